This is an optimization exercise on Yosys and OpenROAD, whose aim is small area and a short achievable clock period, not a production implementation.
Where RTL was checked, it was by simulation tests only, not by an equivalence proof against the original.
Order is by start time. A run may have started before the one above it ended, and the first run may already hold edits.
Some runs may be left out. An edit can pass the tests and still lose a function that they never use.
For runs 2 to 5, 7 to 10, 14 to 19, 21 to 23, 25 and 26, only the layout was checked, not whether the RTL still works.
Power is estimated from default activity; no workload was simulated.

===== config.mk =====
export PLATFORM = sky130hd
export DESIGN_NAME = exec_mem_top
export DESIGN_NICKNAME = exec_mem_top
export VERILOG_FILES = /design/flow/design.v
export SDC_FILE = /design/flow/constraint.sdc
export NUM_CORES = 4
export LEC_CHECK = 0
export CAP_MARGIN = 20
export CORE_MARGIN = 2
export CORE_UTILIZATION = 40
export SLEW_MARGIN = 20

===== constraint.sdc =====
create_clock -name core_clock -period 4.5 [get_ports {i_clock}]
set_input_delay 0.9000 -clock core_clock [delete_from_list [all_inputs] [get_ports {i_clock}]]
set_output_delay 0.9000 -clock core_clock [all_outputs]
set_load 0.01 [all_outputs]

===== design.v =====
`timescale 1ns/100ps
`default_nettype none
package cpu_pkg;
    localparam int unsigned DATA_WIDTH      = 32;    
    localparam int unsigned INST_ADDR_WIDTH = 32;    
    localparam int unsigned REG_ADDR_WIDTH  = 5;     
    localparam int unsigned DMEM_DEPTH     = 64;
    localparam int unsigned DMEM_ADDR_BITS = 6;
    localparam int unsigned PC_STEP = 4;             
    typedef logic [DATA_WIDTH-1:0]      data_t;
    typedef logic [INST_ADDR_WIDTH-1:0] inst_addr_t;
    typedef logic [REG_ADDR_WIDTH-1:0]  reg_addr_t;
    typedef enum logic [3:0] {
        ALU_ADD = 4'd0,
        ALU_SUB = 4'd1,
        ALU_AND = 4'd2,
        ALU_OR  = 4'd3,
        ALU_XOR = 4'd4,
        ALU_SLL = 4'd5,
        ALU_SRL = 4'd6,
        ALU_SLT = 4'd7
    } alu_op_e;
    typedef enum logic [1:0] {
        WB_RESULT   = 2'd0,                          
        WB_LOAD     = 2'd1,                          
        WB_PC_PLUS4 = 2'd2                           
    } wb_sel_e;
endpackage
`default_nettype wire
`timescale 1ns/100ps
`default_nettype none
module execute_stage (
    input  logic [3:0]       i_alu_op,       
    input  cpu_pkg::data_t   i_operand_a,    
    input  cpu_pkg::data_t   i_operand_b,    
    output cpu_pkg::data_t   o_result        
);
    logic [4:0] shift_amount;                
    cpu_pkg::data_t      sum;
    cpu_pkg::data_t      difference;
    cpu_pkg::data_t      bit_and;
    cpu_pkg::data_t      bit_or;
    cpu_pkg::data_t      bit_xor;
    cpu_pkg::data_t      shift_left;
    cpu_pkg::data_t      shift_right;
    logic       less_than;                   
    assign shift_amount = i_operand_b[4:0];
    assign sum        = i_operand_a + i_operand_b;
    assign difference = i_operand_a - i_operand_b;
    assign bit_and = i_operand_a & i_operand_b;
    assign bit_or  = i_operand_a | i_operand_b;
    assign bit_xor = i_operand_a ^ i_operand_b;
    assign shift_left  = i_operand_a << shift_amount;
    assign shift_right = i_operand_a >> shift_amount;
    assign less_than = $signed(i_operand_a) < $signed(i_operand_b);
    always_comb begin
        case (i_alu_op)
            cpu_pkg::ALU_ADD: begin
                o_result = sum;
            end
            cpu_pkg::ALU_SUB: begin
                o_result = difference;
            end
            cpu_pkg::ALU_AND: begin
                o_result = bit_and;
            end
            cpu_pkg::ALU_OR: begin
                o_result = bit_or;
            end
            cpu_pkg::ALU_XOR: begin
                o_result = bit_xor;
            end
            cpu_pkg::ALU_SLL: begin
                o_result = shift_left;
            end
            cpu_pkg::ALU_SRL: begin
                o_result = shift_right;
            end
            cpu_pkg::ALU_SLT: begin
                o_result = {{(cpu_pkg::DATA_WIDTH-1){1'b0}}, less_than};    
            end
            default: begin
                o_result = sum;              
            end
        endcase
    end
endmodule
`default_nettype wire
`timescale 1ns/100ps
`default_nettype none
module ex_mem_register (
    input  logic                i_clock,
    input  logic                i_reset,
    input  logic                i_flush,             
    input  cpu_pkg::inst_addr_t i_pc,
    input  cpu_pkg::data_t      i_result,
    input  cpu_pkg::data_t      i_store_data,
    input  logic                i_mem_wr_enable,
    input  cpu_pkg::reg_addr_t  i_reg_wr_addr,
    input  logic                i_reg_wr_enable,
    input  logic [1:0]          i_wb_sel,
    output cpu_pkg::inst_addr_t o_pc,
    output cpu_pkg::data_t      o_result,
    output cpu_pkg::data_t      o_store_data,
    output logic                o_mem_wr_enable,
    output cpu_pkg::reg_addr_t  o_reg_wr_addr,
    output logic                o_reg_wr_enable,
    output logic [1:0]          o_wb_sel
);
    always_ff @(posedge i_clock) begin
        if (i_reset) begin
            o_pc            <= '0;
            o_result        <= '0;
            o_store_data    <= '0;
            o_mem_wr_enable <= 1'b0;
            o_reg_wr_addr   <= '0;
            o_reg_wr_enable <= 1'b0;
            o_wb_sel        <= cpu_pkg::WB_RESULT;
        end else begin
            o_pc            <= i_pc;
            o_result        <= i_result;
            o_store_data    <= i_store_data;
            o_reg_wr_addr   <= i_reg_wr_addr;
            o_wb_sel        <= i_wb_sel;
            o_mem_wr_enable <= i_flush ? 1'b0 : i_mem_wr_enable;
            o_reg_wr_enable <= i_flush ? 1'b0 : i_reg_wr_enable;
        end
    end
endmodule
`default_nettype wire
`timescale 1ns/100ps
`default_nettype none
module memory_stage (
    input  logic                i_clock,
    input  logic                i_reset,
    input  cpu_pkg::inst_addr_t i_pc,
    input  cpu_pkg::data_t      i_result,             
    input  cpu_pkg::data_t      i_store_data,
    input  logic                i_mem_wr_enable,
    input  cpu_pkg::reg_addr_t  i_reg_wr_addr,
    input  logic                i_reg_wr_enable,
    input  logic [1:0]          i_wb_sel,
    output cpu_pkg::data_t      o_wb_data,
    output cpu_pkg::reg_addr_t  o_wb_reg_addr,
    output logic                o_wb_reg_wr_enable
);
    cpu_pkg::data_t                     dmem [cpu_pkg::DMEM_DEPTH];     
    logic [cpu_pkg::DMEM_ADDR_BITS-1:0] word_index;
    cpu_pkg::data_t                     load_data;
    cpu_pkg::data_t                     pc_plus4;
    cpu_pkg::data_t                     wb_data_next;
    assign word_index = i_result[cpu_pkg::DMEM_ADDR_BITS+1:2];
    assign load_data = dmem[word_index];
    assign pc_plus4 = i_pc + cpu_pkg::PC_STEP;
    always_ff @(posedge i_clock) begin
        if (i_mem_wr_enable) begin
            dmem[word_index] <= i_store_data;
        end
    end
    always_comb begin
        case (i_wb_sel)
            cpu_pkg::WB_RESULT: begin
                wb_data_next = i_result;
            end
            cpu_pkg::WB_LOAD: begin
                wb_data_next = load_data;
            end
            cpu_pkg::WB_PC_PLUS4: begin
                wb_data_next = pc_plus4;     
            end
            default: begin
                wb_data_next = i_result;
            end
        endcase
    end
    always_ff @(posedge i_clock) begin
        if (i_reset) begin
            o_wb_data          <= '0;
            o_wb_reg_addr      <= '0;
            o_wb_reg_wr_enable <= 1'b0;
        end else begin
            o_wb_data          <= wb_data_next;
            o_wb_reg_addr      <= i_reg_wr_addr;
            o_wb_reg_wr_enable <= i_reg_wr_enable;
        end
    end
endmodule
`default_nettype wire
`timescale 1ns/100ps
`default_nettype none
module exec_mem_top (
    input  logic                i_clock,
    input  logic                i_reset,
    input  cpu_pkg::inst_addr_t i_pc,
    input  logic [3:0]          i_alu_op,
    input  cpu_pkg::data_t      i_operand_a,
    input  cpu_pkg::data_t      i_operand_b,
    input  cpu_pkg::data_t      i_store_data,
    input  logic                i_mem_wr_enable,
    input  cpu_pkg::reg_addr_t  i_reg_wr_addr,
    input  logic                i_reg_wr_enable,
    input  logic [1:0]          i_wb_sel,
    input  logic                i_flush,
    output cpu_pkg::data_t      o_wb_data,
    output cpu_pkg::reg_addr_t  o_wb_reg_addr,
    output logic                o_wb_reg_wr_enable
);
    cpu_pkg::data_t      ex_result;                   
    cpu_pkg::inst_addr_t mem_pc;
    cpu_pkg::data_t      mem_result;
    cpu_pkg::data_t      mem_store_data;
    logic       mem_mem_wr_enable;
    cpu_pkg::reg_addr_t  mem_reg_wr_addr;
    logic       mem_reg_wr_enable;
    logic [1:0]          mem_wb_sel;
    execute_stage u_execute_stage (
        .i_alu_op    (i_alu_op),
        .i_operand_a (i_operand_a),
        .i_operand_b (i_operand_b),
        .o_result    (ex_result)
    );
    ex_mem_register u_ex_mem_register (
        .i_clock         (i_clock),
        .i_reset         (i_reset),
        .i_flush         (i_flush),
        .i_pc            (i_pc),
        .i_result        (ex_result),
        .i_store_data    (i_store_data),
        .i_mem_wr_enable (i_mem_wr_enable),
        .i_reg_wr_addr   (i_reg_wr_addr),
        .i_reg_wr_enable (i_reg_wr_enable),
        .i_wb_sel        (i_wb_sel),
        .o_pc            (mem_pc),
        .o_result        (mem_result),
        .o_store_data    (mem_store_data),
        .o_mem_wr_enable (mem_mem_wr_enable),
        .o_reg_wr_addr   (mem_reg_wr_addr),
        .o_reg_wr_enable (mem_reg_wr_enable),
        .o_wb_sel        (mem_wb_sel)
    );
    memory_stage u_memory_stage (
        .i_clock            (i_clock),
        .i_reset            (i_reset),
        .i_pc               (mem_pc),
        .i_result           (mem_result),
        .i_store_data       (mem_store_data),
        .i_mem_wr_enable    (mem_mem_wr_enable),
        .i_reg_wr_addr      (mem_reg_wr_addr),
        .i_reg_wr_enable    (mem_reg_wr_enable),
        .i_wb_sel           (mem_wb_sel),
        .o_wb_data          (o_wb_data),
        .o_wb_reg_addr      (o_wb_reg_addr),
        .o_wb_reg_wr_enable (o_wb_reg_wr_enable)
    );
endmodule
`default_nettype wire

===== run.sh =====
#!/bin/bash
# synth_recipe.tcl (not shown) runs the flow's synth.tcl, then flattens the netlist and writes it again
# the make line also repeats each setting of config.mk as NAME=value (left out here)
make -C /OpenROAD-flow-scripts/flow DESIGN_CONFIG=/design/flow/config.mk WORK_HOME=/design/flow/orfs CLKGATE_MAP_FILE= SYNTH_SCRIPT=/design/flow/synth_recipe.tcl finish

==> results of run 1 <==
[metal layers]
| layer | up-vias | wire [um] | part of all wire (%) | track usage [%] |
|---|---|---|---|---|
| met1 | 29830 | 125400 | 41 | 39.40 |
| li1 | 23720 | - | - | - |
| met2 | 3790 | 138700 | 45 | 41.34 |
| met3 | 449 | 34900 | 11 | 5.633 |
| met4 | 10 | 9332 | 3.0 | 7.583 |
| met5 | - | 54 | 0.018 | 0 |
[metrics by stage]
step / cell area [um2] / hold slack [ns] / std cells / total power (uW)
after global placement: 96010 / 0.4231 / 8677 / 28560
final: 103100 / 0.4407 / 9081 / 46060
after CTS: 103000 / 0.4488 / 9078 / 46120
after floorplan: 86920 / 0.4138 / 5514 / 25600
after detailed placement: 96070 / 0.4323 / 8679 / 28570
after global routing: 103100 / 0.4717 / 9078 / 47260
[state kept, by name (all words and copies together), names as in the netlist]
signal / cells
u_memory_stage.o_wb_reg_wr_enable: 1
u_ex_mem_register.o_wb_sel: 2
u_memory_stage.dmem: 2048
u_ex_mem_register.o_reg_wr_addr: 5
u_ex_mem_register.o_store_data: 32
u_ex_mem_register.o_pc: 32
u_ex_mem_register.o_mem_wr_enable: 1
u_memory_stage.o_wb_data: 32
u_ex_mem_register.o_reg_wr_enable: 1
u_memory_stage.o_wb_reg_addr: 5
u_ex_mem_register.o_result: 32
[worst max-delay path by stage]
stage	startpoint	endpoint	depth (start not counted)
final	u_ex_mem_register.o_result[5]$_SDFF_PP0_	u_memory_stage.o_wb_data[7]$_SDFF_PP0_	7
after global routing	u_ex_mem_register.o_result[5]$_SDFF_PP0_	u_memory_stage.o_wb_data[28]$_SDFF_PP0_	9
after CTS	u_ex_mem_register.o_result[5]$_SDFF_PP0_	u_memory_stage.o_wb_data[28]$_SDFF_PP0_	9
after detailed placement	i_operand_a[0]	u_ex_mem_register.o_result[16]$_SDFF_PP0_	15
after global placement	i_operand_a[0]	u_ex_mem_register.o_result[20]$_SDFF_PP0_	15
after floorplan	i_operand_b[3]	u_ex_mem_register.o_result[29]$_SDFF_PP0_	15
[area by class of cell]
type                            count  area, um2
Antenna cell                        3      7.507
Clock buffer                      271       5682
Clock inverter                    128       1292
Fill cell                       18420     113500
Inverter                           98      367.9
Multi-Input combinational cell   2837      21020
Sequential cell                  2191      64410
Tap cell                         2854       3571
Timing Repair Buffer              699       6713
[logic make-up after synthesis]
kind of cell,count (synthesis),synth area share [%]
AOI/OAI and AO/OA,1782,15.07
xor gates and xnor gates,54,0.5441
adders and majority gates,102,1.485
buffers and inverters,486,2.427
DFF,2191,74.04
muxes,100,1.775
and+or+nand+nor,799,4.657
[power breakdown]
part	internal, uW	switching [uW]
Clock	9880	7890
Sequential	22400	176
Combinational	1940	3740
Total	34300	11800
[cells in the mapped netlist (37+ instances only)]
cell	instances	area (um2)
mux4_2	43	968.4
a21oi_1	213	1066
nor3_1	66	330.3
buf_2	161	805.8
o21ai_0	90	450.4
mux2i_1	54	540.5
nand3_1	68	340.3
nand4_1	81	506.7
nand2_1	129	484.2
a22oi_1	806	6051
edfxtp_1	2048	61500
nor4_1	37	231.5
clkbuf_1	153	574.3
a22o_1	116	1016
inv_1	93	349.1
xnor2_1	41	359.1
nor2_1	221	829.6
a31oi_1	130	813.3
a221oi_1	158	1384
nor2b_1	112	700.7
ha_1	100	1251
a41oi_1	87	762.0
buf_1	54	202.7
dfxtp_1	143	2863
==> results.cfg, run 1 <==
[status]
status = complete, no violations

[setup_path]
r2r-end = u_memory_stage.o_wb_data[7]$_SDFF_PP0_
max_stage_delay_ns = 1.01
required_ns = 5.22
critPathKind = flop to flop
path_cells = or3_2 > buf_4 > a41oi_1 > a21oi_1 > nand3_1 > a221oi_1 > nor3_1
cp_max_fo = 14
r2r-start = u_ex_mem_register.o_result[5]$_SDFF_PP0_
cp_top_family = compound AO/OA/AOI/OAI gates
path_buf_inv = 1
ff2ff_path_depth = 7
slowest_stage = dfxtp_1
crit_path_end_kind = flop
crit_arrival_ns = 4.69
ff2ff_setup_slack_ns = 0.52
start_kind = flop

[floorplanning]
fp.coreArea_um2 = 216500
num_rows = 171
start_util_pct = 40.15
io_pins = 182
dieArea_um2 = 221100
die_w_um = 470.2
die_h_um = 470.2

[layout]
utilization_pct = 47.60
fin_nets = 6288
drive_gt1_share_pct = 16.52
final_common_cell = edfxtp_1
syn_to_final_growth_pct = 18.56
layout_common_cells = edfxtp_1 (2048), a22oi_1 (806), buf_4 (438)

[clock_network]
cts_setup_buffers = 0
ctsHoldBuffers = 0
clockRootBuffer = clkbuf_16
cts_tree = done
numCtsBuffers = 215
cts.clk_slew.worst_paths_ns = 0.06
clock_sinks = 2191
cts_max_level = 4
cts-resized-gates = 0
clock_latency_ns = 0.88
clockBufferDepth = 3

[synthesis]
synth_warnings = 3
syn-mean-instance-area_um2 = 15.76
syn_area_um2 = 86920
async_flop_share_pct = 0
synthesis.instances = 5514
synth_ff_type = edfxtp_1
ys_seq_area_share_pct = 74.04
synth_edf_count = 2048
synthDistinctLibCells = 92
synth-seq-cells = 2191

[global_route]
grt_max_degree = 83
grt_pass1_wl_mm = 429.8
grt_pass1_vias = 54130
grt_use_total_pct = 27.15
antenna_found_initial = 19
gr-total-overflow = 0

[sta]
relSlewSlack_pct = 24.57
fin_ws_ns = 0.5229
rsz0062_at_grt = no
max_freq_ghz = 0.2514
tightest_slew_ns = 1.131
timing.final.crit_share_pct = 88.38
hold_violations = 0
setup_violations = 0
fin_crit_ns = 3.977
setup_tns_ns = 0
slew_viol_final = 0
fin_worst_skew_ns = 0.09006

[run]
drv_cap = 0

[place]
portBuffers = 181
dp_hpwl_mm = 198.0
dp_worst_setup_slack_ns = 0.1112
place_congestion = 0.9966

[drt]
wirelength_mm = 308.4
ant_nets = 0
drt-vias-per-instance = 6.365
post_drt_wl_per_cell_um = 33.96
vias = 57810
drc = 0
firstDrtPassIters = 7
initialDrtViolationCount = 8877

[pwr]
power.density_nw_per_um2 = 446.9
ir_drop_mv = 0.3899
p_leak_uw = 0.03070

[hold_path]
whs_path_depth = 1
hold_end = u_memory_stage.o_wb_reg_addr[2]$_SDFF_PP0_
holdCritStartpoint = u_ex_mem_register.o_reg_wr_addr[2]$_SDFF_PP0_
min_path_type = flop to flop
==> run 2: changes to the inputs <==
==> design.v (replaced) <==
`timescale 1ns/100ps
`default_nettype none
package cpu_pkg;
    localparam int unsigned DATA_WIDTH      = 32;    
    localparam int unsigned INST_ADDR_WIDTH = 32;    
    localparam int unsigned REG_ADDR_WIDTH  = 5;     
    localparam int unsigned DMEM_DEPTH     = 64;
    localparam int unsigned DMEM_ADDR_BITS = 6;
    localparam int unsigned PC_STEP = 4;             
    typedef logic [DATA_WIDTH-1:0]      data_t;
    typedef logic [INST_ADDR_WIDTH-1:0] inst_addr_t;
    typedef logic [REG_ADDR_WIDTH-1:0]  reg_addr_t;
    typedef enum logic [3:0] {
        ALU_ADD = 4'd0,
        ALU_SUB = 4'd1,
        ALU_AND = 4'd2,
        ALU_OR  = 4'd3,
        ALU_XOR = 4'd4,
        ALU_SLL = 4'd5,
        ALU_SRL = 4'd6,
        ALU_SLT = 4'd7
    } alu_op_e;
    typedef enum logic [1:0] {
        WB_RESULT   = 2'd0,                          
        WB_LOAD     = 2'd1,                          
        WB_PC_PLUS4 = 2'd2                           
    } wb_sel_e;
endpackage
`default_nettype wire
`timescale 1ns/100ps
`default_nettype none
module execute_stage (
    input  logic [3:0]       i_alu_op,       
    input  cpu_pkg::data_t   i_operand_a,    
    input  cpu_pkg::data_t   i_operand_b,    
    input  cpu_pkg::inst_addr_t i_pc,
    input  logic [1:0]       i_wb_sel,
    output cpu_pkg::data_t   o_result,       
    output logic [cpu_pkg::DMEM_ADDR_BITS-1:0] o_word_index
);
    logic [2:0] op;                          
    logic       is_sub;                      
    logic       is_sll;
    cpu_pkg::data_t sum;
    cpu_pkg::data_t b_eff;
    cpu_pkg::data_t shift_in;
    cpu_pkg::data_t shift_out;
    cpu_pkg::data_t shift_res;
    cpu_pkg::data_t alu;
    cpu_pkg::data_t pc_plus4;
    logic       less_than;
    assign op     = i_alu_op[3] ? 3'd0 : i_alu_op[2:0];
    assign is_sub = (op == 3'd1) || (op == 3'd7);
    assign is_sll = (op == 3'd5);
    assign b_eff = i_operand_b ^ {cpu_pkg::DATA_WIDTH{is_sub}};
    assign sum   = i_operand_a + b_eff + {31'd0, is_sub};
    assign less_than = (i_operand_a[31] ^ i_operand_b[31]) ? i_operand_a[31] : sum[31];
    always_comb begin
        for (int i = 0; i < 32; i++) begin
            shift_in[i] = is_sll ? i_operand_a[31-i] : i_operand_a[i];
        end
        shift_out = shift_in >> i_operand_b[4:0];
        for (int i = 0; i < 32; i++) begin
            shift_res[i] = is_sll ? shift_out[31-i] : shift_out[i];
        end
    end
    always_comb begin
        case (op)
            3'd2:    alu = i_operand_a & i_operand_b;
            3'd3:    alu = i_operand_a | i_operand_b;
            3'd4:    alu = i_operand_a ^ i_operand_b;
            3'd5,
            3'd6:    alu = shift_res;
            3'd7:    alu = {31'd0, less_than};
            default: alu = sum;
        endcase
    end
    assign pc_plus4 = i_pc + cpu_pkg::PC_STEP;
    assign o_word_index = alu[cpu_pkg::DMEM_ADDR_BITS+1:2];
    assign o_result     = (i_wb_sel == cpu_pkg::WB_PC_PLUS4) ? pc_plus4 : alu;
endmodule
`default_nettype wire
`timescale 1ns/100ps
`default_nettype none
module ex_mem_register (
    input  logic                i_clock,
    input  logic                i_reset,
    input  logic                i_flush,             
    input  cpu_pkg::data_t      i_result,
    input  logic [cpu_pkg::DMEM_ADDR_BITS-1:0] i_word_index,
    input  cpu_pkg::data_t      i_store_data,
    input  logic                i_mem_wr_enable,
    input  cpu_pkg::reg_addr_t  i_reg_wr_addr,
    input  logic                i_reg_wr_enable,
    input  logic [1:0]          i_wb_sel,
    output cpu_pkg::data_t      o_result,
    output logic [cpu_pkg::DMEM_ADDR_BITS-1:0] o_word_index,
    output cpu_pkg::data_t      o_store_data,
    output logic                o_mem_wr_enable,
    output cpu_pkg::reg_addr_t  o_reg_wr_addr,
    output logic                o_reg_wr_enable,
    output logic                o_load,
    output logic                o_killed
);
    always_ff @(posedge i_clock) begin
        o_result        <= i_result;
        o_word_index    <= i_word_index;
        o_store_data    <= i_store_data;
        o_reg_wr_addr   <= i_reg_wr_addr;
        o_load          <= (i_wb_sel == cpu_pkg::WB_LOAD);
        o_reg_wr_enable <= i_reg_wr_enable & ~i_flush;
        o_mem_wr_enable <= i_mem_wr_enable & ~i_flush & ~i_reset;
        o_killed        <= i_reset;
    end
endmodule
`default_nettype wire
`timescale 1ns/100ps
`default_nettype none
module memory_stage (
    input  logic                i_clock,
    input  logic                i_reset,
    input  logic                i_killed,             
    input  cpu_pkg::data_t      i_result,
    input  logic [cpu_pkg::DMEM_ADDR_BITS-1:0] i_word_index,
    input  cpu_pkg::data_t      i_store_data,
    input  logic                i_mem_wr_enable,
    input  cpu_pkg::reg_addr_t  i_reg_wr_addr,
    input  logic                i_reg_wr_enable,
    input  logic                i_load,
    output cpu_pkg::data_t      o_wb_data,
    output cpu_pkg::reg_addr_t  o_wb_reg_addr,
    output logic                o_wb_reg_wr_enable
);
    logic [cpu_pkg::DMEM_DEPTH-1:0][cpu_pkg::DATA_WIDTH-1:0] dmem;
    logic [cpu_pkg::DMEM_DEPTH-1:0] word_select;
    cpu_pkg::data_t                 load_data;
    logic                           clear;
    always_comb begin
        for (int i = 0; i < cpu_pkg::DMEM_DEPTH; i++) begin
            word_select[i] = (i_word_index == i);
        end
    end
    always_comb begin
        load_data = '0;
        for (int i = 0; i < cpu_pkg::DMEM_DEPTH; i++) begin
            load_data = load_data | (dmem[i] & {cpu_pkg::DATA_WIDTH{word_select[i]}});
        end
    end
    always_ff @(posedge i_clock) begin
        for (int i = 0; i < cpu_pkg::DMEM_DEPTH; i++) begin
            if (i_mem_wr_enable && word_select[i]) begin
                dmem[i] <= i_store_data;
            end
        end
    end
    assign clear = i_reset | i_killed;
    always_ff @(posedge i_clock) begin
        if (clear) begin
            o_wb_data          <= '0;
            o_wb_reg_addr      <= '0;
            o_wb_reg_wr_enable <= 1'b0;
        end else begin
            o_wb_data          <= i_load ? load_data : i_result;
            o_wb_reg_addr      <= i_reg_wr_addr;
            o_wb_reg_wr_enable <= i_reg_wr_enable;
        end
    end
endmodule
`default_nettype wire
`timescale 1ns/100ps
`default_nettype none
module exec_mem_top (
    input  logic                i_clock,
    input  logic                i_reset,
    input  cpu_pkg::inst_addr_t i_pc,
    input  logic [3:0]          i_alu_op,
    input  cpu_pkg::data_t      i_operand_a,
    input  cpu_pkg::data_t      i_operand_b,
    input  cpu_pkg::data_t      i_store_data,
    input  logic                i_mem_wr_enable,
    input  cpu_pkg::reg_addr_t  i_reg_wr_addr,
    input  logic                i_reg_wr_enable,
    input  logic [1:0]          i_wb_sel,
    input  logic                i_flush,
    output cpu_pkg::data_t      o_wb_data,
    output cpu_pkg::reg_addr_t  o_wb_reg_addr,
    output logic                o_wb_reg_wr_enable
);
    cpu_pkg::data_t      ex_result;
    logic [cpu_pkg::DMEM_ADDR_BITS-1:0] ex_word_index;
    cpu_pkg::data_t      mem_result;
    logic [cpu_pkg::DMEM_ADDR_BITS-1:0] mem_word_index;
    cpu_pkg::data_t      mem_store_data;
    logic                mem_mem_wr_enable;
    cpu_pkg::reg_addr_t  mem_reg_wr_addr;
    logic                mem_reg_wr_enable;
    logic                mem_load;
    logic                mem_killed;
    execute_stage u_execute_stage (
        .i_alu_op     (i_alu_op),
        .i_operand_a  (i_operand_a),
        .i_operand_b  (i_operand_b),
        .i_pc         (i_pc),
        .i_wb_sel     (i_wb_sel),
        .o_result     (ex_result),
        .o_word_index (ex_word_index)
    );
    ex_mem_register u_ex_mem_register (
        .i_clock         (i_clock),
        .i_reset         (i_reset),
        .i_flush         (i_flush),
        .i_result        (ex_result),
        .i_word_index    (ex_word_index),
        .i_store_data    (i_store_data),
        .i_mem_wr_enable (i_mem_wr_enable),
        .i_reg_wr_addr   (i_reg_wr_addr),
        .i_reg_wr_enable (i_reg_wr_enable),
        .i_wb_sel        (i_wb_sel),
        .o_result        (mem_result),
        .o_word_index    (mem_word_index),
        .o_store_data    (mem_store_data),
        .o_mem_wr_enable (mem_mem_wr_enable),
        .o_reg_wr_addr   (mem_reg_wr_addr),
        .o_reg_wr_enable (mem_reg_wr_enable),
        .o_load          (mem_load),
        .o_killed        (mem_killed)
    );
    memory_stage u_memory_stage (
        .i_clock            (i_clock),
        .i_reset            (i_reset),
        .i_killed           (mem_killed),
        .i_result           (mem_result),
        .i_word_index       (mem_word_index),
        .i_store_data       (mem_store_data),
        .i_mem_wr_enable    (mem_mem_wr_enable),
        .i_reg_wr_addr      (mem_reg_wr_addr),
        .i_reg_wr_enable    (mem_reg_wr_enable),
        .i_load             (mem_load),
        .o_wb_data          (o_wb_data),
        .o_wb_reg_addr      (o_wb_reg_addr),
        .o_wb_reg_wr_enable (o_wb_reg_wr_enable)
    );
endmodule
`default_nettype wire
==> run 2 against run 1 <==
Sequential power hardly changed; non-clock buffer count fell by 54; clock power shrank 4%; setup slack worse by 0.084 ns; routed wire length increased by 18%; critical endpoint is now u_ex_mem_register.o_result[28]$_DFF_P_; sequential cell count down 26.
==> results.cfg, run 2 <==
[place]
portBuffers = 181
dp_worst_setup_slack_ns = -0.6437
placed_cells = 7968
dp_hpwl_mm = 223.4
place_congestion = 0.9507

[run]
drv_cap = 0

[synthesis]
synth-seq-cells = 2165
synth_edf_count = 2048
syn-mean-instance-area_um2 = 16.80
synth_warnings = 3
async_flop_share_pct = 0
synth_ff_type = edfxtp_1
synthesis.instances = 4919
synthDistinctLibCells = 73
synth_commonest_cells = edfxtp_1 (2048), a22oi_1 (744), clkbuf_1 (234)
syn_area_um2 = 82660
synth_top_cells_by_area = edfxtp_1 (74%), a22oi_1 (6.8%), dfxtp_1 (2.8%), a221oi_1 (1.6%), nand4_1 (1.5%)
ys_seq_area_share_pct = 77.23
synth_top_area_share_pct = 74.40
synth_largest_area_cell = edfxtp_1
yosysMostFrequentCell = edfxtp_1

[setup_path]
path_buf_inv = 3
critPathKind = input port to flop
crit_arrival_ns = 4.77
slowest_stage = clkdlybuf4s50_1
ff2ff_path_depth = 8
start_kind = input port
crit_cells = 16
path_cells = clkdlybuf4s50_1 > xnor2_1 > nand2_2 > xnor2_1 > inv_1 > fa_1 > nand2b_1 > a2111oi_2 > buf_4 > o21ai_0 > a211o_1 > and3_1 > o31ai_1 > xor2_1 > a221oi_1 > a21oi_1
cp_max_fo = 4
crit_path_end_kind = flop
required_ns = 5.21
max_stage_delay_ns = 0.45
cp_top_family = compound AO/OA/AOI/OAI gates
crit_top_cell = xnor2_1

[floorplanning]
fp.coreArea_um2 = 205000
die_w_um = 458.6
die_h_um = 458.6
dieArea_um2 = 210300
io_pins = 182
num_rows = 166
start_util_pct = 40.32

[sta]
timing.final.crit_share_pct = 90.25
setup_violations = 0
fin_crit_ns = 4.061
tightest_slew_ns = 1.300
hold_violations = 0
fin_worst_skew_ns = 0.08325
fin_ws_ns = 0.4390
max_freq_ghz = 0.2462
rsz0062_at_grt = no
slew_viol_final = 0
hold_ws_ns = 0.4229
relSlewSlack_pct = 12.74

[layout]
final_common_cell = edfxtp_1
largest_reg_flops = 2048
layout_common_cells = edfxtp_1 (2048), a22oi_1 (744), buf_4 (379)
regMostFlops = u_memory_stage.dmem
drive_gt1_share_pct = 17.26
syn_to_final_growth_pct = 19.39
final_cell_count_no_fill = 8376
fin_nets = 5734

[hold_path]
min_path_type = flop to flop
whs_path_depth = 1

[clock_network]
cts.clk_slew.worst_paths_ns = 0.07
cts_max_level = 4
clock_sinks = 2165
clockRootBuffer = clkbuf_16
ctsHoldBuffers = 0
clockBufferDepth = 3
clock_latency_ns = 0.91
numCtsBuffers = 208
cts_tree = done

[drt]
drc = 0
wirelength_mm = 365.2
post_drt_wl_per_cell_um = 43.60
firstDrtPassIters = 8
initialDrtViolationCount = 12600
vias = 57890
drt-vias-per-instance = 6.911
ant_nets = 0

[pwr]
ir_drop_mv = 0.4410
p_leak_uw = 0.03156
power.density_nw_per_um2 = 440.2

[global_route]
grt_use_met1_pct = 43.44
grt_use_total_pct = 33.93
antenna_found_initial = 19
grt_pass1_wl_mm = 479.3
use_met2_pct = 51.74
gr-total-overflow = 0
gr-usage-met3_pct = 10.04
grt.busiest_layer = met2
grt_max_degree = 65
grt_pass1_vias = 52860

[status]
status = complete, no violations
## run 2: changes by cell type in the layout (fill, tap and decap cells not counted), sizes merged, moves of 34 or more
cell   delta
a31oi   -122
nand4   +119
nor2b   -100
nor2     -97
a41oi    -87
a21oi    -84
and2     +75
a22oi    -62
buf      -58
inv      -34
## run 2: timing repair
| action | in CTS | in global routing |
|---|---|---|
| setup endpoints to repair | 0 | 2 |
| resized for setup | 0 | 2 |
| setup buffers | 0 | 0 |
## run 2: path summary, 6_finish.rpt
check | startpoint | to | slack (ns)
max | i_alu_op[1] | u_ex_mem_register.o_result[28]$_DFF_P_ | 0.44
max reg2reg | u_ex_mem_register.o_word_index[0]$_DFF_P_ | u_memory_stage.o_wb_data[26]$_SDFF_PP0_ | 0.51
min | u_ex_mem_register.o_reg_wr_addr[1]$_DFF_P_ | u_memory_stage.o_wb_reg_addr[1]$_SDFF_PP0_ | 0.42
min reg2reg | u_ex_mem_register.o_reg_wr_addr[1]$_DFF_P_ | u_memory_stage.o_wb_reg_addr[1]$_SDFF_PP0_ | 0.42
## run 2: power by group
| part | internal (uW) | leakage (uW) | switching, uW |
|---|---|---|---|
| Clock | 9260 | 0.00321 | 7820 |
| Combinational | 1270 | 0.00895 | 2430 |
| Sequential | 22300 | 0.0194 | 386 |
## run 2: kinds of logic after synthesis
kind of cell / Yosys count / synth area share [%]
compound gates: 1383 / 12.41
xor+xnor: 86 / 0.9112
simple gates: 754 / 4.774
buf+inv: 351 / 1.670
flops: 2165 / 77.23
mux: 84 / 1.541
fa+ha+maj: 96 / 1.462
## run 2: layout make-up
type,instances,area (um2)
Multi-Input combinational cell,2403,18070
Tap cell,2688,3363
Timing Repair Buffer,645,6369
Sequential cell,2165,63950
Antenna cell,16,40.04
Fill cell,16970,106300
Clock buffer,291,5752
Clock inverter,97,877.1
Inverter,71,266.5
## run 2: stage by stage
step | utilization [%] | area (um2) | total power (uW) | setup TNS [ns]
floorplan | - | 82660 | 24470 | 0
CTS | 48.04 | 98490 | 43260 | 0
detailed placement | 44.81 | 91860 | 26640 | -3.800
global placement | 44.76 | 91760 | 26610 | -4.307
finish | 48.14 | 98690 | 43440 | 0
global route | 48.13 | 98670 | 44310 | 0
## run 2: metal layers
metal | up-vias | wire length [um]
met1 | 29200 | 123400
met2 | 5764 | 160400
li1 | 21570 | -
met5 | - | 145
met4 | 20 | 25950
met3 | 1334 | 55400
==> run 3: changes to the inputs <==
--- a/design.v
+++ b/design.v
@@ -30,39 +30,49 @@
 `timescale 1ns/100ps
 `default_nettype none
-module execute_stage (
-    input  logic [3:0]       i_alu_op,       
-    input  cpu_pkg::data_t   i_operand_a,    
-    input  cpu_pkg::data_t   i_operand_b,    
+module execute_stage #(
+    parameter int unsigned SPLIT = 16
+) (
+    input  logic [3:0]          i_alu_op,       
+    input  cpu_pkg::data_t      i_operand_a,    
+    input  cpu_pkg::data_t      i_operand_b,    
     input  cpu_pkg::inst_addr_t i_pc,
-    input  logic [1:0]       i_wb_sel,
-    output cpu_pkg::data_t   o_result,       
-    output logic [cpu_pkg::DMEM_ADDR_BITS-1:0] o_word_index
+    input  logic [1:0]          i_wb_sel,
+    output cpu_pkg::data_t      o_result,       
+    output logic                o_carry,        
+    output logic                o_lt_from_sum,  
+    output logic [7:0]          o_index_lo,     
+    output logic [7:0]          o_index_hi      
 );
-    logic [2:0] op;                          
-    logic       is_sub;                      
-    logic       is_sll;
-    cpu_pkg::data_t sum;
-    cpu_pkg::data_t b_eff;
-    cpu_pkg::data_t shift_in;
-    cpu_pkg::data_t shift_out;
-    cpu_pkg::data_t shift_res;
-    cpu_pkg::data_t alu;
-    cpu_pkg::data_t pc_plus4;
-    logic       less_than;
-    assign op     = i_alu_op[3] ? 3'd0 : i_alu_op[2:0];
-    assign is_sub = (op == 3'd1) || (op == 3'd7);
-    assign is_sll = (op == 3'd5);
-    assign b_eff = i_operand_b ^ {cpu_pkg::DATA_WIDTH{is_sub}};
-    assign sum   = i_operand_a + b_eff + {31'd0, is_sub};
-    assign less_than = (i_operand_a[31] ^ i_operand_b[31]) ? i_operand_a[31] : sum[31];
-    always_comb begin
-        for (int i = 0; i < 32; i++) begin
-            shift_in[i] = is_sll ? i_operand_a[31-i] : i_operand_a[i];
-        end
-        shift_out = shift_in >> i_operand_b[4:0];
-        for (int i = 0; i < 32; i++) begin
-            shift_res[i] = is_sll ? shift_out[31-i] : shift_out[i];
-        end
-    end
+    localparam int unsigned HI = cpu_pkg::DATA_WIDTH - SPLIT;
+    logic [2:0]     op;                      
+    logic           is_sub;                  
+    logic           is_arith;                
+    logic           link;
+    logic [SPLIT:0] add_lo;
+    logic [SPLIT:0] sub_lo;
+    logic [HI-1:0]  add_hi;
+    logic [HI-1:0]  sub_hi;
+    logic [SPLIT:0] sum_lo;                  
+    logic [HI-1:0]  sum_hi;                  
+    logic [SPLIT:0] pc_lo;
+    logic           signs_differ;
+    cpu_pkg::data_t shift_left;
+    cpu_pkg::data_t shift_right;
+    cpu_pkg::data_t alu;                     
+    logic [5:0]     word_index;
+    assign op       = i_alu_op[3] ? 3'd0 : i_alu_op[2:0];
+    assign is_sub   = (op == 3'd1) || (op == 3'd7);
+    assign is_arith = (op == 3'd0) || is_sub;
+    assign link     = (i_wb_sel == cpu_pkg::WB_PC_PLUS4);
+    assign add_lo = {1'b0, i_operand_a[SPLIT-1:0]} + {1'b0, i_operand_b[SPLIT-1:0]};
+    assign add_hi = i_operand_a[31:SPLIT] + i_operand_b[31:SPLIT];
+    assign sub_lo = {1'b0, i_operand_a[SPLIT-1:0]} + {1'b0, ~i_operand_b[SPLIT-1:0]} + 1'b1;
+    assign sub_hi = i_operand_a[31:SPLIT] + ~i_operand_b[31:SPLIT];
+    assign sum_lo = ({(SPLIT+1){is_sub}} & sub_lo) | ({(SPLIT+1){~is_sub}} & add_lo);
+    assign sum_hi = ({HI{is_sub}} & sub_hi) | ({HI{~is_sub}} & add_hi);
+    assign pc_lo = {1'b0, i_pc[SPLIT-1:0]} + cpu_pkg::PC_STEP;
+    assign signs_differ = i_operand_a[31] ^ i_operand_b[31];
+    assign shift_left  = i_operand_a << i_operand_b[4:0];
+    assign shift_right = i_operand_a >> i_operand_b[4:0];
     always_comb begin
         case (op)
@@ -70,13 +80,20 @@
             3'd3:    alu = i_operand_a | i_operand_b;
             3'd4:    alu = i_operand_a ^ i_operand_b;
-            3'd5,
-            3'd6:    alu = shift_res;
-            3'd7:    alu = {31'd0, less_than};
-            default: alu = sum;
+            3'd5:    alu = shift_left;
+            3'd6:    alu = shift_right;
+            3'd7:    alu = signs_differ ? {31'd0, i_operand_a[31]} : {sum_hi, sum_lo[SPLIT-1:0]};
+            default: alu = {sum_hi, sum_lo[SPLIT-1:0]};
         endcase
     end
-    assign pc_plus4 = i_pc + cpu_pkg::PC_STEP;
-    assign o_word_index = alu[cpu_pkg::DMEM_ADDR_BITS+1:2];
-    assign o_result     = (i_wb_sel == cpu_pkg::WB_PC_PLUS4) ? pc_plus4 : alu;
+    assign word_index = (op == 3'd7) ? 6'd0 : alu[7:2];
+    always_comb begin
+        for (int i = 0; i < 8; i++) begin
+            o_index_lo[i] = (word_index[2:0] == i);
+            o_index_hi[i] = (word_index[5:3] == i);
+        end
+    end
+    assign o_result      = link ? {i_pc[31:SPLIT], pc_lo[SPLIT-1:0]} : alu;
+    assign o_carry       = link ? pc_lo[SPLIT] : (is_arith && !(op == 3'd7 && signs_differ) && sum_lo[SPLIT]);
+    assign o_lt_from_sum = !link && (op == 3'd7) && !signs_differ;
 endmodule
 `default_nettype wire
@@ -88,5 +105,8 @@
     input  logic                i_flush,             
     input  cpu_pkg::data_t      i_result,
-    input  logic [cpu_pkg::DMEM_ADDR_BITS-1:0] i_word_index,
+    input  logic                i_carry,
+    input  logic                i_lt_from_sum,
+    input  logic [7:0]          i_index_lo,
+    input  logic [7:0]          i_index_hi,
     input  cpu_pkg::data_t      i_store_data,
     input  logic                i_mem_wr_enable,
@@ -95,5 +115,8 @@
     input  logic [1:0]          i_wb_sel,
     output cpu_pkg::data_t      o_result,
-    output logic [cpu_pkg::DMEM_ADDR_BITS-1:0] o_word_index,
+    output logic                o_carry,
+    output logic                o_lt_from_sum,
+    output logic [7:0]          o_index_lo,
+    output logic [7:0]          o_index_hi,
     output cpu_pkg::data_t      o_store_data,
     output logic                o_mem_wr_enable,
@@ -105,5 +128,8 @@
     always_ff @(posedge i_clock) begin
         o_result        <= i_result;
-        o_word_index    <= i_word_index;
+        o_carry         <= i_carry;
+        o_lt_from_sum   <= i_lt_from_sum;
+        o_index_lo      <= i_index_lo;
+        o_index_hi      <= i_index_hi;
         o_store_data    <= i_store_data;
         o_reg_wr_addr   <= i_reg_wr_addr;
@@ -117,10 +143,15 @@
 `timescale 1ns/100ps
 `default_nettype none
-module memory_stage (
+module memory_stage #(
+    parameter int unsigned SPLIT = 16
+) (
     input  logic                i_clock,
     input  logic                i_reset,
     input  logic                i_killed,             
     input  cpu_pkg::data_t      i_result,
-    input  logic [cpu_pkg::DMEM_ADDR_BITS-1:0] i_word_index,
+    input  logic                i_carry,
+    input  logic                i_lt_from_sum,
+    input  logic [7:0]          i_index_lo,
+    input  logic [7:0]          i_index_hi,
     input  cpu_pkg::data_t      i_store_data,
     input  logic                i_mem_wr_enable,
@@ -132,17 +163,28 @@
     output logic                o_wb_reg_wr_enable
 );
+    localparam int unsigned HI = cpu_pkg::DATA_WIDTH - SPLIT;
     logic [cpu_pkg::DMEM_DEPTH-1:0][cpu_pkg::DATA_WIDTH-1:0] dmem;
     logic [cpu_pkg::DMEM_DEPTH-1:0] word_select;
     cpu_pkg::data_t                 load_data;
+    cpu_pkg::data_t                 group_data [8];
+    logic [HI-1:0]                  result_hi;
+    cpu_pkg::data_t                 result;
     logic                           clear;
+    assign result_hi = i_result[31:SPLIT] + {{(HI-1){1'b0}}, i_carry};
+    assign result    = i_lt_from_sum ? {31'd0, result_hi[HI-1]}
+                                     : {result_hi, i_result[SPLIT-1:0]};
     always_comb begin
         for (int i = 0; i < cpu_pkg::DMEM_DEPTH; i++) begin
-            word_select[i] = (i_word_index == i);
+            word_select[i] = i_index_hi[i / 8] & i_index_lo[i % 8];
         end
     end
     always_comb begin
         load_data = '0;
-        for (int i = 0; i < cpu_pkg::DMEM_DEPTH; i++) begin
-            load_data = load_data | (dmem[i] & {cpu_pkg::DATA_WIDTH{word_select[i]}});
+        for (int h = 0; h < 8; h++) begin
+            group_data[h] = '0;
+            for (int l = 0; l < 8; l++) begin
+                group_data[h] = group_data[h] | (dmem[8*h+l] & {cpu_pkg::DATA_WIDTH{i_index_lo[l]}});
+            end
+            load_data = load_data | (group_data[h] & {cpu_pkg::DATA_WIDTH{i_index_hi[h]}});
         end
     end
@@ -161,5 +203,5 @@
             o_wb_reg_wr_enable <= 1'b0;
         end else begin
-            o_wb_data          <= i_load ? load_data : i_result;
+            o_wb_data          <= i_load ? load_data : result;
             o_wb_reg_addr      <= i_reg_wr_addr;
             o_wb_reg_wr_enable <= i_reg_wr_enable;
@@ -187,8 +229,15 @@
     output logic                o_wb_reg_wr_enable
 );
+    localparam int unsigned SPLIT = 16;
     cpu_pkg::data_t      ex_result;
-    logic [cpu_pkg::DMEM_ADDR_BITS-1:0] ex_word_index;
+    logic                ex_carry;
+    logic                ex_lt_from_sum;
+    logic [7:0]          ex_index_lo;
+    logic [7:0]          ex_index_hi;
     cpu_pkg::data_t      mem_result;
-    logic [cpu_pkg::DMEM_ADDR_BITS-1:0] mem_word_index;
+    logic                mem_carry;
+    logic                mem_lt_from_sum;
+    logic [7:0]          mem_index_lo;
+    logic [7:0]          mem_index_hi;
     cpu_pkg::data_t      mem_store_data;
     logic                mem_mem_wr_enable;
@@ -197,12 +246,15 @@
     logic                mem_load;
     logic                mem_killed;
-    execute_stage u_execute_stage (
-        .i_alu_op     (i_alu_op),
-        .i_operand_a  (i_operand_a),
-        .i_operand_b  (i_operand_b),
-        .i_pc         (i_pc),
-        .i_wb_sel     (i_wb_sel),
-        .o_result     (ex_result),
-        .o_word_index (ex_word_index)
+    execute_stage #(.SPLIT(SPLIT)) u_execute_stage (
+        .i_alu_op      (i_alu_op),
+        .i_operand_a   (i_operand_a),
+        .i_operand_b   (i_operand_b),
+        .i_pc          (i_pc),
+        .i_wb_sel      (i_wb_sel),
+        .o_result      (ex_result),
+        .o_carry       (ex_carry),
+        .o_lt_from_sum (ex_lt_from_sum),
+        .o_index_lo    (ex_index_lo),
+        .o_index_hi    (ex_index_hi)
     );
     ex_mem_register u_ex_mem_register (
@@ -211,5 +263,8 @@
         .i_flush         (i_flush),
         .i_result        (ex_result),
-        .i_word_index    (ex_word_index),
+        .i_carry         (ex_carry),
+        .i_lt_from_sum   (ex_lt_from_sum),
+        .i_index_lo      (ex_index_lo),
+        .i_index_hi      (ex_index_hi),
         .i_store_data    (i_store_data),
         .i_mem_wr_enable (i_mem_wr_enable),
@@ -218,5 +273,8 @@
         .i_wb_sel        (i_wb_sel),
         .o_result        (mem_result),
-        .o_word_index    (mem_word_index),
+        .o_carry         (mem_carry),
+        .o_lt_from_sum   (mem_lt_from_sum),
+        .o_index_lo      (mem_index_lo),
+        .o_index_hi      (mem_index_hi),
         .o_store_data    (mem_store_data),
         .o_mem_wr_enable (mem_mem_wr_enable),
@@ -226,10 +284,13 @@
         .o_killed        (mem_killed)
     );
-    memory_stage u_memory_stage (
+    memory_stage #(.SPLIT(SPLIT)) u_memory_stage (
         .i_clock            (i_clock),
         .i_reset            (i_reset),
         .i_killed           (mem_killed),
         .i_result           (mem_result),
-        .i_word_index       (mem_word_index),
+        .i_carry            (mem_carry),
+        .i_lt_from_sum      (mem_lt_from_sum),
+        .i_index_lo         (mem_index_lo),
+        .i_index_hi         (mem_index_hi),
         .i_store_data       (mem_store_data),
         .i_mem_wr_enable    (mem_mem_wr_enable),
--- a/config.mk
+++ b/config.mk
@@ -9,3 +9,7 @@
 export CORE_MARGIN = 2
 export CORE_UTILIZATION = 40
+export CTS_CLUSTER_DIAMETER = 80
+export CTS_CLUSTER_SIZE = 30
+export HOLD_SLACK_MARGIN = 0
+export SETUP_SLACK_MARGIN = 2.0
 export SLEW_MARGIN = 20
==> run 3 against run 2 <==
Still clean on timing, DRC and antenna; cell count grew 2.9%; synthesized area grew 3.4%; synthesized cell count grew 8.1%; first-iteration DRC count shrank 31%; setup slack gained 1.3 ns; sequential power is essentially flat; clock power shrank 29%; combinational power grew 120%; clock skew shrank 0.019 ns; global-route usage shrank 6.1 points; sequential cell count grew 12; core utilization is essentially flat; critical endpoint is now u_memory_stage.o_wb_data[16]$_SDFF_PP0_.
==> results.cfg, run 3 <==
[synthesis]
synth_warnings = 4
synth_largest_area_cell = edfxtp_1
synth_commonest_cells = edfxtp_1 (2048), a22oi_1 (1184), clkbuf_1 (328)
syn-mean-instance-area_um2 = 16.07
synthDistinctLibCells = 79
synth_edf_count = 2048
synth_ff_type = edfxtp_1
synthesis.instances = 5318
ys_seq_area_share_pct = 74.99
async_flop_share_pct = 0
synth_top_cells_by_area = edfxtp_1 (72%), a22oi_1 (10%), dfxtp_1 (3.0%), nand4_1 (2.2%), ha_1 (1.6%)
syn_area_um2 = 85450
yosysMostFrequentCell = edfxtp_1
synth_top_area_share_pct = 71.97
synth-seq-cells = 2177

[pwr]
seqPwrFrac_pct = 53.0
power.density_nw_per_um2 = 423.7
clkPwrFrac_pct = 27.9
pwr-share-comb_pct = 19.2
swShare_pct = 29.12
ir_drop_mv = 0.3796
switchingPower_uw = 12620
internal_power_uw = 30730
p_leak_uw = 0.03227
total_power_uw = 43350

[global_route]
grt_use_total_pct = 27.82
grt_max_degree = 65
gr-total-overflow = 0
grt_pass1_vias = 52660
antenna_found_initial = 19
grt_pass1_wl_mm = 426.3

[drt]
drc = 0
vias = 56660
firstDrtPassIters = 8
ant_nets = 0
wirelength_mm = 318.6
initialDrtViolationCount = 8708
drt-vias-per-instance = 6.571
post_drt_wl_per_cell_um = 36.95

[clock_network]
cts.clk_slew.worst_paths_ns = 0.12
ctsHoldBuffers = 0
numCtsBuffers = 101
clock_latency_ns = 0.81
cts_max_level = 3
clock_sinks = 2177
cts_tree = done
clockBufferDepth = 3
clockRootBuffer = clkbuf_16

[run]
drv_cap = 0

[layout]
largest_reg_flops = 2048
regMostFlops = u_memory_stage.dmem
layout_common_cells = edfxtp_1 (2048), a22oi_1 (932), nand4_1 (299)
fin_nets = 5969
drive_gt1_share_pct = 23.39
utilization_pct = 48.19
syn_to_final_growth_pct = 19.73
nFillCells = 17830
final_common_cell = edfxtp_1

[setup_path]
critPathKind = flop to flop
ff2ff_setup_slack_ns = 1.70
crit_path_end_kind = flop
path_cells = buf_12 > buf_4 > a22oi_1 > nand4_1 > a22oi_2 > nand4_1 > a21oi_2 > nor2_1
slowest_stage = nand4_1
max_stage_delay_ns = 0.70
crit_arrival_ns = 3.47
r2r-end = u_memory_stage.o_wb_data[16]$_SDFF_PP0_
cp_max_fo = 11
start_kind = flop
required_ns = 5.17
crit_top_cell = nand4_1
ff2ff_path_depth = 8
r2r-start = u_ex_mem_register.o_index_lo[5]$_DFF_P_

[sta]
timing.final.crit_share_pct = 62.32
max_freq_ghz = 0.3566
setup_tns_ns = 0
rsz0062_at_grt = yes
fin_crit_ns = 2.804
fin_worst_skew_ns = 0.06397
relSlewSlack_pct = 26.78
setup_violations = 0
hold_violations = 0
slew_viol_final = 0
tightest_slew_ns = 1.098

[floorplanning]
die_w_um = 466.2
die_h_um = 466.2
num_rows = 169
fp.coreArea_um2 = 212300
start_util_pct = 40.25
io_pins = 182
dieArea_um2 = 217300

[place]
portBuffers = 181
place_congestion = 0.9419
dp_hpwl_mm = 173.7

[hold_path]
min_path_type = flop to flop
hold_end = u_memory_stage.o_wb_reg_addr[2]$_SDFF_PP0_
holdCritStartpoint = u_ex_mem_register.o_reg_wr_addr[2]$_DFF_P_
whs_path_depth = 1

[status]
status = complete, no violations
[run 3: metal layers]
| metal | wire length [um] | global-route usage [%] | part of all wire (%) |
|---|---|---|---|
| met5 | 500 | 0.1757 | 0.16 |
| met4 | 14720 | 11.06 | 4.6 |
| met3 | 37910 | 6.609 | 12 |
| met2 | 145800 | 43.05 | 46 |
| met1 | 119700 | 37.90 | 38 |
[run 3: cells by family (layout without fill, tap and decap cells)]
| logic type | Yosys count | after routing | share of synthesized area (%) |
|---|---|---|---|
| XOR/XNOR | 48 | 48 | 0.4920 |
| AO/OA/AOI/OAI | 1574 | 1574 | 13.44 |
| multiplexers | 122 | 122 | 2.122 |
| AND/OR/NAND/NOR | 820 | 831 | 5.119 |
| buffers and inverters | 467 | 935 | 2.185 |
| flip-flops | 2177 | 2177 | 74.99 |
| other | 0 | 4 | 0 |
| adder cells (fa/ha/maj) | 110 | 110 | 1.646 |
[run 3: power groups by stage]
stage,Combinational (uW),Clock (uW),Sequential [uW]
2_1_floorplan,3350,0,23000
3_3_place_gp,5970,0,23600
5_1_grt,8490,12800,23000
3_5_place_dp,5970,0,23600
6_report,8310,12100,23000
4_1_cts,7260,12200,22900
[run 3: what timing repair did]
action                                  in CTS  in global routing
gates cloned                                35                 23
endpoints found under the setup margin    1676                167
gates resized for setup                    550                396
pin swaps                                  156                260
setup buffers                              116                 79
[run 3: worst max-delay path: cells and delay by family, from the launching register on]
kind / cells / cell delay, ns
AOI/OAI and AO/OA: 3 / 0.92
buffers and inverters: 2 / 0.37
and+or+nand+nor: 3 / 0.96
DFF: 1 / 0.39
[run 3: worst max path at each step]
stage / start / to / slack (ns) / depth (start not counted)
final: u_ex_mem_register.o_index_lo[5]$_DFF_P_ / u_memory_stage.o_wb_data[16]$_SDFF_PP0_ / 1.70 / 8
after global routing: u_ex_mem_register.o_index_lo[5]$_DFF_P_ / u_memory_stage.o_wb_data[16]$_SDFF_PP0_ / 1.64 / 8
after CTS: u_ex_mem_register.o_index_lo[7]$_DFF_P_ / u_memory_stage.o_wb_data[27]$_SDFF_PP0_ / 1.74 / 8
after detailed placement: i_operand_a[17] / u_ex_mem_register.o_result[28]$_DFF_P_ / 0.45 / 11
after global placement: i_operand_a[18] / u_ex_mem_register.o_result[28]$_DFF_P_ / 0.44 / 11
after floorplan: i_operand_b[3] / u_ex_mem_register.o_result[14]$_DFF_P_ / 1.30 / 15
[run 3: layout make-up]
class                      count  area (um2)  area share [%]
sequential                  2177       64260           62.81
multi-input combinational   2685       22360           21.85
timing repair buffer         663        8013           7.832
tap                         2821        3530           3.450
clock buffer                 119        2794           2.731
clock inverter                66       957.2          0.9356
inverter                      87       389.1          0.3803
antenna                        4       10.01        0.009784
[run 3: stage by stage]
step | setup slack, ns | instance area [um2] | std cells | hold slack [ns]
global placement | 0.4383 | 92100 | 8180 | 0.4077
floorplan | 1.296 | 86030 | 5318 | 0.4057
global route | 1.644 | 102300 | 8619 | 0.4556
finish | 1.696 | 102300 | 8622 | 0.4360
CTS | 1.737 | 99470 | 8516 | 0.4403
detailed placement | 0.4497 | 92100 | 8180 | 0.4164
==> run 4: changes to the inputs <==
--- a/design.v
+++ b/design.v
@@ -41,6 +41,5 @@
     output logic                o_carry,        
     output logic                o_lt_from_sum,  
-    output logic [7:0]          o_index_lo,     
-    output logic [7:0]          o_index_hi      
+    output logic [cpu_pkg::DMEM_DEPTH-1:0] o_word_select   
 );
     localparam int unsigned HI = cpu_pkg::DATA_WIDTH - SPLIT;
@@ -88,7 +87,6 @@
     assign word_index = (op == 3'd7) ? 6'd0 : alu[7:2];
     always_comb begin
-        for (int i = 0; i < 8; i++) begin
-            o_index_lo[i] = (word_index[2:0] == i);
-            o_index_hi[i] = (word_index[5:3] == i);
+        for (int i = 0; i < cpu_pkg::DMEM_DEPTH; i++) begin
+            o_word_select[i] = (word_index == i);
         end
     end
@@ -107,6 +105,5 @@
     input  logic                i_carry,
     input  logic                i_lt_from_sum,
-    input  logic [7:0]          i_index_lo,
-    input  logic [7:0]          i_index_hi,
+    input  logic [cpu_pkg::DMEM_DEPTH-1:0] i_word_select,
     input  cpu_pkg::data_t      i_store_data,
     input  logic                i_mem_wr_enable,
@@ -117,6 +114,5 @@
     output logic                o_carry,
     output logic                o_lt_from_sum,
-    output logic [7:0]          o_index_lo,
-    output logic [7:0]          o_index_hi,
+    output logic [cpu_pkg::DMEM_DEPTH-1:0] o_word_select,
     output cpu_pkg::data_t      o_store_data,
     output logic                o_mem_wr_enable,
@@ -130,6 +126,5 @@
         o_carry         <= i_carry;
         o_lt_from_sum   <= i_lt_from_sum;
-        o_index_lo      <= i_index_lo;
-        o_index_hi      <= i_index_hi;
+        o_word_select   <= i_word_select;
         o_store_data    <= i_store_data;
         o_reg_wr_addr   <= i_reg_wr_addr;
@@ -152,6 +147,5 @@
     input  logic                i_carry,
     input  logic                i_lt_from_sum,
-    input  logic [7:0]          i_index_lo,
-    input  logic [7:0]          i_index_hi,
+    input  logic [cpu_pkg::DMEM_DEPTH-1:0] i_word_select,    
     input  cpu_pkg::data_t      i_store_data,
     input  logic                i_mem_wr_enable,
@@ -165,7 +159,5 @@
     localparam int unsigned HI = cpu_pkg::DATA_WIDTH - SPLIT;
     logic [cpu_pkg::DMEM_DEPTH-1:0][cpu_pkg::DATA_WIDTH-1:0] dmem;
-    logic [cpu_pkg::DMEM_DEPTH-1:0] word_select;
     cpu_pkg::data_t                 load_data;
-    cpu_pkg::data_t                 group_data [8];
     logic [HI-1:0]                  result_hi;
     cpu_pkg::data_t                 result;
@@ -175,21 +167,12 @@
                                      : {result_hi, i_result[SPLIT-1:0]};
     always_comb begin
+        load_data = '0;
         for (int i = 0; i < cpu_pkg::DMEM_DEPTH; i++) begin
-            word_select[i] = i_index_hi[i / 8] & i_index_lo[i % 8];
-        end
-    end
-    always_comb begin
-        load_data = '0;
-        for (int h = 0; h < 8; h++) begin
-            group_data[h] = '0;
-            for (int l = 0; l < 8; l++) begin
-                group_data[h] = group_data[h] | (dmem[8*h+l] & {cpu_pkg::DATA_WIDTH{i_index_lo[l]}});
-            end
-            load_data = load_data | (group_data[h] & {cpu_pkg::DATA_WIDTH{i_index_hi[h]}});
+            load_data = load_data | (dmem[i] & {cpu_pkg::DATA_WIDTH{i_word_select[i]}});
         end
     end
     always_ff @(posedge i_clock) begin
         for (int i = 0; i < cpu_pkg::DMEM_DEPTH; i++) begin
-            if (i_mem_wr_enable && word_select[i]) begin
+            if (i_mem_wr_enable && i_word_select[i]) begin
                 dmem[i] <= i_store_data;
             end
@@ -233,11 +216,9 @@
     logic                ex_carry;
     logic                ex_lt_from_sum;
-    logic [7:0]          ex_index_lo;
-    logic [7:0]          ex_index_hi;
+    logic [cpu_pkg::DMEM_DEPTH-1:0] ex_word_select;
     cpu_pkg::data_t      mem_result;
     logic                mem_carry;
     logic                mem_lt_from_sum;
-    logic [7:0]          mem_index_lo;
-    logic [7:0]          mem_index_hi;
+    logic [cpu_pkg::DMEM_DEPTH-1:0] mem_word_select;
     cpu_pkg::data_t      mem_store_data;
     logic                mem_mem_wr_enable;
@@ -255,6 +236,5 @@
         .o_carry       (ex_carry),
         .o_lt_from_sum (ex_lt_from_sum),
-        .o_index_lo    (ex_index_lo),
-        .o_index_hi    (ex_index_hi)
+        .o_word_select (ex_word_select)
     );
     ex_mem_register u_ex_mem_register (
@@ -265,6 +245,5 @@
         .i_carry         (ex_carry),
         .i_lt_from_sum   (ex_lt_from_sum),
-        .i_index_lo      (ex_index_lo),
-        .i_index_hi      (ex_index_hi),
+        .i_word_select   (ex_word_select),
         .i_store_data    (i_store_data),
         .i_mem_wr_enable (i_mem_wr_enable),
@@ -275,6 +254,5 @@
         .o_carry         (mem_carry),
         .o_lt_from_sum   (mem_lt_from_sum),
-        .o_index_lo      (mem_index_lo),
-        .o_index_hi      (mem_index_hi),
+        .o_word_select   (mem_word_select),
         .o_store_data    (mem_store_data),
         .o_mem_wr_enable (mem_mem_wr_enable),
@@ -291,6 +269,5 @@
         .i_carry            (mem_carry),
         .i_lt_from_sum      (mem_lt_from_sum),
-        .i_index_lo         (mem_index_lo),
-        .i_index_hi         (mem_index_hi),
+        .i_word_select      (mem_word_select),
         .i_store_data       (mem_store_data),
         .i_mem_wr_enable    (mem_mem_wr_enable),
==> run 4 against run 3 <==
Total power shrank 5.4%; clock power grew 6%; routed wire length grew 27%; first-iteration DRC count grew 53%; sequential power is essentially flat; highest routed layer unchanged; synthesized cell count shrank 3.9%; register-to-register slack is essentially flat; sequential share of layout area grew 0.18 points; critical path type unchanged; critical path depth is the same; largest power group unchanged.
==> results.cfg, run 4 <==
[synthesis]
yosysMostFrequentCell = edfxtp_1
syn_area_um2 = 85570
ys_seq_area_share_pct = 76.01
synth_warnings = 3
async_flop_share_pct = 0
synth_edf_count = 2048
synth_top_cells_by_area = edfxtp_1 (72%), a22oi_1 (4.5%), dfxtp_1 (4.1%), a221oi_1 (2.9%), a22o_1 (2.8%)
syn-mean-instance-area_um2 = 16.75
synth_commonest_cells = edfxtp_1 (2048), a22oi_1 (509), a221oi_1 (286)
synth_largest_area_cell = edfxtp_1
synth_top_area_share_pct = 71.87
synth-seq-cells = 2225
synth_ff_type = edfxtp_1
synthDistinctLibCells = 80
synthesis.instances = 5108

[clock_network]
clock_latency_ns = 0.88
clockRootBuffer = clkbuf_16
cts_tree = done
numCtsBuffers = 106
cts_max_level = 3
ctsHoldBuffers = 0
clock_sinks = 2225
clockBufferDepth = 3
cts.clk_slew.worst_paths_ns = 0.12

[floorplanning]
num_rows = 169
start_util_pct = 40.31
dieArea_um2 = 217600
die_w_um = 466.5
io_pins = 182
die_h_um = 466.5
fp.coreArea_um2 = 212300

[hold_path]
holdCritStartpoint = u_ex_mem_register.o_result[1]$_DFF_P_
min_path_type = flop to flop

[pwr]
p_leak_uw = 0.03411
ir_drop_mv = 0.3739
power.density_nw_per_um2 = 394.9

[sta]
hold_violations = 0
fin_ws_ns = 1.704
slew_viol_final = 0
setup_tns_ns = 0
fin_crit_ns = 2.796
relSlewSlack_pct = 16.31
max_freq_ghz = 0.3577
tightest_slew_ns = 1.255
fin_worst_skew_ns = 0.09593
setup_violations = 0
timing.final.crit_share_pct = 62.13
rsz0062_at_grt = yes

[drt]
wirelength_mm = 403.5
drt-vias-per-instance = 7.130
drc = 0
ant_nets = 0
initialDrtViolationCount = 13310
vias = 62060
firstDrtPassIters = 9
post_drt_wl_per_cell_um = 46.36

[setup_path]
cp_max_fo = 8
crit_path_end_kind = flop
crit_arrival_ns = 3.52
required_ns = 5.22
start_kind = flop
startpoint = u_ex_mem_register.o_word_select[10]$_DFF_P_
r2r-start = u_ex_mem_register.o_word_select[10]$_DFF_P_
critPathKind = flop to flop

[global_route]
gr-total-overflow = 0
grt_use_met1_pct = 45.44
gr-usage-met3_pct = 12.80
grt_pass1_wl_mm = 520.0
use_met2_pct = 52.60
antenna_found_initial = 35
grt_pass1_vias = 55600
grt.busiest_layer = met2
grt_max_degree = 65
grt_use_total_pct = 35.86

[place]
dp_worst_setup_slack_ns = 0.09938
portBuffers = 181
dp_hpwl_mm = 227.8
place_congestion = 0.9619

[layout]
layout_common_cells = edfxtp_1 (2048), a22oi_1 (490), buf_4 (450)
nFillCells = 17740
largestRegisters = u_memory_stage.dmem (2048), u_ex_mem_register.o_word_select (64)
syn_to_final_growth_pct = 21.34
largest_reg_flops = 2048
drive_gt1_share_pct = 27.23
fin_nets = 6012
final_common_cell = edfxtp_1
regMostFlops = u_memory_stage.dmem

[run]
drv_cap = 0

[status]
status = complete, no violations
-- run 4: cell types whose count changed in the layout (fill, tap and decap cells not counted), sizes merged, moves of 30 or more --
cell / previous run / this run
a221oi: 18 / 286
nand3: 30 / 128
dfxtp: 129 / 177
a22oi: 1184 / 509
and2: 21 / 88
or4: 3 / 33
buf: 469 / 682
a22o: 2 / 272
nand4: 299 / 124
and3: 82 / 8
-- run 4: logic make-up after synthesis --
family / synth area share (%)
adder cells (fa/ha/maj): 1.541
XOR/XNOR: 0.4708
AND/OR/NAND/NOR: 4.806
flip-flops: 76.01
AO/OA/AOI/OAI: 13.07
multiplexers: 2.318
buffers and inverters: 1.781
-- run 4: final cells by class --
| cell class | count | area, um2 | area share [%] |
|---|---|---|---|
| sequential | 2225 | 65410 | 62.99 |
| multi-input combinational | 2507 | 22120 | 21.30 |
| timing repair buffer | 838 | 8362 | 8.053 |
| tap | 2821 | 3530 | 3.399 |
| clock buffer | 128 | 2818 | 2.714 |
| clock inverter | 73 | 1199 | 1.154 |
| inverter | 87 | 336.6 | 0.3241 |
| antenna | 25 | 62.56 | 0.06025 |
-- run 4: report_power, final --
group | total (uW) | internal (uW) | switching (uW)
combinational | 4990 | 1890 | 3100
clock | 12800 | 5340 | 7430
sequential | 23200 | 22800 | 490
-- run 4: routing by layer --
metal	wire, um	vias up
met4	33670	44
met2	169500	6543
met5	311	-
met1	134200	31400
met3	65790	1626
li1	-	22440
-- run 4: worst paths after layout --
| path | cells past startpoint | slack [ns] | to |
|---|---|---|---|
| max | 8 | 1.70 | u_memory_stage.o_wb_data[8]$_SDFF_PP0_ |
| min | 2 | 0.39 | u_memory_stage.o_wb_data[1]$_SDFF_PP0_ |
| min reg2reg | 2 | 0.39 | u_memory_stage.o_wb_data[1]$_SDFF_PP0_ |
| max reg2reg | 8 | 1.70 | u_memory_stage.o_wb_data[8]$_SDFF_PP0_ |
-- run 4: what timing repair did --
item                                     CTS  global route
pin swaps                                165           166
setup buffers                            239            71
gates cloned                              22             2
endpoints found under the setup margin  1351           129
gates resized for setup                  726           283
-- run 4: stage by stage --
| stage | cell area [um2] | hold WS [ns] | instances | util, % | power (uW) |
|---|---|---|---|---|---|
| 3_5_place_dp | 93410 | 0.4174 | 8143 | 44.00 | 27410 |
| 6_report | 103800 | 0.3939 | 8704 | 48.91 | 41000 |
| 3_3_place_gp | 93400 | 0.4135 | 8143 | 44.00 | 27400 |
| 5_1_grt | 103800 | 0.3950 | 8684 | 48.89 | 41600 |
| 2_1_floorplan | 86190 | 0.4057 | 5108 | - | 25240 |
| 4_1_cts | 102000 | 0.3693 | 8605 | 48.02 | 40340 |
-- run 4: worst max-delay path: stages, from the launching register on --
cell and delay, ns:
dfxtp_4 0.42, buf_4 0.19, buf_4 0.22, a22oi_2 0.18, nand3_2 0.16, or4_4 0.56
o41ai_4 0.58, buf_4 0.27, a21oi_2 0.06
==> run 5: changes to the inputs <==
--- a/design.v
+++ b/design.v
@@ -163,12 +163,39 @@
     cpu_pkg::data_t                 result;
     logic                           clear;
+    logic                           load_pick;
+    cpu_pkg::data_t                 result_pick;
+    cpu_pkg::data_t                 wb_data_next;
     assign result_hi = i_result[31:SPLIT] + {{(HI-1){1'b0}}, i_carry};
     assign result    = i_lt_from_sum ? {31'd0, result_hi[HI-1]}
                                      : {result_hi, i_result[SPLIT-1:0]};
-    always_comb begin
-        load_data = '0;
-        for (int i = 0; i < cpu_pkg::DMEM_DEPTH; i++) begin
-            load_data = load_data | (dmem[i] & {cpu_pkg::DATA_WIDTH{i_word_select[i]}});
+    for (genvar b = 0; b < cpu_pkg::DATA_WIDTH; b++) begin : g_read
+        logic [21:0] level1;                 
+        logic [5:0]  level2;                 
+        logic [1:0]  level3;                 
+        for (genvar g = 0; g < 20; g++) begin : g_l1
+            gate_aoi222 u_aoi (
+                .a1 (i_word_select[3*g]),   .a2 (dmem[3*g][b]),
+                .b1 (i_word_select[3*g+1]), .b2 (dmem[3*g+1][b]),
+                .c1 (i_word_select[3*g+2]), .c2 (dmem[3*g+2][b]),
+                .y  (level1[g])
+            );
+        end
+        for (genvar g = 20; g < 22; g++) begin : g_l1b
+            gate_aoi22 u_aoi (
+                .a1 (i_word_select[60+2*(g-20)]),   .a2 (dmem[60+2*(g-20)][b]),
+                .b1 (i_word_select[60+2*(g-20)+1]), .b2 (dmem[60+2*(g-20)+1][b]),
+                .y  (level1[g])
+            );
+        end
+        for (genvar g = 0; g < 5; g++) begin : g_l2
+            gate_nand4 u_nand (
+                .a (level1[4*g]), .b (level1[4*g+1]), .c (level1[4*g+2]), .d (level1[4*g+3]),
+                .y (level2[g])
+            );
         end
+        gate_nand2 u_l2 (.a (level1[20]), .b (level1[21]), .y (level2[5]));
+        gate_nor3 u_l3a (.a (level2[0]), .b (level2[1]), .c (level2[2]), .y (level3[0]));
+        gate_nor3 u_l3b (.a (level2[3]), .b (level2[4]), .c (level2[5]), .y (level3[1]));
+        gate_nand2 u_l4 (.a (level3[0]), .b (level3[1]), .y (load_data[b]));
     end
     always_ff @(posedge i_clock) begin
@@ -180,11 +207,18 @@
     end
     assign clear = i_reset | i_killed;
+    assign load_pick   = i_load & ~clear;
+    assign result_pick = result & {cpu_pkg::DATA_WIDTH{~i_load & ~clear}};
+    for (genvar b = 0; b < cpu_pkg::DATA_WIDTH; b++) begin : g_wb
+        gate_ao21 u_pick (
+            .a1 (load_data[b]), .a2 (load_pick), .b1 (result_pick[b]),
+            .y  (wb_data_next[b])
+        );
+    end
     always_ff @(posedge i_clock) begin
+        o_wb_data <= wb_data_next;
         if (clear) begin
-            o_wb_data          <= '0;
             o_wb_reg_addr      <= '0;
             o_wb_reg_wr_enable <= 1'b0;
         end else begin
-            o_wb_data          <= i_load ? load_data : result;
             o_wb_reg_addr      <= i_reg_wr_addr;
             o_wb_reg_wr_enable <= i_reg_wr_enable;
@@ -193,4 +227,41 @@
 endmodule
 `default_nettype wire
+module gate_aoi222 (
+    input  logic a1, a2, b1, b2, c1, c2,
+    output logic y
+);
+    assign y = ~((a1 & a2) | (b1 & b2) | (c1 & c2));
+endmodule
+module gate_aoi22 (
+    input  logic a1, a2, b1, b2,
+    output logic y
+);
+    assign y = ~((a1 & a2) | (b1 & b2));
+endmodule
+module gate_nand4 (
+    input  logic a, b, c, d,
+    output logic y
+);
+    assign y = ~(a & b & c & d);
+endmodule
+module gate_nor3 (
+    input  logic a, b, c,
+    output logic y
+);
+    assign y = ~(a | b | c);
+endmodule
+module gate_ao21 (
+    input  logic a1, a2, b1,
+    output logic y
+);
+    assign y = (a1 & a2) | b1;
+endmodule
+module gate_nand2 (
+    input  logic a, b,
+    output logic y
+);
+    assign y = ~(a & b);
+endmodule
+`default_nettype wire
 `timescale 1ns/100ps
 `default_nettype none
==> flow/run.sh (new file) <==
#!/bin/bash
set -euo pipefail
export BUFFER_PORTS_ARGS="-buffer_cell sky130_fd_sc_hd__buf_2"
bash standard.sh > standard.log 2>&1
==> standard.sh (new file) <==
#!/bin/bash
# synth_recipe.tcl (not shown) runs the flow's synth.tcl, then flattens the netlist and writes it again
# the make line also repeats each setting of config.mk as NAME=value (left out here)
make -C /OpenROAD-flow-scripts/flow DESIGN_CONFIG=/design/flow/config.mk WORK_HOME=/design/flow/orfs CLKGATE_MAP_FILE= SYNTH_SCRIPT=/design/flow/synth_recipe.tcl "${@:-finish}"
--- a/config.mk
+++ b/config.mk
@@ -10,6 +10,7 @@
 export CORE_UTILIZATION = 40
 export CTS_CLUSTER_DIAMETER = 80
-export CTS_CLUSTER_SIZE = 30
+export CTS_CLUSTER_SIZE = 26
 export HOLD_SLACK_MARGIN = 0
 export SETUP_SLACK_MARGIN = 2.0
 export SLEW_MARGIN = 20
+export SYNTH_HIERARCHICAL = 1
removed: run.sh
==> run 5 against run 4 <==
Still clean on timing, DRC and antenna; routed wire length is 33% lower; sequential share of layout area up 4.6 points; register-to-register slack improved by 0.05 ns; core utilization shrank 2.9 points; sequential power about the same; largest cell class unchanged; via count down 17%; setup slack better by 0.039 ns.
==> results.cfg, run 5 <==
[status]
status = complete, no violations

[sta]
setup_violations = 0
tightest_slew_ns = 1.136
setup_tns_ns = 0
rsz0062_at_grt = yes
timing.final.crit_share_pct = 61.27
fin_ws_ns = 1.743
hold_ws_ns = 0.1878
slew_viol_final = 0
fin_worst_skew_ns = 0.04576
max_freq_ghz = 0.3627
fin_crit_ns = 2.757
hold_violations = 0
relSlewSlack_pct = 24.26

[drt]
initialDrtViolationCount = 9593
drt-vias-per-instance = 6.450
post_drt_wl_per_cell_um = 33.78
ant_nets = 0
vias = 51330
wirelength_mm = 268.8
drc = 0
firstDrtPassIters = 8

[setup_path]
r2r-end = u_memory_stage.o_wb_data[15]$_DFF_P_
required_ns = 5.25
critPathKind = input port to flop
start_kind = input port
crit_path_end_kind = flop
ff2ff_path_depth = 7
crit_end = u_ex_mem_register.o_word_select[47]$_DFF_P_
cp_max_fo = 8
r2r-start = u_ex_mem_register.o_word_select[24]$_DFF_P_
startpoint = i_operand_b[1]
ff2ff_setup_slack_ns = 1.75
crit_arrival_ns = 3.51

[clock_network]
clockRootBuffer = clkbuf_16
clock_sinks = 2225
numCtsBuffers = 107
clockBufferDepth = 3
cts_max_level = 3
clock_latency_ns = 0.81
cts_tree = done
cts.clk_slew.worst_paths_ns = 0.10

[pwr]
ir_drop_mv = 0.3185
power.density_nw_per_um2 = 408.1
p_leak_uw = 0.03073

[layout]
utilization_pct = 45.97
drive_gt1_share_pct = 22.13
fin_nets = 5327
nFillCells = 17840
largestRegisters = u_memory_stage.dmem (2048), u_ex_mem_register.o_word_select (64)
regMostFlops = u_memory_stage.dmem
final_common_cell = edfxtp_1
final_area_um2 = 96340
largest_reg_flops = 2048
layout_common_cells = edfxtp_1 (2048), a222oi_1 (640), nand4_1 (170)
syn_to_final_growth_pct = 14.29

[synthesis]
synth_edf_count = 2048
async_flop_share_pct = 0
syn_area_um2 = 84300
ys_seq_area_share_pct = 77.16
synth_largest_area_cell = edfxtp_1
synth_ff_type = edfxtp_1
yosysMostFrequentCell = edfxtp_1
syn-mean-instance-area_um2 = 18.21
synth_top_area_share_pct = 72.96
synthesis.instances = 4628
synth_top_cells_by_area = edfxtp_1 (73%), a222oi_1 (7.6%), dfxtp_1 (4.2%), ha_1 (1.6%), mux4_2 (1.3%)
synth_warnings = 9
synth_commonest_cells = edfxtp_1 (2048), a222oi_1 (640), nor2_1 (213)
synthDistinctLibCells = 99
synth-seq-cells = 2225

[floorplanning]
die_h_um = 463.1
fp.coreArea_um2 = 209600
die_w_um = 463.1
start_util_pct = 40.22
dieArea_um2 = 214400
io_pins = 182
num_rows = 168

[place]
place_congestion = 0.9708
place_area_um2 = 89780
dp_hpwl_mm = 158.0
dp_worst_setup_slack_ns = 0.3475
portBuffers = 181

[global_route]
grt_use_total_pct = 24.13
gr-total-overflow = 0
gr-usage-met3_pct = 3.949
grt_pass1_vias = 48230
use_met2_pct = 38.35
grt_pass1_wl_mm = 371.5
grt_max_degree = 65
antenna_found_initial = 12
grt.busiest_layer = met2
grt_use_met1_pct = 33.60

[hold_path]
min_path_type = input port to flop

[run]
drv_cap = 0
==> run 5: report_power, final <==
group | switching, uW | internal, uW
Combinational | 3410 | 1520
Clock | 6720 | 4650
Sequential | 228 | 22800
==> run 5: timing repair <==
item,in CTS,in global routing
setup buffers,44,36
pin swaps,199,159
endpoints found under the setup margin,1103,305
hold buffers,0,0
resized for setup,325,154
cloned,29,1
hold endpoints to repair,0,0
==> run 5: per-module statistics from Yosys, one instance, submodules excluded, a selection <==
module / flip-flops and latches / times used / cells
gate_nand2: 0 / 64 / 1
gate_nand4: 0 / 160 / 1
gate_ao21: 0 / 32 / 1
gate_aoi222: 0 / 640 / 1
ex_mem_register: 139 / 1 / 142
gate_nor3: 0 / 64 / 1
gate_aoi22: 0 / 64 / 1
==> run 5: area by class of cell <==
type | instances | area (um2) | area share, %
sequential | 2225 | 65150 | 67.63
multi-input combinational | 2220 | 20010 | 20.77
timing repair buffer | 425 | 3892 | 4.040
tap | 2805 | 3510 | 3.643
clock buffer | 148 | 2841 | 2.949
clock inverter | 35 | 526.8 | 0.5468
inverter | 89 | 379.1 | 0.3935
antenna | 10 | 25.02 | 0.02597
==> run 5: worst max-delay path, cell delays in order <==
cell        delay [ns]
buf_12            0.12
clkinvlp_4        0.13
ha_4              0.25
a211oi_4          0.24
nor3_2            0.10
o32a_1            0.38
o21ba_4           0.27
xnor2_4           0.24
a211oi_4          0.10
buf_12            0.15
or3_4             0.47
nor2_4            0.13
==> run 5: per-stage QoR <==
stage	cells	power, uW
finish	7957	39320
global route	7949	40270
CTS	7909	39210
detailed placement	7653	27700
global placement	7653	27670
floorplan	4628	25410
==> run 5: layer usage <==
metal,wire [um],vias up
met5,101,-
met4,10700,14
met3,27960,423
met2,125200,3188
met1,104900,26690
li1,-,21020
==> run 5: worst min path at each step <==
stage                                                               to                                  startpoint  depth (start not counted)  slack (ns)
after CTS                    u_ex_mem_register.o_store_data[6]$_DFF_P_                             i_store_data[6]                          1        0.13
final                        u_ex_mem_register.o_store_data[6]$_DFF_P_                             i_store_data[6]                          1        0.19
after detailed placement  u_memory_stage.o_wb_reg_wr_enable$_SDFF_PP0_   u_ex_mem_register.o_reg_wr_enable$_DFF_P_                          1        0.42
after global placement      u_memory_stage.o_wb_reg_addr[2]$_SDFF_PP0_  u_ex_mem_register.o_reg_wr_addr[2]$_DFF_P_                          1        0.41
after global routing         u_ex_mem_register.o_store_data[6]$_DFF_P_                             i_store_data[6]                          1        0.17
after floorplan             u_memory_stage.o_wb_reg_addr[0]$_SDFF_PP0_  u_ex_mem_register.o_reg_wr_addr[0]$_DFF_P_                          1        0.41
==> run 5: cells by family after synthesis <==
| logic type | synth area share, % |
|---|---|
| AOI/OAI and AO/OA | 11.74 |
| buffers and inverters | 0.9396 |
| xor gates and xnor gates | 0.4675 |
| adders and majority gates | 1.743 |
| muxes | 2.330 |
| DFF | 77.16 |
| and+or+nand+nor | 5.625 |
==> run 6: changes to the inputs <==
--- a/design.v
+++ b/design.v
@@ -163,7 +163,4 @@
     cpu_pkg::data_t                 result;
     logic                           clear;
-    logic                           load_pick;
-    cpu_pkg::data_t                 result_pick;
-    cpu_pkg::data_t                 wb_data_next;
     assign result_hi = i_result[31:SPLIT] + {{(HI-1){1'b0}}, i_carry};
     assign result    = i_lt_from_sum ? {31'd0, result_hi[HI-1]}
@@ -207,18 +204,11 @@
     end
     assign clear = i_reset | i_killed;
-    assign load_pick   = i_load & ~clear;
-    assign result_pick = result & {cpu_pkg::DATA_WIDTH{~i_load & ~clear}};
-    for (genvar b = 0; b < cpu_pkg::DATA_WIDTH; b++) begin : g_wb
-        gate_ao21 u_pick (
-            .a1 (load_data[b]), .a2 (load_pick), .b1 (result_pick[b]),
-            .y  (wb_data_next[b])
-        );
-    end
     always_ff @(posedge i_clock) begin
-        o_wb_data <= wb_data_next;
         if (clear) begin
+            o_wb_data          <= '0;
             o_wb_reg_addr      <= '0;
             o_wb_reg_wr_enable <= 1'b0;
         end else begin
+            o_wb_data          <= i_load ? load_data : result;
             o_wb_reg_addr      <= i_reg_wr_addr;
             o_wb_reg_wr_enable <= i_reg_wr_enable;
@@ -251,10 +241,4 @@
     assign y = ~(a | b | c);
 endmodule
-module gate_ao21 (
-    input  logic a1, a2, b1,
-    output logic y
-);
-    assign y = (a1 & a2) | b1;
-endmodule
 module gate_nand2 (
     input  logic a, b,
==> run.sh (new file) <==
#!/bin/bash
# synth_recipe.tcl (not shown) runs the flow's synth.tcl, then flattens the netlist and writes it again
# the make line also repeats each setting of config.mk as NAME=value (left out here)
make -C /OpenROAD-flow-scripts/flow DESIGN_CONFIG=/design/flow/config.mk WORK_HOME=/design/flow/orfs CLKGATE_MAP_FILE= SYNTH_SCRIPT=/design/flow/synth_recipe.tcl finish
--- a/config.mk
+++ b/config.mk
@@ -10,5 +10,5 @@
 export CORE_UTILIZATION = 40
 export CTS_CLUSTER_DIAMETER = 80
-export CTS_CLUSTER_SIZE = 26
+export CTS_CLUSTER_SIZE = 30
 export HOLD_SLACK_MARGIN = 0
 export SETUP_SLACK_MARGIN = 2.0
removed: flow/run.sh
removed: standard.sh
==> run 6 against run 5 <==
Core utilization increased by 1.6 points; combinational power increased by 15%; sequential cell count unchanged; critical path depth decreased by 4; sequential share of layout area decreased by 2.2 points; synthesized area about the same; register-to-register slack got worse by 0.13 ns; via count increased by 2.1%; hold slack improved by 0.25 ns; first-iteration DRC count increased by 0.68%; global-route usage increased by 0.63 points; total power increased by 3.0%; largest cell class unchanged.
==> results.cfg, run 6 <==
[drt]
drt-vias-per-instance = 6.417
drc = 0
vias = 52390
post_drt_wl_per_cell_um = 33.98
ant_nets = 0
initialDrtViolationCount = 9658
wirelength_mm = 277.4
firstDrtPassIters = 10

[synthesis]
synth_edf_count = 2048
synthesis.instances = 4634
synth_ff_type = edfxtp_1
yosysMostFrequentCell = edfxtp_1
synth_top_cells_by_area = edfxtp_1 (73%), a222oi_1 (7.6%), dfxtp_1 (4.2%), ha_1 (1.6%), nand4_1 (1.3%)
synth-seq-cells = 2225
synth.area.mux_share_pct = 2.331
async_flop_share_pct = 0
syn_area_um2 = 84260
synth_compound_area_share_pct = 11.66
synth-adder-area-share_pct = 1.743
ys_seq_area_share_pct = 77.19
synth_warnings = 9
synthDistinctLibCells = 101
synth_top_area_share_pct = 72.99
synth-simple-area-share_pct = 5.616
synth_comb_area_leader = compound AO/OA/AOI/OAI gates
synth_largest_area_cell = edfxtp_1
syn-mean-instance-area_um2 = 18.18
synth_commonest_cells = edfxtp_1 (2048), a222oi_1 (640), nor2_1 (220)
synth_xor_area_share_pct = 0.4989

[clock_network]
ctsHoldBuffers = 0
clock_latency_ns = 0.80
numCtsBuffers = 99
cts_tree = done
cts_max_level = 3
cts.clk_slew.worst_paths_ns = 0.10
clock_sinks = 2225
clockRootBuffer = clkbuf_16
clockBufferDepth = 3

[floorplanning]
num_rows = 168
start_util_pct = 40.21
fp.coreArea_um2 = 209600
die_w_um = 463.0
die_h_um = 463.0
dieArea_um2 = 214300
io_pins = 182

[layout]
layout_common_cells = edfxtp_1 (2048), a222oi_1 (640), buf_4 (328)
final_cell_count_no_fill = 8164
final_common_cell = edfxtp_1
syn_to_final_growth_pct = 18.42
final_area_um2 = 99780
largestRegisters = u_memory_stage.dmem (2048), u_ex_mem_register.o_word_select (64)
regMostFlops = u_memory_stage.dmem
fin_nets = 5538
utilization_pct = 47.61
drive_gt1_share_pct = 26.16
nFillCells = 17620
largest_reg_flops = 2048

[sta]
setup_tns_ns = 0
max_freq_ghz = 0.3476
timing.final.crit_share_pct = 63.93
setup_violations = 0
relSlewSlack_pct = 24.73
rsz0062_at_grt = yes
tightest_slew_ns = 1.129
hold_violations = 0
slew_viol_final = 0
fin_worst_skew_ns = 0.05974
fin_crit_ns = 2.877

[setup_path]
path_cells = buf_12 > buf_12 > a222oi_1 > nand4_1 > nor3_4 > nand2_2 > a22oi_2 > nor2_1
critPathKind = flop to flop
cp_top_family = simple AND/OR/NAND/NOR gates
start_kind = flop
max_stage_delay_ns = 0.57
required_ns = 5.16
crit_top_cell = buf_12
r2r-start = u_ex_mem_register.o_word_select[12]$_DFF_P_
cp_max_fo = 4
crit_arrival_ns = 3.53
path_buf_inv = 2
startpoint = u_ex_mem_register.o_word_select[12]$_DFF_P_
slowest_stage = nor3_4
crit_path_end_kind = flop

[global_route]
grt_use_met1_pct = 34.77
gr-total-overflow = 0
grt_pass1_wl_mm = 381.0
gr-usage-met3_pct = 3.090
use_met2_pct = 39.16
grt_pass1_vias = 48790
grt_use_total_pct = 24.77
grt.busiest_layer = met2
grt_max_degree = 65
antenna_found_initial = 6

[pwr]
p_leak_uw = 0.03204
ir_drop_mv = 0.3283
power.density_nw_per_um2 = 405.7

[hold_path]
holdCritStartpoint = u_ex_mem_register.o_reg_wr_addr[2]$_DFF_P_
min_path_type = flop to flop

[place]
place_congestion = 0.9702
place_area_um2 = 91390
dp_hpwl_mm = 170.4
portBuffers = 181
placed_cells = 7749

[status]
status = complete, no violations

[run]
drv_cap = 0
run 6: final timing paths:
path | endpoint | slack (ns) | depth (start not counted)
hold reg to reg | u_memory_stage.o_wb_reg_addr[2]$_SDFF_PP0_ | 0.43 | 1
setup / recovery | u_memory_stage.o_wb_data[9]$_SDFF_PP0_ | 1.62 | 8
hold / removal | u_memory_stage.o_wb_reg_addr[2]$_SDFF_PP0_ | 0.43 | 1
setup reg to reg | u_memory_stage.o_wb_data[9]$_SDFF_PP0_ | 1.62 | 8
run 6: area by class of cell:
type                       count  area [um2]  share of cell area, %
multi-input combinational   2221       20740                  20.78
antenna                        3       7.507               0.007523
sequential                  2225       65300                  65.44
tap                         2805        3510                  3.517
clock inverter                56       882.1                 0.8840
timing repair buffer         645        6279                  6.292
inverter                      86       372.9                 0.3737
timing repair inverter         1       8.758               0.008777
clock buffer                 122        2691                  2.697
run 6: repair_timing:
| item | in CTS | in global routing |
|---|---|---|
| pin swaps | 302 | 234 |
| endpoints found under the setup margin | 2179 | 118 |
| gates resized for setup | 708 | 243 |
| cloned | 14 | 5 |
| setup buffers | 129 | 86 |
run 6: cells by family after synthesis:
logic type | count (synthesis)
adders and majority gates | 115
and+or+nand+nor | 865
buffers and inverters | 191
xor gates and xnor gates | 48
DFF | 2225
muxes | 103
AOI/OAI and AO/OA | 1087
run 6: layer usage:
layer / wire [um] / up-vias
met4: 13410 / 6
met2: 128000 / 3244
met1: 108000 / 27270
met3: 27990 / 437
li1: - / 21440
met5: 41 / -
run 6: power breakdown:
| part | switching [uW] | total (uW) | leakage (uW) | internal (uW) |
|---|---|---|---|---|
| logic | 3760 | 5670 | 0.0104 | 1910 |
| clock network | 6680 | 11800 | 0.00172 | 5100 |
| registers | 275 | 23000 | 0.0199 | 22800 |
run 6: Yosys stat by module, one instance, submodules excluded, a selection:
module           flip-flops and latches  cell area, um2  times used  cells inside
gate_nand4                            0           6.256         160             1
gate_nand2                            0           3.754          64             1
ex_mem_register                     139            2808           1           142
gate_nor3                             0           10.01          64             1
gate_aoi22                            0           12.51          64             1
gate_aoi222                           0           10.01         640             1
run 6: through the flow:
| step | worst slack [ns] | total power, uW | hold slack [ns] |
|---|---|---|---|
| global route | 1.671 | 41420 | 0.4498 |
| CTS | 1.754 | 40120 | 0.4381 |
| finish | 1.623 | 40480 | 0.4329 |
| floorplan | 1.194 | 25430 | 0.4057 |
| detailed placement | 0.08027 | 28040 | 0.4171 |
| global placement | 0.1349 | 28010 | 0.4088 |
==> run 7: changes to the inputs <==
--- a/design.v
+++ b/design.v
@@ -115,4 +115,5 @@
     output logic                o_lt_from_sum,
     output logic [cpu_pkg::DMEM_DEPTH-1:0] o_word_select,
+    output logic [cpu_pkg::DMEM_DEPTH-1:0] o_load_select,
     output cpu_pkg::data_t      o_store_data,
     output logic                o_mem_wr_enable,
@@ -127,4 +128,5 @@
         o_lt_from_sum   <= i_lt_from_sum;
         o_word_select   <= i_word_select;
+        o_load_select   <= i_word_select & {cpu_pkg::DMEM_DEPTH{i_wb_sel == cpu_pkg::WB_LOAD}};
         o_store_data    <= i_store_data;
         o_reg_wr_addr   <= i_reg_wr_addr;
@@ -148,4 +150,5 @@
     input  logic                i_lt_from_sum,
     input  logic [cpu_pkg::DMEM_DEPTH-1:0] i_word_select,    
+    input  logic [cpu_pkg::DMEM_DEPTH-1:0] i_load_select,    
     input  cpu_pkg::data_t      i_store_data,
     input  logic                i_mem_wr_enable,
@@ -163,16 +166,21 @@
     cpu_pkg::data_t                 result;
     logic                           clear;
+    logic                           load_pick;
+    cpu_pkg::data_t                 result_pick;
+    cpu_pkg::data_t                 wb_data_next;
     assign result_hi = i_result[31:SPLIT] + {{(HI-1){1'b0}}, i_carry};
     assign result    = i_lt_from_sum ? {31'd0, result_hi[HI-1]}
                                      : {result_hi, i_result[SPLIT-1:0]};
     for (genvar b = 0; b < cpu_pkg::DATA_WIDTH; b++) begin : g_read
+        logic [cpu_pkg::DMEM_DEPTH-1:0] select;
         logic [21:0] level1;                 
         logic [5:0]  level2;                 
-        logic [1:0]  level3;                 
+        logic [2:0]  level3;                 
+        assign select = (b < 16) ? i_word_select : i_load_select;
         for (genvar g = 0; g < 20; g++) begin : g_l1
             gate_aoi222 u_aoi (
-                .a1 (i_word_select[3*g]),   .a2 (dmem[3*g][b]),
-                .b1 (i_word_select[3*g+1]), .b2 (dmem[3*g+1][b]),
-                .c1 (i_word_select[3*g+2]), .c2 (dmem[3*g+2][b]),
+                .a1 (select[3*g]),   .a2 (dmem[3*g][b]),
+                .b1 (select[3*g+1]), .b2 (dmem[3*g+1][b]),
+                .c1 (select[3*g+2]), .c2 (dmem[3*g+2][b]),
                 .y  (level1[g])
             );
@@ -180,10 +188,10 @@
         for (genvar g = 20; g < 22; g++) begin : g_l1b
             gate_aoi22 u_aoi (
-                .a1 (i_word_select[60+2*(g-20)]),   .a2 (dmem[60+2*(g-20)][b]),
-                .b1 (i_word_select[60+2*(g-20)+1]), .b2 (dmem[60+2*(g-20)+1][b]),
+                .a1 (select[60+2*(g-20)]),   .a2 (dmem[60+2*(g-20)][b]),
+                .b1 (select[60+2*(g-20)+1]), .b2 (dmem[60+2*(g-20)+1][b]),
                 .y  (level1[g])
             );
         end
-        for (genvar g = 0; g < 5; g++) begin : g_l2
+        for (genvar g = 0; g < 4; g++) begin : g_l2
             gate_nand4 u_nand (
                 .a (level1[4*g]), .b (level1[4*g+1]), .c (level1[4*g+2]), .d (level1[4*g+3]),
@@ -191,8 +199,10 @@
             );
         end
-        gate_nand2 u_l2 (.a (level1[20]), .b (level1[21]), .y (level2[5]));
-        gate_nor3 u_l3a (.a (level2[0]), .b (level2[1]), .c (level2[2]), .y (level3[0]));
-        gate_nor3 u_l3b (.a (level2[3]), .b (level2[4]), .c (level2[5]), .y (level3[1]));
-        gate_nand2 u_l4 (.a (level3[0]), .b (level3[1]), .y (load_data[b]));
+        gate_nand3 u_l2a (.a (level1[16]), .b (level1[17]), .c (level1[18]), .y (level2[4]));
+        gate_nand3 u_l2b (.a (level1[19]), .b (level1[20]), .c (level1[21]), .y (level2[5]));
+        for (genvar g = 0; g < 3; g++) begin : g_l3
+            gate_nor2 u_nor (.a (level2[2*g]), .b (level2[2*g+1]), .y (level3[g]));
+        end
+        gate_nand3 u_l4 (.a (level3[0]), .b (level3[1]), .c (level3[2]), .y (load_data[b]));
     end
     always_ff @(posedge i_clock) begin
@@ -204,11 +214,18 @@
     end
     assign clear = i_reset | i_killed;
+    assign load_pick   = i_load & ~clear;
+    assign result_pick = result & {cpu_pkg::DATA_WIDTH{~i_load & ~clear}};
+    for (genvar b = 0; b < cpu_pkg::DATA_WIDTH; b++) begin : g_wb
+        gate_ao21 u_pick (
+            .a1 (load_data[b]), .a2 (load_pick), .b1 (result_pick[b]),
+            .y  (wb_data_next[b])
+        );
+    end
     always_ff @(posedge i_clock) begin
+        o_wb_data <= wb_data_next;
         if (clear) begin
-            o_wb_data          <= '0;
             o_wb_reg_addr      <= '0;
             o_wb_reg_wr_enable <= 1'b0;
         end else begin
-            o_wb_data          <= i_load ? load_data : result;
             o_wb_reg_addr      <= i_reg_wr_addr;
             o_wb_reg_wr_enable <= i_reg_wr_enable;
@@ -235,15 +252,21 @@
     assign y = ~(a & b & c & d);
 endmodule
-module gate_nor3 (
+module gate_nand3 (
     input  logic a, b, c,
     output logic y
 );
-    assign y = ~(a | b | c);
+    assign y = ~(a & b & c);
 endmodule
-module gate_nand2 (
+module gate_nor2 (
     input  logic a, b,
     output logic y
 );
-    assign y = ~(a & b);
+    assign y = ~(a | b);
+endmodule
+module gate_ao21 (
+    input  logic a1, a2, b1,
+    output logic y
+);
+    assign y = (a1 & a2) | b1;
 endmodule
 `default_nettype wire
@@ -276,4 +299,5 @@
     logic                mem_lt_from_sum;
     logic [cpu_pkg::DMEM_DEPTH-1:0] mem_word_select;
+    logic [cpu_pkg::DMEM_DEPTH-1:0] mem_load_select;
     cpu_pkg::data_t      mem_store_data;
     logic                mem_mem_wr_enable;
@@ -310,4 +334,5 @@
         .o_lt_from_sum   (mem_lt_from_sum),
         .o_word_select   (mem_word_select),
+        .o_load_select   (mem_load_select),
         .o_store_data    (mem_store_data),
         .o_mem_wr_enable (mem_mem_wr_enable),
@@ -325,4 +350,5 @@
         .i_lt_from_sum      (mem_lt_from_sum),
         .i_word_select      (mem_word_select),
+        .i_load_select      (mem_load_select),
         .i_store_data       (mem_store_data),
         .i_mem_wr_enable    (mem_mem_wr_enable),
==> flow/run.sh (new file) <==
#!/bin/bash
set -euo pipefail
export BUFFER_PORTS_ARGS="-buffer_cell sky130_fd_sc_hd__buf_2"
bash standard.sh > standard.log 2>&1
==> standard.sh (new file) <==
#!/bin/bash
# synth_recipe.tcl (not shown) runs the flow's synth.tcl, then flattens the netlist and writes it again
# the make line also repeats each setting of config.mk as NAME=value (left out here)
make -C /OpenROAD-flow-scripts/flow DESIGN_CONFIG=/design/flow/config.mk WORK_HOME=/design/flow/orfs CLKGATE_MAP_FILE= SYNTH_SCRIPT=/design/flow/synth_recipe.tcl "${@:-finish}"
--- a/config.mk
+++ b/config.mk
@@ -10,5 +10,5 @@
 export CORE_UTILIZATION = 40
 export CTS_CLUSTER_DIAMETER = 80
-export CTS_CLUSTER_SIZE = 30
+export CTS_CLUSTER_SIZE = 26
 export HOLD_SLACK_MARGIN = 0
 export SETUP_SLACK_MARGIN = 2.0
removed: run.sh
==> run 7 against run 6 <==
Total power is 4.0% lower; largest power group unchanged; clock skew up 0.046 ns; routed wire length down 5.2%; design area down 2.0%.
==> results.cfg, run 7 <==
[status]
status = complete, no violations

[setup_path]
critPathKind = input port to flop
ff2ff_path_depth = 5
cp_max_fo = 8
r2r-start = u_ex_mem_register.o_word_select[23]$_DFF_P_
required_ns = 5.22
crit_path_end_kind = flop
start_kind = input port
r2r-end = u_memory_stage.o_wb_data[0]$_DFF_P_
crit_arrival_ns = 3.71
ff2ff_setup_slack_ns = 1.97

[drt]
initialDrtViolationCount = 8655
firstDrtPassIters = 9
post_drt_wl_per_cell_um = 32.19
ant_nets = 0
wirelength_mm = 263.0
drt-vias-per-instance = 6.333
drc = 0
vias = 51750

[sta]
slew_viol_final = 0
rsz0062_at_grt = yes
timing.final.crit_share_pct = 66.33
fin_crit_ns = 2.985
fin_worst_skew_ns = 0.1062
tightest_slew_ns = 1.200
relSlewSlack_pct = 19.14
hold_violations = 0
setup_tns_ns = 0
setup_violations = 0
max_freq_ghz = 0.3350

[pwr]
ir_drop_mv = 0.3595
power.density_nw_per_um2 = 397.7
swShare_pct = 24.41
switchingPower_uw = 9490
seqPwrFrac_pct = 60.8
p_leak_uw = 0.03152
clkPwrFrac_pct = 29.8
internal_power_uw = 29390
pwr-share-comb_pct = 9.4

[global_route]
grt_pass1_vias = 48980
grt_pass1_wl_mm = 367.3
grt_max_degree = 67
grt_use_total_pct = 23.22
antenna_found_initial = 21
gr-total-overflow = 0

[place]
portBuffers = 181
place_area_um2 = 91640
placed_cells = 7873
place_congestion = 0.9612
dp_hpwl_mm = 165.6

[clock_network]
clock_sinks = 2289
cts_tree = done
clock_latency_ns = 0.84
clockRootBuffer = clkbuf_16
clockBufferDepth = 3
cts_max_level = 3
ctsHoldBuffers = 0
cts.clk_slew.worst_paths_ns = 0.10
numCtsBuffers = 106

[synthesis]
synth_top_cells_by_area = edfxtp_1 (71%), a222oi_1 (7.4%), dfxtp_1 (5.6%), ha_1 (1.6%), nor2_1 (1.3%)
synth_warnings = 9
synth-seq-cells = 2289
syn_area_um2 = 86010
synth_top_area_share_pct = 71.50
synth_edf_count = 2048
syn-mean-instance-area_um2 = 17.91
yosysMostFrequentCell = edfxtp_1
async_flop_share_pct = 0
ys_seq_area_share_pct = 77.11
synth_largest_area_cell = edfxtp_1
synth_ff_type = edfxtp_1
synth_commonest_cells = edfxtp_1 (2048), a222oi_1 (640), nor2_1 (309)
synthesis.instances = 4802
synthDistinctLibCells = 98

[hold_path]
hold_end = u_ex_mem_register.o_store_data[31]$_DFF_P_
holdCritStartpoint = i_store_data[31]
min_path_type = input port to flop
whs_path_depth = 1

[layout]
final_area_um2 = 97780
register_area_um2 = 66420
final_common_cell = edfxtp_1
drive_gt1_share_pct = 20.55
multi_input_area_um2 = 20620
largest_reg_flops = 2048
layout_common_cells = edfxtp_1 (2048), a222oi_1 (640), nor2_1 (221)
nFillCells = 18290
regMostFlops = u_memory_stage.dmem
largestRegisters = u_memory_stage.dmem (2048), u_ex_mem_register.o_load_select (64), u_ex_mem_register.o_word_select (64)
syn_to_final_growth_pct = 13.67
utilization_pct = 45.65
final_cell_count_no_fill = 8172
fin_nets = 5488

[floorplanning]
fp.coreArea_um2 = 214200
dieArea_um2 = 218800
num_rows = 170
die_h_um = 467.7
io_pins = 182
die_w_um = 467.7
start_util_pct = 40.16

[run]
drv_cap = 0
## run 7: cell count changes after synthesis, sizes merged, moves of 6 or more
cell / before / now
nor2: 220 / 309
clkbuf: 79 / 73
dfxtp: 177 / 241
a22oi: 103 / 83
buf: 26 / 38
and2: 82 / 98
a21o: 7 / 39
nor3: 94 / 31
and3b: 1 / 65
nand2: 172 / 99
o21ai: 91 / 84
nand4: 175 / 141
nand3: 26 / 119
## run 7: logic make-up (layout without fill, tap and decap cells)
| kind of cell | Yosys count | in the layout | synth area share (%) |
|---|---|---|---|
| flip-flops | 2289 | 2289 | 77.11 |
| AO/OA/AOI/OAI | 1094 | 1094 | 11.50 |
| AND/OR/NAND/NOR | 956 | 957 | 5.880 |
| buffers and inverters | 200 | 720 | 1.062 |
| adder cells (fa/ha/maj) | 115 | 115 | 1.708 |
| multiplexers | 103 | 103 | 2.284 |
| XOR/XNOR | 45 | 45 | 0.4582 |
| other | 0 | 11 | 0 |
## run 7: through the flow
stage,worst slack (ns),hold slack [ns],power (uW)
5_1_grt,1.487,0.1474,39950
4_1_cts,1.649,0.1155,38710
3_3_place_gp,0.2807,0.4168,27090
6_report,1.515,0.1636,38880
3_5_place_dp,0.2270,0.4111,27110
2_1_floorplan,1.035,0.4057,25610
## run 7: worst max-delay path by stage
stage,startpoint,endpoint,depth (start not counted)
after floorplan,i_operand_b[2],u_ex_mem_register.o_load_select[37]$_DFF_P_,16
after global placement,i_operand_b[1],u_ex_mem_register.o_load_select[52]$_DFF_P_,12
after detailed placement,i_operand_b[1],u_ex_mem_register.o_load_select[31]$_DFF_P_,12
after CTS,i_operand_b[1],u_ex_mem_register.o_load_select[16]$_DFF_P_,13
after global routing,i_operand_b[1],u_ex_mem_register.o_load_select[38]$_DFF_P_,14
final,i_operand_b[1],u_ex_mem_register.o_load_select[38]$_DFF_P_,14
## run 7: routing by layer
metal	share of wire (%)	GRT usage (%)
met1	39	31.99
met2	48	38.06
met3	9.9	3.768
met4	2.8	6.711
met5	0.038	0
## run 7: cell type report
cell class              count  share of cell area, %
flip-flops and latches   2289                  67.93
multi-input cells        2314                  21.09
well taps                2838                  3.632
inverters                  89                 0.3826
diodes                     11                0.02815
clock inverters            23                 0.4709
repair buffers            429                  3.431
clock buffers             179                  3.040
## run 7: modules after synthesis, one instance, submodules excluded, a selection
module	flops+latches	copies in the design	cell area [um2]
gate_aoi22	0	64	12.51
gate_nand4	0	128	6.256
gate_nand3	0	96	5.005
ex_mem_register	203	1	4766
gate_aoi222	0	640	10.01
gate_nor2	0	96	3.754
gate_ao21	0	32	7.507
## run 7: repair_timing
action	in CTS	in global routing
resized for setup	280	205
cloned	2	4
pin swaps	65	83
setup endpoints to repair	1670	245
setup buffers	36	43
## run 7: critical path, cell delays in order
cell and delay (ns):
buf_12 0.11, buf_12 0.12, buf_16 0.14, fa_2 0.37, a21oi_4 0.19, o21ai_2 0.09
a21oi_2 0.16, o22ai_2 0.11, xnor2_2 0.29, o211ai_1 0.24, or3_4 0.51, buf_12 0.18
nor2_4 0.11, and3b_1 0.15
## run 7: power by group through the flow
| stage | logic [uW] | clock network (uW) | registers (uW) |
|---|---|---|---|
| 2_1_floorplan | 1480 | 0 | 24100 |
| 3_3_place_gp | 2960 | 0 | 24100 |
| 3_5_place_dp | 2980 | 0 | 24100 |
| 4_1_cts | 3310 | 11700 | 23700 |
| 5_1_grt | 3780 | 12500 | 23700 |
| 6_report | 3640 | 11600 | 23700 |
==> run 8: changes to the inputs <==
--- a/design.v
+++ b/design.v
@@ -31,5 +31,5 @@
 `default_nettype none
 module execute_stage #(
-    parameter int unsigned SPLIT = 16
+    parameter int unsigned SPLIT = 16        
 ) (
     input  logic [3:0]          i_alu_op,       
@@ -41,57 +41,1141 @@
     output logic                o_carry,        
     output logic                o_lt_from_sum,  
-    output logic [cpu_pkg::DMEM_DEPTH-1:0] o_word_select   
+    output logic [cpu_pkg::DMEM_DEPTH-1:0] o_word_select,   
+    output logic [cpu_pkg::DMEM_DEPTH-1:0] o_load_select    
 );
-    localparam int unsigned HI = cpu_pkg::DATA_WIDTH - SPLIT;
     logic [2:0]     op;                      
-    logic           is_sub;                  
-    logic           is_arith;                
+    logic           is_add;
+    logic           is_sub;
+    logic           is_slt;
     logic           link;
-    logic [SPLIT:0] add_lo;
-    logic [SPLIT:0] sub_lo;
-    logic [HI-1:0]  add_hi;
-    logic [HI-1:0]  sub_hi;
-    logic [SPLIT:0] sum_lo;                  
-    logic [HI-1:0]  sum_hi;                  
+    logic           load;
+    logic           not_load;
+    logic [15:0]    add_lo;
+    logic [15:0]    sub_lo;
+    logic           add_carry;
+    logic           sub_carry;
+    logic [15:0]    add_hi;
+    logic [15:0]    sub_hi;
     logic [SPLIT:0] pc_lo;
     logic           signs_differ;
+    logic           pick_add;                
+    logic           pick_sub;                
     cpu_pkg::data_t shift_left;
     cpu_pkg::data_t shift_right;
+    cpu_pkg::data_t other;                   
     cpu_pkg::data_t alu;                     
-    logic [5:0]     word_index;
+    logic [5:0]     index;                   
+    logic [5:0]     index_n;
+    logic [7:0]     low_n;                   
+    logic [7:0]     high_n;                  
     assign op       = i_alu_op[3] ? 3'd0 : i_alu_op[2:0];
-    assign is_sub   = (op == 3'd1) || (op == 3'd7);
-    assign is_arith = (op == 3'd0) || is_sub;
+    assign is_add   = (op == 3'd0);
+    assign is_sub   = (op == 3'd1);
+    assign is_slt   = (op == 3'd7);
     assign link     = (i_wb_sel == cpu_pkg::WB_PC_PLUS4);
-    assign add_lo = {1'b0, i_operand_a[SPLIT-1:0]} + {1'b0, i_operand_b[SPLIT-1:0]};
-    assign add_hi = i_operand_a[31:SPLIT] + i_operand_b[31:SPLIT];
-    assign sub_lo = {1'b0, i_operand_a[SPLIT-1:0]} + {1'b0, ~i_operand_b[SPLIT-1:0]} + 1'b1;
-    assign sub_hi = i_operand_a[31:SPLIT] + ~i_operand_b[31:SPLIT];
-    assign sum_lo = ({(SPLIT+1){is_sub}} & sub_lo) | ({(SPLIT+1){~is_sub}} & add_lo);
-    assign sum_hi = ({HI{is_sub}} & sub_hi) | ({HI{~is_sub}} & add_hi);
+    assign load     = (i_wb_sel == cpu_pkg::WB_LOAD);
+    assign not_load = ~load;
+    ks_add16_co u_add_lo (.i_a (i_operand_a[15:0]),  .i_b (i_operand_b[15:0]),  .o_sum (add_lo), .o_cout (add_carry));
+    ks_add16    u_add_hi (.i_a (i_operand_a[31:16]), .i_b (i_operand_b[31:16]), .o_sum (add_hi));
+    ks_sub16_co u_sub_lo (.i_a (i_operand_a[15:0]),  .i_b (i_operand_b[15:0]),  .o_sum (sub_lo), .o_cout (sub_carry));
+    ks_sub16    u_sub_hi (.i_a (i_operand_a[31:16]), .i_b (i_operand_b[31:16]), .o_sum (sub_hi));
     assign pc_lo = {1'b0, i_pc[SPLIT-1:0]} + cpu_pkg::PC_STEP;
     assign signs_differ = i_operand_a[31] ^ i_operand_b[31];
     assign shift_left  = i_operand_a << i_operand_b[4:0];
     assign shift_right = i_operand_a >> i_operand_b[4:0];
+    assign pick_add = is_add;
+    assign pick_sub = is_sub | (is_slt & ~signs_differ);
     always_comb begin
         case (op)
-            3'd2:    alu = i_operand_a & i_operand_b;
-            3'd3:    alu = i_operand_a | i_operand_b;
-            3'd4:    alu = i_operand_a ^ i_operand_b;
-            3'd5:    alu = shift_left;
-            3'd6:    alu = shift_right;
-            3'd7:    alu = signs_differ ? {31'd0, i_operand_a[31]} : {sum_hi, sum_lo[SPLIT-1:0]};
-            default: alu = {sum_hi, sum_lo[SPLIT-1:0]};
+            3'd2:    other = i_operand_a & i_operand_b;
+            3'd3:    other = i_operand_a | i_operand_b;
+            3'd4:    other = i_operand_a ^ i_operand_b;
+            3'd5:    other = shift_left;
+            3'd6:    other = shift_right;
+            3'd7:    other = {31'd0, signs_differ & i_operand_a[31]};
+            default: other = '0;
         endcase
     end
-    assign word_index = (op == 3'd7) ? 6'd0 : alu[7:2];
-    always_comb begin
-        for (int i = 0; i < cpu_pkg::DMEM_DEPTH; i++) begin
-            o_word_select[i] = (word_index == i);
-        end
+    assign alu = ({32{pick_add}} & {add_hi, add_lo})
+               | ({32{pick_sub}} & {sub_hi, sub_lo})
+               | other;
+    for (genvar j = 0; j < 6; j++) begin : g_index
+        gate_aoi221 u_index (
+            .a1 (is_add), .a2 (add_lo[j+2]),
+            .b1 (is_sub), .b2 (sub_lo[j+2]),
+            .c1 (other[j+2]),
+            .y  (index_n[j])
+        );
+        gate_inv u_index_p (.a (index_n[j]), .y (index[j]));
+    end
+    for (genvar k = 0; k < 8; k++) begin : g_decode
+        gate_nand3 u_low (
+            .a (k[0] ? index[0] : index_n[0]),
+            .b (k[1] ? index[1] : index_n[1]),
+            .c (k[2] ? index[2] : index_n[2]),
+            .y (low_n[k])
+        );
+        gate_nand3 u_high (
+            .a (k[0] ? index[3] : index_n[3]),
+            .b (k[1] ? index[4] : index_n[4]),
+            .c (k[2] ? index[5] : index_n[5]),
+            .y (high_n[k])
+        );
+    end
+    for (genvar i = 0; i < cpu_pkg::DMEM_DEPTH; i++) begin : g_select
+        gate_nor2 u_word (.a (low_n[i % 8]), .b (high_n[i / 8]), .y (o_word_select[i]));
+        gate_nor3 u_load (.a (low_n[i % 8]), .b (high_n[i / 8]), .c (not_load), .y (o_load_select[i]));
     end
     assign o_result      = link ? {i_pc[31:SPLIT], pc_lo[SPLIT-1:0]} : alu;
-    assign o_carry       = link ? pc_lo[SPLIT] : (is_arith && !(op == 3'd7 && signs_differ) && sum_lo[SPLIT]);
-    assign o_lt_from_sum = !link && (op == 3'd7) && !signs_differ;
+    assign o_carry       = link ? pc_lo[SPLIT] : ((pick_add & add_carry) | (pick_sub & sub_carry));
+    assign o_lt_from_sum = !link && is_slt && !signs_differ;
+endmodule
+module ks_add16_co (
+    input  logic [15:0] i_a,
+    input  logic [15:0] i_b,
+    output logic [15:0] o_sum,
+    output logic        o_cout
+);
+    logic pn0;
+    logic gn0;
+    logic pn1;
+    logic gn1;
+    logic pn2;
+    logic gn2;
+    logic pn3;
+    logic gn3;
+    logic pn4;
+    logic gn4;
+    logic pn5;
+    logic gn5;
+    logic pn6;
+    logic gn6;
+    logic pn7;
+    logic gn7;
+    logic pn8;
+    logic gn8;
+    logic pn9;
+    logic gn9;
+    logic pn10;
+    logic gn10;
+    logic pn11;
+    logic gn11;
+    logic pn12;
+    logic gn12;
+    logic pn13;
+    logic gn13;
+    logic pn14;
+    logic gn14;
+    logic pn15;
+    logic gn15;
+    logic g1_1;
+    logic g1_2;
+    logic p1_2;
+    logic g1_3;
+    logic p1_3;
+    logic g1_4;
+    logic p1_4;
+    logic g1_5;
+    logic p1_5;
+    logic g1_6;
+    logic p1_6;
+    logic g1_7;
+    logic p1_7;
+    logic g1_8;
+    logic p1_8;
+    logic g1_9;
+    logic p1_9;
+    logic g1_10;
+    logic p1_10;
+    logic g1_11;
+    logic p1_11;
+    logic g1_12;
+    logic p1_12;
+    logic g1_13;
+    logic p1_13;
+    logic g1_14;
+    logic p1_14;
+    logic g1_15;
+    logic p1_15;
+    logic gn0_i;
+    logic g2_2;
+    logic g2_3;
+    logic g2_4;
+    logic p2_4;
+    logic g2_5;
+    logic p2_5;
+    logic g2_6;
+    logic p2_6;
+    logic g2_7;
+    logic p2_7;
+    logic g2_8;
+    logic p2_8;
+    logic g2_9;
+    logic p2_9;
+    logic g2_10;
+    logic p2_10;
+    logic g2_11;
+    logic p2_11;
+    logic g2_12;
+    logic p2_12;
+    logic g2_13;
+    logic p2_13;
+    logic g2_14;
+    logic p2_14;
+    logic g2_15;
+    logic p2_15;
+    logic g3_4;
+    logic g1_1_i;
+    logic g3_5;
+    logic g3_6;
+    logic g3_7;
+    logic g3_8;
+    logic p3_8;
+    logic g3_9;
+    logic p3_9;
+    logic g3_10;
+    logic p3_10;
+    logic g3_11;
+    logic p3_11;
+    logic g3_12;
+    logic p3_12;
+    logic g3_13;
+    logic p3_13;
+    logic g3_14;
+    logic p3_14;
+    logic g3_15;
+    logic p3_15;
+    logic g4_8;
+    logic g4_9;
+    logic g2_2_i;
+    logic g4_10;
+    logic g2_3_i;
+    logic g4_11;
+    logic g4_12;
+    logic g4_13;
+    logic g4_14;
+    logic g4_15;
+    logic g4_15_i;
+    gate_xnor2 u1 (.a (i_a[0]), .b (i_b[0]), .y (pn0));
+    gate_nand2 u2 (.a (i_a[0]), .b (i_b[0]), .y (gn0));
+    gate_xnor2 u3 (.a (i_a[1]), .b (i_b[1]), .y (pn1));
+    gate_nand2 u4 (.a (i_a[1]), .b (i_b[1]), .y (gn1));
+    gate_xnor2 u5 (.a (i_a[2]), .b (i_b[2]), .y (pn2));
+    gate_nand2 u6 (.a (i_a[2]), .b (i_b[2]), .y (gn2));
+    gate_xnor2 u7 (.a (i_a[3]), .b (i_b[3]), .y (pn3));
+    gate_nand2 u8 (.a (i_a[3]), .b (i_b[3]), .y (gn3));
+    gate_xnor2 u9 (.a (i_a[4]), .b (i_b[4]), .y (pn4));
+    gate_nand2 u10 (.a (i_a[4]), .b (i_b[4]), .y (gn4));
+    gate_xnor2 u11 (.a (i_a[5]), .b (i_b[5]), .y (pn5));
+    gate_nand2 u12 (.a (i_a[5]), .b (i_b[5]), .y (gn5));
+    gate_xnor2 u13 (.a (i_a[6]), .b (i_b[6]), .y (pn6));
+    gate_nand2 u14 (.a (i_a[6]), .b (i_b[6]), .y (gn6));
+    gate_xnor2 u15 (.a (i_a[7]), .b (i_b[7]), .y (pn7));
+    gate_nand2 u16 (.a (i_a[7]), .b (i_b[7]), .y (gn7));
+    gate_xnor2 u17 (.a (i_a[8]), .b (i_b[8]), .y (pn8));
+    gate_nand2 u18 (.a (i_a[8]), .b (i_b[8]), .y (gn8));
+    gate_xnor2 u19 (.a (i_a[9]), .b (i_b[9]), .y (pn9));
+    gate_nand2 u20 (.a (i_a[9]), .b (i_b[9]), .y (gn9));
+    gate_xnor2 u21 (.a (i_a[10]), .b (i_b[10]), .y (pn10));
+    gate_nand2 u22 (.a (i_a[10]), .b (i_b[10]), .y (gn10));
+    gate_xnor2 u23 (.a (i_a[11]), .b (i_b[11]), .y (pn11));
+    gate_nand2 u24 (.a (i_a[11]), .b (i_b[11]), .y (gn11));
+    gate_xnor2 u25 (.a (i_a[12]), .b (i_b[12]), .y (pn12));
+    gate_nand2 u26 (.a (i_a[12]), .b (i_b[12]), .y (gn12));
+    gate_xnor2 u27 (.a (i_a[13]), .b (i_b[13]), .y (pn13));
+    gate_nand2 u28 (.a (i_a[13]), .b (i_b[13]), .y (gn13));
+    gate_xnor2 u29 (.a (i_a[14]), .b (i_b[14]), .y (pn14));
+    gate_nand2 u30 (.a (i_a[14]), .b (i_b[14]), .y (gn14));
+    gate_xnor2 u31 (.a (i_a[15]), .b (i_b[15]), .y (pn15));
+    gate_nand2 u32 (.a (i_a[15]), .b (i_b[15]), .y (gn15));
+    gate_o21ai u33 (.a (pn1), .b (gn0), .c (gn1), .y (g1_1));
+    gate_o21ai u34 (.a (pn2), .b (gn1), .c (gn2), .y (g1_2));
+    gate_nor2 u35 (.a (pn2), .b (pn1), .y (p1_2));
+    gate_o21ai u36 (.a (pn3), .b (gn2), .c (gn3), .y (g1_3));
+    gate_nor2 u37 (.a (pn3), .b (pn2), .y (p1_3));
+    gate_o21ai u38 (.a (pn4), .b (gn3), .c (gn4), .y (g1_4));
+    gate_nor2 u39 (.a (pn4), .b (pn3), .y (p1_4));
+    gate_o21ai u40 (.a (pn5), .b (gn4), .c (gn5), .y (g1_5));
+    gate_nor2 u41 (.a (pn5), .b (pn4), .y (p1_5));
+    gate_o21ai u42 (.a (pn6), .b (gn5), .c (gn6), .y (g1_6));
+    gate_nor2 u43 (.a (pn6), .b (pn5), .y (p1_6));
+    gate_o21ai u44 (.a (pn7), .b (gn6), .c (gn7), .y (g1_7));
+    gate_nor2 u45 (.a (pn7), .b (pn6), .y (p1_7));
+    gate_o21ai u46 (.a (pn8), .b (gn7), .c (gn8), .y (g1_8));
+    gate_nor2 u47 (.a (pn8), .b (pn7), .y (p1_8));
+    gate_o21ai u48 (.a (pn9), .b (gn8), .c (gn9), .y (g1_9));
+    gate_nor2 u49 (.a (pn9), .b (pn8), .y (p1_9));
+    gate_o21ai u50 (.a (pn10), .b (gn9), .c (gn10), .y (g1_10));
+    gate_nor2 u51 (.a (pn10), .b (pn9), .y (p1_10));
+    gate_o21ai u52 (.a (pn11), .b (gn10), .c (gn11), .y (g1_11));
+    gate_nor2 u53 (.a (pn11), .b (pn10), .y (p1_11));
+    gate_o21ai u54 (.a (pn12), .b (gn11), .c (gn12), .y (g1_12));
+    gate_nor2 u55 (.a (pn12), .b (pn11), .y (p1_12));
+    gate_o21ai u56 (.a (pn13), .b (gn12), .c (gn13), .y (g1_13));
+    gate_nor2 u57 (.a (pn13), .b (pn12), .y (p1_13));
+    gate_o21ai u58 (.a (pn14), .b (gn13), .c (gn14), .y (g1_14));
+    gate_nor2 u59 (.a (pn14), .b (pn13), .y (p1_14));
+    gate_o21ai u60 (.a (pn15), .b (gn14), .c (gn15), .y (g1_15));
+    gate_nor2 u61 (.a (pn15), .b (pn14), .y (p1_15));
+    gate_inv u62 (.a (gn0), .y (gn0_i));
+    gate_a21oi u63 (.a (p1_2), .b (gn0_i), .c (g1_2), .y (g2_2));
+    gate_a21oi u64 (.a (p1_3), .b (g1_1), .c (g1_3), .y (g2_3));
+    gate_a21oi u65 (.a (p1_4), .b (g1_2), .c (g1_4), .y (g2_4));
+    gate_nand2 u66 (.a (p1_4), .b (p1_2), .y (p2_4));
+    gate_a21oi u67 (.a (p1_5), .b (g1_3), .c (g1_5), .y (g2_5));
+    gate_nand2 u68 (.a (p1_5), .b (p1_3), .y (p2_5));
+    gate_a21oi u69 (.a (p1_6), .b (g1_4), .c (g1_6), .y (g2_6));
+    gate_nand2 u70 (.a (p1_6), .b (p1_4), .y (p2_6));
+    gate_a21oi u71 (.a (p1_7), .b (g1_5), .c (g1_7), .y (g2_7));
+    gate_nand2 u72 (.a (p1_7), .b (p1_5), .y (p2_7));
+    gate_a21oi u73 (.a (p1_8), .b (g1_6), .c (g1_8), .y (g2_8));
+    gate_nand2 u74 (.a (p1_8), .b (p1_6), .y (p2_8));
+    gate_a21oi u75 (.a (p1_9), .b (g1_7), .c (g1_9), .y (g2_9));
+    gate_nand2 u76 (.a (p1_9), .b (p1_7), .y (p2_9));
+    gate_a21oi u77 (.a (p1_10), .b (g1_8), .c (g1_10), .y (g2_10));
+    gate_nand2 u78 (.a (p1_10), .b (p1_8), .y (p2_10));
+    gate_a21oi u79 (.a (p1_11), .b (g1_9), .c (g1_11), .y (g2_11));
+    gate_nand2 u80 (.a (p1_11), .b (p1_9), .y (p2_11));
+    gate_a21oi u81 (.a (p1_12), .b (g1_10), .c (g1_12), .y (g2_12));
+    gate_nand2 u82 (.a (p1_12), .b (p1_10), .y (p2_12));
+    gate_a21oi u83 (.a (p1_13), .b (g1_11), .c (g1_13), .y (g2_13));
+    gate_nand2 u84 (.a (p1_13), .b (p1_11), .y (p2_13));
+    gate_a21oi u85 (.a (p1_14), .b (g1_12), .c (g1_14), .y (g2_14));
+    gate_nand2 u86 (.a (p1_14), .b (p1_12), .y (p2_14));
+    gate_a21oi u87 (.a (p1_15), .b (g1_13), .c (g1_15), .y (g2_15));
+    gate_nand2 u88 (.a (p1_15), .b (p1_13), .y (p2_15));
+    gate_o21ai u89 (.a (p2_4), .b (gn0), .c (g2_4), .y (g3_4));
+    gate_inv u90 (.a (g1_1), .y (g1_1_i));
+    gate_o21ai u91 (.a (p2_5), .b (g1_1_i), .c (g2_5), .y (g3_5));
+    gate_o21ai u92 (.a (p2_6), .b (g2_2), .c (g2_6), .y (g3_6));
+    gate_o21ai u93 (.a (p2_7), .b (g2_3), .c (g2_7), .y (g3_7));
+    gate_o21ai u94 (.a (p2_8), .b (g2_4), .c (g2_8), .y (g3_8));
+    gate_nor2 u95 (.a (p2_8), .b (p2_4), .y (p3_8));
+    gate_o21ai u96 (.a (p2_9), .b (g2_5), .c (g2_9), .y (g3_9));
+    gate_nor2 u97 (.a (p2_9), .b (p2_5), .y (p3_9));
+    gate_o21ai u98 (.a (p2_10), .b (g2_6), .c (g2_10), .y (g3_10));
+    gate_nor2 u99 (.a (p2_10), .b (p2_6), .y (p3_10));
+    gate_o21ai u100 (.a (p2_11), .b (g2_7), .c (g2_11), .y (g3_11));
+    gate_nor2 u101 (.a (p2_11), .b (p2_7), .y (p3_11));
+    gate_o21ai u102 (.a (p2_12), .b (g2_8), .c (g2_12), .y (g3_12));
+    gate_nor2 u103 (.a (p2_12), .b (p2_8), .y (p3_12));
+    gate_o21ai u104 (.a (p2_13), .b (g2_9), .c (g2_13), .y (g3_13));
+    gate_nor2 u105 (.a (p2_13), .b (p2_9), .y (p3_13));
+    gate_o21ai u106 (.a (p2_14), .b (g2_10), .c (g2_14), .y (g3_14));
+    gate_nor2 u107 (.a (p2_14), .b (p2_10), .y (p3_14));
+    gate_o21ai u108 (.a (p2_15), .b (g2_11), .c (g2_15), .y (g3_15));
+    gate_nor2 u109 (.a (p2_15), .b (p2_11), .y (p3_15));
+    gate_a21oi u110 (.a (p3_8), .b (gn0_i), .c (g3_8), .y (g4_8));
+    gate_a21oi u111 (.a (p3_9), .b (g1_1), .c (g3_9), .y (g4_9));
+    gate_inv u112 (.a (g2_2), .y (g2_2_i));
+    gate_a21oi u113 (.a (p3_10), .b (g2_2_i), .c (g3_10), .y (g4_10));
+    gate_inv u114 (.a (g2_3), .y (g2_3_i));
+    gate_a21oi u115 (.a (p3_11), .b (g2_3_i), .c (g3_11), .y (g4_11));
+    gate_a21oi u116 (.a (p3_12), .b (g3_4), .c (g3_12), .y (g4_12));
+    gate_a21oi u117 (.a (p3_13), .b (g3_5), .c (g3_13), .y (g4_13));
+    gate_a21oi u118 (.a (p3_14), .b (g3_6), .c (g3_14), .y (g4_14));
+    gate_a21oi u119 (.a (p3_15), .b (g3_7), .c (g3_15), .y (g4_15));
+    gate_inv u120 (.a (pn0), .y (o_sum[0]));
+    gate_xor2 u121 (.a (pn1), .b (gn0), .y (o_sum[1]));
+    gate_xnor2 u122 (.a (pn2), .b (g1_1), .y (o_sum[2]));
+    gate_xor2 u123 (.a (pn3), .b (g2_2), .y (o_sum[3]));
+    gate_xor2 u124 (.a (pn4), .b (g2_3), .y (o_sum[4]));
+    gate_xnor2 u125 (.a (pn5), .b (g3_4), .y (o_sum[5]));
+    gate_xnor2 u126 (.a (pn6), .b (g3_5), .y (o_sum[6]));
+    gate_xnor2 u127 (.a (pn7), .b (g3_6), .y (o_sum[7]));
+    gate_xnor2 u128 (.a (pn8), .b (g3_7), .y (o_sum[8]));
+    gate_xor2 u129 (.a (pn9), .b (g4_8), .y (o_sum[9]));
+    gate_xor2 u130 (.a (pn10), .b (g4_9), .y (o_sum[10]));
+    gate_xor2 u131 (.a (pn11), .b (g4_10), .y (o_sum[11]));
+    gate_xor2 u132 (.a (pn12), .b (g4_11), .y (o_sum[12]));
+    gate_xor2 u133 (.a (pn13), .b (g4_12), .y (o_sum[13]));
+    gate_xor2 u134 (.a (pn14), .b (g4_13), .y (o_sum[14]));
+    gate_xor2 u135 (.a (pn15), .b (g4_14), .y (o_sum[15]));
+    gate_inv u136 (.a (g4_15), .y (g4_15_i));
+    assign o_cout = g4_15_i;
+endmodule
+module ks_add16 (
+    input  logic [15:0] i_a,
+    input  logic [15:0] i_b,
+    output logic [15:0] o_sum
+);
+    logic pn0;
+    logic gn0;
+    logic pn1;
+    logic gn1;
+    logic pn2;
+    logic gn2;
+    logic pn3;
+    logic gn3;
+    logic pn4;
+    logic gn4;
+    logic pn5;
+    logic gn5;
+    logic pn6;
+    logic gn6;
+    logic pn7;
+    logic gn7;
+    logic pn8;
+    logic gn8;
+    logic pn9;
+    logic gn9;
+    logic pn10;
+    logic gn10;
+    logic pn11;
+    logic gn11;
+    logic pn12;
+    logic gn12;
+    logic pn13;
+    logic gn13;
+    logic pn14;
+    logic gn14;
+    logic pn15;
+    logic gn15;
+    logic g1_1;
+    logic g1_2;
+    logic p1_2;
+    logic g1_3;
+    logic p1_3;
+    logic g1_4;
+    logic p1_4;
+    logic g1_5;
+    logic p1_5;
+    logic g1_6;
+    logic p1_6;
+    logic g1_7;
+    logic p1_7;
+    logic g1_8;
+    logic p1_8;
+    logic g1_9;
+    logic p1_9;
+    logic g1_10;
+    logic p1_10;
+    logic g1_11;
+    logic p1_11;
+    logic g1_12;
+    logic p1_12;
+    logic g1_13;
+    logic p1_13;
+    logic g1_14;
+    logic p1_14;
+    logic g1_15;
+    logic p1_15;
+    logic gn0_i;
+    logic g2_2;
+    logic g2_3;
+    logic g2_4;
+    logic p2_4;
+    logic g2_5;
+    logic p2_5;
+    logic g2_6;
+    logic p2_6;
+    logic g2_7;
+    logic p2_7;
+    logic g2_8;
+    logic p2_8;
+    logic g2_9;
+    logic p2_9;
+    logic g2_10;
+    logic p2_10;
+    logic g2_11;
+    logic p2_11;
+    logic g2_12;
+    logic p2_12;
+    logic g2_13;
+    logic p2_13;
+    logic g2_14;
+    logic p2_14;
+    logic g2_15;
+    logic p2_15;
+    logic g3_4;
+    logic g1_1_i;
+    logic g3_5;
+    logic g3_6;
+    logic g3_7;
+    logic g3_8;
+    logic p3_8;
+    logic g3_9;
+    logic p3_9;
+    logic g3_10;
+    logic p3_10;
+    logic g3_11;
+    logic p3_11;
+    logic g3_12;
+    logic p3_12;
+    logic g3_13;
+    logic p3_13;
+    logic g3_14;
+    logic p3_14;
+    logic g3_15;
+    logic p3_15;
+    logic g4_8;
+    logic g4_9;
+    logic g2_2_i;
+    logic g4_10;
+    logic g2_3_i;
+    logic g4_11;
+    logic g4_12;
+    logic g4_13;
+    logic g4_14;
+    logic g4_15;
+    gate_xnor2 u1 (.a (i_a[0]), .b (i_b[0]), .y (pn0));
+    gate_nand2 u2 (.a (i_a[0]), .b (i_b[0]), .y (gn0));
+    gate_xnor2 u3 (.a (i_a[1]), .b (i_b[1]), .y (pn1));
+    gate_nand2 u4 (.a (i_a[1]), .b (i_b[1]), .y (gn1));
+    gate_xnor2 u5 (.a (i_a[2]), .b (i_b[2]), .y (pn2));
+    gate_nand2 u6 (.a (i_a[2]), .b (i_b[2]), .y (gn2));
+    gate_xnor2 u7 (.a (i_a[3]), .b (i_b[3]), .y (pn3));
+    gate_nand2 u8 (.a (i_a[3]), .b (i_b[3]), .y (gn3));
+    gate_xnor2 u9 (.a (i_a[4]), .b (i_b[4]), .y (pn4));
+    gate_nand2 u10 (.a (i_a[4]), .b (i_b[4]), .y (gn4));
+    gate_xnor2 u11 (.a (i_a[5]), .b (i_b[5]), .y (pn5));
+    gate_nand2 u12 (.a (i_a[5]), .b (i_b[5]), .y (gn5));
+    gate_xnor2 u13 (.a (i_a[6]), .b (i_b[6]), .y (pn6));
+    gate_nand2 u14 (.a (i_a[6]), .b (i_b[6]), .y (gn6));
+    gate_xnor2 u15 (.a (i_a[7]), .b (i_b[7]), .y (pn7));
+    gate_nand2 u16 (.a (i_a[7]), .b (i_b[7]), .y (gn7));
+    gate_xnor2 u17 (.a (i_a[8]), .b (i_b[8]), .y (pn8));
+    gate_nand2 u18 (.a (i_a[8]), .b (i_b[8]), .y (gn8));
+    gate_xnor2 u19 (.a (i_a[9]), .b (i_b[9]), .y (pn9));
+    gate_nand2 u20 (.a (i_a[9]), .b (i_b[9]), .y (gn9));
+    gate_xnor2 u21 (.a (i_a[10]), .b (i_b[10]), .y (pn10));
+    gate_nand2 u22 (.a (i_a[10]), .b (i_b[10]), .y (gn10));
+    gate_xnor2 u23 (.a (i_a[11]), .b (i_b[11]), .y (pn11));
+    gate_nand2 u24 (.a (i_a[11]), .b (i_b[11]), .y (gn11));
+    gate_xnor2 u25 (.a (i_a[12]), .b (i_b[12]), .y (pn12));
+    gate_nand2 u26 (.a (i_a[12]), .b (i_b[12]), .y (gn12));
+    gate_xnor2 u27 (.a (i_a[13]), .b (i_b[13]), .y (pn13));
+    gate_nand2 u28 (.a (i_a[13]), .b (i_b[13]), .y (gn13));
+    gate_xnor2 u29 (.a (i_a[14]), .b (i_b[14]), .y (pn14));
+    gate_nand2 u30 (.a (i_a[14]), .b (i_b[14]), .y (gn14));
+    gate_xnor2 u31 (.a (i_a[15]), .b (i_b[15]), .y (pn15));
+    gate_nand2 u32 (.a (i_a[15]), .b (i_b[15]), .y (gn15));
+    gate_o21ai u33 (.a (pn1), .b (gn0), .c (gn1), .y (g1_1));
+    gate_o21ai u34 (.a (pn2), .b (gn1), .c (gn2), .y (g1_2));
+    gate_nor2 u35 (.a (pn2), .b (pn1), .y (p1_2));
+    gate_o21ai u36 (.a (pn3), .b (gn2), .c (gn3), .y (g1_3));
+    gate_nor2 u37 (.a (pn3), .b (pn2), .y (p1_3));
+    gate_o21ai u38 (.a (pn4), .b (gn3), .c (gn4), .y (g1_4));
+    gate_nor2 u39 (.a (pn4), .b (pn3), .y (p1_4));
+    gate_o21ai u40 (.a (pn5), .b (gn4), .c (gn5), .y (g1_5));
+    gate_nor2 u41 (.a (pn5), .b (pn4), .y (p1_5));
+    gate_o21ai u42 (.a (pn6), .b (gn5), .c (gn6), .y (g1_6));
+    gate_nor2 u43 (.a (pn6), .b (pn5), .y (p1_6));
+    gate_o21ai u44 (.a (pn7), .b (gn6), .c (gn7), .y (g1_7));
+    gate_nor2 u45 (.a (pn7), .b (pn6), .y (p1_7));
+    gate_o21ai u46 (.a (pn8), .b (gn7), .c (gn8), .y (g1_8));
+    gate_nor2 u47 (.a (pn8), .b (pn7), .y (p1_8));
+    gate_o21ai u48 (.a (pn9), .b (gn8), .c (gn9), .y (g1_9));
+    gate_nor2 u49 (.a (pn9), .b (pn8), .y (p1_9));
+    gate_o21ai u50 (.a (pn10), .b (gn9), .c (gn10), .y (g1_10));
+    gate_nor2 u51 (.a (pn10), .b (pn9), .y (p1_10));
+    gate_o21ai u52 (.a (pn11), .b (gn10), .c (gn11), .y (g1_11));
+    gate_nor2 u53 (.a (pn11), .b (pn10), .y (p1_11));
+    gate_o21ai u54 (.a (pn12), .b (gn11), .c (gn12), .y (g1_12));
+    gate_nor2 u55 (.a (pn12), .b (pn11), .y (p1_12));
+    gate_o21ai u56 (.a (pn13), .b (gn12), .c (gn13), .y (g1_13));
+    gate_nor2 u57 (.a (pn13), .b (pn12), .y (p1_13));
+    gate_o21ai u58 (.a (pn14), .b (gn13), .c (gn14), .y (g1_14));
+    gate_nor2 u59 (.a (pn14), .b (pn13), .y (p1_14));
+    gate_o21ai u60 (.a (pn15), .b (gn14), .c (gn15), .y (g1_15));
+    gate_nor2 u61 (.a (pn15), .b (pn14), .y (p1_15));
+    gate_inv u62 (.a (gn0), .y (gn0_i));
+    gate_a21oi u63 (.a (p1_2), .b (gn0_i), .c (g1_2), .y (g2_2));
+    gate_a21oi u64 (.a (p1_3), .b (g1_1), .c (g1_3), .y (g2_3));
+    gate_a21oi u65 (.a (p1_4), .b (g1_2), .c (g1_4), .y (g2_4));
+    gate_nand2 u66 (.a (p1_4), .b (p1_2), .y (p2_4));
+    gate_a21oi u67 (.a (p1_5), .b (g1_3), .c (g1_5), .y (g2_5));
+    gate_nand2 u68 (.a (p1_5), .b (p1_3), .y (p2_5));
+    gate_a21oi u69 (.a (p1_6), .b (g1_4), .c (g1_6), .y (g2_6));
+    gate_nand2 u70 (.a (p1_6), .b (p1_4), .y (p2_6));
+    gate_a21oi u71 (.a (p1_7), .b (g1_5), .c (g1_7), .y (g2_7));
+    gate_nand2 u72 (.a (p1_7), .b (p1_5), .y (p2_7));
+    gate_a21oi u73 (.a (p1_8), .b (g1_6), .c (g1_8), .y (g2_8));
+    gate_nand2 u74 (.a (p1_8), .b (p1_6), .y (p2_8));
+    gate_a21oi u75 (.a (p1_9), .b (g1_7), .c (g1_9), .y (g2_9));
+    gate_nand2 u76 (.a (p1_9), .b (p1_7), .y (p2_9));
+    gate_a21oi u77 (.a (p1_10), .b (g1_8), .c (g1_10), .y (g2_10));
+    gate_nand2 u78 (.a (p1_10), .b (p1_8), .y (p2_10));
+    gate_a21oi u79 (.a (p1_11), .b (g1_9), .c (g1_11), .y (g2_11));
+    gate_nand2 u80 (.a (p1_11), .b (p1_9), .y (p2_11));
+    gate_a21oi u81 (.a (p1_12), .b (g1_10), .c (g1_12), .y (g2_12));
+    gate_nand2 u82 (.a (p1_12), .b (p1_10), .y (p2_12));
+    gate_a21oi u83 (.a (p1_13), .b (g1_11), .c (g1_13), .y (g2_13));
+    gate_nand2 u84 (.a (p1_13), .b (p1_11), .y (p2_13));
+    gate_a21oi u85 (.a (p1_14), .b (g1_12), .c (g1_14), .y (g2_14));
+    gate_nand2 u86 (.a (p1_14), .b (p1_12), .y (p2_14));
+    gate_a21oi u87 (.a (p1_15), .b (g1_13), .c (g1_15), .y (g2_15));
+    gate_nand2 u88 (.a (p1_15), .b (p1_13), .y (p2_15));
+    gate_o21ai u89 (.a (p2_4), .b (gn0), .c (g2_4), .y (g3_4));
+    gate_inv u90 (.a (g1_1), .y (g1_1_i));
+    gate_o21ai u91 (.a (p2_5), .b (g1_1_i), .c (g2_5), .y (g3_5));
+    gate_o21ai u92 (.a (p2_6), .b (g2_2), .c (g2_6), .y (g3_6));
+    gate_o21ai u93 (.a (p2_7), .b (g2_3), .c (g2_7), .y (g3_7));
+    gate_o21ai u94 (.a (p2_8), .b (g2_4), .c (g2_8), .y (g3_8));
+    gate_nor2 u95 (.a (p2_8), .b (p2_4), .y (p3_8));
+    gate_o21ai u96 (.a (p2_9), .b (g2_5), .c (g2_9), .y (g3_9));
+    gate_nor2 u97 (.a (p2_9), .b (p2_5), .y (p3_9));
+    gate_o21ai u98 (.a (p2_10), .b (g2_6), .c (g2_10), .y (g3_10));
+    gate_nor2 u99 (.a (p2_10), .b (p2_6), .y (p3_10));
+    gate_o21ai u100 (.a (p2_11), .b (g2_7), .c (g2_11), .y (g3_11));
+    gate_nor2 u101 (.a (p2_11), .b (p2_7), .y (p3_11));
+    gate_o21ai u102 (.a (p2_12), .b (g2_8), .c (g2_12), .y (g3_12));
+    gate_nor2 u103 (.a (p2_12), .b (p2_8), .y (p3_12));
+    gate_o21ai u104 (.a (p2_13), .b (g2_9), .c (g2_13), .y (g3_13));
+    gate_nor2 u105 (.a (p2_13), .b (p2_9), .y (p3_13));
+    gate_o21ai u106 (.a (p2_14), .b (g2_10), .c (g2_14), .y (g3_14));
+    gate_nor2 u107 (.a (p2_14), .b (p2_10), .y (p3_14));
+    gate_o21ai u108 (.a (p2_15), .b (g2_11), .c (g2_15), .y (g3_15));
+    gate_nor2 u109 (.a (p2_15), .b (p2_11), .y (p3_15));
+    gate_a21oi u110 (.a (p3_8), .b (gn0_i), .c (g3_8), .y (g4_8));
+    gate_a21oi u111 (.a (p3_9), .b (g1_1), .c (g3_9), .y (g4_9));
+    gate_inv u112 (.a (g2_2), .y (g2_2_i));
+    gate_a21oi u113 (.a (p3_10), .b (g2_2_i), .c (g3_10), .y (g4_10));
+    gate_inv u114 (.a (g2_3), .y (g2_3_i));
+    gate_a21oi u115 (.a (p3_11), .b (g2_3_i), .c (g3_11), .y (g4_11));
+    gate_a21oi u116 (.a (p3_12), .b (g3_4), .c (g3_12), .y (g4_12));
+    gate_a21oi u117 (.a (p3_13), .b (g3_5), .c (g3_13), .y (g4_13));
+    gate_a21oi u118 (.a (p3_14), .b (g3_6), .c (g3_14), .y (g4_14));
+    gate_a21oi u119 (.a (p3_15), .b (g3_7), .c (g3_15), .y (g4_15));
+    gate_inv u120 (.a (pn0), .y (o_sum[0]));
+    gate_xor2 u121 (.a (pn1), .b (gn0), .y (o_sum[1]));
+    gate_xnor2 u122 (.a (pn2), .b (g1_1), .y (o_sum[2]));
+    gate_xor2 u123 (.a (pn3), .b (g2_2), .y (o_sum[3]));
+    gate_xor2 u124 (.a (pn4), .b (g2_3), .y (o_sum[4]));
+    gate_xnor2 u125 (.a (pn5), .b (g3_4), .y (o_sum[5]));
+    gate_xnor2 u126 (.a (pn6), .b (g3_5), .y (o_sum[6]));
+    gate_xnor2 u127 (.a (pn7), .b (g3_6), .y (o_sum[7]));
+    gate_xnor2 u128 (.a (pn8), .b (g3_7), .y (o_sum[8]));
+    gate_xor2 u129 (.a (pn9), .b (g4_8), .y (o_sum[9]));
+    gate_xor2 u130 (.a (pn10), .b (g4_9), .y (o_sum[10]));
+    gate_xor2 u131 (.a (pn11), .b (g4_10), .y (o_sum[11]));
+    gate_xor2 u132 (.a (pn12), .b (g4_11), .y (o_sum[12]));
+    gate_xor2 u133 (.a (pn13), .b (g4_12), .y (o_sum[13]));
+    gate_xor2 u134 (.a (pn14), .b (g4_13), .y (o_sum[14]));
+    gate_xor2 u135 (.a (pn15), .b (g4_14), .y (o_sum[15]));
+endmodule
+module ks_sub16_co (
+    input  logic [15:0] i_a,
+    input  logic [15:0] i_b,
+    output logic [15:0] o_sum,
+    output logic        o_cout
+);
+    logic pn0;
+    logic gn0;
+    logic pn1;
+    logic gn1;
+    logic pn2;
+    logic gn2;
+    logic pn3;
+    logic gn3;
+    logic pn4;
+    logic gn4;
+    logic pn5;
+    logic gn5;
+    logic pn6;
+    logic gn6;
+    logic pn7;
+    logic gn7;
+    logic pn8;
+    logic gn8;
+    logic pn9;
+    logic gn9;
+    logic pn10;
+    logic gn10;
+    logic pn11;
+    logic gn11;
+    logic pn12;
+    logic gn12;
+    logic pn13;
+    logic gn13;
+    logic pn14;
+    logic gn14;
+    logic pn15;
+    logic gn15;
+    logic g1_1;
+    logic g1_2;
+    logic p1_2;
+    logic g1_3;
+    logic p1_3;
+    logic g1_4;
+    logic p1_4;
+    logic g1_5;
+    logic p1_5;
+    logic g1_6;
+    logic p1_6;
+    logic g1_7;
+    logic p1_7;
+    logic g1_8;
+    logic p1_8;
+    logic g1_9;
+    logic p1_9;
+    logic g1_10;
+    logic p1_10;
+    logic g1_11;
+    logic p1_11;
+    logic g1_12;
+    logic p1_12;
+    logic g1_13;
+    logic p1_13;
+    logic g1_14;
+    logic p1_14;
+    logic g1_15;
+    logic p1_15;
+    logic gn0_i;
+    logic g2_2;
+    logic g2_3;
+    logic g2_4;
+    logic p2_4;
+    logic g2_5;
+    logic p2_5;
+    logic g2_6;
+    logic p2_6;
+    logic g2_7;
+    logic p2_7;
+    logic g2_8;
+    logic p2_8;
+    logic g2_9;
+    logic p2_9;
+    logic g2_10;
+    logic p2_10;
+    logic g2_11;
+    logic p2_11;
+    logic g2_12;
+    logic p2_12;
+    logic g2_13;
+    logic p2_13;
+    logic g2_14;
+    logic p2_14;
+    logic g2_15;
+    logic p2_15;
+    logic g3_4;
+    logic g1_1_i;
+    logic g3_5;
+    logic g3_6;
+    logic g3_7;
+    logic g3_8;
+    logic p3_8;
+    logic g3_9;
+    logic p3_9;
+    logic g3_10;
+    logic p3_10;
+    logic g3_11;
+    logic p3_11;
+    logic g3_12;
+    logic p3_12;
+    logic g3_13;
+    logic p3_13;
+    logic g3_14;
+    logic p3_14;
+    logic g3_15;
+    logic p3_15;
+    logic g4_8;
+    logic g4_9;
+    logic g2_2_i;
+    logic g4_10;
+    logic g2_3_i;
+    logic g4_11;
+    logic g4_12;
+    logic g4_13;
+    logic g4_14;
+    logic g4_15;
+    logic g4_15_i;
+    gate_xor2 u1 (.a (i_a[0]), .b (i_b[0]), .y (pn0));
+    gate_g0n_cin_sub u2 (.a (i_a[0]), .b (i_b[0]), .y (gn0));
+    gate_xor2 u3 (.a (i_a[1]), .b (i_b[1]), .y (pn1));
+    gate_gn_sub u4 (.a (i_a[1]), .b (i_b[1]), .y (gn1));
+    gate_xor2 u5 (.a (i_a[2]), .b (i_b[2]), .y (pn2));
+    gate_gn_sub u6 (.a (i_a[2]), .b (i_b[2]), .y (gn2));
+    gate_xor2 u7 (.a (i_a[3]), .b (i_b[3]), .y (pn3));
+    gate_gn_sub u8 (.a (i_a[3]), .b (i_b[3]), .y (gn3));
+    gate_xor2 u9 (.a (i_a[4]), .b (i_b[4]), .y (pn4));
+    gate_gn_sub u10 (.a (i_a[4]), .b (i_b[4]), .y (gn4));
+    gate_xor2 u11 (.a (i_a[5]), .b (i_b[5]), .y (pn5));
+    gate_gn_sub u12 (.a (i_a[5]), .b (i_b[5]), .y (gn5));
+    gate_xor2 u13 (.a (i_a[6]), .b (i_b[6]), .y (pn6));
+    gate_gn_sub u14 (.a (i_a[6]), .b (i_b[6]), .y (gn6));
+    gate_xor2 u15 (.a (i_a[7]), .b (i_b[7]), .y (pn7));
+    gate_gn_sub u16 (.a (i_a[7]), .b (i_b[7]), .y (gn7));
+    gate_xor2 u17 (.a (i_a[8]), .b (i_b[8]), .y (pn8));
+    gate_gn_sub u18 (.a (i_a[8]), .b (i_b[8]), .y (gn8));
+    gate_xor2 u19 (.a (i_a[9]), .b (i_b[9]), .y (pn9));
+    gate_gn_sub u20 (.a (i_a[9]), .b (i_b[9]), .y (gn9));
+    gate_xor2 u21 (.a (i_a[10]), .b (i_b[10]), .y (pn10));
+    gate_gn_sub u22 (.a (i_a[10]), .b (i_b[10]), .y (gn10));
+    gate_xor2 u23 (.a (i_a[11]), .b (i_b[11]), .y (pn11));
+    gate_gn_sub u24 (.a (i_a[11]), .b (i_b[11]), .y (gn11));
+    gate_xor2 u25 (.a (i_a[12]), .b (i_b[12]), .y (pn12));
+    gate_gn_sub u26 (.a (i_a[12]), .b (i_b[12]), .y (gn12));
+    gate_xor2 u27 (.a (i_a[13]), .b (i_b[13]), .y (pn13));
+    gate_gn_sub u28 (.a (i_a[13]), .b (i_b[13]), .y (gn13));
+    gate_xor2 u29 (.a (i_a[14]), .b (i_b[14]), .y (pn14));
+    gate_gn_sub u30 (.a (i_a[14]), .b (i_b[14]), .y (gn14));
+    gate_xor2 u31 (.a (i_a[15]), .b (i_b[15]), .y (pn15));
+    gate_gn_sub u32 (.a (i_a[15]), .b (i_b[15]), .y (gn15));
+    gate_o21ai u33 (.a (pn1), .b (gn0), .c (gn1), .y (g1_1));
+    gate_o21ai u34 (.a (pn2), .b (gn1), .c (gn2), .y (g1_2));
+    gate_nor2 u35 (.a (pn2), .b (pn1), .y (p1_2));
+    gate_o21ai u36 (.a (pn3), .b (gn2), .c (gn3), .y (g1_3));
+    gate_nor2 u37 (.a (pn3), .b (pn2), .y (p1_3));
+    gate_o21ai u38 (.a (pn4), .b (gn3), .c (gn4), .y (g1_4));
+    gate_nor2 u39 (.a (pn4), .b (pn3), .y (p1_4));
+    gate_o21ai u40 (.a (pn5), .b (gn4), .c (gn5), .y (g1_5));
+    gate_nor2 u41 (.a (pn5), .b (pn4), .y (p1_5));
+    gate_o21ai u42 (.a (pn6), .b (gn5), .c (gn6), .y (g1_6));
+    gate_nor2 u43 (.a (pn6), .b (pn5), .y (p1_6));
+    gate_o21ai u44 (.a (pn7), .b (gn6), .c (gn7), .y (g1_7));
+    gate_nor2 u45 (.a (pn7), .b (pn6), .y (p1_7));
+    gate_o21ai u46 (.a (pn8), .b (gn7), .c (gn8), .y (g1_8));
+    gate_nor2 u47 (.a (pn8), .b (pn7), .y (p1_8));
+    gate_o21ai u48 (.a (pn9), .b (gn8), .c (gn9), .y (g1_9));
+    gate_nor2 u49 (.a (pn9), .b (pn8), .y (p1_9));
+    gate_o21ai u50 (.a (pn10), .b (gn9), .c (gn10), .y (g1_10));
+    gate_nor2 u51 (.a (pn10), .b (pn9), .y (p1_10));
+    gate_o21ai u52 (.a (pn11), .b (gn10), .c (gn11), .y (g1_11));
+    gate_nor2 u53 (.a (pn11), .b (pn10), .y (p1_11));
+    gate_o21ai u54 (.a (pn12), .b (gn11), .c (gn12), .y (g1_12));
+    gate_nor2 u55 (.a (pn12), .b (pn11), .y (p1_12));
+    gate_o21ai u56 (.a (pn13), .b (gn12), .c (gn13), .y (g1_13));
+    gate_nor2 u57 (.a (pn13), .b (pn12), .y (p1_13));
+    gate_o21ai u58 (.a (pn14), .b (gn13), .c (gn14), .y (g1_14));
+    gate_nor2 u59 (.a (pn14), .b (pn13), .y (p1_14));
+    gate_o21ai u60 (.a (pn15), .b (gn14), .c (gn15), .y (g1_15));
+    gate_nor2 u61 (.a (pn15), .b (pn14), .y (p1_15));
+    gate_inv u62 (.a (gn0), .y (gn0_i));
+    gate_a21oi u63 (.a (p1_2), .b (gn0_i), .c (g1_2), .y (g2_2));
+    gate_a21oi u64 (.a (p1_3), .b (g1_1), .c (g1_3), .y (g2_3));
+    gate_a21oi u65 (.a (p1_4), .b (g1_2), .c (g1_4), .y (g2_4));
+    gate_nand2 u66 (.a (p1_4), .b (p1_2), .y (p2_4));
+    gate_a21oi u67 (.a (p1_5), .b (g1_3), .c (g1_5), .y (g2_5));
+    gate_nand2 u68 (.a (p1_5), .b (p1_3), .y (p2_5));
+    gate_a21oi u69 (.a (p1_6), .b (g1_4), .c (g1_6), .y (g2_6));
+    gate_nand2 u70 (.a (p1_6), .b (p1_4), .y (p2_6));
+    gate_a21oi u71 (.a (p1_7), .b (g1_5), .c (g1_7), .y (g2_7));
+    gate_nand2 u72 (.a (p1_7), .b (p1_5), .y (p2_7));
+    gate_a21oi u73 (.a (p1_8), .b (g1_6), .c (g1_8), .y (g2_8));
+    gate_nand2 u74 (.a (p1_8), .b (p1_6), .y (p2_8));
+    gate_a21oi u75 (.a (p1_9), .b (g1_7), .c (g1_9), .y (g2_9));
+    gate_nand2 u76 (.a (p1_9), .b (p1_7), .y (p2_9));
+    gate_a21oi u77 (.a (p1_10), .b (g1_8), .c (g1_10), .y (g2_10));
+    gate_nand2 u78 (.a (p1_10), .b (p1_8), .y (p2_10));
+    gate_a21oi u79 (.a (p1_11), .b (g1_9), .c (g1_11), .y (g2_11));
+    gate_nand2 u80 (.a (p1_11), .b (p1_9), .y (p2_11));
+    gate_a21oi u81 (.a (p1_12), .b (g1_10), .c (g1_12), .y (g2_12));
+    gate_nand2 u82 (.a (p1_12), .b (p1_10), .y (p2_12));
+    gate_a21oi u83 (.a (p1_13), .b (g1_11), .c (g1_13), .y (g2_13));
+    gate_nand2 u84 (.a (p1_13), .b (p1_11), .y (p2_13));
+    gate_a21oi u85 (.a (p1_14), .b (g1_12), .c (g1_14), .y (g2_14));
+    gate_nand2 u86 (.a (p1_14), .b (p1_12), .y (p2_14));
+    gate_a21oi u87 (.a (p1_15), .b (g1_13), .c (g1_15), .y (g2_15));
+    gate_nand2 u88 (.a (p1_15), .b (p1_13), .y (p2_15));
+    gate_o21ai u89 (.a (p2_4), .b (gn0), .c (g2_4), .y (g3_4));
+    gate_inv u90 (.a (g1_1), .y (g1_1_i));
+    gate_o21ai u91 (.a (p2_5), .b (g1_1_i), .c (g2_5), .y (g3_5));
+    gate_o21ai u92 (.a (p2_6), .b (g2_2), .c (g2_6), .y (g3_6));
+    gate_o21ai u93 (.a (p2_7), .b (g2_3), .c (g2_7), .y (g3_7));
+    gate_o21ai u94 (.a (p2_8), .b (g2_4), .c (g2_8), .y (g3_8));
+    gate_nor2 u95 (.a (p2_8), .b (p2_4), .y (p3_8));
+    gate_o21ai u96 (.a (p2_9), .b (g2_5), .c (g2_9), .y (g3_9));
+    gate_nor2 u97 (.a (p2_9), .b (p2_5), .y (p3_9));
+    gate_o21ai u98 (.a (p2_10), .b (g2_6), .c (g2_10), .y (g3_10));
+    gate_nor2 u99 (.a (p2_10), .b (p2_6), .y (p3_10));
+    gate_o21ai u100 (.a (p2_11), .b (g2_7), .c (g2_11), .y (g3_11));
+    gate_nor2 u101 (.a (p2_11), .b (p2_7), .y (p3_11));
+    gate_o21ai u102 (.a (p2_12), .b (g2_8), .c (g2_12), .y (g3_12));
+    gate_nor2 u103 (.a (p2_12), .b (p2_8), .y (p3_12));
+    gate_o21ai u104 (.a (p2_13), .b (g2_9), .c (g2_13), .y (g3_13));
+    gate_nor2 u105 (.a (p2_13), .b (p2_9), .y (p3_13));
+    gate_o21ai u106 (.a (p2_14), .b (g2_10), .c (g2_14), .y (g3_14));
+    gate_nor2 u107 (.a (p2_14), .b (p2_10), .y (p3_14));
+    gate_o21ai u108 (.a (p2_15), .b (g2_11), .c (g2_15), .y (g3_15));
+    gate_nor2 u109 (.a (p2_15), .b (p2_11), .y (p3_15));
+    gate_a21oi u110 (.a (p3_8), .b (gn0_i), .c (g3_8), .y (g4_8));
+    gate_a21oi u111 (.a (p3_9), .b (g1_1), .c (g3_9), .y (g4_9));
+    gate_inv u112 (.a (g2_2), .y (g2_2_i));
+    gate_a21oi u113 (.a (p3_10), .b (g2_2_i), .c (g3_10), .y (g4_10));
+    gate_inv u114 (.a (g2_3), .y (g2_3_i));
+    gate_a21oi u115 (.a (p3_11), .b (g2_3_i), .c (g3_11), .y (g4_11));
+    gate_a21oi u116 (.a (p3_12), .b (g3_4), .c (g3_12), .y (g4_12));
+    gate_a21oi u117 (.a (p3_13), .b (g3_5), .c (g3_13), .y (g4_13));
+    gate_a21oi u118 (.a (p3_14), .b (g3_6), .c (g3_14), .y (g4_14));
+    gate_a21oi u119 (.a (p3_15), .b (g3_7), .c (g3_15), .y (g4_15));
+    assign o_sum[0] = pn0;
+    gate_xor2 u120 (.a (pn1), .b (gn0), .y (o_sum[1]));
+    gate_xnor2 u121 (.a (pn2), .b (g1_1), .y (o_sum[2]));
+    gate_xor2 u122 (.a (pn3), .b (g2_2), .y (o_sum[3]));
+    gate_xor2 u123 (.a (pn4), .b (g2_3), .y (o_sum[4]));
+    gate_xnor2 u124 (.a (pn5), .b (g3_4), .y (o_sum[5]));
+    gate_xnor2 u125 (.a (pn6), .b (g3_5), .y (o_sum[6]));
+    gate_xnor2 u126 (.a (pn7), .b (g3_6), .y (o_sum[7]));
+    gate_xnor2 u127 (.a (pn8), .b (g3_7), .y (o_sum[8]));
+    gate_xor2 u128 (.a (pn9), .b (g4_8), .y (o_sum[9]));
+    gate_xor2 u129 (.a (pn10), .b (g4_9), .y (o_sum[10]));
+    gate_xor2 u130 (.a (pn11), .b (g4_10), .y (o_sum[11]));
+    gate_xor2 u131 (.a (pn12), .b (g4_11), .y (o_sum[12]));
+    gate_xor2 u132 (.a (pn13), .b (g4_12), .y (o_sum[13]));
+    gate_xor2 u133 (.a (pn14), .b (g4_13), .y (o_sum[14]));
+    gate_xor2 u134 (.a (pn15), .b (g4_14), .y (o_sum[15]));
+    gate_inv u135 (.a (g4_15), .y (g4_15_i));
+    assign o_cout = g4_15_i;
+endmodule
+module ks_sub16 (
+    input  logic [15:0] i_a,
+    input  logic [15:0] i_b,
+    output logic [15:0] o_sum
+);
+    logic pn0;
+    logic gn0;
+    logic pn1;
+    logic gn1;
+    logic pn2;
+    logic gn2;
+    logic pn3;
+    logic gn3;
+    logic pn4;
+    logic gn4;
+    logic pn5;
+    logic gn5;
+    logic pn6;
+    logic gn6;
+    logic pn7;
+    logic gn7;
+    logic pn8;
+    logic gn8;
+    logic pn9;
+    logic gn9;
+    logic pn10;
+    logic gn10;
+    logic pn11;
+    logic gn11;
+    logic pn12;
+    logic gn12;
+    logic pn13;
+    logic gn13;
+    logic pn14;
+    logic gn14;
+    logic pn15;
+    logic gn15;
+    logic g1_1;
+    logic g1_2;
+    logic p1_2;
+    logic g1_3;
+    logic p1_3;
+    logic g1_4;
+    logic p1_4;
+    logic g1_5;
+    logic p1_5;
+    logic g1_6;
+    logic p1_6;
+    logic g1_7;
+    logic p1_7;
+    logic g1_8;
+    logic p1_8;
+    logic g1_9;
+    logic p1_9;
+    logic g1_10;
+    logic p1_10;
+    logic g1_11;
+    logic p1_11;
+    logic g1_12;
+    logic p1_12;
+    logic g1_13;
+    logic p1_13;
+    logic g1_14;
+    logic p1_14;
+    logic g1_15;
+    logic p1_15;
+    logic gn0_i;
+    logic g2_2;
+    logic g2_3;
+    logic g2_4;
+    logic p2_4;
+    logic g2_5;
+    logic p2_5;
+    logic g2_6;
+    logic p2_6;
+    logic g2_7;
+    logic p2_7;
+    logic g2_8;
+    logic p2_8;
+    logic g2_9;
+    logic p2_9;
+    logic g2_10;
+    logic p2_10;
+    logic g2_11;
+    logic p2_11;
+    logic g2_12;
+    logic p2_12;
+    logic g2_13;
+    logic p2_13;
+    logic g2_14;
+    logic p2_14;
+    logic g2_15;
+    logic p2_15;
+    logic g3_4;
+    logic g1_1_i;
+    logic g3_5;
+    logic g3_6;
+    logic g3_7;
+    logic g3_8;
+    logic p3_8;
+    logic g3_9;
+    logic p3_9;
+    logic g3_10;
+    logic p3_10;
+    logic g3_11;
+    logic p3_11;
+    logic g3_12;
+    logic p3_12;
+    logic g3_13;
+    logic p3_13;
+    logic g3_14;
+    logic p3_14;
+    logic g3_15;
+    logic p3_15;
+    logic g4_8;
+    logic g4_9;
+    logic g2_2_i;
+    logic g4_10;
+    logic g2_3_i;
+    logic g4_11;
+    logic g4_12;
+    logic g4_13;
+    logic g4_14;
+    logic g4_15;
+    gate_xor2 u1 (.a (i_a[0]), .b (i_b[0]), .y (pn0));
+    gate_gn_sub u2 (.a (i_a[0]), .b (i_b[0]), .y (gn0));
+    gate_xor2 u3 (.a (i_a[1]), .b (i_b[1]), .y (pn1));
+    gate_gn_sub u4 (.a (i_a[1]), .b (i_b[1]), .y (gn1));
+    gate_xor2 u5 (.a (i_a[2]), .b (i_b[2]), .y (pn2));
+    gate_gn_sub u6 (.a (i_a[2]), .b (i_b[2]), .y (gn2));
+    gate_xor2 u7 (.a (i_a[3]), .b (i_b[3]), .y (pn3));
+    gate_gn_sub u8 (.a (i_a[3]), .b (i_b[3]), .y (gn3));
+    gate_xor2 u9 (.a (i_a[4]), .b (i_b[4]), .y (pn4));
+    gate_gn_sub u10 (.a (i_a[4]), .b (i_b[4]), .y (gn4));
+    gate_xor2 u11 (.a (i_a[5]), .b (i_b[5]), .y (pn5));
+    gate_gn_sub u12 (.a (i_a[5]), .b (i_b[5]), .y (gn5));
+    gate_xor2 u13 (.a (i_a[6]), .b (i_b[6]), .y (pn6));
+    gate_gn_sub u14 (.a (i_a[6]), .b (i_b[6]), .y (gn6));
+    gate_xor2 u15 (.a (i_a[7]), .b (i_b[7]), .y (pn7));
+    gate_gn_sub u16 (.a (i_a[7]), .b (i_b[7]), .y (gn7));
+    gate_xor2 u17 (.a (i_a[8]), .b (i_b[8]), .y (pn8));
+    gate_gn_sub u18 (.a (i_a[8]), .b (i_b[8]), .y (gn8));
+    gate_xor2 u19 (.a (i_a[9]), .b (i_b[9]), .y (pn9));
+    gate_gn_sub u20 (.a (i_a[9]), .b (i_b[9]), .y (gn9));
+    gate_xor2 u21 (.a (i_a[10]), .b (i_b[10]), .y (pn10));
+    gate_gn_sub u22 (.a (i_a[10]), .b (i_b[10]), .y (gn10));
+    gate_xor2 u23 (.a (i_a[11]), .b (i_b[11]), .y (pn11));
+    gate_gn_sub u24 (.a (i_a[11]), .b (i_b[11]), .y (gn11));
+    gate_xor2 u25 (.a (i_a[12]), .b (i_b[12]), .y (pn12));
+    gate_gn_sub u26 (.a (i_a[12]), .b (i_b[12]), .y (gn12));
+    gate_xor2 u27 (.a (i_a[13]), .b (i_b[13]), .y (pn13));
+    gate_gn_sub u28 (.a (i_a[13]), .b (i_b[13]), .y (gn13));
+    gate_xor2 u29 (.a (i_a[14]), .b (i_b[14]), .y (pn14));
+    gate_gn_sub u30 (.a (i_a[14]), .b (i_b[14]), .y (gn14));
+    gate_xor2 u31 (.a (i_a[15]), .b (i_b[15]), .y (pn15));
+    gate_gn_sub u32 (.a (i_a[15]), .b (i_b[15]), .y (gn15));
+    gate_o21ai u33 (.a (pn1), .b (gn0), .c (gn1), .y (g1_1));
+    gate_o21ai u34 (.a (pn2), .b (gn1), .c (gn2), .y (g1_2));
+    gate_nor2 u35 (.a (pn2), .b (pn1), .y (p1_2));
+    gate_o21ai u36 (.a (pn3), .b (gn2), .c (gn3), .y (g1_3));
+    gate_nor2 u37 (.a (pn3), .b (pn2), .y (p1_3));
+    gate_o21ai u38 (.a (pn4), .b (gn3), .c (gn4), .y (g1_4));
+    gate_nor2 u39 (.a (pn4), .b (pn3), .y (p1_4));
+    gate_o21ai u40 (.a (pn5), .b (gn4), .c (gn5), .y (g1_5));
+    gate_nor2 u41 (.a (pn5), .b (pn4), .y (p1_5));
+    gate_o21ai u42 (.a (pn6), .b (gn5), .c (gn6), .y (g1_6));
+    gate_nor2 u43 (.a (pn6), .b (pn5), .y (p1_6));
+    gate_o21ai u44 (.a (pn7), .b (gn6), .c (gn7), .y (g1_7));
+    gate_nor2 u45 (.a (pn7), .b (pn6), .y (p1_7));
+    gate_o21ai u46 (.a (pn8), .b (gn7), .c (gn8), .y (g1_8));
+    gate_nor2 u47 (.a (pn8), .b (pn7), .y (p1_8));
+    gate_o21ai u48 (.a (pn9), .b (gn8), .c (gn9), .y (g1_9));
+    gate_nor2 u49 (.a (pn9), .b (pn8), .y (p1_9));
+    gate_o21ai u50 (.a (pn10), .b (gn9), .c (gn10), .y (g1_10));
+    gate_nor2 u51 (.a (pn10), .b (pn9), .y (p1_10));
+    gate_o21ai u52 (.a (pn11), .b (gn10), .c (gn11), .y (g1_11));
+    gate_nor2 u53 (.a (pn11), .b (pn10), .y (p1_11));
+    gate_o21ai u54 (.a (pn12), .b (gn11), .c (gn12), .y (g1_12));
+    gate_nor2 u55 (.a (pn12), .b (pn11), .y (p1_12));
+    gate_o21ai u56 (.a (pn13), .b (gn12), .c (gn13), .y (g1_13));
+    gate_nor2 u57 (.a (pn13), .b (pn12), .y (p1_13));
+    gate_o21ai u58 (.a (pn14), .b (gn13), .c (gn14), .y (g1_14));
+    gate_nor2 u59 (.a (pn14), .b (pn13), .y (p1_14));
+    gate_o21ai u60 (.a (pn15), .b (gn14), .c (gn15), .y (g1_15));
+    gate_nor2 u61 (.a (pn15), .b (pn14), .y (p1_15));
+    gate_inv u62 (.a (gn0), .y (gn0_i));
+    gate_a21oi u63 (.a (p1_2), .b (gn0_i), .c (g1_2), .y (g2_2));
+    gate_a21oi u64 (.a (p1_3), .b (g1_1), .c (g1_3), .y (g2_3));
+    gate_a21oi u65 (.a (p1_4), .b (g1_2), .c (g1_4), .y (g2_4));
+    gate_nand2 u66 (.a (p1_4), .b (p1_2), .y (p2_4));
+    gate_a21oi u67 (.a (p1_5), .b (g1_3), .c (g1_5), .y (g2_5));
+    gate_nand2 u68 (.a (p1_5), .b (p1_3), .y (p2_5));
+    gate_a21oi u69 (.a (p1_6), .b (g1_4), .c (g1_6), .y (g2_6));
+    gate_nand2 u70 (.a (p1_6), .b (p1_4), .y (p2_6));
+    gate_a21oi u71 (.a (p1_7), .b (g1_5), .c (g1_7), .y (g2_7));
+    gate_nand2 u72 (.a (p1_7), .b (p1_5), .y (p2_7));
+    gate_a21oi u73 (.a (p1_8), .b (g1_6), .c (g1_8), .y (g2_8));
+    gate_nand2 u74 (.a (p1_8), .b (p1_6), .y (p2_8));
+    gate_a21oi u75 (.a (p1_9), .b (g1_7), .c (g1_9), .y (g2_9));
+    gate_nand2 u76 (.a (p1_9), .b (p1_7), .y (p2_9));
+    gate_a21oi u77 (.a (p1_10), .b (g1_8), .c (g1_10), .y (g2_10));
+    gate_nand2 u78 (.a (p1_10), .b (p1_8), .y (p2_10));
+    gate_a21oi u79 (.a (p1_11), .b (g1_9), .c (g1_11), .y (g2_11));
+    gate_nand2 u80 (.a (p1_11), .b (p1_9), .y (p2_11));
+    gate_a21oi u81 (.a (p1_12), .b (g1_10), .c (g1_12), .y (g2_12));
+    gate_nand2 u82 (.a (p1_12), .b (p1_10), .y (p2_12));
+    gate_a21oi u83 (.a (p1_13), .b (g1_11), .c (g1_13), .y (g2_13));
+    gate_nand2 u84 (.a (p1_13), .b (p1_11), .y (p2_13));
+    gate_a21oi u85 (.a (p1_14), .b (g1_12), .c (g1_14), .y (g2_14));
+    gate_nand2 u86 (.a (p1_14), .b (p1_12), .y (p2_14));
+    gate_a21oi u87 (.a (p1_15), .b (g1_13), .c (g1_15), .y (g2_15));
+    gate_nand2 u88 (.a (p1_15), .b (p1_13), .y (p2_15));
+    gate_o21ai u89 (.a (p2_4), .b (gn0), .c (g2_4), .y (g3_4));
+    gate_inv u90 (.a (g1_1), .y (g1_1_i));
+    gate_o21ai u91 (.a (p2_5), .b (g1_1_i), .c (g2_5), .y (g3_5));
+    gate_o21ai u92 (.a (p2_6), .b (g2_2), .c (g2_6), .y (g3_6));
+    gate_o21ai u93 (.a (p2_7), .b (g2_3), .c (g2_7), .y (g3_7));
+    gate_o21ai u94 (.a (p2_8), .b (g2_4), .c (g2_8), .y (g3_8));
+    gate_nor2 u95 (.a (p2_8), .b (p2_4), .y (p3_8));
+    gate_o21ai u96 (.a (p2_9), .b (g2_5), .c (g2_9), .y (g3_9));
+    gate_nor2 u97 (.a (p2_9), .b (p2_5), .y (p3_9));
+    gate_o21ai u98 (.a (p2_10), .b (g2_6), .c (g2_10), .y (g3_10));
+    gate_nor2 u99 (.a (p2_10), .b (p2_6), .y (p3_10));
+    gate_o21ai u100 (.a (p2_11), .b (g2_7), .c (g2_11), .y (g3_11));
+    gate_nor2 u101 (.a (p2_11), .b (p2_7), .y (p3_11));
+    gate_o21ai u102 (.a (p2_12), .b (g2_8), .c (g2_12), .y (g3_12));
+    gate_nor2 u103 (.a (p2_12), .b (p2_8), .y (p3_12));
+    gate_o21ai u104 (.a (p2_13), .b (g2_9), .c (g2_13), .y (g3_13));
+    gate_nor2 u105 (.a (p2_13), .b (p2_9), .y (p3_13));
+    gate_o21ai u106 (.a (p2_14), .b (g2_10), .c (g2_14), .y (g3_14));
+    gate_nor2 u107 (.a (p2_14), .b (p2_10), .y (p3_14));
+    gate_o21ai u108 (.a (p2_15), .b (g2_11), .c (g2_15), .y (g3_15));
+    gate_nor2 u109 (.a (p2_15), .b (p2_11), .y (p3_15));
+    gate_a21oi u110 (.a (p3_8), .b (gn0_i), .c (g3_8), .y (g4_8));
+    gate_a21oi u111 (.a (p3_9), .b (g1_1), .c (g3_9), .y (g4_9));
+    gate_inv u112 (.a (g2_2), .y (g2_2_i));
+    gate_a21oi u113 (.a (p3_10), .b (g2_2_i), .c (g3_10), .y (g4_10));
+    gate_inv u114 (.a (g2_3), .y (g2_3_i));
+    gate_a21oi u115 (.a (p3_11), .b (g2_3_i), .c (g3_11), .y (g4_11));
+    gate_a21oi u116 (.a (p3_12), .b (g3_4), .c (g3_12), .y (g4_12));
+    gate_a21oi u117 (.a (p3_13), .b (g3_5), .c (g3_13), .y (g4_13));
+    gate_a21oi u118 (.a (p3_14), .b (g3_6), .c (g3_14), .y (g4_14));
+    gate_a21oi u119 (.a (p3_15), .b (g3_7), .c (g3_15), .y (g4_15));
+    gate_inv u120 (.a (pn0), .y (o_sum[0]));
+    gate_xor2 u121 (.a (pn1), .b (gn0), .y (o_sum[1]));
+    gate_xnor2 u122 (.a (pn2), .b (g1_1), .y (o_sum[2]));
+    gate_xor2 u123 (.a (pn3), .b (g2_2), .y (o_sum[3]));
+    gate_xor2 u124 (.a (pn4), .b (g2_3), .y (o_sum[4]));
+    gate_xnor2 u125 (.a (pn5), .b (g3_4), .y (o_sum[5]));
+    gate_xnor2 u126 (.a (pn6), .b (g3_5), .y (o_sum[6]));
+    gate_xnor2 u127 (.a (pn7), .b (g3_6), .y (o_sum[7]));
+    gate_xnor2 u128 (.a (pn8), .b (g3_7), .y (o_sum[8]));
+    gate_xor2 u129 (.a (pn9), .b (g4_8), .y (o_sum[9]));
+    gate_xor2 u130 (.a (pn10), .b (g4_9), .y (o_sum[10]));
+    gate_xor2 u131 (.a (pn11), .b (g4_10), .y (o_sum[11]));
+    gate_xor2 u132 (.a (pn12), .b (g4_11), .y (o_sum[12]));
+    gate_xor2 u133 (.a (pn13), .b (g4_12), .y (o_sum[13]));
+    gate_xor2 u134 (.a (pn14), .b (g4_13), .y (o_sum[14]));
+    gate_xor2 u135 (.a (pn15), .b (g4_14), .y (o_sum[15]));
 endmodule
 `default_nettype wire
@@ -106,4 +1190,5 @@
     input  logic                i_lt_from_sum,
     input  logic [cpu_pkg::DMEM_DEPTH-1:0] i_word_select,
+    input  logic [cpu_pkg::DMEM_DEPTH-1:0] i_load_select,
     input  cpu_pkg::data_t      i_store_data,
     input  logic                i_mem_wr_enable,
@@ -128,5 +1213,5 @@
         o_lt_from_sum   <= i_lt_from_sum;
         o_word_select   <= i_word_select;
-        o_load_select   <= i_word_select & {cpu_pkg::DMEM_DEPTH{i_wb_sel == cpu_pkg::WB_LOAD}};
+        o_load_select   <= i_load_select;
         o_store_data    <= i_store_data;
         o_reg_wr_addr   <= i_reg_wr_addr;
@@ -264,4 +1349,64 @@
     assign y = ~(a | b);
 endmodule
+module gate_nor3 (
+    input  logic a, b, c,
+    output logic y
+);
+    assign y = ~(a | b | c);
+endmodule
+module gate_aoi221 (
+    input  logic a1, a2, b1, b2, c1,
+    output logic y
+);
+    assign y = ~((a1 & a2) | (b1 & b2) | c1);
+endmodule
+module gate_inv (
+    input  logic a,
+    output logic y
+);
+    assign y = ~a;
+endmodule
+module gate_nand2 (
+    input  logic a, b,
+    output logic y
+);
+    assign y = ~(a & b);
+endmodule
+module gate_xor2 (
+    input  logic a, b,
+    output logic y
+);
+    assign y = a ^ b;
+endmodule
+module gate_xnor2 (
+    input  logic a, b,
+    output logic y
+);
+    assign y = ~(a ^ b);
+endmodule
+module gate_a21oi (
+    input  logic a, b, c,
+    output logic y
+);
+    assign y = ~((a & b) | c);
+endmodule
+module gate_o21ai (
+    input  logic a, b, c,
+    output logic y
+);
+    assign y = ~((a | b) & c);
+endmodule
+module gate_gn_sub (
+    input  logic a, b,
+    output logic y
+);
+    assign y = ~(a & ~b);
+endmodule
+module gate_g0n_cin_sub (
+    input  logic a, b,
+    output logic y
+);
+    assign y = ~a & b;
+endmodule
 module gate_ao21 (
     input  logic a1, a2, b1,
@@ -295,4 +1440,5 @@
     logic                ex_lt_from_sum;
     logic [cpu_pkg::DMEM_DEPTH-1:0] ex_word_select;
+    logic [cpu_pkg::DMEM_DEPTH-1:0] ex_load_select;
     cpu_pkg::data_t      mem_result;
     logic                mem_carry;
@@ -315,5 +1461,6 @@
         .o_carry       (ex_carry),
         .o_lt_from_sum (ex_lt_from_sum),
-        .o_word_select (ex_word_select)
+        .o_word_select (ex_word_select),
+        .o_load_select (ex_load_select)
     );
     ex_mem_register u_ex_mem_register (
@@ -325,4 +1472,5 @@
         .i_lt_from_sum   (ex_lt_from_sum),
         .i_word_select   (ex_word_select),
+        .i_load_select   (ex_load_select),
         .i_store_data    (i_store_data),
         .i_mem_wr_enable (i_mem_wr_enable),
==> run 8 against run 7 <==
Design area is 1.8% higher; setup slack better by 0.28 ns; hold slack better by 0.017 ns; sequential power hardly changed; cell count is 3.9% higher; total power is 1.9% higher; clock skew is 0.038 ns lower; first-iteration DRC count is 5.0% higher; synthesized area is 0.80% higher; core utilization is 0.63 points higher; non-clock buffer count is 61 higher; critical path type unchanged; largest cell class unchanged; largest power group unchanged; highest routed layer is now met4.
==> results.cfg, run 8 <==
[layout]
final_common_cell = edfxtp_1
regMostFlops = u_memory_stage.dmem
layout_common_cells = edfxtp_1 (2048), a222oi_1 (642), buf_4 (250)
fin_nets = 5776
nFillCells = 18350
drive_gt1_share_pct = 21.93
largest_reg_flops = 2048
largestRegisters = u_memory_stage.dmem (2048), u_ex_mem_register.o_load_select (64), u_ex_mem_register.o_word_select (64)
final_cell_count_no_fill = 8491
syn_to_final_growth_pct = 14.79
final_area_um2 = 99530

[sta]
slew_viol_final = 0
setup_violations = 0
fin_crit_ns = 2.709
relSlewSlack_pct = 32.34
timing.final.crit_share_pct = 60.21
setup_tns_ns = 0
hold_violations = 0
fin_worst_skew_ns = 0.06796
tightest_slew_ns = 1.015
max_freq_ghz = 0.3691
rsz0062_at_grt = yes

[setup_path]
ff2ff_setup_slack_ns = 1.84
required_ns = 5.20
start_kind = input port
r2r-start = u_ex_mem_register.o_load_select[39]$_DFF_P_
ff2ff_path_depth = 6
crit_path_end_kind = flop
cp_max_fo = 23
critPathKind = input port to flop
r2r-end = u_memory_stage.o_wb_data[21]$_DFF_P_
crit_arrival_ns = 3.41

[drt]
firstDrtPassIters = 10
drt-vias-per-instance = 6.313
initialDrtViolationCount = 9092
post_drt_wl_per_cell_um = 32.44
ant_nets = 0
wirelength_mm = 275.4
vias = 53600
drc = 0

[floorplanning]
die_h_um = 469.6
dieArea_um2 = 220500
io_pins = 182
fp.coreArea_um2 = 215000
start_util_pct = 40.32
num_rows = 170
die_w_um = 469.6

[synthesis]
syn-mean-instance-area_um2 = 17.22
synth_edf_count = 2048
ys_seq_area_share_pct = 76.49
yosysMostFrequentCell = edfxtp_1
synth_top_cells_by_area = edfxtp_1 (71%), a222oi_1 (7.4%), dfxtp_1 (5.6%), nor2_1 (1.4%), ha_1 (1.0%)
synth_commonest_cells = edfxtp_1 (2048), a222oi_1 (642), nor2_1 (329)
synth_ff_type = edfxtp_1
synth_top_area_share_pct = 70.93
syn_area_um2 = 86700
synth_largest_area_cell = edfxtp_1
synthesis.instances = 5035
synthDistinctLibCells = 83
async_flop_share_pct = 0
synth-seq-cells = 2289
synth_warnings = 9

[global_route]
grt_use_total_pct = 24.11
antenna_found_initial = 9
grt_max_degree = 65
grt_pass1_wl_mm = 384.8
gr-total-overflow = 0
grt_pass1_vias = 50740

[clock_network]
cts_tree = done
clockBufferDepth = 3
ctsHoldBuffers = 0
numCtsBuffers = 109
cts_max_level = 3
clockRootBuffer = clkbuf_16
clock_latency_ns = 0.82
cts.clk_slew.worst_paths_ns = 0.10
clock_sinks = 2289

[place]
placed_cells = 8195
portBuffers = 181
place_congestion = 0.9677
dp_hpwl_mm = 178.9
place_area_um2 = 93090

[hold_path]
min_path_type = input port to flop
holdCritStartpoint = i_store_data[4]
whs_path_depth = 1
hold_end = u_ex_mem_register.o_store_data[4]$_DFF_P_

[pwr]
ir_drop_mv = 0.3460
power.density_nw_per_um2 = 398.2
p_leak_uw = 0.03187

[status]
status = complete, no violations

[run]
drv_cap = 0
==> run 8: how the worst max path moves through the flow <==
| stage | to | cells after the start | startpoint |
|---|---|---|---|
| 3_5_place_dp | u_ex_mem_register.o_load_select[48]$_DFF_P_ | 12 | i_operand_b[1] |
| 2_1_floorplan | u_ex_mem_register.o_load_select[13]$_DFF_P_ | 11 | i_operand_b[1] |
| 3_3_place_gp | u_ex_mem_register.o_load_select[34]$_DFF_P_ | 11 | i_operand_b[1] |
| 5_1_grt | u_ex_mem_register.o_load_select[38]$_DFF_P_ | 16 | i_operand_b[1] |
| 4_1_cts | u_memory_stage.o_wb_data[21]$_DFF_P_ | 6 | u_ex_mem_register.o_load_select[15]$_DFF_P_ |
| 6_report | u_ex_mem_register.o_load_select[48]$_DFF_P_ | 14 | i_operand_b[2] |
==> run 8: report_power, final <==
part	switching (uW)	internal, uW	leakage, uW
sequential	278	23300	0.0204
clock	6810	4890	0.00169
combinational	2950	1360	0.00978
==> run 8: kinds of logic after synthesis <==
family,synth area share (%)
fa+ha+maj,1.010
compound gates,12.84
mux,1.134
xor+xnor,1.485
flops,76.49
buf+inv,0.8918
simple gates,6.147
==> run 8: area by class of cell <==
| class | instances | area (um2) | area share (%) |
|---|---|---|---|
| Antenna cell | 3 | 7.507 | 0.007543 |
| Clock buffer | 168 | 3012 | 3.026 |
| Clock inverter | 31 | 530.5 | 0.5330 |
| Inverter | 94 | 409.1 | 0.4111 |
| Multi-Input combinational cell | 2578 | 21490 | 21.59 |
| Sequential cell | 2289 | 66420 | 66.74 |
| Tap cell | 2838 | 3551 | 3.568 |
| Timing Repair Buffer | 490 | 4108 | 4.127 |
==> run 8: repair_timing <==
item | 4_1_cts | 5_1_grt
resized for setup | 325 | 114
pin swaps | 157 | 40
endpoints found under the hold margin | 0 | 0
gates cloned | 15 | 1
endpoints found under the setup margin | 391 | 183
setup buffers | 70 | 8
==> run 8: per-layer routing <==
metal  up-vias  global-route usage (%)  wire length [um]
li1      22530                       -                 -
met3       323                   3.660             24670
met4         0                   7.023              9002
met2      2895                   38.30            128100
met5         -                       0                 0
met1     27850                   34.40            113700
==> run 8: worst max-delay path: stages <==
cell and delay (ns):
buf_12 0.18, buf_4 0.20, nor2_1 0.06, buf_4 0.20, and3_4 0.19, a211o_1 0.30, a311oi_2 0.25, o21ai_2 0.11
a221oi_4 0.21, buf_6 0.19, buf_6 0.12, nand3_4 0.11, buf_12 0.18, nor3_2 0.15
==> run 8: through the flow <==
step / hold slack, ns / worst slack [ns] / utilization [%] / power (uW)
finish: 0.1806 / 1.791 / 46.28 / 39630
global placement: 0.4098 / 0.2370 / 43.29 / 27670
floorplan: 0.4057 / 1.104 / - / 25810
detailed placement: 0.4161 / 0.1899 / 43.29 / 27690
global route: 0.1341 / 1.784 / 46.28 / 40670
CTS: 0.1190 / 1.867 / 46.01 / 39630
==> run 8: per-module statistics from Yosys, one instance, submodules excluded, excerpt <==
| module | cells inside | flip-flops and latches | copies in the design |
|---|---|---|---|
| gate_ao21 | 1 | 0 | 32 |
| gate_aoi22 | 1 | 0 | 64 |
| gate_aoi222 | 1 | 0 | 640 |
| gate_gn_sub | 1 | 0 | 30 |
| gate_nor2 | 1 | 0 | 244 |
| gate_nor3 | 1 | 0 | 64 |
| ks_sub16_co | 1 | 0 | 1 |
==> run 9: changes to the inputs <==
==> design.v: back to that of run 5 <==
--- a/config.mk
+++ b/config.mk
@@ -8,5 +8,5 @@
 export CAP_MARGIN = 20
 export CORE_MARGIN = 2
-export CORE_UTILIZATION = 40
+export CORE_UTILIZATION = 50
 export CTS_CLUSTER_DIAMETER = 80
 export CTS_CLUSTER_SIZE = 26
==> run 9 against run 8 <==
Still clean on timing, DRC and antenna; clock-buffer cell count fell by 21; global-route usage up 5.8 points; fmax is 4.1% lower; via count decreased by 5.1%; cell count is 14% lower; first-iteration DRC count is 1.4% higher; design area is 4.3% lower; critical path type unchanged; highest routed layer unchanged.
==> results.cfg, run 9 <==
[sta]
setup_violations = 0
max_freq_ghz = 0.3539
hold_violations = 0
fin_crit_ns = 2.826
slew_viol_final = 0
fin_worst_skew_ns = 0.05535
rsz0062_at_grt = yes
timing.final.crit_share_pct = 62.79
relSlewSlack_pct = 21.76
setup_tns_ns = 0
tightest_slew_ns = 1.174

[floorplanning]
num_rows = 150
io_pins = 182
die_w_um = 414.6
dieArea_um2 = 171900
fp.coreArea_um2 = 167200
die_h_um = 414.6
start_util_pct = 50.41

[clock_network]
clock_sinks = 2225
numCtsBuffers = 109
cts_tree = done
cts_max_level = 3
clock_latency_ns = 0.79
clockBufferDepth = 3
ctsHoldBuffers = 0
cts.clk_slew.worst_paths_ns = 0.10
clockRootBuffer = clkbuf_16

[global_route]
grt_pass1_vias = 47420
antenna_found_initial = 5
grt_max_degree = 65
grt_pass1_wl_mm = 365.8
gr-total-overflow = 0
grt_use_total_pct = 29.90

[pwr]
power.density_nw_per_um2 = 414.2
total_power_uw = 39440
p_leak_uw = 0.03066
ir_drop_mv = 0.3323

[synthesis]
synth_warnings = 9
synth-seq-cells = 2225
async_flop_share_pct = 0
synthDistinctLibCells = 99
syn_area_um2 = 84300
synth_edf_count = 2048
synth_top_area_share_pct = 72.96
ys_seq_area_share_pct = 77.16
synth_ff_type = edfxtp_1
synth_top_cells_by_area = edfxtp_1 (73%), a222oi_1 (7.6%), dfxtp_1 (4.2%), ha_1 (1.6%), mux4_2 (1.3%)
syn-mean-instance-area_um2 = 18.21
synth_largest_area_cell = edfxtp_1
synthesis.instances = 4628
synth_commonest_cells = edfxtp_1 (2048), a222oi_1 (640), nor2_1 (213)
yosysMostFrequentCell = edfxtp_1

[layout]
regMostFlops = u_memory_stage.dmem
largestRegisters = u_memory_stage.dmem (2048), u_ex_mem_register.o_word_select (64)
layout_common_cells = edfxtp_1 (2048), a222oi_1 (640), buf_4 (182)
syn_to_final_growth_pct = 12.96
largest_reg_flops = 2048
fin_nets = 5314
drive_gt1_share_pct = 22.51
final_common_cell = edfxtp_1

[place]
dp_hpwl_mm = 156.1
place_congestion = 0.9212
portBuffers = 181

[drt]
wirelength_mm = 263.6
drc = 0
ant_nets = 0
vias = 50850
drt-vias-per-instance = 6.925
met3RoutedLength_mm = 29.43
initialDrtViolationCount = 9219
wirelength_met1_mm = 104.6
post_drt_wl_per_cell_um = 35.90
firstDrtPassIters = 9
met2_length_mm = 116.5
highest_layer = met4

[run]
drv_cap = 0

[setup_path]
start_kind = input port
crit_path_end_kind = flop
cp_max_fo = 6
crit_arrival_ns = 3.52
critPathKind = input port to flop
required_ns = 5.19

[hold_path]
min_path_type = input port to flop

[status]
status = complete, no violations
-- run 9: changes by cell type in the layout (fill, tap and decap cells not counted), moves of 42 or more --
cell	previous run	this run
nor2_1	249	162
a21oi_2	87	8
xor2_1	58	12
and2_1	82	31
o21ai_1	96	19
a21oi_1	34	76
nand3_1	114	21
dfxtp_1	169	101
mux4_2	14	58
buf_4	250	182
-- run 9: worst paths after layout --
path / slack (ns) / startpoint / depth (start not counted) / end
max reg2reg: 1.91 / u_ex_mem_register.o_word_select[17]$_DFF_P_ / 6 / u_memory_stage.o_wb_data[26]$_DFF_P_
min reg2reg: 0.43 / u_ex_mem_register.o_reg_wr_addr[3]$_DFF_P_ / 1 / u_memory_stage.o_wb_reg_addr[3]$_SDFF_PP0_
max: 1.67 / i_operand_b[1] / 11 / u_ex_mem_register.o_word_select[37]$_DFF_P_
min: 0.21 / i_store_data[29] / 1 / u_ex_mem_register.o_store_data[29]$_DFF_P_
-- run 9: cell families after synthesis --
family	after synthesis	synth area share (%)
AO/OA/AOI/OAI	1094	11.74
XOR/XNOR	45	0.4675
adder cells (fa/ha/maj)	115	1.743
buffers and inverters	186	0.9396
flip-flops	2225	77.16
multiplexers	103	2.330
AND/OR/NAND/NOR	860	5.625
-- run 9: cell type report --
class / count / area (um2)
Tap cell: 2204 / 2758
Timing Repair Buffer: 410 / 3219
Fill cell: 12800 / 72000
Antenna cell: 2 / 5.005
Multi-Input combinational cell: 2219 / 20130
Timing Repair inverter: 1 / 8.758
Sequential cell: 2225 / 65180
Inverter: 89 / 386.6
Clock buffer: 147 / 3003
Clock inverter: 45 / 536.8
-- run 9: routing by layer --
| metal | global-route usage (%) | vias to the layer above |
|---|---|---|
| met1 | 43.83 | 26320 |
| met5 | 0 | - |
| li1 | - | 20990 |
| met3 | 5.801 | 431 |
| met4 | 12.40 | 0 |
| met2 | 44.06 | 3098 |
-- run 9: metrics by stage --
stage	utilization, %	cells	area [um2]	hold slack (ns)	worst slack (ns)
4_1_cts	56.46	7327	94420	0.1640	1.806
3_5_place_dp	53.32	7070	89160	0.4124	0.4218
6_report	56.95	7342	95230	0.2146	1.674
3_3_place_gp	53.32	7070	89160	0.4074	0.4692
2_1_floorplan	-	4628	84830	0.4057	1.194
5_1_grt	56.94	7341	95220	0.1786	1.673
-- run 9: per-module statistics from Yosys, one instance, submodules excluded, excerpt --
module           flops+latches  cells  times used
gate_aoi22                   0      1          64
gate_nand4                   0      1         160
gate_nand2                   0      1          64
gate_aoi222                  0      1         640
gate_nor3                    0      1          64
gate_ao21                    0      1          32
ex_mem_register            139    142           1
-- run 9: what timing repair did --
action,CTS,global route
gates cloned,7,2
setup buffers,58,11
setup endpoints to repair,729,851
resized for setup,288,183
pin swaps,127,125
-- run 9: power by group --
| part | internal, uW | switching (uW) |
|---|---|---|
| clock | 5000 | 6640 |
| sequential | 22800 | 237 |
| combinational | 1510 | 3280 |
-- run 9: worst max-delay path, stage by stage --
cell and delay (ns):
buf_12 0.12, buf_12 0.11, mux4_2 0.51, a22o_1 0.25, a21o_1 0.23, a2111oi_4 0.50
o31ai_4 0.20, a211oi_4 0.29, buf_6 0.21, nand2_4 0.09, nor2_1 0.10
==> run 10: changes to the inputs <==
--- a/config.mk
+++ b/config.mk
@@ -8,9 +8,9 @@
 export CAP_MARGIN = 20
 export CORE_MARGIN = 2
-export CORE_UTILIZATION = 50
+export CORE_UTILIZATION = 40
 export CTS_CLUSTER_DIAMETER = 80
 export CTS_CLUSTER_SIZE = 26
 export HOLD_SLACK_MARGIN = 0
-export SETUP_SLACK_MARGIN = 2.0
+export SETUP_SLACK_MARGIN = 2.4
 export SLEW_MARGIN = 20
 export SYNTH_HIERARCHICAL = 1
==> run 10 against run 9 <==
Largest cell class unchanged; sequential power barely moved; sequential share of layout area shrank 1.9 points; combinational power rose by 8.8%; still clean; setup slack improved by 0.085 ns; die area increased by 25%; core utilization decreased by 10 points; first-iteration DRC count up 6.5%; critical path type is now flop to flop.
==> results.cfg, run 10 <==
[status]
status = complete, no violations

[clock_network]
cts_tree = done
clock_latency_ns = 0.83
clockBufferDepth = 3
clock_sinks = 2225
cts.clk_slew.worst_paths_ns = 0.10
numCtsBuffers = 105
ctsHoldBuffers = 0
cts_max_level = 3
clockRootBuffer = clkbuf_16

[synthesis]
synth_edf_count = 2048
syn_area_um2 = 84300
yosysMostFrequentCell = edfxtp_1
synthDistinctLibCells = 99
synth_ff_type = edfxtp_1
synthesis.instances = 4628
synth-seq-cells = 2225
synth_largest_area_cell = edfxtp_1
synth_warnings = 9
async_flop_share_pct = 0
syn-mean-instance-area_um2 = 18.21
synth_commonest_cells = edfxtp_1 (2048), a222oi_1 (640), nor2_1 (213)
synth_top_area_share_pct = 72.96
synth_top_cells_by_area = edfxtp_1 (73%), a222oi_1 (7.6%), dfxtp_1 (4.2%), ha_1 (1.6%), mux4_2 (1.3%)
ys_seq_area_share_pct = 77.16

[floorplanning]
io_pins = 182
die_h_um = 463.1
fp.coreArea_um2 = 209600
die_w_um = 463.1
start_util_pct = 40.22
num_rows = 168
dieArea_um2 = 214400

[hold_path]
min_path_type = input port to flop
hold_end = u_ex_mem_register.o_store_data[5]$_DFF_P_
whs_path_depth = 1
holdCritStartpoint = i_store_data[5]

[pwr]
p_leak_uw = 0.03145
power.density_nw_per_um2 = 402.9
ir_drop_mv = 0.3918

[sta]
fin_worst_skew_ns = 0.03888
tightest_slew_ns = 0.9540
setup_violations = 0
timing.final.crit_share_pct = 60.91
max_freq_ghz = 0.3649
rsz0062_at_grt = yes
setup_tns_ns = 0
relSlewSlack_pct = 35.93
slew_viol_final = 0
fin_crit_ns = 2.741
hold_violations = 0

[drt]
drc = 0
wirelength_mm = 273.8
firstDrtPassIters = 8
drt-vias-per-instance = 6.452
post_drt_wl_per_cell_um = 34.05
ant_nets = 0
vias = 51880
initialDrtViolationCount = 9821

[setup_path]
cp_max_fo = 7
ff2ff_setup_slack_ns = 1.76
crit_arrival_ns = 3.45
critPathKind = flop to flop
r2r-start = u_ex_mem_register.o_word_select[21]$_DFF_P_
crit_path_end_kind = flop
ff2ff_path_depth = 7
start_kind = flop
required_ns = 5.21
r2r-end = u_memory_stage.o_wb_data[14]$_DFF_P_

[global_route]
antenna_found_initial = 9
gr-total-overflow = 0
grt_pass1_wl_mm = 374.4
grt_pass1_vias = 48410
grt_use_total_pct = 24.37
grt_max_degree = 65

[place]
placed_cells = 7667
portBuffers = 181
place_congestion = 0.9693
dp_hpwl_mm = 160.5

[run]
drv_cap = 0

[layout]
final_common_cell = edfxtp_1
largest_reg_flops = 2048
syn_to_final_growth_pct = 16.38
fin_nets = 5417
layout_common_cells = edfxtp_1 (2048), a222oi_1 (640), buf_4 (212)
largestRegisters = u_memory_stage.dmem (2048), u_ex_mem_register.o_word_select (64)
drive_gt1_share_pct = 25.70
final_cell_count_no_fill = 8040
regMostFlops = u_memory_stage.dmem
## run 10: cells by family (layout without fill, tap and decap cells)
kind of cell,after synthesis,count (layout),synth area share (%)
xor gates and xnor gates,45,45,0.4675
DFF,2225,2225,77.16
and+or+nand+nor,860,863,5.625
buffers and inverters,186,781,0.9396
adders and majority gates,115,115,1.743
AOI/OAI and AO/OA,1094,1094,11.74
other,0,9,0
muxes,103,103,2.330
## run 10: Yosys stat by module, one instance, submodules excluded, a selection
module,area (um2),flops+latches,copies in the design,cells inside
gate_nor3,10.01,0,64,1
gate_aoi222,10.01,0,640,1
gate_nand4,6.256,0,160,1
ex_mem_register,2808,139,1,142
gate_aoi22,12.51,0,64,1
gate_ao21,7.507,0,32,1
## run 10: area by class of cell
class	count	area (um2)
repair inverters	2	17.52
clock buffers	143	2791
flip-flops and latches	2225	65290
inverters	89	382.9
repair buffers	515	4970
diodes	9	22.52
well taps	2805	3510
fillers	17660	111500
multi-input cells	2220	20620
clock inverters	32	503.0
## run 10: power breakdown
group,switching (uW),internal (uW)
registers,227,22800
logic,3520,1690
clock network,6590,4730
## run 10: worst max-delay path by stage
stage | from | to | cells after the start
final | u_ex_mem_register.o_word_select[21]$_DFF_P_ | u_memory_stage.o_wb_data[14]$_DFF_P_ | 7
after global routing | i_operand_b[1] | u_ex_mem_register.o_word_select[43]$_DFF_P_ | 14
after CTS | u_ex_mem_register.o_word_select[21]$_DFF_P_ | u_memory_stage.o_wb_data[19]$_DFF_P_ | 6
after detailed placement | i_operand_b[1] | u_ex_mem_register.o_word_select[34]$_DFF_P_ | 11
after global placement | i_operand_b[1] | u_ex_mem_register.o_word_select[37]$_DFF_P_ | 11
after floorplan | i_operand_b[2] | u_ex_mem_register.o_result[15]$_DFF_P_ | 13
## run 10: routing by layer
| metal | up-vias | wire, um | global-route usage (%) |
|---|---|---|---|
| li1 | 21180 | - | - |
| met1 | 27010 | 105800 | 34.06 |
| met2 | 3286 | 128400 | 38.59 |
| met3 | 398 | 28990 | 3.788 |
| met4 | 4 | 10550 | 9.066 |
| met5 | - | 25 | 0 |
## run 10: critical path, cell delays in order (launching register included)
cell and delay, ns:
dfxtp_4 0.38, buf_12 0.15, buf_6 0.12, a222oi_1 0.49, nand4_1 0.41, nor3_4 0.71
nand2_1 0.16, a21o_1 0.19
## run 10: what timing repair did
item                                    4_1_cts  5_1_grt
setup buffers                                92       72
endpoints found under the setup margin     2215     1536
cloned                                       20        5
pin swaps                                   309      204
endpoints found under the hold margin         0        0
resized for setup                           629      168
## run 10: per-stage QoR
stage	util [%]	setup WS [ns]	total power (uW)	cell area [um2]	hold WS, ns
CTS	46.16	1.842	39340	96730	0.1263
detailed placement	42.89	0.2799	27690	89890	0.4186
finish	46.81	1.759	39530	98110	0.1677
global placement	42.89	0.2991	27650	89880	0.4103
global route	46.80	1.753	40440	98090	0.1518
floorplan	-	1.194	25410	84860	0.4057
==> run 11: changes to the inputs <==
--- a/design.v
+++ b/design.v
@@ -31,5 +31,5 @@
 `default_nettype none
 module execute_stage #(
-    parameter int unsigned SPLIT = 16
+    parameter int unsigned SPLIT = 16        
 ) (
     input  logic [3:0]          i_alu_op,       
@@ -41,57 +41,919 @@
     output logic                o_carry,        
     output logic                o_lt_from_sum,  
-    output logic [cpu_pkg::DMEM_DEPTH-1:0] o_word_select   
+    output logic [cpu_pkg::DMEM_DEPTH-1:0] o_word_select    
 );
-    localparam int unsigned HI = cpu_pkg::DATA_WIDTH - SPLIT;
     logic [2:0]     op;                      
-    logic           is_sub;                  
-    logic           is_arith;                
+    logic           is_add;
+    logic           is_sub;
+    logic           is_slt;
     logic           link;
-    logic [SPLIT:0] add_lo;
-    logic [SPLIT:0] sub_lo;
-    logic [HI-1:0]  add_hi;
-    logic [HI-1:0]  sub_hi;
-    logic [SPLIT:0] sum_lo;                  
-    logic [HI-1:0]  sum_hi;                  
+    logic [15:0]    add_lo;
+    logic [15:0]    sub_lo;
+    logic           add_carry;
+    logic           sub_carry;
+    logic [15:0]    add_hi;
+    logic [15:0]    sub_hi;
     logic [SPLIT:0] pc_lo;
     logic           signs_differ;
+    logic           pick_add;                
+    logic           pick_sub;                
     cpu_pkg::data_t shift_left;
     cpu_pkg::data_t shift_right;
+    cpu_pkg::data_t other;                   
     cpu_pkg::data_t alu;                     
-    logic [5:0]     word_index;
+    logic [5:0]     index;                   
+    logic [5:0]     index_n;
+    logic [7:0]     low_n;                   
+    logic [7:0]     high_n;                  
     assign op       = i_alu_op[3] ? 3'd0 : i_alu_op[2:0];
-    assign is_sub   = (op == 3'd1) || (op == 3'd7);
-    assign is_arith = (op == 3'd0) || is_sub;
+    assign is_add   = (op == 3'd0);
+    assign is_sub   = (op == 3'd1);
+    assign is_slt   = (op == 3'd7);
     assign link     = (i_wb_sel == cpu_pkg::WB_PC_PLUS4);
-    assign add_lo = {1'b0, i_operand_a[SPLIT-1:0]} + {1'b0, i_operand_b[SPLIT-1:0]};
-    assign add_hi = i_operand_a[31:SPLIT] + i_operand_b[31:SPLIT];
-    assign sub_lo = {1'b0, i_operand_a[SPLIT-1:0]} + {1'b0, ~i_operand_b[SPLIT-1:0]} + 1'b1;
-    assign sub_hi = i_operand_a[31:SPLIT] + ~i_operand_b[31:SPLIT];
-    assign sum_lo = ({(SPLIT+1){is_sub}} & sub_lo) | ({(SPLIT+1){~is_sub}} & add_lo);
-    assign sum_hi = ({HI{is_sub}} & sub_hi) | ({HI{~is_sub}} & add_hi);
+    ks_add16_co u_add_lo (.i_a (i_operand_a[15:0]),  .i_b (i_operand_b[15:0]),  .o_sum (add_lo), .o_cout (add_carry));
+    ks_add16    u_add_hi (.i_a (i_operand_a[31:16]), .i_b (i_operand_b[31:16]), .o_sum (add_hi));
+    ks_sub16_co u_sub_lo (.i_a (i_operand_a[15:0]),  .i_b (i_operand_b[15:0]),  .o_sum (sub_lo), .o_cout (sub_carry));
+    ks_sub16    u_sub_hi (.i_a (i_operand_a[31:16]), .i_b (i_operand_b[31:16]), .o_sum (sub_hi));
     assign pc_lo = {1'b0, i_pc[SPLIT-1:0]} + cpu_pkg::PC_STEP;
     assign signs_differ = i_operand_a[31] ^ i_operand_b[31];
     assign shift_left  = i_operand_a << i_operand_b[4:0];
     assign shift_right = i_operand_a >> i_operand_b[4:0];
+    assign pick_add = is_add;
+    assign pick_sub = is_sub | (is_slt & ~signs_differ);
     always_comb begin
         case (op)
-            3'd2:    alu = i_operand_a & i_operand_b;
-            3'd3:    alu = i_operand_a | i_operand_b;
-            3'd4:    alu = i_operand_a ^ i_operand_b;
-            3'd5:    alu = shift_left;
-            3'd6:    alu = shift_right;
-            3'd7:    alu = signs_differ ? {31'd0, i_operand_a[31]} : {sum_hi, sum_lo[SPLIT-1:0]};
-            default: alu = {sum_hi, sum_lo[SPLIT-1:0]};
+            3'd2:    other = i_operand_a & i_operand_b;
+            3'd3:    other = i_operand_a | i_operand_b;
+            3'd4:    other = i_operand_a ^ i_operand_b;
+            3'd5:    other = shift_left;
+            3'd6:    other = shift_right;
+            3'd7:    other = {31'd0, signs_differ & i_operand_a[31]};
+            default: other = '0;
         endcase
     end
-    assign word_index = (op == 3'd7) ? 6'd0 : alu[7:2];
-    always_comb begin
-        for (int i = 0; i < cpu_pkg::DMEM_DEPTH; i++) begin
-            o_word_select[i] = (word_index == i);
-        end
+    assign alu = ({32{pick_add}} & {add_hi, add_lo})
+               | ({32{pick_sub}} & {sub_hi, sub_lo})
+               | other;
+    for (genvar j = 0; j < 6; j++) begin : g_index
+        gate_aoi221 u_index (
+            .a1 (is_add), .a2 (add_lo[j+2]),
+            .b1 (is_sub), .b2 (sub_lo[j+2]),
+            .c1 (other[j+2]),
+            .y  (index_n[j])
+        );
+        gate_inv u_index_p (.a (index_n[j]), .y (index[j]));
+    end
+    for (genvar k = 0; k < 8; k++) begin : g_decode
+        gate_nand3 u_low (
+            .a (k[0] ? index[0] : index_n[0]),
+            .b (k[1] ? index[1] : index_n[1]),
+            .c (k[2] ? index[2] : index_n[2]),
+            .y (low_n[k])
+        );
+        gate_nand3 u_high (
+            .a (k[0] ? index[3] : index_n[3]),
+            .b (k[1] ? index[4] : index_n[4]),
+            .c (k[2] ? index[5] : index_n[5]),
+            .y (high_n[k])
+        );
+    end
+    for (genvar i = 0; i < cpu_pkg::DMEM_DEPTH; i++) begin : g_select
+        gate_nor2 u_word (.a (low_n[i % 8]), .b (high_n[i / 8]), .y (o_word_select[i]));
     end
     assign o_result      = link ? {i_pc[31:SPLIT], pc_lo[SPLIT-1:0]} : alu;
-    assign o_carry       = link ? pc_lo[SPLIT] : (is_arith && !(op == 3'd7 && signs_differ) && sum_lo[SPLIT]);
-    assign o_lt_from_sum = !link && (op == 3'd7) && !signs_differ;
+    assign o_carry       = link ? pc_lo[SPLIT] : ((pick_add & add_carry) | (pick_sub & sub_carry));
+    assign o_lt_from_sum = !link && is_slt && !signs_differ;
+endmodule
+module ks_add16_co (
+    input  logic [15:0] i_a,
+    input  logic [15:0] i_b,
+    output logic [15:0] o_sum,
+    output logic        o_cout
+);
+    logic pn0;
+    logic gn0;
+    logic pn1;
+    logic gn1;
+    logic pn2;
+    logic gn2;
+    logic pn3;
+    logic gn3;
+    logic pn4;
+    logic gn4;
+    logic pn5;
+    logic gn5;
+    logic pn6;
+    logic gn6;
+    logic pn7;
+    logic gn7;
+    logic pn8;
+    logic gn8;
+    logic pn9;
+    logic gn9;
+    logic pn10;
+    logic gn10;
+    logic pn11;
+    logic gn11;
+    logic pn12;
+    logic gn12;
+    logic pn13;
+    logic gn13;
+    logic pn14;
+    logic gn14;
+    logic pn15;
+    logic gn15;
+    logic g1_1;
+    logic g1_3;
+    logic p1_3;
+    logic g1_5;
+    logic p1_5;
+    logic g1_7;
+    logic p1_7;
+    logic g1_9;
+    logic p1_9;
+    logic g1_11;
+    logic p1_11;
+    logic g1_13;
+    logic p1_13;
+    logic g1_15;
+    logic p1_15;
+    logic g1_1_i;
+    logic g2_2;
+    logic g2_3;
+    logic g1_5_i;
+    logic g2_6;
+    logic p1_5_i;
+    logic p2_6;
+    logic g2_7;
+    logic p2_7;
+    logic g1_9_i;
+    logic g2_10;
+    logic p1_9_i;
+    logic p2_10;
+    logic g2_11;
+    logic p2_11;
+    logic g1_13_i;
+    logic g2_14;
+    logic p1_13_i;
+    logic p2_14;
+    logic g2_15;
+    logic p2_15;
+    logic g3_4;
+    logic g2_3_i;
+    logic g3_5;
+    logic g3_6;
+    logic g3_7;
+    logic g3_12;
+    logic p3_12;
+    logic g2_11_i;
+    logic g3_13;
+    logic p2_11_i;
+    logic p3_13;
+    logic g3_14;
+    logic p3_14;
+    logic g3_15;
+    logic p3_15;
+    logic g3_7_i;
+    logic g4_8;
+    logic g4_9;
+    logic g4_10;
+    logic g4_11;
+    logic g4_12;
+    logic g4_13;
+    logic g4_14;
+    logic g4_15;
+    logic g4_15_i;
+    gate_xnor2 u1 (.a (i_a[0]), .b (i_b[0]), .y (pn0));
+    gate_nand2 u2 (.a (i_a[0]), .b (i_b[0]), .y (gn0));
+    gate_xnor2 u3 (.a (i_a[1]), .b (i_b[1]), .y (pn1));
+    gate_nand2 u4 (.a (i_a[1]), .b (i_b[1]), .y (gn1));
+    gate_xnor2 u5 (.a (i_a[2]), .b (i_b[2]), .y (pn2));
+    gate_nand2 u6 (.a (i_a[2]), .b (i_b[2]), .y (gn2));
+    gate_xnor2 u7 (.a (i_a[3]), .b (i_b[3]), .y (pn3));
+    gate_nand2 u8 (.a (i_a[3]), .b (i_b[3]), .y (gn3));
+    gate_xnor2 u9 (.a (i_a[4]), .b (i_b[4]), .y (pn4));
+    gate_nand2 u10 (.a (i_a[4]), .b (i_b[4]), .y (gn4));
+    gate_xnor2 u11 (.a (i_a[5]), .b (i_b[5]), .y (pn5));
+    gate_nand2 u12 (.a (i_a[5]), .b (i_b[5]), .y (gn5));
+    gate_xnor2 u13 (.a (i_a[6]), .b (i_b[6]), .y (pn6));
+    gate_nand2 u14 (.a (i_a[6]), .b (i_b[6]), .y (gn6));
+    gate_xnor2 u15 (.a (i_a[7]), .b (i_b[7]), .y (pn7));
+    gate_nand2 u16 (.a (i_a[7]), .b (i_b[7]), .y (gn7));
+    gate_xnor2 u17 (.a (i_a[8]), .b (i_b[8]), .y (pn8));
+    gate_nand2 u18 (.a (i_a[8]), .b (i_b[8]), .y (gn8));
+    gate_xnor2 u19 (.a (i_a[9]), .b (i_b[9]), .y (pn9));
+    gate_nand2 u20 (.a (i_a[9]), .b (i_b[9]), .y (gn9));
+    gate_xnor2 u21 (.a (i_a[10]), .b (i_b[10]), .y (pn10));
+    gate_nand2 u22 (.a (i_a[10]), .b (i_b[10]), .y (gn10));
+    gate_xnor2 u23 (.a (i_a[11]), .b (i_b[11]), .y (pn11));
+    gate_nand2 u24 (.a (i_a[11]), .b (i_b[11]), .y (gn11));
+    gate_xnor2 u25 (.a (i_a[12]), .b (i_b[12]), .y (pn12));
+    gate_nand2 u26 (.a (i_a[12]), .b (i_b[12]), .y (gn12));
+    gate_xnor2 u27 (.a (i_a[13]), .b (i_b[13]), .y (pn13));
+    gate_nand2 u28 (.a (i_a[13]), .b (i_b[13]), .y (gn13));
+    gate_xnor2 u29 (.a (i_a[14]), .b (i_b[14]), .y (pn14));
+    gate_nand2 u30 (.a (i_a[14]), .b (i_b[14]), .y (gn14));
+    gate_xnor2 u31 (.a (i_a[15]), .b (i_b[15]), .y (pn15));
+    gate_nand2 u32 (.a (i_a[15]), .b (i_b[15]), .y (gn15));
+    gate_o21ai u33 (.a (pn1), .b (gn0), .c (gn1), .y (g1_1));
+    gate_o21ai u34 (.a (pn3), .b (gn2), .c (gn3), .y (g1_3));
+    gate_nor2 u35 (.a (pn3), .b (pn2), .y (p1_3));
+    gate_o21ai u36 (.a (pn5), .b (gn4), .c (gn5), .y (g1_5));
+    gate_nor2 u37 (.a (pn5), .b (pn4), .y (p1_5));
+    gate_o21ai u38 (.a (pn7), .b (gn6), .c (gn7), .y (g1_7));
+    gate_nor2 u39 (.a (pn7), .b (pn6), .y (p1_7));
+    gate_o21ai u40 (.a (pn9), .b (gn8), .c (gn9), .y (g1_9));
+    gate_nor2 u41 (.a (pn9), .b (pn8), .y (p1_9));
+    gate_o21ai u42 (.a (pn11), .b (gn10), .c (gn11), .y (g1_11));
+    gate_nor2 u43 (.a (pn11), .b (pn10), .y (p1_11));
+    gate_o21ai u44 (.a (pn13), .b (gn12), .c (gn13), .y (g1_13));
+    gate_nor2 u45 (.a (pn13), .b (pn12), .y (p1_13));
+    gate_o21ai u46 (.a (pn15), .b (gn14), .c (gn15), .y (g1_15));
+    gate_nor2 u47 (.a (pn15), .b (pn14), .y (p1_15));
+    gate_inv u48 (.a (g1_1), .y (g1_1_i));
+    gate_o21ai u49 (.a (pn2), .b (g1_1_i), .c (gn2), .y (g2_2));
+    gate_a21oi u50 (.a (p1_3), .b (g1_1), .c (g1_3), .y (g2_3));
+    gate_inv u51 (.a (g1_5), .y (g1_5_i));
+    gate_o21ai u52 (.a (pn6), .b (g1_5_i), .c (gn6), .y (g2_6));
+    gate_inv u53 (.a (p1_5), .y (p1_5_i));
+    gate_nor2 u54 (.a (pn6), .b (p1_5_i), .y (p2_6));
+    gate_a21oi u55 (.a (p1_7), .b (g1_5), .c (g1_7), .y (g2_7));
+    gate_nand2 u56 (.a (p1_7), .b (p1_5), .y (p2_7));
+    gate_inv u57 (.a (g1_9), .y (g1_9_i));
+    gate_o21ai u58 (.a (pn10), .b (g1_9_i), .c (gn10), .y (g2_10));
+    gate_inv u59 (.a (p1_9), .y (p1_9_i));
+    gate_nor2 u60 (.a (pn10), .b (p1_9_i), .y (p2_10));
+    gate_a21oi u61 (.a (p1_11), .b (g1_9), .c (g1_11), .y (g2_11));
+    gate_nand2 u62 (.a (p1_11), .b (p1_9), .y (p2_11));
+    gate_inv u63 (.a (g1_13), .y (g1_13_i));
+    gate_o21ai u64 (.a (pn14), .b (g1_13_i), .c (gn14), .y (g2_14));
+    gate_inv u65 (.a (p1_13), .y (p1_13_i));
+    gate_nor2 u66 (.a (pn14), .b (p1_13_i), .y (p2_14));
+    gate_a21oi u67 (.a (p1_15), .b (g1_13), .c (g1_15), .y (g2_15));
+    gate_nand2 u68 (.a (p1_15), .b (p1_13), .y (p2_15));
+    gate_o21ai u69 (.a (pn4), .b (g2_3), .c (gn4), .y (g3_4));
+    gate_inv u70 (.a (g2_3), .y (g2_3_i));
+    gate_a21oi u71 (.a (p1_5), .b (g2_3_i), .c (g1_5), .y (g3_5));
+    gate_a21oi u72 (.a (p2_6), .b (g2_3_i), .c (g2_6), .y (g3_6));
+    gate_o21ai u73 (.a (p2_7), .b (g2_3), .c (g2_7), .y (g3_7));
+    gate_o21ai u74 (.a (pn12), .b (g2_11), .c (gn12), .y (g3_12));
+    gate_nor2 u75 (.a (pn12), .b (p2_11), .y (p3_12));
+    gate_inv u76 (.a (g2_11), .y (g2_11_i));
+    gate_a21oi u77 (.a (p1_13), .b (g2_11_i), .c (g1_13), .y (g3_13));
+    gate_inv u78 (.a (p2_11), .y (p2_11_i));
+    gate_nand2 u79 (.a (p1_13), .b (p2_11_i), .y (p3_13));
+    gate_a21oi u80 (.a (p2_14), .b (g2_11_i), .c (g2_14), .y (g3_14));
+    gate_nand2 u81 (.a (p2_14), .b (p2_11_i), .y (p3_14));
+    gate_o21ai u82 (.a (p2_15), .b (g2_11), .c (g2_15), .y (g3_15));
+    gate_nor2 u83 (.a (p2_15), .b (p2_11), .y (p3_15));
+    gate_inv u84 (.a (g3_7), .y (g3_7_i));
+    gate_o21ai u85 (.a (pn8), .b (g3_7_i), .c (gn8), .y (g4_8));
+    gate_a21oi u86 (.a (p1_9), .b (g3_7), .c (g1_9), .y (g4_9));
+    gate_a21oi u87 (.a (p2_10), .b (g3_7), .c (g2_10), .y (g4_10));
+    gate_o21ai u88 (.a (p2_11), .b (g3_7_i), .c (g2_11), .y (g4_11));
+    gate_a21oi u89 (.a (p3_12), .b (g3_7), .c (g3_12), .y (g4_12));
+    gate_o21ai u90 (.a (p3_13), .b (g3_7_i), .c (g3_13), .y (g4_13));
+    gate_o21ai u91 (.a (p3_14), .b (g3_7_i), .c (g3_14), .y (g4_14));
+    gate_a21oi u92 (.a (p3_15), .b (g3_7), .c (g3_15), .y (g4_15));
+    gate_inv u93 (.a (pn0), .y (o_sum[0]));
+    gate_xor2 u94 (.a (pn1), .b (gn0), .y (o_sum[1]));
+    gate_xnor2 u95 (.a (pn2), .b (g1_1), .y (o_sum[2]));
+    gate_xnor2 u96 (.a (pn3), .b (g2_2), .y (o_sum[3]));
+    gate_xor2 u97 (.a (pn4), .b (g2_3), .y (o_sum[4]));
+    gate_xnor2 u98 (.a (pn5), .b (g3_4), .y (o_sum[5]));
+    gate_xor2 u99 (.a (pn6), .b (g3_5), .y (o_sum[6]));
+    gate_xor2 u100 (.a (pn7), .b (g3_6), .y (o_sum[7]));
+    gate_xnor2 u101 (.a (pn8), .b (g3_7), .y (o_sum[8]));
+    gate_xnor2 u102 (.a (pn9), .b (g4_8), .y (o_sum[9]));
+    gate_xor2 u103 (.a (pn10), .b (g4_9), .y (o_sum[10]));
+    gate_xor2 u104 (.a (pn11), .b (g4_10), .y (o_sum[11]));
+    gate_xnor2 u105 (.a (pn12), .b (g4_11), .y (o_sum[12]));
+    gate_xor2 u106 (.a (pn13), .b (g4_12), .y (o_sum[13]));
+    gate_xnor2 u107 (.a (pn14), .b (g4_13), .y (o_sum[14]));
+    gate_xnor2 u108 (.a (pn15), .b (g4_14), .y (o_sum[15]));
+    gate_inv u109 (.a (g4_15), .y (g4_15_i));
+    assign o_cout = g4_15_i;
+endmodule
+module ks_add16 (
+    input  logic [15:0] i_a,
+    input  logic [15:0] i_b,
+    output logic [15:0] o_sum
+);
+    logic pn0;
+    logic gn0;
+    logic pn1;
+    logic gn1;
+    logic pn2;
+    logic gn2;
+    logic pn3;
+    logic gn3;
+    logic pn4;
+    logic gn4;
+    logic pn5;
+    logic gn5;
+    logic pn6;
+    logic gn6;
+    logic pn7;
+    logic gn7;
+    logic pn8;
+    logic gn8;
+    logic pn9;
+    logic gn9;
+    logic pn10;
+    logic gn10;
+    logic pn11;
+    logic gn11;
+    logic pn12;
+    logic gn12;
+    logic pn13;
+    logic gn13;
+    logic pn14;
+    logic gn14;
+    logic pn15;
+    logic gn15;
+    logic g1_1;
+    logic g1_3;
+    logic p1_3;
+    logic g1_5;
+    logic p1_5;
+    logic g1_7;
+    logic p1_7;
+    logic g1_9;
+    logic p1_9;
+    logic g1_11;
+    logic p1_11;
+    logic g1_13;
+    logic p1_13;
+    logic g1_15;
+    logic p1_15;
+    logic g1_1_i;
+    logic g2_2;
+    logic g2_3;
+    logic g1_5_i;
+    logic g2_6;
+    logic p1_5_i;
+    logic p2_6;
+    logic g2_7;
+    logic p2_7;
+    logic g1_9_i;
+    logic g2_10;
+    logic p1_9_i;
+    logic p2_10;
+    logic g2_11;
+    logic p2_11;
+    logic g1_13_i;
+    logic g2_14;
+    logic p1_13_i;
+    logic p2_14;
+    logic g2_15;
+    logic p2_15;
+    logic g3_4;
+    logic g2_3_i;
+    logic g3_5;
+    logic g3_6;
+    logic g3_7;
+    logic g3_12;
+    logic p3_12;
+    logic g2_11_i;
+    logic g3_13;
+    logic p2_11_i;
+    logic p3_13;
+    logic g3_14;
+    logic p3_14;
+    logic g3_15;
+    logic p3_15;
+    logic g3_7_i;
+    logic g4_8;
+    logic g4_9;
+    logic g4_10;
+    logic g4_11;
+    logic g4_12;
+    logic g4_13;
+    logic g4_14;
+    logic g4_15;
+    gate_xnor2 u1 (.a (i_a[0]), .b (i_b[0]), .y (pn0));
+    gate_nand2 u2 (.a (i_a[0]), .b (i_b[0]), .y (gn0));
+    gate_xnor2 u3 (.a (i_a[1]), .b (i_b[1]), .y (pn1));
+    gate_nand2 u4 (.a (i_a[1]), .b (i_b[1]), .y (gn1));
+    gate_xnor2 u5 (.a (i_a[2]), .b (i_b[2]), .y (pn2));
+    gate_nand2 u6 (.a (i_a[2]), .b (i_b[2]), .y (gn2));
+    gate_xnor2 u7 (.a (i_a[3]), .b (i_b[3]), .y (pn3));
+    gate_nand2 u8 (.a (i_a[3]), .b (i_b[3]), .y (gn3));
+    gate_xnor2 u9 (.a (i_a[4]), .b (i_b[4]), .y (pn4));
+    gate_nand2 u10 (.a (i_a[4]), .b (i_b[4]), .y (gn4));
+    gate_xnor2 u11 (.a (i_a[5]), .b (i_b[5]), .y (pn5));
+    gate_nand2 u12 (.a (i_a[5]), .b (i_b[5]), .y (gn5));
+    gate_xnor2 u13 (.a (i_a[6]), .b (i_b[6]), .y (pn6));
+    gate_nand2 u14 (.a (i_a[6]), .b (i_b[6]), .y (gn6));
+    gate_xnor2 u15 (.a (i_a[7]), .b (i_b[7]), .y (pn7));
+    gate_nand2 u16 (.a (i_a[7]), .b (i_b[7]), .y (gn7));
+    gate_xnor2 u17 (.a (i_a[8]), .b (i_b[8]), .y (pn8));
+    gate_nand2 u18 (.a (i_a[8]), .b (i_b[8]), .y (gn8));
+    gate_xnor2 u19 (.a (i_a[9]), .b (i_b[9]), .y (pn9));
+    gate_nand2 u20 (.a (i_a[9]), .b (i_b[9]), .y (gn9));
+    gate_xnor2 u21 (.a (i_a[10]), .b (i_b[10]), .y (pn10));
+    gate_nand2 u22 (.a (i_a[10]), .b (i_b[10]), .y (gn10));
+    gate_xnor2 u23 (.a (i_a[11]), .b (i_b[11]), .y (pn11));
+    gate_nand2 u24 (.a (i_a[11]), .b (i_b[11]), .y (gn11));
+    gate_xnor2 u25 (.a (i_a[12]), .b (i_b[12]), .y (pn12));
+    gate_nand2 u26 (.a (i_a[12]), .b (i_b[12]), .y (gn12));
+    gate_xnor2 u27 (.a (i_a[13]), .b (i_b[13]), .y (pn13));
+    gate_nand2 u28 (.a (i_a[13]), .b (i_b[13]), .y (gn13));
+    gate_xnor2 u29 (.a (i_a[14]), .b (i_b[14]), .y (pn14));
+    gate_nand2 u30 (.a (i_a[14]), .b (i_b[14]), .y (gn14));
+    gate_xnor2 u31 (.a (i_a[15]), .b (i_b[15]), .y (pn15));
+    gate_nand2 u32 (.a (i_a[15]), .b (i_b[15]), .y (gn15));
+    gate_o21ai u33 (.a (pn1), .b (gn0), .c (gn1), .y (g1_1));
+    gate_o21ai u34 (.a (pn3), .b (gn2), .c (gn3), .y (g1_3));
+    gate_nor2 u35 (.a (pn3), .b (pn2), .y (p1_3));
+    gate_o21ai u36 (.a (pn5), .b (gn4), .c (gn5), .y (g1_5));
+    gate_nor2 u37 (.a (pn5), .b (pn4), .y (p1_5));
+    gate_o21ai u38 (.a (pn7), .b (gn6), .c (gn7), .y (g1_7));
+    gate_nor2 u39 (.a (pn7), .b (pn6), .y (p1_7));
+    gate_o21ai u40 (.a (pn9), .b (gn8), .c (gn9), .y (g1_9));
+    gate_nor2 u41 (.a (pn9), .b (pn8), .y (p1_9));
+    gate_o21ai u42 (.a (pn11), .b (gn10), .c (gn11), .y (g1_11));
+    gate_nor2 u43 (.a (pn11), .b (pn10), .y (p1_11));
+    gate_o21ai u44 (.a (pn13), .b (gn12), .c (gn13), .y (g1_13));
+    gate_nor2 u45 (.a (pn13), .b (pn12), .y (p1_13));
+    gate_o21ai u46 (.a (pn15), .b (gn14), .c (gn15), .y (g1_15));
+    gate_nor2 u47 (.a (pn15), .b (pn14), .y (p1_15));
+    gate_inv u48 (.a (g1_1), .y (g1_1_i));
+    gate_o21ai u49 (.a (pn2), .b (g1_1_i), .c (gn2), .y (g2_2));
+    gate_a21oi u50 (.a (p1_3), .b (g1_1), .c (g1_3), .y (g2_3));
+    gate_inv u51 (.a (g1_5), .y (g1_5_i));
+    gate_o21ai u52 (.a (pn6), .b (g1_5_i), .c (gn6), .y (g2_6));
+    gate_inv u53 (.a (p1_5), .y (p1_5_i));
+    gate_nor2 u54 (.a (pn6), .b (p1_5_i), .y (p2_6));
+    gate_a21oi u55 (.a (p1_7), .b (g1_5), .c (g1_7), .y (g2_7));
+    gate_nand2 u56 (.a (p1_7), .b (p1_5), .y (p2_7));
+    gate_inv u57 (.a (g1_9), .y (g1_9_i));
+    gate_o21ai u58 (.a (pn10), .b (g1_9_i), .c (gn10), .y (g2_10));
+    gate_inv u59 (.a (p1_9), .y (p1_9_i));
+    gate_nor2 u60 (.a (pn10), .b (p1_9_i), .y (p2_10));
+    gate_a21oi u61 (.a (p1_11), .b (g1_9), .c (g1_11), .y (g2_11));
+    gate_nand2 u62 (.a (p1_11), .b (p1_9), .y (p2_11));
+    gate_inv u63 (.a (g1_13), .y (g1_13_i));
+    gate_o21ai u64 (.a (pn14), .b (g1_13_i), .c (gn14), .y (g2_14));
+    gate_inv u65 (.a (p1_13), .y (p1_13_i));
+    gate_nor2 u66 (.a (pn14), .b (p1_13_i), .y (p2_14));
+    gate_a21oi u67 (.a (p1_15), .b (g1_13), .c (g1_15), .y (g2_15));
+    gate_nand2 u68 (.a (p1_15), .b (p1_13), .y (p2_15));
+    gate_o21ai u69 (.a (pn4), .b (g2_3), .c (gn4), .y (g3_4));
+    gate_inv u70 (.a (g2_3), .y (g2_3_i));
+    gate_a21oi u71 (.a (p1_5), .b (g2_3_i), .c (g1_5), .y (g3_5));
+    gate_a21oi u72 (.a (p2_6), .b (g2_3_i), .c (g2_6), .y (g3_6));
+    gate_o21ai u73 (.a (p2_7), .b (g2_3), .c (g2_7), .y (g3_7));
+    gate_o21ai u74 (.a (pn12), .b (g2_11), .c (gn12), .y (g3_12));
+    gate_nor2 u75 (.a (pn12), .b (p2_11), .y (p3_12));
+    gate_inv u76 (.a (g2_11), .y (g2_11_i));
+    gate_a21oi u77 (.a (p1_13), .b (g2_11_i), .c (g1_13), .y (g3_13));
+    gate_inv u78 (.a (p2_11), .y (p2_11_i));
+    gate_nand2 u79 (.a (p1_13), .b (p2_11_i), .y (p3_13));
+    gate_a21oi u80 (.a (p2_14), .b (g2_11_i), .c (g2_14), .y (g3_14));
+    gate_nand2 u81 (.a (p2_14), .b (p2_11_i), .y (p3_14));
+    gate_o21ai u82 (.a (p2_15), .b (g2_11), .c (g2_15), .y (g3_15));
+    gate_nor2 u83 (.a (p2_15), .b (p2_11), .y (p3_15));
+    gate_inv u84 (.a (g3_7), .y (g3_7_i));
+    gate_o21ai u85 (.a (pn8), .b (g3_7_i), .c (gn8), .y (g4_8));
+    gate_a21oi u86 (.a (p1_9), .b (g3_7), .c (g1_9), .y (g4_9));
+    gate_a21oi u87 (.a (p2_10), .b (g3_7), .c (g2_10), .y (g4_10));
+    gate_o21ai u88 (.a (p2_11), .b (g3_7_i), .c (g2_11), .y (g4_11));
+    gate_a21oi u89 (.a (p3_12), .b (g3_7), .c (g3_12), .y (g4_12));
+    gate_o21ai u90 (.a (p3_13), .b (g3_7_i), .c (g3_13), .y (g4_13));
+    gate_o21ai u91 (.a (p3_14), .b (g3_7_i), .c (g3_14), .y (g4_14));
+    gate_a21oi u92 (.a (p3_15), .b (g3_7), .c (g3_15), .y (g4_15));
+    gate_inv u93 (.a (pn0), .y (o_sum[0]));
+    gate_xor2 u94 (.a (pn1), .b (gn0), .y (o_sum[1]));
+    gate_xnor2 u95 (.a (pn2), .b (g1_1), .y (o_sum[2]));
+    gate_xnor2 u96 (.a (pn3), .b (g2_2), .y (o_sum[3]));
+    gate_xor2 u97 (.a (pn4), .b (g2_3), .y (o_sum[4]));
+    gate_xnor2 u98 (.a (pn5), .b (g3_4), .y (o_sum[5]));
+    gate_xor2 u99 (.a (pn6), .b (g3_5), .y (o_sum[6]));
+    gate_xor2 u100 (.a (pn7), .b (g3_6), .y (o_sum[7]));
+    gate_xnor2 u101 (.a (pn8), .b (g3_7), .y (o_sum[8]));
+    gate_xnor2 u102 (.a (pn9), .b (g4_8), .y (o_sum[9]));
+    gate_xor2 u103 (.a (pn10), .b (g4_9), .y (o_sum[10]));
+    gate_xor2 u104 (.a (pn11), .b (g4_10), .y (o_sum[11]));
+    gate_xnor2 u105 (.a (pn12), .b (g4_11), .y (o_sum[12]));
+    gate_xor2 u106 (.a (pn13), .b (g4_12), .y (o_sum[13]));
+    gate_xnor2 u107 (.a (pn14), .b (g4_13), .y (o_sum[14]));
+    gate_xnor2 u108 (.a (pn15), .b (g4_14), .y (o_sum[15]));
+endmodule
+module ks_sub16_co (
+    input  logic [15:0] i_a,
+    input  logic [15:0] i_b,
+    output logic [15:0] o_sum,
+    output logic        o_cout
+);
+    logic pn0;
+    logic gn0;
+    logic pn1;
+    logic gn1;
+    logic pn2;
+    logic gn2;
+    logic pn3;
+    logic gn3;
+    logic pn4;
+    logic gn4;
+    logic pn5;
+    logic gn5;
+    logic pn6;
+    logic gn6;
+    logic pn7;
+    logic gn7;
+    logic pn8;
+    logic gn8;
+    logic pn9;
+    logic gn9;
+    logic pn10;
+    logic gn10;
+    logic pn11;
+    logic gn11;
+    logic pn12;
+    logic gn12;
+    logic pn13;
+    logic gn13;
+    logic pn14;
+    logic gn14;
+    logic pn15;
+    logic gn15;
+    logic g1_1;
+    logic g1_3;
+    logic p1_3;
+    logic g1_5;
+    logic p1_5;
+    logic g1_7;
+    logic p1_7;
+    logic g1_9;
+    logic p1_9;
+    logic g1_11;
+    logic p1_11;
+    logic g1_13;
+    logic p1_13;
+    logic g1_15;
+    logic p1_15;
+    logic g1_1_i;
+    logic g2_2;
+    logic g2_3;
+    logic g1_5_i;
+    logic g2_6;
+    logic p1_5_i;
+    logic p2_6;
+    logic g2_7;
+    logic p2_7;
+    logic g1_9_i;
+    logic g2_10;
+    logic p1_9_i;
+    logic p2_10;
+    logic g2_11;
+    logic p2_11;
+    logic g1_13_i;
+    logic g2_14;
+    logic p1_13_i;
+    logic p2_14;
+    logic g2_15;
+    logic p2_15;
+    logic g3_4;
+    logic g2_3_i;
+    logic g3_5;
+    logic g3_6;
+    logic g3_7;
+    logic g3_12;
+    logic p3_12;
+    logic g2_11_i;
+    logic g3_13;
+    logic p2_11_i;
+    logic p3_13;
+    logic g3_14;
+    logic p3_14;
+    logic g3_15;
+    logic p3_15;
+    logic g3_7_i;
+    logic g4_8;
+    logic g4_9;
+    logic g4_10;
+    logic g4_11;
+    logic g4_12;
+    logic g4_13;
+    logic g4_14;
+    logic g4_15;
+    logic g4_15_i;
+    gate_xor2 u1 (.a (i_a[0]), .b (i_b[0]), .y (pn0));
+    gate_g0n_cin_sub u2 (.a (i_a[0]), .b (i_b[0]), .y (gn0));
+    gate_xor2 u3 (.a (i_a[1]), .b (i_b[1]), .y (pn1));
+    gate_gn_sub u4 (.a (i_a[1]), .b (i_b[1]), .y (gn1));
+    gate_xor2 u5 (.a (i_a[2]), .b (i_b[2]), .y (pn2));
+    gate_gn_sub u6 (.a (i_a[2]), .b (i_b[2]), .y (gn2));
+    gate_xor2 u7 (.a (i_a[3]), .b (i_b[3]), .y (pn3));
+    gate_gn_sub u8 (.a (i_a[3]), .b (i_b[3]), .y (gn3));
+    gate_xor2 u9 (.a (i_a[4]), .b (i_b[4]), .y (pn4));
+    gate_gn_sub u10 (.a (i_a[4]), .b (i_b[4]), .y (gn4));
+    gate_xor2 u11 (.a (i_a[5]), .b (i_b[5]), .y (pn5));
+    gate_gn_sub u12 (.a (i_a[5]), .b (i_b[5]), .y (gn5));
+    gate_xor2 u13 (.a (i_a[6]), .b (i_b[6]), .y (pn6));
+    gate_gn_sub u14 (.a (i_a[6]), .b (i_b[6]), .y (gn6));
+    gate_xor2 u15 (.a (i_a[7]), .b (i_b[7]), .y (pn7));
+    gate_gn_sub u16 (.a (i_a[7]), .b (i_b[7]), .y (gn7));
+    gate_xor2 u17 (.a (i_a[8]), .b (i_b[8]), .y (pn8));
+    gate_gn_sub u18 (.a (i_a[8]), .b (i_b[8]), .y (gn8));
+    gate_xor2 u19 (.a (i_a[9]), .b (i_b[9]), .y (pn9));
+    gate_gn_sub u20 (.a (i_a[9]), .b (i_b[9]), .y (gn9));
+    gate_xor2 u21 (.a (i_a[10]), .b (i_b[10]), .y (pn10));
+    gate_gn_sub u22 (.a (i_a[10]), .b (i_b[10]), .y (gn10));
+    gate_xor2 u23 (.a (i_a[11]), .b (i_b[11]), .y (pn11));
+    gate_gn_sub u24 (.a (i_a[11]), .b (i_b[11]), .y (gn11));
+    gate_xor2 u25 (.a (i_a[12]), .b (i_b[12]), .y (pn12));
+    gate_gn_sub u26 (.a (i_a[12]), .b (i_b[12]), .y (gn12));
+    gate_xor2 u27 (.a (i_a[13]), .b (i_b[13]), .y (pn13));
+    gate_gn_sub u28 (.a (i_a[13]), .b (i_b[13]), .y (gn13));
+    gate_xor2 u29 (.a (i_a[14]), .b (i_b[14]), .y (pn14));
+    gate_gn_sub u30 (.a (i_a[14]), .b (i_b[14]), .y (gn14));
+    gate_xor2 u31 (.a (i_a[15]), .b (i_b[15]), .y (pn15));
+    gate_gn_sub u32 (.a (i_a[15]), .b (i_b[15]), .y (gn15));
+    gate_o21ai u33 (.a (pn1), .b (gn0), .c (gn1), .y (g1_1));
+    gate_o21ai u34 (.a (pn3), .b (gn2), .c (gn3), .y (g1_3));
+    gate_nor2 u35 (.a (pn3), .b (pn2), .y (p1_3));
+    gate_o21ai u36 (.a (pn5), .b (gn4), .c (gn5), .y (g1_5));
+    gate_nor2 u37 (.a (pn5), .b (pn4), .y (p1_5));
+    gate_o21ai u38 (.a (pn7), .b (gn6), .c (gn7), .y (g1_7));
+    gate_nor2 u39 (.a (pn7), .b (pn6), .y (p1_7));
+    gate_o21ai u40 (.a (pn9), .b (gn8), .c (gn9), .y (g1_9));
+    gate_nor2 u41 (.a (pn9), .b (pn8), .y (p1_9));
+    gate_o21ai u42 (.a (pn11), .b (gn10), .c (gn11), .y (g1_11));
+    gate_nor2 u43 (.a (pn11), .b (pn10), .y (p1_11));
+    gate_o21ai u44 (.a (pn13), .b (gn12), .c (gn13), .y (g1_13));
+    gate_nor2 u45 (.a (pn13), .b (pn12), .y (p1_13));
+    gate_o21ai u46 (.a (pn15), .b (gn14), .c (gn15), .y (g1_15));
+    gate_nor2 u47 (.a (pn15), .b (pn14), .y (p1_15));
+    gate_inv u48 (.a (g1_1), .y (g1_1_i));
+    gate_o21ai u49 (.a (pn2), .b (g1_1_i), .c (gn2), .y (g2_2));
+    gate_a21oi u50 (.a (p1_3), .b (g1_1), .c (g1_3), .y (g2_3));
+    gate_inv u51 (.a (g1_5), .y (g1_5_i));
+    gate_o21ai u52 (.a (pn6), .b (g1_5_i), .c (gn6), .y (g2_6));
+    gate_inv u53 (.a (p1_5), .y (p1_5_i));
+    gate_nor2 u54 (.a (pn6), .b (p1_5_i), .y (p2_6));
+    gate_a21oi u55 (.a (p1_7), .b (g1_5), .c (g1_7), .y (g2_7));
+    gate_nand2 u56 (.a (p1_7), .b (p1_5), .y (p2_7));
+    gate_inv u57 (.a (g1_9), .y (g1_9_i));
+    gate_o21ai u58 (.a (pn10), .b (g1_9_i), .c (gn10), .y (g2_10));
+    gate_inv u59 (.a (p1_9), .y (p1_9_i));
+    gate_nor2 u60 (.a (pn10), .b (p1_9_i), .y (p2_10));
+    gate_a21oi u61 (.a (p1_11), .b (g1_9), .c (g1_11), .y (g2_11));
+    gate_nand2 u62 (.a (p1_11), .b (p1_9), .y (p2_11));
+    gate_inv u63 (.a (g1_13), .y (g1_13_i));
+    gate_o21ai u64 (.a (pn14), .b (g1_13_i), .c (gn14), .y (g2_14));
+    gate_inv u65 (.a (p1_13), .y (p1_13_i));
+    gate_nor2 u66 (.a (pn14), .b (p1_13_i), .y (p2_14));
+    gate_a21oi u67 (.a (p1_15), .b (g1_13), .c (g1_15), .y (g2_15));
+    gate_nand2 u68 (.a (p1_15), .b (p1_13), .y (p2_15));
+    gate_o21ai u69 (.a (pn4), .b (g2_3), .c (gn4), .y (g3_4));
+    gate_inv u70 (.a (g2_3), .y (g2_3_i));
+    gate_a21oi u71 (.a (p1_5), .b (g2_3_i), .c (g1_5), .y (g3_5));
+    gate_a21oi u72 (.a (p2_6), .b (g2_3_i), .c (g2_6), .y (g3_6));
+    gate_o21ai u73 (.a (p2_7), .b (g2_3), .c (g2_7), .y (g3_7));
+    gate_o21ai u74 (.a (pn12), .b (g2_11), .c (gn12), .y (g3_12));
+    gate_nor2 u75 (.a (pn12), .b (p2_11), .y (p3_12));
+    gate_inv u76 (.a (g2_11), .y (g2_11_i));
+    gate_a21oi u77 (.a (p1_13), .b (g2_11_i), .c (g1_13), .y (g3_13));
+    gate_inv u78 (.a (p2_11), .y (p2_11_i));
+    gate_nand2 u79 (.a (p1_13), .b (p2_11_i), .y (p3_13));
+    gate_a21oi u80 (.a (p2_14), .b (g2_11_i), .c (g2_14), .y (g3_14));
+    gate_nand2 u81 (.a (p2_14), .b (p2_11_i), .y (p3_14));
+    gate_o21ai u82 (.a (p2_15), .b (g2_11), .c (g2_15), .y (g3_15));
+    gate_nor2 u83 (.a (p2_15), .b (p2_11), .y (p3_15));
+    gate_inv u84 (.a (g3_7), .y (g3_7_i));
+    gate_o21ai u85 (.a (pn8), .b (g3_7_i), .c (gn8), .y (g4_8));
+    gate_a21oi u86 (.a (p1_9), .b (g3_7), .c (g1_9), .y (g4_9));
+    gate_a21oi u87 (.a (p2_10), .b (g3_7), .c (g2_10), .y (g4_10));
+    gate_o21ai u88 (.a (p2_11), .b (g3_7_i), .c (g2_11), .y (g4_11));
+    gate_a21oi u89 (.a (p3_12), .b (g3_7), .c (g3_12), .y (g4_12));
+    gate_o21ai u90 (.a (p3_13), .b (g3_7_i), .c (g3_13), .y (g4_13));
+    gate_o21ai u91 (.a (p3_14), .b (g3_7_i), .c (g3_14), .y (g4_14));
+    gate_a21oi u92 (.a (p3_15), .b (g3_7), .c (g3_15), .y (g4_15));
+    assign o_sum[0] = pn0;
+    gate_xor2 u93 (.a (pn1), .b (gn0), .y (o_sum[1]));
+    gate_xnor2 u94 (.a (pn2), .b (g1_1), .y (o_sum[2]));
+    gate_xnor2 u95 (.a (pn3), .b (g2_2), .y (o_sum[3]));
+    gate_xor2 u96 (.a (pn4), .b (g2_3), .y (o_sum[4]));
+    gate_xnor2 u97 (.a (pn5), .b (g3_4), .y (o_sum[5]));
+    gate_xor2 u98 (.a (pn6), .b (g3_5), .y (o_sum[6]));
+    gate_xor2 u99 (.a (pn7), .b (g3_6), .y (o_sum[7]));
+    gate_xnor2 u100 (.a (pn8), .b (g3_7), .y (o_sum[8]));
+    gate_xnor2 u101 (.a (pn9), .b (g4_8), .y (o_sum[9]));
+    gate_xor2 u102 (.a (pn10), .b (g4_9), .y (o_sum[10]));
+    gate_xor2 u103 (.a (pn11), .b (g4_10), .y (o_sum[11]));
+    gate_xnor2 u104 (.a (pn12), .b (g4_11), .y (o_sum[12]));
+    gate_xor2 u105 (.a (pn13), .b (g4_12), .y (o_sum[13]));
+    gate_xnor2 u106 (.a (pn14), .b (g4_13), .y (o_sum[14]));
+    gate_xnor2 u107 (.a (pn15), .b (g4_14), .y (o_sum[15]));
+    gate_inv u108 (.a (g4_15), .y (g4_15_i));
+    assign o_cout = g4_15_i;
+endmodule
+module ks_sub16 (
+    input  logic [15:0] i_a,
+    input  logic [15:0] i_b,
+    output logic [15:0] o_sum
+);
+    logic pn0;
+    logic gn0;
+    logic pn1;
+    logic gn1;
+    logic pn2;
+    logic gn2;
+    logic pn3;
+    logic gn3;
+    logic pn4;
+    logic gn4;
+    logic pn5;
+    logic gn5;
+    logic pn6;
+    logic gn6;
+    logic pn7;
+    logic gn7;
+    logic pn8;
+    logic gn8;
+    logic pn9;
+    logic gn9;
+    logic pn10;
+    logic gn10;
+    logic pn11;
+    logic gn11;
+    logic pn12;
+    logic gn12;
+    logic pn13;
+    logic gn13;
+    logic pn14;
+    logic gn14;
+    logic pn15;
+    logic gn15;
+    logic g1_1;
+    logic g1_3;
+    logic p1_3;
+    logic g1_5;
+    logic p1_5;
+    logic g1_7;
+    logic p1_7;
+    logic g1_9;
+    logic p1_9;
+    logic g1_11;
+    logic p1_11;
+    logic g1_13;
+    logic p1_13;
+    logic g1_15;
+    logic p1_15;
+    logic g1_1_i;
+    logic g2_2;
+    logic g2_3;
+    logic g1_5_i;
+    logic g2_6;
+    logic p1_5_i;
+    logic p2_6;
+    logic g2_7;
+    logic p2_7;
+    logic g1_9_i;
+    logic g2_10;
+    logic p1_9_i;
+    logic p2_10;
+    logic g2_11;
+    logic p2_11;
+    logic g1_13_i;
+    logic g2_14;
+    logic p1_13_i;
+    logic p2_14;
+    logic g2_15;
+    logic p2_15;
+    logic g3_4;
+    logic g2_3_i;
+    logic g3_5;
+    logic g3_6;
+    logic g3_7;
+    logic g3_12;
+    logic p3_12;
+    logic g2_11_i;
+    logic g3_13;
+    logic p2_11_i;
+    logic p3_13;
+    logic g3_14;
+    logic p3_14;
+    logic g3_15;
+    logic p3_15;
+    logic g3_7_i;
+    logic g4_8;
+    logic g4_9;
+    logic g4_10;
+    logic g4_11;
+    logic g4_12;
+    logic g4_13;
+    logic g4_14;
+    logic g4_15;
+    gate_xor2 u1 (.a (i_a[0]), .b (i_b[0]), .y (pn0));
+    gate_gn_sub u2 (.a (i_a[0]), .b (i_b[0]), .y (gn0));
+    gate_xor2 u3 (.a (i_a[1]), .b (i_b[1]), .y (pn1));
+    gate_gn_sub u4 (.a (i_a[1]), .b (i_b[1]), .y (gn1));
+    gate_xor2 u5 (.a (i_a[2]), .b (i_b[2]), .y (pn2));
+    gate_gn_sub u6 (.a (i_a[2]), .b (i_b[2]), .y (gn2));
+    gate_xor2 u7 (.a (i_a[3]), .b (i_b[3]), .y (pn3));
+    gate_gn_sub u8 (.a (i_a[3]), .b (i_b[3]), .y (gn3));
+    gate_xor2 u9 (.a (i_a[4]), .b (i_b[4]), .y (pn4));
+    gate_gn_sub u10 (.a (i_a[4]), .b (i_b[4]), .y (gn4));
+    gate_xor2 u11 (.a (i_a[5]), .b (i_b[5]), .y (pn5));
+    gate_gn_sub u12 (.a (i_a[5]), .b (i_b[5]), .y (gn5));
+    gate_xor2 u13 (.a (i_a[6]), .b (i_b[6]), .y (pn6));
+    gate_gn_sub u14 (.a (i_a[6]), .b (i_b[6]), .y (gn6));
+    gate_xor2 u15 (.a (i_a[7]), .b (i_b[7]), .y (pn7));
+    gate_gn_sub u16 (.a (i_a[7]), .b (i_b[7]), .y (gn7));
+    gate_xor2 u17 (.a (i_a[8]), .b (i_b[8]), .y (pn8));
+    gate_gn_sub u18 (.a (i_a[8]), .b (i_b[8]), .y (gn8));
+    gate_xor2 u19 (.a (i_a[9]), .b (i_b[9]), .y (pn9));
+    gate_gn_sub u20 (.a (i_a[9]), .b (i_b[9]), .y (gn9));
+    gate_xor2 u21 (.a (i_a[10]), .b (i_b[10]), .y (pn10));
+    gate_gn_sub u22 (.a (i_a[10]), .b (i_b[10]), .y (gn10));
+    gate_xor2 u23 (.a (i_a[11]), .b (i_b[11]), .y (pn11));
+    gate_gn_sub u24 (.a (i_a[11]), .b (i_b[11]), .y (gn11));
+    gate_xor2 u25 (.a (i_a[12]), .b (i_b[12]), .y (pn12));
+    gate_gn_sub u26 (.a (i_a[12]), .b (i_b[12]), .y (gn12));
+    gate_xor2 u27 (.a (i_a[13]), .b (i_b[13]), .y (pn13));
+    gate_gn_sub u28 (.a (i_a[13]), .b (i_b[13]), .y (gn13));
+    gate_xor2 u29 (.a (i_a[14]), .b (i_b[14]), .y (pn14));
+    gate_gn_sub u30 (.a (i_a[14]), .b (i_b[14]), .y (gn14));
+    gate_xor2 u31 (.a (i_a[15]), .b (i_b[15]), .y (pn15));
+    gate_gn_sub u32 (.a (i_a[15]), .b (i_b[15]), .y (gn15));
+    gate_o21ai u33 (.a (pn1), .b (gn0), .c (gn1), .y (g1_1));
+    gate_o21ai u34 (.a (pn3), .b (gn2), .c (gn3), .y (g1_3));
+    gate_nor2 u35 (.a (pn3), .b (pn2), .y (p1_3));
+    gate_o21ai u36 (.a (pn5), .b (gn4), .c (gn5), .y (g1_5));
+    gate_nor2 u37 (.a (pn5), .b (pn4), .y (p1_5));
+    gate_o21ai u38 (.a (pn7), .b (gn6), .c (gn7), .y (g1_7));
+    gate_nor2 u39 (.a (pn7), .b (pn6), .y (p1_7));
+    gate_o21ai u40 (.a (pn9), .b (gn8), .c (gn9), .y (g1_9));
+    gate_nor2 u41 (.a (pn9), .b (pn8), .y (p1_9));
+    gate_o21ai u42 (.a (pn11), .b (gn10), .c (gn11), .y (g1_11));
+    gate_nor2 u43 (.a (pn11), .b (pn10), .y (p1_11));
+    gate_o21ai u44 (.a (pn13), .b (gn12), .c (gn13), .y (g1_13));
+    gate_nor2 u45 (.a (pn13), .b (pn12), .y (p1_13));
+    gate_o21ai u46 (.a (pn15), .b (gn14), .c (gn15), .y (g1_15));
+    gate_nor2 u47 (.a (pn15), .b (pn14), .y (p1_15));
+    gate_inv u48 (.a (g1_1), .y (g1_1_i));
+    gate_o21ai u49 (.a (pn2), .b (g1_1_i), .c (gn2), .y (g2_2));
+    gate_a21oi u50 (.a (p1_3), .b (g1_1), .c (g1_3), .y (g2_3));
+    gate_inv u51 (.a (g1_5), .y (g1_5_i));
+    gate_o21ai u52 (.a (pn6), .b (g1_5_i), .c (gn6), .y (g2_6));
+    gate_inv u53 (.a (p1_5), .y (p1_5_i));
+    gate_nor2 u54 (.a (pn6), .b (p1_5_i), .y (p2_6));
+    gate_a21oi u55 (.a (p1_7), .b (g1_5), .c (g1_7), .y (g2_7));
+    gate_nand2 u56 (.a (p1_7), .b (p1_5), .y (p2_7));
+    gate_inv u57 (.a (g1_9), .y (g1_9_i));
+    gate_o21ai u58 (.a (pn10), .b (g1_9_i), .c (gn10), .y (g2_10));
+    gate_inv u59 (.a (p1_9), .y (p1_9_i));
+    gate_nor2 u60 (.a (pn10), .b (p1_9_i), .y (p2_10));
+    gate_a21oi u61 (.a (p1_11), .b (g1_9), .c (g1_11), .y (g2_11));
+    gate_nand2 u62 (.a (p1_11), .b (p1_9), .y (p2_11));
+    gate_inv u63 (.a (g1_13), .y (g1_13_i));
+    gate_o21ai u64 (.a (pn14), .b (g1_13_i), .c (gn14), .y (g2_14));
+    gate_inv u65 (.a (p1_13), .y (p1_13_i));
+    gate_nor2 u66 (.a (pn14), .b (p1_13_i), .y (p2_14));
+    gate_a21oi u67 (.a (p1_15), .b (g1_13), .c (g1_15), .y (g2_15));
+    gate_nand2 u68 (.a (p1_15), .b (p1_13), .y (p2_15));
+    gate_o21ai u69 (.a (pn4), .b (g2_3), .c (gn4), .y (g3_4));
+    gate_inv u70 (.a (g2_3), .y (g2_3_i));
+    gate_a21oi u71 (.a (p1_5), .b (g2_3_i), .c (g1_5), .y (g3_5));
+    gate_a21oi u72 (.a (p2_6), .b (g2_3_i), .c (g2_6), .y (g3_6));
+    gate_o21ai u73 (.a (p2_7), .b (g2_3), .c (g2_7), .y (g3_7));
+    gate_o21ai u74 (.a (pn12), .b (g2_11), .c (gn12), .y (g3_12));
+    gate_nor2 u75 (.a (pn12), .b (p2_11), .y (p3_12));
+    gate_inv u76 (.a (g2_11), .y (g2_11_i));
+    gate_a21oi u77 (.a (p1_13), .b (g2_11_i), .c (g1_13), .y (g3_13));
+    gate_inv u78 (.a (p2_11), .y (p2_11_i));
+    gate_nand2 u79 (.a (p1_13), .b (p2_11_i), .y (p3_13));
+    gate_a21oi u80 (.a (p2_14), .b (g2_11_i), .c (g2_14), .y (g3_14));
+    gate_nand2 u81 (.a (p2_14), .b (p2_11_i), .y (p3_14));
+    gate_o21ai u82 (.a (p2_15), .b (g2_11), .c (g2_15), .y (g3_15));
+    gate_nor2 u83 (.a (p2_15), .b (p2_11), .y (p3_15));
+    gate_inv u84 (.a (g3_7), .y (g3_7_i));
+    gate_o21ai u85 (.a (pn8), .b (g3_7_i), .c (gn8), .y (g4_8));
+    gate_a21oi u86 (.a (p1_9), .b (g3_7), .c (g1_9), .y (g4_9));
+    gate_a21oi u87 (.a (p2_10), .b (g3_7), .c (g2_10), .y (g4_10));
+    gate_o21ai u88 (.a (p2_11), .b (g3_7_i), .c (g2_11), .y (g4_11));
+    gate_a21oi u89 (.a (p3_12), .b (g3_7), .c (g3_12), .y (g4_12));
+    gate_o21ai u90 (.a (p3_13), .b (g3_7_i), .c (g3_13), .y (g4_13));
+    gate_o21ai u91 (.a (p3_14), .b (g3_7_i), .c (g3_14), .y (g4_14));
+    gate_a21oi u92 (.a (p3_15), .b (g3_7), .c (g3_15), .y (g4_15));
+    gate_inv u93 (.a (pn0), .y (o_sum[0]));
+    gate_xor2 u94 (.a (pn1), .b (gn0), .y (o_sum[1]));
+    gate_xnor2 u95 (.a (pn2), .b (g1_1), .y (o_sum[2]));
+    gate_xnor2 u96 (.a (pn3), .b (g2_2), .y (o_sum[3]));
+    gate_xor2 u97 (.a (pn4), .b (g2_3), .y (o_sum[4]));
+    gate_xnor2 u98 (.a (pn5), .b (g3_4), .y (o_sum[5]));
+    gate_xor2 u99 (.a (pn6), .b (g3_5), .y (o_sum[6]));
+    gate_xor2 u100 (.a (pn7), .b (g3_6), .y (o_sum[7]));
+    gate_xnor2 u101 (.a (pn8), .b (g3_7), .y (o_sum[8]));
+    gate_xnor2 u102 (.a (pn9), .b (g4_8), .y (o_sum[9]));
+    gate_xor2 u103 (.a (pn10), .b (g4_9), .y (o_sum[10]));
+    gate_xor2 u104 (.a (pn11), .b (g4_10), .y (o_sum[11]));
+    gate_xnor2 u105 (.a (pn12), .b (g4_11), .y (o_sum[12]));
+    gate_xor2 u106 (.a (pn13), .b (g4_12), .y (o_sum[13]));
+    gate_xnor2 u107 (.a (pn14), .b (g4_13), .y (o_sum[14]));
+    gate_xnor2 u108 (.a (pn15), .b (g4_14), .y (o_sum[15]));
 endmodule
 `default_nettype wire
@@ -245,4 +1107,16 @@
     assign y = ~(a & b & c & d);
 endmodule
+module gate_nand3 (
+    input  logic a, b, c,
+    output logic y
+);
+    assign y = ~(a & b & c);
+endmodule
+module gate_nor2 (
+    input  logic a, b,
+    output logic y
+);
+    assign y = ~(a | b);
+endmodule
 module gate_nor3 (
     input  logic a, b, c,
@@ -251,9 +1125,15 @@
     assign y = ~(a | b | c);
 endmodule
-module gate_ao21 (
-    input  logic a1, a2, b1,
+module gate_aoi221 (
+    input  logic a1, a2, b1, b2, c1,
     output logic y
 );
-    assign y = (a1 & a2) | b1;
+    assign y = ~((a1 & a2) | (b1 & b2) | c1);
+endmodule
+module gate_inv (
+    input  logic a,
+    output logic y
+);
+    assign y = ~a;
 endmodule
 module gate_nand2 (
@@ -263,4 +1143,46 @@
     assign y = ~(a & b);
 endmodule
+module gate_xor2 (
+    input  logic a, b,
+    output logic y
+);
+    assign y = a ^ b;
+endmodule
+module gate_xnor2 (
+    input  logic a, b,
+    output logic y
+);
+    assign y = ~(a ^ b);
+endmodule
+module gate_a21oi (
+    input  logic a, b, c,
+    output logic y
+);
+    assign y = ~((a & b) | c);
+endmodule
+module gate_o21ai (
+    input  logic a, b, c,
+    output logic y
+);
+    assign y = ~((a | b) & c);
+endmodule
+module gate_gn_sub (
+    input  logic a, b,
+    output logic y
+);
+    assign y = ~(a & ~b);
+endmodule
+module gate_g0n_cin_sub (
+    input  logic a, b,
+    output logic y
+);
+    assign y = ~a & b;
+endmodule
+module gate_ao21 (
+    input  logic a1, a2, b1,
+    output logic y
+);
+    assign y = (a1 & a2) | b1;
+endmodule
 `default_nettype wire
 `timescale 1ns/100ps
--- a/config.mk
+++ b/config.mk
@@ -12,5 +12,5 @@
 export CTS_CLUSTER_SIZE = 26
 export HOLD_SLACK_MARGIN = 0
-export SETUP_SLACK_MARGIN = 2.4
+export SETUP_SLACK_MARGIN = 1.7
 export SLEW_MARGIN = 20
 export SYNTH_HIERARCHICAL = 1
==> run 11 against run 10 <==
Still clean; synthesized cell count rose by 2.4%; non-clock buffer count fell by 150; die area rose by 0.70%; critical path depth fell by 1; sequential power barely moved; sequential cell count did not move; cell count barely moved; critical path type unchanged; largest cell class unchanged.
==> results.cfg, run 11 <==
[drt]
drt-vias-per-instance = 6.332
drc = 0
firstDrtPassIters = 7
initialDrtViolationCount = 8578
post_drt_wl_per_cell_um = 33.15
ant_nets = 0
vias = 50960
wirelength_mm = 266.8

[clock_network]
clockRootBuffer = clkbuf_16
cts_tree = done
clockBufferDepth = 3
cts.clk_slew.worst_paths_ns = 0.10
ctsHoldBuffers = 0
clock_latency_ns = 0.83
cts_max_level = 3
numCtsBuffers = 111
clock_sinks = 2225

[place]
dp_hpwl_mm = 165.3
place_congestion = 0.9592
portBuffers = 181
placed_cells = 7833
place_area_um2 = 90550

[layout]
regMostFlops = u_memory_stage.dmem
fin_nets = 5351
final_cell_count_no_fill = 8048
nFillCells = 18340
final_common_cell = edfxtp_1
layout_common_cells = edfxtp_1 (2048), a222oi_1 (640), nor2_1 (190)
largest_reg_flops = 2048
drive_gt1_share_pct = 18.93
final_area_um2 = 94850
syn_to_final_growth_pct = 11.72
largestRegisters = u_memory_stage.dmem (2048), u_ex_mem_register.o_word_select (64)

[sta]
slew_viol_final = 0
hold_violations = 0
setup_violations = 0
hold_ws_ns = 0.1771
max_freq_ghz = 0.3495
setup_tns_ns = 0
timing.final.crit_share_pct = 63.58
fin_worst_skew_ns = 0.09456
fin_crit_ns = 2.861
relSlewSlack_pct = 23.83
rsz0062_at_grt = yes
tightest_slew_ns = 1.143

[setup_path]
critPathKind = flop to flop
path_cells = buf_4 > a222oi_1 > nand4_1 > nor3_4 > nand2_1 > a21o_1
slowest_stage = nor3_4
required_ns = 5.22
start_kind = flop
crit_arrival_ns = 3.59
max_stage_delay_ns = 0.72
path_buf_inv = 1
cp_max_fo = 33
crit_path_end_kind = flop
cp_top_family = simple AND/OR/NAND/NOR gates

[floorplanning]
start_util_pct = 40.15
dieArea_um2 = 215900
fp.coreArea_um2 = 211500
die_h_um = 464.7
die_w_um = 464.7
num_rows = 169
io_pins = 182

[pwr]
total_power_uw = 39590
ir_drop_mv = 0.3746
p_leak_uw = 0.03017
power.density_nw_per_um2 = 417.4

[run]
drv_cap = 0

[global_route]
grt_max_degree = 65
antenna_found_initial = 12
grt_pass1_vias = 47930
gr-total-overflow = 0
grt_use_total_pct = 23.94
grt_pass1_wl_mm = 370.2

[synthesis]
synth_top_area_share_pct = 72.44
synth_largest_area_cell = edfxtp_1
synth_commonest_cells = edfxtp_1 (2048), a222oi_1 (640), nor2_1 (193)
synth_warnings = 9
syn_area_um2 = 84890
synthDistinctLibCells = 89
synth_top_cells_by_area = edfxtp_1 (72%), a222oi_1 (7.5%), dfxtp_1 (4.2%), mux4_2 (1.3%), nand4_1 (1.3%)
synth_ff_type = edfxtp_1
synth-seq-cells = 2225
syn-mean-instance-area_um2 = 17.91
ys_seq_area_share_pct = 76.62
async_flop_share_pct = 0
synth_edf_count = 2048
yosysMostFrequentCell = edfxtp_1
synthesis.instances = 4739

[status]
status = complete, no violations

[hold_path]
min_path_type = input port to flop
## run 11: modules after synthesis (local to each module, per instance), excerpt
module,cells inside,times used,flip-flops and latches,cell area (um2)
gate_xnor2,1,64,0,8.758
gate_gn_sub,1,30,0,6.256
gate_aoi221,1,6,0,15.01
gate_nand3,1,16,0,5.005
gate_aoi222,1,640,0,10.01
gate_nand4,1,160,0,6.256
gate_o21ai,1,76,0,5.005
gate_inv,1,55,0,3.754
## run 11: worst paths after layout
path,startpoint,end,slack (ns),cells past startpoint
min,i_store_data[17],u_ex_mem_register.o_store_data[17]$_DFF_P_,0.18,1
max,u_ex_mem_register.o_word_select[18]$_DFF_P_,u_memory_stage.o_wb_data[23]$_DFF_P_,1.64,6
min reg2reg,u_ex_mem_register.o_reg_wr_addr[3]$_DFF_P_,u_memory_stage.o_wb_reg_addr[3]$_SDFF_PP0_,0.44,1
max reg2reg,u_ex_mem_register.o_word_select[18]$_DFF_P_,u_memory_stage.o_wb_data[23]$_DFF_P_,1.64,6
## run 11: per-stage QoR
step	utilization, %	setup WS, ns
floorplan	-	1.296
global placement	42.80	0.4721
detailed placement	42.82	0.4735
CTS	44.71	1.705
global route	44.85	1.670
finish	44.86	1.639
## run 11: report_power, final
part           leakage [uW]  internal, uW  switching, uW
Clock               0.00178          5120           6830
Combinational       0.00850          1300           3250
Sequential           0.0199         22800            303
Total                0.0302         29200          10400
## run 11: layer usage
layer / vias up / GRT usage, % / wire length [um]
met1: 26430 / 33.28 / 106200
met4: 12 / 8.397 / 10890
met5: - / 0 / 80
li1: 21220 / - / -
met3: 411 / 3.631 / 25190
met2: 2888 / 38.36 / 124400
## run 11: repair_timing
item | in CTS | in global routing
setup endpoints to repair | 105 | 109
cloned | 0 | 1
pin swaps | 6 | 7
resized for setup | 43 | 47
setup buffers | 5 | 5
## run 11: cells by family after synthesis
| logic type | count (synthesis) | synth area share, % |
|---|---|---|
| multiplexers | 110 | 2.075 |
| AO/OA/AOI/OAI | 1112 | 12.04 |
| buffers and inverters | 205 | 1.094 |
| AND/OR/NAND/NOR | 870 | 5.626 |
| adder cells (fa/ha/maj) | 70 | 1.032 |
| XOR/XNOR | 147 | 1.517 |
| flip-flops | 2225 | 76.62 |
## run 11: layout make-up
type	instances	area [um2]	share of cell area [%]
inverter	125	474.2	0.5000
tap	2821	3530	3.721
multi-input combinational	2309	19470	20.53
antenna	3	7.507	0.007915
clock inverter	41	729.5	0.7691
clock buffer	159	3012	3.175
timing repair buffer	365	2496	2.632
sequential	2225	65130	68.67
==> run 12: changes to the inputs <==
--- a/config.mk
+++ b/config.mk
@@ -12,5 +12,5 @@
 export CTS_CLUSTER_SIZE = 26
 export HOLD_SLACK_MARGIN = 0
-export SETUP_SLACK_MARGIN = 1.7
+export SETUP_SLACK_MARGIN = 2.0
 export SLEW_MARGIN = 20
 export SYNTH_HIERARCHICAL = 1
==> run 12 against run 11 <==
Sequential cell count did not move; first-iteration DRC count rose by 13%; design area rose by 3.3%; total power rose by 0.79%; still clean; critical path depth rose by 1.
==> results.cfg, run 12 <==
[global_route]
grt_use_total_pct = 24.56
gr-total-overflow = 0
grt_pass1_vias = 48480
antenna_found_initial = 16
grt_pass1_wl_mm = 378.2
grt_max_degree = 65

[hold_path]
min_path_type = input port to flop
whs_path_depth = 1
hold_end = u_ex_mem_register.o_store_data[0]$_DFF_P_
holdCritStartpoint = i_store_data[0]

[sta]
relSlewSlack_pct = 21.91
fin_ws_ns = 1.850
rsz0062_at_grt = yes
timing.final.crit_share_pct = 58.90
setup_violations = 0
setup_tns_ns = 0
fin_worst_skew_ns = 0.04078
tightest_slew_ns = 1.171
slew_viol_final = 0
fin_crit_ns = 2.650
max_freq_ghz = 0.3773
hold_violations = 0

[clock_network]
cts.clk_slew.worst_paths_ns = 0.10
clock_sinks = 2225
clockRootBuffer = clkbuf_16
clock_latency_ns = 0.80
clockBufferDepth = 3
cts_tree = done
cts_max_level = 3
ctsHoldBuffers = 0
numCtsBuffers = 108

[layout]
fin_nets = 5489
nFillCells = 18020
regMostFlops = u_memory_stage.dmem
layout_common_cells = edfxtp_1 (2048), a222oi_1 (640), buf_4 (241)
largest_reg_flops = 2048
final_common_cell = edfxtp_1
syn_to_final_growth_pct = 15.43
largestRegisters = u_memory_stage.dmem (2048), u_ex_mem_register.o_word_select (64)
drive_gt1_share_pct = 23.84

[synthesis]
synth_ff_type = edfxtp_1
synth-adder-area-share_pct = 1.032
async_flop_share_pct = 0
synth-simple-area-share_pct = 5.626
synth.area.mux_share_pct = 2.075
synth_compound_area_share_pct = 12.04
synth_commonest_cells = edfxtp_1 (2048), a222oi_1 (640), nor2_1 (193)
synth_top_area_share_pct = 72.44
syn_area_um2 = 84890
ys_seq_area_share_pct = 76.62
synth-seq-cells = 2225
yosysMostFrequentCell = edfxtp_1
synth_top_cells_by_area = edfxtp_1 (72%), a222oi_1 (7.5%), dfxtp_1 (4.2%), mux4_2 (1.3%), nand4_1 (1.3%)
synth_warnings = 9
synth_edf_count = 2048
synth_comb_area_leader = compound AO/OA/AOI/OAI gates
synthesis.instances = 4739
synth_largest_area_cell = edfxtp_1
syn-mean-instance-area_um2 = 17.91
synth_xor_area_share_pct = 1.517
synthDistinctLibCells = 89

[setup_path]
max_stage_delay_ns = 0.61
start_kind = flop
slowest_stage = nor3_4
crit_path_end_kind = flop
crit_arrival_ns = 3.34
crit_top_cell = buf_12
r2r-start = u_ex_mem_register.o_word_select[27]$_DFF_P_
path_cells = buf_12 > buf_12 > a222oi_1 > nand4_1 > nor3_4 > nand2_2 > a21o_1
path_buf_inv = 2
required_ns = 5.19
cp_top_family = simple AND/OR/NAND/NOR gates
critPathKind = flop to flop
ff2ff_path_depth = 7
crit_cells = 7
ff2ff_setup_slack_ns = 1.85
r2r-end = u_memory_stage.o_wb_data[26]$_DFF_P_
cp_max_fo = 8

[drt]
firstDrtPassIters = 7
ant_nets = 0
drc = 0
vias = 52420
drt-vias-per-instance = 6.403
initialDrtViolationCount = 9684
post_drt_wl_per_cell_um = 33.75
wirelength_mm = 276.3

[status]
status = complete, no violations

[floorplanning]
start_util_pct = 40.15
die_h_um = 464.7
dieArea_um2 = 215900
num_rows = 169
io_pins = 182
fp.coreArea_um2 = 211500
die_w_um = 464.7

[pwr]
p_leak_uw = 0.03138
ir_drop_mv = 0.3325
power.density_nw_per_um2 = 407.2

[run]
drv_cap = 0

[place]
dp_worst_setup_slack_ns = 0.2627
portBuffers = 181
dp_hpwl_mm = 167.0
place_congestion = 0.9468
run 12: cell counts after synthesis:
Identical to the previous run, type by type.
run 12: modules after synthesis (local to each module, per instance), excerpt:
module       cells  cell area (um2)
gate_aoi221      1            15.01
gate_nor3        1            10.01
gate_aoi222      1            10.01
gate_xnor2       1            8.758
gate_xor2        1            8.758
ks_sub16_co      1            7.507
gate_ao21        1            7.507
gate_nand3       1            5.005
gate_nand2       1            3.754
gate_inv         1            3.754
run 12: worst reg2reg max path: cells and delay by family (launching register included):
| family | cells | cell delay (ns) |
|---|---|---|
| buf+inv | 2 | 0.31 |
| flops | 1 | 0.37 |
| simple gates | 3 | 1.27 |
| compound gates | 2 | 0.61 |
run 12: cell families (layout without fill, tap and decap cells):
| group | after synthesis | after routing |
|---|---|---|
| buf+inv | 205 | 825 |
| xor+xnor | 147 | 147 |
| flops | 2225 | 2225 |
| mux | 110 | 110 |
| other cells | 0 | 6 |
| fa+ha+maj | 70 | 70 |
| simple gates | 870 | 871 |
| compound gates | 1112 | 1112 |
run 12: cell type report:
cell class,count,area (um2),share of cell area [%]
sequential,2225,65180,66.51
multi-input combinational,2310,20620,21.05
clock buffer,162,3033,3.095
tap,2821,3530,3.602
timing repair buffer,505,4553,4.646
clock inverter,33,556.8,0.5682
inverter,125,504.2,0.5146
antenna,6,15.01,0.01532
run 12: worst max path at each step:
stage	start	to	slack, ns
floorplan	i_operand_b[1]	u_ex_mem_register.o_word_select[20]$_DFF_P_	1.30
global placement	i_operand_b[1]	u_ex_mem_register.o_word_select[46]$_DFF_P_	0.32
detailed placement	i_operand_b[1]	u_ex_mem_register.o_word_select[47]$_DFF_P_	0.26
CTS	u_ex_mem_register.o_word_select[27]$_DFF_P_	u_memory_stage.o_wb_data[21]$_DFF_P_	1.87
global route	u_ex_mem_register.o_word_select[27]$_DFF_P_	u_memory_stage.o_wb_data[14]$_DFF_P_	1.86
finish	u_ex_mem_register.o_word_select[27]$_DFF_P_	u_memory_stage.o_wb_data[26]$_DFF_P_	1.85
run 12: routing by layer:
layer	wire length [um]	share of wire (%)	vias up	track usage, %
li1	-	-	21540	-
met1	107500	39	27310	34.12
met2	128700	47	3144	39.03
met3	27930	10	422	3.616
met4	12150	4.4	8	9.593
met5	49	0.018	-	0
run 12: repair_timing:
item	CTS	global route
pin swaps	85	123
endpoints found under the setup margin	2018	100
setup buffers	41	62
gates cloned	6	10
resized for setup	209	256
run 12: through the flow:
step	instances	hold WS [ns]	utilization, %	instance area [um2]	power [uW]
finish	8187	0.2002	46.34	97990	39900
global route	8184	0.1662	46.34	97990	40850
CTS	8106	0.1451	45.45	96110	39680
detailed placement	7864	0.4181	43.07	91080	27890
global placement	7863	0.4170	43.06	91060	27840
floorplan	4739	0.4057	-	85430	25450
run 12: report_power, final:
group | internal [uW] | switching [uW] | leakage, uW
clock | 5060 | 6710 | 0.00171
combinational | 1610 | 3480 | 0.00978
sequential | 22800 | 274 | 0.0199
total | 29400 | 10500 | 0.0314
==> run 13: changes to the inputs <==
--- a/config.mk
+++ b/config.mk
@@ -12,5 +12,5 @@
 export CTS_CLUSTER_SIZE = 26
 export HOLD_SLACK_MARGIN = 0
-export SETUP_SLACK_MARGIN = 2.0
+export SETUP_SLACK_MARGIN = 2.2
 export SLEW_MARGIN = 20
 export SYNTH_HIERARCHICAL = 1
==> run 13 against run 12 <==
Cell count is 0.46% higher; combinational power is 6.1% higher; fmax is 6.3% lower; first-iteration DRC count is 4.2% lower; global-route usage is 0.17 points higher; die area stayed put; sequential share of layout area is 0.48 points lower; clock skew is 0.00074 ns higher; clock-buffer cell count is 10 higher; critical path type unchanged; highest routed layer unchanged.
==> results.cfg, run 13 <==
[clock_network]
numCtsBuffers = 108
cts_max_level = 3
cts.clk_slew.worst_paths_ns = 0.10
clock_sinks = 2225
cts_tree = done
clockBufferDepth = 3
clock_latency_ns = 0.82
ctsHoldBuffers = 0
clockRootBuffer = clkbuf_16

[run]
drv_cap = 0

[global_route]
antenna_found_initial = 15
grt_pass1_wl_mm = 381.1
gr-total-overflow = 0
grt_use_total_pct = 24.74
grt_pass1_vias = 49170
grt_max_degree = 65

[synthesis]
syn-mean-instance-area_um2 = 17.91
synth_edf_count = 2048
synthesis.instances = 4739
synth_commonest_cells = edfxtp_1 (2048), a222oi_1 (640), nor2_1 (193)
synth-seq-cells = 2225
synth_ff_type = edfxtp_1
yosysMostFrequentCell = edfxtp_1
synthDistinctLibCells = 89
ys_seq_area_share_pct = 76.62
synth_warnings = 9
synth_largest_area_cell = edfxtp_1
async_flop_share_pct = 0
syn_area_um2 = 84890
synth_top_cells_by_area = edfxtp_1 (72%), a222oi_1 (7.5%), dfxtp_1 (4.2%), mux4_2 (1.3%), nand4_1 (1.3%)
synth_top_area_share_pct = 72.44

[layout]
largest_reg_flops = 2048
utilization_pct = 46.71
syn_to_final_growth_pct = 16.33
layout_common_cells = edfxtp_1 (2048), a222oi_1 (640), buf_4 (237)
drive_gt1_share_pct = 25.19
multi_input_area_um2 = 21070
regMostFlops = u_memory_stage.dmem
nFillCells = 17930
final_area_um2 = 98760
final_common_cell = edfxtp_1
fin_nets = 5512
largestRegisters = u_memory_stage.dmem (2048), u_ex_mem_register.o_word_select (64)
register_area_um2 = 65220

[sta]
relSlewSlack_pct = 27.17
max_freq_ghz = 0.3536
setup_tns_ns = 0
setup_violations = 0
slew_viol_final = 0
fin_crit_ns = 2.828
fin_worst_skew_ns = 0.04152
rsz0062_at_grt = yes
tightest_slew_ns = 1.093
fin_ws_ns = 1.672
timing.final.crit_share_pct = 62.85
hold_violations = 0

[drt]
firstDrtPassIters = 9
drt-vias-per-instance = 6.370
drc = 0
post_drt_wl_per_cell_um = 33.76
vias = 52400
initialDrtViolationCount = 9274
wirelength_mm = 277.7
ant_nets = 0

[pwr]
total_power_uw = 40230
p_leak_uw = 0.03168
power.density_nw_per_um2 = 407.4
ir_drop_mv = 0.3429

[setup_path]
crit_path_end_kind = flop
start_kind = flop
crit_arrival_ns = 3.54
required_ns = 5.21
cp_max_fo = 8
critPathKind = flop to flop
ff2ff_setup_slack_ns = 1.67

[place]
dp_hpwl_mm = 167.0
dp_worst_setup_slack_ns = 0.3330
portBuffers = 181
place_congestion = 0.9384
place_area_um2 = 90920

[floorplanning]
num_rows = 169
die_w_um = 464.7
start_util_pct = 40.15
io_pins = 182
die_h_um = 464.7
dieArea_um2 = 215900
fp.coreArea_um2 = 211500

[status]
status = complete, no violations

[hold_path]
min_path_type = input port to flop
## run 13: final timing paths
check,start,endpoint,cells after the start
setup / recovery,u_ex_mem_register.o_word_select[21]$_DFF_P_,u_memory_stage.o_wb_data[14]$_DFF_P_,8
hold / removal,i_store_data[2],u_ex_mem_register.o_store_data[2]$_DFF_P_,1
hold reg to reg,u_ex_mem_register.o_reg_wr_addr[0]$_DFF_P_,u_memory_stage.o_wb_reg_addr[0]$_SDFF_PP0_,1
setup reg to reg,u_ex_mem_register.o_word_select[21]$_DFF_P_,u_memory_stage.o_wb_data[14]$_DFF_P_,8
## run 13: per-module statistics from Yosys, one instance, submodules excluded, excerpt
| module | times used | cells inside | area [um2] |
|---|---|---|---|
| gate_a21oi | 44 | 1 | 8.758 |
| gate_nand3 | 16 | 1 | 5.005 |
| gate_aoi222 | 640 | 1 | 10.01 |
| gate_aoi221 | 6 | 1 | 15.01 |
| gate_xnor2 | 64 | 1 | 8.758 |
| gate_g0n_cin_sub | 1 | 1 | 13.76 |
| gate_aoi22 | 64 | 1 | 12.51 |
| gate_inv | 55 | 1 | 3.754 |
| gate_nand2 | 113 | 1 | 3.754 |
| gate_nor2 | 108 | 1 | 3.754 |
| gate_gn_sub | 30 | 1 | 6.256 |
| ex_mem_register | 1 | 142 | 2808 |
| gate_xor2 | 60 | 1 | 8.758 |
## run 13: what timing repair did
item                                    in CTS  in global routing
setup buffers                              109                 59
cloned                                      10                  5
endpoints found under the setup margin     937                909
pin swaps                                  219                184
gates resized for setup                    379                220
## run 13: cell type report
type                       instances  area share, %
tap                             2821          3.574
timing repair buffer             528          4.864
sequential                      2225          66.03
clock buffer                     172          3.063
inverter                         125         0.5017
clock inverter                    32         0.5967
multi-input combinational       2310          21.34
antenna                           12        0.03041
## run 13: cell families after synthesis
family | synth area share [%]
buffers and inverters | 1.094
and+or+nand+nor | 5.626
AOI/OAI and AO/OA | 12.04
xor gates and xnor gates | 1.517
adders and majority gates | 1.032
DFF | 76.62
muxes | 2.075
## run 13: worst max-delay path: stages, from the launching register on
cell	delay [ns]
dfxtp_4	0.36
buf_12	0.13
buf_12	0.15
buf_4	0.15
a222oi_1	0.34
nand4_1	0.46
nor3_4	0.73
nand2_2	0.17
a21o_1	0.20
## run 13: metal layers
layer,vias to the layer above,global-route usage [%],wire (um)
li1,21600,-,-
met1,27330,34.63,109800
met2,3055,38.66,128700
met3,398,4.169,28140
met4,12,9.529,10950
met5,-,0,79
## run 13: power by group
group          leakage, uW  switching (uW)  internal (uW)
clock network      0.00172            6830           5030
logic               0.0101            3680           1720
registers           0.0199             212          22800
total               0.0317           10700          29500
## run 13: per-stage QoR
step                      instances  hold slack [ns]
after global routing           8216           0.1456
after detailed placement       7826           0.4118
after floorplan                4739           0.4057
after global placement         7825           0.4114
final                          8225           0.1746
after CTS                      8149           0.1140
==> run 14: changes to the inputs <==
--- a/design.v
+++ b/design.v
@@ -96,8 +96,27 @@
                | other;
     for (genvar j = 0; j < 6; j++) begin : g_index
+        logic bit_and;
+        logic bit_or;
+        logic bit_xor;
+        logic logic_n;                       
+        logic left_n;                        
+        logic right_n;                       
+        logic other_bit;
+        assign bit_and = i_operand_a[j+2] & i_operand_b[j+2];
+        assign bit_or  = i_operand_a[j+2] | i_operand_b[j+2];
+        assign bit_xor = i_operand_a[j+2] ^ i_operand_b[j+2];
+        gate_aoi222 u_logic (
+            .a1 (op == 3'd2), .a2 (bit_and),
+            .b1 (op == 3'd3), .b2 (bit_or),
+            .c1 (op == 3'd4), .c2 (bit_xor),
+            .y  (logic_n)
+        );
+        gate_nand2 u_left (.a (op == 3'd5), .b (shift_left[j+2]), .y (left_n));
+        gate_nand2 u_right (.a (op == 3'd6), .b (shift_right[j+2]), .y (right_n));
+        gate_nand3 u_other (.a (logic_n), .b (left_n), .c (right_n), .y (other_bit));
         gate_aoi221 u_index (
             .a1 (is_add), .a2 (add_lo[j+2]),
             .b1 (is_sub), .b2 (sub_lo[j+2]),
-            .c1 (other[j+2]),
+            .c1 (other_bit),
             .y  (index_n[j])
         );
@@ -1035,5 +1054,5 @@
         logic [5:0]  level2;                 
         logic [1:0]  level3;                 
-        for (genvar g = 0; g < 20; g++) begin : g_l1
+        for (genvar g = 0; g < 21; g++) begin : g_l1
             gate_aoi222 u_aoi (
                 .a1 (i_word_select[3*g]),   .a2 (dmem[3*g][b]),
@@ -1043,11 +1062,5 @@
             );
         end
-        for (genvar g = 20; g < 22; g++) begin : g_l1b
-            gate_aoi22 u_aoi (
-                .a1 (i_word_select[60+2*(g-20)]),   .a2 (dmem[60+2*(g-20)][b]),
-                .b1 (i_word_select[60+2*(g-20)+1]), .b2 (dmem[60+2*(g-20)+1][b]),
-                .y  (level1[g])
-            );
-        end
+        gate_nand2 u_l1 (.a (i_word_select[63]), .b (dmem[63][b]), .y (level1[21]));
         for (genvar g = 0; g < 5; g++) begin : g_l2
             gate_nand4 u_nand (
@@ -1095,10 +1108,4 @@
     assign y = ~((a1 & a2) | (b1 & b2) | (c1 & c2));
 endmodule
-module gate_aoi22 (
-    input  logic a1, a2, b1, b2,
-    output logic y
-);
-    assign y = ~((a1 & a2) | (b1 & b2));
-endmodule
 module gate_nand4 (
     input  logic a, b, c, d,
--- a/config.mk
+++ b/config.mk
@@ -12,5 +12,5 @@
 export CTS_CLUSTER_SIZE = 26
 export HOLD_SLACK_MARGIN = 0
-export SETUP_SLACK_MARGIN = 2.2
+export SETUP_SLACK_MARGIN = 2.0
 export SLEW_MARGIN = 20
 export SYNTH_HIERARCHICAL = 1
==> run 14 against run 13 <==
Still clean; clock-buffer cell count down 13; non-clock buffer count is 12 higher; total power decreased by 1.4%; cell count down 0.15%; core utilization is 0.16 points lower; sequential power hardly changed; via count increased by 0.49%; sequential share of layout area grew 0.76 points; clock skew grew 0.017 ns; design area shrank 1.1%.
==> results.cfg, run 14 <==
[status]
status = complete, no violations

[drt]
drc = 0
firstDrtPassIters = 10
drt-vias-per-instance = 6.411
ant_nets = 0
vias = 52650
initialDrtViolationCount = 9542
post_drt_wl_per_cell_um = 33.92
wirelength_mm = 278.6

[setup_path]
crit_path_end_kind = flop
start_kind = input port
cp_max_fo = 8
startpoint = i_operand_b[0]
required_ns = 5.21
critPathKind = input port to flop
r2r-start = u_ex_mem_register.o_word_select[29]$_DFF_P_
crit_arrival_ns = 3.48

[layout]
layout_common_cells = edfxtp_1 (2048), a222oi_1 (678), buf_4 (252)
register_area_um2 = 65220
largestRegisters = u_memory_stage.dmem (2048), u_ex_mem_register.o_word_select (64)
syn_to_final_growth_pct = 15.45
regMostFlops = u_memory_stage.dmem
final_area_um2 = 97640
fin_nets = 5532
drive_gt1_share_pct = 22.84
nFillCells = 17960
multi_input_area_um2 = 20170
largest_reg_flops = 2048
final_common_cell = edfxtp_1

[synthesis]
synth_edf_count = 2048
synth_commonest_cells = edfxtp_1 (2048), a222oi_1 (678), nand2_1 (240)
syn-mean-instance-area_um2 = 17.82
synth_largest_area_cell = edfxtp_1
async_flop_share_pct = 0
ys_seq_area_share_pct = 76.91
synth_top_area_share_pct = 72.72
synth_ff_type = edfxtp_1
syn_area_um2 = 84570
synthDistinctLibCells = 82
synthesis.instances = 4746
synth_top_cells_by_area = edfxtp_1 (73%), a222oi_1 (8.0%), dfxtp_1 (4.2%), mux4_2 (1.7%), nand4_1 (1.2%)
synth-seq-cells = 2225
synth_warnings = 9
yosysMostFrequentCell = edfxtp_1

[global_route]
antenna_found_initial = 17
grt_pass1_vias = 48990
grt_pass1_wl_mm = 382.6
gr-total-overflow = 0
grt_max_degree = 65
grt_use_total_pct = 24.95

[place]
dp_worst_setup_slack_ns = 0.2390
place_congestion = 0.9381
place_area_um2 = 90620
dp_hpwl_mm = 167.8
portBuffers = 181

[hold_path]
holdCritStartpoint = i_store_data[30]
min_path_type = input port to flop

[run]
drv_cap = 0

[sta]
setup_violations = 0
fin_ws_ns = 1.729
hold_ws_ns = 0.1980
timing.final.crit_share_pct = 61.57
hold_violations = 0
slew_viol_final = 0
max_freq_ghz = 0.3609
rsz0062_at_grt = yes
fin_crit_ns = 2.771
fin_worst_skew_ns = 0.05886
setup_tns_ns = 0
relSlewSlack_pct = 25.16
tightest_slew_ns = 1.123

[clock_network]
ctsHoldBuffers = 0
numCtsBuffers = 106
clock_latency_ns = 0.81
cts_tree = done
cts.clk_slew.worst_paths_ns = 0.09
clockRootBuffer = clkbuf_16
cts_max_level = 3
clockBufferDepth = 3
clock_sinks = 2225

[pwr]
ir_drop_mv = 0.3557
total_power_uw = 39690
clkPwrFrac_pct = 28.8
pwr-share-comb_pct = 13.2
switchingPower_uw = 10470
seqPwrFrac_pct = 58.0
p_leak_uw = 0.03157
power.density_nw_per_um2 = 406.5
swShare_pct = 26.37
internal_power_uw = 29230

[floorplanning]
die_h_um = 463.8
start_util_pct = 40.32
num_rows = 168
fp.coreArea_um2 = 209800
die_w_um = 463.8
io_pins = 182
dieArea_um2 = 215100
## run 14: path summary, 6_finish.rpt
kind,cells after the start,end,slack (ns)
worst min-delay path,1,u_ex_mem_register.o_store_data[30]$_DFF_P_,0.20
worst max register to register,6,u_memory_stage.o_wb_data[7]$_DFF_P_,1.77
worst max-delay path,14,u_ex_mem_register.o_word_select[49]$_DFF_P_,1.73
worst min register to register,0,u_memory_stage.dmem[48]$_DFFE_PP_,0.43
## run 14: critical path, cell delays in order
cell	delay, ns
buf_16	0.11
buf_12	0.12
buf_6	0.10
mux4_2	0.58
mux2_4	0.30
a21o_1	0.19
or2_4	0.23
nand2_2	0.06
nand3_2	0.06
a221oi_2	0.22
buf_6	0.20
buf_6	0.12
nand3_4	0.15
nor2_4	0.13
## run 14: routing by layer
metal / vias up / track usage [%] / share of wire (%)
met5: - / 0 / 0.039
met2: 3244 / 40.10 / 47
met3: 361 / 3.111 / 10
li1: 21610 / - / -
met4: 12 / 7.151 / 3.4
met1: 27430 / 35.71 / 40
## run 14: area by class of cell
class,count,share of cell area [%]
diodes,10,0.02563
clock buffers,159,2.995
flip-flops and latches,2225,66.79
inverters,139,0.5741
well taps,2805,3.594
repair buffers,540,4.889
multi-input cells,2306,20.65
clock inverters,29,0.4754
## run 14: power by group through the flow
stage / combinational, uW / sequential (uW) / clock [uW]
2_1_floorplan: 1880 / 23600 / 0
3_3_place_gp: 4380 / 23500 / 0
3_5_place_dp: 4410 / 23500 / 0
4_1_cts: 5000 / 23000 / 11500
5_1_grt: 5330 / 23100 / 12200
6_report: 5240 / 23000 / 11400
## run 14: per-stage QoR
stage	cells	utilization [%]
CTS	8163	46.13
finish	8213	46.54
global route	8207	46.54
global placement	7839	43.20
detailed placement	7839	43.20
floorplan	4746	-
## run 14: cell families (layout without fill, tap and decap cells)
logic type	after synthesis	in the layout	share of synthesized area, %
flip-flops	2225	2225	76.91
AO/OA/AOI/OAI	1061	1061	11.35
AND/OR/NAND/NOR	921	921	5.894
buffers and inverters	215	867	1.052
XOR/XNOR	147	147	1.522
multiplexers	107	107	2.238
adder cells (fa/ha/maj)	70	70	1.036
other	0	10	0
## run 14: modules after synthesis (local to each module, per instance), excerpt
module            copies in the design  area, um2  flops+latches  cells
gate_xor2                           60      8.758              0      1
gate_nor2                          108      3.754              0      1
gate_nand4                         160      6.256              0      1
ks_sub16_co                          1      7.507              0      1
gate_gn_sub                         30      6.256              0      1
gate_ao21                           32      7.507              0      1
gate_nand2                         157      3.754              0      1
gate_nand3                          22      5.005              0      1
gate_inv                            55      3.754              0      1
gate_nor3                           64      10.01              0      1
gate_g0n_cin_sub                     1      13.76              0      1
## run 14: repair_timing
action | CTS | global route
pin swaps | 203 | 134
resized for setup | 331 | 129
cloned | 12 | 2
setup buffers | 124 | 37
endpoints found under the setup margin | 982 | 299
==> run 15: changes to the inputs <==
--- a/config.mk
+++ b/config.mk
@@ -12,4 +12,5 @@
 export CTS_CLUSTER_SIZE = 26
 export HOLD_SLACK_MARGIN = 0
+export PLACE_DENSITY = 0.75
 export SETUP_SLACK_MARGIN = 2.0
 export SLEW_MARGIN = 20
==> run 15 against run 14 <==
Sequential share of layout area grew 0.75 points; sequential power hardly changed; clock skew is 0.010 ns lower; clock power is essentially flat; setup slack better by 0.016 ns; non-clock buffer count down 59; sequential cell count is the same; largest cell class unchanged; die area is the same; total power is 1.6% lower.
==> results.cfg, run 15 <==
[status]
status = complete, no violations

[clock_network]
clock_latency_ns = 0.78
clockRootBuffer = clkbuf_16
clockBufferDepth = 3
cts_tree = done
cts_max_level = 3
ctsHoldBuffers = 0
clock_sinks = 2225
cts.clk_slew.worst_paths_ns = 0.10
numCtsBuffers = 104

[setup_path]
crit_arrival_ns = 3.45
crit_path_end_kind = flop
startpoint = i_operand_b[0]
ff2ff_path_depth = 7
r2r-start = u_ex_mem_register.o_word_select[23]$_DFF_P_
critPathKind = input port to flop
start_kind = input port
required_ns = 5.19
cp_max_fo = 8

[synthesis]
synth.area.mux_share_pct = 2.238
synth-adder-area-share_pct = 1.036
synthesis.instances = 4746
ys_seq_area_share_pct = 76.91
synth_top_area_share_pct = 72.72
async_flop_share_pct = 0
yosysMostFrequentCell = edfxtp_1
syn_area_um2 = 84570
synth_compound_area_share_pct = 11.35
synthDistinctLibCells = 82
synth_warnings = 9
synth-seq-cells = 2225
synth-simple-area-share_pct = 5.894
synth_xor_area_share_pct = 1.522
synth_edf_count = 2048
synth_largest_area_cell = edfxtp_1
synth_comb_area_leader = compound AO/OA/AOI/OAI gates
synth_ff_type = edfxtp_1
syn-mean-instance-area_um2 = 17.82
synth_commonest_cells = edfxtp_1 (2048), a222oi_1 (678), nand2_1 (240)
synth_top_cells_by_area = edfxtp_1 (73%), a222oi_1 (8.0%), dfxtp_1 (4.2%), mux4_2 (1.7%), nand4_1 (1.2%)

[sta]
relSlewSlack_pct = 17.42
rsz0062_at_grt = yes
hold_violations = 0
fin_crit_ns = 2.755
fin_worst_skew_ns = 0.04844
tightest_slew_ns = 1.234
max_freq_ghz = 0.3630
setup_violations = 0
timing.final.crit_share_pct = 61.23
setup_tns_ns = 0
slew_viol_final = 0

[global_route]
grt_use_total_pct = 23.22
grt_pass1_wl_mm = 363.2
grt_pass1_vias = 49420
antenna_found_initial = 23
gr-total-overflow = 0
grt_max_degree = 65

[layout]
final_area_um2 = 96500
final_common_cell = edfxtp_1
drive_gt1_share_pct = 21.10
fin_nets = 5471
largest_reg_flops = 2048
layout_common_cells = edfxtp_1 (2048), a222oi_1 (678), buf_4 (255)
largestRegisters = u_memory_stage.dmem (2048), u_ex_mem_register.o_word_select (64)
syn_to_final_growth_pct = 14.10
regMostFlops = u_memory_stage.dmem

[drt]
post_drt_wl_per_cell_um = 32.09
drc = 0
wirelength_mm = 261.3
drt-vias-per-instance = 6.501
vias = 52940
firstDrtPassIters = 10
initialDrtViolationCount = 11610
ant_nets = 0

[run]
drv_cap = 0

[pwr]
power.density_nw_per_um2 = 404.7
switchingPower_uw = 10110
p_leak_uw = 0.03108
swShare_pct = 25.89
ir_drop_mv = 0.3341
internal_power_uw = 28940
seqPwrFrac_pct = 58.9
pwr-share-comb_pct = 12.7
clkPwrFrac_pct = 28.4

[floorplanning]
start_util_pct = 40.32
die_h_um = 463.8
dieArea_um2 = 215100
io_pins = 182
fp.coreArea_um2 = 209800
num_rows = 168
die_w_um = 463.8

[hold_path]
min_path_type = input port to flop
whs_path_depth = 1
holdCritStartpoint = i_store_data[16]

[place]
portBuffers = 181
place_area_um2 = 90710
place_congestion = 1.006
dp_hpwl_mm = 161.9
## run 15: per-stage QoR
step	utilization, %	instances	worst slack (ns)	power, uW	hold slack [ns]
after detailed placement	43.24	7855	0.4532	27740	0.4162
after global routing	45.99	8134	1.720	39830	0.1930
final	46.00	8143	1.745	39060	0.2128
after CTS	45.56	8087	1.840	38730	0.1688
after global placement	43.24	7854	0.4709	27660	0.4077
after floorplan	-	4746	1.161	25470	0.4057
## run 15: power by group through the flow
stage | clock network (uW) | registers (uW) | logic [uW]
after detailed placement | 0 | 23500 | 4250
after global routing | 11800 | 23000 | 5020
after CTS | 11100 | 23000 | 4620
after floorplan | 0 | 23600 | 1880
after global placement | 0 | 23500 | 4180
final | 11100 | 23000 | 4960
## run 15: Yosys stat by module, one instance, submodules excluded, a selection
| module | flip-flops and latches | area [um2] |
|---|---|---|
| gate_nand4 | 0 | 6.256 |
| ex_mem_register | 139 | 2808 |
| gate_gn_sub | 0 | 6.256 |
| gate_a21oi | 0 | 8.758 |
| gate_ao21 | 0 | 7.507 |
| gate_nor3 | 0 | 10.01 |
| gate_g0n_cin_sub | 0 | 13.76 |
| ks_sub16_co | 0 | 7.507 |
| gate_o21ai | 0 | 5.005 |
| gate_nor2 | 0 | 3.754 |
## run 15: kinds of logic after synthesis
logic type      count (synthesis)
mux                           107
compound gates               1061
fa+ha+maj                      70
xor+xnor                      147
simple gates                  921
buf+inv                       215
flops                        2225
## run 15: worst paths after layout
| check | to | slack [ns] |
|---|---|---|
| min reg2reg | u_memory_stage.o_wb_reg_addr[3]$_SDFF_PP0_ | 0.43 |
| min | u_ex_mem_register.o_store_data[16]$_DFF_P_ | 0.21 |
| max reg2reg | u_memory_stage.o_wb_data[27]$_DFF_P_ | 1.76 |
| max | u_ex_mem_register.o_word_select[58]$_DFF_P_ | 1.74 |
## run 15: layout make-up
type / count / area (um2)
diodes: 11 / 27.53
clock inverters: 18 / 411.6
flip-flops and latches: 2225 / 65190
well taps: 2805 / 3510
inverters: 139 / 555.5
repair buffers: 481 / 3869
clock buffers: 158 / 2868
fillers: 17480 / 113300
multi-input cells: 2306 / 20080
## run 15: layer usage
layer  GRT usage [%]  vias to the layer above  wire, um
met2           36.17                     4292    118200
met4           10.33                       20     13520
li1                -                    21470         -
met3           5.363                      587     36770
met1           31.10                    26570     92650
met5               0                        -       135
## run 15: worst max-delay path: stages
cell and delay (ns):
buf_16 0.13, mux4_2 0.59, buf_6 0.16, mux4_2 0.49
a21oi_4 0.20, inv_1 0.06, nand2_1 0.07, nand3_2 0.08
a221oi_4 0.24, buf_12 0.18, nand3_4 0.19, nor2_1 0.15
## run 15: repair_timing
| item | in CTS | in global routing |
|---|---|---|
| endpoints found under the setup margin | 2019 | 104 |
| gates cloned | 6 | 1 |
| setup buffers | 50 | 44 |
| pin swaps | 68 | 99 |
| gates resized for setup | 248 | 126 |
==> run 16: changes to the inputs <==
--- a/design.v
+++ b/design.v
@@ -38,8 +38,10 @@
     input  cpu_pkg::inst_addr_t i_pc,
     input  logic [1:0]          i_wb_sel,
+    input  logic                i_store,        
     output cpu_pkg::data_t      o_result,       
     output logic                o_carry,        
     output logic                o_lt_from_sum,  
-    output logic [cpu_pkg::DMEM_DEPTH-1:0] o_word_select    
+    output logic [cpu_pkg::DMEM_DEPTH-1:0] o_word_select,   
+    output logic [cpu_pkg::DMEM_DEPTH-1:0] o_word_write     
 );
     logic [2:0]     op;                      
@@ -48,4 +50,5 @@
     logic           is_slt;
     logic           link;
+    logic           no_store;
     logic [15:0]    add_lo;
     logic [15:0]    sub_lo;
@@ -71,4 +74,5 @@
     assign is_slt   = (op == 3'd7);
     assign link     = (i_wb_sel == cpu_pkg::WB_PC_PLUS4);
+    assign no_store = ~i_store;
     ks_add16_co u_add_lo (.i_a (i_operand_a[15:0]),  .i_b (i_operand_b[15:0]),  .o_sum (add_lo), .o_cout (add_carry));
     ks_add16    u_add_hi (.i_a (i_operand_a[31:16]), .i_b (i_operand_b[31:16]), .o_sum (add_hi));
@@ -139,4 +143,5 @@
     for (genvar i = 0; i < cpu_pkg::DMEM_DEPTH; i++) begin : g_select
         gate_nor2 u_word (.a (low_n[i % 8]), .b (high_n[i / 8]), .y (o_word_select[i]));
+        gate_nor3 u_write (.a (low_n[i % 8]), .b (high_n[i / 8]), .c (no_store), .y (o_word_write[i]));
     end
     assign o_result      = link ? {i_pc[31:SPLIT], pc_lo[SPLIT-1:0]} : alu;
@@ -987,6 +992,6 @@
     input  logic                i_lt_from_sum,
     input  logic [cpu_pkg::DMEM_DEPTH-1:0] i_word_select,
+    input  logic [cpu_pkg::DMEM_DEPTH-1:0] i_word_write,
     input  cpu_pkg::data_t      i_store_data,
-    input  logic                i_mem_wr_enable,
     input  cpu_pkg::reg_addr_t  i_reg_wr_addr,
     input  logic                i_reg_wr_enable,
@@ -996,6 +1001,6 @@
     output logic                o_lt_from_sum,
     output logic [cpu_pkg::DMEM_DEPTH-1:0] o_word_select,
+    output logic [cpu_pkg::DMEM_DEPTH-1:0] o_word_write,
     output cpu_pkg::data_t      o_store_data,
-    output logic                o_mem_wr_enable,
     output cpu_pkg::reg_addr_t  o_reg_wr_addr,
     output logic                o_reg_wr_enable,
@@ -1008,9 +1013,9 @@
         o_lt_from_sum   <= i_lt_from_sum;
         o_word_select   <= i_word_select;
+        o_word_write    <= i_word_write;
         o_store_data    <= i_store_data;
         o_reg_wr_addr   <= i_reg_wr_addr;
         o_load          <= (i_wb_sel == cpu_pkg::WB_LOAD);
         o_reg_wr_enable <= i_reg_wr_enable & ~i_flush;
-        o_mem_wr_enable <= i_mem_wr_enable & ~i_flush & ~i_reset;
         o_killed        <= i_reset;
     end
@@ -1030,5 +1035,5 @@
     input  logic [cpu_pkg::DMEM_DEPTH-1:0] i_word_select,    
     input  cpu_pkg::data_t      i_store_data,
-    input  logic                i_mem_wr_enable,
+    input  logic [cpu_pkg::DMEM_DEPTH-1:0] i_word_write,     
     input  cpu_pkg::reg_addr_t  i_reg_wr_addr,
     input  logic                i_reg_wr_enable,
@@ -1076,5 +1081,5 @@
     always_ff @(posedge i_clock) begin
         for (int i = 0; i < cpu_pkg::DMEM_DEPTH; i++) begin
-            if (i_mem_wr_enable && i_word_select[i]) begin
+            if (i_word_write[i]) begin
                 dmem[i] <= i_store_data;
             end
@@ -1217,10 +1222,11 @@
     logic                ex_lt_from_sum;
     logic [cpu_pkg::DMEM_DEPTH-1:0] ex_word_select;
+    logic [cpu_pkg::DMEM_DEPTH-1:0] ex_word_write;
     cpu_pkg::data_t      mem_result;
     logic                mem_carry;
     logic                mem_lt_from_sum;
     logic [cpu_pkg::DMEM_DEPTH-1:0] mem_word_select;
+    logic [cpu_pkg::DMEM_DEPTH-1:0] mem_word_write;
     cpu_pkg::data_t      mem_store_data;
-    logic                mem_mem_wr_enable;
     cpu_pkg::reg_addr_t  mem_reg_wr_addr;
     logic                mem_reg_wr_enable;
@@ -1233,8 +1239,10 @@
         .i_pc          (i_pc),
         .i_wb_sel      (i_wb_sel),
+        .i_store       (i_mem_wr_enable & ~i_flush & ~i_reset),
         .o_result      (ex_result),
         .o_carry       (ex_carry),
         .o_lt_from_sum (ex_lt_from_sum),
-        .o_word_select (ex_word_select)
+        .o_word_select (ex_word_select),
+        .o_word_write  (ex_word_write)
     );
     ex_mem_register u_ex_mem_register (
@@ -1246,6 +1254,6 @@
         .i_lt_from_sum   (ex_lt_from_sum),
         .i_word_select   (ex_word_select),
+        .i_word_write    (ex_word_write),
         .i_store_data    (i_store_data),
-        .i_mem_wr_enable (i_mem_wr_enable),
         .i_reg_wr_addr   (i_reg_wr_addr),
         .i_reg_wr_enable (i_reg_wr_enable),
@@ -1255,6 +1263,6 @@
         .o_lt_from_sum   (mem_lt_from_sum),
         .o_word_select   (mem_word_select),
+        .o_word_write    (mem_word_write),
         .o_store_data    (mem_store_data),
-        .o_mem_wr_enable (mem_mem_wr_enable),
         .o_reg_wr_addr   (mem_reg_wr_addr),
         .o_reg_wr_enable (mem_reg_wr_enable),
@@ -1271,5 +1279,5 @@
         .i_word_select      (mem_word_select),
         .i_store_data       (mem_store_data),
-        .i_mem_wr_enable    (mem_mem_wr_enable),
+        .i_word_write       (mem_word_write),
         .i_reg_wr_addr      (mem_reg_wr_addr),
         .i_reg_wr_enable    (mem_reg_wr_enable),
--- a/config.mk
+++ b/config.mk
@@ -12,5 +12,4 @@
 export CTS_CLUSTER_SIZE = 26
 export HOLD_SLACK_MARGIN = 0
-export PLACE_DENSITY = 0.75
 export SETUP_SLACK_MARGIN = 2.0
 export SLEW_MARGIN = 20
==> run 16 against run 15 <==
Routed wire length up 9.1%; sequential share of layout area shrank 0.87 points; synthesized area grew 1.9%; sequential power rose by 2%; via count rose by 0.70%; clock-buffer cell count fell by 3; design area increased by 3.4%.
==> results.cfg, run 16 <==
[layout]
syn_to_final_growth_pct = 15.78
final_common_cell = edfxtp_1
regMostFlops = u_memory_stage.dmem
utilization_pct = 46.52
largest_reg_flops = 2048
largestRegisters = u_memory_stage.dmem (2048), u_ex_mem_register.o_word_select (64), u_ex_mem_register.o_word_write (64)
fin_nets = 5598
drive_gt1_share_pct = 22.38
layout_common_cells = edfxtp_1 (2048), a222oi_1 (681), buf_4 (221)

[pwr]
ir_drop_mv = 0.3716
seqPwrFrac_pct = 56.9
swShare_pct = 26.76
internal_power_uw = 30310
clkPwrFrac_pct = 29.8
p_leak_uw = 0.03205
switchingPower_uw = 11080
pwr-share-comb_pct = 13.3
power.density_nw_per_um2 = 415.0

[drt]
drt-vias-per-instance = 6.409
wirelength_mm = 285.0
drc = 0
firstDrtPassIters = 9
vias = 53310
initialDrtViolationCount = 9750
ant_nets = 0
post_drt_wl_per_cell_um = 34.26

[sta]
setup_tns_ns = 0
hold_violations = 0
rsz0062_at_grt = yes
setup_violations = 0
relSlewSlack_pct = 21.80
fin_crit_ns = 2.800
timing.final.crit_share_pct = 62.22
tightest_slew_ns = 1.173
slew_viol_final = 0
fin_worst_skew_ns = 0.09143
max_freq_ghz = 0.3571

[synthesis]
synthDistinctLibCells = 82
synth_commonest_cells = edfxtp_1 (2048), a222oi_1 (681), dfxtp_1 (240)
synth_top_area_share_pct = 71.39
ys_seq_area_share_pct = 76.97
synth_top_cells_by_area = edfxtp_1 (71%), a222oi_1 (7.9%), dfxtp_1 (5.6%), nor3_2 (1.5%), mux4_2 (1.3%)
synth_xor_area_share_pct = 1.495
synth_edf_count = 2048
synth-adder-area-share_pct = 1.017
synthesis.instances = 4829
syn-mean-instance-area_um2 = 17.84
synth_largest_area_cell = edfxtp_1
synth_comb_area_leader = compound AO/OA/AOI/OAI gates
synth-seq-cells = 2288
synth_warnings = 9
async_flop_share_pct = 0
synth_compound_area_share_pct = 11.42
synth_ff_type = edfxtp_1
synth.area.mux_share_pct = 2.029
syn_area_um2 = 86140
synth-simple-area-share_pct = 6.054
yosysMostFrequentCell = edfxtp_1

[setup_path]
cp_max_fo = 12
critPathKind = input port to flop
required_ns = 5.16
crit_arrival_ns = 3.46
crit_path_end_kind = flop
start_kind = input port

[floorplanning]
start_util_pct = 40.18
die_w_um = 468.1
fp.coreArea_um2 = 214400
num_rows = 170
die_h_um = 468.1
dieArea_um2 = 219100
io_pins = 182

[clock_network]
cts_tree = done
clock_sinks = 2288
clockRootBuffer = clkbuf_16
clock_latency_ns = 0.84
clockBufferDepth = 3
cts_max_level = 3
numCtsBuffers = 113
cts.clk_slew.worst_paths_ns = 0.10

[global_route]
grt_max_degree = 65
gr-total-overflow = 0
antenna_found_initial = 19
grt_pass1_wl_mm = 388.8
grt_pass1_vias = 49520
grt_use_total_pct = 25.08

[place]
place_congestion = 0.9680
dp_hpwl_mm = 164.1
portBuffers = 181

[run]
drv_cap = 0

[hold_path]
min_path_type = input port to flop

[status]
status = complete, no violations
[run 16: area by class of cell]
class | instances | area, um2
flip-flops and latches | 2288 | 66510
clock inverters | 45 | 807.0
multi-input cells | 2342 | 20560
well taps | 2838 | 3551
inverters | 136 | 560.5
repair buffers | 503 | 4716
clock buffers | 155 | 3007
fillers | 18210 | 114700
diodes | 11 | 27.53
[run 16: path summary, 6_finish.rpt]
check,startpoint,end,slack [ns],cells after the start
worst max-delay path,i_operand_a[18],u_ex_mem_register.o_word_write[10]$_DFF_P_,1.70,13
worst min-delay path,i_store_data[11],u_ex_mem_register.o_store_data[11]$_DFF_P_,0.16,1
worst max register to register,u_ex_mem_register.o_word_select[27]$_DFF_P_,u_memory_stage.o_wb_data[19]$_DFF_P_,1.74,7
worst min register to register,u_ex_mem_register.o_reg_wr_addr[4]$_DFF_P_,u_memory_stage.o_wb_reg_addr[4]$_SDFF_PP0_,0.43,1
[run 16: through the flow]
step	cells	total power [uW]	cell area [um2]	hold slack (ns)	setup slack, ns
floorplan	4829	26170	86780	0.4057	0.9735
global placement	7967	28610	92460	0.4139	0.2711
detailed placement	7968	28650	92480	0.4147	0.2325
CTS	8274	41340	98900	0.1105	1.809
global route	8310	42380	99720	0.1207	1.623
finish	8318	41390	99740	0.1631	1.700
[run 16: logic make-up after synthesis]
group	after synthesis
flops	2288
compound gates	1098
simple gates	910
buf+inv	208
xor+xnor	147
mux	108
fa+ha+maj	70
[run 16: critical path, cell delays in order]
cell and delay, ns:
buf_8 0.14, mux4_2 0.53, mux2_4 0.29, a222oi_1 0.38, nand2_1 0.10, nand2_1 0.09, nand3_2 0.08, a221oi_4 0.31
buf_6 0.23, inv_8 0.08, nand3_4 0.12, buf_12 0.15, nor3_2 0.05
[run 16: power by group through the flow]
stage	Sequential [uW]	Clock, uW	Combinational [uW]
4_1_cts	23600	12500	5300
5_1_grt	23600	13200	5620
6_report	23500	12300	5520
3_3_place_gp	24000	0	4570
2_1_floorplan	24200	0	1980
3_5_place_dp	24000	0	4600
[run 16: metal layers]
layer / up-vias / track usage [%] / part of all wire, %
li1: 21900 / - / -
met1: 27920 / 35.18 / 40
met2: 3095 / 39.96 / 46
met3: 376 / 3.803 / 10
met4: 16 / 8.604 / 3.9
met5: - / 0 / 0.036
[run 16: what timing repair did]
item	CTS	global route
setup buffers	86	27
hold endpoints to repair	0	0
pin swaps	227	98
endpoints found under the setup margin	187	174
hold buffers	0	0
cloned	20	4
resized for setup	310	100
[run 16: per-module statistics from Yosys (local to each module, per instance), excerpt]
module	flops+latches	cells inside	times used
exec_mem_top	0	1	1
gate_ao21	0	1	32
gate_aoi221	0	1	6
ks_sub16_co	0	1	1
ex_mem_register	202	204	1
gate_gn_sub	0	1	30
==> run 17: changes to the inputs <==
--- a/design.v
+++ b/design.v
@@ -38,10 +38,8 @@
     input  cpu_pkg::inst_addr_t i_pc,
     input  logic [1:0]          i_wb_sel,
-    input  logic                i_store,        
     output cpu_pkg::data_t      o_result,       
     output logic                o_carry,        
     output logic                o_lt_from_sum,  
-    output logic [cpu_pkg::DMEM_DEPTH-1:0] o_word_select,   
-    output logic [cpu_pkg::DMEM_DEPTH-1:0] o_word_write     
+    output logic [cpu_pkg::DMEM_DEPTH-1:0] o_word_select    
 );
     logic [2:0]     op;                      
@@ -50,5 +48,4 @@
     logic           is_slt;
     logic           link;
-    logic           no_store;
     logic [15:0]    add_lo;
     logic [15:0]    sub_lo;
@@ -74,5 +71,4 @@
     assign is_slt   = (op == 3'd7);
     assign link     = (i_wb_sel == cpu_pkg::WB_PC_PLUS4);
-    assign no_store = ~i_store;
     ks_add16_co u_add_lo (.i_a (i_operand_a[15:0]),  .i_b (i_operand_b[15:0]),  .o_sum (add_lo), .o_cout (add_carry));
     ks_add16    u_add_hi (.i_a (i_operand_a[31:16]), .i_b (i_operand_b[31:16]), .o_sum (add_hi));
@@ -143,5 +139,4 @@
     for (genvar i = 0; i < cpu_pkg::DMEM_DEPTH; i++) begin : g_select
         gate_nor2 u_word (.a (low_n[i % 8]), .b (high_n[i / 8]), .y (o_word_select[i]));
-        gate_nor3 u_write (.a (low_n[i % 8]), .b (high_n[i / 8]), .c (no_store), .y (o_word_write[i]));
     end
     assign o_result      = link ? {i_pc[31:SPLIT], pc_lo[SPLIT-1:0]} : alu;
@@ -992,6 +987,6 @@
     input  logic                i_lt_from_sum,
     input  logic [cpu_pkg::DMEM_DEPTH-1:0] i_word_select,
-    input  logic [cpu_pkg::DMEM_DEPTH-1:0] i_word_write,
     input  cpu_pkg::data_t      i_store_data,
+    input  logic                i_mem_wr_enable,
     input  cpu_pkg::reg_addr_t  i_reg_wr_addr,
     input  logic                i_reg_wr_enable,
@@ -1001,6 +996,6 @@
     output logic                o_lt_from_sum,
     output logic [cpu_pkg::DMEM_DEPTH-1:0] o_word_select,
-    output logic [cpu_pkg::DMEM_DEPTH-1:0] o_word_write,
     output cpu_pkg::data_t      o_store_data,
+    output logic                o_mem_wr_enable,
     output cpu_pkg::reg_addr_t  o_reg_wr_addr,
     output logic                o_reg_wr_enable,
@@ -1013,9 +1008,9 @@
         o_lt_from_sum   <= i_lt_from_sum;
         o_word_select   <= i_word_select;
-        o_word_write    <= i_word_write;
         o_store_data    <= i_store_data;
         o_reg_wr_addr   <= i_reg_wr_addr;
         o_load          <= (i_wb_sel == cpu_pkg::WB_LOAD);
         o_reg_wr_enable <= i_reg_wr_enable & ~i_flush;
+        o_mem_wr_enable <= i_mem_wr_enable & ~i_flush & ~i_reset;
         o_killed        <= i_reset;
     end
@@ -1035,5 +1030,5 @@
     input  logic [cpu_pkg::DMEM_DEPTH-1:0] i_word_select,    
     input  cpu_pkg::data_t      i_store_data,
-    input  logic [cpu_pkg::DMEM_DEPTH-1:0] i_word_write,     
+    input  logic                i_mem_wr_enable,
     input  cpu_pkg::reg_addr_t  i_reg_wr_addr,
     input  logic                i_reg_wr_enable,
@@ -1051,5 +1046,9 @@
     logic                           load_pick;
     cpu_pkg::data_t                 result_pick;
-    cpu_pkg::data_t                 wb_data_next;
+    cpu_pkg::data_t                 load_half_a;      
+    cpu_pkg::data_t                 load_half_b;
+    cpu_pkg::data_t                 wb_load_a;        
+    cpu_pkg::data_t                 wb_load_b;
+    cpu_pkg::data_t                 wb_result_n;
     assign result_hi = i_result[31:SPLIT] + {{(HI-1){1'b0}}, i_carry};
     assign result    = i_lt_from_sum ? {31'd0, result_hi[HI-1]}
@@ -1075,11 +1074,12 @@
         end
         gate_nand2 u_l2 (.a (level1[20]), .b (level1[21]), .y (level2[5]));
-        gate_nor3 u_l3a (.a (level2[0]), .b (level2[1]), .c (level2[2]), .y (level3[0]));
-        gate_nor3 u_l3b (.a (level2[3]), .b (level2[4]), .c (level2[5]), .y (level3[1]));
-        gate_nand2 u_l4 (.a (level3[0]), .b (level3[1]), .y (load_data[b]));
+        gate_o31ai u_l3a (.a (level2[0]), .b (level2[1]), .c (level2[2]), .d (load_pick), .y (level3[0]));
+        gate_o31ai u_l3b (.a (level2[3]), .b (level2[4]), .c (level2[5]), .d (load_pick), .y (level3[1]));
+        assign load_half_a[b] = level3[0];
+        assign load_half_b[b] = level3[1];
     end
     always_ff @(posedge i_clock) begin
         for (int i = 0; i < cpu_pkg::DMEM_DEPTH; i++) begin
-            if (i_word_write[i]) begin
+            if (i_mem_wr_enable && i_word_select[i]) begin
                 dmem[i] <= i_store_data;
             end
@@ -1089,12 +1089,8 @@
     assign load_pick   = i_load & ~clear;
     assign result_pick = result & {cpu_pkg::DATA_WIDTH{~i_load & ~clear}};
-    for (genvar b = 0; b < cpu_pkg::DATA_WIDTH; b++) begin : g_wb
-        gate_ao21 u_pick (
-            .a1 (load_data[b]), .a2 (load_pick), .b1 (result_pick[b]),
-            .y  (wb_data_next[b])
-        );
-    end
     always_ff @(posedge i_clock) begin
-        o_wb_data <= wb_data_next;
+        wb_load_a   <= load_half_a;
+        wb_load_b   <= load_half_b;
+        wb_result_n <= ~result_pick;
         if (clear) begin
             o_wb_reg_addr      <= '0;
@@ -1105,4 +1101,7 @@
         end
     end
+    for (genvar b = 0; b < cpu_pkg::DATA_WIDTH; b++) begin : g_wb
+        gate_nand3 u_wb (.a (wb_load_a[b]), .b (wb_load_b[b]), .c (wb_result_n[b]), .y (o_wb_data[b]));
+    end
 endmodule
 `default_nettype wire
@@ -1113,4 +1112,10 @@
     assign y = ~((a1 & a2) | (b1 & b2) | (c1 & c2));
 endmodule
+module gate_o31ai (
+    input  logic a, b, c, d,
+    output logic y
+);
+    assign y = ~((a | b | c) & d);
+endmodule
 module gate_nand4 (
     input  logic a, b, c, d,
@@ -1191,10 +1196,4 @@
     assign y = ~a & b;
 endmodule
-module gate_ao21 (
-    input  logic a1, a2, b1,
-    output logic y
-);
-    assign y = (a1 & a2) | b1;
-endmodule
 `default_nettype wire
 `timescale 1ns/100ps
@@ -1222,11 +1221,10 @@
     logic                ex_lt_from_sum;
     logic [cpu_pkg::DMEM_DEPTH-1:0] ex_word_select;
-    logic [cpu_pkg::DMEM_DEPTH-1:0] ex_word_write;
     cpu_pkg::data_t      mem_result;
     logic                mem_carry;
     logic                mem_lt_from_sum;
     logic [cpu_pkg::DMEM_DEPTH-1:0] mem_word_select;
-    logic [cpu_pkg::DMEM_DEPTH-1:0] mem_word_write;
     cpu_pkg::data_t      mem_store_data;
+    logic                mem_mem_wr_enable;
     cpu_pkg::reg_addr_t  mem_reg_wr_addr;
     logic                mem_reg_wr_enable;
@@ -1239,10 +1237,8 @@
         .i_pc          (i_pc),
         .i_wb_sel      (i_wb_sel),
-        .i_store       (i_mem_wr_enable & ~i_flush & ~i_reset),
         .o_result      (ex_result),
         .o_carry       (ex_carry),
         .o_lt_from_sum (ex_lt_from_sum),
-        .o_word_select (ex_word_select),
-        .o_word_write  (ex_word_write)
+        .o_word_select (ex_word_select)
     );
     ex_mem_register u_ex_mem_register (
@@ -1254,6 +1250,6 @@
         .i_lt_from_sum   (ex_lt_from_sum),
         .i_word_select   (ex_word_select),
-        .i_word_write    (ex_word_write),
         .i_store_data    (i_store_data),
+        .i_mem_wr_enable (i_mem_wr_enable),
         .i_reg_wr_addr   (i_reg_wr_addr),
         .i_reg_wr_enable (i_reg_wr_enable),
@@ -1263,6 +1259,6 @@
         .o_lt_from_sum   (mem_lt_from_sum),
         .o_word_select   (mem_word_select),
-        .o_word_write    (mem_word_write),
         .o_store_data    (mem_store_data),
+        .o_mem_wr_enable (mem_mem_wr_enable),
         .o_reg_wr_addr   (mem_reg_wr_addr),
         .o_reg_wr_enable (mem_reg_wr_enable),
@@ -1279,5 +1275,5 @@
         .i_word_select      (mem_word_select),
         .i_store_data       (mem_store_data),
-        .i_word_write       (mem_word_write),
+        .i_mem_wr_enable    (mem_mem_wr_enable),
         .i_reg_wr_addr      (mem_reg_wr_addr),
         .i_reg_wr_enable    (mem_reg_wr_enable),
==> run 17 against run 16 <==
First-iteration DRC count fell by 5.1%; global-route usage shrank 1.0 points; core utilization is 1.0 points lower; synthesized area decreased by 0.40%; non-clock buffer count down 82; setup slack better by 0.098 ns; critical path type unchanged; clock power is 4% lower; largest power group unchanged; design area shrank 2.4%.
==> results.cfg, run 17 <==
[sta]
relSlewSlack_pct = 24.42
rsz0062_at_grt = yes
max_freq_ghz = 0.3700
timing.final.crit_share_pct = 60.05
setup_violations = 0
tightest_slew_ns = 1.134
hold_ws_ns = 0.1966
slew_viol_final = 0
setup_tns_ns = 0
fin_worst_skew_ns = 0.04375
fin_crit_ns = 2.702
hold_violations = 0

[drt]
firstDrtPassIters = 9
initialDrtViolationCount = 9252
ant_nets = 0
post_drt_wl_per_cell_um = 33.08
drc = 0
vias = 51850
wirelength_mm = 270.3
drt-vias-per-instance = 6.345

[floorplanning]
start_util_pct = 40.10
num_rows = 170
fp.coreArea_um2 = 214000
die_h_um = 467.1
dieArea_um2 = 218200
io_pins = 182
die_w_um = 467.1

[synthesis]
synth_xor_area_share_pct = 1.501
synth_top_cells_by_area = edfxtp_1 (72%), a222oi_1 (7.9%), dfxtp_1 (5.6%), mux4_2 (1.7%), nand4_1 (1.3%)
synth-simple-area-share_pct = 5.072
ys_seq_area_share_pct = 77.30
synth_commonest_cells = edfxtp_1 (2048), a222oi_1 (678), dfxtp_1 (241)
synth_top_area_share_pct = 71.68
synth_comb_area_leader = compound AO/OA/AOI/OAI gates
synthesis.instances = 4783
async_flop_share_pct = 0
synth.area.mux_share_pct = 2.206
synth_largest_area_cell = edfxtp_1
synth_compound_area_share_pct = 11.83
syn-mean-instance-area_um2 = 17.94
synth_warnings = 9
yosysMostFrequentCell = edfxtp_1
synth-seq-cells = 2289
synth_ff_type = edfxtp_1
synthDistinctLibCells = 82
synth_edf_count = 2048
synth-adder-area-share_pct = 1.021
syn_area_um2 = 85800

[setup_path]
crit_arrival_ns = 3.39
critPathKind = input port to flop
start_kind = input port
required_ns = 5.19
crit_path_end_kind = flop
cp_max_fo = 8
ff2ff_path_depth = 4

[global_route]
gr-total-overflow = 0
antenna_found_initial = 19
grt_pass1_wl_mm = 374.8
grt_max_degree = 65
grt_use_total_pct = 24.04
grt_pass1_vias = 48310

[place]
place_area_um2 = 91840
portBuffers = 181
placed_cells = 7903
dp_hpwl_mm = 165.8
place_congestion = 0.9062

[layout]
final_area_um2 = 97340
final_cell_count_no_fill = 8171
regMostFlops = u_memory_stage.dmem
largest_reg_flops = 2048
final_common_cell = edfxtp_1
fin_nets = 5452
largestRegisters = u_memory_stage.dmem (2048), u_ex_mem_register.o_word_select (64)
layout_common_cells = edfxtp_1 (2048), a222oi_1 (678), nand2_1 (230)
drive_gt1_share_pct = 20.51
syn_to_final_growth_pct = 13.45

[clock_network]
clockRootBuffer = clkbuf_16
cts.clk_slew.worst_paths_ns = 0.10
cts_tree = done
numCtsBuffers = 110
ctsHoldBuffers = 0
cts_max_level = 3
clock_sinks = 2289
clockBufferDepth = 3
clock_latency_ns = 0.80

[run]
drv_cap = 0

[pwr]
ir_drop_mv = 0.3435
p_leak_uw = 0.03096
power.density_nw_per_um2 = 403.9

[hold_path]
whs_path_depth = 1
min_path_type = input port to flop

[status]
status = complete, no violations
==> run 17: where the power goes <==
part           switching [uW]  leakage [uW]  internal [uW]  total, uW
Sequential                347        0.0204          23400      23700
Combinational            2600       0.00889           1250       3850
Clock                    6840       0.00168           4920      11800
==> run 17: area by class of cell <==
| class | count | area (um2) |
|---|---|---|
| inverters | 139 | 568.0 |
| diodes | 9 | 22.52 |
| fillers | 18400 | 116600 |
| flip-flops and latches | 2289 | 66450 |
| multi-input cells | 2276 | 20020 |
| repair buffers | 421 | 3196 |
| repair inverters | 1 | 8.758 |
| clock buffers | 167 | 3008 |
| clock inverters | 31 | 521.8 |
| well taps | 2838 | 3551 |
==> run 17: cell families after synthesis <==
family                     Yosys count
adders and majority gates           70
and+or+nand+nor                    861
DFF                               2289
xor gates and xnor gates           147
muxes                              107
buffers and inverters              218
AOI/OAI and AO/OA                 1091
==> run 17: final timing paths <==
path	end	slack, ns	from
hold reg to reg	u_memory_stage.wb_result_n[3]$_DFF_P_	0.38	u_ex_mem_register.o_result[3]$_DFF_P_
hold / removal	u_ex_mem_register.o_store_data[13]$_DFF_P_	0.20	i_store_data[13]
setup / recovery	u_ex_mem_register.o_word_select[29]$_DFF_P_	1.80	i_operand_b[0]
setup reg to reg	u_memory_stage.wb_load_a[15]$_DFF_P_	1.96	u_ex_mem_register.o_word_select[26]$_DFF_P_
==> run 17: worst max-delay path: stages <==
cell and delay [ns]:
buf_16 0.12, mux4_2 0.57, mux2_4 0.32, o2bb2ai_4 0.12
or2_4 0.23, nand2_2 0.06, nand3_2 0.09, a221oi_4 0.31
buf_6 0.18, clkinvlp_4 0.19, nand3_4 0.20, nor2_1 0.06
==> run 17: per-module statistics from Yosys, one instance, submodules excluded, a selection <==
module            times used  flip-flops and latches  area (um2)  cells
ex_mem_register            1                     139        2808    142
gate_aoi221                6                       0       15.01      1
gate_g0n_cin_sub           1                       0       13.76      1
gate_o31ai                64                       0       12.51      1
gate_aoi222              678                       0       10.01      1
gate_a21oi                44                       0       8.758      1
gate_xnor2                64                       0       8.758      1
gate_xor2                 60                       0       8.758      1
ks_sub16_co                1                       0       7.507      1
gate_gn_sub               30                       0       6.256      1
gate_nand4               160                       0       6.256      1
gate_nand3                54                       0       5.005      1
gate_o21ai                76                       0       5.005      1
gate_inv                  55                       0       3.754      1
gate_nand2               125                       0       3.754      1
gate_nor2                108                       0       3.754      1
==> run 17: repair_timing <==
item | CTS | global route
gates cloned | 5 | 0
pin swaps | 60 | 36
endpoints found under the setup margin | 1168 | 118
setup buffers | 38 | 18
gates resized for setup | 254 | 62
hold endpoints to repair | 0 | 0
==> run 17: layer usage <==
layer  vias up  GRT usage (%)  wire length (um)  part of all wire, %
met2      2901          39.07            128400                   48
met1     27020          34.00            108500                   40
met3       346          2.820             24650                  9.1
met5         -              0                97                0.036
met4        16          7.214              8641                  3.2
li1      21560              -                 -                    -
==> run 17: stage by stage <==
step / utilization, % / setup slack [ns] / power, uW
after CTS: 45.28 / 1.897 / 39320
after detailed placement: 42.92 / 0.2234 / 27620
final: 45.49 / 1.798 / 39310
after global routing: 45.48 / 1.780 / 40330
after floorplan: - / 1.161 / 25800
after global placement: 42.92 / 0.2771 / 27590
==> run 18: changes to the inputs <==
--- a/design.v
+++ b/design.v
@@ -95,15 +95,56 @@
                | ({32{pick_sub}} & {sub_hi, sub_lo})
                | other;
-    for (genvar j = 0; j < 6; j++) begin : g_index
-        logic bit_and;
-        logic bit_or;
-        logic bit_xor;
-        logic logic_n;                       
-        logic left_n;                        
-        logic right_n;                       
-        logic other_bit;
-        assign bit_and = i_operand_a[j+2] & i_operand_b[j+2];
-        assign bit_or  = i_operand_a[j+2] | i_operand_b[j+2];
-        assign bit_xor = i_operand_a[j+2] ^ i_operand_b[j+2];
+    logic [7:0]  shift_hot_low;              
+    logic [3:0]  shift_hot_high;             
+    logic [7:0]  pick_srl;                   
+    logic [7:0]  pick_sll;                   
+    logic [14:2] a_by_eight;                 
+    always_comb begin
+        for (int k = 0; k < 8; k++) begin
+            shift_hot_low[k] = (i_operand_b[2:0] == k);
+            pick_srl[k]      = (op == 3'd6) && (i_operand_b[2:0] == k);
+            pick_sll[k]      = (op == 3'd5) && (i_operand_b[4:0] == k);
+        end
+        for (int m = 0; m < 4; m++) begin
+            shift_hot_high[m] = (i_operand_b[4:3] == m);
+        end
+    end
+    for (genvar m = 2; m <= 14; m++) begin : g_by_eight
+        logic low_n;
+        logic high_n;
+        gate_aoi22 u_low (
+            .a1 (shift_hot_high[0]), .a2 (i_operand_a[m]),
+            .b1 (shift_hot_high[1]), .b2 (i_operand_a[m+8]),
+            .y  (low_n)
+        );
+        if (m + 24 <= 31) begin : g_four
+            gate_aoi22 u_high (
+                .a1 (shift_hot_high[2]), .a2 (i_operand_a[m+16]),
+                .b1 (shift_hot_high[3]), .b2 (i_operand_a[m+24]),
+                .y  (high_n)
+            );
+        end else begin : g_three
+            gate_nand2 u_high (.a (shift_hot_high[2]), .b (i_operand_a[m+16]), .y (high_n));
+        end
+        gate_nand2 u_pick (.a (low_n), .b (high_n), .y (a_by_eight[m]));
+    end
+    for (genvar j = 2; j <= 7; j++) begin : g_index
+        logic       bit_and;
+        logic       bit_or;
+        logic       bit_xor;
+        logic       arith_n;                 
+        logic       logic_n;                 
+        logic [2:0] right_n;                 
+        logic [2:0] left_n;                  
+        logic       one_a;                   
+        logic       one_b;
+        assign bit_and = i_operand_a[j] & i_operand_b[j];
+        assign bit_or  = i_operand_a[j] | i_operand_b[j];
+        assign bit_xor = i_operand_a[j] ^ i_operand_b[j];
+        gate_aoi22 u_arith (
+            .a1 (is_add), .a2 (add_lo[j]),
+            .b1 (is_sub), .b2 (sub_lo[j]),
+            .y  (arith_n)
+        );
         gate_aoi222 u_logic (
             .a1 (op == 3'd2), .a2 (bit_and),
@@ -112,14 +153,60 @@
             .y  (logic_n)
         );
-        gate_nand2 u_left (.a (op == 3'd5), .b (shift_left[j+2]), .y (left_n));
-        gate_nand2 u_right (.a (op == 3'd6), .b (shift_right[j+2]), .y (right_n));
-        gate_nand3 u_other (.a (logic_n), .b (left_n), .c (right_n), .y (other_bit));
-        gate_aoi221 u_index (
-            .a1 (is_add), .a2 (add_lo[j+2]),
-            .b1 (is_sub), .b2 (sub_lo[j+2]),
-            .c1 (other_bit),
-            .y  (index_n[j])
+        gate_aoi222 u_right0 (
+            .a1 (pick_srl[0]), .a2 (a_by_eight[j]),
+            .b1 (pick_srl[1]), .b2 (a_by_eight[j+1]),
+            .c1 (pick_srl[2]), .c2 (a_by_eight[j+2]),
+            .y  (right_n[0])
+        );
+        gate_aoi222 u_right1 (
+            .a1 (pick_srl[3]), .a2 (a_by_eight[j+3]),
+            .b1 (pick_srl[4]), .b2 (a_by_eight[j+4]),
+            .c1 (pick_srl[5]), .c2 (a_by_eight[j+5]),
+            .y  (right_n[1])
+        );
+        gate_aoi22 u_right2 (
+            .a1 (pick_srl[6]), .a2 (a_by_eight[j+6]),
+            .b1 (pick_srl[7]), .b2 (a_by_eight[j+7]),
+            .y  (right_n[2])
+        );
+        gate_aoi222 u_left0 (
+            .a1 (pick_sll[0]), .a2 (i_operand_a[j]),
+            .b1 (pick_sll[1]), .b2 (i_operand_a[j-1]),
+            .c1 (pick_sll[2]), .c2 (i_operand_a[j-2]),
+            .y  (left_n[0])
         );
-        gate_inv u_index_p (.a (index_n[j]), .y (index[j]));
+        if (j >= 5) begin : g_left6
+            gate_aoi222 u_left1 (
+                .a1 (pick_sll[3]), .a2 (i_operand_a[j-3]),
+                .b1 (pick_sll[4]), .b2 (i_operand_a[j-4]),
+                .c1 (pick_sll[5]), .c2 (i_operand_a[j-5]),
+                .y  (left_n[1])
+            );
+        end else if (j == 4) begin : g_left5
+            gate_aoi22 u_left1 (
+                .a1 (pick_sll[3]), .a2 (i_operand_a[j-3]),
+                .b1 (pick_sll[4]), .b2 (i_operand_a[j-4]),
+                .y  (left_n[1])
+            );
+        end else if (j == 3) begin : g_left4
+            gate_nand2 u_left1 (.a (pick_sll[3]), .b (i_operand_a[0]), .y (left_n[1]));
+        end else begin : g_left3
+            assign left_n[1] = 1'b1;
+        end
+        if (j == 7) begin : g_left8
+            gate_aoi22 u_left2 (
+                .a1 (pick_sll[6]), .a2 (i_operand_a[1]),
+                .b1 (pick_sll[7]), .b2 (i_operand_a[0]),
+                .y  (left_n[2])
+            );
+        end else if (j == 6) begin : g_left7
+            gate_nand2 u_left2 (.a (pick_sll[6]), .b (i_operand_a[0]), .y (left_n[2]));
+        end else begin : g_left6_none
+            assign left_n[2] = 1'b1;
+        end
+        gate_nand4 u_one_a (.a (arith_n), .b (logic_n), .c (right_n[0]), .d (right_n[1]), .y (one_a));
+        gate_nand4 u_one_b (.a (right_n[2]), .b (left_n[0]), .c (left_n[1]), .d (left_n[2]), .y (one_b));
+        gate_nor2 u_index_n (.a (one_a), .b (one_b), .y (index_n[j-2]));
+        gate_or2 u_index (.a (one_a), .b (one_b), .y (index[j-2]));
     end
     for (genvar k = 0; k < 8; k++) begin : g_decode
@@ -1118,4 +1205,16 @@
     assign y = ~((a | b | c) & d);
 endmodule
+module gate_aoi22 (
+    input  logic a1, a2, b1, b2,
+    output logic y
+);
+    assign y = ~((a1 & a2) | (b1 & b2));
+endmodule
+module gate_or2 (
+    input  logic a, b,
+    output logic y
+);
+    assign y = a | b;
+endmodule
 module gate_nand4 (
     input  logic a, b, c, d,
==> run 18 against run 17 <==
Still clean; register-to-register slack got worse by 0.06 ns; design area increased by 1.6%; core utilization increased by 0.51 points; clock skew increased by 0.060 ns; synthesized area increased by 0.99%; first-iteration DRC count increased by 2.9%; sequential power about the same; die area increased by 0.98%; synthesized cell count increased by 4.5%; critical path depth decreased by 2.
==> results.cfg, run 18 <==
[synthesis]
ys_seq_area_share_pct = 76.54
async_flop_share_pct = 0
synth_top_area_share_pct = 70.97
synthDistinctLibCells = 86
synthesis.instances = 4998
yosysMostFrequentCell = edfxtp_1
synth_edf_count = 2048
synth_top_cells_by_area = edfxtp_1 (71%), a222oi_1 (8.1%), dfxtp_1 (5.6%), nand4_1 (1.3%), nand2_1 (1.1%)
synth_warnings = 9
synth_largest_area_cell = edfxtp_1
syn_area_um2 = 86650
synth_ff_type = edfxtp_1
synth_commonest_cells = edfxtp_1 (2048), a222oi_1 (700), nand2_1 (262)
syn-mean-instance-area_um2 = 17.34
synth-seq-cells = 2289

[place]
dp_hpwl_mm = 178.3
placed_cells = 8120
place_congestion = 0.9620
portBuffers = 181

[floorplanning]
die_h_um = 469.4
dieArea_um2 = 220400
io_pins = 182
fp.coreArea_um2 = 215000
start_util_pct = 40.29
die_w_um = 469.4
num_rows = 170

[layout]
final_cell_count_no_fill = 8412
final_common_cell = edfxtp_1
syn_to_final_growth_pct = 14.16
largest_reg_flops = 2048
drive_gt1_share_pct = 21.01
fin_nets = 5677
layout_common_cells = edfxtp_1 (2048), a222oi_1 (700), nand2_1 (244)
largestRegisters = u_memory_stage.dmem (2048), u_ex_mem_register.o_word_select (64)
regMostFlops = u_memory_stage.dmem

[setup_path]
max_stage_delay_ns = 0.61
start_kind = input port
path_buf_inv = 4
crit_path_end_kind = flop
critPathKind = input port to flop
r2r-start = u_ex_mem_register.o_word_select[21]$_DFF_P_
required_ns = 5.24
path_cells = buf_16 > inv_8 > buf_4 > ha_1 > a222oi_1 > nand4_1 > or2_4 > nand3_4 > buf_12 > nor2_4
cp_top_family = simple AND/OR/NAND/NOR gates
slowest_stage = a222oi_1
startpoint = i_operand_b[3]
crit_arrival_ns = 3.36
cp_max_fo = 16

[global_route]
grt_pass1_vias = 49980
antenna_found_initial = 25
grt_use_total_pct = 24.85
grt_max_degree = 65
grt_pass1_wl_mm = 392.5
gr-total-overflow = 0

[clock_network]
clock_sinks = 2289
cts.clk_slew.worst_paths_ns = 0.10
clock_latency_ns = 0.84
cts_tree = done
clockRootBuffer = clkbuf_16
clockBufferDepth = 3
numCtsBuffers = 112
ctsHoldBuffers = 0
cts_max_level = 3

[drt]
wirelength_mm = 285.7
drc = 0
firstDrtPassIters = 9
drt-vias-per-instance = 6.468
initialDrtViolationCount = 9520
vias = 54410
ant_nets = 0
post_drt_wl_per_cell_um = 33.97

[pwr]
power.density_nw_per_um2 = 398.8
p_leak_uw = 0.03152
ir_drop_mv = 0.3649

[sta]
fin_worst_skew_ns = 0.1033
timing.final.crit_share_pct = 58.29
slew_viol_final = 0
hold_ws_ns = 0.1543
setup_violations = 0
hold_violations = 0
tightest_slew_ns = 1.194
relSlewSlack_pct = 20.27
setup_tns_ns = 0
fin_crit_ns = 2.623
rsz0062_at_grt = yes
max_freq_ghz = 0.3812

[hold_path]
holdCritStartpoint = i_store_data[29]
min_path_type = input port to flop

[run]
drv_cap = 0

[status]
status = complete, no violations
-- run 18: final timing paths --
kind	end	slack, ns	cells past startpoint
worst max-delay path	u_ex_mem_register.o_word_select[31]$_DFF_P_	1.88	10
worst min-delay path	u_ex_mem_register.o_store_data[29]$_DFF_P_	0.15	1
worst max register to register	u_memory_stage.wb_load_a[25]$_DFF_P_	1.90	4
worst min register to register	u_memory_stage.wb_result_n[8]$_DFF_P_	0.39	1
-- run 18: per-layer routing --
metal  vias up  wire (um)  track usage (%)
li1      22400          -                -
met4         8      11030            8.149
met2      3359     133500            39.78
met5         -         62                0
met1     28200     113500            35.09
met3       439      27650            3.379
-- run 18: power breakdown --
part | internal [uW] | switching [uW]
clock | 5180 | 7060
sequential | 23300 | 220
combinational | 1130 | 2540
-- run 18: per-module statistics from Yosys, one instance, submodules excluded, a selection --
module / times used / flip-flops and latches / cells inside / area, um2
ex_mem_register: 1 / 139 / 142 / 2808
gate_aoi22: 33 / 0 / 1 / 12.51
gate_aoi222: 699 / 0 / 1 / 10.01
gate_g0n_cin_sub: 1 / 0 / 1 / 13.76
gate_gn_sub: 30 / 0 / 1 / 6.256
gate_inv: 49 / 0 / 1 / 3.754
gate_nand2: 135 / 0 / 1 / 3.754
gate_nand3: 48 / 0 / 1 / 5.005
gate_nand4: 172 / 0 / 1 / 6.256
gate_o21ai: 76 / 0 / 1 / 5.005
gate_o31ai: 64 / 0 / 1 / 12.51
gate_or2: 6 / 0 / 1 / 6.256
gate_xnor2: 64 / 0 / 1 / 8.758
gate_xor2: 60 / 0 / 1 / 8.758
ks_sub16_co: 1 / 0 / 1 / 7.507
-- run 18: worst reg2reg max path, stage by stage (launching register included) --
cell and delay [ns]:
dfxtp_1 0.56, buf_4 0.36, a222oi_1 0.41, nand4_1 0.35
o31ai_2 0.78
-- run 18: metrics by stage --
step	instance area, um2	util [%]	worst slack (ns)	total power (uW)
floorplan	87360	-	1.683	25650
global placement	92930	43.21	0.7081	27280
detailed placement	92930	43.22	0.6422	27310
CTS	97820	45.49	1.832	39360
global route	98900	45.99	1.877	40430
finish	98920	46.00	1.877	39440
-- run 18: cells by family after synthesis --
logic type | synth area share (%)
fa+ha+maj | 1.011
xor+xnor | 1.486
mux | 1.551
simple gates | 5.188
buf+inv | 1.142
flops | 76.54
other cells | 0.004328
compound gates | 13.08
-- run 18: layout make-up --
class,instances,area (um2)
clock buffer,173,3073
tap,2838,3551
multi-input combinational,2486,21130
sequential,2289,66470
inverter,134,528.0
fill,18370,116100
clock inverter,38,723.2
timing repair buffer,440,3415
antenna,14,35.03
-- run 18: repair_timing --
item	in CTS	in global routing
pin swaps	32	63
gates resized for setup	214	167
cloned	1	3
endpoints found under the setup margin	1306	197
setup buffers	23	39
==> run 19: changes to the inputs <==
==> design.v: back to that of run 17 <==
--- a/config.mk
+++ b/config.mk
@@ -15,2 +15,3 @@
 export SLEW_MARGIN = 20
 export SYNTH_HIERARCHICAL = 1
+export TNS_END_PERCENT = 10
==> run 19 against run 18 <==
Still clean on timing, DRC and antenna; core utilization fell by 0.60 points; non-clock buffer count down 12; total power up 0.28%; clock skew decreased by 0.039 ns; combinational power is 4% higher; die area down 0.97%; hold slack better by 0.027 ns; routed wire length down 5.7%; via count decreased by 4.2%; clock power barely moved; fmax down 3.4%; critical path type unchanged; critical endpoint is now u_ex_mem_register.o_result[0]$_DFF_P_; largest cell class unchanged; largest power group unchanged; highest routed layer unchanged.
==> results.cfg, run 19 <==
[layout]
largest_reg_flops = 2048
syn_to_final_growth_pct = 13.22
fin_nets = 5461
drive_gt1_share_pct = 19.49
nFillCells = 18440
final_common_cell = edfxtp_1
layout_common_cells = edfxtp_1 (2048), a222oi_1 (678), nand2_1 (226)
regMostFlops = u_memory_stage.dmem
largestRegisters = u_memory_stage.dmem (2048), u_ex_mem_register.o_word_select (64)

[drt]
met3RoutedLength_mm = 26.48
drc = 0
wirelength_met1_mm = 107.7
drt-vias-per-instance = 6.361
highest_layer = met5
vias = 52130
initialDrtViolationCount = 9966
firstDrtPassIters = 9
ant_nets = 0
post_drt_wl_per_cell_um = 32.90
met2_length_mm = 124.2
wirelength_mm = 269.6

[floorplanning]
fp.coreArea_um2 = 214000
dieArea_um2 = 218200
die_h_um = 467.1
num_rows = 170
die_w_um = 467.1
start_util_pct = 40.10
io_pins = 182

[setup_path]
crit_arrival_ns = 3.35
cp_top_family = compound AO/OA/AOI/OAI gates
cp_max_fo = 17
r2r-end = u_memory_stage.wb_load_a[29]$_DFF_P_
r2r-start = u_ex_mem_register.o_word_select[20]$_DFF_P_
path_cells = buf_2 > inv_1 > ha_1 > nand2b_1 > a2111oi_4 > buf_4 > nand2_1 > nor4b_1 > a31oi_1
max_stage_delay_ns = 0.47
crit_end = u_ex_mem_register.o_result[0]$_DFF_P_
ff2ff_setup_slack_ns = 1.80
crit_cells = 9
slowest_stage = a31oi_1
path_buf_inv = 3
startpoint = i_operand_a[31]
ff2ff_path_depth = 4
critPathKind = input port to flop
crit_path_end_kind = flop
required_ns = 5.14
start_kind = input port

[sta]
timing.final.crit_share_pct = 60.32
relSlewSlack_pct = 20.18
fin_worst_skew_ns = 0.06459
max_freq_ghz = 0.3684
slew_viol_final = 0
tightest_slew_ns = 1.193
setup_violations = 0
hold_violations = 0
setup_tns_ns = 0
rsz0062_at_grt = yes
fin_crit_ns = 2.714
fin_ws_ns = 1.786

[clock_network]
clockBufferDepth = 3
cts_tree = done
ctsHoldBuffers = 0
clockRootBuffer = clkbuf_16
cts_max_level = 3
clock_latency_ns = 0.81
clock_sinks = 2289
cts.clk_slew.worst_paths_ns = 0.09
numCtsBuffers = 113

[global_route]
grt_max_degree = 65
antenna_found_initial = 13
grt_pass1_vias = 48360
gr-total-overflow = 0
grt_use_total_pct = 23.86
grt_pass1_wl_mm = 373.1

[synthesis]
synth_warnings = 9
synthDistinctLibCells = 82
synth_ff_type = edfxtp_1
syn_area_um2 = 85800
yosysMostFrequentCell = edfxtp_1
synth_top_area_share_pct = 71.68
synth_largest_area_cell = edfxtp_1
synth-seq-cells = 2289
synthesis.instances = 4783
syn-mean-instance-area_um2 = 17.94
synth_top_cells_by_area = edfxtp_1 (72%), a222oi_1 (7.9%), dfxtp_1 (5.6%), mux4_2 (1.7%), nand4_1 (1.3%)
synth_edf_count = 2048
synth_commonest_cells = edfxtp_1 (2048), a222oi_1 (678), dfxtp_1 (241)
ys_seq_area_share_pct = 77.30
async_flop_share_pct = 0

[status]
status = complete, no violations

[place]
portBuffers = 181
dp_worst_setup_slack_ns = 0.3002
place_congestion = 0.9342
dp_hpwl_mm = 162.9

[pwr]
power.density_nw_per_um2 = 407.2
p_leak_uw = 0.03090
ir_drop_mv = 0.3236
total_power_uw = 39560

[run]
drv_cap = 0

[hold_path]
min_path_type = input port to flop
## run 19: cell count changes in the layout (fill, tap and decap cells not counted), moves of 22 or more
cell      before  now
a21oi_1       48   22
a222oi_1     700  678
a22oi_2       33    2
and2_2        35   60
and2_4        27    4
dfxtp_1      150  175
mux2i_1       60   20
mux4_2        17   64
nand3_1       26   52
nor2_2        44   18
o21ai_0       51   26
## run 19: per-module statistics from Yosys, one instance, submodules excluded, a selection
module / flip-flops and latches / cells / area (um2)
gate_o21ai: 0 / 1 / 5.005
gate_xnor2: 0 / 1 / 8.758
ks_sub16_co: 0 / 1 / 7.507
gate_nand4: 0 / 1 / 6.256
ex_mem_register: 139 / 142 / 2808
gate_inv: 0 / 1 / 3.754
gate_aoi221: 0 / 1 / 15.01
gate_g0n_cin_sub: 0 / 1 / 13.76
gate_nand3: 0 / 1 / 5.005
gate_xor2: 0 / 1 / 8.758
gate_nor2: 0 / 1 / 3.754
gate_gn_sub: 0 / 1 / 6.256
gate_aoi222: 0 / 1 / 10.01
## run 19: timing repair
item | CTS | global route
gates cloned | 4 | 1
pin swaps | 37 | 22
setup buffers | 52 | 8
setup endpoints to repair | 2140 | 367
resized for setup | 242 | 42
## run 19: where the power goes
| part | total, uW | leakage [uW] | switching (uW) | internal [uW] |
|---|---|---|---|---|
| Combinational | 3830 | 0.00875 | 2600 | 1230 |
| Sequential | 23700 | 0.0204 | 307 | 23400 |
| Clock | 12100 | 0.00176 | 6960 | 5110 |
| Total | 39600 | 0.0309 | 9870 | 29700 |
## run 19: worst reg2reg max path, delay by kind of cell, from the launching register on
family / cells / cell delay (ns)
simple gates: 1 / 0.35
flops: 1 / 0.61
buf+inv: 1 / 0.40
compound gates: 2 / 1.17
## run 19: metal layers
| layer | track usage, % | vias to the layer above |
|---|---|---|
| met3 | 3.651 | 411 |
| met2 | 37.32 | 3046 |
| met5 | 0 | - |
| li1 | - | 21570 |
| met1 | 33.91 | 27100 |
| met4 | 8.573 | 8 |
## run 19: area by class of cell
class / count / area [um2] / share of cell area [%]
antenna: 15 / 37.54 / 0.03864
multi-input combinational: 2276 / 19520 / 20.09
clock inverter: 38 / 633.1 / 0.6517
sequential: 2289 / 66410 / 68.37
timing repair buffer: 428 / 3348 / 3.447
clock buffer: 171 / 3087 / 3.177
tap: 2838 / 3551 / 3.655
inverter: 139 / 556.8 / 0.5731
## run 19: logic make-up after synthesis
family / count (synthesis) / synth area share, %
xor+xnor: 147 / 1.501
mux: 107 / 2.206
buf+inv: 218 / 1.072
fa+ha+maj: 70 / 1.021
simple gates: 861 / 5.072
compound gates: 1091 / 11.83
flops: 2289 / 77.30
## run 19: worst min-delay path by stage
stage | to | depth (start not counted) | slack [ns] | from
floorplan | u_memory_stage.wb_result_n[10]$_DFF_P_ | 1 | 0.34 | u_ex_mem_register.o_result[10]$_DFF_P_
global placement | u_memory_stage.wb_result_n[6]$_DFF_P_ | 1 | 0.37 | u_ex_mem_register.o_result[6]$_DFF_P_
global route | u_ex_mem_register.o_store_data[27]$_DFF_P_ | 1 | 0.14 | i_store_data[27]
finish | u_ex_mem_register.o_store_data[27]$_DFF_P_ | 1 | 0.18 | i_store_data[27]
detailed placement | u_memory_stage.wb_result_n[5]$_DFF_P_ | 1 | 0.37 | u_ex_mem_register.o_result[5]$_DFF_P_
CTS | u_ex_mem_register.o_store_data[14]$_DFF_P_ | 1 | 0.13 | i_store_data[14]
## run 19: per-stage QoR
stage	hold slack, ns	utilization [%]	area (um2)	cells
2_1_floorplan	0.3434	-	85870	4783
3_3_place_gp	0.3676	42.76	91500	7903
3_5_place_dp	0.3661	42.76	91510	7903
4_1_cts	0.1273	45.23	96790	8168
5_1_grt	0.1409	45.38	97110	8181
6_report	0.1814	45.40	97150	8194
==> run 20: changes to the inputs <==
==> design.v: back to that of run 11 <==
==> run 20 against run 19 <==
Still clean on timing, DRC and antenna; setup slack got worse by 0.11 ns; non-clock buffer count decreased by 5; synthesized cell count decreased by 0.92%; sequential share of layout area decreased by 0.35 points; first-iteration DRC count is 2.9% lower; via count down 1.1%; global-route usage up 0.51 points; combinational power rose by 24%; cell count fell by 1.2%; die area down 1.0%; clock power decreased by 4%; synthesized area decreased by 1.1%; highest routed layer unchanged.
==> results.cfg, run 20 <==
[setup_path]
critPathKind = flop to flop
ff2ff_setup_slack_ns = 1.68
crit_path_end_kind = flop
crit_arrival_ns = 3.51
r2r-start = u_ex_mem_register.o_word_select[27]$_DFF_P_
path_cells = buf_12 > buf_4 > a222oi_1 > nand4_1 > nor3_4 > nand2_2 > a21o_1
max_stage_delay_ns = 0.67
slowest_stage = nor3_4
start_kind = flop
r2r-end = u_memory_stage.o_wb_data[28]$_DFF_P_
required_ns = 5.19
crit_end = u_memory_stage.o_wb_data[28]$_DFF_P_
cp_max_fo = 6
startpoint = u_ex_mem_register.o_word_select[27]$_DFF_P_
ff2ff_path_depth = 7

[clock_network]
clockRootBuffer = clkbuf_16
cts_max_level = 3
cts_tree = done
clockBufferDepth = 3
clock_sinks = 2225
clock_latency_ns = 0.81
cts.clk_slew.worst_paths_ns = 0.10
numCtsBuffers = 108

[synthesis]
synth_commonest_cells = edfxtp_1 (2048), a222oi_1 (640), nor2_1 (193)
ys_seq_area_share_pct = 76.62
synth_compound_area_share_pct = 12.04
synth_xor_area_share_pct = 1.517
synth_top_cells_by_area = edfxtp_1 (72%), a222oi_1 (7.5%), dfxtp_1 (4.2%), mux4_2 (1.3%), nand4_1 (1.3%)
syn-mean-instance-area_um2 = 17.91
synth-adder-area-share_pct = 1.032
synth_comb_area_leader = compound AO/OA/AOI/OAI gates
synthesis.instances = 4739
synth_largest_area_cell = edfxtp_1
synth_warnings = 9
synth_top_area_share_pct = 72.44
synth-seq-cells = 2225
synth.area.mux_share_pct = 2.075
yosysMostFrequentCell = edfxtp_1
syn_area_um2 = 84890
async_flop_share_pct = 0
synthDistinctLibCells = 89
synth_ff_type = edfxtp_1
synth_edf_count = 2048
synth-simple-area-share_pct = 5.626

[place]
place_congestion = 0.9571
placed_cells = 7852
place_area_um2 = 90640
dp_hpwl_mm = 165.8
portBuffers = 181

[drt]
wirelength_met1_mm = 107.9
ant_nets = 0
met2_length_mm = 125.6
vias = 51570
drc = 0
met3RoutedLength_mm = 25.62
wirelength_mm = 271.2
highest_layer = met5
initialDrtViolationCount = 9675
post_drt_wl_per_cell_um = 33.49
drt-vias-per-instance = 6.369
firstDrtPassIters = 7

[status]
status = complete, no violations

[sta]
fin_crit_ns = 2.820
fin_worst_skew_ns = 0.06118
hold_violations = 0
relSlewSlack_pct = 23.22
setup_violations = 0
slew_viol_final = 0
rsz0062_at_grt = yes
timing.final.crit_share_pct = 62.66
max_freq_ghz = 0.3547
tightest_slew_ns = 1.152
setup_tns_ns = 0

[layout]
final_common_cell = edfxtp_1
largest_reg_flops = 2048
final_area_um2 = 95810
layout_common_cells = edfxtp_1 (2048), a222oi_1 (640), buf_4 (206)
largestRegisters = u_memory_stage.dmem (2048), u_ex_mem_register.o_word_select (64)
final_cell_count_no_fill = 8097
syn_to_final_growth_pct = 12.86
drive_gt1_share_pct = 20.27
regMostFlops = u_memory_stage.dmem
fin_nets = 5406

[hold_path]
min_path_type = input port to flop

[global_route]
antenna_found_initial = 7
grt_pass1_wl_mm = 376.1
grt_max_degree = 65
grt_use_total_pct = 24.37
grt_pass1_vias = 48300
gr-total-overflow = 0

[floorplanning]
num_rows = 169
io_pins = 182
die_w_um = 464.7
start_util_pct = 40.15
fp.coreArea_um2 = 211500
die_h_um = 464.7
dieArea_um2 = 215900

[pwr]
power.density_nw_per_um2 = 410.4
p_leak_uw = 0.03057
total_power_uw = 39320
ir_drop_mv = 0.3599

[run]
drv_cap = 0
## run 20: changes by cell type in the layout (fill, tap and decap cells not counted), moves of 31 or more
| cell | before | now |
|---|---|---|
| a22oi_2 | 2 | 65 |
| o31ai_2 | 63 | 0 |
| nor2_1 | 149 | 191 |
| a222oi_1 | 678 | 640 |
| nor3_2 | 1 | 39 |
| nor3_4 | 0 | 31 |
| dfxtp_1 | 175 | 102 |
| nand2_1 | 226 | 160 |
## run 20: cell type report
type                       count  area, um2
fill                       18150     115600
sequential                  2225      65170
multi-input combinational   2309      19750
tap                         2821       3530
timing repair buffer         423       3402
clock buffer                 160       2993
clock inverter                31      480.5
inverter                     125      478.0
antenna                        3      7.507
## run 20: worst max-delay path: cells and delay by family (launching register included)
family / cells / cell delay [ns]
simple gates: 3 / 1.36
compound gates: 2 / 0.59
flops: 1 / 0.40
buf+inv: 2 / 0.35
## run 20: through the flow
stage / setup WS [ns] / utilization [%] / hold slack, ns
after global routing: 1.695 / 45.31 / 0.1373
after global placement: 0.4325 / 42.87 / 0.4172
after CTS: 1.745 / 45.31 / 0.1141
after detailed placement: 0.3925 / 42.87 / 0.4120
after floorplan: 1.294 / - / 0.4057
final: 1.680 / 45.31 / 0.1882
## run 20: how the worst min path moves through the flow
stage	from	to	cells past startpoint
finish	i_store_data[25]	u_ex_mem_register.o_store_data[25]$_DFF_P_	1
global route	i_store_data[27]	u_ex_mem_register.o_store_data[27]$_DFF_P_	1
CTS	i_store_data[27]	u_ex_mem_register.o_store_data[27]$_DFF_P_	1
detailed placement	u_ex_mem_register.o_reg_wr_addr[4]$_DFF_P_	u_memory_stage.o_wb_reg_addr[4]$_SDFF_PP0_	1
global placement	u_ex_mem_register.o_reg_wr_addr[3]$_DFF_P_	u_memory_stage.o_wb_reg_addr[3]$_SDFF_PP0_	1
floorplan	u_ex_mem_register.o_reg_wr_addr[0]$_DFF_P_	u_memory_stage.o_wb_reg_addr[0]$_SDFF_PP0_	1
## run 20: kinds of logic (layout without fill, tap and decap cells)
kind of cell,Yosys count,in the layout
flip-flops,2225,2225
AND/OR/NAND/NOR,870,870
adder cells (fa/ha/maj),70,70
AO/OA/AOI/OAI,1112,1112
multiplexers,110,110
XOR/XNOR,147,147
other,0,3
buffers and inverters,205,739
## run 20: metal layers
layer / global-route usage [%] / vias to the layer above
met2: 38.32 / 2978
met3: 3.170 / 390
li1: - / 21320
met4: 9.696 / 2
met5: 0 / -
met1: 34.42 / 26880
## run 20: repair_timing
action,CTS,global route
gates resized for setup,237,2
gates cloned,10,0
pin swaps,127,0
setup endpoints to repair,1476,1266
setup buffers,41,0
hold buffers,0,0
endpoints found under the hold margin,0,0
## run 20: report_power, final
| group | total [uW] | switching (uW) | internal, uW |
|---|---|---|---|
| clock | 11600 | 6710 | 4840 |
| combinational | 4760 | 3350 | 1410 |
| sequential | 23000 | 227 | 22800 |
## run 20: modules after synthesis, one instance, submodules excluded, a selection
module,copies in the design,flip-flops and latches,cells inside,area [um2]
gate_nand2,113,0,1,3.754
gate_inv,55,0,1,3.754
ks_sub16_co,1,0,1,7.507
ex_mem_register,1,139,142,2808
gate_xnor2,64,0,1,8.758
gate_nand4,160,0,1,6.256
gate_gn_sub,30,0,1,6.256
gate_nor2,108,0,1,3.754
gate_ao21,32,0,1,7.507
gate_o21ai,76,0,1,5.005
==> run 21: changes to the inputs <==
--- a/design.v
+++ b/design.v
@@ -61,5 +61,9 @@
     cpu_pkg::data_t shift_right;
     cpu_pkg::data_t other;                   
-    cpu_pkg::data_t alu;                     
+    cpu_pkg::data_t add_sum;
+    cpu_pkg::data_t sub_sum;
+    logic           pick_add_r;              
+    logic           pick_sub_r;              
+    cpu_pkg::data_t other_r_n;               
     logic [5:0]     index;                   
     logic [5:0]     index_n;
@@ -79,4 +83,6 @@
     assign shift_left  = i_operand_a << i_operand_b[4:0];
     assign shift_right = i_operand_a >> i_operand_b[4:0];
+    assign add_sum  = {add_hi, add_lo};
+    assign sub_sum  = {sub_hi, sub_lo};
     assign pick_add = is_add;
     assign pick_sub = is_sub | (is_slt & ~signs_differ);
@@ -92,15 +98,130 @@
         endcase
     end
-    assign alu = ({32{pick_add}} & {add_hi, add_lo})
-               | ({32{pick_sub}} & {sub_hi, sub_lo})
-               | other;
-    for (genvar j = 0; j < 6; j++) begin : g_index
-        gate_aoi221 u_index (
-            .a1 (is_add), .a2 (add_lo[j+2]),
-            .b1 (is_sub), .b2 (sub_lo[j+2]),
-            .c1 (other[j+2]),
-            .y  (index_n[j])
+    assign pick_add_r  = pick_add & ~link;
+    assign pick_sub_r  = pick_sub & ~link;
+    assign other_r_n   = ~(link ? {i_pc[31:SPLIT], pc_lo[SPLIT-1:0]} : other);
+    for (genvar i = 0; i < cpu_pkg::DATA_WIDTH; i++) begin : g_result
+        logic sum_n;                         
+        gate_aoi22 u_sum (
+            .a1 (pick_add_r), .a2 (add_sum[i]),
+            .b1 (pick_sub_r), .b2 (sub_sum[i]),
+            .y  (sum_n)
         );
-        gate_inv u_index_p (.a (index_n[j]), .y (index[j]));
+        gate_nand2 u_result (.a (sum_n), .b (other_r_n[i]), .y (o_result[i]));
+    end
+    logic [7:0]  shift_hot_low;              
+    logic [3:0]  shift_hot_high;             
+    logic [7:0]  pick_srl;                   
+    logic [7:0]  pick_sll;                   
+    logic [14:2] a_by_eight;                 
+    always_comb begin
+        for (int k = 0; k < 8; k++) begin
+            shift_hot_low[k] = (i_operand_b[2:0] == k);
+            pick_srl[k]      = (op == 3'd6) && (i_operand_b[2:0] == k);
+            pick_sll[k]      = (op == 3'd5) && (i_operand_b[4:0] == k);
+        end
+        for (int m = 0; m < 4; m++) begin
+            shift_hot_high[m] = (i_operand_b[4:3] == m);
+        end
+    end
+    for (genvar m = 2; m <= 14; m++) begin : g_by_eight
+        logic low_n;
+        logic high_n;
+        gate_aoi22 u_low (
+            .a1 (shift_hot_high[0]), .a2 (i_operand_a[m]),
+            .b1 (shift_hot_high[1]), .b2 (i_operand_a[m+8]),
+            .y  (low_n)
+        );
+        if (m + 24 <= 31) begin : g_four
+            gate_aoi22 u_high (
+                .a1 (shift_hot_high[2]), .a2 (i_operand_a[m+16]),
+                .b1 (shift_hot_high[3]), .b2 (i_operand_a[m+24]),
+                .y  (high_n)
+            );
+        end else begin : g_three
+            gate_nand2 u_high (.a (shift_hot_high[2]), .b (i_operand_a[m+16]), .y (high_n));
+        end
+        gate_nand2 u_pick (.a (low_n), .b (high_n), .y (a_by_eight[m]));
+    end
+    for (genvar j = 2; j <= 7; j++) begin : g_index
+        logic       bit_and;
+        logic       bit_or;
+        logic       bit_xor;
+        logic       arith_n;                 
+        logic       logic_n;                 
+        logic [2:0] right_n;                 
+        logic [2:0] left_n;                  
+        logic       one_a;                   
+        logic       one_b;
+        assign bit_and = i_operand_a[j] & i_operand_b[j];
+        assign bit_or  = i_operand_a[j] | i_operand_b[j];
+        assign bit_xor = i_operand_a[j] ^ i_operand_b[j];
+        gate_aoi22 u_arith (
+            .a1 (is_add), .a2 (add_lo[j]),
+            .b1 (is_sub), .b2 (sub_lo[j]),
+            .y  (arith_n)
+        );
+        gate_aoi222 u_logic (
+            .a1 (op == 3'd2), .a2 (bit_and),
+            .b1 (op == 3'd3), .b2 (bit_or),
+            .c1 (op == 3'd4), .c2 (bit_xor),
+            .y  (logic_n)
+        );
+        gate_aoi222 u_right0 (
+            .a1 (pick_srl[0]), .a2 (a_by_eight[j]),
+            .b1 (pick_srl[1]), .b2 (a_by_eight[j+1]),
+            .c1 (pick_srl[2]), .c2 (a_by_eight[j+2]),
+            .y  (right_n[0])
+        );
+        gate_aoi222 u_right1 (
+            .a1 (pick_srl[3]), .a2 (a_by_eight[j+3]),
+            .b1 (pick_srl[4]), .b2 (a_by_eight[j+4]),
+            .c1 (pick_srl[5]), .c2 (a_by_eight[j+5]),
+            .y  (right_n[1])
+        );
+        gate_aoi22 u_right2 (
+            .a1 (pick_srl[6]), .a2 (a_by_eight[j+6]),
+            .b1 (pick_srl[7]), .b2 (a_by_eight[j+7]),
+            .y  (right_n[2])
+        );
+        gate_aoi222 u_left0 (
+            .a1 (pick_sll[0]), .a2 (i_operand_a[j]),
+            .b1 (pick_sll[1]), .b2 (i_operand_a[j-1]),
+            .c1 (pick_sll[2]), .c2 (i_operand_a[j-2]),
+            .y  (left_n[0])
+        );
+        if (j >= 5) begin : g_left6
+            gate_aoi222 u_left1 (
+                .a1 (pick_sll[3]), .a2 (i_operand_a[j-3]),
+                .b1 (pick_sll[4]), .b2 (i_operand_a[j-4]),
+                .c1 (pick_sll[5]), .c2 (i_operand_a[j-5]),
+                .y  (left_n[1])
+            );
+        end else if (j == 4) begin : g_left5
+            gate_aoi22 u_left1 (
+                .a1 (pick_sll[3]), .a2 (i_operand_a[j-3]),
+                .b1 (pick_sll[4]), .b2 (i_operand_a[j-4]),
+                .y  (left_n[1])
+            );
+        end else if (j == 3) begin : g_left4
+            gate_nand2 u_left1 (.a (pick_sll[3]), .b (i_operand_a[0]), .y (left_n[1]));
+        end else begin : g_left3
+            assign left_n[1] = 1'b1;
+        end
+        if (j == 7) begin : g_left8
+            gate_aoi22 u_left2 (
+                .a1 (pick_sll[6]), .a2 (i_operand_a[1]),
+                .b1 (pick_sll[7]), .b2 (i_operand_a[0]),
+                .y  (left_n[2])
+            );
+        end else if (j == 6) begin : g_left7
+            gate_nand2 u_left2 (.a (pick_sll[6]), .b (i_operand_a[0]), .y (left_n[2]));
+        end else begin : g_left6_none
+            assign left_n[2] = 1'b1;
+        end
+        gate_nand4 u_one_a (.a (arith_n), .b (logic_n), .c (right_n[0]), .d (right_n[1]), .y (one_a));
+        gate_nand4 u_one_b (.a (right_n[2]), .b (left_n[0]), .c (left_n[1]), .d (left_n[2]), .y (one_b));
+        gate_nor2 u_index_n (.a (one_a), .b (one_b), .y (index_n[j-2]));
+        gate_or2 u_index (.a (one_a), .b (one_b), .y (index[j-2]));
     end
     for (genvar k = 0; k < 8; k++) begin : g_decode
@@ -121,5 +242,4 @@
         gate_nor2 u_word (.a (low_n[i % 8]), .b (high_n[i / 8]), .y (o_word_select[i]));
     end
-    assign o_result      = link ? {i_pc[31:SPLIT], pc_lo[SPLIT-1:0]} : alu;
     assign o_carry       = link ? pc_lo[SPLIT] : ((pick_add & add_carry) | (pick_sub & sub_carry));
     assign o_lt_from_sum = !link && is_slt && !signs_differ;
@@ -1027,5 +1147,9 @@
     logic                           load_pick;
     cpu_pkg::data_t                 result_pick;
-    cpu_pkg::data_t                 wb_data_next;
+    cpu_pkg::data_t                 load_half_a;      
+    cpu_pkg::data_t                 load_half_b;
+    cpu_pkg::data_t                 wb_load_a;        
+    cpu_pkg::data_t                 wb_load_b;
+    cpu_pkg::data_t                 wb_result_n;
     assign result_hi = i_result[31:SPLIT] + {{(HI-1){1'b0}}, i_carry};
     assign result    = i_lt_from_sum ? {31'd0, result_hi[HI-1]}
@@ -1035,5 +1159,5 @@
         logic [5:0]  level2;                 
         logic [1:0]  level3;                 
-        for (genvar g = 0; g < 20; g++) begin : g_l1
+        for (genvar g = 0; g < 21; g++) begin : g_l1
             gate_aoi222 u_aoi (
                 .a1 (i_word_select[3*g]),   .a2 (dmem[3*g][b]),
@@ -1043,11 +1167,5 @@
             );
         end
-        for (genvar g = 20; g < 22; g++) begin : g_l1b
-            gate_aoi22 u_aoi (
-                .a1 (i_word_select[60+2*(g-20)]),   .a2 (dmem[60+2*(g-20)][b]),
-                .b1 (i_word_select[60+2*(g-20)+1]), .b2 (dmem[60+2*(g-20)+1][b]),
-                .y  (level1[g])
-            );
-        end
+        gate_nand2 u_l1 (.a (i_word_select[63]), .b (dmem[63][b]), .y (level1[21]));
         for (genvar g = 0; g < 5; g++) begin : g_l2
             gate_nand4 u_nand (
@@ -1057,7 +1175,8 @@
         end
         gate_nand2 u_l2 (.a (level1[20]), .b (level1[21]), .y (level2[5]));
-        gate_nor3 u_l3a (.a (level2[0]), .b (level2[1]), .c (level2[2]), .y (level3[0]));
-        gate_nor3 u_l3b (.a (level2[3]), .b (level2[4]), .c (level2[5]), .y (level3[1]));
-        gate_nand2 u_l4 (.a (level3[0]), .b (level3[1]), .y (load_data[b]));
+        gate_o31ai u_l3a (.a (level2[0]), .b (level2[1]), .c (level2[2]), .d (load_pick), .y (level3[0]));
+        gate_o31ai u_l3b (.a (level2[3]), .b (level2[4]), .c (level2[5]), .d (load_pick), .y (level3[1]));
+        assign load_half_a[b] = level3[0];
+        assign load_half_b[b] = level3[1];
     end
     always_ff @(posedge i_clock) begin
@@ -1071,12 +1190,8 @@
     assign load_pick   = i_load & ~clear;
     assign result_pick = result & {cpu_pkg::DATA_WIDTH{~i_load & ~clear}};
-    for (genvar b = 0; b < cpu_pkg::DATA_WIDTH; b++) begin : g_wb
-        gate_ao21 u_pick (
-            .a1 (load_data[b]), .a2 (load_pick), .b1 (result_pick[b]),
-            .y  (wb_data_next[b])
-        );
-    end
     always_ff @(posedge i_clock) begin
-        o_wb_data <= wb_data_next;
+        wb_load_a   <= load_half_a;
+        wb_load_b   <= load_half_b;
+        wb_result_n <= ~result_pick;
         if (clear) begin
             o_wb_reg_addr      <= '0;
@@ -1087,4 +1202,7 @@
         end
     end
+    for (genvar b = 0; b < cpu_pkg::DATA_WIDTH; b++) begin : g_wb
+        gate_nand3 u_wb (.a (wb_load_a[b]), .b (wb_load_b[b]), .c (wb_result_n[b]), .y (o_wb_data[b]));
+    end
 endmodule
 `default_nettype wire
@@ -1095,4 +1213,10 @@
     assign y = ~((a1 & a2) | (b1 & b2) | (c1 & c2));
 endmodule
+module gate_o31ai (
+    input  logic a, b, c, d,
+    output logic y
+);
+    assign y = ~((a | b | c) & d);
+endmodule
 module gate_aoi22 (
     input  logic a1, a2, b1, b2,
@@ -1101,4 +1225,10 @@
     assign y = ~((a1 & a2) | (b1 & b2));
 endmodule
+module gate_or2 (
+    input  logic a, b,
+    output logic y
+);
+    assign y = a | b;
+endmodule
 module gate_nand4 (
     input  logic a, b, c, d,
@@ -1179,10 +1309,4 @@
     assign y = ~a & b;
 endmodule
-module gate_ao21 (
-    input  logic a1, a2, b1,
-    output logic y
-);
-    assign y = (a1 & a2) | b1;
-endmodule
 `default_nettype wire
 `timescale 1ns/100ps
--- a/config.mk
+++ b/config.mk
@@ -15,3 +15,2 @@
 export SLEW_MARGIN = 20
 export SYNTH_HIERARCHICAL = 1
-export TNS_END_PERCENT = 10
==> run 21 against run 20 <==
Via count up 3.5%; critical path depth rose by 2; sequential power grew 3%; total power shrank 1.0%; synthesized area is 2.2% higher; cell count grew 2.2%; largest power group unchanged.
==> results.cfg, run 21 <==
[clock_network]
cts_max_level = 3
numCtsBuffers = 112
cts_tree = done
clock_sinks = 2289
clock_latency_ns = 0.84
cts.clk_slew.worst_paths_ns = 0.09
clockBufferDepth = 3
ctsHoldBuffers = 0
clockRootBuffer = clkbuf_16

[global_route]
grt_max_degree = 65
grt_use_total_pct = 24.62
gr-total-overflow = 0
grt_pass1_vias = 49740
grt_pass1_wl_mm = 389.2
antenna_found_initial = 23

[sta]
setup_violations = 0
fin_worst_skew_ns = 0.09273
tightest_slew_ns = 1.170
setup_tns_ns = 0
hold_violations = 0
rsz0062_at_grt = yes
timing.final.crit_share_pct = 56.92
relSlewSlack_pct = 21.99
slew_viol_final = 0
fin_crit_ns = 2.562
max_freq_ghz = 0.3904

[hold_path]
min_path_type = input port to flop

[setup_path]
path_cells = clkbuf_4 > nand4bb_2 > inv_1 > a222oi_1 > nand4_1 > buf_4 > or2_4 > nand3_4 > nor2_1
critPathKind = input port to flop
max_stage_delay_ns = 0.65
crit_path_end_kind = flop
cp_max_fo = 20
required_ns = 5.18
crit_arrival_ns = 3.25
start_kind = input port
slowest_stage = a222oi_1

[pwr]
power.density_nw_per_um2 = 397.9
total_power_uw = 38910
p_leak_uw = 0.03106
ir_drop_mv = 0.3494

[synthesis]
yosysMostFrequentCell = edfxtp_1
synth-seq-cells = 2289
synthesis.instances = 4918
synth_warnings = 9
synth_top_area_share_pct = 70.91
synth_commonest_cells = edfxtp_1 (2048), a222oi_1 (711), nand2_1 (272)
synthDistinctLibCells = 88
ys_seq_area_share_pct = 76.47
synth_edf_count = 2048
async_flop_share_pct = 0
synth_top_cells_by_area = edfxtp_1 (71%), a222oi_1 (8.2%), dfxtp_1 (5.6%), nand4_1 (1.3%), mux4_2 (1.2%)
synth_ff_type = edfxtp_1
syn-mean-instance-area_um2 = 17.63
syn_area_um2 = 86730
synth_largest_area_cell = edfxtp_1

[drt]
wirelength_mm = 282.7
firstDrtPassIters = 10
drt-vias-per-instance = 6.453
ant_nets = 0
post_drt_wl_per_cell_um = 34.16
initialDrtViolationCount = 9874
drc = 0
vias = 53390

[layout]
fin_nets = 5553
largestRegisters = u_memory_stage.dmem (2048), u_ex_mem_register.o_word_select (64)
syn_to_final_growth_pct = 12.76
final_common_cell = edfxtp_1
nFillCells = 18310
regMostFlops = u_memory_stage.dmem
layout_common_cells = edfxtp_1 (2048), a222oi_1 (711), nand2_1 (262)
drive_gt1_share_pct = 19.48
largest_reg_flops = 2048

[place]
place_congestion = 1.013
dp_hpwl_mm = 172.5
portBuffers = 181

[floorplanning]
die_h_um = 469.6
dieArea_um2 = 220600
start_util_pct = 40.33
io_pins = 182
die_w_um = 469.6
num_rows = 170
fp.coreArea_um2 = 215000

[status]
status = complete, no violations

[run]
drv_cap = 0
[run 21: cell types whose count changed after synthesis, sizes merged, moves of 12 or more]
cell / before / now
a222oi: 640 / 711
nand2: 181 / 272
a21o: 33 / 3
nor3: 91 / 32
a22oi: 88 / 73
clkbuf: 34 / 46
o31ai: 1 / 67
and2: 93 / 75
a221oi: 24 / 6
nand3: 43 / 82
buf: 46 / 31
dfxtp: 177 / 241
[run 21: critical path: cells and delay by family]
kind,cells,cell delay [ns]
AOI/OAI and AO/OA,1,0.65
buffers and inverters,3,0.68
and+or+nand+nor,5,1.01
[run 21: final cells by class]
cell class / instances / area, um2 / area share, %
Sequential cell: 2289 / 66470 / 67.97
Multi-Input combinational cell: 2420 / 20620 / 21.08
Tap cell: 2838 / 3551 / 3.631
Clock buffer: 169 / 3068 / 3.137
Timing Repair Buffer: 379 / 2895 / 2.961
Clock inverter: 32 / 624.3 / 0.6384
Inverter: 136 / 535.5 / 0.5476
Antenna cell: 10 / 25.02 / 0.02559
Timing Repair inverter: 1 / 8.758 / 0.008956
[run 21: through the flow]
step	area, um2	cells	util (%)	hold WS, ns	setup slack (ns)
3_3_place_gp	92650	8037	43.08	0.3680	0.5654
2_1_floorplan	87090	4922	-	0.3434	1.235
4_1_cts	97230	8248	45.21	0.1105	1.885
6_report	97790	8274	45.48	0.1698	1.938
5_1_grt	97770	8265	45.47	0.1416	1.932
3_5_place_dp	92650	8037	43.08	0.3709	0.5355
[run 21: Yosys stat by module (local to each module, per instance), excerpt]
module	flip-flops and latches	area (um2)
gate_xnor2	0	8.758
ex_mem_register	139	2808
gate_inv	0	3.754
gate_nand3	0	5.005
gate_nand4	0	6.256
gate_a21oi	0	8.758
ks_sub16_co	0	7.507
gate_aoi222	0	10.01
gate_nand2	0	3.754
gate_o21ai	0	5.005
gate_o31ai	0	12.51
gate_nor2	0	3.754
[run 21: repair_timing]
| action | in CTS | in global routing |
|---|---|---|
| setup buffers | 8 | 11 |
| hold endpoints to repair | 0 | 0 |
| setup endpoints to repair | 1279 | 1198 |
| gates resized for setup | 182 | 76 |
| pin swaps | 17 | 29 |
| gates cloned | 2 | 4 |
[run 21: final timing paths]
path,from,to,slack [ns],depth (start not counted)
setup / recovery,i_alu_op[2],u_ex_mem_register.o_word_select[26]$_DFF_P_,1.94,9
hold / removal,i_store_data[11],u_ex_mem_register.o_store_data[11]$_DFF_P_,0.17,1
setup reg to reg,u_ex_mem_register.o_word_select[46]$_DFF_P_,u_memory_stage.dmem[1492]$_DFFE_PP_,1.97,1
hold reg to reg,u_ex_mem_register.o_result[7]$_DFF_P_,u_memory_stage.wb_result_n[7]$_DFF_P_,0.39,1
[run 21: kinds of logic after synthesis]
kind of cell	share of synthesized area (%)
DFF	76.47
AOI/OAI and AO/OA	12.51
and+or+nand+nor	5.407
buffers and inverters	1.016
xor gates and xnor gates	1.495
muxes	2.088
adders and majority gates	1.010
other	0.004324
[run 21: where the power goes]
part	switching, uW	total, uW	internal, uW
Combinational	2350	3350	1000
Clock	6970	12000	5040
Sequential	244	23600	23300
[run 21: routing by layer]
| layer | track usage, % | wire, um | up-vias |
|---|---|---|---|
| met4 | 8.414 | 11300 | 18 |
| met3 | 3.695 | 28890 | 474 |
| met5 | 0 | 124 | - |
| li1 | - | - | 22050 |
| met2 | 38.98 | 130700 | 3281 |
| met1 | 34.78 | 111700 | 27570 |
==> run 22: changes to the inputs <==
--- a/config.mk
+++ b/config.mk
@@ -15,2 +15,3 @@
 export SLEW_MARGIN = 20
 export SYNTH_HIERARCHICAL = 1
+export TNS_END_PERCENT = 10
==> run 22 against run 21 <==
Clock power is essentially flat; combinational power decreased by 1%; setup slack got worse by 0.24 ns; non-clock buffer count up 20; clock skew fell by 0.0012 ns; via count up 0.52%; critical path depth stayed put; die area unchanged; fmax decreased by 8.4%; global-route usage rose by 0.082 points; core utilization fell by 0.21 points; total power fell by 0.11%; critical path type unchanged; critical endpoint is now u_ex_mem_register.o_result[11]$_DFF_P_; largest cell class unchanged.
==> results.cfg, run 22 <==
[status]
status = complete, no violations

[floorplanning]
die_w_um = 469.6
fp.coreArea_um2 = 215000
start_util_pct = 40.33
dieArea_um2 = 220600
io_pins = 182
num_rows = 170
die_h_um = 469.6

[synthesis]
synth_top_area_share_pct = 70.91
syn_area_um2 = 86730
synth_largest_area_cell = edfxtp_1
synth_edf_count = 2048
yosysMostFrequentCell = edfxtp_1
synthesis.instances = 4918
synth_top_cells_by_area = edfxtp_1 (71%), a222oi_1 (8.2%), dfxtp_1 (5.6%), nand4_1 (1.3%), mux4_2 (1.2%)
synth_warnings = 9
ys_seq_area_share_pct = 76.47
synth-seq-cells = 2289
synth_ff_type = edfxtp_1
synth_commonest_cells = edfxtp_1 (2048), a222oi_1 (711), nand2_1 (272)
synthDistinctLibCells = 88
async_flop_share_pct = 0
syn-mean-instance-area_um2 = 17.63

[layout]
drive_gt1_share_pct = 18.88
largestRegisters = u_memory_stage.dmem (2048), u_ex_mem_register.o_word_select (64)
syn_to_final_growth_pct = 12.25
fin_nets = 5572
final_common_cell = edfxtp_1
layout_common_cells = edfxtp_1 (2048), a222oi_1 (711), nand2_1 (267)
largest_reg_flops = 2048
regMostFlops = u_memory_stage.dmem
final_cell_count_no_fill = 8289

[place]
place_congestion = 0.9807
placed_cells = 8041
dp_hpwl_mm = 173.4
portBuffers = 181
dp_worst_setup_slack_ns = 0.5222

[drt]
wirelength_mm = 283.6
drt-vias-per-instance = 6.475
ant_nets = 0
initialDrtViolationCount = 10610
post_drt_wl_per_cell_um = 34.21
drc = 0
firstDrtPassIters = 11
vias = 53670

[pwr]
p_leak_uw = 0.03091
power.density_nw_per_um2 = 399.3
ir_drop_mv = 0.3593
total_power_uw = 38870

[clock_network]
cts.clk_slew.worst_paths_ns = 0.10
clockBufferDepth = 3
clock_latency_ns = 0.83
numCtsBuffers = 112
clockRootBuffer = clkbuf_16
cts_tree = done
cts_max_level = 3
clock_sinks = 2289

[setup_path]
start_kind = input port
crit_path_end_kind = flop
crit_top_cell = buf_16
path_cells = buf_16 > buf_16 > clkbuf_4 > mux4_2 > mux2i_2 > o22ai_1 > o31a_1 > a21oi_1 > nand2_1
max_stage_delay_ns = 0.60
slowest_stage = mux4_2
critPathKind = input port to flop
cp_max_fo = 8
crit_arrival_ns = 3.44
required_ns = 5.14

[sta]
max_freq_ghz = 0.3575
hold_violations = 0
fin_crit_ns = 2.797
timing.final.crit_share_pct = 62.15
slew_viol_final = 0
fin_ws_ns = 1.703
setup_tns_ns = 0
relSlewSlack_pct = 23.38
setup_violations = 0
tightest_slew_ns = 1.149
rsz0062_at_grt = yes
fin_worst_skew_ns = 0.09157

[global_route]
antenna_found_initial = 26
grt_pass1_wl_mm = 391.7
grt_pass1_vias = 50530
grt_max_degree = 65
grt_use_total_pct = 24.71
gr-total-overflow = 0

[run]
drv_cap = 0

[hold_path]
min_path_type = input port to flop
-- run 22: worst paths after layout --
check | depth (start not counted) | slack [ns] | to | start
worst max register to register | 4 | 1.76 | u_memory_stage.wb_load_a[12]$_DFF_P_ | u_ex_mem_register.o_word_select[18]$_DFF_P_
worst min-delay path | 1 | 0.19 | u_ex_mem_register.o_store_data[19]$_DFF_P_ | i_store_data[19]
worst max-delay path | 9 | 1.70 | u_ex_mem_register.o_result[11]$_DFF_P_ | i_operand_b[0]
worst min register to register | 1 | 0.35 | u_memory_stage.wb_result_n[4]$_DFF_P_ | u_ex_mem_register.o_result[4]$_DFF_P_
-- run 22: routing by layer --
metal / vias to the layer above / track usage, % / share of wire, %
li1: 22080 / - / -
met1: 27940 / 34.93 / 40
met5: - / 0 / 0.023
met3: 452 / 3.466 / 9.5
met2: 3185 / 38.68 / 46
met4: 10 / 9.718 / 4.4
-- run 22: Yosys stat by module, one instance, submodules excluded, a selection --
module | cells inside | flip-flops and latches | times used
gate_inv | 1 | 0 | 49
gate_o31ai | 1 | 0 | 64
gate_o21ai | 1 | 0 | 76
gate_a21oi | 1 | 0 | 44
ex_mem_register | 142 | 139 | 1
gate_aoi222 | 1 | 0 | 699
-- run 22: through the flow --
stage / util [%] / hold WS, ns / instance area (um2)
floorplan: - / 0.3434 / 86820
global placement: 43.00 / 0.3545 / 92470
detailed placement: 43.00 / 0.3563 / 92470
CTS: 45.00 / 0.1210 / 96760
global route: 45.27 / 0.1442 / 97340
finish: 45.27 / 0.1870 / 97350
-- run 22: layout make-up --
type,count,area [um2]
clock inverters,34,685.7
fillers,18480,117700
repair buffers,399,2821
inverters,136,520.5
diodes,7,17.52
clock buffers,166,3005
multi-input cells,2420,20310
flip-flops and latches,2289,66430
well taps,2838,3551
-- run 22: where the power goes --
group	leakage [uW]	switching [uW]	internal, uW
sequential	0.0204	220	23300
combinational	0.00877	2330	981
clock	0.00174	7000	5030
total	0.0309	9550	29300
-- run 22: cells by family (layout without fill, tap and decap cells) --
group           after synthesis  count (layout)  synth area share (%)
flops                      2289            2289                 76.47
compound gates             1144            1144                 12.51
simple gates                944             944                 5.407
buf+inv                     213             735                 1.016
xor+xnor                    148             148                 1.495
mux                         109             109                 2.088
fa+ha+maj                    70              70                 1.010
other cells                   1              12              0.004324
-- run 22: what timing repair did --
item,4_1_cts,5_1_grt
gates resized for setup,130,69
setup buffers,9,30
setup endpoints to repair,1358,1909
gates cloned,0,1
hold buffers,0,0
pin swaps,13,15
hold endpoints to repair,0,0
-- run 22: critical path, delay by kind of cell --
kind,cells,cell delay (ns)
buf+inv,3,0.47
simple gates,1,0.12
mux,2,1.00
compound gates,3,0.94
==> run 23: changes to the inputs <==
--- a/config.mk
+++ b/config.mk
@@ -12,6 +12,6 @@
 export CTS_CLUSTER_SIZE = 26
 export HOLD_SLACK_MARGIN = 0
+export PLACE_DENSITY = 0.75
 export SETUP_SLACK_MARGIN = 2.0
 export SLEW_MARGIN = 20
 export SYNTH_HIERARCHICAL = 1
-export TNS_END_PERCENT = 10
==> run 23 against run 22 <==
Still clean on timing, DRC and antenna; hold slack got worse by 0.0056 ns; design area increased by 0.27%; sequential cell count unchanged; clock-buffer cell count increased by 11; sequential power about the same; first-iteration DRC count increased by 12%; core utilization increased by 0.12 points; combinational power about the same; clock power about the same; critical path type unchanged; critical endpoint is now u_ex_mem_register.o_result[1]$_DFF_P_.
==> results.cfg, run 23 <==
[floorplanning]
io_pins = 182
dieArea_um2 = 220600
start_util_pct = 40.33
die_w_um = 469.6
fp.coreArea_um2 = 215000
num_rows = 170
die_h_um = 469.6

[drt]
vias = 54650
initialDrtViolationCount = 11850
wirelength_mm = 274.3
ant_nets = 0
drt-vias-per-instance = 6.576
firstDrtPassIters = 15
post_drt_wl_per_cell_um = 33.00
drc = 0

[setup_path]
required_ns = 5.19
start_kind = input port
crit_path_end_kind = flop
cp_max_fo = 27
crit_arrival_ns = 3.28
critPathKind = input port to flop

[place]
portBuffers = 181
dp_worst_setup_slack_ns = 0.2396
place_congestion = 0.9937
dp_hpwl_mm = 170.3

[pwr]
pwr-share-comb_pct = 8.5
p_leak_uw = 0.03109
internal_power_uw = 29400
total_power_uw = 38810
power.density_nw_per_um2 = 397.6
ir_drop_mv = 0.3698
swShare_pct = 24.25
clkPwrFrac_pct = 30.9
switchingPower_uw = 9413
seqPwrFrac_pct = 60.6

[layout]
largestRegisters = u_memory_stage.dmem (2048), u_ex_mem_register.o_word_select (64)
largest_reg_flops = 2048
nFillCells = 17830
drive_gt1_share_pct = 19.31
layout_common_cells = edfxtp_1 (2048), a222oi_1 (711), nand2_1 (264)
final_common_cell = edfxtp_1
register_area_um2 = 66440
regMostFlops = u_memory_stage.dmem
multi_input_area_um2 = 20460
syn_to_final_growth_pct = 12.55
fin_nets = 5581
utilization_pct = 45.39

[global_route]
grt_use_total_pct = 23.73
antenna_found_initial = 23
grt_pass1_wl_mm = 381.2
gr-total-overflow = 0
grt_pass1_vias = 51080
grt_max_degree = 65

[sta]
relSlewSlack_pct = 22.22
hold_ws_ns = 0.1814
tightest_slew_ns = 1.164
hold_violations = 0
fin_worst_skew_ns = 0.09070
max_freq_ghz = 0.3859
fin_crit_ns = 2.591
rsz0062_at_grt = yes
slew_viol_final = 0
setup_tns_ns = 0
timing.final.crit_share_pct = 57.59
setup_violations = 0
fin_ws_ns = 1.909

[synthesis]
ys_seq_area_share_pct = 76.47
synth_largest_area_cell = edfxtp_1
synth-seq-cells = 2289
synth_warnings = 9
synth_ff_type = edfxtp_1
synth_edf_count = 2048
synth_top_cells_by_area = edfxtp_1 (71%), a222oi_1 (8.2%), dfxtp_1 (5.6%), nand4_1 (1.3%), mux4_2 (1.2%)
synth_commonest_cells = edfxtp_1 (2048), a222oi_1 (711), nand2_1 (272)
async_flop_share_pct = 0
synthDistinctLibCells = 88
yosysMostFrequentCell = edfxtp_1
synthesis.instances = 4918
syn-mean-instance-area_um2 = 17.63
synth_top_area_share_pct = 70.91
syn_area_um2 = 86730

[hold_path]
min_path_type = input port to flop

[clock_network]
clockRootBuffer = clkbuf_16
clockBufferDepth = 3
clock_latency_ns = 0.81
cts.clk_slew.worst_paths_ns = 0.10
clock_sinks = 2289
numCtsBuffers = 112
cts_tree = done
cts_max_level = 3

[status]
status = complete, no violations

[run]
drv_cap = 0
==> run 23: per-layer routing <==
layer  GRT usage (%)  share of wire [%]  vias to the layer above
li1                -                  -                    22100
met1           32.02                 36                    27600
met2           37.21                 46                     4335
met3           4.413                 13                      605
met4           11.25                5.2                       10
met5               0              0.022                        -
==> run 23: what timing repair did <==
item	in CTS	in global routing
gates cloned	2	2
setup buffers	5	11
resized for setup	146	84
pin swaps	13	26
setup endpoints to repair	1063	850
hold buffers	0	0
==> run 23: final cells by class <==
class | instances | area share (%)
Tap cell | 2838 | 3.638
Multi-Input combinational cell | 2421 | 20.97
Clock buffer | 177 | 3.147
Inverter | 136 | 0.5448
Timing Repair Buffer | 406 | 2.930
Antenna cell | 9 | 0.02307
Timing Repair inverter | 1 | 0.008973
Clock inverter | 33 | 0.6704
Sequential cell | 2289 | 68.07
==> run 23: modules after synthesis, one instance, submodules excluded, excerpt <==
module	cells	area [um2]	copies in the design
gate_nand4	1	6.256	172
gate_gn_sub	1	6.256	30
gate_a21oi	1	8.758	44
gate_nand3	1	5.005	48
ex_mem_register	142	2808	1
gate_inv	1	3.754	49
==> run 23: cells by family after synthesis <==
kind of cell    Yosys count  synth area share [%]
flops                  2289                 76.47
mux                     109                 2.088
compound gates         1144                 12.51
xor+xnor                148                 1.495
buf+inv                 213                 1.016
other cells               1              0.004324
fa+ha+maj                70                 1.010
simple gates            944                 5.407
==> run 23: critical path, cell delays in order <==
cell and delay (ns):
clkbuf_4 0.20, buf_6 0.22, nor4b_2 0.77, buf_4 0.38
a221oi_1 0.17, a31oi_1 0.37, a2111oi_4 0.11, nand2_1 0.14
==> run 23: metrics by stage <==
step / cell area (um2) / instances
4_1_cts: 97200 / 8288
2_1_floorplan: 87090 / 4922
3_3_place_gp: 92820 / 8071
3_5_place_dp: 92820 / 8071
6_report: 97610 / 8310
5_1_grt: 97600 / 8306
==> run 23: power by group through the flow <==
stage / Sequential (uW) / Combinational (uW) / Clock [uW]
final: 23500 / 3280 / 12000
after global placement: 24000 / 3000 / 0
after global routing: 23500 / 3390 / 12700
after CTS: 23500 / 3130 / 12000
after detailed placement: 24000 / 3040 / 0
after floorplan: 24100 / 1460 / 0
==> run 23: final timing paths <==
path                                                                 start                                          to  slack, ns  cells after the start
worst max-delay path                                           i_alu_op[0]       u_ex_mem_register.o_result[1]$_DFF_P_       1.91                      8
worst min-delay path                                      i_store_data[21]  u_ex_mem_register.o_store_data[21]$_DFF_P_       0.18                      1
worst max register to register  u_ex_mem_register.o_word_select[3]$_DFF_P_         u_memory_stage.wb_load_a[3]$_DFF_P_       1.99                      4
worst min register to register      u_ex_mem_register.o_result[12]$_DFF_P_      u_memory_stage.wb_result_n[12]$_DFF_P_       0.37                      1
==> run 24: changes to the inputs <==
==> design.v: back to that of run 11 <==
==> run 24 against run 23 <==
Highest routed layer unchanged; global-route usage down 0.50 points; clock skew down 0.047 ns; largest cell class unchanged; clock power down 8%; non-clock buffer count up 38; setup slack worse by 0.19 ns; cell count down 2.3%; synthesized area down 2.1%; total power up 0.19%; sequential share of layout area down 0.64 points.
==> results.cfg, run 24 <==
[run]
drv_cap = 0

[synthesis]
synth_commonest_cells = edfxtp_1 (2048), a222oi_1 (640), nor2_1 (193)
synthesis.instances = 4739
synth_ff_type = edfxtp_1
async_flop_share_pct = 0
synth_edf_count = 2048
ys_seq_area_share_pct = 76.62
syn_area_um2 = 84890
synth_largest_area_cell = edfxtp_1
synth_top_cells_by_area = edfxtp_1 (72%), a222oi_1 (7.5%), dfxtp_1 (4.2%), mux4_2 (1.3%), nand4_1 (1.3%)
synth_warnings = 9
synth-seq-cells = 2225
synth_top_area_share_pct = 72.44
syn-mean-instance-area_um2 = 17.91
synthDistinctLibCells = 89
yosysMostFrequentCell = edfxtp_1

[drt]
initialDrtViolationCount = 11430
wirelength_mm = 261.7
post_drt_wl_per_cell_um = 32.23
drc = 0
firstDrtPassIters = 10
ant_nets = 0
vias = 52570
drt-vias-per-instance = 6.474

[setup_path]
ff2ff_path_depth = 7
r2r-end = u_memory_stage.o_wb_data[23]$_DFF_P_
startpoint = u_ex_mem_register.o_word_select[18]$_DFF_P_
critPathKind = flop to flop
crit_path_end_kind = flop
cp_max_fo = 3
crit_arrival_ns = 3.44
ff2ff_setup_slack_ns = 1.72
start_kind = flop
crit_end = u_memory_stage.o_wb_data[23]$_DFF_P_
r2r-start = u_ex_mem_register.o_word_select[18]$_DFF_P_
required_ns = 5.16

[place]
placed_cells = 7837
place_congestion = 0.9691
dp_hpwl_mm = 159.6
portBuffers = 181
dp_worst_setup_slack_ns = 0.4749

[global_route]
grt_use_total_pct = 23.23
gr-total-overflow = 0
grt_pass1_wl_mm = 363.3
grt_pass1_vias = 48960
grt_max_degree = 65
antenna_found_initial = 12

[sta]
setup_violations = 0
setup_tns_ns = 0
slew_viol_final = 0
tightest_slew_ns = 1.097
fin_crit_ns = 2.779
fin_worst_skew_ns = 0.04386
hold_violations = 0
max_freq_ghz = 0.3598
rsz0062_at_grt = yes
relSlewSlack_pct = 26.52
timing.final.crit_share_pct = 61.76
fin_ws_ns = 1.721

[pwr]
ir_drop_mv = 0.4511
total_power_uw = 38890
p_leak_uw = 0.03079
power.density_nw_per_um2 = 402.7

[hold_path]
holdCritStartpoint = i_store_data[18]
min_path_type = input port to flop

[floorplanning]
io_pins = 182
start_util_pct = 40.15
die_w_um = 464.7
num_rows = 169
fp.coreArea_um2 = 211500
die_h_um = 464.7
dieArea_um2 = 215900

[layout]
final_cell_count_no_fill = 8120
final_common_cell = edfxtp_1
largestRegisters = u_memory_stage.dmem (2048), u_ex_mem_register.o_word_select (64)
largest_reg_flops = 2048
syn_to_final_growth_pct = 13.75
drive_gt1_share_pct = 20.93
regMostFlops = u_memory_stage.dmem
layout_common_cells = edfxtp_1 (2048), a222oi_1 (640), buf_4 (208)
fin_nets = 5422

[clock_network]
clockRootBuffer = clkbuf_16
clock_latency_ns = 0.79
cts.clk_slew.worst_paths_ns = 0.10
clockBufferDepth = 3
cts_max_level = 3
numCtsBuffers = 103
cts_tree = done
clock_sinks = 2225

[status]
status = complete, no violations
[run 24: cells by family (layout without fill, tap and decap cells)]
logic type | Yosys count | count (layout) | share of synthesized area (%)
AOI/OAI and AO/OA | 1112 | 1112 | 12.04
muxes | 110 | 110 | 2.075
and+or+nand+nor | 870 | 870 | 5.626
adders and majority gates | 70 | 70 | 1.032
buffers and inverters | 205 | 755 | 1.094
xor gates and xnor gates | 147 | 147 | 1.517
other | 0 | 10 | 0
DFF | 2225 | 2225 | 76.62
[run 24: area by class of cell]
class / count / area (um2)
Timing Repair Buffer: 444 / 3771
Multi-Input combinational cell: 2309 / 20450
Inverter: 125 / 491.7
Tap cell: 2821 / 3530
Clock inverter: 18 / 315.3
Antenna cell: 10 / 25.02
Sequential cell: 2225 / 65120
Fill cell: 17720 / 114900
Clock buffer: 168 / 2863
[run 24: metrics by stage]
| step | hold WS (ns) | area (um2) | utilization (%) |
|---|---|---|---|
| floorplan | 0.4057 | 85430 | - |
| global placement | 0.4165 | 90830 | 42.96 |
| detailed placement | 0.4191 | 90830 | 42.96 |
| CTS | 0.1527 | 95340 | 45.09 |
| global route | 0.1848 | 96550 | 45.66 |
| finish | 0.2010 | 96570 | 45.67 |
[run 24: layer usage]
layer	wire [um]	vias to the layer above	GRT usage, %
li1	-	21410	-
met1	93680	26590	31.02
met2	121100	4074	36.86
met3	33040	491	4.624
met4	13820	6	10.28
met5	46	-	0
[run 24: what timing repair did]
item | in CTS | in global routing
setup buffers | 25 | 49
endpoints found under the setup margin | 1283 | 103
cloned | 9 | 4
hold buffers | 0 | 0
pin swaps | 99 | 122
gates resized for setup | 209 | 167
[run 24: how the worst min path moves through the flow]
stage                                            endpoint  cells past startpoint
3_3_place_gp   u_memory_stage.o_wb_reg_addr[3]$_SDFF_PP0_                      1
2_1_floorplan  u_memory_stage.o_wb_reg_addr[0]$_SDFF_PP0_                      1
4_1_cts        u_ex_mem_register.o_store_data[18]$_DFF_P_                      1
5_1_grt         u_ex_mem_register.o_store_data[0]$_DFF_P_                      1
6_report       u_ex_mem_register.o_store_data[18]$_DFF_P_                      1
3_5_place_dp   u_memory_stage.o_wb_reg_addr[0]$_SDFF_PP0_                      1
[run 24: report_power, final]
| part | leakage, uW | internal (uW) | switching [uW] |
|---|---|---|---|
| clock | 0.00151 | 4530 | 6430 |
| combinational | 0.00941 | 1510 | 3450 |
| sequential | 0.0199 | 22800 | 189 |
[run 24: worst max-delay path, stage by stage (launching register included)]
cell and delay [ns]:
dfxtp_4 0.39, buf_12 0.14, buf_6 0.15, a222oi_1 0.42
nand4_1 0.38, nor3_4 0.69, nand2_1 0.18, a21o_4 0.28
[run 24: Yosys stat by module (local to each module, per instance), a selection]
module | area [um2] | cells inside | times used
gate_aoi221 | 15.01 | 1 | 6
gate_nor3 | 10.01 | 1 | 64
gate_aoi222 | 10.01 | 1 | 640
gate_xor2 | 8.758 | 1 | 60
gate_ao21 | 7.507 | 1 | 32
ks_sub16_co | 7.507 | 1 | 1
gate_nor2 | 3.754 | 1 | 108
gate_nand2 | 3.754 | 1 | 113
==> run 25: changes to the inputs <==
==> design.v: back to that of run 21 <==
--- a/config.mk
+++ b/config.mk
@@ -11,6 +11,6 @@
 export CTS_CLUSTER_DIAMETER = 80
 export CTS_CLUSTER_SIZE = 26
+export GPL_ROUTABILITY_DRIVEN = 0
 export HOLD_SLACK_MARGIN = 0
-export PLACE_DENSITY = 0.75
 export SETUP_SLACK_MARGIN = 2.0
 export SLEW_MARGIN = 20
==> run 25 against run 24 <==
Still clean on timing, DRC and antenna; critical path depth is 1 higher; sequential share of layout area grew 0.43 points; sequential power is 2% higher; largest cell class unchanged; largest power group unchanged.
==> results.cfg, run 25 <==
[clock_network]
cts_max_level = 3
numCtsBuffers = 116
cts_tree = done
ctsHoldBuffers = 0
clockRootBuffer = clkbuf_16
clock_latency_ns = 0.81
cts.clk_slew.worst_paths_ns = 0.10
clockBufferDepth = 3
clock_sinks = 2289

[synthesis]
ys_seq_area_share_pct = 76.47
yosysMostFrequentCell = edfxtp_1
synth_top_area_share_pct = 70.91
synthDistinctLibCells = 88
async_flop_share_pct = 0
syn-mean-instance-area_um2 = 17.63
syn_area_um2 = 86730
synth_ff_type = edfxtp_1
synth_warnings = 9
synth_largest_area_cell = edfxtp_1
synth-seq-cells = 2289
synthesis.instances = 4918
synth_top_cells_by_area = edfxtp_1 (71%), a222oi_1 (8.2%), dfxtp_1 (5.6%), nand4_1 (1.3%), mux4_2 (1.2%)
synth_edf_count = 2048
synth_commonest_cells = edfxtp_1 (2048), a222oi_1 (711), nand2_1 (272)

[setup_path]
r2r-end = u_memory_stage.wb_load_a[8]$_DFF_P_
start_kind = input port
required_ns = 5.14
max_stage_delay_ns = 0.91
ff2ff_setup_slack_ns = 1.93
path_buf_inv = 2
crit_top_cell = mux2_2
r2r-start = u_ex_mem_register.o_word_select[29]$_DFF_P_
ff2ff_path_depth = 4
critPathKind = input port to flop
cp_top_family = compound AO/OA/AOI/OAI gates
cp_max_fo = 13
slowest_stage = a222oi_1
path_cells = buf_2 > buf_4 > mux2_2 > mux2_2 > a222oi_1 > nand4b_1 > a21oi_1 > nand2_1
crit_arrival_ns = 3.33
crit_path_end_kind = flop

[layout]
final_common_cell = edfxtp_1
largest_reg_flops = 2048
fin_nets = 5542
drive_gt1_share_pct = 19.47
layout_common_cells = edfxtp_1 (2048), a222oi_1 (711), nand2_1 (264)
regMostFlops = u_memory_stage.dmem
syn_to_final_growth_pct = 12.93
largestRegisters = u_memory_stage.dmem (2048), u_ex_mem_register.o_word_select (64)

[sta]
fin_worst_skew_ns = 0.06257
timing.final.crit_share_pct = 59.76
setup_violations = 0
slew_viol_final = 0
fin_crit_ns = 2.689
tightest_slew_ns = 1.208
hold_violations = 0
setup_tns_ns = 0
max_freq_ghz = 0.3719
rsz0062_at_grt = yes
relSlewSlack_pct = 19.46
fin_ws_ns = 1.811

[pwr]
ir_drop_mv = 0.3632
p_leak_uw = 0.03112
power.density_nw_per_um2 = 402.2

[floorplanning]
start_util_pct = 40.33
io_pins = 182
num_rows = 170
die_h_um = 469.6
dieArea_um2 = 220600
die_w_um = 469.6
fp.coreArea_um2 = 215000

[drt]
firstDrtPassIters = 13
wirelength_mm = 279.1
drt-vias-per-instance = 6.549
drc = 0
ant_nets = 0
vias = 54180
initialDrtViolationCount = 10620
post_drt_wl_per_cell_um = 33.73

[place]
portBuffers = 181
dp_worst_setup_slack_ns = 0.7512
dp_hpwl_mm = 167.4

[global_route]
gr-total-overflow = 0
grt_pass1_wl_mm = 387.5
antenna_found_initial = 24
grt_max_degree = 65
grt_use_total_pct = 24.33
grt_pass1_vias = 50410

[run]
drv_cap = 0

[hold_path]
holdCritStartpoint = i_store_data[0]
whs_path_depth = 1
hold_end = u_ex_mem_register.o_store_data[0]$_DFF_P_
min_path_type = input port to flop

[status]
status = complete, no violations
run 25: changes by cell type in the layout (fill, tap and decap cells not counted), sizes merged, moves of 30 or more:
cell	previous run	this run
buf	421	356
a21o	33	3
o31ai	1	67
dfxtp	177	241
nand3	43	82
nor3	91	32
nand2	181	272
a222oi	640	711
run 25: power breakdown:
group | internal, uW | switching [uW]
clock | 5390 | 7130
sequential | 23300 | 239
combinational | 983 | 2340
total | 29700 | 9710
run 25: per-layer routing:
layer,track usage (%),share of wire [%],vias to the layer above
li1,-,-,22040
met1,34.31,39,27810
met2,37.18,45,3709
met3,4.691,11,603
met4,9.660,4.6,10
met5,0,0.024,-
run 25: cells by family (layout without fill, tap and decap cells):
group	after synthesis	count (layout)	synth area share, %
and+or+nand+nor	944	944	5.407
DFF	2289	2289	76.47
buffers and inverters	213	715	1.016
xor gates and xnor gates	148	148	1.495
AOI/OAI and AO/OA	1144	1144	12.51
muxes	109	109	2.088
other	1	15	0.004324
adders and majority gates	70	70	1.010
run 25: metrics by stage:
step | instances | utilization [%] | hold slack [ns] | total power (uW) | cell area [um2]
after floorplan | 4922 | - | 0.3434 | 25540 | 87090
after global placement | 8018 | 43.02 | 0.3720 | 27010 | 92510
after detailed placement | 8018 | 43.02 | 0.3776 | 27060 | 92510
after CTS | 8244 | 45.29 | 0.1243 | 39380 | 97400
after global routing | 8263 | 45.53 | 0.1349 | 40390 | 97920
final | 8272 | 45.54 | 0.1845 | 39390 | 97940
run 25: per-module statistics from Yosys, one instance, submodules excluded, excerpt:
module | cell area, um2 | times used
gate_aoi222 | 10.01 | 699
gate_xor2 | 8.758 | 60
ks_sub16_co | 7.507 | 1
gate_g0n_cin_sub | 13.76 | 1
gate_nand2 | 3.754 | 167
gate_inv | 3.754 | 49
gate_o31ai | 12.51 | 64
gate_a21oi | 8.758 | 44
gate_o21ai | 5.005 | 76
gate_aoi22 | 12.51 | 65
gate_nor2 | 3.754 | 114
gate_gn_sub | 6.256 | 30
run 25: cell type report:
class / instances / area [um2]
Fill cell: 18270 / 117100
Clock buffer: 177 / 3236
Tap cell: 2838 / 3551
Timing Repair Buffer: 364 / 2764
Clock inverter: 37 / 709.4
Timing Repair inverter: 1 / 8.758
Multi-Input combinational cell: 2420 / 20640
Inverter: 136 / 539.3
Sequential cell: 2289 / 66470
Antenna cell: 10 / 25.02
run 25: worst max-delay path by stage:
stage	startpoint	endpoint	slack, ns	depth (start not counted)
6_report	i_operand_a[16]	u_ex_mem_register.o_result[8]$_DFF_P_	1.81	8
5_1_grt	i_alu_op[0]	u_ex_mem_register.o_result[8]$_DFF_P_	1.94	9
4_1_cts	u_ex_mem_register.o_mem_wr_enable$_DFF_P_	u_memory_stage.dmem[1664]$_DFFE_PP_	2.00	2
3_5_place_dp	i_operand_b[2]	u_ex_mem_register.o_word_select[9]$_DFF_P_	0.75	8
3_3_place_gp	i_operand_b[0]	u_ex_mem_register.o_result[23]$_DFF_P_	0.78	8
2_1_floorplan	i_alu_op[1]	u_ex_mem_register.o_carry$_DFF_P_	1.23	7
run 25: worst reg2reg max path, delay by kind of cell, from the launching register on:
kind                   cells  cell delay [ns]
and+or+nand+nor            1             0.33
AOI/OAI and AO/OA          2             1.06
buffers and inverters      1             0.37
DFF                        1             0.68
run 25: what timing repair did:
item / CTS / global route
gates resized for setup: 176 / 73
setup buffers: 8 / 14
pin swaps: 15 / 22
gates cloned: 4 / 2
endpoints found under the setup margin: 496 / 126
==> run 26: changes to the inputs <==
--- a/config.mk
+++ b/config.mk
@@ -13,4 +13,5 @@
 export GPL_ROUTABILITY_DRIVEN = 0
 export HOLD_SLACK_MARGIN = 0
+export PLACE_DENSITY = 0.75
 export SETUP_SLACK_MARGIN = 2.0
 export SLEW_MARGIN = 20
==> run 26 against run 25 <==
Still clean on timing, DRC and antenna; via count up 1.3%; clock power is 7% lower; combinational power decreased by 3%; cell count hardly changed; synthesized cell count unchanged; die area unchanged; first-iteration DRC count up 23%; routed wire length shrank 6.4%; total power down 2.7%; synthesized area unchanged; clock-buffer cell count grew 1; highest routed layer unchanged.
==> results.cfg, run 26 <==
[status]
status = complete, no violations

[sta]
rsz0062_at_grt = yes
timing.final.crit_share_pct = 61.50
relSlewSlack_pct = 13.13
hold_ws_ns = 0.1629
slew_viol_final = 0
fin_worst_skew_ns = 0.1046
max_freq_ghz = 0.3614
setup_violations = 0
hold_violations = 0
tightest_slew_ns = 1.301
fin_crit_ns = 2.767
setup_tns_ns = 0

[pwr]
ir_drop_mv = 0.3590
p_leak_uw = 0.03091
total_power_uw = 38340
power.density_nw_per_um2 = 393.7

[synthesis]
synthesis.instances = 4918
ys_seq_area_share_pct = 76.47
synth_edf_count = 2048
synth-seq-cells = 2289
syn-mean-instance-area_um2 = 17.63
synth_largest_area_cell = edfxtp_1
synth_top_cells_by_area = edfxtp_1 (71%), a222oi_1 (8.2%), dfxtp_1 (5.6%), nand4_1 (1.3%), mux4_2 (1.2%)
yosysMostFrequentCell = edfxtp_1
syn_area_um2 = 86730
synth_ff_type = edfxtp_1
async_flop_share_pct = 0
synth_commonest_cells = edfxtp_1 (2048), a222oi_1 (711), nand2_1 (272)
synth_warnings = 9
synthDistinctLibCells = 88
synth_top_area_share_pct = 70.91

[setup_path]
startpoint = i_operand_b[1]
critPathKind = input port to flop
ff2ff_path_depth = 4
crit_arrival_ns = 3.42
crit_path_end_kind = flop
required_ns = 5.15
start_kind = input port
r2r-start = u_ex_mem_register.o_word_select[12]$_DFF_P_
r2r-end = u_memory_stage.wb_load_a[17]$_DFF_P_
crit_end = u_ex_mem_register.o_result[25]$_DFF_P_
cp_max_fo = 16
ff2ff_setup_slack_ns = 1.91

[floorplanning]
io_pins = 182
die_w_um = 469.6
dieArea_um2 = 220600
die_h_um = 469.6
start_util_pct = 40.33
num_rows = 170
fp.coreArea_um2 = 215000

[global_route]
grt_pass1_wl_mm = 364.9
gr-total-overflow = 0
grt_max_degree = 65
antenna_found_initial = 24
grt_use_total_pct = 22.50
grt_pass1_vias = 51100

[clock_network]
clockBufferDepth = 3
ctsHoldBuffers = 0
cts_max_level = 3
cts.clk_slew.worst_paths_ns = 0.09
clockRootBuffer = clkbuf_16
numCtsBuffers = 107
cts_tree = done
clock_latency_ns = 0.84
clock_sinks = 2289

[layout]
final_cell_count_no_fill = 8278
fin_nets = 5547
largest_reg_flops = 2048
regMostFlops = u_memory_stage.dmem
final_common_cell = edfxtp_1
utilization_pct = 45.29
largestRegisters = u_memory_stage.dmem (2048), u_ex_mem_register.o_word_select (64)
syn_to_final_growth_pct = 12.29
drive_gt1_share_pct = 18.96
layout_common_cells = edfxtp_1 (2048), a222oi_1 (711), nand2_1 (264)
nFillCells = 17810

[run]
drv_cap = 0

[place]
placed_cells = 8034
dp_hpwl_mm = 156.6
portBuffers = 181

[drt]
ant_nets = 0
vias = 54860
wirelength_mm = 261.3
drt-vias-per-instance = 6.627
drc = 0
initialDrtViolationCount = 13070
firstDrtPassIters = 21
post_drt_wl_per_cell_um = 31.56

[hold_path]
min_path_type = input port to flop
run 26: changes by cell type in the layout (fill, tap and decap cells not counted), moves of 6 or more:
| cell | delta |
|---|---|
| o31ai_4 | -7 |
| dfxtp_2 | -17 |
| nand3_2 | +8 |
| dfxtp_1 | +19 |
| and2_2 | +6 |
| and2_4 | -6 |
| o31ai_2 | +7 |
| buf_4 | +25 |
| clkbuf_1 | +16 |
| nand3_4 | -9 |
| clkbuf_16 | -10 |
| buf_2 | -6 |
run 26: layer usage:
layer	share of wire, %	vias up	GRT usage, %
li1	-	22050	-
met1	35	27430	30.14
met2	46	4558	35.23
met3	14	812	4.917
met4	5.2	18	10.06
met5	0.082	-	0
run 26: cells by family (layout without fill, tap and decap cells):
kind of cell               count (synthesis)  count (layout)  share of synthesized area (%)
muxes                                    109             109                          2.088
buffers and inverters                    213             719                          1.016
adders and majority gates                 70              70                          1.010
other                                      1              17                       0.004324
xor gates and xnor gates                 148             148                          1.495
and+or+nand+nor                          944             944                          5.407
AOI/OAI and AO/OA                       1144            1144                          12.51
DFF                                     2289            2289                          76.47
run 26: stage by stage:
stage,area [um2],setup slack (ns)
after global routing,97370,1.834
final,97390,1.733
after detailed placement,92510,0.6380
after global placement,92500,0.7316
after CTS,96600,2.002
after floorplan,87090,1.235
run 26: Yosys stat by module (local to each module, per instance), excerpt:
module           flops+latches  copies in the design  area, um2  cells
gate_o31ai                   0                    64      12.51      1
gate_aoi222                  0                   699      10.01      1
ex_mem_register            139                     1       2808    142
gate_xor2                    0                    60      8.758      1
gate_or2                     0                     6      6.256      1
ks_sub16_co                  0                     1      7.507      1
gate_nor2                    0                   114      3.754      1
gate_a21oi                   0                    44      8.758      1
gate_nand3                   0                    48      5.005      1
run 26: where the power goes:
part	switching (uW)	internal (uW)
Sequential	228	23300
Combinational	2240	975
Clock	6730	4860
Total	9200	29100
run 26: final cells by class:
cell class                 count  area (um2)  area share, %
inverter                     136       544.3         0.5589
antenna                       12       30.03        0.03083
sequential                  2289       66440          68.22
clock inverter                26       528.0         0.5422
multi-input combinational   2420       20550          21.10
tap                         2838        3551          3.646
clock buffer                 178        2965          3.045
timing repair buffer         379        2776          2.851
run 26: worst min-delay path by stage:
| stage | slack (ns) | cells after the start | endpoint | start |
|---|---|---|---|---|
| floorplan | 0.34 | 1 | u_memory_stage.wb_result_n[10]$_DFF_P_ | u_ex_mem_register.o_result[10]$_DFF_P_ |
| global placement | 0.36 | 1 | u_memory_stage.wb_result_n[3]$_DFF_P_ | u_ex_mem_register.o_result[3]$_DFF_P_ |
| detailed placement | 0.36 | 1 | u_memory_stage.wb_result_n[3]$_DFF_P_ | u_ex_mem_register.o_result[3]$_DFF_P_ |
| CTS | 0.13 | 1 | u_ex_mem_register.o_store_data[7]$_DFF_P_ | i_store_data[7] |
| global route | 0.14 | 1 | u_ex_mem_register.o_store_data[0]$_DFF_P_ | i_store_data[0] |
| finish | 0.16 | 1 | u_ex_mem_register.o_store_data[21]$_DFF_P_ | i_store_data[21] |
run 26: what timing repair did:
item	in CTS	in global routing
setup buffers	6	19
cloned	0	2
pin swaps	11	41
resized for setup	151	117
endpoints found under the setup margin	429	185
run 26: worst max-delay path: stages:
cell and delay (ns):
buf_16 0.16, mux2_2 0.36, mux2i_1 0.62, o22ai_1 0.50, a222oi_1 0.70, nand2_1 0.15

-- static timing again, ports no longer ideal --
The results above use ideal ports. As a check the final layouts listed here were re-extracted and re-timed, cells and wires unchanged. Step 1 (the two cells are an assumption about what drives the block):
set clk [get_ports {i_clock}]
set_driving_cell -lib_cell sky130_fd_sc_hd__clkbuf_16 $clk
set_driving_cell -lib_cell sky130_fd_sc_hd__buf_2 [delete_from_list [all_inputs] $clk]
Step 2 moves the port delays by t, midway between the first and last clock arrival at a register: inputs arrive t later, outputs are due t later. That takes back most of the time a late clock gives input paths. a / b / c = no drivers / after step 1 / after step 2; a / b = the first two.
run	t (ns)	setup WS [ns]	hold slack, ns
run 1	0.923	0.523 / 0.523 / 0.078	0.441 / 0.441 / 0.441
run 2	0.941	0.439 / 0.506 / -0.434	0.423 / 0.371 / 0.423
run 3	0.869	1.696 / 1.696 / 0.996	0.436 / 0.436 / 0.436
run 4	0.903	1.704 / 1.539 / 0.635	0.394 / 0.394 / 0.394
run 5	0.888	1.743 / 1.717 / 0.829	0.188 / 0.114 / 0.437
run 6	0.845	1.623 / 1.623 / 0.812	0.433 / 0.433 / 0.433
run 7	0.861	1.515 / 1.499 / 0.638	0.164 / 0.122 / 0.436
run 8	0.883	1.791 / 1.673 / 0.790	0.181 / 0.108 / 0.436
run 9	0.847	1.674 / 1.600 / 0.753	0.215 / 0.151 / 0.429
run 10	0.893	1.759 / 1.661 / 0.769	0.168 / 0.106 / 0.439
run 11	0.879	1.639 / 1.639 / 0.840	0.177 / 0.105 / 0.439
run 12	0.872	1.850 / 1.684 / 0.812	0.200 / 0.132 / 0.436
run 13	0.891	1.672 / 1.672 / 0.853	0.175 / 0.106 / 0.432
run 14	0.875	1.729 / 1.639 / 0.764	0.198 / 0.131 / 0.426
run 15	0.847	1.745 / 1.651 / 0.803	0.213 / 0.156 / 0.432
run 16	0.893	1.700 / 1.456 / 0.563	0.163 / 0.099 / 0.430
run 17	0.853	1.798 / 1.653 / 0.801	0.197 / 0.143 / 0.375
run 18	0.865	1.877 / 1.881 / 1.016	0.154 / 0.103 / 0.394
run 19	0.847	1.786 / 1.611 / 0.764	0.181 / 0.140 / 0.377
run 20	0.871	1.680 / 1.680 / 0.905	0.188 / 0.119 / 0.430
run 21	0.858	1.938 / 1.844 / 0.986	0.170 / 0.123 / 0.390
run 22	0.854	1.703 / 1.681 / 0.827	0.187 / 0.145 / 0.354
run 23	0.833	1.909 / 1.888 / 1.056	0.181 / 0.137 / 0.373
run 24	0.860	1.721 / 1.721 / 0.945	0.201 / 0.147 / 0.435
run 25	0.849	1.811 / 1.826 / 0.977	0.185 / 0.136 / 0.393
run 26	0.858	1.733 / 1.583 / 0.725	0.163 / 0.115 / 0.379
Met with ideal ports but missed after step 2: setup timing in run 2. The setup slack of run 16, which loses most, moves by -0.244 ns with the drivers and by -1.137 ns with both steps.
